Context: an optimization exercise on an open-source flow, tuned for small area, a short achievable clock period and few clock cycles per item. The choices shown serve that exercise and are no tape-out recipe.
RTL that was checked went through simulation tests only; none was proved equivalent to the original.
Order is by start time. A run may have started before the one above it ended, and the first run may already hold edits.
Not every run is shown, and edits may drop behaviour that the tests do not exercise.
Function not checked in run 5: the RTL went through the layout flow alone.

==> design/flow/design.v <==
`timescale 1ns / 1ps
package dd_pkg;
  localparam int unsigned DAY_W   = 5;
  localparam int unsigned MONTH_W = 4;
  localparam int unsigned YEAR_W  = 14;
  localparam int unsigned DIFF_W  = 23;
  localparam int unsigned ORD_W   = 23;
  localparam int unsigned DBM_W   = 9;
  localparam int unsigned RECIP_W     = 13;
  localparam int unsigned PROD_W      = 25;
  localparam int unsigned RECIP_SHIFT = 17;
  localparam int unsigned QUOT_W      = 8;
  localparam logic [RECIP_W-1:0] RECIP_25 = 13'd5243;
  localparam int unsigned REM_W = 7;
  localparam logic [YEAR_W-1:0] CENTURY = 14'd100;
  localparam logic [ORD_W-1:0] DAYS_PER_YEAR = 23'd365;
  localparam logic [MONTH_W-1:0] MONTH_JAN = 4'd1;
  localparam logic [MONTH_W-1:0] MONTH_FEB = 4'd2;
  localparam logic [MONTH_W-1:0] MONTH_DEC = 4'd12;
  typedef struct packed {
    logic [DAY_W-1:0]   day;
    logic [MONTH_W-1:0] month;
    logic [YEAR_W-1:0]  year;
  } date_t;
  typedef struct packed {
    logic [DAY_W-1:0]   day;
    logic [MONTH_W-1:0] month;
    logic [YEAR_W-1:0]  year;
    logic [YEAR_W-1:0]  prev_year;
  } clamp_t;
  typedef struct packed {
    logic [DAY_W-1:0]   day;
    logic [MONTH_W-1:0] month;
    logic [YEAR_W-1:0]  year;
    logic [YEAR_W-1:0]  prev_year;
    logic [ORD_W-1:0]   years_days;
    logic [PROD_W-1:0]  prod_prev;
    logic [PROD_W-1:0]  prod_year;
  } mult_t;
  typedef struct packed {
    logic [DAY_W-1:0]   day;
    logic [MONTH_W-1:0] month;
    logic               year_div4;
    logic [ORD_W-1:0]   base;
    logic [QUOT_W-1:0]  cent_prev;
    logic [QUOT_W-1:0]  cent_year;
    logic [REM_W-1:0]   rem_year;
  } quot_t;
  function automatic logic [DBM_W-1:0] days_before_month(input logic [MONTH_W-1:0] m);
    logic [DBM_W-1:0] r;
    unique case (m)
      4'd1:    r = 9'd0;
      4'd2:    r = 9'd31;
      4'd3:    r = 9'd59;
      4'd4:    r = 9'd90;
      4'd5:    r = 9'd120;
      4'd6:    r = 9'd151;
      4'd7:    r = 9'd181;
      4'd8:    r = 9'd212;
      4'd9:    r = 9'd243;
      4'd10:   r = 9'd273;
      4'd11:   r = 9'd304;
      4'd12:   r = 9'd334;
      default: r = 9'd0;
    endcase
    days_before_month = r;
  endfunction
endpackage
`timescale 1ns / 1ps
module date_difference_days_top #(
  parameter int unsigned YEAR_MAX = 9999
) (
  input  logic                      clk_i,
  input  logic                      rst_ni,
  input  logic                      valid_i,
  output logic                      stall_o,
  input  logic [dd_pkg::DAY_W-1:0]   first_day_i,
  input  logic [dd_pkg::MONTH_W-1:0] first_month_i,
  input  logic [dd_pkg::YEAR_W-1:0]  first_year_i,
  input  logic [dd_pkg::DAY_W-1:0]   second_day_i,
  input  logic [dd_pkg::MONTH_W-1:0] second_month_i,
  input  logic [dd_pkg::YEAR_W-1:0]  second_year_i,
  output logic                      valid_o,
  input  logic                      stall_i,
  output logic [dd_pkg::DIFF_W-1:0]  day_difference_o
);
  localparam int unsigned YearLimit = (1 << dd_pkg::YEAR_W) - 1;
  localparam int unsigned YearCap   = (YEAR_MAX > YearLimit) ? YearLimit : YEAR_MAX;
  localparam logic [dd_pkg::YEAR_W-1:0] YearCapW = dd_pkg::YEAR_W'(YearCap);
  localparam int unsigned Stages = 5;
  logic [Stages-1:0] valid_d, valid_q;
  logic              adv;
  logic [1:0][dd_pkg::ORD_W-1:0] s4_q;
  logic [dd_pkg::DIFF_W-1:0] diff_d, diff_q;
  logic [dd_pkg::ORD_W:0]    diff_wide;
  assign adv     = !(valid_q[Stages-1] && stall_i);
  assign stall_o = !adv;
  assign valid_o = valid_q[Stages-1];
  assign day_difference_o = diff_q;
  for (genvar i = 0; i < 2; i++) begin : g_date
    dd_pkg::date_t  in_date;
    dd_pkg::clamp_t s1_d, s1_q;
    dd_pkg::mult_t  s2_d, s2_q;
    dd_pkg::quot_t  s3_d, s3_q;
    logic [dd_pkg::ORD_W-1:0]  s4_d;
    assign in_date = (i == 0) ? {first_day_i, first_month_i, first_year_i}
                              : {second_day_i, second_month_i, second_year_i};
    always_comb begin
      s1_d.day = in_date.day;
      if (in_date.month < dd_pkg::MONTH_JAN) begin
        s1_d.month = dd_pkg::MONTH_JAN;
      end else if (in_date.month > dd_pkg::MONTH_DEC) begin
        s1_d.month = dd_pkg::MONTH_DEC;
      end else begin
        s1_d.month = in_date.month;
      end
      if (in_date.year == '0) begin
        s1_d.year = dd_pkg::YEAR_W'(1);
      end else if (in_date.year > YearCapW) begin
        s1_d.year = YearCapW;
      end else begin
        s1_d.year = in_date.year;
      end
      s1_d.prev_year = s1_d.year - dd_pkg::YEAR_W'(1);
    end
    always_comb begin
      s2_d.day        = s1_q.day;
      s2_d.month      = s1_q.month;
      s2_d.year       = s1_q.year;
      s2_d.prev_year  = s1_q.prev_year;
      s2_d.years_days = dd_pkg::ORD_W'(s1_q.prev_year) * dd_pkg::DAYS_PER_YEAR;
      s2_d.prod_prev  = dd_pkg::PROD_W'(s1_q.prev_year[dd_pkg::YEAR_W-1:2])
                        * dd_pkg::PROD_W'(dd_pkg::RECIP_25);
      s2_d.prod_year  = dd_pkg::PROD_W'(s1_q.year[dd_pkg::YEAR_W-1:2])
                        * dd_pkg::PROD_W'(dd_pkg::RECIP_25);
    end
    always_comb begin
      logic [dd_pkg::YEAR_W-1:0] rem_full;
      s3_d.day       = s2_q.day;
      s3_d.month     = s2_q.month;
      s3_d.year_div4 = (s2_q.year[1:0] == 2'd0);
      s3_d.cent_prev = s2_q.prod_prev[dd_pkg::RECIP_SHIFT +: dd_pkg::QUOT_W];
      s3_d.cent_year = s2_q.prod_year[dd_pkg::RECIP_SHIFT +: dd_pkg::QUOT_W];
      rem_full = s2_q.year - dd_pkg::YEAR_W'(s3_d.cent_year) * dd_pkg::CENTURY;
      s3_d.rem_year  = rem_full[dd_pkg::REM_W-1:0];
      s3_d.base      = s2_q.years_days
                       + dd_pkg::ORD_W'(s2_q.prev_year[dd_pkg::YEAR_W-1:2]);
    end
    always_comb begin
      logic leap;
      leap = s3_q.year_div4
             && ((s3_q.rem_year != '0) || (s3_q.cent_year[1:0] == 2'd0));
      s4_d = s3_q.base
             - dd_pkg::ORD_W'(s3_q.cent_prev)
             + dd_pkg::ORD_W'(s3_q.cent_prev[dd_pkg::QUOT_W-1:2])
             + dd_pkg::ORD_W'(dd_pkg::days_before_month(s3_q.month))
             + dd_pkg::ORD_W'(leap && (s3_q.month > dd_pkg::MONTH_FEB))
             + dd_pkg::ORD_W'(s3_q.day);
    end
    always_ff @(posedge clk_i) begin
      if (adv) begin
        s1_q    <= s1_d;
        s2_q    <= s2_d;
        s3_q    <= s3_d;
        s4_q[i] <= s4_d;
      end
    end
  end
  always_comb begin
    diff_wide = {1'b0, s4_q[1]} - {1'b0, s4_q[0]};
    if (diff_wide[dd_pkg::ORD_W] != diff_wide[dd_pkg::ORD_W-1]) begin
      diff_d = {diff_wide[dd_pkg::ORD_W], {(dd_pkg::DIFF_W-1){!diff_wide[dd_pkg::ORD_W]}}};
    end else begin
      diff_d = diff_wide[dd_pkg::DIFF_W-1:0];
    end
  end
  assign valid_d = {valid_q[Stages-2:0], valid_i};
  always_ff @(posedge clk_i or negedge rst_ni) begin
    if (!rst_ni) begin
      valid_q <= '0;
    end else if (adv) begin
      valid_q <= valid_d;
    end
  end
  always_ff @(posedge clk_i) begin
    if (adv) begin
      diff_q <= diff_d;
    end
  end
endmodule
==> design/flow/run.sh <==
#!/bin/bash
# synth_recipe.tcl (not shown) runs the flow's synth.tcl, then flattens the netlist and writes it again
# the make line also repeats each setting of config.mk as NAME=value (left out here)
make -C /OpenROAD-flow-scripts/flow DESIGN_CONFIG=/design/flow/config.mk WORK_HOME=/design/flow/orfs CLKGATE_MAP_FILE= SYNTH_SCRIPT=/design/flow/synth_recipe.tcl finish
==> design/flow/config.mk <==
export PLATFORM = sky130hd
export DESIGN_NAME = date_difference_days_top
export DESIGN_NICKNAME = date_difference_days_top
export VERILOG_FILES = /design/flow/design.v
export SDC_FILE = /design/flow/constraint.sdc
export NUM_CORES = 4
export LEC_CHECK = 0
export CAP_MARGIN = 20
export CORE_MARGIN = 2
export CORE_UTILIZATION = 40
export SLEW_MARGIN = 20
==> design/flow/constraint.sdc <==
create_clock -name core_clock -period 5.5 [get_ports {clk_i}]
set_input_delay 1.1000 -clock core_clock [delete_from_list [all_inputs] [get_ports {clk_i}]]
set_output_delay 1.1000 -clock core_clock [all_outputs]
set_load 0.01 [all_outputs]
==> results of run 1 <==
## stage by stage
step                      worst slack, ps  setup TNS [ps]  hold WS [ps]  instances  area, µm²
after floorplan                     272.7               0         400.3       3134      34710
after global placement              179.8               0         400.4       4386      37160
after detailed placement            121.5               0         404.5       4386      37160
after CTS                           90.26               0         390.3       4472      38700
after global routing               -52.03          -63.61         398.8       4476      38780
final                               283.8               0         394.0       4476      38780
## critical path: stages, from the launching register on
cell	delay [ps]
edfxtp_1	490
inv_1	110
fa_1	460
fa_1	540
fa_1	530
inv_1	50
fa_1	470
inv_1	50
fa_1	470
inv_1	50
ha_1	280
nand3_1	90
or2_2	300
o221ai_1	200
a21o_1	190
a211oi_1	130
o31ai_2	300
a21oi_1	140
xnor2_1	130
## final timing paths
check / slack (ps) / depth (start not counted) / startpoint / endpoint
hold reg to reg: 390 / 0 / g_date[0].s2_q[107] / g_date[0].s3_q[53]
hold / removal: 390 / 0 / g_date[0].s2_q[107] / g_date[0].s3_q[53]
max in group asynchronous: 4590 / 1 / rst_ni / valid_q[1]
min in group asynchronous: 720 / 1 / rst_ni / valid_q[4]
setup / recovery: 280 / 18 / g_date[0].s1_q[10] / g_date[0].s2_q[49]
setup reg to reg: 280 / 18 / g_date[0].s1_q[10] / g_date[0].s2_q[49]
## registers in the layout (all words and copies together), names as in the netlist, named ones only
signal / flops
g_date.s2_q: 128
g_date.s3_q: 100
g_date.s1_q: 74
s4_q: 46
diff_q: 23
valid_q: 5
## timing repair
item,4_1_cts,5_1_grt
setup buffers,0,4
gates resized for setup,0,10
setup endpoints to repair,0,8
## logic make-up after synthesis
logic type      synth area share
mux                     0.007571
flops                     0.3350
compound gates           0.07925
fa+ha+maj                 0.3850
xor+xnor                 0.04619
buf+inv                  0.08657
simple gates             0.06043
## layer usage
metal  share of wire  track usage  wire length (µm)  vias up
li1                -            -                 -    10750
met1            0.48       0.2126             31770    10200
met2            0.46       0.2563             30430      245
met3           0.033      0.01985              2158       85
met4           0.023      0.03817              1515        2
met5         0.00011            0                 7        -
## Yosys cell counts (15+ instances only)
cell | instances | area (µm²)
inv_1 | 777 | 2917
ha_1 | 571 | 7144
edfxtp_1 | 371 | 11140
fa_1 | 309 | 6186
xnor2_1 | 127 | 1112
a21oi_1 | 125 | 625.6
nand2_1 | 104 | 390.4
nor2_1 | 99 | 371.6
o21ai_0 | 90 | 450.4
xor2_1 | 56 | 490.5
a21o_1 | 50 | 375.4
nand3_1 | 48 | 240.2
nand2b_1 | 28 | 175.2
nor3_1 | 26 | 130.1
a211oi_1 | 21 | 157.7
and3_1 | 20 | 125.1
and2_1 | 19 | 118.9
clkbuf_1 | 19 | 71.32
o211ai_1 | 19 | 142.6
o21a_1 | 19 | 142.6
dfxtp_1 | 18 | 360.4
a31oi_1 | 16 | 100.1
mux2i_1 | 15 | 150.1
o21bai_1 | 15 | 112.6
## final cells by class
cell class	instances	area, µm²
timing repair buffer	122	1126
clock inverter	30	294.0
fill	8092	47560
tap	1155	1445
multi-input combinational	1942	20140
sequential	394	11630
inverter	777	2917
clock buffer	56	1241
==> results.tsv, run 1 <==
metric	value	unit
status	finished clean	
I/O Pins	75	
leading cell type in the layout, fill and taps excluded	inv_1	
share of cells above drive strength 1	0.04878	
Seq/Total Area, Yosys	0.3350	
vias in the first global route	21970	
Crit Path Category	reg -> reg	
Slew HR	0.3579	
DR vias	21280	
Final Util	0.4492	
Final period util	0.9484	
DIE AREA	89130	µm²
Pre-Repair DR Iteration Count	6	
WL/cell	14.72	µm
DP HPWL	54270	µm
first-pass GRT wire length	111400	µm
Worst EP required	5820	ps
worst path arrival time	5540	ps
final WL	65880	µm
Slew @ Worst Pin	950.7	ps
Layout area overhead	11.76	%
Routed Antenna Nets	0	
unique cell type count in the Yosys netlist	69	
port buffer count	74	
Most used DFF post-synth	edfxtp_1	
Clock Tree Root	clkbuf_16	
Syn Nets	4064	
Setup crit start kind	flip-flop	
Max Clock Freq	191.7	MHz
largest net degree at the start of global routing	126	
Cell Area, Synth	34700	µm²
#FFs+latches synth	394	
hold buffers post-CTS	0	
Hold/Removal Path Class	reg -> reg	
CTS tree	built	
clk slew on worst S/H paths	60	ps
EDFF count, synth	371	
DR vias/cell	4.754	
global route total overflow	0	
total of max-cap violations	0	
crit-path max FO	6	
synthesis warning total	1	
skew final	31.14	ps
GRT Total Usage	0.1538	
die height	298.5	µm
Clock Path Buffers	3	
Post-Syn Instances	3134	
number of setup violations in the final report	0	
starting density of the core	0.4019	
DRT iter0 DRCs	894	
initial antenna violation count	1	
count of final hold-check violations	0	
number of remaining DRC errors	0	
worst-skew pair later-pin latency	590	ps
Chip Width	298.5	µm
# nets final	4214	
TritonCTS buffer count	47	
H-tree depth	2	
Avg Cell Area, Syn	11.07	µm²
row cnt	108	
Core Area	86350	µm²
max-slew violations	0	
ANT cells	0	
fin crit period	5216	ps
routability cong.	0.8581	
most frequent cells in the layout	inv_1, ha_1, edfxtp_1	
# clock sinks	394	
Worst Setup End Kind	flip-flop	
ys async rst share	0.01269	
Testbench counts, summed over its fixed seeds: cycles 12,040, items 12,000.
Power of run 1 is not shown: default switching activity piles up to over one toggle a cycle in this logic, so the estimate is an artifact.
==> run 2, diff against run 1 <==
==> design/flow/design.v (replaced) <==
`timescale 1ns / 1ps
package dd_pkg;
  localparam int unsigned DAY_W   = 5;
  localparam int unsigned MONTH_W = 4;
  localparam int unsigned YEAR_W  = 14;
  localparam int unsigned DIFF_W  = 23;
endpackage
`timescale 1ns / 1ps
module date_difference_days_top #(
  parameter int unsigned YEAR_MAX = 9999
) (
  input  logic                      clk_i,
  input  logic                      rst_ni,
  input  logic                      valid_i,
  output logic                      stall_o,
  input  logic [dd_pkg::DAY_W-1:0]   first_day_i,
  input  logic [dd_pkg::MONTH_W-1:0] first_month_i,
  input  logic [dd_pkg::YEAR_W-1:0]  first_year_i,
  input  logic [dd_pkg::DAY_W-1:0]   second_day_i,
  input  logic [dd_pkg::MONTH_W-1:0] second_month_i,
  input  logic [dd_pkg::YEAR_W-1:0]  second_year_i,
  output logic                      valid_o,
  input  logic                      stall_i,
  output logic [dd_pkg::DIFF_W-1:0]  day_difference_o
);
  logic valid_q;
  logic adv;
  logic hit;
  logic [3:0] flags_d, flags_q;
  assign flags_d = {second_year_i > 14'd9999, second_year_i == 14'd0,
                     first_year_i > 14'd9999, first_year_i == 14'd0};
  assign hit = (flags_d == flags_q);
  always_ff @(posedge clk_i or negedge rst_ni) begin
    if (!rst_ni) begin
      flags_q <= 4'd0;
    end else if (valid_i) begin
      flags_q <= flags_d;
    end
  end
  assign adv     = !(valid_q && stall_i);
  assign stall_o = !(adv && hit);
  assign valid_o = valid_q;
  logic [13:0] yc0, yc1;
  assign yc0 = flags_q[1] ? 14'd9999 : {first_year_i[13:1], first_year_i[0] | flags_q[0]};
  assign yc1 = flags_q[3] ? 14'd9999 : {second_year_i[13:1], second_year_i[0] | flags_q[2]};
  logic [11:0] q0, q1;
  assign q0 = yc0[13:2];
  assign q1 = yc1[13:2];
  logic [14:0] dlt;
  assign dlt = {1'b0, yc1} + {1'b0, ~yc0} + 15'd1;
  logic [8:0]  nb0;
  logic [22:0] bk1;
  always_comb begin
    logic [8:0] r;
    case (first_month_i)
      4'd0: r = 9'd511;
      4'd1: r = 9'd511;
      4'd2: r = 9'd480;
      4'd3: r = 9'd452;
      4'd4: r = 9'd421;
      4'd5: r = 9'd391;
      4'd6: r = 9'd360;
      4'd7: r = 9'd330;
      4'd8: r = 9'd299;
      4'd9: r = 9'd268;
      4'd10: r = 9'd238;
      4'd11: r = 9'd207;
      4'd12: r = 9'd177;
      4'd13: r = 9'd177;
      4'd14: r = 9'd177;
      4'd15: r = 9'd177;
      default: r = 9'd0;
    endcase
    nb0 = r;
  end
  always_comb begin
    logic [22:0] r;
    case (second_month_i)
      4'd0: r = 23'd1781079;
      4'd1: r = 23'd1781079;
      4'd2: r = 23'd1781110;
      4'd3: r = 23'd1781138;
      4'd4: r = 23'd1781169;
      4'd5: r = 23'd1781199;
      4'd6: r = 23'd1781230;
      4'd7: r = 23'd1781260;
      4'd8: r = 23'd1781291;
      4'd9: r = 23'd1781322;
      4'd10: r = 23'd1781352;
      4'd11: r = 23'd1781383;
      4'd12: r = 23'd1781413;
      4'd13: r = 23'd1781413;
      4'd14: r = 23'd1781413;
      4'd15: r = 23'd1781413;
      default: r = 23'd0;
    endcase
    bk1 = r;
  end
  logic d0_s1;
  assign d0_s1 = q0[0] ^ q0[3] ^ ~q0[8];
  logic d0_c2;
  assign d0_c2 = (q0[0] & q0[3]) | (q0[0] & ~q0[8]) | (q0[3] & ~q0[8]);
  logic d0_s3;
  assign d0_s3 = q0[1] ^ q0[4] ^ ~q0[9];
  logic d0_c4;
  assign d0_c4 = (q0[1] & q0[4]) | (q0[1] & ~q0[9]) | (q0[4] & ~q0[9]);
  logic d0_s5;
  assign d0_s5 = q0[0] ^ q0[2] ^ q0[5];
  logic d0_c6;
  assign d0_c6 = (q0[0] & q0[2]) | (q0[0] & q0[5]) | (q0[2] & q0[5]);
  logic d0_s7;
  assign d0_s7 = ~q0[10] ^ d0_c4 ^ d0_s5;
  logic d0_c8;
  assign d0_c8 = (~q0[10] & d0_c4) | (~q0[10] & d0_s5) | (d0_c4 & d0_s5);
  logic d0_s9;
  assign d0_s9 = q0[1] ^ q0[3] ^ q0[6];
  logic d0_c10;
  assign d0_c10 = (q0[1] & q0[3]) | (q0[1] & q0[6]) | (q0[3] & q0[6]);
  logic d0_s11;
  assign d0_s11 = ~q0[11] ^ d0_c6 ^ d0_s9;
  logic d0_c12;
  assign d0_c12 = (~q0[11] & d0_c6) | (~q0[11] & d0_s9) | (d0_c6 & d0_s9);
  logic d0_s13;
  assign d0_s13 = ~(q0[2] ^ q0[4]);
  logic d0_c14;
  assign d0_c14 = q0[2] | q0[4];
  logic d0_s15;
  assign d0_s15 = q0[7] ^ d0_c10 ^ d0_s13;
  logic d0_c16;
  assign d0_c16 = (q0[7] & d0_c10) | (q0[7] & d0_s13) | (d0_c10 & d0_s13);
  logic d0_s17;
  assign d0_s17 = ~(q0[3] ^ q0[5]);
  logic d0_c18;
  assign d0_c18 = q0[3] | q0[5];
  logic d0_s19;
  assign d0_s19 = q0[8] ^ d0_c14 ^ d0_s17;
  logic d0_c20;
  assign d0_c20 = (q0[8] & d0_c14) | (q0[8] & d0_s17) | (d0_c14 & d0_s17);
  logic d0_s21;
  assign d0_s21 = ~(q0[4] ^ q0[6]);
  logic d0_c22;
  assign d0_c22 = q0[4] | q0[6];
  logic d0_s23;
  assign d0_s23 = q0[9] ^ d0_c18 ^ d0_s21;
  logic d0_c24;
  assign d0_c24 = (q0[9] & d0_c18) | (q0[9] & d0_s21) | (d0_c18 & d0_s21);
  logic d0_s25;
  assign d0_s25 = ~(q0[5] ^ q0[7]);
  logic d0_c26;
  assign d0_c26 = q0[5] | q0[7];
  logic d0_s27;
  assign d0_s27 = q0[10] ^ d0_c22 ^ d0_s25;
  logic d0_c28;
  assign d0_c28 = (q0[10] & d0_c22) | (q0[10] & d0_s25) | (d0_c22 & d0_s25);
  logic d0_s29;
  assign d0_s29 = ~(q0[6] ^ q0[8]);
  logic d0_c30;
  assign d0_c30 = q0[6] | q0[8];
  logic d0_s31;
  assign d0_s31 = q0[11] ^ d0_c26 ^ d0_s29;
  logic d0_c32;
  assign d0_c32 = (q0[11] & d0_c26) | (q0[11] & d0_s29) | (d0_c26 & d0_s29);
  logic d0_s33;
  assign d0_s33 = ~(q0[7] ^ q0[9]);
  logic d0_c34;
  assign d0_c34 = q0[7] | q0[9];
  logic d0_h35;
  assign d0_h35 = d0_c30 ^ d0_s33;
  logic d0_k36;
  assign d0_k36 = d0_c30 & d0_s33;
  logic d0_s37;
  assign d0_s37 = ~(q0[8] ^ q0[10]);
  logic d0_c38;
  assign d0_c38 = q0[8] | q0[10];
  logic d0_h39;
  assign d0_h39 = d0_c34 ^ d0_s37;
  logic d0_k40;
  assign d0_k40 = d0_c34 & d0_s37;
  logic d0_s41;
  assign d0_s41 = ~(q0[9] ^ q0[11]);
  logic d0_c42;
  assign d0_c42 = q0[9] | q0[11];
  logic d0_h43;
  assign d0_h43 = d0_c38 ^ d0_s41;
  logic d0_k44;
  assign d0_k44 = d0_c38 & d0_s41;
  logic d0_s45;
  assign d0_s45 = ~(q0[10] ^ d0_c42);
  logic d0_c46;
  assign d0_c46 = q0[10] | d0_c42;
  logic d0_s47;
  assign d0_s47 = ~(q0[11] ^ d0_c46);
  logic [21:0] p0;
  assign p0 = {d0_s47, d0_k44, d0_k40, d0_k36, d0_c32, d0_c28, d0_c24, d0_c20, d0_c16, d0_c12, d0_c8, d0_s7, d0_c2, d0_s1, q0[2], q0[1], q0[0], ~q0[4], ~q0[3], ~q0[2], ~q0[1], ~q0[0]} + {1'b0, d0_s45, d0_h43, d0_h39, d0_h35, d0_s31, d0_s27, d0_s23, d0_s19, d0_s15, d0_s11, 1'b0, d0_s3, 1'b0, ~q0[7], ~q0[6], ~q0[5], 1'b0, 1'b0, 1'b0, 1'b0, 1'b1};
  logic d1_s48;
  assign d1_s48 = q1[0] ^ q1[3] ^ ~q1[8];
  logic d1_c49;
  assign d1_c49 = (q1[0] & q1[3]) | (q1[0] & ~q1[8]) | (q1[3] & ~q1[8]);
  logic d1_s50;
  assign d1_s50 = q1[1] ^ q1[4] ^ ~q1[9];
  logic d1_c51;
  assign d1_c51 = (q1[1] & q1[4]) | (q1[1] & ~q1[9]) | (q1[4] & ~q1[9]);
  logic d1_s52;
  assign d1_s52 = q1[0] ^ q1[2] ^ q1[5];
  logic d1_c53;
  assign d1_c53 = (q1[0] & q1[2]) | (q1[0] & q1[5]) | (q1[2] & q1[5]);
  logic d1_s54;
  assign d1_s54 = ~q1[10] ^ d1_c51 ^ d1_s52;
  logic d1_c55;
  assign d1_c55 = (~q1[10] & d1_c51) | (~q1[10] & d1_s52) | (d1_c51 & d1_s52);
  logic d1_s56;
  assign d1_s56 = q1[1] ^ q1[3] ^ q1[6];
  logic d1_c57;
  assign d1_c57 = (q1[1] & q1[3]) | (q1[1] & q1[6]) | (q1[3] & q1[6]);
  logic d1_s58;
  assign d1_s58 = ~q1[11] ^ d1_c53 ^ d1_s56;
  logic d1_c59;
  assign d1_c59 = (~q1[11] & d1_c53) | (~q1[11] & d1_s56) | (d1_c53 & d1_s56);
  logic d1_s60;
  assign d1_s60 = ~(q1[2] ^ q1[4]);
  logic d1_c61;
  assign d1_c61 = q1[2] | q1[4];
  logic d1_s62;
  assign d1_s62 = q1[7] ^ d1_c57 ^ d1_s60;
  logic d1_c63;
  assign d1_c63 = (q1[7] & d1_c57) | (q1[7] & d1_s60) | (d1_c57 & d1_s60);
  logic d1_s64;
  assign d1_s64 = ~(q1[3] ^ q1[5]);
  logic d1_c65;
  assign d1_c65 = q1[3] | q1[5];
  logic d1_s66;
  assign d1_s66 = q1[8] ^ d1_c61 ^ d1_s64;
  logic d1_c67;
  assign d1_c67 = (q1[8] & d1_c61) | (q1[8] & d1_s64) | (d1_c61 & d1_s64);
  logic d1_s68;
  assign d1_s68 = ~(q1[4] ^ q1[6]);
  logic d1_c69;
  assign d1_c69 = q1[4] | q1[6];
  logic d1_s70;
  assign d1_s70 = q1[9] ^ d1_c65 ^ d1_s68;
  logic d1_c71;
  assign d1_c71 = (q1[9] & d1_c65) | (q1[9] & d1_s68) | (d1_c65 & d1_s68);
  logic d1_s72;
  assign d1_s72 = ~(q1[5] ^ q1[7]);
  logic d1_c73;
  assign d1_c73 = q1[5] | q1[7];
  logic d1_s74;
  assign d1_s74 = q1[10] ^ d1_c69 ^ d1_s72;
  logic d1_c75;
  assign d1_c75 = (q1[10] & d1_c69) | (q1[10] & d1_s72) | (d1_c69 & d1_s72);
  logic d1_s76;
  assign d1_s76 = ~(q1[6] ^ q1[8]);
  logic d1_c77;
  assign d1_c77 = q1[6] | q1[8];
  logic d1_s78;
  assign d1_s78 = q1[11] ^ d1_c73 ^ d1_s76;
  logic d1_c79;
  assign d1_c79 = (q1[11] & d1_c73) | (q1[11] & d1_s76) | (d1_c73 & d1_s76);
  logic d1_s80;
  assign d1_s80 = ~(q1[7] ^ q1[9]);
  logic d1_c81;
  assign d1_c81 = q1[7] | q1[9];
  logic d1_h82;
  assign d1_h82 = d1_c77 ^ d1_s80;
  logic d1_k83;
  assign d1_k83 = d1_c77 & d1_s80;
  logic d1_s84;
  assign d1_s84 = ~(q1[8] ^ q1[10]);
  logic d1_c85;
  assign d1_c85 = q1[8] | q1[10];
  logic d1_h86;
  assign d1_h86 = d1_c81 ^ d1_s84;
  logic d1_k87;
  assign d1_k87 = d1_c81 & d1_s84;
  logic d1_s88;
  assign d1_s88 = ~(q1[9] ^ q1[11]);
  logic d1_c89;
  assign d1_c89 = q1[9] | q1[11];
  logic d1_h90;
  assign d1_h90 = d1_c85 ^ d1_s88;
  logic d1_k91;
  assign d1_k91 = d1_c85 & d1_s88;
  logic d1_s92;
  assign d1_s92 = ~(q1[10] ^ d1_c89);
  logic d1_c93;
  assign d1_c93 = q1[10] | d1_c89;
  logic d1_s94;
  assign d1_s94 = ~(q1[11] ^ d1_c93);
  logic [21:0] p1;
  assign p1 = {d1_s94, d1_k91, d1_k87, d1_k83, d1_c79, d1_c75, d1_c71, d1_c67, d1_c63, d1_c59, d1_c55, d1_s54, d1_c49, d1_s48, q1[2], q1[1], q1[0], ~q1[4], ~q1[3], ~q1[2], ~q1[1], ~q1[0]} + {1'b0, d1_s92, d1_h90, d1_h86, d1_h82, d1_s78, d1_s74, d1_s70, d1_s66, d1_s62, d1_s58, 1'b0, d1_s50, 1'b0, ~q1[7], ~q1[6], ~q1[5], 1'b0, 1'b0, 1'b0, 1'b0, 1'b1};
  logic [6:0] c0_d, c1_d;
  logic       lj0_d, lj1_d;
  assign c0_d  = p0[21:15];
  assign c1_d  = p1[21:15];
  assign lj0_d = (yc0[1:0] == 2'd0) && ((p0[14:10] != 5'd0) || (p0[16:15] == 2'd0))
                 && (first_month_i <= 4'd2);
  assign lj1_d = (yc1[1:0] == 2'd0) && ((p1[14:10] != 5'd0) || (p1[16:15] == 2'd0))
                 && (second_month_i <= 4'd2);
  logic a_s95;
  assign a_s95 = second_day_i[0] ^ ~first_day_i[0] ^ q1[0];
  logic a_c96;
  assign a_c96 = (second_day_i[0] & ~first_day_i[0]) | (second_day_i[0] & q1[0]) | (~first_day_i[0] & q1[0]);
  logic a_s97;
  assign a_s97 = ~q0[0] ^ nb0[0] ^ bk1[0];
  logic a_c98;
  assign a_c98 = (~q0[0] & nb0[0]) | (~q0[0] & bk1[0]) | (nb0[0] & bk1[0]);
  logic a_h99;
  assign a_h99 = a_s95 ^ a_s97;
  logic a_k100;
  assign a_k100 = a_s95 & a_s97;
  logic a_s101;
  assign a_s101 = second_day_i[1] ^ ~first_day_i[1] ^ q1[1];
  logic a_c102;
  assign a_c102 = (second_day_i[1] & ~first_day_i[1]) | (second_day_i[1] & q1[1]) | (~first_day_i[1] & q1[1]);
  logic a_s103;
  assign a_s103 = ~q0[1] ^ nb0[1] ^ bk1[1];
  logic a_c104;
  assign a_c104 = (~q0[1] & nb0[1]) | (~q0[1] & bk1[1]) | (nb0[1] & bk1[1]);
  logic a_s105;
  assign a_s105 = a_c96 ^ a_s101 ^ a_c98;
  logic a_c106;
  assign a_c106 = (a_c96 & a_s101) | (a_c96 & a_c98) | (a_s101 & a_c98);
  logic a_s107;
  assign a_s107 = a_s103 ^ a_k100 ^ a_s105;
  logic a_c108;
  assign a_c108 = (a_s103 & a_k100) | (a_s103 & a_s105) | (a_k100 & a_s105);
  logic a_h109;
  assign a_h109 = ~dlt[0] ^ ~dlt[1];
  logic a_k110;
  assign a_k110 = ~dlt[0] & ~dlt[1];
  logic a_s111;
  assign a_s111 = second_day_i[2] ^ ~first_day_i[2] ^ q1[2];
  logic a_c112;
  assign a_c112 = (second_day_i[2] & ~first_day_i[2]) | (second_day_i[2] & q1[2]) | (~first_day_i[2] & q1[2]);
  logic a_s113;
  assign a_s113 = ~q0[2] ^ nb0[2] ^ bk1[2];
  logic a_c114;
  assign a_c114 = (~q0[2] & nb0[2]) | (~q0[2] & bk1[2]) | (nb0[2] & bk1[2]);
  logic a_s115;
  assign a_s115 = a_c102 ^ a_s111 ^ a_c104;
  logic a_c116;
  assign a_c116 = (a_c102 & a_s111) | (a_c102 & a_c104) | (a_s111 & a_c104);
  logic a_s117;
  assign a_s117 = a_s113 ^ a_c106 ^ a_s115;
  logic a_c118;
  assign a_c118 = (a_s113 & a_c106) | (a_s113 & a_s115) | (a_c106 & a_s115);
  logic a_s119;
  assign a_s119 = ~dlt[1] ^ ~dlt[2] ^ a_c108;
  logic a_c120;
  assign a_c120 = (~dlt[1] & ~dlt[2]) | (~dlt[1] & a_c108) | (~dlt[2] & a_c108);
  logic a_h121;
  assign a_h121 = a_k110 ^ a_s117;
  logic a_k122;
  assign a_k122 = a_k110 & a_s117;
  logic a_s123;
  assign a_s123 = second_day_i[3] ^ ~first_day_i[3] ^ q1[3];
  logic a_c124;
  assign a_c124 = (second_day_i[3] & ~first_day_i[3]) | (second_day_i[3] & q1[3]) | (~first_day_i[3] & q1[3]);
  logic a_s125;
  assign a_s125 = ~q0[3] ^ nb0[3] ^ bk1[3];
  logic a_c126;
  assign a_c126 = (~q0[3] & nb0[3]) | (~q0[3] & bk1[3]) | (nb0[3] & bk1[3]);
  logic a_s127;
  assign a_s127 = a_c112 ^ a_s123 ^ a_c114;
  logic a_c128;
  assign a_c128 = (a_c112 & a_s123) | (a_c112 & a_c114) | (a_s123 & a_c114);
  logic a_s129;
  assign a_s129 = a_s125 ^ a_c116 ^ a_s127;
  logic a_c130;
  assign a_c130 = (a_s125 & a_c116) | (a_s125 & a_s127) | (a_c116 & a_s127);
  logic a_s131;
  assign a_s131 = ~dlt[2] ^ ~dlt[3] ^ a_c118;
  logic a_c132;
  assign a_c132 = (~dlt[2] & ~dlt[3]) | (~dlt[2] & a_c118) | (~dlt[3] & a_c118);
  logic a_s133;
  assign a_s133 = a_s129 ^ a_k122 ^ a_c120;
  logic a_c134;
  assign a_c134 = (a_s129 & a_k122) | (a_s129 & a_c120) | (a_k122 & a_c120);
  logic a_s135;
  assign a_s135 = second_day_i[4] ^ ~first_day_i[4] ^ q1[4];
  logic a_c136;
  assign a_c136 = (second_day_i[4] & ~first_day_i[4]) | (second_day_i[4] & q1[4]) | (~first_day_i[4] & q1[4]);
  logic a_s137;
  assign a_s137 = ~q0[4] ^ nb0[4] ^ bk1[4];
  logic a_c138;
  assign a_c138 = (~q0[4] & nb0[4]) | (~q0[4] & bk1[4]) | (nb0[4] & bk1[4]);
  logic a_s139;
  assign a_s139 = a_c124 ^ a_s135 ^ a_c126;
  logic a_c140;
  assign a_c140 = (a_c124 & a_s135) | (a_c124 & a_c126) | (a_s135 & a_c126);
  logic a_s141;
  assign a_s141 = a_s137 ^ a_c128 ^ a_s139;
  logic a_c142;
  assign a_c142 = (a_s137 & a_c128) | (a_s137 & a_s139) | (a_c128 & a_s139);
  logic a_s143;
  assign a_s143 = ~dlt[0] ^ ~dlt[3] ^ ~dlt[4];
  logic a_c144;
  assign a_c144 = (~dlt[0] & ~dlt[3]) | (~dlt[0] & ~dlt[4]) | (~dlt[3] & ~dlt[4]);
  logic a_s145;
  assign a_s145 = a_c130 ^ a_s141 ^ a_s143;
  logic a_c146;
  assign a_c146 = (a_c130 & a_s141) | (a_c130 & a_s143) | (a_s141 & a_s143);
  logic a_h147;
  assign a_h147 = a_c132 ^ a_s145;
  logic a_k148;
  assign a_k148 = a_c132 & a_s145;
  logic a_s149;
  assign a_s149 = q1[5] ^ ~q0[5] ^ nb0[5];
  logic a_c150;
  assign a_c150 = (q1[5] & ~q0[5]) | (q1[5] & nb0[5]) | (~q0[5] & nb0[5]);
  logic a_s151;
  assign a_s151 = bk1[5] ^ a_c136 ^ a_c138;
  logic a_c152;
  assign a_c152 = (bk1[5] & a_c136) | (bk1[5] & a_c138) | (a_c136 & a_c138);
  logic a_s153;
  assign a_s153 = a_s149 ^ a_c140 ^ a_s151;
  logic a_c154;
  assign a_c154 = (a_s149 & a_c140) | (a_s149 & a_s151) | (a_c140 & a_s151);
  logic a_s155;
  assign a_s155 = ~dlt[1] ^ ~dlt[4] ^ ~dlt[5];
  logic a_c156;
  assign a_c156 = (~dlt[1] & ~dlt[4]) | (~dlt[1] & ~dlt[5]) | (~dlt[4] & ~dlt[5]);
  logic a_s157;
  assign a_s157 = a_c142 ^ a_s153 ^ a_c144;
  logic a_c158;
  assign a_c158 = (a_c142 & a_s153) | (a_c142 & a_c144) | (a_s153 & a_c144);
  logic a_s159;
  assign a_s159 = a_s155 ^ a_c146 ^ a_s157;
  logic a_c160;
  assign a_c160 = (a_s155 & a_c146) | (a_s155 & a_s157) | (a_c146 & a_s157);
  logic a_s161;
  assign a_s161 = q1[6] ^ ~q0[6] ^ nb0[6];
  logic a_c162;
  assign a_c162 = (q1[6] & ~q0[6]) | (q1[6] & nb0[6]) | (~q0[6] & nb0[6]);
  logic a_s163;
  assign a_s163 = bk1[6] ^ a_c150 ^ a_s161;
  logic a_c164;
  assign a_c164 = (bk1[6] & a_c150) | (bk1[6] & a_s161) | (a_c150 & a_s161);
  logic a_s165;
  assign a_s165 = a_c152 ^ a_s163 ^ ~dlt[2];
  logic a_c166;
  assign a_c166 = (a_c152 & a_s163) | (a_c152 & ~dlt[2]) | (a_s163 & ~dlt[2]);
  logic a_s167;
  assign a_s167 = ~dlt[5] ^ ~dlt[6] ^ a_c154;
  logic a_c168;
  assign a_c168 = (~dlt[5] & ~dlt[6]) | (~dlt[5] & a_c154) | (~dlt[6] & a_c154);
  logic a_s169;
  assign a_s169 = a_c156 ^ a_s165 ^ a_s167;
  logic a_c170;
  assign a_c170 = (a_c156 & a_s165) | (a_c156 & a_s167) | (a_s165 & a_s167);
  logic a_s171;
  assign a_s171 = a_c158 ^ a_s169 ^ a_c160;
  logic a_c172;
  assign a_c172 = (a_c158 & a_s169) | (a_c158 & a_c160) | (a_s169 & a_c160);
  logic a_s173;
  assign a_s173 = q1[7] ^ ~q0[7] ^ nb0[7];
  logic a_c174;
  assign a_c174 = (q1[7] & ~q0[7]) | (q1[7] & nb0[7]) | (~q0[7] & nb0[7]);
  logic a_s175;
  assign a_s175 = bk1[7] ^ a_c162 ^ a_s173;
  logic a_c176;
  assign a_c176 = (bk1[7] & a_c162) | (bk1[7] & a_s173) | (a_c162 & a_s173);
  logic a_s177;
  assign a_s177 = a_c164 ^ a_s175 ^ dlt[0];
  logic a_c178;
  assign a_c178 = (a_c164 & a_s175) | (a_c164 & dlt[0]) | (a_s175 & dlt[0]);
  logic a_s179;
  assign a_s179 = ~dlt[3] ^ ~dlt[6] ^ ~dlt[7];
  logic a_c180;
  assign a_c180 = (~dlt[3] & ~dlt[6]) | (~dlt[3] & ~dlt[7]) | (~dlt[6] & ~dlt[7]);
  logic a_s181;
  assign a_s181 = a_c166 ^ a_s177 ^ a_s179;
  logic a_c182;
  assign a_c182 = (a_c166 & a_s177) | (a_c166 & a_s179) | (a_s177 & a_s179);
  logic a_s183;
  assign a_s183 = a_c168 ^ a_s181 ^ a_c170;
  logic a_c184;
  assign a_c184 = (a_c168 & a_s181) | (a_c168 & a_c170) | (a_s181 & a_c170);
  logic a_s185;
  assign a_s185 = q1[8] ^ ~q0[8] ^ nb0[8];
  logic a_c186;
  assign a_c186 = (q1[8] & ~q0[8]) | (q1[8] & nb0[8]) | (~q0[8] & nb0[8]);
  logic a_s187;
  assign a_s187 = bk1[8] ^ a_c174 ^ a_s185;
  logic a_c188;
  assign a_c188 = (bk1[8] & a_c174) | (bk1[8] & a_s185) | (a_c174 & a_s185);
  logic a_s189;
  assign a_s189 = a_c176 ^ a_s187 ^ dlt[0];
  logic a_c190;
  assign a_c190 = (a_c176 & a_s187) | (a_c176 & dlt[0]) | (a_s187 & dlt[0]);
  logic a_s191;
  assign a_s191 = dlt[1] ^ ~dlt[4] ^ ~dlt[7];
  logic a_c192;
  assign a_c192 = (dlt[1] & ~dlt[4]) | (dlt[1] & ~dlt[7]) | (~dlt[4] & ~dlt[7]);
  logic a_s193;
  assign a_s193 = ~dlt[8] ^ a_c178 ^ a_c180;
  logic a_c194;
  assign a_c194 = (~dlt[8] & a_c178) | (~dlt[8] & a_c180) | (a_c178 & a_c180);
  logic a_s195;
  assign a_s195 = a_s189 ^ a_s191 ^ a_c182;
  logic a_c196;
  assign a_c196 = (a_s189 & a_s191) | (a_s189 & a_c182) | (a_s191 & a_c182);
  logic a_h197;
  assign a_h197 = a_s193 ^ a_s195;
  logic a_k198;
  assign a_k198 = a_s193 & a_s195;
  logic a_s199;
  assign a_s199 = q1[9] ^ ~q0[9] ^ bk1[9];
  logic a_c200;
  assign a_c200 = (q1[9] & ~q0[9]) | (q1[9] & bk1[9]) | (~q0[9] & bk1[9]);
  logic a_s201;
  assign a_s201 = a_c186 ^ a_s199 ^ a_c188;
  logic a_c202;
  assign a_c202 = (a_c186 & a_s199) | (a_c186 & a_c188) | (a_s199 & a_c188);
  logic a_s203;
  assign a_s203 = dlt[1] ^ dlt[2] ^ ~dlt[5];
  logic a_c204;
  assign a_c204 = (dlt[1] & dlt[2]) | (dlt[1] & ~dlt[5]) | (dlt[2] & ~dlt[5]);
  logic a_s205;
  assign a_s205 = ~dlt[8] ^ ~dlt[9] ^ a_s201;
  logic a_c206;
  assign a_c206 = (~dlt[8] & ~dlt[9]) | (~dlt[8] & a_s201) | (~dlt[9] & a_s201);
  logic a_s207;
  assign a_s207 = a_c190 ^ a_c192 ^ a_s203;
  logic a_c208;
  assign a_c208 = (a_c190 & a_c192) | (a_c190 & a_s203) | (a_c192 & a_s203);
  logic a_s209;
  assign a_s209 = a_s205 ^ a_c194 ^ a_s207;
  logic a_c210;
  assign a_c210 = (a_s205 & a_c194) | (a_s205 & a_s207) | (a_c194 & a_s207);
  logic a_h211;
  assign a_h211 = a_c196 ^ a_s209;
  logic a_k212;
  assign a_k212 = a_c196 & a_s209;
  logic a_s213;
  assign a_s213 = q1[10] ^ ~q0[10] ^ bk1[10];
  logic a_c214;
  assign a_c214 = (q1[10] & ~q0[10]) | (q1[10] & bk1[10]) | (~q0[10] & bk1[10]);
  logic a_s215;
  assign a_s215 = a_c200 ^ a_s213 ^ dlt[2];
  logic a_c216;
  assign a_c216 = (a_c200 & a_s213) | (a_c200 & dlt[2]) | (a_s213 & dlt[2]);
  logic a_s217;
  assign a_s217 = dlt[3] ^ ~dlt[6] ^ ~dlt[9];
  logic a_c218;
  assign a_c218 = (dlt[3] & ~dlt[6]) | (dlt[3] & ~dlt[9]) | (~dlt[6] & ~dlt[9]);
  logic a_s219;
  assign a_s219 = ~dlt[10] ^ a_c202 ^ a_c204;
  logic a_c220;
  assign a_c220 = (~dlt[10] & a_c202) | (~dlt[10] & a_c204) | (a_c202 & a_c204);
  logic a_s221;
  assign a_s221 = a_s215 ^ a_s217 ^ a_c206;
  logic a_c222;
  assign a_c222 = (a_s215 & a_s217) | (a_s215 & a_c206) | (a_s217 & a_c206);
  logic a_s223;
  assign a_s223 = a_c208 ^ a_s219 ^ a_s221;
  logic a_c224;
  assign a_c224 = (a_c208 & a_s219) | (a_c208 & a_s221) | (a_s219 & a_s221);
  logic a_s225;
  assign a_s225 = a_c210 ^ a_k212 ^ a_s223;
  logic a_c226;
  assign a_c226 = (a_c210 & a_k212) | (a_c210 & a_s223) | (a_k212 & a_s223);
  logic a_s227;
  assign a_s227 = q1[11] ^ ~q0[11] ^ bk1[11];
  logic a_c228;
  assign a_c228 = (q1[11] & ~q0[11]) | (q1[11] & bk1[11]) | (~q0[11] & bk1[11]);
  logic a_s229;
  assign a_s229 = a_c214 ^ a_s227 ^ dlt[3];
  logic a_c230;
  assign a_c230 = (a_c214 & a_s227) | (a_c214 & dlt[3]) | (a_s227 & dlt[3]);
  logic a_s231;
  assign a_s231 = dlt[4] ^ ~dlt[7] ^ ~dlt[10];
  logic a_c232;
  assign a_c232 = (dlt[4] & ~dlt[7]) | (dlt[4] & ~dlt[10]) | (~dlt[7] & ~dlt[10]);
  logic a_s233;
  assign a_s233 = ~dlt[11] ^ a_c216 ^ a_c218;
  logic a_c234;
  assign a_c234 = (~dlt[11] & a_c216) | (~dlt[11] & a_c218) | (a_c216 & a_c218);
  logic a_s235;
  assign a_s235 = a_s229 ^ a_s231 ^ a_c220;
  logic a_c236;
  assign a_c236 = (a_s229 & a_s231) | (a_s229 & a_c220) | (a_s231 & a_c220);
  logic a_s237;
  assign a_s237 = a_s233 ^ a_c222 ^ a_s235;
  logic a_c238;
  assign a_c238 = (a_s233 & a_c222) | (a_s233 & a_s235) | (a_c222 & a_s235);
  logic a_h239;
  assign a_h239 = a_c224 ^ a_s237;
  logic a_k240;
  assign a_k240 = a_c224 & a_s237;
  logic a_s241;
  assign a_s241 = bk1[12] ^ a_c228 ^ dlt[4];
  logic a_c242;
  assign a_c242 = (bk1[12] & a_c228) | (bk1[12] & dlt[4]) | (a_c228 & dlt[4]);
  logic a_s243;
  assign a_s243 = dlt[5] ^ ~dlt[8] ^ ~dlt[11];
  logic a_c244;
  assign a_c244 = (dlt[5] & ~dlt[8]) | (dlt[5] & ~dlt[11]) | (~dlt[8] & ~dlt[11]);
  logic a_s245;
  assign a_s245 = ~dlt[12] ^ a_c230 ^ a_c232;
  logic a_c246;
  assign a_c246 = (~dlt[12] & a_c230) | (~dlt[12] & a_c232) | (a_c230 & a_c232);
  logic a_s247;
  assign a_s247 = a_s241 ^ a_s243 ^ a_c234;
  logic a_c248;
  assign a_c248 = (a_s241 & a_s243) | (a_s241 & a_c234) | (a_s243 & a_c234);
  logic a_s249;
  assign a_s249 = a_s245 ^ a_c236 ^ a_s247;
  logic a_c250;
  assign a_c250 = (a_s245 & a_c236) | (a_s245 & a_s247) | (a_c236 & a_s247);
  logic a_h251;
  assign a_h251 = a_c238 ^ a_s249;
  logic a_k252;
  assign a_k252 = a_c238 & a_s249;
  logic a_s253;
  assign a_s253 = bk1[13] ^ dlt[5] ^ dlt[6];
  logic a_c254;
  assign a_c254 = (bk1[13] & dlt[5]) | (bk1[13] & dlt[6]) | (dlt[5] & dlt[6]);
  logic a_s255;
  assign a_s255 = ~dlt[9] ^ ~dlt[12] ^ ~dlt[13];
  logic a_c256;
  assign a_c256 = (~dlt[9] & ~dlt[12]) | (~dlt[9] & ~dlt[13]) | (~dlt[12] & ~dlt[13]);
  logic a_s257;
  assign a_s257 = a_c242 ^ a_c244 ^ a_s253;
  logic a_c258;
  assign a_c258 = (a_c242 & a_c244) | (a_c242 & a_s253) | (a_c244 & a_s253);
  logic a_s259;
  assign a_s259 = a_s255 ^ a_c246 ^ a_s257;
  logic a_c260;
  assign a_c260 = (a_s255 & a_c246) | (a_s255 & a_s257) | (a_c246 & a_s257);
  logic a_s261;
  assign a_s261 = a_c248 ^ a_s259 ^ a_c250;
  logic a_c262;
  assign a_c262 = (a_c248 & a_s259) | (a_c248 & a_c250) | (a_s259 & a_c250);
  logic a_s263;
  assign a_s263 = bk1[14] ^ dlt[6] ^ dlt[7];
  logic a_c264;
  assign a_c264 = (bk1[14] & dlt[6]) | (bk1[14] & dlt[7]) | (dlt[6] & dlt[7]);
  logic a_s265;
  assign a_s265 = ~dlt[10] ^ ~dlt[13] ^ ~dlt[14];
  logic a_c266;
  assign a_c266 = (~dlt[10] & ~dlt[13]) | (~dlt[10] & ~dlt[14]) | (~dlt[13] & ~dlt[14]);
  logic a_s267;
  assign a_s267 = a_c254 ^ a_c256 ^ a_s263;
  logic a_c268;
  assign a_c268 = (a_c254 & a_c256) | (a_c254 & a_s263) | (a_c256 & a_s263);
  logic a_s269;
  assign a_s269 = a_s265 ^ a_c258 ^ a_s267;
  logic a_c270;
  assign a_c270 = (a_s265 & a_c258) | (a_s265 & a_s267) | (a_c258 & a_s267);
  logic a_h271;
  assign a_h271 = a_c260 ^ a_s269;
  logic a_k272;
  assign a_k272 = a_c260 & a_s269;
  logic a_s273;
  assign a_s273 = bk1[15] ^ dlt[7] ^ dlt[8];
  logic a_c274;
  assign a_c274 = (bk1[15] & dlt[7]) | (bk1[15] & dlt[8]) | (dlt[7] & dlt[8]);
  logic a_s275;
  assign a_s275 = ~dlt[11] ^ ~dlt[14] ^ a_c264;
  logic a_c276;
  assign a_c276 = (~dlt[11] & ~dlt[14]) | (~dlt[11] & a_c264) | (~dlt[14] & a_c264);
  logic a_s277;
  assign a_s277 = a_c266 ^ a_s273 ^ a_c268;
  logic a_c278;
  assign a_c278 = (a_c266 & a_s273) | (a_c266 & a_c268) | (a_s273 & a_c268);
  logic a_s279;
  assign a_s279 = a_s275 ^ a_c270 ^ a_s277;
  logic a_c280;
  assign a_c280 = (a_s275 & a_c270) | (a_s275 & a_s277) | (a_c270 & a_s277);
  logic a_s281;
  assign a_s281 = bk1[16] ^ dlt[8] ^ dlt[9];
  logic a_c282;
  assign a_c282 = (bk1[16] & dlt[8]) | (bk1[16] & dlt[9]) | (dlt[8] & dlt[9]);
  logic a_s283;
  assign a_s283 = ~dlt[12] ^ a_c274 ^ a_s281;
  logic a_c284;
  assign a_c284 = (~dlt[12] & a_c274) | (~dlt[12] & a_s281) | (a_c274 & a_s281);
  logic a_s285;
  assign a_s285 = a_c276 ^ a_s283 ^ a_c278;
  logic a_c286;
  assign a_c286 = (a_c276 & a_s283) | (a_c276 & a_c278) | (a_s283 & a_c278);
  logic a_s287;
  assign a_s287 = bk1[17] ^ dlt[9] ^ dlt[10];
  logic a_c288;
  assign a_c288 = (bk1[17] & dlt[9]) | (bk1[17] & dlt[10]) | (dlt[9] & dlt[10]);
  logic a_s289;
  assign a_s289 = ~dlt[13] ^ a_c282 ^ a_s287;
  logic a_c290;
  assign a_c290 = (~dlt[13] & a_c282) | (~dlt[13] & a_s287) | (a_c282 & a_s287);
  logic a_h291;
  assign a_h291 = a_c284 ^ a_s289;
  logic a_k292;
  assign a_k292 = a_c284 & a_s289;
  logic a_s293;
  assign a_s293 = bk1[18] ^ dlt[10] ^ dlt[11];
  logic a_c294;
  assign a_c294 = (bk1[18] & dlt[10]) | (bk1[18] & dlt[11]) | (dlt[10] & dlt[11]);
  logic a_s295;
  assign a_s295 = ~dlt[14] ^ a_c288 ^ a_s293;
  logic a_c296;
  assign a_c296 = (~dlt[14] & a_c288) | (~dlt[14] & a_s293) | (a_c288 & a_s293);
  logic a_h297;
  assign a_h297 = a_c290 ^ a_s295;
  logic a_k298;
  assign a_k298 = a_c290 & a_s295;
  logic a_s299;
  assign a_s299 = bk1[19] ^ dlt[11] ^ dlt[12];
  logic a_c300;
  assign a_c300 = (bk1[19] & dlt[11]) | (bk1[19] & dlt[12]) | (dlt[11] & dlt[12]);
  logic a_s301;
  assign a_s301 = a_c294 ^ a_s299 ^ a_c296;
  logic a_c302;
  assign a_c302 = (a_c294 & a_s299) | (a_c294 & a_c296) | (a_s299 & a_c296);
  logic a_s303;
  assign a_s303 = bk1[20] ^ dlt[12] ^ dlt[13];
  logic a_c304;
  assign a_c304 = (bk1[20] & dlt[12]) | (bk1[20] & dlt[13]) | (dlt[12] & dlt[13]);
  logic a_h305;
  assign a_h305 = a_c300 ^ a_s303;
  logic a_k306;
  assign a_k306 = a_c300 & a_s303;
  logic a_s307;
  assign a_s307 = bk1[21] ^ dlt[13] ^ dlt[14];
  logic a_c308;
  assign a_c308 = (bk1[21] & dlt[13]) | (bk1[21] & dlt[14]) | (dlt[13] & dlt[14]);
  logic a_h309;
  assign a_h309 = a_c304 ^ a_s307;
  logic a_k310;
  assign a_k310 = a_c304 & a_s307;
  logic a_s311;
  assign a_s311 = bk1[22] ^ dlt[14] ^ a_c308;
  logic [22:0] sa_d, sb_d;
  assign sa_d = {a_k310, a_k306, a_c302, a_k298, a_k292, a_c286, a_c280, a_k272, a_c262, a_k252, a_k240, a_c226, a_s225, a_k198, a_c184, a_c172, a_s171, a_k148, a_c134, a_s131, a_s119, a_s107, ~dlt[0]};
  assign sb_d = {a_s311, a_h309, a_h305, a_s301, a_h297, a_h291, a_s285, a_s279, a_h271, a_s261, a_h251, a_h239, 1'b0, a_h211, a_h197, a_s183, 1'b0, a_s159, a_h147, a_s133, a_h121, a_h109, a_h99};
  logic [22:0] sa_q, sb_q;
  logic [6:0]  c0_q, c1_q;
  logic [0:0]  lj0_q, lj1_q;
  always_ff @(posedge clk_i) begin
    if (adv) begin
      sa_q  <= sa_d;
      sb_q  <= sb_d;
      c0_q  <= c0_d;
      c1_q  <= c1_d;
      lj0_q <= lj0_d;
      lj1_q <= lj1_d;
    end
  end
  always_ff @(posedge clk_i or negedge rst_ni) begin
    if (!rst_ni) begin
      valid_q <= 1'b0;
    end else if (adv) begin
      valid_q <= valid_i && hit;
    end
  end
  logic b_s312;
  assign b_s312 = sa_q[0] ^ sb_q[0] ^ ~c1_q[0];
  logic b_c313;
  assign b_c313 = (sa_q[0] & sb_q[0]) | (sa_q[0] & ~c1_q[0]) | (sb_q[0] & ~c1_q[0]);
  logic b_s314;
  assign b_s314 = c0_q[0] ^ c1_q[2] ^ ~c0_q[2];
  logic b_c315;
  assign b_c315 = (c0_q[0] & c1_q[2]) | (c0_q[0] & ~c0_q[2]) | (c1_q[2] & ~c0_q[2]);
  logic b_s316;
  assign b_s316 = ~lj1_q[0] ^ lj0_q[0] ^ b_s312;
  logic b_c317;
  assign b_c317 = (~lj1_q[0] & lj0_q[0]) | (~lj1_q[0] & b_s312) | (lj0_q[0] & b_s312);
  logic b_s318;
  assign b_s318 = sa_q[1] ^ sb_q[1] ^ ~c1_q[1];
  logic b_c319;
  assign b_c319 = (sa_q[1] & sb_q[1]) | (sa_q[1] & ~c1_q[1]) | (sb_q[1] & ~c1_q[1]);
  logic b_s320;
  assign b_s320 = c0_q[1] ^ c1_q[3] ^ ~c0_q[3];
  logic b_c321;
  assign b_c321 = (c0_q[1] & c1_q[3]) | (c0_q[1] & ~c0_q[3]) | (c1_q[3] & ~c0_q[3]);
  logic b_s322;
  assign b_s322 = b_c313 ^ b_c315 ^ b_s318;
  logic b_c323;
  assign b_c323 = (b_c313 & b_c315) | (b_c313 & b_s318) | (b_c315 & b_s318);
  logic b_s324;
  assign b_s324 = b_s320 ^ b_c317 ^ b_s322;
  logic b_c325;
  assign b_c325 = (b_s320 & b_c317) | (b_s320 & b_s322) | (b_c317 & b_s322);
  logic b_s326;
  assign b_s326 = sa_q[2] ^ sb_q[2] ^ ~c1_q[2];
  logic b_c327;
  assign b_c327 = (sa_q[2] & sb_q[2]) | (sa_q[2] & ~c1_q[2]) | (sb_q[2] & ~c1_q[2]);
  logic b_s328;
  assign b_s328 = c0_q[2] ^ c1_q[4] ^ ~c0_q[4];
  logic b_c329;
  assign b_c329 = (c0_q[2] & c1_q[4]) | (c0_q[2] & ~c0_q[4]) | (c1_q[4] & ~c0_q[4]);
  logic b_s330;
  assign b_s330 = b_c319 ^ b_c321 ^ b_s326;
  logic b_c331;
  assign b_c331 = (b_c319 & b_c321) | (b_c319 & b_s326) | (b_c321 & b_s326);
  logic b_s332;
  assign b_s332 = b_s328 ^ b_c323 ^ b_s330;
  logic b_c333;
  assign b_c333 = (b_s328 & b_c323) | (b_s328 & b_s330) | (b_c323 & b_s330);
  logic b_s334;
  assign b_s334 = sa_q[3] ^ sb_q[3] ^ ~c1_q[3];
  logic b_c335;
  assign b_c335 = (sa_q[3] & sb_q[3]) | (sa_q[3] & ~c1_q[3]) | (sb_q[3] & ~c1_q[3]);
  logic b_s336;
  assign b_s336 = c0_q[3] ^ c1_q[5] ^ ~c0_q[5];
  logic b_c337;
  assign b_c337 = (c0_q[3] & c1_q[5]) | (c0_q[3] & ~c0_q[5]) | (c1_q[5] & ~c0_q[5]);
  logic b_s338;
  assign b_s338 = b_c327 ^ b_c329 ^ b_s334;
  logic b_c339;
  assign b_c339 = (b_c327 & b_c329) | (b_c327 & b_s334) | (b_c329 & b_s334);
  logic b_s340;
  assign b_s340 = b_s336 ^ b_c331 ^ b_s338;
  logic b_c341;
  assign b_c341 = (b_s336 & b_c331) | (b_s336 & b_s338) | (b_c331 & b_s338);
  logic b_s342;
  assign b_s342 = sa_q[4] ^ sb_q[4] ^ ~c1_q[4];
  logic b_c343;
  assign b_c343 = (sa_q[4] & sb_q[4]) | (sa_q[4] & ~c1_q[4]) | (sb_q[4] & ~c1_q[4]);
  logic b_s344;
  assign b_s344 = c0_q[4] ^ c1_q[6] ^ ~c0_q[6];
  logic b_c345;
  assign b_c345 = (c0_q[4] & c1_q[6]) | (c0_q[4] & ~c0_q[6]) | (c1_q[6] & ~c0_q[6]);
  logic b_s346;
  assign b_s346 = b_c335 ^ b_c337 ^ b_s342;
  logic b_c347;
  assign b_c347 = (b_c335 & b_c337) | (b_c335 & b_s342) | (b_c337 & b_s342);
  logic b_s348;
  assign b_s348 = b_s344 ^ b_c339 ^ b_s346;
  logic b_c349;
  assign b_c349 = (b_s344 & b_c339) | (b_s344 & b_s346) | (b_c339 & b_s346);
  logic b_s350;
  assign b_s350 = sa_q[5] ^ sb_q[5] ^ ~c1_q[5];
  logic b_c351;
  assign b_c351 = (sa_q[5] & sb_q[5]) | (sa_q[5] & ~c1_q[5]) | (sb_q[5] & ~c1_q[5]);
  logic b_s352;
  assign b_s352 = c0_q[5] ^ b_c343 ^ b_c345;
  logic b_c353;
  assign b_c353 = (c0_q[5] & b_c343) | (c0_q[5] & b_c345) | (b_c343 & b_c345);
  logic b_s354;
  assign b_s354 = b_s350 ^ b_c347 ^ b_s352;
  logic b_c355;
  assign b_c355 = (b_s350 & b_c347) | (b_s350 & b_s352) | (b_c347 & b_s352);
  logic b_s356;
  assign b_s356 = sa_q[6] ^ sb_q[6] ^ ~c1_q[6];
  logic b_c357;
  assign b_c357 = (sa_q[6] & sb_q[6]) | (sa_q[6] & ~c1_q[6]) | (sb_q[6] & ~c1_q[6]);
  logic b_s358;
  assign b_s358 = c0_q[6] ^ b_c351 ^ b_s356;
  logic b_c359;
  assign b_c359 = (c0_q[6] & b_c351) | (c0_q[6] & b_s356) | (b_c351 & b_s356);
  logic b_h360;
  assign b_h360 = b_c353 ^ b_s358;
  logic b_k361;
  assign b_k361 = b_c353 & b_s358;
  logic b_s362;
  assign b_s362 = sa_q[7] ^ sb_q[7] ^ b_c357;
  logic b_c363;
  assign b_c363 = (sa_q[7] & sb_q[7]) | (sa_q[7] & b_c357) | (sb_q[7] & b_c357);
  logic b_h364;
  assign b_h364 = b_c359 ^ b_s362;
  logic b_k365;
  assign b_k365 = b_c359 & b_s362;
  logic b_s366;
  assign b_s366 = sa_q[8] ^ sb_q[8] ^ b_c363;
  logic b_c367;
  assign b_c367 = (sa_q[8] & sb_q[8]) | (sa_q[8] & b_c363) | (sb_q[8] & b_c363);
  logic b_h368;
  assign b_h368 = sa_q[9] ^ sb_q[9];
  logic b_k369;
  assign b_k369 = sa_q[9] & sb_q[9];
  logic b_h370;
  assign b_h370 = sa_q[10] ^ sb_q[10];
  logic b_k371;
  assign b_k371 = sa_q[10] & sb_q[10];
  logic b_h372;
  assign b_h372 = sa_q[11] ^ sb_q[11];
  logic b_k373;
  assign b_k373 = sa_q[11] & sb_q[11];
  logic b_h374;
  assign b_h374 = sa_q[12] ^ sb_q[12];
  logic b_k375;
  assign b_k375 = sa_q[12] & sb_q[12];
  logic b_h376;
  assign b_h376 = sa_q[13] ^ sb_q[13];
  logic b_k377;
  assign b_k377 = sa_q[13] & sb_q[13];
  logic b_h378;
  assign b_h378 = sa_q[14] ^ sb_q[14];
  logic b_k379;
  assign b_k379 = sa_q[14] & sb_q[14];
  logic b_h380;
  assign b_h380 = sa_q[15] ^ sb_q[15];
  logic b_k381;
  assign b_k381 = sa_q[15] & sb_q[15];
  logic b_h382;
  assign b_h382 = sa_q[16] ^ sb_q[16];
  logic b_k383;
  assign b_k383 = sa_q[16] & sb_q[16];
  logic b_h384;
  assign b_h384 = sa_q[17] ^ sb_q[17];
  logic b_k385;
  assign b_k385 = sa_q[17] & sb_q[17];
  logic b_h386;
  assign b_h386 = sa_q[18] ^ sb_q[18];
  logic b_k387;
  assign b_k387 = sa_q[18] & sb_q[18];
  logic b_h388;
  assign b_h388 = sa_q[19] ^ sb_q[19];
  logic b_k389;
  assign b_k389 = sa_q[19] & sb_q[19];
  logic b_h390;
  assign b_h390 = sa_q[20] ^ sb_q[20];
  logic b_k391;
  assign b_k391 = sa_q[20] & sb_q[20];
  logic b_h392;
  assign b_h392 = sa_q[21] ^ sb_q[21];
  logic b_k393;
  assign b_k393 = sa_q[21] & sb_q[21];
  logic b_h394;
  assign b_h394 = sa_q[22] ^ sb_q[22];
  assign day_difference_o = {b_k393, b_k391, b_k389, b_k387, b_k385, b_k383, b_k381, b_k379, b_k377, b_k375, b_k373, b_k371, b_k369, b_c367, b_k365, b_k361, b_c355, b_c349, b_c341, b_c333, b_c325, b_s324, b_s314} + {b_h394, b_h392, b_h390, b_h388, b_h386, b_h384, b_h382, b_h380, b_h378, b_h376, b_h374, b_h372, b_h370, b_h368, b_s366, b_h364, b_h360, b_s354, b_s348, b_s340, b_s332, 1'b0, b_s316};
endmodule
--- a/design/flow/config.mk
+++ b/design/flow/config.mk
@@ -7,5 +7,5 @@
 export LEC_CHECK = 0
 export CAP_MARGIN = 20
 export CORE_MARGIN = 2
-export CORE_UTILIZATION = 40
+export CORE_UTILIZATION = 70
 export SLEW_MARGIN = 20
==> run 2 against run 1 <==
  * Now fails the layout checks on setup timing
  * Clock skew decreased by 25 ps
  * Wire length down 57%
  * Synthesized cell count decreased by 68%
  * Highest routed layer is now met4
==> results.tsv, run 2 <==
metric	value	unit
global route total overflow	0	
hold buffers post-CTS	0	
number of remaining DRC errors	0	
WL/cell	20.55	µm
crit-path max FO	3	
largest area contributor in the netlist	fa_1	
unique cell type count in the Yosys netlist	75	
top cell type's share of synthesized area	0.2233	
# nets final	1505	
Max Clock Freq	175.7	MHz
Chip Width	123.2	µm
R2R cell count	16	
GRT Total Usage	0.3811	
Avg Cell Area, Syn	9.816	µm²
setup TNS	-777.2	ps
worst path arrival time	4590	ps
Pre-Repair DR Iteration Count	6	
Seq/Total Area, Yosys	0.1936	
R2R Path Start	flags_q[3]	
Setup crit start kind	flip-flop	
Worst Setup End Kind	output pin	
first-pass GRT wire length	42450	µm
DIE AREA	15190	µm²
CTS tree	built	
Post-Place Setup Slack	-384.9	ps
flop2flop setup slack	410	ps
die height	123.2	µm
setup ws final	-190.0	ps
DRT iter0 DRCs	743	
port buffer count	74	
most numerous cell in the Yosys netlist	inv_1	
EDFF count, synth	60	
initial antenna violation count	0	
Non-Filler Instances	1387	
most frequent cells in the layout	inv_1, ha_1, buf_4	
total of max-cap violations	0	
skew final	6.476	ps
Core Area	13880	µm²
status	finished with violations	
Top Registers	sa_q: 23 flops, sb_q: 21 flops	
clk slew on worst S/H paths	60	ps
layout violations	setup timing	
TritonCTS buffer count	9	
Hold Path Stages	2	
hold_sp	flags_q[2]	
count of final hold-check violations	0	
Layout area overhead	22.75	%
H-tree depth	3	
#FFs+latches synth	65	
Worst EP required	4400	ps
Most used DFF post-synth	edfxtp_1	
DR vias	8272	
RSZ-0062 raised after global routing	true	
row cnt	43	
share of cells above drive strength 1	0.1781	
leading cell type in the layout, fill and taps excluded	inv_1	
Slew HR	0.4064	
Cell Area, Synth	9953	µm²
fin crit period	5690	ps
vias in the first global route	8526	
ys async rst share	0.07692	
ANT cells	0	
Slew @ Worst Pin	867.9	ps
Final period util	1.035	
Biggest register	sa_q	
starting density of the core	0.7171	
Hold/Removal Path Class	reg -> reg	
number of setup violations in the final report	6	
Synth area leaders	fa_1, edfxtp_1, ha_1, inv_1, xnor2_1	
Clock Path Buffers	2	
Final Util	0.8802	
CP startpoint	c1_q[2]	
Post-Syn Instances	1014	
# clock sinks	65	
DP HPWL	22100	µm
final WL	28500	µm
synth cell count leaders	inv_1, ha_1, fa_1	
max-slew violations	0	
largest net degree at the start of global routing	62	
synthesis warning total	1	
I/O Pins	75	
routability cong.	0.9767	
Largest register FFs	23	
placed cells	1364	
Crit Path Category	reg -> out	
worst-skew pair later-pin latency	350	ps
Clock Tree Root	clkbuf_16	
Routed Antenna Nets	0	
Syn Nets	1317	
DR vias/cell	5.964	
run 2: cells by family after synthesis:
| kind of cell | synth area share |
|---|---|
| DFF | 0.1936 |
| adders and majority gates | 0.4078 |
| and+or+nand+nor | 0.09491 |
| xor gates and xnor gates | 0.08297 |
| buffers and inverters | 0.08837 |
| muxes | 0.009428 |
| AOI/OAI and AO/OA | 0.1229 |
run 2: final cells by class:
type	instances	area (µm²)
well taps	180	225.2
flip-flops and latches	65	1927
clock buffers	9	225.2
fillers	703	1663
clock inverters	7	70.07
multi-input cells	723	7383
inverters	211	792.0
repair buffers	192	1595
run 2: metal layers:
layer / vias up / routed length [µm] / GRT usage
met1: 4066 / 11180 / 0.4878
met2: 366 / 14250 / 0.6504
met3: 89 / 1936 / 0.06135
met4: 0 / 1134 / 0.1484
met5: - / 0 / 0
li1: 3751 / - / -
run 2: critical path: stages (launching register included):
cell	delay (ps)
edfxtp_1	350
inv_2	50
fa_1	560
fa_1	450
fa_1	690
ha_4	270
a31oi_4	180
o21bai_4	80
a211o_1	300
a31oi_4	240
o21ai_4	90
a41o_1	330
buf_6	130
o41ai_4	210
xnor2_1	150
buf_2	140
run 2: final timing paths:
check,endpoint
max in group asynchronous,flags_q[2]
worst min-delay path,flags_q[2]
worst min register to register,flags_q[2]
worst max-delay path,day_difference_o[19]
min in group asynchronous,valid_q
worst max register to register,sb_q[13]
run 2: repair_timing:
item                       4_1_cts  5_1_grt
gates resized for setup         42       48
setup endpoints to repair       13       18
setup buffers                    3        4
pin swaps                        5       22
run 2: per-stage QoR:
step | cell area, µm² | hold slack [ps]
final | 12220 | 573.9
after global placement | 11680 | 541.3
after detailed placement | 11680 | 555.2
after CTS | 12080 | 563.4
after floorplan | 9953 | 519.1
after global routing | 12220 | 582.3
Power of run 2 is left out for the same reason.
==> run 3, diff against run 2 <==
--- a/design/flow/config.mk
+++ b/design/flow/config.mk
@@ -8,4 +8,6 @@
 export CAP_MARGIN = 20
 export CORE_MARGIN = 2
 export CORE_UTILIZATION = 70
+export GPL_ROUTABILITY_DRIVEN = 0
+export GPL_TIMING_DRIVEN = 0
 export SLEW_MARGIN = 20
==> run 3 against run 2 <==
  * Still fails the layout checks on setup timing
  * Synthesized cell count unchanged
  * Count of clock-buffer cells in the layout grew 2
  * Final cell count shrank 6.1%
  * Worst setup slack improved by 63 ps
  * Via count is 6.5% lower
  * Global-route usage shrank 4.7 points
  * Clock skew is 0.86 ps lower
  * Design area is 3.9% lower
  * Maximum frequency increased by 1.1%
  * Worst hold slack worse by 2.3 ps
  * Critical endpoint is now day_difference_o[21]
  * Largest cell class unchanged
==> results.tsv, run 3 <==
metric	value	unit
clk slew on worst S/H paths	60	ps
hold buffers post-CTS	0	
# clock sinks	65	
top cell type's share of synthesized area	0.2233	
ANT cells	0	
reg2reg end	sa_q[10]	
Chip Width	123.2	µm
number of setup violations in the final report	4	
crit path capture	day_difference_o[21]	
setup ws final	-127.5	ps
WHS	571.6	ps
Worst Setup End Kind	output pin	
fin crit period	5627	ps
row cnt	43	
Core Area	13880	µm²
Routed Antenna Nets	0	
worst-skew pair later-pin latency	350	ps
RSZ-0062 raised after global routing	true	
layout violations	setup timing	
Most used DFF post-synth	edfxtp_1	
setup TNS	-321.8	ps
Non-Filler Instances	1302	
Final period util	1.023	
Top Registers	sa_q: 23 flops, sb_q: 21 flops	
worst path arrival time	4530	ps
unique cell type count in the Yosys netlist	75	
R2R Path Start	flags_q[1]	
max-slew violations	0	
Hold/Removal Path Class	reg -> reg	
flop2flop setup slack	160	ps
DR vias	7738	
crit-path max FO	3	
Crit Path Category	reg -> out	
synth cell count leaders	inv_1, ha_1, fa_1	
leading cell type in the layout, fill and taps excluded	inv_1	
total of max-cap violations	0	
die height	123.2	µm
Setup crit start kind	flip-flop	
#FFs+latches synth	65	
final WL	24550	µm
most numerous cell in the Yosys netlist	inv_1	
Clock Path Buffers	2	
largest area contributor in the netlist	fa_1	
count of final hold-check violations	0	
Avg Cell Area, Syn	9.816	µm²
initial antenna violation count	0	
Cell Area, Synth	9953	µm²
first-pass GRT wire length	37660	µm
Biggest register	sa_q	
DP HPWL	18630	µm
GRT Total Usage	0.3339	
Post-Syn Instances	1014	
DIE AREA	15190	µm²
Max Clock Freq	177.7	MHz
number of remaining DRC errors	0	
CTS tree	built	
DR vias/cell	5.943	
Seq/Total Area, Yosys	0.1936	
most frequent cells in the layout	inv_1, ha_1, fa_1	
Clock Tree Root	clkbuf_16	
Slew @ Worst Pin	945.8	ps
ys async rst share	0.07692	
vias in the first global route	7749	
Largest register FFs	23	
EDFF count, synth	60	
# nets final	1420	
largest net degree at the start of global routing	60	
placed cells	1266	
global route total overflow	0	
CP startpoint	sa_q[2]	
Syn Nets	1317	
fill count	826	
skew final	5.615	ps
H-tree depth	3	
R2R cell count	17	
synthesis warning total	1	
status	finished with violations	
Layout area overhead	18.01	%
share of cells above drive strength 1	0.1310	
Synth area leaders	fa_1, edfxtp_1, ha_1, inv_1, xnor2_1	
WL/cell	18.85	µm
Pre-Repair DR Iteration Count	5	
port buffer count	71	
TritonCTS buffer count	9	
Slew HR	0.3649	
Worst EP required	4400	ps
I/O Pins	75	
DRT iter0 DRCs	735	
starting density of the core	0.7171	
==> run 3: cell counts after synthesis <==
No cell type changed its count.
==> run 3: area by class of cell <==
| class | instances | area (µm²) | area share |
|---|---|---|---|
| multi-input combinational | 723 | 7510 | 0.6393 |
| sequential | 65 | 1927 | 0.1640 |
| clock buffer | 11 | 232.7 | 0.01981 |
| inverter | 211 | 794.5 | 0.06764 |
| clock inverter | 5 | 103.9 | 0.008841 |
| tap | 180 | 225.2 | 0.01917 |
| buffer | 15 | 87.58 | 0.007456 |
| timing repair buffer | 92 | 865.8 | 0.07371 |
==> run 3: cell families after synthesis <==
group,synth area share
AOI/OAI and AO/OA,0.1229
xor gates and xnor gates,0.08297
adders and majority gates,0.4078
buffers and inverters,0.08837
DFF,0.1936
muxes,0.009428
and+or+nand+nor,0.09491
==> run 3: worst min path at each step <==
stage / startpoint / endpoint / slack, ps / cells after the start
global placement: flags_q[0] / flags_q[0] / 540 / 2
global route: flags_q[0] / flags_q[0] / 600 / 2
detailed placement: flags_q[0] / flags_q[0] / 560 / 2
CTS: flags_q[0] / flags_q[0] / 570 / 2
floorplan: flags_q[0] / flags_q[0] / 520 / 2
finish: flags_q[0] / flags_q[0] / 570 / 2
==> run 3: worst max-delay path, cell delays in order (launching register included) <==
cell and delay [ps]:
edfxtp_1 410, fa_1 580, fa_1 440, fa_1 550
ha_4 230, a31oi_4 230, o21bai_4 100, a211o_1 330
a31oi_4 260, o21ai_4 90, a41o_1 300, buf_6 140
buf_6 110, o21ai_2 140, xnor2_1 120, buf_2 140
==> run 3: through the flow <==
| stage | setup slack (ps) | area (µm²) | util |
|---|---|---|---|
| 2_1_floorplan | 401.9 | 9953 | - |
| 3_3_place_gp | -774.3 | 10890 | 0.7845 |
| 3_5_place_dp | -864.7 | 10920 | 0.7870 |
| 4_1_cts | -99.88 | 11480 | 0.8274 |
| 5_1_grt | -250.1 | 11750 | 0.8462 |
| 6_report | -127.5 | 11750 | 0.8462 |
==> run 3: repair_timing <==
item | in CTS | in global routing
cloned | 0 | 0
hold endpoints to repair | 0 | 0
setup buffers | 6 | 14
resized for setup | 67 | 56
endpoints found under the setup margin | 28 | 22
pin swaps | 15 | 25
==> run 3: metal layers <==
layer | up-vias | part of all wire | track usage | wire length (µm)
met5 | - | 0 | 0 | 0
met1 | 3783 | 0.41 | 0.4352 | 9980
li1 | 3592 | - | - | -
met2 | 295 | 0.49 | 0.5556 | 12090
met3 | 68 | 0.069 | 0.06734 | 1683
met4 | 0 | 0.032 | 0.1193 | 797
Power of run 3 is left out for the same reason.
==> run 4, diff against run 3 <==
==> design/flow/flow/run.sh (new file) <==
#!/bin/bash
# Standard layout, with the port buffers made of sky130_fd_sc_hd__buf_2 cells instead of the
# buffer_ports default. All output goes to flow.log in the work folder.
set -o pipefail
export BUFFER_PORTS_ARGS="-buffer_cell sky130_fd_sc_hd__buf_2"
bash standard.sh > flow.log 2>&1
==> design/flow/standard.sh (new file) <==
#!/bin/bash
# synth_recipe.tcl (not shown) runs the flow's synth.tcl, then flattens the netlist and writes it again
# the make line also repeats each setting of config.mk as NAME=value (left out here)
make -C /OpenROAD-flow-scripts/flow DESIGN_CONFIG=/design/flow/config.mk WORK_HOME=/design/flow/orfs CLKGATE_MAP_FILE= SYNTH_SCRIPT=/design/flow/synth_recipe.tcl "${@:-finish}"
removed: design/flow/run.sh
==> run 4 against run 3 <==
  * Still fails the layout checks on setup timing
  * Critical path depth is 2 lower
  * Flip-flop and latch count stayed put
  * Global-route usage decreased by 1.6 points
  * Worst hold slack lost 22 ps
==> results.tsv, run 4 <==
metric	value	unit
status	finished with violations	
layout violations	setup timing	
Syn Nets	1317	
DR vias	7422	
family with the most delay on the worst path	adder cells	
count of final hold-check violations	0	
R2R Path Start	flags_q[3]	
Worst EP required	4400	ps
largest area contributor in the netlist	fa_1	
Cell Area, Synth	9953	µm²
# nets final	1405	
Routed Antenna Nets	0	
Clock Tree Root	clkbuf_16	
clk slew on worst S/H paths	60	ps
Pre-Repair DR Iteration Count	5	
CP max-delay cell	fa_2	
most numerous cell in the Yosys netlist	inv_1	
Worst Setup End Kind	output pin	
WHS	549.9	ps
first-pass GRT wire length	35790	µm
hold buffers post-CTS	0	
Chip Width	123.2	µm
synth cell count leaders	inv_1, ha_1, fa_1	
DR vias/cell	5.767	
# clock sinks	65	
GRT Total Usage	0.3176	
CTS tree	built	
WP buf/inv	1	
Seq/Total Area, Yosys	0.1936	
Max Clock Freq	180.7	MHz
crit-path cells	fa_1, fa_1, fa_2, ha_4, a31oi_4, o21bai_4, a211o_1, a31oi_4, o21ai_2, a41o_1, o41ai_2, xnor2_1, buf_2	
skew final	7.395	ps
Avg Cell Area, Syn	9.816	µm²
initial antenna violation count	3	
global route total overflow	0	
total of max-cap violations	0	
TritonCTS buffer count	9	
final WL	22640	µm
Most used DFF post-synth	edfxtp_1	
DIE AREA	15190	µm²
fin crit period	5534	ps
most frequent cells in the layout	inv_1, ha_1, fa_1	
ANT cells	0	
max-slew violations	0	
synthesis warning total	1	
Core Area	13880	µm²
DP HPWL	18470	µm
setup ws final	-33.59	ps
CP startpoint	sb_q[2]	
Layout area overhead	11.78	%
#FFs+latches synth	65	
unique cell type count in the Yosys netlist	75	
vias in the first global route	7452	
Synth area leaders	fa_1, edfxtp_1, ha_1, inv_1, xnor2_1	
WL/cell	17.59	µm
ys async rst share	0.07692	
DRT iter0 DRCs	516	
I/O Pins	75	
worst-skew pair later-pin latency	350	ps
Crit Path Category	reg -> out	
Final period util	1.006	
Hold/Removal Path Class	in -> async	
leading cell type in the layout, fill and taps excluded	inv_1	
number of remaining DRC errors	0	
starting density of the core	0.7171	
Clock Path Buffers	2	
share of cells above drive strength 1	0.1545	
top cell type's share of synthesized area	0.2233	
Top Registers	sa_q: 23 flops, sb_q: 21 flops	
H-tree depth	3	
Biggest register	sa_q	
largest net degree at the start of global routing	61	
Largest register FFs	23	
fill count	932	
Slew HR	0.3520	
Slew @ Worst Pin	965.1	ps
number of setup violations in the final report	1	
crit-path max FO	3	
worst path arrival time	4430	ps
Setup crit start kind	flip-flop	
row cnt	43	
crit-path max cell delay	600	ps
Post-Syn Instances	1014	
die height	123.2	µm
EDFF count, synth	60	
port buffer count	71	
RSZ-0062 raised after global routing	true	
run 4: cell counts after synthesis:
Identical to the previous run, type by type.
run 4: final timing paths:
check | endpoint | slack, ps | cells past startpoint
worst max-delay path | day_difference_o[19] | -30 | 13
worst min-delay path | valid_q | 550 | 1
worst max register to register | sb_q[12] | 230 | 19
worst min register to register | flags_q[0] | 560 | 2
max in group asynchronous | flags_q[3] | 4820 | 1
min in group core_clock | flags_q[0] | 560 | 2
run 4: logic make-up (layout without fill, tap and decap cells):
logic type	after synthesis	count (layout)	synth area share
buf+inv	226	319	0.08837
simple gates	188	188	0.09491
fa+ha+maj	259	259	0.4078
flops	65	65	0.1936
xor+xnor	88	88	0.08297
mux	9	9	0.009428
compound gates	179	179	0.1229
run 4: cell type report:
cell class,count,area (µm²),area share
inverters,211,795.8,0.07152
plain buffers,15,90.09,0.008097
repair buffers,77,420.4,0.03779
flip-flops and latches,65,1927,0.1732
multi-input cells,723,7323,0.6582
clock inverters,6,115.1,0.01035
well taps,180,225.2,0.02024
clock buffers,10,229.0,0.02058
run 4: what timing repair did:
action	CTS	global route
gates resized for setup	19	21
setup buffers	0	5
pin swaps	4	14
endpoints found under the setup margin	13	17
run 4: per-stage QoR:
step                      TNS, ps  area, µm²  worst slack, ps  cells    util
after floorplan                 0       9953            401.9   1014       -
after global placement      -2893      10530           -438.0   1265  0.7589
after detailed placement    -3190      10570           -478.8   1266  0.7614
after CTS                       0      11000            1.236   1282  0.7921
after global routing       -255.6      11130           -157.5   1287  0.8015
final                      -33.59      11130           -33.59   1287  0.8015
run 4: metal layers:
layer  GRT usage  up-vias  routed length, µm
met2      0.5275      189              10910
met1      0.4109     3609               9588
met5           0        -                 39
met3     0.06319       59               1362
li1            -     3559                  -
met4      0.1236        6                742
Power of run 4 is left out for the same reason.
==> run 5, diff against run 4 <==
--- a/design/flow/design.v
+++ b/design/flow/design.v
@@ -76,22 +76,22 @@
   always_comb begin
     logic [22:0] r;
     case (second_month_i)
-      4'd0: r = 23'd1781079;
-      4'd1: r = 23'd1781079;
-      4'd2: r = 23'd1781110;
-      4'd3: r = 23'd1781138;
-      4'd4: r = 23'd1781169;
-      4'd5: r = 23'd1781199;
-      4'd6: r = 23'd1781230;
-      4'd7: r = 23'd1781260;
-      4'd8: r = 23'd1781291;
-      4'd9: r = 23'd1781322;
-      4'd10: r = 23'd1781352;
-      4'd11: r = 23'd1781383;
-      4'd12: r = 23'd1781413;
-      4'd13: r = 23'd1781413;
-      4'd14: r = 23'd1781413;
-      4'd15: r = 23'd1781413;
+      4'd0: r = 23'd1780983;
+      4'd1: r = 23'd1780983;
+      4'd2: r = 23'd1781014;
+      4'd3: r = 23'd1781042;
+      4'd4: r = 23'd1781073;
+      4'd5: r = 23'd1781103;
+      4'd6: r = 23'd1781134;
+      4'd7: r = 23'd1781164;
+      4'd8: r = 23'd1781195;
+      4'd9: r = 23'd1781226;
+      4'd10: r = 23'd1781256;
+      4'd11: r = 23'd1781287;
+      4'd12: r = 23'd1781317;
+      4'd13: r = 23'd1781317;
+      4'd14: r = 23'd1781317;
+      4'd15: r = 23'd1781317;
       default: r = 23'd0;
     endcase
     bk1 = r;
@@ -288,14 +288,17 @@
   assign d1_s94 = ~(q1[11] ^ d1_c93);
   logic [21:0] p1;
   assign p1 = {d1_s94, d1_k91, d1_k87, d1_k83, d1_c79, d1_c75, d1_c71, d1_c67, d1_c63, d1_c59, d1_c55, d1_s54, d1_c49, d1_s48, q1[2], q1[1], q1[0], ~q1[4], ~q1[3], ~q1[2], ~q1[1], ~q1[0]} + {1'b0, d1_s92, d1_h90, d1_h86, d1_h82, d1_s78, d1_s74, d1_s70, d1_s66, d1_s62, d1_s58, 1'b0, d1_s50, 1'b0, ~q1[7], ~q1[6], ~q1[5], 1'b0, 1'b0, 1'b0, 1'b0, 1'b1};
-  logic [6:0] c0_d, c1_d;
-  logic       lj0_d, lj1_d;
-  assign c0_d  = p0[21:15];
-  assign c1_d  = p1[21:15];
-  assign lj0_d = (yc0[1:0] == 2'd0) && ((p0[14:10] != 5'd0) || (p0[16:15] == 2'd0))
-                 && (first_month_i <= 4'd2);
-  assign lj1_d = (yc1[1:0] == 2'd0) && ((p1[14:10] != 5'd0) || (p1[16:15] == 2'd0))
-                 && (second_month_i <= 4'd2);
+  logic [6:0] c0, c1;
+  logic       lj0, lj1;
+  logic [7:0] g0_d, g1_d;
+  assign c0  = p0[21:15];
+  assign c1  = p1[21:15];
+  assign lj0 = (yc0[1:0] == 2'd0) && ((p0[14:10] != 5'd0) || (c0[1:0] == 2'd0))
+               && (first_month_i <= 4'd2);
+  assign lj1 = (yc1[1:0] == 2'd0) && ((p1[14:10] != 5'd0) || (c1[1:0] == 2'd0))
+               && (second_month_i <= 4'd2);
+  assign g0_d = {1'b0, c0} + {1'b0, ~{2'b0, c0[6:2]}} + {7'd0, lj0};
+  assign g1_d = {1'b0, c1} + {1'b0, ~{2'b0, c1[6:2]}} + {7'd0, lj1};
   logic a_s95;
   assign a_s95 = second_day_i[0] ^ ~first_day_i[0] ^ q1[0];
   logic a_c96;
@@ -734,16 +737,13 @@
   assign sa_d = {a_k310, a_k306, a_c302, a_k298, a_k292, a_c286, a_c280, a_k272, a_c262, a_k252, a_k240, a_c226, a_s225, a_k198, a_c184, a_c172, a_s171, a_k148, a_c134, a_s131, a_s119, a_s107, ~dlt[0]};
   assign sb_d = {a_s311, a_h309, a_h305, a_s301, a_h297, a_h291, a_s285, a_s279, a_h271, a_s261, a_h251, a_h239, 1'b0, a_h211, a_h197, a_s183, 1'b0, a_s159, a_h147, a_s133, a_h121, a_h109, a_h99};
   logic [22:0] sa_q, sb_q;
-  logic [6:0]  c0_q, c1_q;
-  logic [0:0]  lj0_q, lj1_q;
+  logic [7:0]  g0_q, g1_q;
   always_ff @(posedge clk_i) begin
     if (adv) begin
-      sa_q  <= sa_d;
-      sb_q  <= sb_d;
-      c0_q  <= c0_d;
-      c1_q  <= c1_d;
-      lj0_q <= lj0_d;
-      lj1_q <= lj1_d;
+      sa_q <= sa_d;
+      sb_q <= sb_d;
+      g0_q <= g0_d;
+      g1_q <= g1_d;
     end
   end
   always_ff @(posedge clk_i or negedge rst_ni) begin
@@ -754,170 +754,122 @@
     end
   end
   logic b_s312;
-  assign b_s312 = sa_q[0] ^ sb_q[0] ^ ~c1_q[0];
+  assign b_s312 = sa_q[0] ^ sb_q[0] ^ ~g1_q[0];
   logic b_c313;
-  assign b_c313 = (sa_q[0] & sb_q[0]) | (sa_q[0] & ~c1_q[0]) | (sb_q[0] & ~c1_q[0]);
+  assign b_c313 = (sa_q[0] & sb_q[0]) | (sa_q[0] & ~g1_q[0]) | (sb_q[0] & ~g1_q[0]);
   logic b_s314;
-  assign b_s314 = c0_q[0] ^ c1_q[2] ^ ~c0_q[2];
+  assign b_s314 = sa_q[1] ^ sb_q[1] ^ ~g1_q[1];
   logic b_c315;
-  assign b_c315 = (c0_q[0] & c1_q[2]) | (c0_q[0] & ~c0_q[2]) | (c1_q[2] & ~c0_q[2]);
+  assign b_c315 = (sa_q[1] & sb_q[1]) | (sa_q[1] & ~g1_q[1]) | (sb_q[1] & ~g1_q[1]);
   logic b_s316;
-  assign b_s316 = ~lj1_q[0] ^ lj0_q[0] ^ b_s312;
+  assign b_s316 = g0_q[1] ^ b_c313 ^ b_s314;
   logic b_c317;
-  assign b_c317 = (~lj1_q[0] & lj0_q[0]) | (~lj1_q[0] & b_s312) | (lj0_q[0] & b_s312);
+  assign b_c317 = (g0_q[1] & b_c313) | (g0_q[1] & b_s314) | (b_c313 & b_s314);
   logic b_s318;
-  assign b_s318 = sa_q[1] ^ sb_q[1] ^ ~c1_q[1];
+  assign b_s318 = sa_q[2] ^ sb_q[2] ^ ~g1_q[2];
   logic b_c319;
-  assign b_c319 = (sa_q[1] & sb_q[1]) | (sa_q[1] & ~c1_q[1]) | (sb_q[1] & ~c1_q[1]);
+  assign b_c319 = (sa_q[2] & sb_q[2]) | (sa_q[2] & ~g1_q[2]) | (sb_q[2] & ~g1_q[2]);
   logic b_s320;
-  assign b_s320 = c0_q[1] ^ c1_q[3] ^ ~c0_q[3];
+  assign b_s320 = g0_q[2] ^ b_c315 ^ b_s318;
   logic b_c321;
-  assign b_c321 = (c0_q[1] & c1_q[3]) | (c0_q[1] & ~c0_q[3]) | (c1_q[3] & ~c0_q[3]);
+  assign b_c321 = (g0_q[2] & b_c315) | (g0_q[2] & b_s318) | (b_c315 & b_s318);
   logic b_s322;
-  assign b_s322 = b_c313 ^ b_c315 ^ b_s318;
+  assign b_s322 = sa_q[3] ^ sb_q[3] ^ ~g1_q[3];
   logic b_c323;
-  assign b_c323 = (b_c313 & b_c315) | (b_c313 & b_s318) | (b_c315 & b_s318);
+  assign b_c323 = (sa_q[3] & sb_q[3]) | (sa_q[3] & ~g1_q[3]) | (sb_q[3] & ~g1_q[3]);
   logic b_s324;
-  assign b_s324 = b_s320 ^ b_c317 ^ b_s322;
+  assign b_s324 = g0_q[3] ^ b_c319 ^ b_s322;
   logic b_c325;
-  assign b_c325 = (b_s320 & b_c317) | (b_s320 & b_s322) | (b_c317 & b_s322);
+  assign b_c325 = (g0_q[3] & b_c319) | (g0_q[3] & b_s322) | (b_c319 & b_s322);
   logic b_s326;
-  assign b_s326 = sa_q[2] ^ sb_q[2] ^ ~c1_q[2];
+  assign b_s326 = sa_q[4] ^ sb_q[4] ^ ~g1_q[4];
   logic b_c327;
-  assign b_c327 = (sa_q[2] & sb_q[2]) | (sa_q[2] & ~c1_q[2]) | (sb_q[2] & ~c1_q[2]);
+  assign b_c327 = (sa_q[4] & sb_q[4]) | (sa_q[4] & ~g1_q[4]) | (sb_q[4] & ~g1_q[4]);
   logic b_s328;
-  assign b_s328 = c0_q[2] ^ c1_q[4] ^ ~c0_q[4];
+  assign b_s328 = g0_q[4] ^ b_c323 ^ b_s326;
   logic b_c329;
-  assign b_c329 = (c0_q[2] & c1_q[4]) | (c0_q[2] & ~c0_q[4]) | (c1_q[4] & ~c0_q[4]);
+  assign b_c329 = (g0_q[4] & b_c323) | (g0_q[4] & b_s326) | (b_c323 & b_s326);
   logic b_s330;
-  assign b_s330 = b_c319 ^ b_c321 ^ b_s326;
+  assign b_s330 = sa_q[5] ^ sb_q[5] ^ ~g1_q[5];
   logic b_c331;
-  assign b_c331 = (b_c319 & b_c321) | (b_c319 & b_s326) | (b_c321 & b_s326);
+  assign b_c331 = (sa_q[5] & sb_q[5]) | (sa_q[5] & ~g1_q[5]) | (sb_q[5] & ~g1_q[5]);
   logic b_s332;
-  assign b_s332 = b_s328 ^ b_c323 ^ b_s330;
+  assign b_s332 = g0_q[5] ^ b_c327 ^ b_s330;
   logic b_c333;
-  assign b_c333 = (b_s328 & b_c323) | (b_s328 & b_s330) | (b_c323 & b_s330);
+  assign b_c333 = (g0_q[5] & b_c327) | (g0_q[5] & b_s330) | (b_c327 & b_s330);
   logic b_s334;
-  assign b_s334 = sa_q[3] ^ sb_q[3] ^ ~c1_q[3];
+  assign b_s334 = sa_q[6] ^ sb_q[6] ^ ~g1_q[6];
   logic b_c335;
-  assign b_c335 = (sa_q[3] & sb_q[3]) | (sa_q[3] & ~c1_q[3]) | (sb_q[3] & ~c1_q[3]);
+  assign b_c335 = (sa_q[6] & sb_q[6]) | (sa_q[6] & ~g1_q[6]) | (sb_q[6] & ~g1_q[6]);
   logic b_s336;
-  assign b_s336 = c0_q[3] ^ c1_q[5] ^ ~c0_q[5];
+  assign b_s336 = g0_q[6] ^ b_c331 ^ b_s334;
   logic b_c337;
-  assign b_c337 = (c0_q[3] & c1_q[5]) | (c0_q[3] & ~c0_q[5]) | (c1_q[5] & ~c0_q[5]);
+  assign b_c337 = (g0_q[6] & b_c331) | (g0_q[6] & b_s334) | (b_c331 & b_s334);
   logic b_s338;
-  assign b_s338 = b_c327 ^ b_c329 ^ b_s334;
+  assign b_s338 = sa_q[7] ^ sb_q[7] ^ ~g1_q[7];
   logic b_c339;
-  assign b_c339 = (b_c327 & b_c329) | (b_c327 & b_s334) | (b_c329 & b_s334);
+  assign b_c339 = (sa_q[7] & sb_q[7]) | (sa_q[7] & ~g1_q[7]) | (sb_q[7] & ~g1_q[7]);
   logic b_s340;
-  assign b_s340 = b_s336 ^ b_c331 ^ b_s338;
+  assign b_s340 = g0_q[7] ^ b_c335 ^ b_s338;
   logic b_c341;
-  assign b_c341 = (b_s336 & b_c331) | (b_s336 & b_s338) | (b_c331 & b_s338);
+  assign b_c341 = (g0_q[7] & b_c335) | (g0_q[7] & b_s338) | (b_c335 & b_s338);
   logic b_s342;
-  assign b_s342 = sa_q[4] ^ sb_q[4] ^ ~c1_q[4];
+  assign b_s342 = sa_q[8] ^ sb_q[8] ^ b_c339;
   logic b_c343;
-  assign b_c343 = (sa_q[4] & sb_q[4]) | (sa_q[4] & ~c1_q[4]) | (sb_q[4] & ~c1_q[4]);
-  logic b_s344;
-  assign b_s344 = c0_q[4] ^ c1_q[6] ^ ~c0_q[6];
-  logic b_c345;
-  assign b_c345 = (c0_q[4] & c1_q[6]) | (c0_q[4] & ~c0_q[6]) | (c1_q[6] & ~c0_q[6]);
-  logic b_s346;
-  assign b_s346 = b_c335 ^ b_c337 ^ b_s342;
-  logic b_c347;
-  assign b_c347 = (b_c335 & b_c337) | (b_c335 & b_s342) | (b_c337 & b_s342);
-  logic b_s348;
-  assign b_s348 = b_s344 ^ b_c339 ^ b_s346;
-  logic b_c349;
-  assign b_c349 = (b_s344 & b_c339) | (b_s344 & b_s346) | (b_c339 & b_s346);
-  logic b_s350;
-  assign b_s350 = sa_q[5] ^ sb_q[5] ^ ~c1_q[5];
-  logic b_c351;
-  assign b_c351 = (sa_q[5] & sb_q[5]) | (sa_q[5] & ~c1_q[5]) | (sb_q[5] & ~c1_q[5]);
-  logic b_s352;
-  assign b_s352 = c0_q[5] ^ b_c343 ^ b_c345;
-  logic b_c353;
-  assign b_c353 = (c0_q[5] & b_c343) | (c0_q[5] & b_c345) | (b_c343 & b_c345);
-  logic b_s354;
-  assign b_s354 = b_s350 ^ b_c347 ^ b_s352;
-  logic b_c355;
-  assign b_c355 = (b_s350 & b_c347) | (b_s350 & b_s352) | (b_c347 & b_s352);
-  logic b_s356;
-  assign b_s356 = sa_q[6] ^ sb_q[6] ^ ~c1_q[6];
-  logic b_c357;
-  assign b_c357 = (sa_q[6] & sb_q[6]) | (sa_q[6] & ~c1_q[6]) | (sb_q[6] & ~c1_q[6]);
-  logic b_s358;
-  assign b_s358 = c0_q[6] ^ b_c351 ^ b_s356;
-  logic b_c359;
-  assign b_c359 = (c0_q[6] & b_c351) | (c0_q[6] & b_s356) | (b_c351 & b_s356);
+  assign b_c343 = (sa_q[8] & sb_q[8]) | (sa_q[8] & b_c339) | (sb_q[8] & b_c339);
+  logic b_h344;
+  assign b_h344 = sa_q[9] ^ sb_q[9];
+  logic b_k345;
+  assign b_k345 = sa_q[9] & sb_q[9];
+  logic b_h346;
+  assign b_h346 = sa_q[10] ^ sb_q[10];
+  logic b_k347;
+  assign b_k347 = sa_q[10] & sb_q[10];
+  logic b_h348;
+  assign b_h348 = sa_q[11] ^ sb_q[11];
+  logic b_k349;
+  assign b_k349 = sa_q[11] & sb_q[11];
+  logic b_h350;
+  assign b_h350 = sa_q[12] ^ sb_q[12];
+  logic b_k351;
+  assign b_k351 = sa_q[12] & sb_q[12];
+  logic b_h352;
+  assign b_h352 = sa_q[13] ^ sb_q[13];
+  logic b_k353;
+  assign b_k353 = sa_q[13] & sb_q[13];
+  logic b_h354;
+  assign b_h354 = sa_q[14] ^ sb_q[14];
+  logic b_k355;
+  assign b_k355 = sa_q[14] & sb_q[14];
+  logic b_h356;
+  assign b_h356 = sa_q[15] ^ sb_q[15];
+  logic b_k357;
+  assign b_k357 = sa_q[15] & sb_q[15];
+  logic b_h358;
+  assign b_h358 = sa_q[16] ^ sb_q[16];
+  logic b_k359;
+  assign b_k359 = sa_q[16] & sb_q[16];
   logic b_h360;
-  assign b_h360 = b_c353 ^ b_s358;
+  assign b_h360 = sa_q[17] ^ sb_q[17];
   logic b_k361;
-  assign b_k361 = b_c353 & b_s358;
-  logic b_s362;
-  assign b_s362 = sa_q[7] ^ sb_q[7] ^ b_c357;
-  logic b_c363;
-  assign b_c363 = (sa_q[7] & sb_q[7]) | (sa_q[7] & b_c357) | (sb_q[7] & b_c357);
+  assign b_k361 = sa_q[17] & sb_q[17];
+  logic b_h362;
+  assign b_h362 = sa_q[18] ^ sb_q[18];
+  logic b_k363;
+  assign b_k363 = sa_q[18] & sb_q[18];
   logic b_h364;
-  assign b_h364 = b_c359 ^ b_s362;
+  assign b_h364 = sa_q[19] ^ sb_q[19];
   logic b_k365;
-  assign b_k365 = b_c359 & b_s362;
-  logic b_s366;
-  assign b_s366 = sa_q[8] ^ sb_q[8] ^ b_c363;
-  logic b_c367;
-  assign b_c367 = (sa_q[8] & sb_q[8]) | (sa_q[8] & b_c363) | (sb_q[8] & b_c363);
+  assign b_k365 = sa_q[19] & sb_q[19];
+  logic b_h366;
+  assign b_h366 = sa_q[20] ^ sb_q[20];
+  logic b_k367;
+  assign b_k367 = sa_q[20] & sb_q[20];
   logic b_h368;
-  assign b_h368 = sa_q[9] ^ sb_q[9];
+  assign b_h368 = sa_q[21] ^ sb_q[21];
   logic b_k369;
-  assign b_k369 = sa_q[9] & sb_q[9];
+  assign b_k369 = sa_q[21] & sb_q[21];
   logic b_h370;
-  assign b_h370 = sa_q[10] ^ sb_q[10];
-  logic b_k371;
-  assign b_k371 = sa_q[10] & sb_q[10];
-  logic b_h372;
-  assign b_h372 = sa_q[11] ^ sb_q[11];
-  logic b_k373;
-  assign b_k373 = sa_q[11] & sb_q[11];
-  logic b_h374;
-  assign b_h374 = sa_q[12] ^ sb_q[12];
-  logic b_k375;
-  assign b_k375 = sa_q[12] & sb_q[12];
-  logic b_h376;
-  assign b_h376 = sa_q[13] ^ sb_q[13];
-  logic b_k377;
-  assign b_k377 = sa_q[13] & sb_q[13];
-  logic b_h378;
-  assign b_h378 = sa_q[14] ^ sb_q[14];
-  logic b_k379;
-  assign b_k379 = sa_q[14] & sb_q[14];
-  logic b_h380;
-  assign b_h380 = sa_q[15] ^ sb_q[15];
-  logic b_k381;
-  assign b_k381 = sa_q[15] & sb_q[15];
-  logic b_h382;
-  assign b_h382 = sa_q[16] ^ sb_q[16];
-  logic b_k383;
-  assign b_k383 = sa_q[16] & sb_q[16];
-  logic b_h384;
-  assign b_h384 = sa_q[17] ^ sb_q[17];
-  logic b_k385;
-  assign b_k385 = sa_q[17] & sb_q[17];
-  logic b_h386;
-  assign b_h386 = sa_q[18] ^ sb_q[18];
-  logic b_k387;
-  assign b_k387 = sa_q[18] & sb_q[18];
-  logic b_h388;
-  assign b_h388 = sa_q[19] ^ sb_q[19];
-  logic b_k389;
-  assign b_k389 = sa_q[19] & sb_q[19];
-  logic b_h390;
-  assign b_h390 = sa_q[20] ^ sb_q[20];
-  logic b_k391;
-  assign b_k391 = sa_q[20] & sb_q[20];
-  logic b_h392;
-  assign b_h392 = sa_q[21] ^ sb_q[21];
-  logic b_k393;
-  assign b_k393 = sa_q[21] & sb_q[21];
-  logic b_h394;
-  assign b_h394 = sa_q[22] ^ sb_q[22];
-  assign day_difference_o = {b_k393, b_k391, b_k389, b_k387, b_k385, b_k383, b_k381, b_k379, b_k377, b_k375, b_k373, b_k371, b_k369, b_c367, b_k365, b_k361, b_c355, b_c349, b_c341, b_c333, b_c325, b_s324, b_s314} + {b_h394, b_h392, b_h390, b_h388, b_h386, b_h384, b_h382, b_h380, b_h378, b_h376, b_h374, b_h372, b_h370, b_h368, b_s366, b_h364, b_h360, b_s354, b_s348, b_s340, b_s332, 1'b0, b_s316};
+  assign b_h370 = sa_q[22] ^ sb_q[22];
+  assign day_difference_o = {b_k369, b_k367, b_k365, b_k363, b_k361, b_k359, b_k357, b_k355, b_k353, b_k351, b_k349, b_k347, b_k345, b_c343, b_c341, b_c337, b_c333, b_c329, b_c325, b_c321, b_c317, b_s316, g0_q[0]} + {b_h370, b_h368, b_h366, b_h364, b_h362, b_h360, b_h358, b_h356, b_h354, b_h352, b_h350, b_h348, b_h346, b_h344, b_s342, b_s340, b_s336, b_s332, b_s328, b_s324, b_s320, 1'b0, b_s312};
 endmodule
==> run 5 against run 4 <==
  * The layout still fails its checks (setup timing)
  * Area after synthesis is 0.63% higher
  * Critical endpoint is now g0_q[6]
  * Count of clock-buffer cells in the layout is 1 lower
  * Register-to-register slack worse by 250 ps
  * Global-route usage fell by 0.76 points
  * Maximum frequency barely moved
  * Synthesized cell count grew 3.3%
  * Design area is 4.3% higher
  * Largest cell class unchanged
==> results.tsv, run 5 <==
metric	value	unit
Cell Area, Synth	10020	µm²
initial antenna violation count	0	
setup ws final	-30.01	ps
WHS	553.2	ps
WL/cell	17.28	µm
EDFF count, synth	60	
Syn Nets	1362	
DR vias/cell	5.708	
Seq/Total Area, Yosys	0.1924	
DR top layer	met4	
Final Util	0.8326	
most frequent cells in the layout	inv_1, ha_1, fa_1	
worst-skew pair later-pin latency	350	ps
row cnt	43	
share of cells above drive strength 1	0.1905	
Max Clock Freq	180.8	MHz
number of setup violations in the final report	1	
unique cell type count in the Yosys netlist	65	
fill count	848	
final WL	23070	µm
total of max-cap violations	0	
Worst EP required	5590	ps
# nets final	1465	
synthesis warning total	1	
H-tree depth	3	
number of remaining DRC errors	0	
starting density of the core	0.7188	
ANT cells	0	
DRT met1 WL	9738	µm
clk slew on worst S/H paths	70	ps
hold buffers post-CTS	0	
Biggest register	sa_q	
multi-input logic area	7565	µm²
crit-path max FO	4	
ys async rst share	0.07692	
I/O Pins	75	
Pre-Repair DR Iteration Count	5	
# clock sinks	65	
largest net degree at the start of global routing	61	
Routed met3 length	1290	µm
Chip Width	123.6	µm
Storage cell area	1929	µm²
GRT Total Usage	0.3100	
first-pass GRT wire length	35890	µm
global route total overflow	0	
Slew HR	0.3934	
Hold/Removal Path Class	in -> async	
largest area contributor in the netlist	fa_1	
Setup crit start kind	input pin	
Core Area	13930	µm²
Top Registers	sa_q: 23 flops, sb_q: 21 flops	
top cell type's share of synthesized area	0.2299	
vias in the first global route	7446	
Synth area leaders	fa_1, ha_1, edfxtp_1, inv_1, xnor2_1	
Crit Path Category	in -> reg	
Final period util	1.005	
#FFs+latches synth	65	
layout violations	setup timing	
port buffer count	68	
Routed Antenna Nets	0	
Worst Setup End Kind	flip-flop	
skew final	12.80	ps
TritonCTS buffer count	9	
DR vias	7620	
worst path arrival time	5620	ps
DIE AREA	15280	µm²
die height	123.6	µm
status	finished with violations	
Clock Path Buffers	2	
Layout area overhead	15.84	%
Avg Cell Area, Syn	9.566	µm²
fin crit period	5530	ps
DP HPWL	17960	µm
Slew @ Worst Pin	903.4	ps
Clock Tree Root	clkbuf_16	
Largest register FFs	23	
RSZ-0062 raised after global routing	true	
leading cell type in the layout, fill and taps excluded	inv_1	
most numerous cell in the Yosys netlist	inv_1	
synth cell count leaders	inv_1, ha_1, fa_1	
CTS tree	built	
Most used DFF post-synth	edfxtp_1	
Post-Syn Instances	1047	
WL met2	11290	µm
DRT iter0 DRCs	460	
count of final hold-check violations	0	
max-slew violations	0	
run 5: cell types whose count changed in the layout (fill, tap and decap cells not counted), sizes merged, moves of 6 or more:
cell and change:
o21a -7, nand3 +6, and3 +6, nor2 +8
o21bai -6, o21ai -8, buf +13, a21oi +6
inv +20, xnor2 -7, ha +8
run 5: cell families (layout without fill, tap and decap cells):
group | Yosys count | count (layout) | synth area share
adders and majority gates | 267 | 267 | 0.4192
and+or+nand+nor | 221 | 221 | 0.1069
xor gates and xnor gates | 84 | 84 | 0.07420
AOI/OAI and AO/OA | 150 | 150 | 0.1018
DFF | 65 | 65 | 0.1924
buffers and inverters | 249 | 357 | 0.09444
muxes | 11 | 11 | 0.01099
run 5: per-stage QoR:
stage	worst slack (ps)	TNS [ps]	std cells	instance area, µm²
2_1_floorplan	-173.4	-173.4	1047	10050
3_3_place_gp	-1104	-10700	1295	10620
4_1_cts	-84.03	-84.03	1313	11190
5_1_grt	-262.3	-293.9	1335	11600
6_report	-30.01	-30.01	1335	11600
3_5_place_dp	-1167	-12030	1296	10660
run 5: worst max-delay path, cell delays in order:
cell,delay [ps]
buf_2,110
nor2b_2,210
fa_2,420
fa_1,430
inv_1,100
ha_4,210
nand2_4,70
nor2_4,40
a221o_1,350
a31oi_4,210
and3_1,190
o21ai_1,60
a21oi_1,160
o21ai_1,100
o2111a_2,160
fa_2,410
fa_2,380
a21oi_2,180
nor2_2,70
nor2_2,140
inv_2,60
a21oi_2,170
nand3_2,100
xor2_1,180
run 5: final cells by class:
| type | count | area share |
|---|---|---|
| inverters | 233 | 0.07613 |
| clock buffers | 9 | 0.01941 |
| multi-input cells | 733 | 0.6520 |
| flip-flops and latches | 65 | 0.1663 |
| plain buffers | 12 | 0.005608 |
| well taps | 180 | 0.01941 |
| clock inverters | 7 | 0.01024 |
| repair buffers | 96 | 0.05090 |
run 5: per-layer routing:
layer,global-route usage,vias up
li1,-,3635
met1,0.4048,3657
met2,0.5268,282
met3,0.05082,46
met4,0.1087,0
met5,0,-
run 5: worst paths after layout:
| check | cells after the start | slack, ps | endpoint | start |
|---|---|---|---|---|
| setup / recovery | 24 | -30 | g0_q[6] | first_year_i[11] |
| hold / removal | 1 | 550 | flags_q[2] | rst_ni |
| setup reg to reg | 25 | -20 | g0_q[6] | flags_q[1] |
| hold reg to reg | 2 | 570 | valid_q | valid_q |
| max in group asynchronous | 1 | 4800 | flags_q[1] | rst_ni |
| min in group core_clock | 2 | 570 | valid_q | valid_q |
run 5: what timing repair did:
action | CTS | global route
endpoints found under the setup margin | 21 | 21
resized for setup | 36 | 72
hold endpoints to repair | 0 | 0
setup buffers | 4 | 23
pin swaps | 4 | 34
Power of run 5 is left out for the same reason.
==> run 6, diff against run 5 <==
--- a/design/flow/design.v
+++ b/design/flow/design.v
@@ -297,8 +297,11 @@
                && (first_month_i <= 4'd2);
   assign lj1 = (yc1[1:0] == 2'd0) && ((p1[14:10] != 5'd0) || (c1[1:0] == 2'd0))
                && (second_month_i <= 4'd2);
-  assign g0_d = {1'b0, c0} + {1'b0, ~{2'b0, c0[6:2]}} + {7'd0, lj0};
-  assign g1_d = {1'b0, c1} + {1'b0, ~{2'b0, c1[6:2]}} + {7'd0, lj1};
+  logic [8:0] g0_w, g1_w;
+  assign g0_w = {1'b0, c0, 1'b1} + {1'b0, ~{2'b0, c0[6:2]}, lj0};
+  assign g1_w = {1'b0, c1, 1'b1} + {1'b0, ~{2'b0, c1[6:2]}, lj1};
+  assign g0_d = g0_w[8:1];
+  assign g1_d = g1_w[8:1];
   logic a_s95;
   assign a_s95 = second_day_i[0] ^ ~first_day_i[0] ^ q1[0];
   logic a_c96;
@@ -324,13 +327,13 @@
   logic a_c106;
   assign a_c106 = (a_c96 & a_s101) | (a_c96 & a_c98) | (a_s101 & a_c98);
   logic a_s107;
-  assign a_s107 = a_s103 ^ a_k100 ^ a_s105;
+  assign a_s107 = a_s103 ^ ~dlt[0] ^ a_k100;
   logic a_c108;
-  assign a_c108 = (a_s103 & a_k100) | (a_s103 & a_s105) | (a_k100 & a_s105);
+  assign a_c108 = (a_s103 & ~dlt[0]) | (a_s103 & a_k100) | (~dlt[0] & a_k100);
   logic a_h109;
-  assign a_h109 = ~dlt[0] ^ ~dlt[1];
+  assign a_h109 = a_s105 ^ ~dlt[1];
   logic a_k110;
-  assign a_k110 = ~dlt[0] & ~dlt[1];
+  assign a_k110 = a_s105 & ~dlt[1];
   logic a_s111;
   assign a_s111 = second_day_i[2] ^ ~first_day_i[2] ^ q1[2];
   logic a_c112;
@@ -392,21 +395,21 @@
   logic a_c140;
   assign a_c140 = (a_c124 & a_s135) | (a_c124 & a_c126) | (a_s135 & a_c126);
   logic a_s141;
-  assign a_s141 = a_s137 ^ a_c128 ^ a_s139;
+  assign a_s141 = a_s137 ^ ~dlt[0] ^ a_c128;
   logic a_c142;
-  assign a_c142 = (a_s137 & a_c128) | (a_s137 & a_s139) | (a_c128 & a_s139);
+  assign a_c142 = (a_s137 & ~dlt[0]) | (a_s137 & a_c128) | (~dlt[0] & a_c128);
   logic a_s143;
-  assign a_s143 = ~dlt[0] ^ ~dlt[3] ^ ~dlt[4];
+  assign a_s143 = a_s139 ^ ~dlt[3] ^ ~dlt[4];
   logic a_c144;
-  assign a_c144 = (~dlt[0] & ~dlt[3]) | (~dlt[0] & ~dlt[4]) | (~dlt[3] & ~dlt[4]);
+  assign a_c144 = (a_s139 & ~dlt[3]) | (a_s139 & ~dlt[4]) | (~dlt[3] & ~dlt[4]);
   logic a_s145;
   assign a_s145 = a_c130 ^ a_s141 ^ a_s143;
   logic a_c146;
   assign a_c146 = (a_c130 & a_s141) | (a_c130 & a_s143) | (a_s141 & a_s143);
-  logic a_h147;
-  assign a_h147 = a_c132 ^ a_s145;
-  logic a_k148;
-  assign a_k148 = a_c132 & a_s145;
+  logic a_s147;
+  assign a_s147 = a_c132 ^ a_c134 ^ a_s145;
+  logic a_c148;
+  assign a_c148 = (a_c132 & a_c134) | (a_c132 & a_s145) | (a_c134 & a_s145);
   logic a_s149;
   assign a_s149 = q1[5] ^ ~q0[5] ^ nb0[5];
   logic a_c150;
@@ -448,13 +451,13 @@
   logic a_c168;
   assign a_c168 = (~dlt[5] & ~dlt[6]) | (~dlt[5] & a_c154) | (~dlt[6] & a_c154);
   logic a_s169;
-  assign a_s169 = a_c156 ^ a_s165 ^ a_s167;
+  assign a_s169 = a_s165 ^ a_c156 ^ a_s167;
   logic a_c170;
-  assign a_c170 = (a_c156 & a_s165) | (a_c156 & a_s167) | (a_s165 & a_s167);
-  logic a_s171;
-  assign a_s171 = a_c158 ^ a_s169 ^ a_c160;
-  logic a_c172;
-  assign a_c172 = (a_c158 & a_s169) | (a_c158 & a_c160) | (a_s169 & a_c160);
+  assign a_c170 = (a_s165 & a_c156) | (a_s165 & a_s167) | (a_c156 & a_s167);
+  logic a_h171;
+  assign a_h171 = a_c158 ^ a_s169;
+  logic a_k172;
+  assign a_k172 = a_c158 & a_s169;
   logic a_s173;
   assign a_s173 = q1[7] ^ ~q0[7] ^ nb0[7];
   logic a_c174;
@@ -464,21 +467,21 @@
   logic a_c176;
   assign a_c176 = (bk1[7] & a_c162) | (bk1[7] & a_s173) | (a_c162 & a_s173);
   logic a_s177;
-  assign a_s177 = a_c164 ^ a_s175 ^ dlt[0];
+  assign a_s177 = dlt[0] ^ a_c164 ^ a_s175;
   logic a_c178;
-  assign a_c178 = (a_c164 & a_s175) | (a_c164 & dlt[0]) | (a_s175 & dlt[0]);
+  assign a_c178 = (dlt[0] & a_c164) | (dlt[0] & a_s175) | (a_c164 & a_s175);
   logic a_s179;
-  assign a_s179 = ~dlt[3] ^ ~dlt[6] ^ ~dlt[7];
+  assign a_s179 = ~dlt[3] ^ ~dlt[6] ^ a_s177;
   logic a_c180;
-  assign a_c180 = (~dlt[3] & ~dlt[6]) | (~dlt[3] & ~dlt[7]) | (~dlt[6] & ~dlt[7]);
+  assign a_c180 = (~dlt[3] & ~dlt[6]) | (~dlt[3] & a_s177) | (~dlt[6] & a_s177);
   logic a_s181;
-  assign a_s181 = a_c166 ^ a_s177 ^ a_s179;
+  assign a_s181 = a_c166 ^ ~dlt[7] ^ a_c168;
   logic a_c182;
-  assign a_c182 = (a_c166 & a_s177) | (a_c166 & a_s179) | (a_s177 & a_s179);
+  assign a_c182 = (a_c166 & ~dlt[7]) | (a_c166 & a_c168) | (~dlt[7] & a_c168);
   logic a_s183;
-  assign a_s183 = a_c168 ^ a_s181 ^ a_c170;
+  assign a_s183 = a_s179 ^ a_c170 ^ a_s181;
   logic a_c184;
-  assign a_c184 = (a_c168 & a_s181) | (a_c168 & a_c170) | (a_s181 & a_c170);
+  assign a_c184 = (a_s179 & a_c170) | (a_s179 & a_s181) | (a_c170 & a_s181);
   logic a_s185;
   assign a_s185 = q1[8] ^ ~q0[8] ^ nb0[8];
   logic a_c186;
@@ -488,25 +491,25 @@
   logic a_c188;
   assign a_c188 = (bk1[8] & a_c174) | (bk1[8] & a_s185) | (a_c174 & a_s185);
   logic a_s189;
-  assign a_s189 = a_c176 ^ a_s187 ^ dlt[0];
+  assign a_s189 = dlt[0] ^ a_c176 ^ a_s187;
   logic a_c190;
-  assign a_c190 = (a_c176 & a_s187) | (a_c176 & dlt[0]) | (a_s187 & dlt[0]);
+  assign a_c190 = (dlt[0] & a_c176) | (dlt[0] & a_s187) | (a_c176 & a_s187);
   logic a_s191;
-  assign a_s191 = dlt[1] ^ ~dlt[4] ^ ~dlt[7];
+  assign a_s191 = dlt[1] ^ ~dlt[4] ^ a_c178;
   logic a_c192;
-  assign a_c192 = (dlt[1] & ~dlt[4]) | (dlt[1] & ~dlt[7]) | (~dlt[4] & ~dlt[7]);
+  assign a_c192 = (dlt[1] & ~dlt[4]) | (dlt[1] & a_c178) | (~dlt[4] & a_c178);
   logic a_s193;
-  assign a_s193 = ~dlt[8] ^ a_c178 ^ a_c180;
+  assign a_s193 = a_s189 ^ ~dlt[7] ^ ~dlt[8];
   logic a_c194;
-  assign a_c194 = (~dlt[8] & a_c178) | (~dlt[8] & a_c180) | (a_c178 & a_c180);
+  assign a_c194 = (a_s189 & ~dlt[7]) | (a_s189 & ~dlt[8]) | (~dlt[7] & ~dlt[8]);
   logic a_s195;
-  assign a_s195 = a_s189 ^ a_s191 ^ a_c182;
+  assign a_s195 = a_c180 ^ a_s191 ^ a_s193;
   logic a_c196;
-  assign a_c196 = (a_s189 & a_s191) | (a_s189 & a_c182) | (a_s191 & a_c182);
+  assign a_c196 = (a_c180 & a_s191) | (a_c180 & a_s193) | (a_s191 & a_s193);
   logic a_h197;
-  assign a_h197 = a_s193 ^ a_s195;
+  assign a_h197 = a_c182 ^ a_s195;
   logic a_k198;
-  assign a_k198 = a_s193 & a_s195;
+  assign a_k198 = a_c182 & a_s195;
   logic a_s199;
   assign a_s199 = q1[9] ^ ~q0[9] ^ bk1[9];
   logic a_c200;
@@ -520,21 +523,21 @@
   logic a_c204;
   assign a_c204 = (dlt[1] & dlt[2]) | (dlt[1] & ~dlt[5]) | (dlt[2] & ~dlt[5]);
   logic a_s205;
-  assign a_s205 = ~dlt[8] ^ ~dlt[9] ^ a_s201;
+  assign a_s205 = a_c190 ^ a_s201 ^ ~dlt[8];
   logic a_c206;
-  assign a_c206 = (~dlt[8] & ~dlt[9]) | (~dlt[8] & a_s201) | (~dlt[9] & a_s201);
+  assign a_c206 = (a_c190 & a_s201) | (a_c190 & ~dlt[8]) | (a_s201 & ~dlt[8]);
   logic a_s207;
-  assign a_s207 = a_c190 ^ a_c192 ^ a_s203;
+  assign a_s207 = ~dlt[9] ^ a_s203 ^ a_c192;
   logic a_c208;
-  assign a_c208 = (a_c190 & a_c192) | (a_c190 & a_s203) | (a_c192 & a_s203);
+  assign a_c208 = (~dlt[9] & a_s203) | (~dlt[9] & a_c192) | (a_s203 & a_c192);
   logic a_s209;
-  assign a_s209 = a_s205 ^ a_c194 ^ a_s207;
+  assign a_s209 = a_c194 ^ a_s205 ^ a_s207;
   logic a_c210;
-  assign a_c210 = (a_s205 & a_c194) | (a_s205 & a_s207) | (a_c194 & a_s207);
-  logic a_h211;
-  assign a_h211 = a_c196 ^ a_s209;
-  logic a_k212;
-  assign a_k212 = a_c196 & a_s209;
+  assign a_c210 = (a_c194 & a_s205) | (a_c194 & a_s207) | (a_s205 & a_s207);
+  logic a_s211;
+  assign a_s211 = a_c196 ^ a_k198 ^ a_s209;
+  logic a_c212;
+  assign a_c212 = (a_c196 & a_k198) | (a_c196 & a_s209) | (a_k198 & a_s209);
   logic a_s213;
   assign a_s213 = q1[10] ^ ~q0[10] ^ bk1[10];
   logic a_c214;
@@ -544,25 +547,25 @@
   logic a_c216;
   assign a_c216 = (a_c200 & a_s213) | (a_c200 & dlt[2]) | (a_s213 & dlt[2]);
   logic a_s217;
-  assign a_s217 = dlt[3] ^ ~dlt[6] ^ ~dlt[9];
+  assign a_s217 = dlt[3] ^ ~dlt[6] ^ a_c202;
   logic a_c218;
-  assign a_c218 = (dlt[3] & ~dlt[6]) | (dlt[3] & ~dlt[9]) | (~dlt[6] & ~dlt[9]);
+  assign a_c218 = (dlt[3] & ~dlt[6]) | (dlt[3] & a_c202) | (~dlt[6] & a_c202);
   logic a_s219;
-  assign a_s219 = ~dlt[10] ^ a_c202 ^ a_c204;
+  assign a_s219 = a_s215 ^ ~dlt[9] ^ ~dlt[10];
   logic a_c220;
-  assign a_c220 = (~dlt[10] & a_c202) | (~dlt[10] & a_c204) | (a_c202 & a_c204);
+  assign a_c220 = (a_s215 & ~dlt[9]) | (a_s215 & ~dlt[10]) | (~dlt[9] & ~dlt[10]);
   logic a_s221;
-  assign a_s221 = a_s215 ^ a_s217 ^ a_c206;
+  assign a_s221 = a_c204 ^ a_s217 ^ a_c206;
   logic a_c222;
-  assign a_c222 = (a_s215 & a_s217) | (a_s215 & a_c206) | (a_s217 & a_c206);
+  assign a_c222 = (a_c204 & a_s217) | (a_c204 & a_c206) | (a_s217 & a_c206);
   logic a_s223;
-  assign a_s223 = a_c208 ^ a_s219 ^ a_s221;
+  assign a_s223 = a_s219 ^ a_c208 ^ a_s221;
   logic a_c224;
-  assign a_c224 = (a_c208 & a_s219) | (a_c208 & a_s221) | (a_s219 & a_s221);
-  logic a_s225;
-  assign a_s225 = a_c210 ^ a_k212 ^ a_s223;
-  logic a_c226;
-  assign a_c226 = (a_c210 & a_k212) | (a_c210 & a_s223) | (a_k212 & a_s223);
+  assign a_c224 = (a_s219 & a_c208) | (a_s219 & a_s221) | (a_c208 & a_s221);
+  logic a_h225;
+  assign a_h225 = a_c210 ^ a_s223;
+  logic a_k226;
+  assign a_k226 = a_c210 & a_s223;
   logic a_s227;
   assign a_s227 = q1[11] ^ ~q0[11] ^ bk1[11];
   logic a_c228;
@@ -572,17 +575,17 @@
   logic a_c230;
   assign a_c230 = (a_c214 & a_s227) | (a_c214 & dlt[3]) | (a_s227 & dlt[3]);
   logic a_s231;
-  assign a_s231 = dlt[4] ^ ~dlt[7] ^ ~dlt[10];
+  assign a_s231 = dlt[4] ^ a_c216 ^ ~dlt[7];
   logic a_c232;
-  assign a_c232 = (dlt[4] & ~dlt[7]) | (dlt[4] & ~dlt[10]) | (~dlt[7] & ~dlt[10]);
+  assign a_c232 = (dlt[4] & a_c216) | (dlt[4] & ~dlt[7]) | (a_c216 & ~dlt[7]);
   logic a_s233;
-  assign a_s233 = ~dlt[11] ^ a_c216 ^ a_c218;
+  assign a_s233 = ~dlt[10] ^ ~dlt[11] ^ a_s229;
   logic a_c234;
-  assign a_c234 = (~dlt[11] & a_c216) | (~dlt[11] & a_c218) | (a_c216 & a_c218);
+  assign a_c234 = (~dlt[10] & ~dlt[11]) | (~dlt[10] & a_s229) | (~dlt[11] & a_s229);
   logic a_s235;
-  assign a_s235 = a_s229 ^ a_s231 ^ a_c220;
+  assign a_s235 = a_c218 ^ a_c220 ^ a_s231;
   logic a_c236;
-  assign a_c236 = (a_s229 & a_s231) | (a_s229 & a_c220) | (a_s231 & a_c220);
+  assign a_c236 = (a_c218 & a_c220) | (a_c218 & a_s231) | (a_c220 & a_s231);
   logic a_s237;
   assign a_s237 = a_s233 ^ a_c222 ^ a_s235;
   logic a_c238;
@@ -600,21 +603,21 @@
   logic a_c244;
   assign a_c244 = (dlt[5] & ~dlt[8]) | (dlt[5] & ~dlt[11]) | (~dlt[8] & ~dlt[11]);
   logic a_s245;
-  assign a_s245 = ~dlt[12] ^ a_c230 ^ a_c232;
+  assign a_s245 = ~dlt[12] ^ a_c230 ^ a_s241;
   logic a_c246;
-  assign a_c246 = (~dlt[12] & a_c230) | (~dlt[12] & a_c232) | (a_c230 & a_c232);
+  assign a_c246 = (~dlt[12] & a_c230) | (~dlt[12] & a_s241) | (a_c230 & a_s241);
   logic a_s247;
-  assign a_s247 = a_s241 ^ a_s243 ^ a_c234;
+  assign a_s247 = a_c232 ^ a_s243 ^ a_c234;
   logic a_c248;
-  assign a_c248 = (a_s241 & a_s243) | (a_s241 & a_c234) | (a_s243 & a_c234);
+  assign a_c248 = (a_c232 & a_s243) | (a_c232 & a_c234) | (a_s243 & a_c234);
   logic a_s249;
   assign a_s249 = a_s245 ^ a_c236 ^ a_s247;
   logic a_c250;
   assign a_c250 = (a_s245 & a_c236) | (a_s245 & a_s247) | (a_c236 & a_s247);
-  logic a_h251;
-  assign a_h251 = a_c238 ^ a_s249;
-  logic a_k252;
-  assign a_k252 = a_c238 & a_s249;
+  logic a_s251;
+  assign a_s251 = a_c238 ^ a_s249 ^ a_k240;
+  logic a_c252;
+  assign a_c252 = (a_c238 & a_s249) | (a_c238 & a_k240) | (a_s249 & a_k240);
   logic a_s253;
   assign a_s253 = bk1[13] ^ dlt[5] ^ dlt[6];
   logic a_c254;
@@ -624,9 +627,9 @@
   logic a_c256;
   assign a_c256 = (~dlt[9] & ~dlt[12]) | (~dlt[9] & ~dlt[13]) | (~dlt[12] & ~dlt[13]);
   logic a_s257;
-  assign a_s257 = a_c242 ^ a_c244 ^ a_s253;
+  assign a_s257 = a_c242 ^ a_s253 ^ a_c244;
   logic a_c258;
-  assign a_c258 = (a_c242 & a_c244) | (a_c242 & a_s253) | (a_c244 & a_s253);
+  assign a_c258 = (a_c242 & a_s253) | (a_c242 & a_c244) | (a_s253 & a_c244);
   logic a_s259;
   assign a_s259 = a_s255 ^ a_c246 ^ a_s257;
   logic a_c260;
@@ -734,8 +737,8 @@
   logic a_s311;
   assign a_s311 = bk1[22] ^ dlt[14] ^ a_c308;
   logic [22:0] sa_d, sb_d;
-  assign sa_d = {a_k310, a_k306, a_c302, a_k298, a_k292, a_c286, a_c280, a_k272, a_c262, a_k252, a_k240, a_c226, a_s225, a_k198, a_c184, a_c172, a_s171, a_k148, a_c134, a_s131, a_s119, a_s107, ~dlt[0]};
-  assign sb_d = {a_s311, a_h309, a_h305, a_s301, a_h297, a_h291, a_s285, a_s279, a_h271, a_s261, a_h251, a_h239, 1'b0, a_h211, a_h197, a_s183, 1'b0, a_s159, a_h147, a_s133, a_h121, a_h109, a_h99};
+  assign sa_d = {a_k310, a_k306, a_c302, a_k298, a_k292, a_c286, a_c280, a_k272, a_c262, a_c252, a_s251, a_k226, a_c212, a_s211, a_c184, a_k172, a_c160, a_c148, a_s147, a_s131, a_s119, a_s107, ~dlt[0]};
+  assign sb_d = {a_s311, a_h309, a_h305, a_s301, a_h297, a_h291, a_s285, a_s279, a_h271, a_s261, 1'b0, a_h239, a_h225, 1'b0, a_h197, a_s183, a_h171, a_s159, 1'b0, a_s133, a_h121, a_h109, a_h99};
   logic [22:0] sa_q, sb_q;
   logic [7:0]  g0_q, g1_q;
   always_ff @(posedge clk_i) begin
--- a/design/flow/config.mk
+++ b/design/flow/config.mk
@@ -5,6 +5,7 @@
 export SDC_FILE = /design/flow/constraint.sdc
 export NUM_CORES = 4
 export LEC_CHECK = 0
+export ABC_AREA = 1
 export CAP_MARGIN = 20
 export CORE_MARGIN = 2
 export CORE_UTILIZATION = 70
==> run 6 against run 5 <==
  * Register-to-register slack better by 230 ps
  * Wire length increased by 9.2%
  * Now clean on timing, DRC and antenna
  * Count of clock-buffer cells in the layout is 2 higher
==> results.tsv, run 6 <==
metric	value	unit
placed cells	1591	
worst-skew pair later-pin latency	350	ps
final WL	25180	µm
Compound-Gate Fraction of Synth Area	0.08081	
fill count	1090	
Syn Nets	1645	
main combinational cell family by area after synthesis	adder cells	
Cell Area, Synth	10840	µm²
global route total overflow	0	
first-pass GRT wire length	41060	µm
Seq/Total Area, Yosys	0.1750	
starting density of the core	0.7156	
most numerous cell in the Yosys netlist	inv_1	
Final Util	0.7950	
unique cell type count in the Yosys netlist	51	
synthesis warning total	1	
Max Clock Freq	185.3	MHz
post-route cell area	12040	µm²
worst path arrival time	5470	ps
DR vias	8980	
Biggest register	sa_q	
DRT iter0 DRCs	667	
Routed Antenna Nets	0	
share of cells above drive strength 1	0.1367	
CP startpoint	first_year_i[0]	
hold_sp	flags_q[0]	
Layout area overhead	11.09	%
skew final	15.03	ps
Worst Setup End Kind	flip-flop	
max-slew violations	0	
die height	128.4	µm
Core Area	15150	µm²
largest area contributor in the netlist	fa_1	
Worst EP required	5570	ps
largest net degree at the start of global routing	60	
leading cell type in the layout, fill and taps excluded	inv_1	
Final period util	0.9812	
GRT Total Usage	0.3181	
Non-Filler Instances	1616	
DR vias/cell	5.557	
# nets final	1738	
fin crit period	5397	ps
Pre-Repair DR Iteration Count	7	
ys async rst share	0.07813	
# clock sinks	64	
port buffer count	73	
Slew @ Worst Pin	753.0	ps
crit-path max FO	3	
total of max-cap violations	0	
clk slew on worst S/H paths	60	ps
EDFF count, synth	59	
Most used DFF post-synth	edfxtp_1	
#FFs+latches synth	64	
WL/cell	15.58	µm
vias in the first global route	8889	
row cnt	45	
Simple-Gate Fraction of Synth Area	0.1833	
Setup crit start kind	input pin	
Clock Path Buffers	2	
CTS tree	built	
Crit Path Category	in -> reg	
top cell type's share of synthesized area	0.2106	
Avg Cell Area, Syn	8.155	µm²
Slew HR	0.4934	
Post-Place Cell Area	11470	µm²
TritonCTS buffer count	9	
most frequent cells in the layout	inv_1, nand2_1, ha_1	
Top Registers	sa_q: 23 flops, sb_q: 20 flops	
RSZ-0062 raised after global routing	true	
Post-Syn Instances	1329	
count of final hold-check violations	0	
Hold/Removal Path Class	reg -> reg	
synth cell count leaders	inv_1, nand2_1, ha_1	
DIE AREA	16490	µm²
I/O Pins	75	
initial antenna violation count	2	
Largest register FFs	23	
Chip Width	128.4	µm
number of setup violations in the final report	0	
status	finished clean	
Synth area leaders	fa_1, ha_1, edfxtp_1, inv_1, nand2_1	
Clock Tree Root	clkbuf_16	
number of remaining DRC errors	0	
mux cell area share after synthesis	0	
R2R Path Start	flags_q[1]	
adder-cell share of the synthesized area	0.3861	
XOR/XNOR Fraction of Synth Area	0.05218	
H-tree depth	3	
DP HPWL	20870	µm
run 6: cell count changes after synthesis, sizes merged, moves of 11 or more:
cell and change:
nand2b -13, xor2 +19, mux2i -11, nand3 +47, nor2b -15, nor2 +31
nand4 +21, nand2 +173, inv +116, a21oi +24, xnor2 -41
run 6: timing repair:
item	CTS	global route
pin swaps	0	9
setup endpoints to repair	5	11
hold buffers	0	0
setup buffers	0	8
resized for setup	7	40
run 6: through the flow:
step	setup WS (ps)	hold WS, ps	setup TNS, ps
after floorplan	195.2	453.0	0
after global placement	-566.0	469.6	-2679
after detailed placement	-591.3	485.7	-3277
after CTS	41.31	498.7	0
after global routing	-89.59	508.2	-133.6
final	103.3	498.0	0
run 6: worst paths after layout:
check,to,slack (ps),depth (start not counted)
setup / recovery,sa_q[12],100,24
hold / removal,flags_q[0],500,2
setup reg to reg,sa_q[12],210,24
hold reg to reg,flags_q[0],500,2
max in group asynchronous,flags_q[1],4800,1
min in group asynchronous,flags_q[2],560,1
run 6: layout make-up:
type / instances / area, µm² / area share
Multi-Input combinational cell: 914 / 7810 / 0.6487
Clock inverter: 5 / 81.33 / 0.006755
Antenna cell: 1 / 2.502 / 0.0002078
Clock buffer: 11 / 232.7 / 0.01933
Buffer: 3 / 22.52 / 0.001871
Tap cell: 188 / 235.2 / 0.01954
Sequential cell: 64 / 1897 / 0.1575
Timing Repair Buffer: 82 / 452.9 / 0.03762
Inverter: 348 / 1306 / 0.1085
run 6: kinds of logic (layout without fill, tap and decap cells):
group	count (synthesis)	after routing
XOR/XNOR	62	62
AND/OR/NAND/NOR	436	436
flip-flops	64	64
AO/OA/AOI/OAI	150	150
adder cells (fa/ha/maj)	266	266
buffers and inverters	351	449
other	0	1
run 6: routing by layer:
| metal | routed length (µm) | vias to the layer above | global-route usage |
|---|---|---|---|
| li1 | - | 4374 | - |
| met4 | 816 | 0 | 0.09825 |
| met2 | 12240 | 336 | 0.5616 |
| met1 | 10300 | 4212 | 0.4008 |
| met3 | 1811 | 58 | 0.05572 |
| met5 | 0 | - | 0 |
run 6: critical path, stage by stage:
cell and delay (ps):
buf_2 110, nor2_1 70, nand2_1 100, ha_2 210, fa_2 420, o21ai_2 170
nand2_2 80, o21ai_2 170, nand2_1 100, nand2_1 70, nand2_1 60, nand2_2 120
a21oi_1 90, o21bai_2 180, nor2_1 80, nor2_2 150, inv_2 90, fa_2 350
fa_1 530, inv_1 60, fa_1 490, inv_1 50, ha_1 180, fa_1 420
Testbench counts for the RTL of run 6, summed over its fixed seeds: cycles 12,008, items 12,000.
Power of run 6 is not shown: the default activity estimate is doubtful for this run.
==> run 7, diff against run 6 <==
--- a/design/flow/config.mk
+++ b/design/flow/config.mk
@@ -5,10 +5,10 @@
 export SDC_FILE = /design/flow/constraint.sdc
 export NUM_CORES = 4
 export LEC_CHECK = 0
-export ABC_AREA = 1
 export CAP_MARGIN = 20
 export CORE_MARGIN = 2
 export CORE_UTILIZATION = 70
 export GPL_ROUTABILITY_DRIVEN = 0
 export GPL_TIMING_DRIVEN = 0
+export SETUP_SLACK_MARGIN = 0.15
 export SLEW_MARGIN = 20
==> run 7 against run 6 <==
  * Clock skew is 5.9 ps lower
  * Via count is 14% lower
  * Wire length is 2.3% lower
  * Final cell count is 17% lower
  * Worst setup slack worse by 16 ps
  * Register-to-register slack worse by 80 ps
  * Maximum frequency is 0.29% lower
  * First-iteration DRC count is 32% lower
  * Worst hold slack better by 58 ps
  * Count of clock-buffer cells in the layout stayed put
==> results.tsv, run 7 <==
metric	value	unit
first-pass GRT wire length	35740	µm
top cell type's share of synthesized area	0.2275	
# nets final	1468	
DR vias	7767	
synth cell count leaders	inv_1, ha_1, fa_1	
Core Area	13930	µm²
DR vias/cell	5.809	
status	finished clean	
global route total overflow	0	
synthesis warning total	1	
largest area contributor in the netlist	fa_1	
worst-skew pair later-pin latency	350	ps
Biggest register	sa_q	
port buffer count	68	
number of setup violations in the final report	0	
setup ws final	87.45	ps
H-tree depth	3	
share of cells above drive strength 1	0.1962	
worst path arrival time	5480	ps
max-slew violations	0	
Post-Syn Instances	1047	
skew final	9.122	ps
Post-Place Setup Slack	-694.4	ps
fill count	833	
placed cells	1296	
Clock Tree Root	clkbuf_16	
count of final hold-check violations	0	
CP startpoint	second_year_i[0]	
total of max-cap violations	0	
Setup crit start kind	input pin	
Synth area leaders	fa_1, ha_1, edfxtp_1, inv_1, xnor2_1	
# clock sinks	64	
vias in the first global route	7364	
Final period util	0.9841	
ANT cells	0	
flop2flop setup slack	130	ps
Most used DFF post-synth	edfxtp_1	
most numerous cell in the Yosys netlist	inv_1	
clk slew on worst S/H paths	60	ps
final WL	24590	µm
I/O Pins	75	
Cell Area, Synth	10030	µm²
die height	123.7	µm
R2R cell count	18	
Slew HR	0.4260	
unique cell type count in the Yosys netlist	67	
most frequent cells in the layout	inv_1, ha_1, fa_1	
leading cell type in the layout, fill and taps excluded	inv_1	
crit-path max FO	3	
R2R Path Start	flags_q[3]	
DRT iter0 DRCs	452	
Worst EP required	5570	ps
DIE AREA	15310	µm²
Hold/Removal Path Class	in -> async	
Chip Width	123.7	µm
WL/cell	18.39	µm
RSZ-0062 raised after global routing	true	
Non-Filler Instances	1337	
reg2reg end	sb_q[15]	
Pre-Repair DR Iteration Count	5	
Syn Nets	1363	
Slew @ Worst Pin	855.2	ps
fin crit period	5413	ps
crit path capture	sb_q[15]	
Seq/Total Area, Yosys	0.1891	
Avg Cell Area, Syn	9.583	µm²
DP HPWL	18340	µm
TritonCTS buffer count	9	
Clock Path Buffers	2	
Largest register FFs	23	
CTS tree	built	
ys async rst share	0.07813	
starting density of the core	0.7200	
GRT Total Usage	0.3081	
Crit Path Category	in -> reg	
row cnt	43	
Max Clock Freq	184.8	MHz
Layout area overhead	15.91	%
Worst Setup End Kind	flip-flop	
Final Util	0.8346	
Routed Antenna Nets	0	
EDFF count, synth	59	
#FFs+latches synth	64	
largest net degree at the start of global routing	61	
initial antenna violation count	0	
Top Registers	sa_q: 23 flops, sb_q: 20 flops	
number of remaining DRC errors	0	
## run 7: changes by cell type after synthesis, sizes merged, moves of 8 or more
| cell | before | now |
|---|---|---|
| and3 | 0 | 10 |
| xor2 | 46 | 28 |
| nand2 | 222 | 42 |
| or3 | 0 | 8 |
| nor2b | 0 | 14 |
| o21ai | 42 | 27 |
| xnor2 | 16 | 56 |
| inv | 348 | 242 |
| a21oi | 69 | 45 |
| nand4 | 23 | 5 |
| nor2 | 94 | 59 |
| nand3 | 66 | 16 |
| nand2b | 0 | 14 |
## run 7: routing by layer
layer / vias to the layer above / track usage / routed length, µm
met3: 88 / 0.03663 / 1427
met4: 0 / 0.1200 / 1214
met2: 316 / 0.5161 / 11870
met1: 3733 / 0.4127 / 10070
li1: 3630 / - / -
met5: - / 0 / 0
## run 7: how the worst min path moves through the flow
stage	end	slack (ps)	cells past startpoint
final	flags_q[0]	560	1
after global routing	flags_q[1]	570	1
after CTS	flags_q[2]	550	1
after detailed placement	flags_q[0]	540	1
after global placement	flags_q[0]	540	1
after floorplan	flags_q[0]	520	1
## run 7: kinds of logic (layout without fill, tap and decap cells)
family / count (synthesis) / after routing / share of synthesized area
multiplexers: 9 / 9 / 0.009228
buffers and inverters: 254 / 364 / 0.09602
adder cells (fa/ha/maj): 268 / 268 / 0.4190
flip-flops: 64 / 64 / 0.1891
XOR/XNOR: 85 / 85 / 0.07557
AO/OA/AOI/OAI: 150 / 150 / 0.1024
AND/OR/NAND/NOR: 217 / 217 / 0.1087
## run 7: area by class of cell
cell class              count  area (µm²)  share of cell area
clock buffers              11       232.7             0.02001
clock inverters             5       81.33            0.006993
well taps                 180       225.2             0.01937
inverters                 242       910.9             0.07832
plain buffers              12       72.57            0.006240
multi-input cells         729        7644              0.6572
flip-flops and latches     64        1898              0.1632
repair buffers             94       565.5             0.04863
## run 7: through the flow
stage	hold slack (ps)	cell area [µm²]	setup TNS [ps]
3_3_place_gp	536.9	10690	-5763
2_1_floorplan	518.7	10130	0
6_report	556.2	11630	0
5_1_grt	571.3	11630	0
4_1_cts	553.3	11200	0
3_5_place_dp	542.6	10730	-6373
## run 7: repair_timing
item,CTS,global route
pin swaps,9,40
setup buffers,3,22
resized for setup,33,67
setup endpoints to repair,15,25
hold buffers,0,0
## run 7: worst max-delay path, stage by stage
cell and delay (ps):
buf_2 120, nor3_2 300, ha_4 210, fa_2 220, nor2b_2 50, o21ai_2 160, a21oi_2 90, o311ai_2 280
a21boi_2 120, o21ai_2 220, a21oi_2 100, or2_2 320, a311oi_1 760, fa_1 310, inv_1 70, fa_1 530
inv_1 60, fa_1 460
Power of run 7 is not shown: default switching activity piles up to over one toggle a cycle in this logic, so the estimate is an artifact.
==> run 8, diff against run 7 <==
==> design/flow/design.v (replaced) <==
`timescale 1ns / 1ps
package dd_pkg;
  localparam int unsigned DAY_W   = 5;
  localparam int unsigned MONTH_W = 4;
  localparam int unsigned YEAR_W  = 14;
  localparam int unsigned DIFF_W  = 23;
endpackage
`timescale 1ns / 1ps
module date_difference_days_top #(
  parameter int unsigned YEAR_MAX = 9999
) (
  input  logic                      clk_i,
  input  logic                      rst_ni,
  input  logic                      valid_i,
  output logic                      stall_o,
  input  logic [dd_pkg::DAY_W-1:0]   first_day_i,
  input  logic [dd_pkg::MONTH_W-1:0] first_month_i,
  input  logic [dd_pkg::YEAR_W-1:0]  first_year_i,
  input  logic [dd_pkg::DAY_W-1:0]   second_day_i,
  input  logic [dd_pkg::MONTH_W-1:0] second_month_i,
  input  logic [dd_pkg::YEAR_W-1:0]  second_year_i,
  output logic                      valid_o,
  input  logic                      stall_i,
  output logic [dd_pkg::DIFF_W-1:0]  day_difference_o
);
  logic [1:0] valid_q;
  logic       adv;
  logic       hit;
  logic [3:0] flags_d, flags_q;
  assign flags_d = {second_year_i > 14'd9999, second_year_i == 14'd0,
                     first_year_i > 14'd9999, first_year_i == 14'd0};
  assign hit = (flags_d == flags_q);
  always_ff @(posedge clk_i or negedge rst_ni) begin
    if (!rst_ni) begin
      flags_q <= 4'd0;
    end else if (valid_i) begin
      flags_q <= flags_d;
    end
  end
  assign adv     = !(valid_q[1] && stall_i);
  assign stall_o = !(adv && hit);
  assign valid_o = valid_q[1];
  always_ff @(posedge clk_i or negedge rst_ni) begin
    if (!rst_ni) begin
      valid_q <= 2'b00;
    end else if (adv) begin
      valid_q <= {valid_q[0], valid_i && hit};
    end
  end
  logic [13:0] yc0, yc1;
  assign yc0 = flags_q[1] ? 14'd9999 : {first_year_i[13:1], first_year_i[0] | flags_q[0]};
  assign yc1 = flags_q[3] ? 14'd9999 : {second_year_i[13:1], second_year_i[0] | flags_q[2]};
  logic [11:0] q0, q1;
  assign q0 = yc0[13:2];
  assign q1 = yc1[13:2];
  logic [14:0] dlt_d;
  assign dlt_d = {1'b0, yc1} + {1'b0, ~yc0} + 15'd1;
  logic [8:0] b1, nb0;
  always_comb begin
    logic [8:0] r;
    case (second_month_i)
      4'd0: r = 9'd0;
      4'd1: r = 9'd0;
      4'd2: r = 9'd31;
      4'd3: r = 9'd59;
      4'd4: r = 9'd90;
      4'd5: r = 9'd120;
      4'd6: r = 9'd151;
      4'd7: r = 9'd181;
      4'd8: r = 9'd212;
      4'd9: r = 9'd243;
      4'd10: r = 9'd273;
      4'd11: r = 9'd304;
      4'd12: r = 9'd334;
      4'd13: r = 9'd334;
      4'd14: r = 9'd334;
      4'd15: r = 9'd334;
      default: r = 9'd0;
    endcase
    b1 = r;
  end
  always_comb begin
    logic [8:0] r;
    case (first_month_i)
      4'd0: r = 9'd511;
      4'd1: r = 9'd511;
      4'd2: r = 9'd480;
      4'd3: r = 9'd452;
      4'd4: r = 9'd421;
      4'd5: r = 9'd391;
      4'd6: r = 9'd360;
      4'd7: r = 9'd330;
      4'd8: r = 9'd299;
      4'd9: r = 9'd268;
      4'd10: r = 9'd238;
      4'd11: r = 9'd207;
      4'd12: r = 9'd177;
      4'd13: r = 9'd177;
      4'd14: r = 9'd177;
      4'd15: r = 9'd177;
      default: r = 9'd0;
    endcase
    nb0 = r;
  end
  logic e_s95;
  assign e_s95 = second_day_i[0] ^ ~first_day_i[0] ^ q1[0];
  logic e_c96;
  assign e_c96 = (second_day_i[0] & ~first_day_i[0]) | (second_day_i[0] & q1[0]) | (~first_day_i[0] & q1[0]);
  logic e_s97;
  assign e_s97 = ~q0[0] ^ b1[0] ^ nb0[0];
  logic e_c98;
  assign e_c98 = (~q0[0] & b1[0]) | (~q0[0] & nb0[0]) | (b1[0] & nb0[0]);
  logic e_s99;
  assign e_s99 = second_day_i[1] ^ ~first_day_i[1] ^ q1[1];
  logic e_c100;
  assign e_c100 = (second_day_i[1] & ~first_day_i[1]) | (second_day_i[1] & q1[1]) | (~first_day_i[1] & q1[1]);
  logic e_s101;
  assign e_s101 = ~q0[1] ^ b1[1] ^ nb0[1];
  logic e_c102;
  assign e_c102 = (~q0[1] & b1[1]) | (~q0[1] & nb0[1]) | (b1[1] & nb0[1]);
  logic e_s103;
  assign e_s103 = e_c96 ^ e_s99 ^ e_c98;
  logic e_c104;
  assign e_c104 = (e_c96 & e_s99) | (e_c96 & e_c98) | (e_s99 & e_c98);
  logic e_s105;
  assign e_s105 = second_day_i[2] ^ ~first_day_i[2] ^ q1[2];
  logic e_c106;
  assign e_c106 = (second_day_i[2] & ~first_day_i[2]) | (second_day_i[2] & q1[2]) | (~first_day_i[2] & q1[2]);
  logic e_s107;
  assign e_s107 = ~q0[2] ^ b1[2] ^ nb0[2];
  logic e_c108;
  assign e_c108 = (~q0[2] & b1[2]) | (~q0[2] & nb0[2]) | (b1[2] & nb0[2]);
  logic e_s109;
  assign e_s109 = e_c100 ^ e_s105 ^ e_c102;
  logic e_c110;
  assign e_c110 = (e_c100 & e_s105) | (e_c100 & e_c102) | (e_s105 & e_c102);
  logic e_s111;
  assign e_s111 = e_s107 ^ e_c104 ^ e_s109;
  logic e_c112;
  assign e_c112 = (e_s107 & e_c104) | (e_s107 & e_s109) | (e_c104 & e_s109);
  logic e_s113;
  assign e_s113 = second_day_i[3] ^ ~first_day_i[3] ^ q1[3];
  logic e_c114;
  assign e_c114 = (second_day_i[3] & ~first_day_i[3]) | (second_day_i[3] & q1[3]) | (~first_day_i[3] & q1[3]);
  logic e_s115;
  assign e_s115 = ~q0[3] ^ b1[3] ^ nb0[3];
  logic e_c116;
  assign e_c116 = (~q0[3] & b1[3]) | (~q0[3] & nb0[3]) | (b1[3] & nb0[3]);
  logic e_s117;
  assign e_s117 = e_c106 ^ e_s113 ^ e_c108;
  logic e_c118;
  assign e_c118 = (e_c106 & e_s113) | (e_c106 & e_c108) | (e_s113 & e_c108);
  logic e_s119;
  assign e_s119 = e_s115 ^ e_c110 ^ e_s117;
  logic e_c120;
  assign e_c120 = (e_s115 & e_c110) | (e_s115 & e_s117) | (e_c110 & e_s117);
  logic e_s121;
  assign e_s121 = second_day_i[4] ^ ~first_day_i[4] ^ q1[4];
  logic e_c122;
  assign e_c122 = (second_day_i[4] & ~first_day_i[4]) | (second_day_i[4] & q1[4]) | (~first_day_i[4] & q1[4]);
  logic e_s123;
  assign e_s123 = ~q0[4] ^ b1[4] ^ nb0[4];
  logic e_c124;
  assign e_c124 = (~q0[4] & b1[4]) | (~q0[4] & nb0[4]) | (b1[4] & nb0[4]);
  logic e_s125;
  assign e_s125 = e_c114 ^ e_s121 ^ e_c116;
  logic e_c126;
  assign e_c126 = (e_c114 & e_s121) | (e_c114 & e_c116) | (e_s121 & e_c116);
  logic e_s127;
  assign e_s127 = e_s123 ^ e_c118 ^ e_s125;
  logic e_c128;
  assign e_c128 = (e_s123 & e_c118) | (e_s123 & e_s125) | (e_c118 & e_s125);
  logic e_s129;
  assign e_s129 = q1[5] ^ ~q0[5] ^ b1[5];
  logic e_c130;
  assign e_c130 = (q1[5] & ~q0[5]) | (q1[5] & b1[5]) | (~q0[5] & b1[5]);
  logic e_s131;
  assign e_s131 = nb0[5] ^ e_c122 ^ e_c124;
  logic e_c132;
  assign e_c132 = (nb0[5] & e_c122) | (nb0[5] & e_c124) | (e_c122 & e_c124);
  logic e_s133;
  assign e_s133 = e_s129 ^ e_c126 ^ e_s131;
  logic e_c134;
  assign e_c134 = (e_s129 & e_c126) | (e_s129 & e_s131) | (e_c126 & e_s131);
  logic e_s135;
  assign e_s135 = q1[6] ^ ~q0[6] ^ b1[6];
  logic e_c136;
  assign e_c136 = (q1[6] & ~q0[6]) | (q1[6] & b1[6]) | (~q0[6] & b1[6]);
  logic e_s137;
  assign e_s137 = nb0[6] ^ e_c130 ^ e_s135;
  logic e_c138;
  assign e_c138 = (nb0[6] & e_c130) | (nb0[6] & e_s135) | (e_c130 & e_s135);
  logic e_h139;
  assign e_h139 = e_c132 ^ e_s137;
  logic e_k140;
  assign e_k140 = e_c132 & e_s137;
  logic e_s141;
  assign e_s141 = q1[7] ^ ~q0[7] ^ b1[7];
  logic e_c142;
  assign e_c142 = (q1[7] & ~q0[7]) | (q1[7] & b1[7]) | (~q0[7] & b1[7]);
  logic e_s143;
  assign e_s143 = nb0[7] ^ e_c136 ^ e_s141;
  logic e_c144;
  assign e_c144 = (nb0[7] & e_c136) | (nb0[7] & e_s141) | (e_c136 & e_s141);
  logic e_h145;
  assign e_h145 = e_c138 ^ e_s143;
  logic e_k146;
  assign e_k146 = e_c138 & e_s143;
  logic e_s147;
  assign e_s147 = q1[8] ^ ~q0[8] ^ b1[8];
  logic e_c148;
  assign e_c148 = (q1[8] & ~q0[8]) | (q1[8] & b1[8]) | (~q0[8] & b1[8]);
  logic e_s149;
  assign e_s149 = nb0[8] ^ e_c142 ^ e_s147;
  logic e_c150;
  assign e_c150 = (nb0[8] & e_c142) | (nb0[8] & e_s147) | (e_c142 & e_s147);
  logic e_h151;
  assign e_h151 = e_c144 ^ e_s149;
  logic e_k152;
  assign e_k152 = e_c144 & e_s149;
  logic e_s153;
  assign e_s153 = q1[9] ^ ~q0[9] ^ e_c148;
  logic e_c154;
  assign e_c154 = (q1[9] & ~q0[9]) | (q1[9] & e_c148) | (~q0[9] & e_c148);
  logic e_h155;
  assign e_h155 = e_c150 ^ e_s153;
  logic e_k156;
  assign e_k156 = e_c150 & e_s153;
  logic e_s157;
  assign e_s157 = q1[10] ^ ~q0[10] ^ e_c154;
  logic e_c158;
  assign e_c158 = (q1[10] & ~q0[10]) | (q1[10] & e_c154) | (~q0[10] & e_c154);
  logic e_h159;
  assign e_h159 = q1[11] ^ ~q0[11];
  logic e_k160;
  assign e_k160 = q1[11] & ~q0[11];
  logic [12:0] e_d;
  assign e_d = {e_k160, e_h159, e_k156, e_k152, e_k146, e_k140, e_h139, e_c128, e_c120, e_c112, e_s111, e_s101, e_s95} + {1'b0, e_c158, e_s157, e_h155, e_h151, e_h145, e_c134, e_s133, e_s127, e_s119, 1'b0, e_s103, e_s97};
  logic d0_s1;
  assign d0_s1 = q0[0] ^ q0[3] ^ ~q0[8];
  logic d0_c2;
  assign d0_c2 = (q0[0] & q0[3]) | (q0[0] & ~q0[8]) | (q0[3] & ~q0[8]);
  logic d0_s3;
  assign d0_s3 = q0[1] ^ q0[4] ^ ~q0[9];
  logic d0_c4;
  assign d0_c4 = (q0[1] & q0[4]) | (q0[1] & ~q0[9]) | (q0[4] & ~q0[9]);
  logic d0_s5;
  assign d0_s5 = q0[0] ^ q0[2] ^ q0[5];
  logic d0_c6;
  assign d0_c6 = (q0[0] & q0[2]) | (q0[0] & q0[5]) | (q0[2] & q0[5]);
  logic d0_s7;
  assign d0_s7 = ~q0[10] ^ d0_c4 ^ d0_s5;
  logic d0_c8;
  assign d0_c8 = (~q0[10] & d0_c4) | (~q0[10] & d0_s5) | (d0_c4 & d0_s5);
  logic d0_s9;
  assign d0_s9 = q0[1] ^ q0[3] ^ q0[6];
  logic d0_c10;
  assign d0_c10 = (q0[1] & q0[3]) | (q0[1] & q0[6]) | (q0[3] & q0[6]);
  logic d0_s11;
  assign d0_s11 = ~q0[11] ^ d0_c6 ^ d0_s9;
  logic d0_c12;
  assign d0_c12 = (~q0[11] & d0_c6) | (~q0[11] & d0_s9) | (d0_c6 & d0_s9);
  logic d0_s13;
  assign d0_s13 = ~(q0[2] ^ q0[4]);
  logic d0_c14;
  assign d0_c14 = q0[2] | q0[4];
  logic d0_s15;
  assign d0_s15 = q0[7] ^ d0_c10 ^ d0_s13;
  logic d0_c16;
  assign d0_c16 = (q0[7] & d0_c10) | (q0[7] & d0_s13) | (d0_c10 & d0_s13);
  logic d0_s17;
  assign d0_s17 = ~(q0[3] ^ q0[5]);
  logic d0_c18;
  assign d0_c18 = q0[3] | q0[5];
  logic d0_s19;
  assign d0_s19 = q0[8] ^ d0_c14 ^ d0_s17;
  logic d0_c20;
  assign d0_c20 = (q0[8] & d0_c14) | (q0[8] & d0_s17) | (d0_c14 & d0_s17);
  logic d0_s21;
  assign d0_s21 = ~(q0[4] ^ q0[6]);
  logic d0_c22;
  assign d0_c22 = q0[4] | q0[6];
  logic d0_s23;
  assign d0_s23 = q0[9] ^ d0_c18 ^ d0_s21;
  logic d0_c24;
  assign d0_c24 = (q0[9] & d0_c18) | (q0[9] & d0_s21) | (d0_c18 & d0_s21);
  logic d0_s25;
  assign d0_s25 = ~(q0[5] ^ q0[7]);
  logic d0_c26;
  assign d0_c26 = q0[5] | q0[7];
  logic d0_s27;
  assign d0_s27 = q0[10] ^ d0_c22 ^ d0_s25;
  logic d0_c28;
  assign d0_c28 = (q0[10] & d0_c22) | (q0[10] & d0_s25) | (d0_c22 & d0_s25);
  logic d0_s29;
  assign d0_s29 = ~(q0[6] ^ q0[8]);
  logic d0_c30;
  assign d0_c30 = q0[6] | q0[8];
  logic d0_s31;
  assign d0_s31 = q0[11] ^ d0_c26 ^ d0_s29;
  logic d0_c32;
  assign d0_c32 = (q0[11] & d0_c26) | (q0[11] & d0_s29) | (d0_c26 & d0_s29);
  logic d0_s33;
  assign d0_s33 = ~(q0[7] ^ q0[9]);
  logic d0_c34;
  assign d0_c34 = q0[7] | q0[9];
  logic d0_h35;
  assign d0_h35 = d0_c30 ^ d0_s33;
  logic d0_k36;
  assign d0_k36 = d0_c30 & d0_s33;
  logic d0_s37;
  assign d0_s37 = ~(q0[8] ^ q0[10]);
  logic d0_c38;
  assign d0_c38 = q0[8] | q0[10];
  logic d0_h39;
  assign d0_h39 = d0_c34 ^ d0_s37;
  logic d0_k40;
  assign d0_k40 = d0_c34 & d0_s37;
  logic d0_s41;
  assign d0_s41 = ~(q0[9] ^ q0[11]);
  logic d0_c42;
  assign d0_c42 = q0[9] | q0[11];
  logic d0_h43;
  assign d0_h43 = d0_c38 ^ d0_s41;
  logic d0_k44;
  assign d0_k44 = d0_c38 & d0_s41;
  logic d0_s45;
  assign d0_s45 = ~(q0[10] ^ d0_c42);
  logic d0_c46;
  assign d0_c46 = q0[10] | d0_c42;
  logic d0_s47;
  assign d0_s47 = ~(q0[11] ^ d0_c46);
  logic [21:0] p0;
  assign p0 = {d0_s47, d0_k44, d0_k40, d0_k36, d0_h35, d0_c28, d0_c24, d0_c20, d0_c16, d0_c12, d0_c8, d0_s7, d0_c2, d0_s1, q0[2], q0[1], q0[0], ~q0[4], ~q0[3], ~q0[2], ~q0[1], 1'b1} + {1'b0, d0_s45, d0_h43, d0_h39, d0_c32, d0_s31, d0_s27, d0_s23, d0_s19, d0_s15, d0_s11, 1'b0, d0_s3, 1'b0, ~q0[7], ~q0[6], ~q0[5], 1'b0, 1'b0, 1'b0, 1'b0, ~q0[0]};
  logic d1_s48;
  assign d1_s48 = q1[0] ^ q1[3] ^ ~q1[8];
  logic d1_c49;
  assign d1_c49 = (q1[0] & q1[3]) | (q1[0] & ~q1[8]) | (q1[3] & ~q1[8]);
  logic d1_s50;
  assign d1_s50 = q1[1] ^ q1[4] ^ ~q1[9];
  logic d1_c51;
  assign d1_c51 = (q1[1] & q1[4]) | (q1[1] & ~q1[9]) | (q1[4] & ~q1[9]);
  logic d1_s52;
  assign d1_s52 = q1[0] ^ q1[2] ^ q1[5];
  logic d1_c53;
  assign d1_c53 = (q1[0] & q1[2]) | (q1[0] & q1[5]) | (q1[2] & q1[5]);
  logic d1_s54;
  assign d1_s54 = ~q1[10] ^ d1_c51 ^ d1_s52;
  logic d1_c55;
  assign d1_c55 = (~q1[10] & d1_c51) | (~q1[10] & d1_s52) | (d1_c51 & d1_s52);
  logic d1_s56;
  assign d1_s56 = q1[1] ^ q1[3] ^ q1[6];
  logic d1_c57;
  assign d1_c57 = (q1[1] & q1[3]) | (q1[1] & q1[6]) | (q1[3] & q1[6]);
  logic d1_s58;
  assign d1_s58 = ~q1[11] ^ d1_c53 ^ d1_s56;
  logic d1_c59;
  assign d1_c59 = (~q1[11] & d1_c53) | (~q1[11] & d1_s56) | (d1_c53 & d1_s56);
  logic d1_s60;
  assign d1_s60 = ~(q1[2] ^ q1[4]);
  logic d1_c61;
  assign d1_c61 = q1[2] | q1[4];
  logic d1_s62;
  assign d1_s62 = q1[7] ^ d1_c57 ^ d1_s60;
  logic d1_c63;
  assign d1_c63 = (q1[7] & d1_c57) | (q1[7] & d1_s60) | (d1_c57 & d1_s60);
  logic d1_s64;
  assign d1_s64 = ~(q1[3] ^ q1[5]);
  logic d1_c65;
  assign d1_c65 = q1[3] | q1[5];
  logic d1_s66;
  assign d1_s66 = q1[8] ^ d1_c61 ^ d1_s64;
  logic d1_c67;
  assign d1_c67 = (q1[8] & d1_c61) | (q1[8] & d1_s64) | (d1_c61 & d1_s64);
  logic d1_s68;
  assign d1_s68 = ~(q1[4] ^ q1[6]);
  logic d1_c69;
  assign d1_c69 = q1[4] | q1[6];
  logic d1_s70;
  assign d1_s70 = q1[9] ^ d1_c65 ^ d1_s68;
  logic d1_c71;
  assign d1_c71 = (q1[9] & d1_c65) | (q1[9] & d1_s68) | (d1_c65 & d1_s68);
  logic d1_s72;
  assign d1_s72 = ~(q1[5] ^ q1[7]);
  logic d1_c73;
  assign d1_c73 = q1[5] | q1[7];
  logic d1_s74;
  assign d1_s74 = q1[10] ^ d1_c69 ^ d1_s72;
  logic d1_c75;
  assign d1_c75 = (q1[10] & d1_c69) | (q1[10] & d1_s72) | (d1_c69 & d1_s72);
  logic d1_s76;
  assign d1_s76 = ~(q1[6] ^ q1[8]);
  logic d1_c77;
  assign d1_c77 = q1[6] | q1[8];
  logic d1_s78;
  assign d1_s78 = q1[11] ^ d1_c73 ^ d1_s76;
  logic d1_c79;
  assign d1_c79 = (q1[11] & d1_c73) | (q1[11] & d1_s76) | (d1_c73 & d1_s76);
  logic d1_s80;
  assign d1_s80 = ~(q1[7] ^ q1[9]);
  logic d1_c81;
  assign d1_c81 = q1[7] | q1[9];
  logic d1_h82;
  assign d1_h82 = d1_c77 ^ d1_s80;
  logic d1_k83;
  assign d1_k83 = d1_c77 & d1_s80;
  logic d1_s84;
  assign d1_s84 = ~(q1[8] ^ q1[10]);
  logic d1_c85;
  assign d1_c85 = q1[8] | q1[10];
  logic d1_h86;
  assign d1_h86 = d1_c81 ^ d1_s84;
  logic d1_k87;
  assign d1_k87 = d1_c81 & d1_s84;
  logic d1_s88;
  assign d1_s88 = ~(q1[9] ^ q1[11]);
  logic d1_c89;
  assign d1_c89 = q1[9] | q1[11];
  logic d1_h90;
  assign d1_h90 = d1_c85 ^ d1_s88;
  logic d1_k91;
  assign d1_k91 = d1_c85 & d1_s88;
  logic d1_s92;
  assign d1_s92 = ~(q1[10] ^ d1_c89);
  logic d1_c93;
  assign d1_c93 = q1[10] | d1_c89;
  logic d1_s94;
  assign d1_s94 = ~(q1[11] ^ d1_c93);
  logic [21:0] p1;
  assign p1 = {d1_s94, d1_k91, d1_k87, d1_k83, d1_h82, d1_c75, d1_c71, d1_c67, d1_c63, d1_c59, d1_c55, d1_s54, d1_c49, d1_s48, q1[2], q1[1], q1[0], ~q1[4], ~q1[3], ~q1[2], ~q1[1], 1'b1} + {1'b0, d1_s92, d1_h90, d1_h86, d1_c79, d1_s78, d1_s74, d1_s70, d1_s66, d1_s62, d1_s58, 1'b0, d1_s50, 1'b0, ~q1[7], ~q1[6], ~q1[5], 1'b0, 1'b0, 1'b0, 1'b0, ~q1[0]};
  logic [6:0] c0_d, c1_d;
  logic       lj0_d, lj1_d;
  assign c0_d  = p0[21:15];
  assign c1_d  = p1[21:15];
  assign lj0_d = (yc0[1:0] == 2'd0) && ((p0[14:10] != 5'd0) || (p0[16:15] == 2'd0))
                 && (first_month_i <= 4'd2);
  assign lj1_d = (yc1[1:0] == 2'd0) && ((p1[14:10] != 5'd0) || (p1[16:15] == 2'd0))
                 && (second_month_i <= 4'd2);
  logic [14:0] dlt_q;
  logic [12:0] e_q;
  logic [6:0]  c0_q, c1_q;
  logic        lj0_q, lj1_q;
  always_ff @(posedge clk_i) begin
    if (adv) begin
      dlt_q <= dlt_d;
      e_q   <= e_d;
      c0_q  <= c0_d;
      c1_q  <= c1_d;
      lj0_q <= lj0_d;
      lj1_q <= lj1_d;
    end
  end
  logic [8:0] g0_w, g1_w;
  logic [7:0] g0, g1;
  assign g0_w = {1'b0, c0_q, 1'b1} + {1'b0, ~{2'b0, c0_q[6:2]}, lj0_q};
  assign g1_w = {1'b0, c1_q, 1'b1} + {1'b0, ~{2'b0, c1_q[6:2]}, lj1_q};
  assign g0 = g0_w[8:1];
  assign g1 = g1_w[8:1];
  logic s_s161;
  assign s_s161 = ~(~dlt_q[0] ^ e_q[0]);
  logic s_c162;
  assign s_c162 = ~dlt_q[0] | e_q[0];
  logic s_s163;
  assign s_s163 = s_s161 ^ ~g1[0] ^ g0[0];
  logic s_c164;
  assign s_c164 = (s_s161 & ~g1[0]) | (s_s161 & g0[0]) | (~g1[0] & g0[0]);
  logic s_s165;
  assign s_s165 = ~dlt_q[0] ^ ~dlt_q[1] ^ e_q[1];
  logic s_c166;
  assign s_c166 = (~dlt_q[0] & ~dlt_q[1]) | (~dlt_q[0] & e_q[1]) | (~dlt_q[1] & e_q[1]);
  logic s_s167;
  assign s_s167 = ~(s_c162 ^ s_s165);
  logic s_c168;
  assign s_c168 = s_c162 | s_s165;
  logic s_s169;
  assign s_s169 = ~g1[1] ^ g0[1] ^ s_s167;
  logic s_c170;
  assign s_c170 = (~g1[1] & g0[1]) | (~g1[1] & s_s167) | (g0[1] & s_s167);
  logic s_s171;
  assign s_s171 = ~dlt_q[1] ^ ~dlt_q[2] ^ e_q[2];
  logic s_c172;
  assign s_c172 = (~dlt_q[1] & ~dlt_q[2]) | (~dlt_q[1] & e_q[2]) | (~dlt_q[2] & e_q[2]);
  logic s_s173;
  assign s_s173 = ~(s_c166 ^ s_s171);
  logic s_c174;
  assign s_c174 = s_c166 | s_s171;
  logic s_s175;
  assign s_s175 = ~g1[2] ^ g0[2] ^ s_c168;
  logic s_c176;
  assign s_c176 = (~g1[2] & g0[2]) | (~g1[2] & s_c168) | (g0[2] & s_c168);
  logic s_s177;
  assign s_s177 = s_s173 ^ s_c170 ^ s_s175;
  logic s_c178;
  assign s_c178 = (s_s173 & s_c170) | (s_s173 & s_s175) | (s_c170 & s_s175);
  logic s_s179;
  assign s_s179 = ~dlt_q[2] ^ ~dlt_q[3] ^ e_q[3];
  logic s_c180;
  assign s_c180 = (~dlt_q[2] & ~dlt_q[3]) | (~dlt_q[2] & e_q[3]) | (~dlt_q[3] & e_q[3]);
  logic s_s181;
  assign s_s181 = s_c172 ^ s_s179 ^ ~g1[3];
  logic s_c182;
  assign s_c182 = (s_c172 & s_s179) | (s_c172 & ~g1[3]) | (s_s179 & ~g1[3]);
  logic s_s183;
  assign s_s183 = g0[3] ^ s_c174 ^ s_s181;
  logic s_c184;
  assign s_c184 = (g0[3] & s_c174) | (g0[3] & s_s181) | (s_c174 & s_s181);
  logic s_h185;
  assign s_h185 = s_c176 ^ s_s183;
  logic s_k186;
  assign s_k186 = s_c176 & s_s183;
  logic s_s187;
  assign s_s187 = ~dlt_q[0] ^ ~dlt_q[3] ^ ~dlt_q[4];
  logic s_c188;
  assign s_c188 = (~dlt_q[0] & ~dlt_q[3]) | (~dlt_q[0] & ~dlt_q[4]) | (~dlt_q[3] & ~dlt_q[4]);
  logic s_s189;
  assign s_s189 = ~(e_q[4] ^ s_c180);
  logic s_c190;
  assign s_c190 = e_q[4] | s_c180;
  logic s_s191;
  assign s_s191 = s_s187 ^ ~g1[4] ^ g0[4];
  logic s_c192;
  assign s_c192 = (s_s187 & ~g1[4]) | (s_s187 & g0[4]) | (~g1[4] & g0[4]);
  logic s_s193;
  assign s_s193 = s_s189 ^ s_c182 ^ s_s191;
  logic s_c194;
  assign s_c194 = (s_s189 & s_c182) | (s_s189 & s_s191) | (s_c182 & s_s191);
  logic s_h195;
  assign s_h195 = s_c184 ^ s_s193;
  logic s_k196;
  assign s_k196 = s_c184 & s_s193;
  logic s_s197;
  assign s_s197 = ~dlt_q[1] ^ ~dlt_q[4] ^ ~dlt_q[5];
  logic s_c198;
  assign s_c198 = (~dlt_q[1] & ~dlt_q[4]) | (~dlt_q[1] & ~dlt_q[5]) | (~dlt_q[4] & ~dlt_q[5]);
  logic s_s199;
  assign s_s199 = ~(e_q[5] ^ s_c188);
  logic s_c200;
  assign s_c200 = e_q[5] | s_c188;
  logic s_s201;
  assign s_s201 = s_s197 ^ ~g1[5] ^ g0[5];
  logic s_c202;
  assign s_c202 = (s_s197 & ~g1[5]) | (s_s197 & g0[5]) | (~g1[5] & g0[5]);
  logic s_s203;
  assign s_s203 = s_c190 ^ s_s199 ^ s_c192;
  logic s_c204;
  assign s_c204 = (s_c190 & s_s199) | (s_c190 & s_c192) | (s_s199 & s_c192);
  logic s_s205;
  assign s_s205 = s_s201 ^ s_c194 ^ s_s203;
  logic s_c206;
  assign s_c206 = (s_s201 & s_c194) | (s_s201 & s_s203) | (s_c194 & s_s203);
  logic s_s207;
  assign s_s207 = ~dlt_q[2] ^ ~dlt_q[5] ^ ~dlt_q[6];
  logic s_c208;
  assign s_c208 = (~dlt_q[2] & ~dlt_q[5]) | (~dlt_q[2] & ~dlt_q[6]) | (~dlt_q[5] & ~dlt_q[6]);
  logic s_s209;
  assign s_s209 = ~(e_q[6] ^ s_c198);
  logic s_c210;
  assign s_c210 = e_q[6] | s_c198;
  logic s_s211;
  assign s_s211 = s_s207 ^ ~g1[6] ^ g0[6];
  logic s_c212;
  assign s_c212 = (s_s207 & ~g1[6]) | (s_s207 & g0[6]) | (~g1[6] & g0[6]);
  logic s_s213;
  assign s_s213 = s_c200 ^ s_s209 ^ s_c202;
  logic s_c214;
  assign s_c214 = (s_c200 & s_s209) | (s_c200 & s_c202) | (s_s209 & s_c202);
  logic s_s215;
  assign s_s215 = s_s211 ^ s_c204 ^ s_s213;
  logic s_c216;
  assign s_c216 = (s_s211 & s_c204) | (s_s211 & s_s213) | (s_c204 & s_s213);
  logic s_s217;
  assign s_s217 = dlt_q[0] ^ ~dlt_q[3] ^ ~dlt_q[6];
  logic s_c218;
  assign s_c218 = (dlt_q[0] & ~dlt_q[3]) | (dlt_q[0] & ~dlt_q[6]) | (~dlt_q[3] & ~dlt_q[6]);
  logic s_s219;
  assign s_s219 = ~(~dlt_q[7] ^ e_q[7]);
  logic s_c220;
  assign s_c220 = ~dlt_q[7] | e_q[7];
  logic s_s221;
  assign s_s221 = s_c208 ^ s_s217 ^ s_s219;
  logic s_c222;
  assign s_c222 = (s_c208 & s_s217) | (s_c208 & s_s219) | (s_s217 & s_s219);
  logic s_s223;
  assign s_s223 = ~g1[7] ^ g0[7] ^ s_c210;
  logic s_c224;
  assign s_c224 = (~g1[7] & g0[7]) | (~g1[7] & s_c210) | (g0[7] & s_c210);
  logic s_s225;
  assign s_s225 = s_s221 ^ s_c212 ^ s_s223;
  logic s_c226;
  assign s_c226 = (s_s221 & s_c212) | (s_s221 & s_s223) | (s_c212 & s_s223);
  logic s_h227;
  assign s_h227 = s_c214 ^ s_s225;
  logic s_k228;
  assign s_k228 = s_c214 & s_s225;
  logic s_s229;
  assign s_s229 = dlt_q[0] ^ dlt_q[1] ^ ~dlt_q[4];
  logic s_c230;
  assign s_c230 = (dlt_q[0] & dlt_q[1]) | (dlt_q[0] & ~dlt_q[4]) | (dlt_q[1] & ~dlt_q[4]);
  logic s_s231;
  assign s_s231 = ~dlt_q[7] ^ ~dlt_q[8] ^ e_q[8];
  logic s_c232;
  assign s_c232 = (~dlt_q[7] & ~dlt_q[8]) | (~dlt_q[7] & e_q[8]) | (~dlt_q[8] & e_q[8]);
  logic s_s233;
  assign s_s233 = s_c218 ^ s_c220 ^ s_s229;
  logic s_c234;
  assign s_c234 = (s_c218 & s_c220) | (s_c218 & s_s229) | (s_c220 & s_s229);
  logic s_s235;
  assign s_s235 = s_s231 ^ s_c222 ^ s_s233;
  logic s_c236;
  assign s_c236 = (s_s231 & s_c222) | (s_s231 & s_s233) | (s_c222 & s_s233);
  logic s_s237;
  assign s_s237 = s_c224 ^ s_s235 ^ s_c226;
  logic s_c238;
  assign s_c238 = (s_c224 & s_s235) | (s_c224 & s_c226) | (s_s235 & s_c226);
  logic s_s239;
  assign s_s239 = dlt_q[1] ^ dlt_q[2] ^ ~dlt_q[5];
  logic s_c240;
  assign s_c240 = (dlt_q[1] & dlt_q[2]) | (dlt_q[1] & ~dlt_q[5]) | (dlt_q[2] & ~dlt_q[5]);
  logic s_s241;
  assign s_s241 = ~dlt_q[8] ^ ~dlt_q[9] ^ e_q[9];
  logic s_c242;
  assign s_c242 = (~dlt_q[8] & ~dlt_q[9]) | (~dlt_q[8] & e_q[9]) | (~dlt_q[9] & e_q[9]);
  logic s_s243;
  assign s_s243 = s_c230 ^ s_c232 ^ s_s239;
  logic s_c244;
  assign s_c244 = (s_c230 & s_c232) | (s_c230 & s_s239) | (s_c232 & s_s239);
  logic s_s245;
  assign s_s245 = s_s241 ^ s_c234 ^ s_s243;
  logic s_c246;
  assign s_c246 = (s_s241 & s_c234) | (s_s241 & s_s243) | (s_c234 & s_s243);
  logic s_h247;
  assign s_h247 = s_c236 ^ s_s245;
  logic s_k248;
  assign s_k248 = s_c236 & s_s245;
  logic s_s249;
  assign s_s249 = dlt_q[2] ^ dlt_q[3] ^ ~dlt_q[6];
  logic s_c250;
  assign s_c250 = (dlt_q[2] & dlt_q[3]) | (dlt_q[2] & ~dlt_q[6]) | (dlt_q[3] & ~dlt_q[6]);
  logic s_s251;
  assign s_s251 = ~dlt_q[9] ^ ~dlt_q[10] ^ e_q[10];
  logic s_c252;
  assign s_c252 = (~dlt_q[9] & ~dlt_q[10]) | (~dlt_q[9] & e_q[10]) | (~dlt_q[10] & e_q[10]);
  logic s_s253;
  assign s_s253 = ~(s_c240 ^ s_c242);
  logic s_c254;
  assign s_c254 = s_c240 | s_c242;
  logic s_s255;
  assign s_s255 = s_s249 ^ s_s251 ^ s_c244;
  logic s_c256;
  assign s_c256 = (s_s249 & s_s251) | (s_s249 & s_c244) | (s_s251 & s_c244);
  logic s_s257;
  assign s_s257 = s_s253 ^ s_c246 ^ s_s255;
  logic s_c258;
  assign s_c258 = (s_s253 & s_c246) | (s_s253 & s_s255) | (s_c246 & s_s255);
  logic s_s259;
  assign s_s259 = dlt_q[3] ^ dlt_q[4] ^ ~dlt_q[7];
  logic s_c260;
  assign s_c260 = (dlt_q[3] & dlt_q[4]) | (dlt_q[3] & ~dlt_q[7]) | (dlt_q[4] & ~dlt_q[7]);
  logic s_s261;
  assign s_s261 = ~dlt_q[10] ^ ~dlt_q[11] ^ e_q[11];
  logic s_c262;
  assign s_c262 = (~dlt_q[10] & ~dlt_q[11]) | (~dlt_q[10] & e_q[11]) | (~dlt_q[11] & e_q[11]);
  logic s_s263;
  assign s_s263 = ~(s_c250 ^ s_c252);
  logic s_c264;
  assign s_c264 = s_c250 | s_c252;
  logic s_s265;
  assign s_s265 = s_s259 ^ s_s261 ^ s_c254;
  logic s_c266;
  assign s_c266 = (s_s259 & s_s261) | (s_s259 & s_c254) | (s_s261 & s_c254);
  logic s_s267;
  assign s_s267 = s_s263 ^ s_c256 ^ s_s265;
  logic s_c268;
  assign s_c268 = (s_s263 & s_c256) | (s_s263 & s_s265) | (s_c256 & s_s265);
  logic s_s269;
  assign s_s269 = dlt_q[4] ^ dlt_q[5] ^ ~dlt_q[8];
  logic s_c270;
  assign s_c270 = (dlt_q[4] & dlt_q[5]) | (dlt_q[4] & ~dlt_q[8]) | (dlt_q[5] & ~dlt_q[8]);
  logic s_s271;
  assign s_s271 = ~dlt_q[11] ^ ~dlt_q[12] ^ e_q[12];
  logic s_c272;
  assign s_c272 = (~dlt_q[11] & ~dlt_q[12]) | (~dlt_q[11] & e_q[12]) | (~dlt_q[12] & e_q[12]);
  logic s_s273;
  assign s_s273 = s_c260 ^ s_c262 ^ s_s269;
  logic s_c274;
  assign s_c274 = (s_c260 & s_c262) | (s_c260 & s_s269) | (s_c262 & s_s269);
  logic s_s275;
  assign s_s275 = s_s271 ^ s_c264 ^ s_s273;
  logic s_c276;
  assign s_c276 = (s_s271 & s_c264) | (s_s271 & s_s273) | (s_c264 & s_s273);
  logic s_h277;
  assign s_h277 = s_c266 ^ s_s275;
  logic s_k278;
  assign s_k278 = s_c266 & s_s275;
  logic s_s279;
  assign s_s279 = dlt_q[5] ^ dlt_q[6] ^ ~dlt_q[9];
  logic s_c280;
  assign s_c280 = (dlt_q[5] & dlt_q[6]) | (dlt_q[5] & ~dlt_q[9]) | (dlt_q[6] & ~dlt_q[9]);
  logic s_s281;
  assign s_s281 = ~(~dlt_q[12] ^ ~dlt_q[13]);
  logic s_c282;
  assign s_c282 = ~dlt_q[12] | ~dlt_q[13];
  logic s_s283;
  assign s_s283 = s_c270 ^ s_c272 ^ s_s279;
  logic s_c284;
  assign s_c284 = (s_c270 & s_c272) | (s_c270 & s_s279) | (s_c272 & s_s279);
  logic s_s285;
  assign s_s285 = s_s281 ^ s_c274 ^ s_s283;
  logic s_c286;
  assign s_c286 = (s_s281 & s_c274) | (s_s281 & s_s283) | (s_c274 & s_s283);
  logic s_h287;
  assign s_h287 = s_c276 ^ s_s285;
  logic s_k288;
  assign s_k288 = s_c276 & s_s285;
  logic s_s289;
  assign s_s289 = dlt_q[6] ^ dlt_q[7] ^ ~dlt_q[10];
  logic s_c290;
  assign s_c290 = (dlt_q[6] & dlt_q[7]) | (dlt_q[6] & ~dlt_q[10]) | (dlt_q[7] & ~dlt_q[10]);
  logic s_s291;
  assign s_s291 = ~dlt_q[13] ^ ~dlt_q[14] ^ s_c280;
  logic s_c292;
  assign s_c292 = (~dlt_q[13] & ~dlt_q[14]) | (~dlt_q[13] & s_c280) | (~dlt_q[14] & s_c280);
  logic s_s293;
  assign s_s293 = s_c282 ^ s_s289 ^ s_c284;
  logic s_c294;
  assign s_c294 = (s_c282 & s_s289) | (s_c282 & s_c284) | (s_s289 & s_c284);
  logic s_s295;
  assign s_s295 = s_s291 ^ s_c286 ^ s_s293;
  logic s_c296;
  assign s_c296 = (s_s291 & s_c286) | (s_s291 & s_s293) | (s_c286 & s_s293);
  logic s_s297;
  assign s_s297 = dlt_q[7] ^ dlt_q[8] ^ ~dlt_q[11];
  logic s_c298;
  assign s_c298 = (dlt_q[7] & dlt_q[8]) | (dlt_q[7] & ~dlt_q[11]) | (dlt_q[8] & ~dlt_q[11]);
  logic s_s299;
  assign s_s299 = ~dlt_q[14] ^ s_c290 ^ s_s297;
  logic s_c300;
  assign s_c300 = (~dlt_q[14] & s_c290) | (~dlt_q[14] & s_s297) | (s_c290 & s_s297);
  logic s_s301;
  assign s_s301 = s_c292 ^ s_s299 ^ s_c294;
  logic s_c302;
  assign s_c302 = (s_c292 & s_s299) | (s_c292 & s_c294) | (s_s299 & s_c294);
  logic s_s303;
  assign s_s303 = dlt_q[8] ^ dlt_q[9] ^ ~dlt_q[12];
  logic s_c304;
  assign s_c304 = (dlt_q[8] & dlt_q[9]) | (dlt_q[8] & ~dlt_q[12]) | (dlt_q[9] & ~dlt_q[12]);
  logic s_s305;
  assign s_s305 = ~(s_c298 ^ s_s303);
  logic s_c306;
  assign s_c306 = s_c298 | s_s303;
  logic s_h307;
  assign s_h307 = s_c300 ^ s_s305;
  logic s_k308;
  assign s_k308 = s_c300 & s_s305;
  logic s_s309;
  assign s_s309 = dlt_q[9] ^ dlt_q[10] ^ ~dlt_q[13];
  logic s_c310;
  assign s_c310 = (dlt_q[9] & dlt_q[10]) | (dlt_q[9] & ~dlt_q[13]) | (dlt_q[10] & ~dlt_q[13]);
  logic s_s311;
  assign s_s311 = ~(s_c304 ^ s_s309);
  logic s_c312;
  assign s_c312 = s_c304 | s_s309;
  logic s_h313;
  assign s_h313 = s_c306 ^ s_s311;
  logic s_k314;
  assign s_k314 = s_c306 & s_s311;
  logic s_s315;
  assign s_s315 = dlt_q[10] ^ dlt_q[11] ^ ~dlt_q[14];
  logic s_c316;
  assign s_c316 = (dlt_q[10] & dlt_q[11]) | (dlt_q[10] & ~dlt_q[14]) | (dlt_q[11] & ~dlt_q[14]);
  logic s_s317;
  assign s_s317 = s_c310 ^ s_s315 ^ s_c312;
  logic s_c318;
  assign s_c318 = (s_c310 & s_s315) | (s_c310 & s_c312) | (s_s315 & s_c312);
  logic s_s319;
  assign s_s319 = ~(dlt_q[11] ^ dlt_q[12]);
  logic s_c320;
  assign s_c320 = dlt_q[11] | dlt_q[12];
  logic s_h321;
  assign s_h321 = s_c316 ^ s_s319;
  logic s_k322;
  assign s_k322 = s_c316 & s_s319;
  logic s_s323;
  assign s_s323 = ~(dlt_q[12] ^ dlt_q[13]);
  logic s_c324;
  assign s_c324 = dlt_q[12] | dlt_q[13];
  logic s_h325;
  assign s_h325 = s_c320 ^ s_s323;
  logic s_k326;
  assign s_k326 = s_c320 & s_s323;
  logic s_s327;
  assign s_s327 = dlt_q[13] ^ dlt_q[14] ^ s_c324;
  logic s_c328;
  assign s_c328 = (dlt_q[13] & dlt_q[14]) | (dlt_q[13] & s_c324) | (dlt_q[14] & s_c324);
  logic [22:0] ra_d, rb_d, ra_q, rb_q;
  assign ra_d = {dlt_q[14], s_k326, s_k322, s_h321, s_k314, s_k308, s_h307, s_c296, s_k288, s_k278, s_h277, s_c258, s_k248, s_h247, s_k228, s_c216, s_c206, s_k196, s_k186, s_c178, s_s177, s_c164, s_s163};
  assign rb_d = {s_c328, s_s327, s_h325, s_c318, s_s317, s_h313, s_c302, s_s301, s_s295, s_h287, s_c268, s_s267, s_s257, s_c238, s_s237, s_h227, s_s215, s_s205, s_h195, s_h185, 1'b0, s_s169, 1'b0};
  always_ff @(posedge clk_i) begin
    if (adv) begin
      ra_q <= ra_d;
      rb_q <= rb_d;
    end
  end
  assign day_difference_o = ra_q + rb_q;
endmodule
--- a/design/flow/config.mk
+++ b/design/flow/config.mk
@@ -5,10 +5,11 @@
 export SDC_FILE = /design/flow/constraint.sdc
 export NUM_CORES = 4
 export LEC_CHECK = 0
+export ABC_CLOCK_PERIOD_IN_PS = 1000
 export CAP_MARGIN = 20
 export CORE_MARGIN = 2
 export CORE_UTILIZATION = 70
 export GPL_ROUTABILITY_DRIVEN = 0
 export GPL_TIMING_DRIVEN = 0
-export SETUP_SLACK_MARGIN = 0.15
+export SETUP_SLACK_MARGIN = 1.3
 export SLEW_MARGIN = 20
==> run 8 against run 7 <==
  * Still clean on timing, DRC and antenna
  * Core utilization shrank 2.3 points
  * Count of clock-buffer cells in the layout shrank 1
  * Worst setup slack gained 960 ps
  * Wire length shrank 7.3%
  * Maximum frequency grew 21%
  * Design area grew 6.8%
  * Critical path depth grew 1
  * Critical path type unchanged
  * Critical endpoint is now e_q[12]
==> results.tsv, run 8 <==
metric	value	unit
DR vias	7865	
DR vias/cell	5.606	
crit-path cells	buf_6, inv_4, ha_2, mux2i_2, o21ai_2, fa_2, inv_2, fa_1, inv_1, fa_1, inv_2, ha_4, nor3b_4, o21a_1, o2111ai_2, nand3_2, a31o_4, a21oi_2, xnor2_1	
WP buf/inv	5	
Biggest register	ra_q	
Final period util	0.8100	
row cnt	45	
synthesis warning total	1	
skew final	11.06	ps
most frequent cells in the layout	inv_1, ha_1, fa_1	
leading cell type in the layout, fill and taps excluded	inv_1	
CTS tree	built	
Post-Place Cell Area	11750	µm²
Core Area	15310	µm²
I/O Pins	75	
Layout area overhead	12.64	%
Chip Width	129.5	µm
Largest register FFs	23	
GRT Total Usage	0.2826	
count of final hold-check violations	0	
hold buffers post-CTS	0	
global route total overflow	0	
Syn Nets	1403	
DRT iter0 DRCs	430	
Max Clock Freq	224.5	MHz
WL/cell	16.24	µm
Setup crit start kind	input pin	
Clock Path Buffers	2	
#FFs+latches synth	94	
top cell type's share of synthesized area	0.2396	
fin crit period	4455	ps
total of max-cap violations	0	
main combinational cell family by area after synthesis	adder cells	
Routed Antenna Nets	0	
status	finished clean	
Worst EP required	5580	ps
Seq/Total Area, Yosys	0.2532	
TritonCTS buffer count	9	
Crit Path Category	in -> reg	
initial antenna violation count	0	
number of remaining DRC errors	0	
ANT cells	0	
Slew @ Worst Pin	703.6	ps
Worst Setup End Kind	flip-flop	
largest net degree at the start of global routing	64	
share of cells above drive strength 1	0.1686	
# nets final	1506	
synth cell count leaders	inv_1, ha_1, fa_1	
RSZ-0062 raised after global routing	true	
largest area contributor in the netlist	edfxtp_1	
adder-cell share of the synthesized area	0.3816	
XOR/XNOR Fraction of Synth Area	0.05558	
worst-skew pair later-pin latency	340	ps
# clock sinks	94	
Slew HR	0.5292	
H-tree depth	3	
first-pass GRT wire length	36510	µm
max-slew violations	0	
most numerous cell in the Yosys netlist	inv_1	
flop2flop setup slack	1140	ps
clk slew on worst S/H paths	70	ps
Simple-Gate Fraction of Synth Area	0.1010	
starting density of the core	0.7203	
setup TNS	0	ps
Final Util	0.8113	
crit-path max FO	7	
vias in the first global route	7710	
Cell Area, Synth	11030	µm²
EDFF count, synth	88	
Hold/Removal Path Class	reg -> reg	
post-route cell area	12420	µm²
Avg Cell Area, Syn	10.17	µm²
die height	129.5	µm
DIE AREA	16780	µm²
Compound-Gate Fraction of Synth Area	0.1084	
number of setup violations in the final report	0	
unique cell type count in the Yosys netlist	71	
port buffer count	74	
Pre-Repair DR Iteration Count	5	
worst path arrival time	4540	ps
family with the most delay on the worst path	adder cells	
mux cell area share after synthesis	0.01248	
crit-path max cell delay	420	ps
ys async rst share	0.06383	
DP HPWL	17970	µm
CP max-delay cell	fa_1	
Post-Syn Instances	1085	
Synth area leaders	edfxtp_1, fa_1, ha_1, inv_1, xnor2_1	
Clock Tree Root	clkbuf_16	
Top Registers	ra_q: 23 flops, rb_q: 21 flops, dlt_q: 15 flops	
Most used DFF post-synth	edfxtp_1	
final WL	22780	µm
fill count	972	
-- run 8: changes by cell type after synthesis, sizes merged, moves of 6 or more --
cell,delta
o21a,+7
a21oi,-8
o21ai,+19
edfxtp,+29
nand2,-6
nor2,-6
xnor2,-9
-- run 8: final timing paths --
kind,from,end,depth (start not counted)
worst max register to register,flags_q[3],e_q[12],16
max in group asynchronous,rst_ni,flags_q[3],1
min in group asynchronous,rst_ni,flags_q[2],1
worst min register to register,valid_q[0],valid_q[1],1
worst min-delay path,valid_q[0],valid_q[1],1
worst max-delay path,first_month_i[1],e_q[12],19
-- run 8: cell type report --
class	instances	area, µm²	share of cell area
inverters	246	930.9	0.07492
plain buffers	11	68.82	0.005539
repair buffers	92	579.3	0.04663
multi-input cells	734	7507	0.6042
clock inverters	5	51.30	0.004129
flip-flops and latches	94	2794	0.2249
clock buffers	10	229.0	0.01843
well taps	211	264.0	0.02125
-- run 8: metal layers --
layer | vias to the layer above | track usage | routed length, µm
met2 | 244 | 0.4851 | 11500
met1 | 3755 | 0.3674 | 9628
met5 | - | 0 | 0
met3 | 46 | 0.03386 | 957
li1 | 3820 | - | -
met4 | 0 | 0.1183 | 698
-- run 8: cell families (layout without fill, tap and decap cells) --
logic type                 count (synthesis)  count (layout)
adders and majority gates                268             268
buffers and inverters                    257             364
and+or+nand+nor                          209             209
AOI/OAI and AO/OA                        174             174
DFF                                       94              94
xor gates and xnor gates                  70              70
muxes                                     13              13
-- run 8: per-stage QoR --
stage               hold WS [ps]  setup slack [ps]  cells
finish                     479.3              1045   1403
global route               511.2             886.7   1403
CTS                        478.0              1107   1400
detailed placement         469.5             445.5   1371
global placement           458.5             389.4   1370
floorplan                  435.4             994.4   1085
-- run 8: what timing repair did --
action / in CTS / in global routing
resized for setup: 50 / 36
gates cloned: 0 / 0
setup endpoints to repair: 15 / 17
setup buffers: 14 / 3
pin swaps: 16 / 12
Testbench counts for the RTL of run 8, summed over its fixed seeds: cycles 12,016, items 12,000.
Power of run 8 is not shown: the default activity estimate is doubtful for this run.
==> run 9, diff against run 8 <==
--- a/design/flow/config.mk
+++ b/design/flow/config.mk
@@ -5,11 +5,11 @@
 export SDC_FILE = /design/flow/constraint.sdc
 export NUM_CORES = 4
 export LEC_CHECK = 0
-export ABC_CLOCK_PERIOD_IN_PS = 1000
+export ABC_CLOCK_PERIOD_IN_PS = 4000
 export CAP_MARGIN = 20
 export CORE_MARGIN = 2
 export CORE_UTILIZATION = 70
 export GPL_ROUTABILITY_DRIVEN = 0
 export GPL_TIMING_DRIVEN = 0
-export SETUP_SLACK_MARGIN = 1.3
+export SETUP_SLACK_MARGIN = 1.1
 export SLEW_MARGIN = 20
==> run 9 against run 8 <==
  * Area after synthesis is the same
  * Count of clock-buffer cells in the layout grew 1
  * Sequential share of layout area grew 0.35 points
  * Design area shrank 1.6%
  * Via count shrank 2.4%
==> results.tsv, run 9 <==
metric	value	unit
Synth area leaders	edfxtp_1, fa_1, ha_1, inv_1, xnor2_1	
crit-path max FO	7	
setup TNS	0	ps
share of cells above drive strength 1	0.1423	
Routed Antenna Nets	0	
#FFs+latches synth	94	
WL/cell	15.96	µm
hold buffers post-CTS	0	
Core Area	15310	µm²
synth cell count leaders	inv_1, ha_1, fa_1	
Largest register FFs	23	
first-pass GRT wire length	35850	µm
number of setup violations in the final report	0	
top cell type's share of synthesized area	0.2396	
# nets final	1494	
DR vias	7675	
fill count	1024	
RSZ-0062 raised after global routing	true	
row cnt	45	
initial antenna violation count	0	
skew final	9.904	ps
leading cell type in the layout, fill and taps excluded	inv_1	
ys async rst share	0.06383	
Clock Tree Root	clkbuf_16	
CTS tree	built	
Worst Setup End Kind	flip-flop	
status	finished clean	
total of max-cap violations	0	
DR vias/cell	5.514	
Slew @ Worst Pin	752.3	ps
H-tree depth	3	
largest net degree at the start of global routing	63	
Most used DFF post-synth	edfxtp_1	
largest area contributor in the netlist	edfxtp_1	
global route total overflow	0	
most numerous cell in the Yosys netlist	inv_1	
Crit Path Category	in -> reg	
# clock sinks	94	
Biggest register	ra_q	
Post-Syn Instances	1085	
Post-Place Cell Area	11720	µm²
Final period util	0.8091	
Slew HR	0.4966	
unique cell type count in the Yosys netlist	71	
Chip Width	129.5	µm
Seq/Total Area, Yosys	0.2532	
synthesis warning total	1	
clk slew on worst S/H paths	70	ps
Cell Area, Synth	11030	µm²
ANT cells	0	
DP HPWL	18180	µm
vias in the first global route	7597	
Hold/Removal Path Class	reg -> reg	
Max Clock Freq	224.7	MHz
DRT iter0 DRCs	387	
worst path arrival time	4550	ps
TritonCTS buffer count	9	
GRT Total Usage	0.2805	
post-route cell area	12230	µm²
Syn Nets	1403	
most frequent cells in the layout	inv_1, ha_1, fa_1	
count of final hold-check violations	0	
port buffer count	74	
starting density of the core	0.7203	
max-slew violations	0	
Layout area overhead	10.89	%
die height	129.5	µm
I/O Pins	75	
Setup crit start kind	input pin	
DIE AREA	16780	µm²
Pre-Repair DR Iteration Count	5	
Worst EP required	5600	ps
Avg Cell Area, Syn	10.17	µm²
Clock Path Buffers	2	
fin crit period	4450	ps
number of remaining DRC errors	0	
worst-skew pair later-pin latency	350	ps
EDFF count, synth	88	
Top Registers	ra_q: 23 flops, rb_q: 21 flops, dlt_q: 15 flops	
final WL	22210	µm
[run 9: cell count changes in the layout (fill, tap and decap cells not counted), moves of 3 or more]
cell     before  now
ha_2          3    0
buf_6         6    3
buf_4        16    7
a21oi_2       5    2
fa_1        107  110
a21oi_1      31   34
fa_2          7    4
[run 9: routing by layer]
layer,GRT usage,wire length (µm),up-vias
met5,0,0,-
met4,0.1189,814,0
met3,0.03922,858,48
met2,0.4892,10960,197
met1,0.3533,9579,3646
li1,-,-,3784
[run 9: stage by stage]
step                utilization  cells  hold WS (ps)  setup slack, ps
finish                   0.7987   1392         471.7             1050
global route             0.7987   1392         509.6            970.8
CTS                      0.7891   1389         478.7             1030
detailed placement       0.7655   1371         459.7            345.8
global placement         0.7634   1370         458.8            365.5
floorplan                     -   1085         435.4            904.1
[run 9: kinds of logic (layout without fill, tap and decap cells)]
logic type               count (synthesis)  count (layout)  synth area share
adder cells (fa/ha/maj)                268             268            0.3816
buffers and inverters                  257             353           0.08779
AND/OR/NAND/NOR                        209             209            0.1010
AO/OA/AOI/OAI                          174             174            0.1084
flip-flops                              94              94            0.2532
XOR/XNOR                                70              70           0.05558
multiplexers                            13              13           0.01248
[run 9: final timing paths]
kind / startpoint / endpoint / slack, ps / depth (start not counted)
setup / recovery: second_month_i[1] / e_q[12] / 1050 / 18
hold / removal: valid_q[0] / valid_q[1] / 470 / 1
setup reg to reg: flags_q[3] / e_q[12] / 1110 / 16
hold reg to reg: valid_q[0] / valid_q[1] / 470 / 1
max in group asynchronous: rst_ni / flags_q[3] / 4780 / 1
min in group asynchronous: rst_ni / valid_q[1] / 560 / 1
[run 9: repair_timing]
action,4_1_cts,5_1_grt
gates resized for setup,25,37
setup buffers,2,3
endpoints found under the setup margin,11,7
pin swaps,7,13
[run 9: area by class of cell]
type / count / area (µm²) / area share
Timing Repair Buffer: 80 / 462.9 / 0.03785
Inverter: 246 / 930.9 / 0.07610
Tap cell: 211 / 264.0 / 0.02158
Multi-Input combinational cell: 734 / 7431 / 0.6075
Sequential cell: 94 / 2794 / 0.2284
Clock buffer: 11 / 232.7 / 0.01903
Clock inverter: 5 / 50.05 / 0.004092
Buffer: 11 / 66.31 / 0.005421
[run 9: critical path, cell delays in order]
cell,delay (ps)
buf_6,120
ha_4,160
mux2_4,290
o21ai_4,130
fa_2,220
inv_2,40
fa_1,470
inv_1,50
fa_1,510
inv_2,40
ha_4,220
nor3b_4,160
o21a_1,210
o2111ai_2,210
nand3_1,130
a31o_2,260
a21oi_2,140
xnor2_1,90
Power of run 9 is not shown: the default activity estimate is doubtful for this run.
==> run 10, diff against run 9 <==
==> design/flow/design.v (replaced) <==
`timescale 1ns / 1ps
package dd_pkg;
  localparam int unsigned DAY_W   = 5;
  localparam int unsigned MONTH_W = 4;
  localparam int unsigned YEAR_W  = 14;
  localparam int unsigned DIFF_W  = 23;
endpackage
`timescale 1ns / 1ps
module date_difference_days_top #(
  parameter int unsigned YEAR_MAX = 9999
) (
  input  logic                      clk_i,
  input  logic                      rst_ni,
  input  logic                      valid_i,
  output logic                      stall_o,
  input  logic [dd_pkg::DAY_W-1:0]   first_day_i,
  input  logic [dd_pkg::MONTH_W-1:0] first_month_i,
  input  logic [dd_pkg::YEAR_W-1:0]  first_year_i,
  input  logic [dd_pkg::DAY_W-1:0]   second_day_i,
  input  logic [dd_pkg::MONTH_W-1:0] second_month_i,
  input  logic [dd_pkg::YEAR_W-1:0]  second_year_i,
  output logic                      valid_o,
  input  logic                      stall_i,
  output logic [dd_pkg::DIFF_W-1:0]  day_difference_o
);
  logic [1:0] valid_q;
  logic       adv;
  logic       hit;
  logic [3:0] flags_d, flags_q;
  assign flags_d = {second_year_i > 14'd9999, second_year_i == 14'd0,
                     first_year_i > 14'd9999, first_year_i == 14'd0};
  assign hit = (flags_d == flags_q);
  always_ff @(posedge clk_i or negedge rst_ni) begin
    if (!rst_ni) begin
      flags_q <= 4'd0;
    end else if (valid_i) begin
      flags_q <= flags_d;
    end
  end
  assign adv     = !(valid_q[1] && stall_i);
  assign stall_o = !(adv && hit);
  assign valid_o = valid_q[1];
  always_ff @(posedge clk_i or negedge rst_ni) begin
    if (!rst_ni) begin
      valid_q <= 2'b00;
    end else if (adv) begin
      valid_q <= {valid_q[0], valid_i && hit};
    end
  end
  logic [13:0] yc0, yc1;
  assign yc0 = flags_q[1] ? 14'd9999 : {first_year_i[13:1], first_year_i[0] | flags_q[0]};
  assign yc1 = flags_q[3] ? 14'd9999 : {second_year_i[13:1], second_year_i[0] | flags_q[2]};
  logic [11:0] q0, q1, qr0, qr1;
  assign q0  = yc0[13:2];
  assign q1  = yc1[13:2];
  assign qr0 = first_year_i[13:2];
  assign qr1 = second_year_i[13:2];
  logic [14:0] dlt_d;
  assign dlt_d = {1'b0, yc1} + {1'b0, ~yc0} + 15'd1;
  logic inv103;
  assign inv103 = ~first_day_i[0];
  logic e_s104, e_c105;
  dd_fa u_e_s104 (.a(second_day_i[0]), .b(inv103), .c(q1[0]), .s(e_s104), .co(e_c105));
  logic inv106;
  assign inv106 = ~first_day_i[1];
  logic e_s107, e_c108;
  dd_fa u_e_s107 (.a(second_day_i[1]), .b(inv106), .c(q1[1]), .s(e_s107), .co(e_c108));
  logic inv109;
  assign inv109 = ~q0[1];
  logic e_s110, e_c111;
  dd_fa u_e_s110 (.a(inv109), .b(e_c105), .c(e_s107), .s(e_s110), .co(e_c111));
  logic inv112;
  assign inv112 = ~first_day_i[2];
  logic e_s113, e_c114;
  dd_fa u_e_s113 (.a(second_day_i[2]), .b(inv112), .c(q1[2]), .s(e_s113), .co(e_c114));
  logic inv115;
  assign inv115 = ~q0[2];
  logic e_s116, e_c117;
  dd_fa u_e_s116 (.a(inv115), .b(e_c108), .c(e_s113), .s(e_s116), .co(e_c117));
  logic inv118;
  assign inv118 = ~first_day_i[3];
  logic e_s119, e_c120;
  dd_fa u_e_s119 (.a(second_day_i[3]), .b(inv118), .c(q1[3]), .s(e_s119), .co(e_c120));
  logic inv121;
  assign inv121 = ~q0[3];
  logic e_s122, e_c123;
  dd_fa u_e_s122 (.a(inv121), .b(e_c114), .c(e_s119), .s(e_s122), .co(e_c123));
  logic inv124;
  assign inv124 = ~first_day_i[4];
  logic e_s125, e_c126;
  dd_fa u_e_s125 (.a(second_day_i[4]), .b(inv124), .c(q1[4]), .s(e_s125), .co(e_c126));
  logic inv127;
  assign inv127 = ~q0[4];
  logic e_s128, e_c129;
  dd_fa u_e_s128 (.a(inv127), .b(e_c120), .c(e_s125), .s(e_s128), .co(e_c129));
  logic inv130;
  assign inv130 = ~q0[5];
  logic e_s131, e_c132;
  dd_fa u_e_s131 (.a(q1[5]), .b(inv130), .c(e_c126), .s(e_s131), .co(e_c132));
  logic e_h133;
  assign e_h133 = q1[6] ^ q0[6];
  logic e_k134;
  assign e_k134 = q1[6] & ~q0[6];
  logic e_h135;
  assign e_h135 = q1[7] ^ q0[7];
  logic e_k136;
  assign e_k136 = q1[7] & ~q0[7];
  logic e_h137;
  assign e_h137 = q1[8] ^ q0[8];
  logic e_k138;
  assign e_k138 = q1[8] & ~q0[8];
  logic e_h139;
  assign e_h139 = q1[9] ^ q0[9];
  logic e_k140;
  assign e_k140 = q1[9] & ~q0[9];
  logic e_h141;
  assign e_h141 = q1[10] ^ q0[10];
  logic e_k142;
  assign e_k142 = q1[10] & ~q0[10];
  logic e_h143;
  assign e_h143 = q1[11] ^ q0[11];
  logic e_k144;
  assign e_k144 = q1[11] & ~q0[11];
  logic [12:0] e_d;
  assign e_d = {e_k144, e_k142, e_k140, e_k138, e_k136, e_k134, ~e_h133, e_c129, e_c123, e_c117, e_c111, e_s110, ~q0[0]} + {1'b0, ~e_h143, ~e_h141, ~e_h139, ~e_h137, ~e_h135, e_c132, e_s131, e_s128, e_s122, e_s116, 1'b0, e_s104};
  logic inv1;
  assign inv1 = ~qr0[8];
  logic d0_s2, d0_c3;
  dd_fa u_d0_s2 (.a(qr0[0]), .b(qr0[3]), .c(inv1), .s(d0_s2), .co(d0_c3));
  logic inv4;
  assign inv4 = ~qr0[9];
  logic d0_s5, d0_c6;
  dd_fa u_d0_s5 (.a(qr0[1]), .b(qr0[4]), .c(inv4), .s(d0_s5), .co(d0_c6));
  logic d0_s7, d0_c8;
  dd_fa u_d0_s7 (.a(qr0[0]), .b(qr0[2]), .c(qr0[5]), .s(d0_s7), .co(d0_c8));
  logic inv9;
  assign inv9 = ~qr0[10];
  logic d0_s10, d0_c11;
  dd_fa u_d0_s10 (.a(inv9), .b(d0_c6), .c(d0_s7), .s(d0_s10), .co(d0_c11));
  logic d0_s12, d0_c13;
  dd_fa u_d0_s12 (.a(qr0[1]), .b(qr0[3]), .c(qr0[6]), .s(d0_s12), .co(d0_c13));
  logic inv14;
  assign inv14 = ~qr0[11];
  logic d0_s15, d0_c16;
  dd_fa u_d0_s15 (.a(inv14), .b(d0_c8), .c(d0_s12), .s(d0_s15), .co(d0_c16));
  logic d0_s17;
  assign d0_s17 = ~(qr0[2] ^ qr0[4]);
  logic d0_c18;
  assign d0_c18 = qr0[2] | qr0[4];
  logic d0_s19, d0_c20;
  dd_fa u_d0_s19 (.a(qr0[7]), .b(d0_c13), .c(d0_s17), .s(d0_s19), .co(d0_c20));
  logic d0_s21;
  assign d0_s21 = ~(qr0[3] ^ qr0[5]);
  logic d0_c22;
  assign d0_c22 = qr0[3] | qr0[5];
  logic d0_s23, d0_c24;
  dd_fa u_d0_s23 (.a(qr0[8]), .b(d0_c18), .c(d0_s21), .s(d0_s23), .co(d0_c24));
  logic d0_s25;
  assign d0_s25 = ~(qr0[4] ^ qr0[6]);
  logic d0_c26;
  assign d0_c26 = qr0[4] | qr0[6];
  logic d0_s27, d0_c28;
  dd_fa u_d0_s27 (.a(qr0[9]), .b(d0_c22), .c(d0_s25), .s(d0_s27), .co(d0_c28));
  logic d0_s29;
  assign d0_s29 = ~(qr0[5] ^ qr0[7]);
  logic d0_c30;
  assign d0_c30 = qr0[5] | qr0[7];
  logic d0_s31, d0_c32;
  dd_fa u_d0_s31 (.a(qr0[10]), .b(d0_c26), .c(d0_s29), .s(d0_s31), .co(d0_c32));
  logic d0_s33;
  assign d0_s33 = ~(qr0[6] ^ qr0[8]);
  logic d0_c34;
  assign d0_c34 = qr0[6] | qr0[8];
  logic d0_s35, d0_c36;
  dd_fa u_d0_s35 (.a(qr0[11]), .b(d0_c30), .c(d0_s33), .s(d0_s35), .co(d0_c36));
  logic d0_s37;
  assign d0_s37 = ~(qr0[7] ^ qr0[9]);
  logic d0_c38;
  assign d0_c38 = qr0[7] | qr0[9];
  logic d0_h39, d0_k40;
  dd_ha u_d0_h39 (.a(d0_c34), .b(d0_s37), .s(d0_h39), .co(d0_k40));
  logic d0_s41;
  assign d0_s41 = ~(qr0[8] ^ qr0[10]);
  logic d0_c42;
  assign d0_c42 = qr0[8] | qr0[10];
  logic d0_h43, d0_k44;
  dd_ha u_d0_h43 (.a(d0_c38), .b(d0_s41), .s(d0_h43), .co(d0_k44));
  logic d0_s45;
  assign d0_s45 = ~(qr0[9] ^ qr0[11]);
  logic d0_c46;
  assign d0_c46 = qr0[9] | qr0[11];
  logic d0_h47, d0_k48;
  dd_ha u_d0_h47 (.a(d0_c42), .b(d0_s45), .s(d0_h47), .co(d0_k48));
  logic d0_s49;
  assign d0_s49 = ~(qr0[10] ^ d0_c46);
  logic d0_c50;
  assign d0_c50 = qr0[10] | d0_c46;
  logic d0_s51;
  assign d0_s51 = ~(qr0[11] ^ d0_c50);
  logic [21:0] p0;
  assign p0 = {d0_s51, d0_k48, d0_k44, d0_k40, d0_h39, d0_c32, d0_c28, d0_c24, d0_c20, d0_c16, d0_c11, d0_s10, d0_c3, d0_s2, qr0[2], qr0[1], qr0[0], ~qr0[4], ~qr0[3], ~qr0[2], ~qr0[1], 1'b1} + {1'b0, d0_s49, d0_h47, d0_h43, d0_c36, d0_s35, d0_s31, d0_s27, d0_s23, d0_s19, d0_s15, 1'b0, d0_s5, 1'b0, ~qr0[7], ~qr0[6], ~qr0[5], 1'b0, 1'b0, 1'b0, 1'b0, ~qr0[0]};
  logic inv52;
  assign inv52 = ~qr1[8];
  logic d1_s53, d1_c54;
  dd_fa u_d1_s53 (.a(qr1[0]), .b(qr1[3]), .c(inv52), .s(d1_s53), .co(d1_c54));
  logic inv55;
  assign inv55 = ~qr1[9];
  logic d1_s56, d1_c57;
  dd_fa u_d1_s56 (.a(qr1[1]), .b(qr1[4]), .c(inv55), .s(d1_s56), .co(d1_c57));
  logic d1_s58, d1_c59;
  dd_fa u_d1_s58 (.a(qr1[0]), .b(qr1[2]), .c(qr1[5]), .s(d1_s58), .co(d1_c59));
  logic inv60;
  assign inv60 = ~qr1[10];
  logic d1_s61, d1_c62;
  dd_fa u_d1_s61 (.a(inv60), .b(d1_c57), .c(d1_s58), .s(d1_s61), .co(d1_c62));
  logic d1_s63, d1_c64;
  dd_fa u_d1_s63 (.a(qr1[1]), .b(qr1[3]), .c(qr1[6]), .s(d1_s63), .co(d1_c64));
  logic inv65;
  assign inv65 = ~qr1[11];
  logic d1_s66, d1_c67;
  dd_fa u_d1_s66 (.a(inv65), .b(d1_c59), .c(d1_s63), .s(d1_s66), .co(d1_c67));
  logic d1_s68;
  assign d1_s68 = ~(qr1[2] ^ qr1[4]);
  logic d1_c69;
  assign d1_c69 = qr1[2] | qr1[4];
  logic d1_s70, d1_c71;
  dd_fa u_d1_s70 (.a(qr1[7]), .b(d1_c64), .c(d1_s68), .s(d1_s70), .co(d1_c71));
  logic d1_s72;
  assign d1_s72 = ~(qr1[3] ^ qr1[5]);
  logic d1_c73;
  assign d1_c73 = qr1[3] | qr1[5];
  logic d1_s74, d1_c75;
  dd_fa u_d1_s74 (.a(qr1[8]), .b(d1_c69), .c(d1_s72), .s(d1_s74), .co(d1_c75));
  logic d1_s76;
  assign d1_s76 = ~(qr1[4] ^ qr1[6]);
  logic d1_c77;
  assign d1_c77 = qr1[4] | qr1[6];
  logic d1_s78, d1_c79;
  dd_fa u_d1_s78 (.a(qr1[9]), .b(d1_c73), .c(d1_s76), .s(d1_s78), .co(d1_c79));
  logic d1_s80;
  assign d1_s80 = ~(qr1[5] ^ qr1[7]);
  logic d1_c81;
  assign d1_c81 = qr1[5] | qr1[7];
  logic d1_s82, d1_c83;
  dd_fa u_d1_s82 (.a(qr1[10]), .b(d1_c77), .c(d1_s80), .s(d1_s82), .co(d1_c83));
  logic d1_s84;
  assign d1_s84 = ~(qr1[6] ^ qr1[8]);
  logic d1_c85;
  assign d1_c85 = qr1[6] | qr1[8];
  logic d1_s86, d1_c87;
  dd_fa u_d1_s86 (.a(qr1[11]), .b(d1_c81), .c(d1_s84), .s(d1_s86), .co(d1_c87));
  logic d1_s88;
  assign d1_s88 = ~(qr1[7] ^ qr1[9]);
  logic d1_c89;
  assign d1_c89 = qr1[7] | qr1[9];
  logic d1_h90, d1_k91;
  dd_ha u_d1_h90 (.a(d1_c85), .b(d1_s88), .s(d1_h90), .co(d1_k91));
  logic d1_s92;
  assign d1_s92 = ~(qr1[8] ^ qr1[10]);
  logic d1_c93;
  assign d1_c93 = qr1[8] | qr1[10];
  logic d1_h94, d1_k95;
  dd_ha u_d1_h94 (.a(d1_c89), .b(d1_s92), .s(d1_h94), .co(d1_k95));
  logic d1_s96;
  assign d1_s96 = ~(qr1[9] ^ qr1[11]);
  logic d1_c97;
  assign d1_c97 = qr1[9] | qr1[11];
  logic d1_h98, d1_k99;
  dd_ha u_d1_h98 (.a(d1_c93), .b(d1_s96), .s(d1_h98), .co(d1_k99));
  logic d1_s100;
  assign d1_s100 = ~(qr1[10] ^ d1_c97);
  logic d1_c101;
  assign d1_c101 = qr1[10] | d1_c97;
  logic d1_s102;
  assign d1_s102 = ~(qr1[11] ^ d1_c101);
  logic [21:0] p1;
  assign p1 = {d1_s102, d1_k99, d1_k95, d1_k91, d1_h90, d1_c83, d1_c79, d1_c75, d1_c71, d1_c67, d1_c62, d1_s61, d1_c54, d1_s53, qr1[2], qr1[1], qr1[0], ~qr1[4], ~qr1[3], ~qr1[2], ~qr1[1], 1'b1} + {1'b0, d1_s100, d1_h98, d1_h94, d1_c87, d1_s86, d1_s82, d1_s78, d1_s74, d1_s70, d1_s66, 1'b0, d1_s56, 1'b0, ~qr1[7], ~qr1[6], ~qr1[5], 1'b0, 1'b0, 1'b0, 1'b0, ~qr1[0]};
  logic [6:0] c0_d, c1_d;
  logic       lj0_d, lj1_d;
  assign c0_d  = p0[21:15];
  assign c1_d  = p1[21:15];
  assign lj0_d = !flags_q[1] && !flags_q[0] && (first_year_i[1:0] == 2'd0)
                 && ((p0[14:10] != 5'd0) || (p0[16:15] == 2'd0)) && (first_month_i <= 4'd2);
  assign lj1_d = !flags_q[3] && !flags_q[2] && (second_year_i[1:0] == 2'd0)
                 && ((p1[14:10] != 5'd0) || (p1[16:15] == 2'd0)) && (second_month_i <= 4'd2);
  logic [14:0] dlt_q;
  logic [12:0] e_q;
  logic [6:0]  c0_q, c1_q;
  logic [0:0]  lj0_q, lj1_q;
  logic [3:0]  m0_q, m1_q;
  logic        big0_q, big1_q;
  always_ff @(posedge clk_i) begin
    if (adv) begin
      big0_q <= flags_q[1];
      big1_q <= flags_q[3];
      m0_q  <= first_month_i;
      m1_q  <= second_month_i;
      dlt_q <= dlt_d;
      e_q   <= e_d;
      c0_q  <= c0_d;
      c1_q  <= c1_d;
      lj0_q <= lj0_d;
      lj1_q <= lj1_d;
    end
  end
  localparam logic [143:0] BTAB  = 144'ha753a9d4e98445e6d45aa5cf05a1d87c0000;
  localparam logic [143:0] NBTAB = 144'h58ac562b167bba192ba55a30fa5e2783ffff;
  logic [8:0] b1, nb0;
  assign b1  = BTAB[9 * m1_q +: 9];
  assign nb0 = NBTAB[9 * m0_q +: 9];
  logic [6:0] c0, c1;
  assign c0 = big0_q ? 7'd99 : c0_q;
  assign c1 = big1_q ? 7'd99 : c1_q;
  logic s_s145;
  assign s_s145 = dlt_q[0] ^ lj1_q[0];
  logic s_c146;
  assign s_c146 = dlt_q[0] & lj1_q[0];
  logic s_s147, s_c148;
  dd_fa u_s_s147 (.a(e_q[0]), .b(lj0_q[0]), .c(c1[2]), .s(s_s147), .co(s_c148));
  logic s_s149, s_c150;
  dd_fa u_s_s149 (.a(c0[0]), .b(b1[0]), .c(nb0[0]), .s(s_s149), .co(s_c150));
  logic s_s151, s_c152;
  dd_fa u_s_s151 (.a(c1[0]), .b(c0[2]), .c(s_s145), .s(s_s151), .co(s_c152));
  logic inv153;
  assign inv153 = ~s_s151;
  logic s_s154, s_c155;
  dd_fa u_s_s154 (.a(s_s147), .b(s_s149), .c(inv153), .s(s_s154), .co(s_c155));
  logic s_s156;
  assign s_s156 = dlt_q[0] ^ dlt_q[1];
  logic s_c157;
  assign s_c157 = dlt_q[0] & dlt_q[1];
  logic s_s158, s_c159;
  dd_fa u_s_s158 (.a(e_q[1]), .b(c1[3]), .c(c0[1]), .s(s_s158), .co(s_c159));
  logic inv160;
  assign inv160 = ~b1[1];
  logic s_s161, s_c162;
  dd_fa u_s_s161 (.a(c1[1]), .b(c0[3]), .c(inv160), .s(s_s161), .co(s_c162));
  logic inv163;
  assign inv163 = ~nb0[1];
  logic s_s164, s_c165;
  dd_fa u_s_s164 (.a(inv163), .b(s_c146), .c(s_s156), .s(s_s164), .co(s_c165));
  logic s_s166, s_c167;
  dd_fa u_s_s166 (.a(s_c148), .b(s_s158), .c(s_c150), .s(s_s166), .co(s_c167));
  logic s_s168, s_c169;
  dd_fa u_s_s168 (.a(s_s161), .b(s_c152), .c(s_s164), .s(s_s168), .co(s_c169));
  logic inv170;
  assign inv170 = ~s_s168;
  logic s_s171, s_c172;
  dd_fa u_s_s171 (.a(s_s166), .b(s_c155), .c(inv170), .s(s_s171), .co(s_c172));
  logic s_s173;
  assign s_s173 = dlt_q[1] ^ dlt_q[2];
  logic s_c174;
  assign s_c174 = dlt_q[1] & dlt_q[2];
  logic s_s175, s_c176;
  dd_fa u_s_s175 (.a(e_q[2]), .b(c1[4]), .c(c0[2]), .s(s_s175), .co(s_c176));
  logic inv177;
  assign inv177 = ~b1[2];
  logic s_s178, s_c179;
  dd_fa u_s_s178 (.a(c1[2]), .b(c0[4]), .c(inv177), .s(s_s178), .co(s_c179));
  logic inv180;
  assign inv180 = ~nb0[2];
  logic s_s181, s_c182;
  dd_fa u_s_s181 (.a(inv180), .b(s_c157), .c(s_s173), .s(s_s181), .co(s_c182));
  logic inv183;
  assign inv183 = ~s_c162;
  logic s_s184, s_c185;
  dd_fa u_s_s184 (.a(s_c159), .b(s_s175), .c(inv183), .s(s_s184), .co(s_c185));
  logic s_s186, s_c187;
  dd_fa u_s_s186 (.a(s_s178), .b(s_c165), .c(s_s181), .s(s_s186), .co(s_c187));
  logic inv188;
  assign inv188 = ~s_c169;
  logic s_s189, s_c190;
  dd_fa u_s_s189 (.a(s_c167), .b(s_s184), .c(inv188), .s(s_s189), .co(s_c190));
  logic inv191;
  assign inv191 = ~s_s186;
  logic s_s192, s_c193;
  dd_fa u_s_s192 (.a(inv191), .b(s_c172), .c(s_s189), .s(s_s192), .co(s_c193));
  logic s_s194, s_c195;
  dd_fa u_s_s194 (.a(dlt_q[2]), .b(dlt_q[3]), .c(c1[3]), .s(s_s194), .co(s_c195));
  logic s_s196, s_c197;
  dd_fa u_s_s196 (.a(e_q[3]), .b(c1[5]), .c(c0[3]), .s(s_s196), .co(s_c197));
  logic inv198;
  assign inv198 = ~c0[5];
  logic s_s199, s_c200;
  dd_fa u_s_s199 (.a(inv198), .b(b1[3]), .c(nb0[3]), .s(s_s199), .co(s_c200));
  logic inv201;
  assign inv201 = ~s_c176;
  logic s_s202, s_c203;
  dd_fa u_s_s202 (.a(s_c174), .b(inv201), .c(s_s194), .s(s_s202), .co(s_c203));
  logic inv204;
  assign inv204 = ~s_c179;
  logic s_s205, s_c206;
  dd_fa u_s_s205 (.a(s_s196), .b(inv204), .c(s_s199), .s(s_s205), .co(s_c206));
  logic inv207;
  assign inv207 = ~s_c185;
  logic s_s208, s_c209;
  dd_fa u_s_s208 (.a(s_c182), .b(s_s202), .c(inv207), .s(s_s208), .co(s_c209));
  logic inv210;
  assign inv210 = ~s_s205;
  logic s_s211, s_c212;
  dd_fa u_s_s211 (.a(inv210), .b(s_c187), .c(s_s208), .s(s_s211), .co(s_c212));
  logic inv213;
  assign inv213 = ~s_s211;
  logic s_s214, s_c215;
  dd_fa u_s_s214 (.a(s_c190), .b(inv213), .c(s_c193), .s(s_s214), .co(s_c215));
  logic s_s216, s_c217;
  dd_fa u_s_s216 (.a(dlt_q[0]), .b(dlt_q[3]), .c(dlt_q[4]), .s(s_s216), .co(s_c217));
  logic s_s218;
  assign s_s218 = c1[4] ^ c0[6];
  logic s_c219;
  assign s_c219 = c1[4] & c0[6];
  logic s_s220, s_c221;
  dd_fa u_s_s220 (.a(e_q[4]), .b(c1[6]), .c(c0[4]), .s(s_s220), .co(s_c221));
  logic inv222;
  assign inv222 = ~s_s216;
  logic s_s223, s_c224;
  dd_fa u_s_s223 (.a(b1[4]), .b(nb0[4]), .c(inv222), .s(s_s223), .co(s_c224));
  logic s_s225, s_c226;
  dd_fa u_s_s225 (.a(s_c197), .b(s_s220), .c(s_c200), .s(s_s225), .co(s_c226));
  logic inv227;
  assign inv227 = ~s_s223;
  logic s_s228, s_c229;
  dd_fa u_s_s228 (.a(s_c195), .b(s_s218), .c(inv227), .s(s_s228), .co(s_c229));
  logic inv230;
  assign inv230 = ~s_c203;
  logic s_s231, s_c232;
  dd_fa u_s_s231 (.a(inv230), .b(s_c206), .c(s_s225), .s(s_s231), .co(s_c232));
  logic inv233;
  assign inv233 = ~s_s231;
  logic s_s234, s_c235;
  dd_fa u_s_s234 (.a(s_s228), .b(s_c209), .c(inv233), .s(s_s234), .co(s_c235));
  logic s_h236;
  assign s_h236 = s_c212 ^ s_s234;
  logic s_k237;
  assign s_k237 = ~(s_c212 | s_s234);
  logic s_s238, s_c239;
  dd_fa u_s_s238 (.a(dlt_q[1]), .b(dlt_q[4]), .c(dlt_q[5]), .s(s_s238), .co(s_c239));
  logic inv240;
  assign inv240 = ~c1[5];
  logic s_s241, s_c242;
  dd_fa u_s_s241 (.a(e_q[5]), .b(inv240), .c(c0[5]), .s(s_s241), .co(s_c242));
  logic inv243;
  assign inv243 = ~s_c217;
  logic s_s244, s_c245;
  dd_fa u_s_s244 (.a(b1[5]), .b(nb0[5]), .c(inv243), .s(s_s244), .co(s_c245));
  logic inv246;
  assign inv246 = ~s_c221;
  logic s_s247, s_c248;
  dd_fa u_s_s247 (.a(s_s238), .b(s_c219), .c(inv246), .s(s_s247), .co(s_c248));
  logic s_s249, s_c250;
  dd_fa u_s_s249 (.a(s_s241), .b(s_c224), .c(s_s244), .s(s_s249), .co(s_c250));
  logic inv251;
  assign inv251 = ~s_c226;
  logic s_s252, s_c253;
  dd_fa u_s_s252 (.a(s_s247), .b(inv251), .c(s_c229), .s(s_s252), .co(s_c253));
  logic inv254;
  assign inv254 = ~s_s252;
  logic s_s255, s_c256;
  dd_fa u_s_s255 (.a(s_s249), .b(s_c232), .c(inv254), .s(s_s255), .co(s_c256));
  logic inv257;
  assign inv257 = ~s_c235;
  logic s_s258, s_c259;
  dd_fa u_s_s258 (.a(inv257), .b(s_s255), .c(s_k237), .s(s_s258), .co(s_c259));
  logic s_s260, s_c261;
  dd_fa u_s_s260 (.a(dlt_q[2]), .b(dlt_q[5]), .c(dlt_q[6]), .s(s_s260), .co(s_c261));
  logic s_s262;
  assign s_s262 = ~(e_q[6] ^ c0[6]);
  logic s_c263;
  assign s_c263 = e_q[6] | c0[6];
  logic inv264;
  assign inv264 = ~c1[6];
  logic s_s265, s_c266;
  dd_fa u_s_s265 (.a(inv264), .b(b1[6]), .c(nb0[6]), .s(s_s265), .co(s_c266));
  logic inv267;
  assign inv267 = ~s_c242;
  logic s_s268, s_c269;
  dd_fa u_s_s268 (.a(s_c239), .b(s_s260), .c(inv267), .s(s_s268), .co(s_c269));
  logic s_s270, s_c271;
  dd_fa u_s_s270 (.a(s_s262), .b(s_s265), .c(s_c245), .s(s_s270), .co(s_c271));
  logic inv272;
  assign inv272 = ~s_c250;
  logic s_s273, s_c274;
  dd_fa u_s_s273 (.a(s_c248), .b(s_s268), .c(inv272), .s(s_s273), .co(s_c274));
  logic inv275;
  assign inv275 = ~s_s270;
  logic s_s276, s_c277;
  dd_fa u_s_s276 (.a(inv275), .b(s_c253), .c(s_s273), .s(s_s276), .co(s_c277));
  logic s_h278;
  assign s_h278 = s_c256 ^ s_s276;
  logic s_k279;
  assign s_k279 = s_c256 & ~s_s276;
  logic s_s280, s_c281;
  dd_fa u_s_s280 (.a(dlt_q[3]), .b(dlt_q[6]), .c(dlt_q[7]), .s(s_s280), .co(s_c281));
  logic s_s282, s_c283;
  dd_fa u_s_s282 (.a(dlt_q[0]), .b(e_q[7]), .c(b1[7]), .s(s_s282), .co(s_c283));
  logic inv284;
  assign inv284 = ~nb0[7];
  logic s_s285, s_c286;
  dd_fa u_s_s285 (.a(inv284), .b(s_c261), .c(s_s280), .s(s_s285), .co(s_c286));
  logic s_s287, s_c288;
  dd_fa u_s_s287 (.a(s_c263), .b(s_c266), .c(s_s282), .s(s_s287), .co(s_c288));
  logic inv289;
  assign inv289 = ~s_s287;
  logic s_s290, s_c291;
  dd_fa u_s_s290 (.a(s_s285), .b(s_c269), .c(inv289), .s(s_s290), .co(s_c291));
  logic inv292;
  assign inv292 = ~s_c271;
  logic s_s293, s_c294;
  dd_fa u_s_s293 (.a(inv292), .b(s_s290), .c(s_c274), .s(s_s293), .co(s_c294));
  logic s_h295;
  assign s_h295 = s_c277 ^ s_s293;
  logic s_k296;
  assign s_k296 = ~(s_c277 | s_s293);
  logic s_s297, s_c298;
  dd_fa u_s_s297 (.a(dlt_q[4]), .b(dlt_q[7]), .c(dlt_q[8]), .s(s_s297), .co(s_c298));
  logic s_s299, s_c300;
  dd_fa u_s_s299 (.a(dlt_q[0]), .b(dlt_q[1]), .c(e_q[8]), .s(s_s299), .co(s_c300));
  logic s_s301;
  assign s_s301 = ~(b1[8] ^ nb0[8]);
  logic s_c302;
  assign s_c302 = b1[8] | nb0[8];
  logic inv303;
  assign inv303 = ~s_s299;
  logic s_s304, s_c305;
  dd_fa u_s_s304 (.a(s_c281), .b(s_s297), .c(inv303), .s(s_s304), .co(s_c305));
  logic inv306;
  assign inv306 = ~s_c286;
  logic s_s307, s_c308;
  dd_fa u_s_s307 (.a(s_c283), .b(s_s301), .c(inv306), .s(s_s307), .co(s_c308));
  logic inv309;
  assign inv309 = ~s_s304;
  logic s_s310, s_c311;
  dd_fa u_s_s310 (.a(inv309), .b(s_c288), .c(s_s307), .s(s_s310), .co(s_c311));
  logic inv312;
  assign inv312 = ~s_s310;
  logic s_s313, s_c314;
  dd_fa u_s_s313 (.a(s_c291), .b(inv312), .c(s_c294), .s(s_s313), .co(s_c314));
  logic s_s315, s_c316;
  dd_fa u_s_s315 (.a(dlt_q[5]), .b(dlt_q[8]), .c(dlt_q[9]), .s(s_s315), .co(s_c316));
  logic s_s317, s_c318;
  dd_fa u_s_s317 (.a(dlt_q[1]), .b(dlt_q[2]), .c(e_q[9]), .s(s_s317), .co(s_c318));
  logic inv319;
  assign inv319 = ~s_c300;
  logic s_s320, s_c321;
  dd_fa u_s_s320 (.a(s_c298), .b(inv319), .c(s_s315), .s(s_s320), .co(s_c321));
  logic inv322;
  assign inv322 = ~s_c305;
  logic s_s323, s_c324;
  dd_fa u_s_s323 (.a(s_s317), .b(s_c302), .c(inv322), .s(s_s323), .co(s_c324));
  logic inv325;
  assign inv325 = ~s_s320;
  logic s_s326, s_c327;
  dd_fa u_s_s326 (.a(inv325), .b(s_c308), .c(s_s323), .s(s_s326), .co(s_c327));
  logic s_h328, s_k329;
  dd_ha u_s_h328 (.a(s_c311), .b(s_s326), .s(s_h328), .co(s_k329));
  logic s_s330, s_c331;
  dd_fa u_s_s330 (.a(dlt_q[6]), .b(dlt_q[9]), .c(dlt_q[10]), .s(s_s330), .co(s_c331));
  logic s_s332, s_c333;
  dd_fa u_s_s332 (.a(dlt_q[2]), .b(dlt_q[3]), .c(e_q[10]), .s(s_s332), .co(s_c333));
  logic inv334;
  assign inv334 = ~s_c316;
  logic s_s335;
  assign s_s335 = ~(inv334 ^ s_c318);
  logic s_c336;
  assign s_c336 = inv334 | s_c318;
  logic inv337;
  assign inv337 = ~s_s332;
  logic s_s338, s_c339;
  dd_fa u_s_s338 (.a(s_s330), .b(inv337), .c(s_c321), .s(s_s338), .co(s_c339));
  logic inv340;
  assign inv340 = ~s_s338;
  logic s_s341, s_c342;
  dd_fa u_s_s341 (.a(s_s335), .b(s_c324), .c(inv340), .s(s_s341), .co(s_c342));
  logic s_h343, s_k344;
  dd_ha u_s_h343 (.a(s_c327), .b(s_s341), .s(s_h343), .co(s_k344));
  logic s_s345, s_c346;
  dd_fa u_s_s345 (.a(dlt_q[7]), .b(dlt_q[10]), .c(dlt_q[11]), .s(s_s345), .co(s_c346));
  logic s_s347, s_c348;
  dd_fa u_s_s347 (.a(dlt_q[3]), .b(dlt_q[4]), .c(e_q[11]), .s(s_s347), .co(s_c348));
  logic inv349;
  assign inv349 = ~s_c331;
  logic s_s350;
  assign s_s350 = ~(inv349 ^ s_c333);
  logic s_c351;
  assign s_c351 = inv349 | s_c333;
  logic inv352;
  assign inv352 = ~s_s345;
  logic s_s353, s_c354;
  dd_fa u_s_s353 (.a(inv352), .b(s_s347), .c(s_c336), .s(s_s353), .co(s_c354));
  logic inv355;
  assign inv355 = ~s_c339;
  logic s_s356, s_c357;
  dd_fa u_s_s356 (.a(s_s350), .b(inv355), .c(s_s353), .s(s_s356), .co(s_c357));
  logic s_h358, s_k359;
  dd_ha u_s_h358 (.a(s_c342), .b(s_s356), .s(s_h358), .co(s_k359));
  logic s_s360, s_c361;
  dd_fa u_s_s360 (.a(dlt_q[8]), .b(dlt_q[11]), .c(dlt_q[12]), .s(s_s360), .co(s_c361));
  logic s_s362, s_c363;
  dd_fa u_s_s362 (.a(dlt_q[4]), .b(dlt_q[5]), .c(e_q[12]), .s(s_s362), .co(s_c363));
  logic inv364;
  assign inv364 = ~s_c348;
  logic s_s365, s_c366;
  dd_fa u_s_s365 (.a(s_c346), .b(inv364), .c(s_s360), .s(s_s365), .co(s_c366));
  logic inv367;
  assign inv367 = ~s_s365;
  logic s_s368, s_c369;
  dd_fa u_s_s368 (.a(s_s362), .b(s_c351), .c(inv367), .s(s_s368), .co(s_c369));
  logic s_s370, s_c371;
  dd_fa u_s_s370 (.a(s_c354), .b(s_s368), .c(s_c357), .s(s_s370), .co(s_c371));
  logic s_s372, s_c373;
  dd_fa u_s_s372 (.a(dlt_q[9]), .b(dlt_q[12]), .c(dlt_q[13]), .s(s_s372), .co(s_c373));
  logic s_s374;
  assign s_s374 = ~(dlt_q[5] ^ dlt_q[6]);
  logic s_c375;
  assign s_c375 = dlt_q[5] | dlt_q[6];
  logic inv376;
  assign inv376 = ~s_c363;
  logic s_s377, s_c378;
  dd_fa u_s_s377 (.a(s_c361), .b(inv376), .c(s_s372), .s(s_s377), .co(s_c378));
  logic inv379;
  assign inv379 = ~s_s374;
  logic s_s380, s_c381;
  dd_fa u_s_s380 (.a(inv379), .b(s_c366), .c(s_s377), .s(s_s380), .co(s_c381));
  logic s_h382;
  assign s_h382 = s_c369 ^ s_s380;
  logic s_k383;
  assign s_k383 = s_c369 & ~s_s380;
  logic s_s384, s_c385;
  dd_fa u_s_s384 (.a(dlt_q[10]), .b(dlt_q[13]), .c(dlt_q[14]), .s(s_s384), .co(s_c385));
  logic inv386;
  assign inv386 = ~s_c373;
  logic s_s387, s_c388;
  dd_fa u_s_s387 (.a(dlt_q[6]), .b(dlt_q[7]), .c(inv386), .s(s_s387), .co(s_c388));
  logic inv389;
  assign inv389 = ~s_c375;
  logic s_s390, s_c391;
  dd_fa u_s_s390 (.a(inv389), .b(s_s384), .c(s_c378), .s(s_s390), .co(s_c391));
  logic inv392;
  assign inv392 = ~s_s387;
  logic s_s393, s_c394;
  dd_fa u_s_s393 (.a(inv392), .b(s_c381), .c(s_s390), .s(s_s393), .co(s_c394));
  logic inv395;
  assign inv395 = ~dlt_q[11];
  logic s_s396, s_c397;
  dd_fa u_s_s396 (.a(dlt_q[7]), .b(dlt_q[8]), .c(inv395), .s(s_s396), .co(s_c397));
  logic inv398;
  assign inv398 = ~s_s396;
  logic s_s399, s_c400;
  dd_fa u_s_s399 (.a(dlt_q[14]), .b(s_c385), .c(inv398), .s(s_s399), .co(s_c400));
  logic inv401;
  assign inv401 = ~s_c388;
  logic s_s402, s_c403;
  dd_fa u_s_s402 (.a(inv401), .b(s_s399), .c(s_c391), .s(s_s402), .co(s_c403));
  logic s_s404;
  assign s_s404 = ~(dlt_q[8] ^ dlt_q[9]);
  logic s_c405;
  assign s_c405 = dlt_q[8] | dlt_q[9];
  logic inv406;
  assign inv406 = ~dlt_q[12];
  logic s_s407, s_c408;
  dd_fa u_s_s407 (.a(inv406), .b(s_c397), .c(s_s404), .s(s_s407), .co(s_c408));
  logic s_h409;
  assign s_h409 = s_s407 ^ s_c400;
  logic s_k410;
  assign s_k410 = s_s407 & ~s_c400;
  logic s_s411;
  assign s_s411 = ~(dlt_q[9] ^ dlt_q[10]);
  logic s_c412;
  assign s_c412 = dlt_q[9] | dlt_q[10];
  logic inv413;
  assign inv413 = ~dlt_q[13];
  logic s_s414, s_c415;
  dd_fa u_s_s414 (.a(inv413), .b(s_c405), .c(s_s411), .s(s_s414), .co(s_c415));
  logic s_h416, s_k417;
  dd_ha u_s_h416 (.a(s_c408), .b(s_s414), .s(s_h416), .co(s_k417));
  logic inv418;
  assign inv418 = ~dlt_q[14];
  logic s_s419, s_c420;
  dd_fa u_s_s419 (.a(dlt_q[10]), .b(dlt_q[11]), .c(inv418), .s(s_s419), .co(s_c420));
  logic s_s421, s_c422;
  dd_fa u_s_s421 (.a(s_c412), .b(s_s419), .c(s_c415), .s(s_s421), .co(s_c422));
  logic s_s423;
  assign s_s423 = ~(dlt_q[11] ^ dlt_q[12]);
  logic s_c424;
  assign s_c424 = dlt_q[11] | dlt_q[12];
  logic s_h425, s_k426;
  dd_ha u_s_h425 (.a(s_c420), .b(s_s423), .s(s_h425), .co(s_k426));
  logic s_s427;
  assign s_s427 = ~(dlt_q[12] ^ dlt_q[13]);
  logic s_c428;
  assign s_c428 = dlt_q[12] | dlt_q[13];
  logic s_h429, s_k430;
  dd_ha u_s_h429 (.a(s_c424), .b(s_s427), .s(s_h429), .co(s_k430));
  logic s_s431, s_c432;
  dd_fa u_s_s431 (.a(dlt_q[13]), .b(dlt_q[14]), .c(s_c428), .s(s_s431), .co(s_c432));
  logic [22:0] ra_d, rb_d, ra_q, rb_q;
  assign ra_d = {dlt_q[14], s_k430, s_k426, s_h425, s_k417, s_k410, s_h409, s_c394, s_k383, s_h382, s_k359, s_k344, s_k329, s_h328, s_k296, s_k279, s_h278, s_s258, s_h236, s_s214, s_s192, s_s171, s_s154};
  assign rb_d = {s_c432, s_s431, s_h429, s_c422, s_s421, s_h416, s_c403, s_s402, s_s393, s_c371, s_s370, s_h358, s_h343, s_c314, s_s313, s_h295, s_c259, 1'b0, s_c215, 1'b0, 1'b0, 1'b0, 1'b0};
  always_ff @(posedge clk_i) begin
    if (adv) begin
      ra_q <= ra_d;
      rb_q <= rb_d;
    end
  end
  assign day_difference_o = (ra_q ^ 23'h01a040) + (rb_q ^ 23'h01c300);
endmodule
module dd_fa (
  input  logic a,
  input  logic b,
  input  logic c,
  output logic s,
  output logic co
);
  assign s  = a ^ b ^ c;
  assign co = (a & b) | (a & c) | (b & c);
endmodule
module dd_ha (
  input  logic a,
  input  logic b,
  output logic s,
  output logic co
);
  assign s  = a ^ b;
  assign co = a & b;
endmodule
--- a/design/flow/config.mk
+++ b/design/flow/config.mk
@@ -5,11 +5,12 @@
 export SDC_FILE = /design/flow/constraint.sdc
 export NUM_CORES = 4
 export LEC_CHECK = 0
-export ABC_CLOCK_PERIOD_IN_PS = 4000
 export CAP_MARGIN = 20
 export CORE_MARGIN = 2
 export CORE_UTILIZATION = 70
 export GPL_ROUTABILITY_DRIVEN = 0
 export GPL_TIMING_DRIVEN = 0
-export SETUP_SLACK_MARGIN = 1.1
+export SETUP_SLACK_MARGIN = 2.0
 export SLEW_MARGIN = 20
+export SYNTH_HIERARCHICAL = 1
+export SYNTH_MINIMUM_KEEP_SIZE = 0
==> run 10 against run 9 <==
  * Design area increased by 9.0%
  * Non-clock buffer count grew 79
  * Final cell count fell by 3.1%
  * Area after synthesis decreased by 2.8%
  * Still clean
  * Critical endpoint is now lj0_q
==> results.tsv, run 10 <==
metric	value	unit
status	finished clean	
number of setup violations in the final report	0	
# clock sinks	101	
Final period util	0.7273	
synth cell count leaders	inv_1, ha_1, fa_1	
Setup crit start kind	input pin	
WHS	491.8	ps
number of remaining DRC errors	0	
die height	127.8	µm
Largest register FFs	23	
DIE AREA	16320	µm²
leading cell type in the layout, fill and taps excluded	inv_1	
fin crit period	4000	ps
Clock Tree Root	clkbuf_16	
max-slew violations	0	
DR vias/cell	6.041	
Routed Antenna Nets	0	
worst-skew pair later-pin latency	360	ps
Hold/Removal Path Class	reg -> reg	
I/O Pins	75	
Worst EP required	5620	ps
Worst Setup End Kind	flip-flop	
starting density of the core	0.7106	
Storage cell area	3003	µm²
first-pass GRT wire length	40570	µm
Layout area overhead	24.35	%
crit-path max FO	3	
skew final	10.83	ps
Slew HR	0.6669	
EDFF count, synth	95	
H-tree depth	3	
final WL	27780	µm
multi-input logic area	7777	µm²
Synth area leaders	edfxtp_1, fa_1, ha_1, inv_1, xnor2_1	
RSZ-0062 raised after global routing	true	
Chip Width	127.8	µm
share of cells above drive strength 1	0.2860	
Slew @ Worst Pin	499.6	ps
Cell Area, Synth	10720	µm²
#FFs+latches synth	101	
row cnt	45	
Post-Syn Instances	987	
WL/cell	20.59	µm
total of max-cap violations	0	
Seq/Total Area, Yosys	0.2800	
Pre-Repair DR Iteration Count	5	
worst path arrival time	4120	ps
most frequent cells in the layout	inv_1, fa_1, ha_1	
setup TNS	0	ps
Core Area	15090	µm²
DP HPWL	18030	µm
Post-Place Setup Slack	994.1	ps
CTS tree	built	
setup ws final	1500	ps
vias in the first global route	8149	
unique cell type count in the Yosys netlist	64	
most numerous cell in the Yosys netlist	inv_1	
Top Registers	ra_q: 23 flops, rb_q: 18 flops, dlt_q: 15 flops	
clk slew on worst S/H paths	70	ps
Max Clock Freq	250.0	MHz
global route total overflow	0	
TritonCTS buffer count	9	
port buffer count	74	
largest area contributor in the netlist	edfxtp_1	
ys async rst share	0.05941	
initial antenna violation count	0	
ANT cells	0	
Crit Path Category	in -> reg	
Avg Cell Area, Syn	10.86	µm²
Clock Path Buffers	2	
GRT Total Usage	0.3264	
DR vias	8149	
Biggest register	ra_q	
fill count	656	
largest net degree at the start of global routing	64	
Final Util	0.8837	
Syn Nets	1303	
count of final hold-check violations	0	
Most used DFF post-synth	edfxtp_1	
# nets final	1472	
synthesis warning total	7	
DRT iter0 DRCs	658	
top cell type's share of synthesized area	0.2660	
==> run 10: worst max-delay path, stage by stage <==
cell and delay (ps):
buf_8 100, fa_1 580, fa_1 470, ha_4 300, nand3_1 90, o41a_1 420, buf_4 180, buf_6 110
o21ai_4 150, xor2_2 230, o221ai_2 140, and4_1 240
==> run 10: metal layers <==
layer  track usage  vias to the layer above  part of all wire
li1              -                     3658                 -
met1        0.4139                     3971              0.39
met2        0.5662                      416              0.51
met3       0.04382                      104             0.056
met4        0.1429                        0             0.043
met5             0                        -                 0
==> run 10: cell families (layout without fill, tap and decap cells) <==
family | count (synthesis) | after routing | share of synthesized area
AOI/OAI and AO/OA | 149 | 149 | 0.09300
muxes | 15 | 15 | 0.01482
xor gates and xnor gates | 56 | 56 | 0.04644
DFF | 101 | 101 | 0.2800
and+or+nand+nor | 199 | 199 | 0.09323
adders and majority gates | 266 | 266 | 0.4007
buffers and inverters | 201 | 375 | 0.07176
==> run 10: worst paths after layout <==
path / startpoint / slack [ps] / endpoint / cells past startpoint
min in group asynchronous: rst_ni / 540 / valid_q[1] / 1
max reg2reg: m1_q[1] / 1560 / ra_q[5] / 13
max in group asynchronous: rst_ni / 4810 / flags_q[1] / 1
min: flags_q[3] / 490 / big1_q / 0
max: first_year_i[8] / 1500 / lj0_q / 12
min reg2reg: flags_q[3] / 490 / big1_q / 0
==> run 10: what timing repair did <==
action / 4_1_cts / 5_1_grt
setup buffers: 63 / 20
setup endpoints to repair: 38 / 46
hold endpoints to repair: 0 / 0
pin swaps: 75 / 54
hold buffers: 0 / 0
gates resized for setup: 132 / 62
==> run 10: per-module statistics from Yosys, one instance, submodules excluded <==
| module | flops+latches | cell area, µm² | copies in the design | cells inside |
|---|---|---|---|---|
| dd_fa | 0 | 20.02 | 123 | 1 |
| dd_ha | 0 | 12.51 | 12 | 1 |
| date_difference_days_top | 101 | 8110 | 1 | 852 |
==> run 10: area by class of cell <==
type / count / area share
Inverter: 189 / 0.05508
Tap cell: 188 / 0.01764
Multi-Input combinational cell: 685 / 0.5833
Clock buffer: 10 / 0.01792
Buffer: 12 / 0.007694
Clock inverter: 6 / 0.003472
Timing Repair Buffer: 158 / 0.08971
Sequential cell: 101 / 0.2252
==> run 10: stage by stage <==
step,area [µm²],instances
after floorplan,10900,987
after global placement,11500,1249
after detailed placement,11530,1250
after CTS,12900,1329
after global routing,13330,1349
final,13330,1349
Testbench counts for the RTL of run 10, summed over its fixed seeds: cycles 12,016, items 12,000.
Power of run 10 is not shown: the default activity estimate is doubtful for this run.
==> run 11, diff against run 10 <==
--- a/design/flow/config.mk
+++ b/design/flow/config.mk
@@ -10,7 +10,7 @@
 export CORE_UTILIZATION = 70
 export GPL_ROUTABILITY_DRIVEN = 0
 export GPL_TIMING_DRIVEN = 0
-export SETUP_SLACK_MARGIN = 2.0
+export SETUP_SLACK_MARGIN = 1.5
 export SLEW_MARGIN = 20
 export SYNTH_HIERARCHICAL = 1
 export SYNTH_MINIMUM_KEEP_SIZE = 0
==> run 11 against run 10 <==
  * Global-route usage decreased by 4.6 points
  * First-iteration DRC count decreased by 20%
  * Design area down 9.3%
  * Sequential share of layout area up 2.3 points
  * Largest cell class unchanged
  * Flip-flop and latch count unchanged
  * Die area stayed put
  * Count of clock-buffer cells in the layout grew 1
==> results.tsv, run 11 <==
metric	value	unit
Post-Syn Instances	987	
worst-skew pair later-pin latency	360	ps
Routed Antenna Nets	0	
#FFs+latches synth	101	
Worst EP required	5570	ps
Crit Path Category	in -> reg	
Top Registers	ra_q: 23 flops, rb_q: 18 flops, dlt_q: 15 flops	
Simple-Gate Fraction of Synth Area	0.09323	
largest net degree at the start of global routing	98	
clk slew on worst S/H paths	70	ps
Final period util	0.7233	
DIE AREA	16320	µm²
Slew @ Worst Pin	925.8	ps
Setup crit start kind	input pin	
WL/cell	17.35	µm
starting density of the core	0.7106	
status	finished clean	
Synth area leaders	edfxtp_1, fa_1, ha_1, inv_1, xnor2_1	
TritonCTS buffer count	9	
I/O Pins	75	
worst path arrival time	4050	ps
hold buffers post-CTS	0	
most frequent cells in the layout	inv_1, ha_1, fa_1	
Syn Nets	1303	
top cell type's share of synthesized area	0.2660	
Hold/Removal Path Class	reg -> reg	
synth cell count leaders	inv_1, ha_1, fa_1	
initial antenna violation count	0	
final WL	22330	µm
die height	127.8	µm
skew final	12.51	ps
GR peak layer	met2	
RSZ-0062 raised after global routing	true	
H-tree depth	3	
first-pass GRT wire length	35290	µm
Cell Area, Synth	10720	µm²
vias in the first global route	7214	
Chip Width	127.8	µm
count of final hold-check violations	0	
Max Clock Freq	251.4	MHz
Worst Setup End Kind	flip-flop	
Clock Tree Root	clkbuf_16	
Clock Path Buffers	2	
share of cells above drive strength 1	0.1702	
Biggest register	ra_q	
number of remaining DRC errors	0	
grt met3 use	0.02796	
global route total overflow	0	
DRT iter0 DRCs	529	
DR vias	7410	
# clock sinks	101	
mux cell area share after synthesis	0.01482	
Layout area overhead	12.81	%
met1 GRT Util	0.3846	
DP HPWL	17560	µm
GRT Total Usage	0.2808	
total of max-cap violations	0	
Compound-Gate Fraction of Synth Area	0.09300	
number of setup violations in the final report	0	
Largest register FFs	23	
CTS tree	built	
synthesis warning total	7	
leading cell type in the layout, fill and taps excluded	inv_1	
Pre-Repair DR Iteration Count	5	
row cnt	45	
fin crit period	3978	ps
ys async rst share	0.05941	
Avg Cell Area, Syn	10.86	µm²
ANT cells	0	
adder-cell share of the synthesized area	0.4007	
met2 GRT Util	0.4857	
largest area contributor in the netlist	edfxtp_1	
port buffer count	74	
# nets final	1410	
most numerous cell in the Yosys netlist	inv_1	
XOR/XNOR Fraction of Synth Area	0.04644	
Core Area	15090	µm²
setup TNS	0	ps
Slew HR	0.3828	
Most used DFF post-synth	edfxtp_1	
max-slew violations	0	
crit-path max FO	6	
DR vias/cell	5.758	
Seq/Total Area, Yosys	0.2800	
main combinational cell family by area after synthesis	adder cells	
EDFF count, synth	95	
unique cell type count in the Yosys netlist	64	
run 11: cell count changes in the layout (fill, tap and decap cells not counted), moves of 5 or more:
cell,delta
fa_2,-10
buf_2,+8
nor2_1,+6
fa_1,+10
a21oi_1,+5
inv_1,+10
buf_4,-45
buf_6,-16
ha_4,-18
inv_2,-7
ha_1,+20
run 11: final timing paths:
path                            slack (ps)  cells past startpoint          to            start
worst max-delay path                  1520                     11     c0_q[6]  first_year_i[5]
worst min-delay path                   450                      0      big1_q       flags_q[3]
worst max register to register        1530                     12     ra_q[5]          m1_q[2]
worst min register to register         450                      0      big1_q       flags_q[3]
max in group asynchronous             4790                      1  flags_q[3]           rst_ni
min in group asynchronous              560                      1  valid_q[1]           rst_ni
run 11: worst max-delay path, stage by stage:
cell and delay, ps:
buf_6 120, fa_1 550, fa_1 460, ha_4 280, a31o_4 230, a21oi_2 120
o41a_1 280, a21oi_4 90, a221o_2 410, o41ai_4 330, a41oi_2 90
run 11: through the flow:
stage,util,area (µm²),setup WS (ps),cells,hold slack [ps]
2_1_floorplan,-,10740,1433,987,423.1
3_3_place_gp,0.7519,11350,1026,1249,436.8
3_5_place_dp,0.7528,11360,1009,1249,436.3
4_1_cts,0.7843,11840,1481,1274,453.0
5_1_grt,0.8017,12100,1442,1287,458.8
6_report,0.8017,12100,1522,1287,452.5
run 11: metal layers:
metal / wire length, µm / up-vias
li1: - / 3530
met5: 0 / -
met2: 11270 / 230
met1: 9701 / 3625
met4: 419 / 0
met3: 938 / 25
run 11: layout make-up:
cell class	instances	area (µm²)
inverter	189	711.9
fill	944	2993
sequential	101	3003
buffer	12	82.58
clock buffer	11	242.7
timing repair buffer	96	555.5
tap	188	235.2
clock inverter	5	60.06
multi-input combinational	685	7206
run 11: repair_timing:
item	4_1_cts	5_1_grt
gates cloned	0	0
setup buffers	9	13
setup endpoints to repair	6	14
pin swaps	11	22
gates resized for setup	27	39
run 11: cell families after synthesis:
family,Yosys count
fa+ha+maj,266
buf+inv,201
simple gates,199
compound gates,149
flops,101
xor+xnor,56
mux,15
run 11: Yosys stat by module, one instance, submodules excluded:
module / flops+latches / cells / copies in the design / area, µm²
date_difference_days_top: 101 / 852 / 1 / 8110
dd_fa: 0 / 1 / 123 / 20.02
dd_ha: 0 / 1 / 12 / 12.51
Power of run 11 is not shown: the default activity estimate is doubtful for this run.
==> run 12, diff against run 11 <==
==> design/flow/design.v (replaced) <==
`timescale 1ns / 1ps
package dd_pkg;
  localparam int unsigned DAY_W   = 5;
  localparam int unsigned MONTH_W = 4;
  localparam int unsigned YEAR_W  = 14;
  localparam int unsigned DIFF_W  = 23;
endpackage
`timescale 1ns / 1ps
module date_difference_days_top #(
  parameter int unsigned YEAR_MAX = 9999
) (
  input  logic                      clk_i,
  input  logic                      rst_ni,
  input  logic                      valid_i,
  output logic                      stall_o,
  input  logic [dd_pkg::DAY_W-1:0]   first_day_i,
  input  logic [dd_pkg::MONTH_W-1:0] first_month_i,
  input  logic [dd_pkg::YEAR_W-1:0]  first_year_i,
  input  logic [dd_pkg::DAY_W-1:0]   second_day_i,
  input  logic [dd_pkg::MONTH_W-1:0] second_month_i,
  input  logic [dd_pkg::YEAR_W-1:0]  second_year_i,
  output logic                      valid_o,
  input  logic                      stall_i,
  output logic [dd_pkg::DIFF_W-1:0]  day_difference_o
);
  logic [1:0] valid_q;
  logic       adv;
  logic       hit;
  logic [3:0] flags_d, flags_q;
  assign flags_d = {second_year_i > 14'd9999, second_year_i == 14'd0,
                     first_year_i > 14'd9999, first_year_i == 14'd0};
  assign hit = (flags_d == flags_q);
  always_ff @(posedge clk_i or negedge rst_ni) begin
    if (!rst_ni) begin
      flags_q <= 4'd0;
    end else if (valid_i) begin
      flags_q <= flags_d;
    end
  end
  assign adv     = !(valid_q[1] && stall_i);
  assign stall_o = !(adv && hit);
  assign valid_o = valid_q[1];
  always_ff @(posedge clk_i or negedge rst_ni) begin
    if (!rst_ni) begin
      valid_q <= 2'b00;
    end else if (adv) begin
      valid_q <= {valid_q[0], valid_i && hit};
    end
  end
  logic [13:0] yc0, yc1;
  assign yc0 = flags_q[1] ? 14'd9999 : {first_year_i[13:1], first_year_i[0] | flags_q[0]};
  assign yc1 = flags_q[3] ? 14'd9999 : {second_year_i[13:1], second_year_i[0] | flags_q[2]};
  logic [11:0] q0, q1, qr0, qr1;
  assign q0  = yc0[13:2];
  assign q1  = yc1[13:2];
  assign qr0 = first_year_i[13:2];
  assign qr1 = second_year_i[13:2];
  logic [14:0] dlt_d;
  assign dlt_d = {1'b0, yc1} + {1'b0, ~yc0} + 15'd1;
  logic inv99;
  assign inv99 = ~first_day_i[0];
  logic e_s100, e_c101;
  dd_fa u_e_s100 (.a(second_day_i[0]), .b(inv99), .c(q1[0]), .s(e_s100), .co(e_c101));
  logic inv102;
  assign inv102 = ~first_day_i[1];
  logic e_s103, e_c104;
  dd_fa u_e_s103 (.a(second_day_i[1]), .b(inv102), .c(q1[1]), .s(e_s103), .co(e_c104));
  logic inv105;
  assign inv105 = ~q0[1];
  logic e_s106, e_c107;
  dd_fa u_e_s106 (.a(inv105), .b(e_c101), .c(e_s103), .s(e_s106), .co(e_c107));
  logic inv108;
  assign inv108 = ~first_day_i[2];
  logic e_s109, e_c110;
  dd_fa u_e_s109 (.a(second_day_i[2]), .b(inv108), .c(q1[2]), .s(e_s109), .co(e_c110));
  logic inv111;
  assign inv111 = ~q0[2];
  logic e_s112, e_c113;
  dd_fa u_e_s112 (.a(inv111), .b(e_c104), .c(e_s109), .s(e_s112), .co(e_c113));
  logic inv114;
  assign inv114 = ~first_day_i[3];
  logic e_s115, e_c116;
  dd_fa u_e_s115 (.a(second_day_i[3]), .b(inv114), .c(q1[3]), .s(e_s115), .co(e_c116));
  logic inv117;
  assign inv117 = ~q0[3];
  logic e_s118, e_c119;
  dd_fa u_e_s118 (.a(inv117), .b(e_c110), .c(e_s115), .s(e_s118), .co(e_c119));
  logic inv120;
  assign inv120 = ~first_day_i[4];
  logic e_s121, e_c122;
  dd_fa u_e_s121 (.a(second_day_i[4]), .b(inv120), .c(q1[4]), .s(e_s121), .co(e_c122));
  logic inv123;
  assign inv123 = ~q0[4];
  logic e_s124, e_c125;
  dd_fa u_e_s124 (.a(inv123), .b(e_c116), .c(e_s121), .s(e_s124), .co(e_c125));
  logic inv126;
  assign inv126 = ~q0[5];
  logic e_s127, e_c128;
  dd_fa u_e_s127 (.a(q1[5]), .b(inv126), .c(e_c122), .s(e_s127), .co(e_c128));
  logic e_h129;
  assign e_h129 = q1[6] ^ q0[6];
  logic e_k130;
  assign e_k130 = q1[6] & ~q0[6];
  logic e_h131;
  assign e_h131 = q1[7] ^ q0[7];
  logic e_k132;
  assign e_k132 = q1[7] & ~q0[7];
  logic e_h133;
  assign e_h133 = q1[8] ^ q0[8];
  logic e_k134;
  assign e_k134 = q1[8] & ~q0[8];
  logic e_h135;
  assign e_h135 = q1[9] ^ q0[9];
  logic e_k136;
  assign e_k136 = q1[9] & ~q0[9];
  logic e_h137;
  assign e_h137 = q1[10] ^ q0[10];
  logic e_k138;
  assign e_k138 = q1[10] & ~q0[10];
  logic e_h139;
  assign e_h139 = q1[11] ^ q0[11];
  logic e_k140;
  assign e_k140 = q1[11] & ~q0[11];
  logic [12:0] e_d;
  assign e_d = {e_k140, e_k138, e_k136, e_k134, e_k132, e_k130, ~e_h129, e_c125, e_c119, e_c113, e_c107, e_s106, ~q0[0]} + {1'b0, ~e_h139, ~e_h137, ~e_h135, ~e_h133, ~e_h131, e_c128, e_s127, e_s124, e_s118, e_s112, 1'b0, e_s100};
  logic inv1;
  assign inv1 = ~qr0[8];
  logic d0_s2, d0_c3;
  dd_fa u_d0_s2 (.a(qr0[0]), .b(qr0[3]), .c(inv1), .s(d0_s2), .co(d0_c3));
  logic d0_s4, d0_c5;
  dd_fa u_d0_s4 (.a(qr0[1]), .b(qr0[4]), .c(d0_c3), .s(d0_s4), .co(d0_c5));
  logic d0_s6, d0_c7;
  dd_fa u_d0_s6 (.a(qr0[0]), .b(qr0[2]), .c(qr0[5]), .s(d0_s6), .co(d0_c7));
  logic d0_h8;
  assign d0_h8 = d0_s6 ^ qr0[10];
  logic d0_k9;
  assign d0_k9 = d0_s6 & ~qr0[10];
  logic d0_s10, d0_c11;
  dd_fa u_d0_s10 (.a(qr0[1]), .b(qr0[3]), .c(qr0[6]), .s(d0_s10), .co(d0_c11));
  logic inv12;
  assign inv12 = ~qr0[11];
  logic d0_s13, d0_c14;
  dd_fa u_d0_s13 (.a(inv12), .b(d0_c7), .c(d0_s10), .s(d0_s13), .co(d0_c14));
  logic d0_s15;
  assign d0_s15 = ~(qr0[2] ^ qr0[4]);
  logic d0_c16;
  assign d0_c16 = qr0[2] | qr0[4];
  logic d0_s17, d0_c18;
  dd_fa u_d0_s17 (.a(qr0[7]), .b(d0_c11), .c(d0_s15), .s(d0_s17), .co(d0_c18));
  logic d0_s19;
  assign d0_s19 = ~(qr0[3] ^ qr0[5]);
  logic d0_c20;
  assign d0_c20 = qr0[3] | qr0[5];
  logic d0_s21, d0_c22;
  dd_fa u_d0_s21 (.a(qr0[8]), .b(d0_c16), .c(d0_s19), .s(d0_s21), .co(d0_c22));
  logic d0_s23;
  assign d0_s23 = ~(qr0[4] ^ qr0[6]);
  logic d0_c24;
  assign d0_c24 = qr0[4] | qr0[6];
  logic d0_s25, d0_c26;
  dd_fa u_d0_s25 (.a(qr0[9]), .b(d0_c20), .c(d0_s23), .s(d0_s25), .co(d0_c26));
  logic d0_s27;
  assign d0_s27 = ~(qr0[5] ^ qr0[7]);
  logic d0_c28;
  assign d0_c28 = qr0[5] | qr0[7];
  logic d0_s29, d0_c30;
  dd_fa u_d0_s29 (.a(qr0[10]), .b(d0_c24), .c(d0_s27), .s(d0_s29), .co(d0_c30));
  logic d0_s31;
  assign d0_s31 = ~(qr0[6] ^ qr0[8]);
  logic d0_c32;
  assign d0_c32 = qr0[6] | qr0[8];
  logic d0_s33, d0_c34;
  dd_fa u_d0_s33 (.a(qr0[11]), .b(d0_c28), .c(d0_s31), .s(d0_s33), .co(d0_c34));
  logic d0_s35;
  assign d0_s35 = ~(qr0[7] ^ qr0[9]);
  logic d0_c36;
  assign d0_c36 = qr0[7] | qr0[9];
  logic d0_h37, d0_k38;
  dd_ha u_d0_h37 (.a(d0_c32), .b(d0_s35), .s(d0_h37), .co(d0_k38));
  logic d0_s39;
  assign d0_s39 = ~(qr0[8] ^ qr0[10]);
  logic d0_c40;
  assign d0_c40 = qr0[8] | qr0[10];
  logic d0_h41, d0_k42;
  dd_ha u_d0_h41 (.a(d0_c36), .b(d0_s39), .s(d0_h41), .co(d0_k42));
  logic d0_s43;
  assign d0_s43 = ~(qr0[9] ^ qr0[11]);
  logic d0_c44;
  assign d0_c44 = qr0[9] | qr0[11];
  logic d0_h45, d0_k46;
  dd_ha u_d0_h45 (.a(d0_c40), .b(d0_s43), .s(d0_h45), .co(d0_k46));
  logic d0_s47;
  assign d0_s47 = ~(qr0[10] ^ d0_c44);
  logic d0_c48;
  assign d0_c48 = qr0[10] | d0_c44;
  logic d0_s49;
  assign d0_s49 = ~(qr0[11] ^ d0_c48);
  logic [21:0] p0;
  assign p0 = {d0_s49, d0_k46, d0_k42, d0_k38, d0_h37, d0_c30, d0_c26, d0_c22, d0_c18, d0_c14, d0_k9, ~d0_h8, ~qr0[9], d0_s2, qr0[2], qr0[1], qr0[0], ~qr0[4], ~qr0[3], ~qr0[2], ~qr0[1], 1'b1} + {1'b0, d0_s47, d0_h45, d0_h41, d0_c34, d0_s33, d0_s29, d0_s25, d0_s21, d0_s17, d0_s13, d0_c5, d0_s4, 1'b0, ~qr0[7], ~qr0[6], ~qr0[5], 1'b0, 1'b0, 1'b0, 1'b0, ~qr0[0]};
  logic inv50;
  assign inv50 = ~qr1[8];
  logic d1_s51, d1_c52;
  dd_fa u_d1_s51 (.a(qr1[0]), .b(qr1[3]), .c(inv50), .s(d1_s51), .co(d1_c52));
  logic d1_s53, d1_c54;
  dd_fa u_d1_s53 (.a(qr1[1]), .b(qr1[4]), .c(d1_c52), .s(d1_s53), .co(d1_c54));
  logic d1_s55, d1_c56;
  dd_fa u_d1_s55 (.a(qr1[0]), .b(qr1[2]), .c(qr1[5]), .s(d1_s55), .co(d1_c56));
  logic d1_h57;
  assign d1_h57 = d1_s55 ^ qr1[10];
  logic d1_k58;
  assign d1_k58 = d1_s55 & ~qr1[10];
  logic d1_s59, d1_c60;
  dd_fa u_d1_s59 (.a(qr1[1]), .b(qr1[3]), .c(qr1[6]), .s(d1_s59), .co(d1_c60));
  logic inv61;
  assign inv61 = ~qr1[11];
  logic d1_s62, d1_c63;
  dd_fa u_d1_s62 (.a(inv61), .b(d1_c56), .c(d1_s59), .s(d1_s62), .co(d1_c63));
  logic d1_s64;
  assign d1_s64 = ~(qr1[2] ^ qr1[4]);
  logic d1_c65;
  assign d1_c65 = qr1[2] | qr1[4];
  logic d1_s66, d1_c67;
  dd_fa u_d1_s66 (.a(qr1[7]), .b(d1_c60), .c(d1_s64), .s(d1_s66), .co(d1_c67));
  logic d1_s68;
  assign d1_s68 = ~(qr1[3] ^ qr1[5]);
  logic d1_c69;
  assign d1_c69 = qr1[3] | qr1[5];
  logic d1_s70, d1_c71;
  dd_fa u_d1_s70 (.a(qr1[8]), .b(d1_c65), .c(d1_s68), .s(d1_s70), .co(d1_c71));
  logic d1_s72;
  assign d1_s72 = ~(qr1[4] ^ qr1[6]);
  logic d1_c73;
  assign d1_c73 = qr1[4] | qr1[6];
  logic d1_s74, d1_c75;
  dd_fa u_d1_s74 (.a(qr1[9]), .b(d1_c69), .c(d1_s72), .s(d1_s74), .co(d1_c75));
  logic d1_s76;
  assign d1_s76 = ~(qr1[5] ^ qr1[7]);
  logic d1_c77;
  assign d1_c77 = qr1[5] | qr1[7];
  logic d1_s78, d1_c79;
  dd_fa u_d1_s78 (.a(qr1[10]), .b(d1_c73), .c(d1_s76), .s(d1_s78), .co(d1_c79));
  logic d1_s80;
  assign d1_s80 = ~(qr1[6] ^ qr1[8]);
  logic d1_c81;
  assign d1_c81 = qr1[6] | qr1[8];
  logic d1_s82, d1_c83;
  dd_fa u_d1_s82 (.a(qr1[11]), .b(d1_c77), .c(d1_s80), .s(d1_s82), .co(d1_c83));
  logic d1_s84;
  assign d1_s84 = ~(qr1[7] ^ qr1[9]);
  logic d1_c85;
  assign d1_c85 = qr1[7] | qr1[9];
  logic d1_h86, d1_k87;
  dd_ha u_d1_h86 (.a(d1_c81), .b(d1_s84), .s(d1_h86), .co(d1_k87));
  logic d1_s88;
  assign d1_s88 = ~(qr1[8] ^ qr1[10]);
  logic d1_c89;
  assign d1_c89 = qr1[8] | qr1[10];
  logic d1_h90, d1_k91;
  dd_ha u_d1_h90 (.a(d1_c85), .b(d1_s88), .s(d1_h90), .co(d1_k91));
  logic d1_s92;
  assign d1_s92 = ~(qr1[9] ^ qr1[11]);
  logic d1_c93;
  assign d1_c93 = qr1[9] | qr1[11];
  logic d1_h94, d1_k95;
  dd_ha u_d1_h94 (.a(d1_c89), .b(d1_s92), .s(d1_h94), .co(d1_k95));
  logic d1_s96;
  assign d1_s96 = ~(qr1[10] ^ d1_c93);
  logic d1_c97;
  assign d1_c97 = qr1[10] | d1_c93;
  logic d1_s98;
  assign d1_s98 = ~(qr1[11] ^ d1_c97);
  logic [21:0] p1;
  assign p1 = {d1_s98, d1_k95, d1_k91, d1_k87, d1_h86, d1_c79, d1_c75, d1_c71, d1_c67, d1_c63, d1_k58, ~d1_h57, ~qr1[9], d1_s51, qr1[2], qr1[1], qr1[0], ~qr1[4], ~qr1[3], ~qr1[2], ~qr1[1], 1'b1} + {1'b0, d1_s96, d1_h94, d1_h90, d1_c83, d1_s82, d1_s78, d1_s74, d1_s70, d1_s66, d1_s62, d1_c54, d1_s53, 1'b0, ~qr1[7], ~qr1[6], ~qr1[5], 1'b0, 1'b0, 1'b0, 1'b0, ~qr1[0]};
  logic [6:0] c0_d, c1_d;
  logic       lj0_d, lj1_d;
  assign c0_d  = p0[21:15];
  assign c1_d  = p1[21:15];
  assign lj0_d = !flags_q[1] && !flags_q[0] && (first_year_i[1:0] == 2'd0)
                 && ((p0[14:10] != 5'd0) || (p0[16:15] == 2'd0)) && (first_month_i <= 4'd2);
  assign lj1_d = !flags_q[3] && !flags_q[2] && (second_year_i[1:0] == 2'd0)
                 && ((p1[14:10] != 5'd0) || (p1[16:15] == 2'd0)) && (second_month_i <= 4'd2);
  logic [14:0] dlt_q;
  logic [12:0] e_q;
  logic [6:0]  c0_q, c1_q;
  logic [0:0]  lj0_q, lj1_q;
  logic [3:0]  m0_q, m1_q;
  logic        big0_q, big1_q;
  always_ff @(posedge clk_i) begin
    if (adv) begin
      big0_q <= flags_q[1];
      big1_q <= flags_q[3];
      m0_q  <= first_month_i;
      m1_q  <= second_month_i;
      dlt_q <= dlt_d;
      e_q   <= e_d;
      c0_q  <= c0_d;
      c1_q  <= c1_d;
      lj0_q <= lj0_d;
      lj1_q <= lj1_d;
    end
  end
  localparam logic [143:0] BTAB  = 144'ha753a9d4e98445e6d45aa5cf05a1d87c0000;
  localparam logic [143:0] NBTAB = 144'h58ac562b167bba192ba55a30fa5e2783ffff;
  logic [8:0] b1, nb0;
  assign b1  = BTAB[9 * m1_q +: 9];
  assign nb0 = NBTAB[9 * m0_q +: 9];
  logic [6:0] c0, c1;
  assign c0 = big0_q ? 7'd99 : c0_q;
  assign c1 = big1_q ? 7'd99 : c1_q;
  logic s_s141;
  assign s_s141 = dlt_q[0] ^ lj1_q[0];
  logic s_c142;
  assign s_c142 = dlt_q[0] & lj1_q[0];
  logic s_s143, s_c144;
  dd_fa u_s_s143 (.a(c1[0]), .b(c0[2]), .c(s_s141), .s(s_s143), .co(s_c144));
  logic s_s145, s_c146;
  dd_fa u_s_s145 (.a(e_q[0]), .b(lj0_q[0]), .c(c1[2]), .s(s_s145), .co(s_c146));
  logic s_s147, s_c148;
  dd_fa u_s_s147 (.a(c0[0]), .b(b1[0]), .c(nb0[0]), .s(s_s147), .co(s_c148));
  logic inv149;
  assign inv149 = ~s_s143;
  logic s_s150, s_c151;
  dd_fa u_s_s150 (.a(s_s145), .b(s_s147), .c(inv149), .s(s_s150), .co(s_c151));
  logic s_s152;
  assign s_s152 = dlt_q[0] ^ dlt_q[1];
  logic s_c153;
  assign s_c153 = dlt_q[0] & dlt_q[1];
  logic s_s154, s_c155;
  dd_fa u_s_s154 (.a(c1[1]), .b(c0[3]), .c(s_c142), .s(s_s154), .co(s_c155));
  logic s_s156, s_c157;
  dd_fa u_s_s156 (.a(e_q[1]), .b(c1[3]), .c(c0[1]), .s(s_s156), .co(s_c157));
  logic s_s158, s_c159;
  dd_fa u_s_s158 (.a(b1[1]), .b(nb0[1]), .c(s_c146), .s(s_s158), .co(s_c159));
  logic s_s160, s_c161;
  dd_fa u_s_s160 (.a(s_s152), .b(s_c144), .c(s_s154), .s(s_s160), .co(s_c161));
  logic s_s162, s_c163;
  dd_fa u_s_s162 (.a(s_s156), .b(s_c148), .c(s_s158), .s(s_s162), .co(s_c163));
  logic inv164;
  assign inv164 = ~s_s160;
  logic s_s165, s_c166;
  dd_fa u_s_s165 (.a(s_c151), .b(inv164), .c(s_s162), .s(s_s165), .co(s_c166));
  logic s_s167;
  assign s_s167 = dlt_q[1] ^ dlt_q[2];
  logic s_c168;
  assign s_c168 = dlt_q[1] & dlt_q[2];
  logic s_s169, s_c170;
  dd_fa u_s_s169 (.a(c1[2]), .b(c0[4]), .c(s_c153), .s(s_s169), .co(s_c170));
  logic s_s171, s_c172;
  dd_fa u_s_s171 (.a(e_q[2]), .b(c1[4]), .c(c0[2]), .s(s_s171), .co(s_c172));
  logic s_s173, s_c174;
  dd_fa u_s_s173 (.a(b1[2]), .b(nb0[2]), .c(s_c157), .s(s_s173), .co(s_c174));
  logic s_s175, s_c176;
  dd_fa u_s_s175 (.a(s_s167), .b(s_c155), .c(s_s169), .s(s_s175), .co(s_c176));
  logic s_s177, s_c178;
  dd_fa u_s_s177 (.a(s_s171), .b(s_c159), .c(s_s173), .s(s_s177), .co(s_c178));
  logic inv179;
  assign inv179 = ~s_c163;
  logic s_s180, s_c181;
  dd_fa u_s_s180 (.a(s_c161), .b(s_s175), .c(inv179), .s(s_s180), .co(s_c181));
  logic inv182;
  assign inv182 = ~s_s180;
  logic s_s183, s_c184;
  dd_fa u_s_s183 (.a(s_s177), .b(s_c166), .c(inv182), .s(s_s183), .co(s_c184));
  logic s_s185, s_c186;
  dd_fa u_s_s185 (.a(dlt_q[2]), .b(dlt_q[3]), .c(c1[3]), .s(s_s185), .co(s_c186));
  logic s_s187, s_c188;
  dd_fa u_s_s187 (.a(e_q[3]), .b(c1[5]), .c(c0[3]), .s(s_s187), .co(s_c188));
  logic s_s189, s_c190;
  dd_fa u_s_s189 (.a(c0[5]), .b(s_c168), .c(s_s185), .s(s_s189), .co(s_c190));
  logic s_s191, s_c192;
  dd_fa u_s_s191 (.a(b1[3]), .b(nb0[3]), .c(s_c172), .s(s_s191), .co(s_c192));
  logic s_s193, s_c194;
  dd_fa u_s_s193 (.a(s_s187), .b(s_c174), .c(s_s191), .s(s_s193), .co(s_c194));
  logic s_s195, s_c196;
  dd_fa u_s_s195 (.a(s_c170), .b(s_s189), .c(s_c176), .s(s_s195), .co(s_c196));
  logic inv197;
  assign inv197 = ~s_s195;
  logic s_s198, s_c199;
  dd_fa u_s_s198 (.a(s_c178), .b(s_s193), .c(inv197), .s(s_s198), .co(s_c199));
  logic inv200;
  assign inv200 = ~s_c181;
  logic s_s201, s_c202;
  dd_fa u_s_s201 (.a(inv200), .b(s_s198), .c(s_c184), .s(s_s201), .co(s_c202));
  logic s_s203, s_c204;
  dd_fa u_s_s203 (.a(dlt_q[0]), .b(dlt_q[3]), .c(dlt_q[4]), .s(s_s203), .co(s_c204));
  logic s_s205;
  assign s_s205 = c1[4] ^ c0[6];
  logic s_c206;
  assign s_c206 = c1[4] & c0[6];
  logic s_s207, s_c208;
  dd_fa u_s_s207 (.a(e_q[4]), .b(c1[6]), .c(c0[4]), .s(s_s207), .co(s_c208));
  logic s_s209, s_c210;
  dd_fa u_s_s209 (.a(s_s203), .b(s_c186), .c(s_s205), .s(s_s209), .co(s_c210));
  logic s_s211, s_c212;
  dd_fa u_s_s211 (.a(b1[4]), .b(nb0[4]), .c(s_c188), .s(s_s211), .co(s_c212));
  logic s_s213, s_c214;
  dd_fa u_s_s213 (.a(s_s207), .b(s_c192), .c(s_s211), .s(s_s213), .co(s_c214));
  logic inv215;
  assign inv215 = ~s_c194;
  logic s_s216, s_c217;
  dd_fa u_s_s216 (.a(s_c190), .b(s_s209), .c(inv215), .s(s_s216), .co(s_c217));
  logic inv218;
  assign inv218 = ~s_s213;
  logic s_s219, s_c220;
  dd_fa u_s_s219 (.a(inv218), .b(s_c196), .c(s_s216), .s(s_s219), .co(s_c220));
  logic s_h221;
  assign s_h221 = s_c199 ^ s_s219;
  logic s_k222;
  assign s_k222 = s_c199 & ~s_s219;
  logic s_s223, s_c224;
  dd_fa u_s_s223 (.a(dlt_q[1]), .b(dlt_q[4]), .c(dlt_q[5]), .s(s_s223), .co(s_c224));
  logic s_s225, s_c226;
  dd_fa u_s_s225 (.a(c1[5]), .b(s_c204), .c(s_s223), .s(s_s225), .co(s_c226));
  logic s_s227, s_c228;
  dd_fa u_s_s227 (.a(e_q[5]), .b(c0[5]), .c(b1[5]), .s(s_s227), .co(s_c228));
  logic s_s229, s_c230;
  dd_fa u_s_s229 (.a(nb0[5]), .b(s_c208), .c(s_s227), .s(s_s229), .co(s_c230));
  logic s_s231, s_c232;
  dd_fa u_s_s231 (.a(s_c206), .b(s_s225), .c(s_c210), .s(s_s231), .co(s_c232));
  logic s_s233, s_c234;
  dd_fa u_s_s233 (.a(s_c212), .b(s_s229), .c(s_c214), .s(s_s233), .co(s_c234));
  logic inv235;
  assign inv235 = ~s_s233;
  logic s_s236, s_c237;
  dd_fa u_s_s236 (.a(s_s231), .b(s_c217), .c(inv235), .s(s_s236), .co(s_c237));
  logic s_h238;
  assign s_h238 = s_c220 ^ s_s236;
  logic s_k239;
  assign s_k239 = ~(s_c220 | s_s236);
  logic s_s240, s_c241;
  dd_fa u_s_s240 (.a(dlt_q[2]), .b(dlt_q[5]), .c(dlt_q[6]), .s(s_s240), .co(s_c241));
  logic s_s242;
  assign s_s242 = c1[6] ^ s_c224;
  logic s_c243;
  assign s_c243 = c1[6] & s_c224;
  logic s_s244, s_c245;
  dd_fa u_s_s244 (.a(e_q[6]), .b(c0[6]), .c(b1[6]), .s(s_s244), .co(s_c245));
  logic s_s246, s_c247;
  dd_fa u_s_s246 (.a(nb0[6]), .b(s_c228), .c(s_s244), .s(s_s246), .co(s_c247));
  logic s_s248, s_c249;
  dd_fa u_s_s248 (.a(s_s240), .b(s_c226), .c(s_s242), .s(s_s248), .co(s_c249));
  logic inv250;
  assign inv250 = ~s_s248;
  logic s_s251, s_c252;
  dd_fa u_s_s251 (.a(s_c230), .b(s_s246), .c(inv250), .s(s_s251), .co(s_c252));
  logic inv253;
  assign inv253 = ~s_c232;
  logic s_s254, s_c255;
  dd_fa u_s_s254 (.a(inv253), .b(s_s251), .c(s_c234), .s(s_s254), .co(s_c255));
  logic s_h256;
  assign s_h256 = s_s254 ^ s_c237;
  logic s_k257;
  assign s_k257 = s_s254 & ~s_c237;
  logic s_s258, s_c259;
  dd_fa u_s_s258 (.a(dlt_q[3]), .b(dlt_q[6]), .c(dlt_q[7]), .s(s_s258), .co(s_c259));
  logic s_s260, s_c261;
  dd_fa u_s_s260 (.a(dlt_q[0]), .b(e_q[7]), .c(b1[7]), .s(s_s260), .co(s_c261));
  logic s_s262, s_c263;
  dd_fa u_s_s262 (.a(nb0[7]), .b(s_c245), .c(s_s260), .s(s_s262), .co(s_c263));
  logic s_s264, s_c265;
  dd_fa u_s_s264 (.a(s_c241), .b(s_s258), .c(s_c243), .s(s_s264), .co(s_c265));
  logic inv266;
  assign inv266 = ~s_c249;
  logic s_s267, s_c268;
  dd_fa u_s_s267 (.a(s_c247), .b(s_s262), .c(inv266), .s(s_s267), .co(s_c268));
  logic inv269;
  assign inv269 = ~s_s264;
  logic s_s270, s_c271;
  dd_fa u_s_s270 (.a(inv269), .b(s_c252), .c(s_s267), .s(s_s270), .co(s_c271));
  logic s_h272, s_k273;
  dd_ha u_s_h272 (.a(s_s270), .b(s_c255), .s(s_h272), .co(s_k273));
  logic s_s274, s_c275;
  dd_fa u_s_s274 (.a(dlt_q[4]), .b(dlt_q[7]), .c(dlt_q[8]), .s(s_s274), .co(s_c275));
  logic s_s276;
  assign s_s276 = s_c259 ^ s_s274;
  logic s_c277;
  assign s_c277 = s_c259 & s_s274;
  logic s_s278, s_c279;
  dd_fa u_s_s278 (.a(dlt_q[0]), .b(dlt_q[1]), .c(e_q[8]), .s(s_s278), .co(s_c279));
  logic s_s280, s_c281;
  dd_fa u_s_s280 (.a(b1[8]), .b(nb0[8]), .c(s_s278), .s(s_s280), .co(s_c281));
  logic s_s282, s_c283;
  dd_fa u_s_s282 (.a(s_c261), .b(s_s280), .c(s_c263), .s(s_s282), .co(s_c283));
  logic inv284;
  assign inv284 = ~s_s282;
  logic s_s285, s_c286;
  dd_fa u_s_s285 (.a(s_s276), .b(s_c265), .c(inv284), .s(s_s285), .co(s_c286));
  logic inv287;
  assign inv287 = ~s_s285;
  logic s_s288, s_c289;
  dd_fa u_s_s288 (.a(s_c268), .b(inv287), .c(s_c271), .s(s_s288), .co(s_c289));
  logic s_s290, s_c291;
  dd_fa u_s_s290 (.a(dlt_q[5]), .b(dlt_q[8]), .c(dlt_q[9]), .s(s_s290), .co(s_c291));
  logic s_s292, s_c293;
  dd_fa u_s_s292 (.a(dlt_q[1]), .b(dlt_q[2]), .c(e_q[9]), .s(s_s292), .co(s_c293));
  logic s_s294, s_c295;
  dd_fa u_s_s294 (.a(s_c275), .b(s_s290), .c(s_c277), .s(s_s294), .co(s_c295));
  logic s_s296, s_c297;
  dd_fa u_s_s296 (.a(s_c279), .b(s_s292), .c(s_c281), .s(s_s296), .co(s_c297));
  logic inv298;
  assign inv298 = ~s_s294;
  logic s_s299, s_c300;
  dd_fa u_s_s299 (.a(inv298), .b(s_s296), .c(s_c283), .s(s_s299), .co(s_c300));
  logic s_h301;
  assign s_h301 = s_s299 ^ s_c286;
  logic s_k302;
  assign s_k302 = s_s299 & ~s_c286;
  logic s_s303, s_c304;
  dd_fa u_s_s303 (.a(dlt_q[6]), .b(dlt_q[9]), .c(dlt_q[10]), .s(s_s303), .co(s_c304));
  logic s_s305;
  assign s_s305 = s_c291 ^ s_s303;
  logic s_c306;
  assign s_c306 = s_c291 & s_s303;
  logic s_s307, s_c308;
  dd_fa u_s_s307 (.a(dlt_q[2]), .b(dlt_q[3]), .c(e_q[10]), .s(s_s307), .co(s_c308));
  logic inv309;
  assign inv309 = ~s_s305;
  logic s_s310, s_c311;
  dd_fa u_s_s310 (.a(s_c293), .b(s_s307), .c(inv309), .s(s_s310), .co(s_c311));
  logic inv312;
  assign inv312 = ~s_c295;
  logic s_s313, s_c314;
  dd_fa u_s_s313 (.a(inv312), .b(s_c297), .c(s_s310), .s(s_s313), .co(s_c314));
  logic s_h315, s_k316;
  dd_ha u_s_h315 (.a(s_s313), .b(s_c300), .s(s_h315), .co(s_k316));
  logic s_s317, s_c318;
  dd_fa u_s_s317 (.a(dlt_q[7]), .b(dlt_q[10]), .c(dlt_q[11]), .s(s_s317), .co(s_c318));
  logic s_s319;
  assign s_s319 = s_c304 ^ s_s317;
  logic s_c320;
  assign s_c320 = s_c304 & s_s317;
  logic s_s321, s_c322;
  dd_fa u_s_s321 (.a(dlt_q[3]), .b(dlt_q[4]), .c(e_q[11]), .s(s_s321), .co(s_c322));
  logic inv323;
  assign inv323 = ~s_c306;
  logic s_s324, s_c325;
  dd_fa u_s_s324 (.a(s_c308), .b(s_s321), .c(inv323), .s(s_s324), .co(s_c325));
  logic inv326;
  assign inv326 = ~s_s319;
  logic s_s327, s_c328;
  dd_fa u_s_s327 (.a(inv326), .b(s_c311), .c(s_s324), .s(s_s327), .co(s_c328));
  logic s_h329, s_k330;
  dd_ha u_s_h329 (.a(s_c314), .b(s_s327), .s(s_h329), .co(s_k330));
  logic s_s331, s_c332;
  dd_fa u_s_s331 (.a(dlt_q[8]), .b(dlt_q[11]), .c(dlt_q[12]), .s(s_s331), .co(s_c332));
  logic s_s333, s_c334;
  dd_fa u_s_s333 (.a(dlt_q[4]), .b(dlt_q[5]), .c(e_q[12]), .s(s_s333), .co(s_c334));
  logic s_s335, s_c336;
  dd_fa u_s_s335 (.a(s_c318), .b(s_s331), .c(s_c320), .s(s_s335), .co(s_c336));
  logic s_s337, s_c338;
  dd_fa u_s_s337 (.a(s_c322), .b(s_s333), .c(s_c325), .s(s_s337), .co(s_c338));
  logic inv339;
  assign inv339 = ~s_s335;
  logic s_s340, s_c341;
  dd_fa u_s_s340 (.a(inv339), .b(s_c328), .c(s_s337), .s(s_s340), .co(s_c341));
  logic s_s342, s_c343;
  dd_fa u_s_s342 (.a(dlt_q[9]), .b(dlt_q[12]), .c(dlt_q[13]), .s(s_s342), .co(s_c343));
  logic s_s344;
  assign s_s344 = s_c332 ^ s_s342;
  logic s_c345;
  assign s_c345 = s_c332 & s_s342;
  logic s_s346, s_c347;
  dd_fa u_s_s346 (.a(dlt_q[5]), .b(dlt_q[6]), .c(s_c334), .s(s_s346), .co(s_c347));
  logic inv348;
  assign inv348 = ~s_s346;
  logic s_s349, s_c350;
  dd_fa u_s_s349 (.a(s_s344), .b(inv348), .c(s_c336), .s(s_s349), .co(s_c350));
  logic s_h351;
  assign s_h351 = s_c338 ^ s_s349;
  logic s_k352;
  assign s_k352 = s_c338 & ~s_s349;
  logic s_s353, s_c354;
  dd_fa u_s_s353 (.a(dlt_q[10]), .b(dlt_q[13]), .c(dlt_q[14]), .s(s_s353), .co(s_c354));
  logic inv355;
  assign inv355 = ~s_c343;
  logic s_s356, s_c357;
  dd_fa u_s_s356 (.a(dlt_q[6]), .b(dlt_q[7]), .c(inv355), .s(s_s356), .co(s_c357));
  logic inv358;
  assign inv358 = ~s_c347;
  logic s_s359, s_c360;
  dd_fa u_s_s359 (.a(s_s353), .b(s_c345), .c(inv358), .s(s_s359), .co(s_c360));
  logic inv361;
  assign inv361 = ~s_s356;
  logic s_s362, s_c363;
  dd_fa u_s_s362 (.a(inv361), .b(s_s359), .c(s_c350), .s(s_s362), .co(s_c363));
  logic s_s364, s_c365;
  dd_fa u_s_s364 (.a(dlt_q[11]), .b(dlt_q[14]), .c(s_c354), .s(s_s364), .co(s_c365));
  logic s_s366, s_c367;
  dd_fa u_s_s366 (.a(dlt_q[7]), .b(dlt_q[8]), .c(s_c357), .s(s_s366), .co(s_c367));
  logic inv368;
  assign inv368 = ~s_s366;
  logic s_s369, s_c370;
  dd_fa u_s_s369 (.a(s_s364), .b(s_c360), .c(inv368), .s(s_s369), .co(s_c370));
  logic s_s371;
  assign s_s371 = ~(dlt_q[8] ^ dlt_q[9]);
  logic s_c372;
  assign s_c372 = dlt_q[8] | dlt_q[9];
  logic inv373;
  assign inv373 = ~s_s371;
  logic s_s374, s_c375;
  dd_fa u_s_s374 (.a(dlt_q[12]), .b(inv373), .c(s_c365), .s(s_s374), .co(s_c375));
  logic s_h376;
  assign s_h376 = s_c367 ^ s_s374;
  logic s_k377;
  assign s_k377 = s_c367 & ~s_s374;
  logic s_s378;
  assign s_s378 = ~(dlt_q[9] ^ dlt_q[10]);
  logic s_c379;
  assign s_c379 = dlt_q[9] | dlt_q[10];
  logic inv380;
  assign inv380 = ~dlt_q[13];
  logic s_s381, s_c382;
  dd_fa u_s_s381 (.a(inv380), .b(s_c372), .c(s_s378), .s(s_s381), .co(s_c382));
  logic s_h383;
  assign s_h383 = s_s381 ^ s_c375;
  logic s_k384;
  assign s_k384 = s_s381 & ~s_c375;
  logic s_s385, s_c386;
  dd_fa u_s_s385 (.a(dlt_q[10]), .b(dlt_q[11]), .c(s_c379), .s(s_s385), .co(s_c386));
  logic inv387;
  assign inv387 = ~dlt_q[14];
  logic s_s388, s_c389;
  dd_fa u_s_s388 (.a(inv387), .b(s_c382), .c(s_s385), .s(s_s388), .co(s_c389));
  logic s_s390;
  assign s_s390 = ~(dlt_q[11] ^ dlt_q[12]);
  logic s_c391;
  assign s_c391 = dlt_q[11] | dlt_q[12];
  logic s_h392, s_k393;
  dd_ha u_s_h392 (.a(s_s390), .b(s_c386), .s(s_h392), .co(s_k393));
  logic s_s394;
  assign s_s394 = ~(dlt_q[12] ^ dlt_q[13]);
  logic s_c395;
  assign s_c395 = dlt_q[12] | dlt_q[13];
  logic s_h396, s_k397;
  dd_ha u_s_h396 (.a(s_c391), .b(s_s394), .s(s_h396), .co(s_k397));
  logic s_s398, s_c399;
  dd_fa u_s_s398 (.a(dlt_q[13]), .b(dlt_q[14]), .c(s_c395), .s(s_s398), .co(s_c399));
  logic [22:0] ra_d, rb_d, ra_q, rb_q;
  assign ra_d = {dlt_q[14], s_k397, s_h396, s_h392, s_s388, s_k377, s_h376, s_s369, s_k352, s_h351, s_k330, s_h329, s_k302, s_h301, s_s288, s_k257, s_k239, s_k222, s_h221, s_s201, s_s183, s_s165, s_s150};
  assign rb_d = {s_c399, s_s398, s_k393, s_c389, s_k384, s_h383, s_c370, s_c363, s_s362, s_c341, s_s340, s_k316, s_h315, s_c289, s_k273, s_h272, s_h256, s_h238, s_c202, 1'b0, 1'b0, 1'b0, 1'b0};
  always_ff @(posedge clk_i) begin
    if (adv) begin
      ra_q <= ra_d;
      rb_q <= rb_d;
    end
  end
  assign day_difference_o = (ra_q ^ 23'h01a210) + (rb_q ^ 23'h03c040);
endmodule
module dd_fa (
  input  logic a,
  input  logic b,
  input  logic c,
  output logic s,
  output logic co
);
  assign s  = a ^ b ^ c;
  assign co = (a & b) | (a & c) | (b & c);
endmodule
module dd_ha (
  input  logic a,
  input  logic b,
  output logic s,
  output logic co
);
  assign s  = a ^ b;
  assign co = a & b;
endmodule
==> run 12 against run 11 <==
  * Still clean on timing, DRC and antenna
  * Die area fell by 0.99%
  * Synthesized cell count fell by 3.1%
  * Final cell count fell by 3.2%
  * Maximum frequency rose by 0.56%
  * Global-route usage fell by 0.38 points
  * Critical path type unchanged
  * Worst hold slack improved by 33 ps
  * Clock skew fell by 2.6 ps
  * First-iteration DRC count fell by 23%
  * Non-clock buffer count fell by 13
==> results.tsv, run 12 <==
metric	value	unit
XOR/XNOR Fraction of Synth Area	0.04374	
Largest register FFs	23	
DR vias/cell	5.627	
RSZ-0062 raised after global routing	true	
mux cell area share after synthesis	0.01203	
Core Area	15030	µm²
first-pass GRT wire length	34690	µm
DR vias	7011	
Max Clock Freq	252.8	MHz
Post-Syn Instances	956	
WL met2	10110	µm
CP startpoint	second_year_i[3]	
Worst EP required	5600	ps
main combinational cell family by area after synthesis	adder cells	
ANT cells	0	
unique cell type count in the Yosys netlist	61	
DR top layer	met4	
most frequent cells in the layout	inv_1, ha_1, fa_1	
Cell Area, Synth	10610	µm²
TritonCTS buffer count	9	
Synth area leaders	edfxtp_1, fa_1, ha_1, inv_1, xnor2_1	
total of max-cap violations	0	
flop2flop setup slack	1670	ps
global route total overflow	0	
DRT met1 WL	9203	µm
worst path arrival time	4050	ps
Syn Nets	1276	
Hold/Removal Path Class	reg -> reg	
Chip Width	127.1	µm
synth cell count leaders	inv_1, ha_1, fa_1	
Final period util	0.7192	
adder-cell share of the synthesized area	0.4082	
leading cell type in the layout, fill and taps excluded	inv_1	
DP HPWL	17080	µm
crit-path max FO	4	
Avg Cell Area, Syn	11.10	µm²
Compound-Gate Fraction of Synth Area	0.09255	
Clock Path Buffers	2	
Top Registers	ra_q: 23 flops, rb_q: 19 flops, dlt_q: 15 flops	
Biggest register	ra_q	
Crit Path Category	in -> reg	
port buffer count	74	
R2R Path Start	m1_q[2]	
fin crit period	3956	ps
EDFF count, synth	96	
Simple-Gate Fraction of Synth Area	0.09302	
skew final	9.891	ps
GRT Total Usage	0.2770	
R2R cell count	11	
synthesis warning total	7	
die height	127.1	µm
Routed Antenna Nets	0	
status	finished clean	
DRT iter0 DRCs	407	
setup TNS	0	ps
WL/cell	16.66	µm
Worst Setup End Kind	flip-flop	
Clock Tree Root	clkbuf_16	
number of remaining DRC errors	0	
CTS tree	built	
Slew HR	0.5231	
#FFs+latches synth	102	
# nets final	1373	
final WL	20760	µm
Routed met3 length	886	µm
DIE AREA	16160	µm²
most numerous cell in the Yosys netlist	inv_1	
vias in the first global route	7056	
share of cells above drive strength 1	0.1645	
largest net degree at the start of global routing	99	
worst-skew pair later-pin latency	350	ps
I/O Pins	75	
max-slew violations	0	
count of final hold-check violations	0	
# clock sinks	102	
row cnt	45	
crit path capture	e_q[12]	
Slew @ Worst Pin	715.3	ps
reg2reg end	ra_q[8]	
largest area contributor in the netlist	edfxtp_1	
starting density of the core	0.7060	
ys async rst share	0.05882	
Pre-Repair DR Iteration Count	5	
Setup crit start kind	input pin	
top cell type's share of synthesized area	0.2716	
H-tree depth	3	
Seq/Total Area, Yosys	0.2858	
Most used DFF post-synth	edfxtp_1	
clk slew on worst S/H paths	70	ps
initial antenna violation count	1	
hold buffers post-CTS	0	
number of setup violations in the final report	0	
Layout area overhead	11.62	%
[run 12: changes by cell type in the layout (fill, tap and decap cells not counted), sizes merged, moves of 6 or more]
cell	delta
inv	-18
buf	-9
o21ai	-9
nand3	+8
ha	+6
[run 12: area by class of cell]
| cell class | instances | area, µm² |
|---|---|---|
| plain buffers | 9 | 52.55 |
| clock buffers | 12 | 277.8 |
| clock inverters | 4 | 26.28 |
| fillers | 971 | 3187 |
| inverters | 170 | 645.6 |
| multi-input cells | 675 | 7086 |
| flip-flops and latches | 102 | 3033 |
| well taps | 188 | 235.2 |
| repair buffers | 86 | 490.5 |
[run 12: per-layer routing]
metal  up-vias  track usage
met5         -            0
met3        38      0.04104
met1      3362       0.3862
met2       179       0.4570
li1       3432            -
met4         0      0.08791
[run 12: worst min-delay path by stage]
stage	from	endpoint	slack [ps]	cells past startpoint
final	valid_q[0]	valid_q[1]	490	1
after global routing	flags_q[3]	big1_q	510	0
after CTS	flags_q[3]	big1_q	480	0
after detailed placement	flags_q[3]	big1_q	460	0
after global placement	flags_q[3]	big1_q	450	0
after floorplan	flags_q[3]	big1_q	420	0
[run 12: through the flow]
step	util	hold slack [ps]	worst slack, ps	cells	area (µm²)
after global routing	0.7880	511.9	1421	1246	11850
after detailed placement	0.7492	455.4	899.1	1218	11260
after CTS	0.7738	480.2	1461	1236	11630
after floorplan	-	423.1	1424	956	10640
after global placement	0.7483	453.4	936.6	1218	11250
final	0.7880	485.0	1544	1246	11850
[run 12: what timing repair did]
action,CTS,global route
endpoints found under the setup margin,9,16
setup buffers,2,10
pin swaps,6,19
resized for setup,12,39
endpoints found under the hold margin,0,0
[run 12: cells by family (layout without fill, tap and decap cells)]
logic type / after synthesis / in the layout
XOR/XNOR: 53 / 53
buffers and inverters: 179 / 281
AO/OA/AOI/OAI: 140 / 140
AND/OR/NAND/NOR: 200 / 200
adder cells (fa/ha/maj): 270 / 270
flip-flops: 102 / 102
multiplexers: 12 / 12
[run 12: modules after synthesis, one instance, submodules excluded]
module / flops+latches / times used / cell area, µm²
date_difference_days_top: 102 / 1 / 8073
dd_ha: 0 / 11 / 12.51
dd_fa: 0 / 120 / 20.02
[run 12: worst max-delay path: stages]
cell and delay (ps):
buf_12 110, or2_4 240, fa_2 530, fa_2 470, ha_4 180, a21o_1 160
a21oi_2 160, nor2b_1 60, o21a_1 200, o311ai_2 220, o211ai_1 170, o41ai_2 340
xnor2_1 100
Testbench counts for the RTL of run 12, summed over its fixed seeds: cycles 12,016, items 12,000.
Power of run 12 is not shown: the default activity estimate is doubtful for this run.
==> run 13, diff against run 12 <==
--- a/design/flow/config.mk
+++ b/design/flow/config.mk
@@ -7,7 +7,7 @@
 export LEC_CHECK = 0
 export CAP_MARGIN = 20
 export CORE_MARGIN = 2
-export CORE_UTILIZATION = 70
+export CORE_UTILIZATION = 80
 export GPL_ROUTABILITY_DRIVEN = 0
 export GPL_TIMING_DRIVEN = 0
 export SETUP_SLACK_MARGIN = 1.5
==> run 13 against run 12 <==
  * Sequential share of layout area up 0.26 points
  * Wire length up 16%
  * Synthesized cell count unchanged
  * Flip-flop and latch count did not move
  * Core utilization rose by 11 points
  * Largest cell class unchanged
==> results.tsv, run 13 <==
metric	value	unit
status	finished clean	
Worst EP required	5590	ps
row cnt	42	
H-tree depth	3	
synthesis warning total	7	
Most used DFF post-synth	edfxtp_1	
DR vias	7501	
synth cell count leaders	inv_1, ha_1, fa_1	
WL met2	12180	µm
largest net degree at the start of global routing	65	
Crit Path Category	in -> reg	
setup ws final	1396	ps
Largest register FFs	23	
DR top layer	met4	
fin crit period	4104	ps
Clock Path Buffers	2	
Syn Nets	1276	
Storage cell area	3033	µm²
Pre-Repair DR Iteration Count	5	
worst path arrival time	4190	ps
most numerous cell in the Yosys netlist	inv_1	
Avg Cell Area, Syn	11.10	µm²
Post-Syn Instances	956	
I/O Pins	75	
Max Clock Freq	243.6	MHz
number of remaining DRC errors	0	
ys async rst share	0.05882	
most frequent cells in the layout	inv_1, ha_1, fa_1	
Slew HR	0.6400	
EDFF count, synth	96	
clk slew on worst S/H paths	60	ps
crit-path max FO	5	
Worst Setup End Kind	flip-flop	
DIE AREA	14200	µm²
Setup crit start kind	input pin	
initial antenna violation count	0	
Top Registers	ra_q: 23 flops, rb_q: 19 flops, dlt_q: 15 flops	
die height	119.2	µm
final WL	23990	µm
Final period util	0.7462	
TritonCTS buffer count	9	
CTS tree	built	
leading cell type in the layout, fill and taps excluded	inv_1	
max-slew violations	0	
Post-Place Setup Slack	880.0	ps
top cell type's share of synthesized area	0.2716	
Synth area leaders	edfxtp_1, fa_1, ha_1, inv_1, xnor2_1	
global route total overflow	0	
share of cells above drive strength 1	0.1575	
Core Area	13090	µm²
largest area contributor in the netlist	edfxtp_1	
Slew @ Worst Pin	535.9	ps
setup TNS	0	ps
DRT iter0 DRCs	556	
# clock sinks	102	
skew final	7.017	ps
total of max-cap violations	0	
Cell Area, Synth	10610	µm²
DRT met1 WL	9100	µm
Chip Width	119.2	µm
vias in the first global route	7740	
port buffer count	74	
WL/cell	19.49	µm
number of setup violations in the final report	0	
#FFs+latches synth	102	
first-pass GRT wire length	37690	µm
flop2flop setup slack	1550	ps
Routed met3 length	1653	µm
worst-skew pair later-pin latency	350	ps
Biggest register	ra_q	
fill count	593	
DP HPWL	18340	µm
starting density of the core	0.8111	
count of final hold-check violations	0	
Routed Antenna Nets	0	
multi-input logic area	7067	µm²
# nets final	1369	
unique cell type count in the Yosys netlist	61	
RSZ-0062 raised after global routing	true	
GRT Total Usage	0.3505	
Hold/Removal Path Class	reg -> reg	
DR vias/cell	6.093	
Layout area overhead	10.49	%
Clock Tree Root	clkbuf_16	
Seq/Total Area, Yosys	0.2858	
## run 13: cell counts after synthesis
Identical to the previous run, type by type.
## run 13: path summary, 6_finish.rpt
path                                  startpoint          to  cells past startpoint
min in group asynchronous                 rst_ni  valid_q[1]                      1
worst max register to register           m0_q[1]     ra_q[3]                      9
worst min-delay path                  valid_q[0]  valid_q[1]                      1
worst max-delay path            second_year_i[3]     e_q[12]                     13
max in group asynchronous                 rst_ni  flags_q[0]                      1
worst min register to register        valid_q[0]  valid_q[1]                      1
## run 13: final cells by class
class,instances,area share
multi-input cells,675,0.6026
plain buffers,9,0.004695
diodes,1,0.0002134
clock buffers,10,0.01953
well taps,176,0.01878
flip-flops and latches,102,0.2586
repair buffers,82,0.03863
inverters,170,0.05442
clock inverters,6,0.002454
## run 13: routing by layer
| metal | vias up | GRT usage |
|---|---|---|
| met2 | 346 | 0.6103 |
| met3 | 81 | 0.06897 |
| met1 | 3653 | 0.4256 |
| met5 | - | 0 |
| met4 | 0 | 0.1563 |
| li1 | 3421 | - |
## run 13: cell families (layout without fill, tap and decap cells)
logic type,after synthesis,count (layout),share of synthesized area
adder cells (fa/ha/maj),270,270,0.4082
AND/OR/NAND/NOR,200,200,0.09302
buffers and inverters,179,277,0.06472
AO/OA/AOI/OAI,140,140,0.09255
flip-flops,102,102,0.2858
XOR/XNOR,53,53,0.04374
multiplexers,12,12,0.01203
other,0,1,0
## run 13: worst max-delay path, cell delays in order
cell and delay (ps):
buf_2 160, or2_4 260, fa_2 530, fa_2 450, ha_2 210, a21o_1 160, a21oi_2 170, nor2b_1 60
o21a_1 200, o311ai_2 210, o211ai_1 160, o41ai_2 370, xnor2_1 150
## run 13: modules after synthesis (local to each module, per instance)
| module | times used | flip-flops and latches | cells | cell area (µm²) |
|---|---|---|---|---|
| date_difference_days_top | 1 | 102 | 825 | 8073 |
| dd_ha | 11 | 0 | 1 | 12.51 |
| dd_fa | 120 | 0 | 1 | 20.02 |
## run 13: stage by stage
| stage | std cells | hold WS (ps) | cell area (µm²) | utilization |
|---|---|---|---|---|
| after floorplan | 956 | 423.1 | 10640 | - |
| after global placement | 1206 | 453.7 | 11230 | 0.8586 |
| after detailed placement | 1207 | 456.0 | 11270 | 0.8611 |
| after CTS | 1224 | 479.6 | 11570 | 0.8841 |
| after global routing | 1230 | 498.9 | 11720 | 0.8960 |
| final | 1231 | 481.0 | 11730 | 0.8962 |
## run 13: repair_timing
action	4_1_cts	5_1_grt
setup buffers	1	6
gates resized for setup	8	33
pin swaps	1	18
endpoints found under the setup margin	11	18
hold buffers	0	0
Power of run 13 is not shown: the default activity estimate is doubtful for this run.
==> run 14, diff against run 13 <==
--- a/design/flow/config.mk
+++ b/design/flow/config.mk
@@ -7,7 +7,8 @@
 export LEC_CHECK = 0
 export CAP_MARGIN = 20
 export CORE_MARGIN = 2
-export CORE_UTILIZATION = 80
+export CORE_UTILIZATION = 70
+export CTS_BUF_LIST = sky130_fd_sc_hd__clkbuf_8
 export GPL_ROUTABILITY_DRIVEN = 0
 export GPL_TIMING_DRIVEN = 0
 export SETUP_SLACK_MARGIN = 1.5
==> run 14 against run 13 <==
  * Still clean on timing, DRC and antenna
  * Area after synthesis unchanged
  * Non-clock buffer count unchanged
  * Sequential share of layout area rose by 0.13 points
  * Critical path depth shrank 1
  * Wire length down 15%
  * Critical endpoint is now c1_q[4]
  * Highest routed layer unchanged
==> results.tsv, run 14 <==
metric	value	unit
count of final hold-check violations	0	
Clock Tree Root	clkbuf_8	
multi-input logic area	7073	µm²
vias in the first global route	6985	
WL/cell	16.50	µm
Final period util	0.7114	
RSZ-0062 raised after global routing	true	
most numerous cell in the Yosys netlist	inv_1	
Synth area leaders	edfxtp_1, fa_1, ha_1, inv_1, xnor2_1	
# clock sinks	102	
Pre-Repair DR Iteration Count	5	
I/O Pins	75	
row cnt	45	
crit-path max FO	5	
Setup crit start kind	input pin	
Largest register FFs	23	
hold buffers post-CTS	0	
reg2reg end	ra_q[8]	
DP HPWL	17080	µm
crit-path cells	buf_2, fa_1, fa_1, ha_1, and2_1, a311oi_2, o211ai_1, nand2_1, o21ai_0, or2_2, a21oi_1, xnor2_1	
starting density of the core	0.7060	
most frequent cells in the layout	inv_1, ha_1, fa_1	
Max Clock Freq	255.6	MHz
Syn Nets	1276	
Routed Antenna Nets	0	
synth cell count leaders	inv_1, ha_1, fa_1	
final WL	20500	µm
hold_sp	valid_q[0]	
die height	127.1	µm
status	finished clean	
Seq/Total Area, Yosys	0.2858	
Clock Path Buffers	2	
worst path arrival time	4050	ps
leading cell type in the layout, fill and taps excluded	inv_1	
Hold/Removal Path Class	reg -> reg	
Most used DFF post-synth	edfxtp_1	
ys async rst share	0.05882	
setup TNS	0	ps
Hold Path Stages	1	
#FFs+latches synth	102	
Biggest register	ra_q	
Cell Area, Synth	10610	µm²
global route total overflow	0	
crit-path max cell delay	500	ps
DR vias/cell	5.624	
Core Area	15030	µm²
CTS tree	built	
fin crit period	3913	ps
R2R cell count	11	
Slew @ Worst Pin	708.3	ps
EDFF count, synth	96	
H-tree depth	3	
Layout area overhead	9.938	%
DIE AREA	16160	µm²
# nets final	1369	
clk slew on worst S/H paths	100	ps
top cell type's share of synthesized area	0.2716	
share of cells above drive strength 1	0.1556	
Crit Path Category	in -> reg	
DRT iter0 DRCs	434	
ANT cells	0	
CP max-delay cell	fa_1	
Chip Width	127.1	µm
Slew HR	0.5278	
R2R Path Start	m1_q[2]	
port buffer count	74	
largest net degree at the start of global routing	99	
Avg Cell Area, Syn	11.10	µm²
number of setup violations in the final report	0	
largest area contributor in the netlist	edfxtp_1	
GRT Total Usage	0.2749	
worst hold endpoint	valid_q[1]	
Top Registers	ra_q: 23 flops, rb_q: 19 flops, dlt_q: 15 flops	
Worst Setup End Kind	flip-flop	
fill count	1018	
number of remaining DRC errors	0	
DR vias	6985	
unique cell type count in the Yosys netlist	61	
max-slew violations	0	
Worst EP required	5640	ps
initial antenna violation count	1	
TritonCTS buffer count	9	
Storage cell area	3033	µm²
total of max-cap violations	0	
skew final	16.53	ps
Post-Syn Instances	956	
first-pass GRT wire length	34470	µm
synthesis warning total	7	
crit-path most repeated cell	fa_1	
flop2flop setup slack	1650	ps
worst-skew pair later-pin latency	390	ps
==> run 14: cell count changes in the layout (fill, tap and decap cells not counted), sizes merged <==
cell	delta
buf	+3
diode	-1
inv	+1
clkbuf	-2
bufinv	+1
clkinv	-3
==> run 14: Yosys stat by module, one instance, submodules excluded <==
module,times used,flip-flops and latches
dd_fa,120,0
date_difference_days_top,1,102
dd_ha,11,0
==> run 14: cells by family (layout without fill, tap and decap cells) <==
logic type / count (synthesis) / in the layout / share of synthesized area
fa+ha+maj: 270 / 270 / 0.4082
simple gates: 200 / 200 / 0.09302
buf+inv: 179 / 277 / 0.06472
compound gates: 140 / 140 / 0.09255
flops: 102 / 102 / 0.2858
xor+xnor: 53 / 53 / 0.04374
mux: 12 / 12 / 0.01203
==> run 14: how the worst max path moves through the flow <==
stage / startpoint / end / slack [ps] / cells after the start
2_1_floorplan: second_year_i[3] / e_q[12] / 1420 / 12
3_3_place_gp: second_year_i[4] / e_q[12] / 940 / 14
3_5_place_dp: second_year_i[4] / e_q[12] / 900 / 14
4_1_cts: ra_q[4] / day_difference_o[20] / 1440 / 12
5_1_grt: ra_q[4] / day_difference_o[22] / 1420 / 13
6_report: second_year_i[3] / c1_q[4] / 1590 / 12
==> run 14: area by class of cell <==
type | instances | share of cell area
sequential | 102 | 0.2599
clock inverter | 5 | 0.004826
clock buffer | 11 | 0.01298
tap | 188 | 0.02016
inverter | 170 | 0.05469
buffer | 9 | 0.004290
multi-input combinational | 675 | 0.6062
timing repair buffer | 82 | 0.03689
==> run 14: timing repair <==
item	in CTS	in global routing
pin swaps	11	12
gates resized for setup	13	18
endpoints found under the setup margin	8	14
setup buffers	4	4
==> run 14: critical path, delay by kind of cell <==
family	cells	cell delay (ps)
xor gates and xnor gates	1	80
buffers and inverters	1	150
adders and majority gates	3	1310
AOI/OAI and AO/OA	4	790
and+or+nand+nor	3	620
==> run 14: metal layers <==
metal	wire, µm	track usage	share of wire
met1	9129	0.3887	0.45
met2	9888	0.4491	0.48
met3	961	0.03685	0.047
met4	517	0.08985	0.025
met5	0	0	0
==> run 14: metrics by stage <==
step	instance area, µm²	util	hold WS (ps)	setup slack [ps]	instances
global route	11670	0.7761	512.2	1415	1242
detailed placement	11260	0.7492	455.4	899.1	1218
finish	11670	0.7761	491.3	1587	1242
CTS	11550	0.7680	492.3	1435	1238
floorplan	10640	-	423.1	1424	956
global placement	11250	0.7483	453.4	936.6	1218
Power of run 14 is not shown: the default activity estimate is doubtful for this run.
==> run 15, diff against run 14 <==
--- a/design/flow/config.mk
+++ b/design/flow/config.mk
@@ -9,6 +9,8 @@
 export CORE_MARGIN = 2
 export CORE_UTILIZATION = 70
 export CTS_BUF_LIST = sky130_fd_sc_hd__clkbuf_8
+export CTS_CLUSTER_DIAMETER = 100
+export CTS_CLUSTER_SIZE = 30
 export GPL_ROUTABILITY_DRIVEN = 0
 export GPL_TIMING_DRIVEN = 0
 export SETUP_SLACK_MARGIN = 1.5
==> run 15 against run 14 <==
  * Still clean on timing, DRC and antenna
  * Register-to-register slack hardly changed
  * Clock skew is the same
  * Flip-flop and latch count unchanged
  * Count of clock-buffer cells in the layout is the same
  * Die area unchanged
  * Synthesized cell count unchanged
  * Design area stayed put
  * Wire length unchanged
  * Area after synthesis unchanged
  * Critical path type unchanged
==> results.tsv, run 15 <==
metric	value	unit
Slew HR	0.5278	
worst hold endpoint	valid_q[1]	
first-pass GRT wire length	34470	µm
worst path arrival time	4050	ps
Cell Area, Synth	10610	µm²
RSZ-0062 raised after global routing	true	
Syn Nets	1276	
Largest register FFs	23	
Post-Syn Instances	956	
Avg Cell Area, Syn	11.10	µm²
mux cell area share after synthesis	0.01203	
R2R cell count	11	
Slew @ Worst Pin	708.3	ps
most frequent cells in the layout	inv_1, ha_1, fa_1	
skew final	16.53	ps
final WL	20500	µm
DR vias	6985	
DRT iter0 DRCs	434	
Final period util	0.7114	
largest net degree at the start of global routing	99	
EDFF count, synth	96	
GRT Total Usage	0.2749	
most numerous cell in the Yosys netlist	inv_1	
leading cell type in the layout, fill and taps excluded	inv_1	
Clock Tree Root	clkbuf_8	
flop2flop setup slack	1650	ps
Final Util	0.7761	
top cell type's share of synthesized area	0.2716	
number of remaining DRC errors	0	
WHS	491.3	ps
Simple-Gate Fraction of Synth Area	0.09302	
Setup crit start kind	input pin	
DIE AREA	16160	µm²
status	finished clean	
Biggest register	ra_q	
crit-path max FO	5	
initial antenna violation count	1	
fill count	1018	
number of setup violations in the final report	0	
max-slew violations	0	
# clock sinks	102	
ys async rst share	0.05882	
worst-skew pair later-pin latency	390	ps
starting density of the core	0.7060	
main combinational cell family by area after synthesis	adder cells	
hold_sp	valid_q[0]	
XOR/XNOR Fraction of Synth Area	0.04374	
TritonCTS buffer count	9	
reg2reg end	ra_q[8]	
Seq/Total Area, Yosys	0.2858	
Synth area leaders	edfxtp_1, fa_1, ha_1, inv_1, xnor2_1	
Hold/Removal Path Class	reg -> reg	
Hold Path Stages	1	
global route total overflow	0	
largest area contributor in the netlist	edfxtp_1	
total of max-cap violations	0	
row cnt	45	
Top Registers	ra_q: 23 flops, rb_q: 19 flops, dlt_q: 15 flops	
#FFs+latches synth	102	
fin crit period	3913	ps
share of cells above drive strength 1	0.1556	
Core Area	15030	µm²
die height	127.1	µm
adder-cell share of the synthesized area	0.4082	
Most used DFF post-synth	edfxtp_1	
synth cell count leaders	inv_1, ha_1, fa_1	
DP HPWL	17080	µm
Layout area overhead	9.938	%
vias in the first global route	6985	
CTS tree	built	
# nets final	1369	
ANT cells	0	
clk slew on worst S/H paths	100	ps
Worst EP required	5640	ps
Clock Path Buffers	2	
count of final hold-check violations	0	
port buffer count	74	
DR vias/cell	5.624	
Max Clock Freq	255.6	MHz
Pre-Repair DR Iteration Count	5	
WL/cell	16.50	µm
R2R Path Start	m1_q[2]	
setup TNS	0	ps
Compound-Gate Fraction of Synth Area	0.09255	
Crit Path Category	in -> reg	
Chip Width	127.1	µm
unique cell type count in the Yosys netlist	61	
hold buffers post-CTS	0	
Routed Antenna Nets	0	
Worst Setup End Kind	flip-flop	
H-tree depth	3	
synthesis warning total	7	
I/O Pins	75	
run 15: cell counts in the layout (fill, tap and decap cells not counted):
No cell type changed its count.
run 15: how the worst max path moves through the flow:
stage | startpoint | endpoint | slack, ps | depth (start not counted)
2_1_floorplan | second_year_i[3] | e_q[12] | 1420 | 12
3_3_place_gp | second_year_i[4] | e_q[12] | 940 | 14
3_5_place_dp | second_year_i[4] | e_q[12] | 900 | 14
4_1_cts | ra_q[4] | day_difference_o[20] | 1440 | 12
5_1_grt | ra_q[4] | day_difference_o[22] | 1420 | 13
6_report | second_year_i[3] | c1_q[4] | 1590 | 12
run 15: Yosys stat by module, one instance, submodules excluded:
module / cells inside / area, µm²
dd_ha: 1 / 12.51
dd_fa: 1 / 20.02
date_difference_days_top: 825 / 8073
run 15: through the flow:
stage | worst slack, ps | std cells | cell area (µm²)
after global routing | 1415 | 1242 | 11670
final | 1587 | 1242 | 11670
after global placement | 936.6 | 1218 | 11250
after detailed placement | 899.1 | 1218 | 11260
after floorplan | 1424 | 956 | 10640
after CTS | 1435 | 1238 | 11550
run 15: cell type report:
| type | count | area, µm² | share of cell area |
|---|---|---|---|
| buffer | 9 | 50.05 | 0.004290 |
| clock buffer | 11 | 151.4 | 0.01298 |
| clock inverter | 5 | 56.30 | 0.004826 |
| inverter | 170 | 638.1 | 0.05469 |
| multi-input combinational | 675 | 7073 | 0.6062 |
| sequential | 102 | 3033 | 0.2599 |
| tap | 188 | 235.2 | 0.02016 |
| timing repair buffer | 82 | 430.4 | 0.03689 |
run 15: per-layer routing:
layer	GRT usage	vias to the layer above	share of wire
met1	0.3887	3344	0.45
li1	-	3422	-
met5	0	-	0
met4	0.08985	0	0.025
met2	0.4491	188	0.48
met3	0.03685	31	0.047
run 15: cell families (layout without fill, tap and decap cells):
family / after synthesis / after routing
adder cells (fa/ha/maj): 270 / 270
AND/OR/NAND/NOR: 200 / 200
buffers and inverters: 179 / 277
AO/OA/AOI/OAI: 140 / 140
flip-flops: 102 / 102
XOR/XNOR: 53 / 53
multiplexers: 12 / 12
run 15: timing repair:
action	in CTS	in global routing
setup buffers	4	4
gates resized for setup	13	18
endpoints found under the setup margin	8	14
pin swaps	11	12
run 15: worst max-delay path: stages:
cell and delay, ps:
buf_2 150, fa_1 450, fa_1 500, ha_1 360, and2_1 190, a311oi_2 270, o211ai_1 190, nand2_1 100
o21ai_0 140, or2_2 330, a21oi_1 190, xnor2_1 80
Power of run 15 is not shown: the default activity estimate is doubtful for this run.
==> run 16, diff against run 15 <==
--- a/design/flow/config.mk
+++ b/design/flow/config.mk
@@ -9,11 +9,9 @@
 export CORE_MARGIN = 2
 export CORE_UTILIZATION = 70
 export CTS_BUF_LIST = sky130_fd_sc_hd__clkbuf_8
-export CTS_CLUSTER_DIAMETER = 100
-export CTS_CLUSTER_SIZE = 30
 export GPL_ROUTABILITY_DRIVEN = 0
 export GPL_TIMING_DRIVEN = 0
-export SETUP_SLACK_MARGIN = 1.5
+export SETUP_SLACK_MARGIN = 1.7
 export SLEW_MARGIN = 20
 export SYNTH_HIERARCHICAL = 1
 export SYNTH_MINIMUM_KEEP_SIZE = 0
==> run 16 against run 15 <==
  * Final cell count rose by 1.9%
  * Count of clock-buffer cells in the layout down 2
  * Wire length grew 5.2%
  * Core utilization up 2.7 points
  * Flip-flop and latch count stayed put
  * Still clean on timing, DRC and antenna
  * Clock skew is 3.3 ps lower
  * Area after synthesis unchanged
  * Non-clock buffer count grew 23
  * Die area stayed put
  * Largest cell class unchanged
  * First-iteration DRC count is 11% higher
  * Sequential share of layout area decreased by 0.88 points
==> results.tsv, run 16 <==
metric	value	unit
Biggest register	ra_q	
XOR/XNOR Fraction of Synth Area	0.04374	
Setup crit start kind	input pin	
crit-path max FO	4	
WHS	495.1	ps
Avg Cell Area, Syn	11.10	µm²
Hold/Removal Path Class	reg -> reg	
Post-Place Cell Area	11270	µm²
CTS tree	built	
leading cell type in the layout, fill and taps excluded	inv_1	
Slew @ Worst Pin	711.8	ps
vias in the first global route	7004	
number of remaining DRC errors	0	
total of max-cap violations	0	
largest area contributor in the netlist	edfxtp_1	
Clock Tree Root	clkbuf_8	
main combinational cell family by area after synthesis	adder cells	
Largest register FFs	23	
row cnt	45	
DRT iter0 DRCs	481	
starting density of the core	0.7060	
Pre-Repair DR Iteration Count	5	
DR vias/cell	5.637	
Seq/Total Area, Yosys	0.2858	
ys async rst share	0.05882	
Synth area leaders	edfxtp_1, fa_1, ha_1, inv_1, xnor2_1	
Final period util	0.7231	
setup TNS	0	ps
Simple-Gate Fraction of Synth Area	0.09302	
hold buffers post-CTS	0	
mux cell area share after synthesis	0.01203	
DP HPWL	17160	µm
first-pass GRT wire length	34090	µm
Layout area overhead	13.78	%
I/O Pins	75	
number of setup violations in the final report	0	
most frequent cells in the layout	inv_1, ha_1, fa_1	
# clock sinks	102	
H-tree depth	3	
Syn Nets	1276	
count of final hold-check violations	0	
GRT Total Usage	0.2740	
Core Area	15030	µm²
status	finished clean	
#FFs+latches synth	102	
Clock Path Buffers	2	
Routed Antenna Nets	0	
WL/cell	17.05	µm
Max Clock Freq	251.5	MHz
Cell Area, Synth	10610	µm²
unique cell type count in the Yosys netlist	61	
EDFF count, synth	96	
final WL	21570	µm
Compound-Gate Fraction of Synth Area	0.09255	
clk slew on worst S/H paths	100	ps
# nets final	1392	
ANT cells	0	
initial antenna violation count	0	
max-slew violations	0	
Top Registers	ra_q: 23 flops, rb_q: 19 flops, dlt_q: 15 flops	
share of cells above drive strength 1	0.1987	
Most used DFF post-synth	edfxtp_1	
setup ws final	1523	ps
DR vias	7131	
TritonCTS buffer count	9	
Worst EP required	5630	ps
die height	127.1	µm
synth cell count leaders	inv_1, ha_1, fa_1	
Post-Syn Instances	956	
Chip Width	127.1	µm
Slew HR	0.5255	
worst path arrival time	4110	ps
fin crit period	3977	ps
worst-skew pair later-pin latency	390	ps
synthesis warning total	7	
skew final	13.23	ps
Crit Path Category	in -> reg	
DIE AREA	16160	µm²
post-route cell area	12080	µm²
most numerous cell in the Yosys netlist	inv_1	
largest net degree at the start of global routing	99	
Post-Place Setup Slack	935.9	ps
port buffer count	74	
RSZ-0062 raised after global routing	true	
global route total overflow	0	
Worst Setup End Kind	flip-flop	
top cell type's share of synthesized area	0.2716	
adder-cell share of the synthesized area	0.4082	
[run 16: cell counts after synthesis]
Identical to the previous run, type by type.
[run 16: cell families after synthesis]
logic type | count (synthesis)
AO/OA/AOI/OAI | 140
XOR/XNOR | 53
adder cells (fa/ha/maj) | 270
buffers and inverters | 179
flip-flops | 102
multiplexers | 12
AND/OR/NAND/NOR | 200
[run 16: cell type report]
| cell class | count | area [µm²] |
|---|---|---|
| clock inverter | 7 | 120.1 |
| inverter | 170 | 650.6 |
| tap | 188 | 235.2 |
| sequential | 102 | 3033 |
| timing repair buffer | 105 | 660.6 |
| clock buffer | 9 | 123.9 |
| fill | 969 | 2958 |
| buffer | 9 | 63.81 |
| multi-input combinational | 675 | 7188 |
[run 16: worst max-delay path: stages]
cell and delay, ps:
buf_12 90, inv_6 30, nor2_4 130, fa_1 450
fa_1 590, ha_4 240, a21o_1 190, a21oi_2 140
nor2b_1 60, o21a_1 200, o311ai_1 260, o211ai_1 180
o41ai_2 360, xnor2_1 100
[run 16: worst paths after layout]
check	cells after the start	to	slack (ps)	from
worst min-delay path	1	valid_q[1]	500	valid_q[0]
worst max register to register	13	e_q[12]	1680	flags_q[3]
worst min register to register	1	valid_q[1]	500	valid_q[0]
max in group asynchronous	1	flags_q[2]	4840	rst_ni
min in group asynchronous	1	valid_q[0]	510	rst_ni
worst max-delay path	14	e_q[12]	1520	second_year_i[4]
[run 16: what timing repair did]
action | in CTS | in global routing
setup buffers | 7 | 24
resized for setup | 29 | 63
pin swaps | 19 | 41
endpoints found under the setup margin | 24 | 28
[run 16: metal layers]
metal / wire (µm) / up-vias / global-route usage
li1: - / 3469 / -
met1: 9289 / 3448 / 0.3737
met2: 10900 / 187 / 0.4643
met3: 892 / 27 / 0.03685
met4: 484 / 0 / 0.08662
met5: 0 / - / 0
[run 16: per-module statistics from Yosys, one instance, submodules excluded]
| module | flip-flops and latches | copies in the design | cell area (µm²) | cells inside |
|---|---|---|---|---|
| dd_fa | 0 | 120 | 20.02 | 1 |
| date_difference_days_top | 102 | 1 | 8073 | 825 |
| dd_ha | 0 | 11 | 12.51 | 1 |
[run 16: metrics by stage]
stage	std cells	util
after floorplan	956	-
after global placement	1218	0.7491
after detailed placement	1218	0.7500
after CTS	1241	0.7779
after global routing	1265	0.8032
final	1265	0.8032
Power of run 16 is not shown: the default activity estimate is doubtful for this run.
==> run 17, diff against run 16 <==
--- a/design/flow/config.mk
+++ b/design/flow/config.mk
@@ -11,7 +11,7 @@
 export CTS_BUF_LIST = sky130_fd_sc_hd__clkbuf_8
 export GPL_ROUTABILITY_DRIVEN = 0
 export GPL_TIMING_DRIVEN = 0
-export SETUP_SLACK_MARGIN = 1.7
+export SETUP_SLACK_MARGIN = 1.6
 export SLEW_MARGIN = 20
 export SYNTH_HIERARCHICAL = 1
 export SYNTH_MINIMUM_KEEP_SIZE = 0
==> run 17 against run 16 <==
  * Still clean
  * Core utilization decreased by 1.6 points
  * Critical path depth fell by 1
  * Critical path type unchanged
  * Largest cell class unchanged
  * Synthesized cell count did not move
==> results.tsv, run 17 <==
metric	value	unit
Syn Nets	1276	
max-slew violations	0	
DRT iter0 DRCs	413	
Worst EP required	5640	ps
initial antenna violation count	1	
# nets final	1379	
final WL	20890	µm
synthesis warning total	7	
die height	127.1	µm
total of max-cap violations	0	
I/O Pins	75	
number of remaining DRC errors	0	
Core Area	15030	µm²
Chip Width	127.1	µm
Synth area leaders	edfxtp_1, fa_1, ha_1, inv_1, xnor2_1	
clk slew on worst S/H paths	100	ps
placed cells	1218	
most numerous cell in the Yosys netlist	inv_1	
starting density of the core	0.7060	
largest area contributor in the netlist	edfxtp_1	
GRT Total Usage	0.2752	
Post-Place Setup Slack	899.1	ps
DIE AREA	16160	µm²
# clock sinks	102	
most frequent cells in the layout	inv_1, ha_1, fa_1	
crit-path max FO	4	
skew final	16.36	ps
fin crit period	3913	ps
Non-Filler Instances	1252	
Setup crit start kind	input pin	
H-tree depth	3	
Slew @ Worst Pin	705.4	ps
global route total overflow	0	
#FFs+latches synth	102	
Cell Area, Synth	10610	µm²
worst-skew pair later-pin latency	390	ps
Worst Setup End Kind	flip-flop	
Routed Antenna Nets	0	
setup TNS	0	ps
vias in the first global route	7028	
setup ws final	1587	ps
number of setup violations in the final report	0	
Pre-Repair DR Iteration Count	6	
Final period util	0.7114	
unique cell type count in the Yosys netlist	61	
share of cells above drive strength 1	0.1767	
Avg Cell Area, Syn	11.10	µm²
Seq/Total Area, Yosys	0.2858	
R2R Path Start	flags_q[3]	
first-pass GRT wire length	34560	µm
WHS	496.6	ps
hold buffers post-CTS	0	
worst path arrival time	4050	ps
ys async rst share	0.05882	
CTS tree	built	
RSZ-0062 raised after global routing	true	
hold_sp	valid_q[0]	
Largest register FFs	23	
DP HPWL	17080	µm
CP startpoint	second_year_i[3]	
Post-Syn Instances	956	
status	finished clean	
Hold/Removal Path Class	reg -> reg	
Clock Tree Root	clkbuf_8	
port buffer count	74	
Biggest register	ra_q	
leading cell type in the layout, fill and taps excluded	inv_1	
count of final hold-check violations	0	
TritonCTS buffer count	9	
EDFF count, synth	96	
Layout area overhead	11.54	%
Max Clock Freq	255.6	MHz
synth cell count leaders	inv_1, ha_1, fa_1	
Crit Path Category	in -> reg	
Clock Path Buffers	2	
Top Registers	ra_q: 23 flops, rb_q: 19 flops, dlt_q: 15 flops	
Slew HR	0.5297	
Most used DFF post-synth	edfxtp_1	
ANT cells	0	
largest net degree at the start of global routing	99	
DR vias	7018	
DR vias/cell	5.605	
top cell type's share of synthesized area	0.2716	
row cnt	45	
WL/cell	16.68	µm
run 17: logic make-up (layout without fill, tap and decap cells):
| logic type | count (synthesis) | count (layout) | synth area share |
|---|---|---|---|
| AO/OA/AOI/OAI | 140 | 140 | 0.09255 |
| multiplexers | 12 | 12 | 0.01203 |
| buffers and inverters | 179 | 287 | 0.06472 |
| adder cells (fa/ha/maj) | 270 | 270 | 0.4082 |
| XOR/XNOR | 53 | 53 | 0.04374 |
| AND/OR/NAND/NOR | 200 | 200 | 0.09302 |
| flip-flops | 102 | 102 | 0.2858 |
run 17: metrics by stage:
stage / utilization / area, µm²
2_1_floorplan: - / 10640
4_1_cts: 0.7733 / 11620
6_report: 0.7874 / 11840
3_5_place_dp: 0.7492 / 11260
5_1_grt: 0.7874 / 11840
3_3_place_gp: 0.7483 / 11250
run 17: final timing paths:
| path | endpoint | slack (ps) | depth (start not counted) |
|---|---|---|---|
| max reg2reg | e_q[12] | 1710 | 13 |
| min | valid_q[1] | 500 | 1 |
| max in group asynchronous | flags_q[3] | 4850 | 1 |
| min in group asynchronous | valid_q[1] | 510 | 1 |
| min reg2reg | valid_q[1] | 500 | 1 |
| max | e_q[12] | 1590 | 13 |
run 17: layer usage:
layer | vias up | track usage | part of all wire
met3 | 36 | 0.03643 | 0.045
met5 | - | 0 | 0
met1 | 3343 | 0.3869 | 0.44
met2 | 193 | 0.4507 | 0.49
li1 | 3446 | - | -
met4 | 0 | 0.09373 | 0.026
run 17: worst max-delay path: stages:
cell	delay (ps)
buf_12	100
or2_4	240
fa_2	530
fa_2	480
ha_4	190
a21o_1	170
a21oi_2	160
nor2b_1	60
o21a_1	200
o311ai_2	280
o211ai_1	180
o41ai_2	280
xnor2_1	100
run 17: cell type report:
| class | instances | area, µm² |
|---|---|---|
| tap | 188 | 235.2 |
| clock buffer | 11 | 151.4 |
| inverter | 170 | 640.6 |
| timing repair buffer | 92 | 529.3 |
| buffer | 9 | 60.06 |
| multi-input combinational | 675 | 7132 |
| clock inverter | 5 | 56.30 |
| sequential | 102 | 3033 |
| fill | 980 | 3196 |
run 17: per-module statistics from Yosys, one instance, submodules excluded:
module / area, µm² / cells inside / flip-flops and latches
date_difference_days_top: 8073 / 825 / 102
dd_fa: 20.02 / 1 / 0
dd_ha: 12.51 / 1 / 0
run 17: timing repair:
item,4_1_cts,5_1_grt
setup endpoints to repair,14,26
pin swaps,16,11
setup buffers,8,10
resized for setup,24,41
Power of run 17 is not shown: the default activity estimate is doubtful for this run.
==> run 18, diff against run 17 <==
==> design/flow/design.v (replaced) <==
`timescale 1ns / 1ps
package dd_pkg;
  localparam int unsigned DAY_W   = 5;
  localparam int unsigned MONTH_W = 4;
  localparam int unsigned YEAR_W  = 14;
  localparam int unsigned DIFF_W  = 23;
endpackage
`timescale 1ns / 1ps
module date_difference_days_top #(
  parameter int unsigned YEAR_MAX = 9999
) (
  input  logic                      clk_i,
  input  logic                      rst_ni,
  input  logic                      valid_i,
  output logic                      stall_o,
  input  logic [dd_pkg::DAY_W-1:0]   first_day_i,
  input  logic [dd_pkg::MONTH_W-1:0] first_month_i,
  input  logic [dd_pkg::YEAR_W-1:0]  first_year_i,
  input  logic [dd_pkg::DAY_W-1:0]   second_day_i,
  input  logic [dd_pkg::MONTH_W-1:0] second_month_i,
  input  logic [dd_pkg::YEAR_W-1:0]  second_year_i,
  output logic                      valid_o,
  input  logic                      stall_i,
  output logic [dd_pkg::DIFF_W-1:0]  day_difference_o
);
  logic [1:0] valid_q;
  logic       adv;
  logic       hit;
  logic [3:0] flags_d, flags_q;
  assign flags_d = {second_year_i > 14'd9999, second_year_i == 14'd0,
                     first_year_i > 14'd9999, first_year_i == 14'd0};
  assign hit = (flags_d == flags_q);
  always_ff @(posedge clk_i or negedge rst_ni) begin
    if (!rst_ni) begin
      flags_q <= 4'd0;
    end else if (valid_i) begin
      flags_q <= flags_d;
    end
  end
  assign adv     = !(valid_q[1] && stall_i);
  assign stall_o = !(adv && hit);
  assign valid_o = valid_q[1];
  always_ff @(posedge clk_i or negedge rst_ni) begin
    if (!rst_ni) begin
      valid_q <= 2'b00;
    end else if (adv) begin
      valid_q <= {valid_q[0], valid_i && hit};
    end
  end
  logic [13:0] yc0, yc1;
  assign yc0 = flags_q[1] ? 14'd9999 : {first_year_i[13:1], first_year_i[0] | flags_q[0]};
  assign yc1 = flags_q[3] ? 14'd9999 : {second_year_i[13:1], second_year_i[0] | flags_q[2]};
  logic [11:0] q0, q1, qr0, qr1;
  assign q0  = yc0[13:2];
  assign q1  = yc1[13:2];
  assign qr0 = first_year_i[13:2];
  assign qr1 = second_year_i[13:2];
  logic [14:0] dlt_d;
  assign dlt_d = {1'b0, yc1} + {1'b0, ~yc0} + 15'd1;
  logic [5:0] dd_d;
  assign dd_d = {1'b0, second_day_i} + {1'b0, ~first_day_i};
  logic inv1;
  assign inv1 = ~qr0[8];
  logic d0_s2, d0_c3;
  dd_fa u_d0_s2 (.a(qr0[0]), .b(qr0[3]), .c(inv1), .s(d0_s2), .co(d0_c3));
  logic d0_s4, d0_c5;
  dd_fa u_d0_s4 (.a(qr0[1]), .b(qr0[4]), .c(d0_c3), .s(d0_s4), .co(d0_c5));
  logic d0_s6, d0_c7;
  dd_fa u_d0_s6 (.a(qr0[0]), .b(qr0[2]), .c(qr0[5]), .s(d0_s6), .co(d0_c7));
  logic d0_h8;
  assign d0_h8 = d0_s6 ^ qr0[10];
  logic d0_k9;
  assign d0_k9 = d0_s6 & ~qr0[10];
  logic d0_s10, d0_c11;
  dd_fa u_d0_s10 (.a(qr0[1]), .b(qr0[3]), .c(qr0[6]), .s(d0_s10), .co(d0_c11));
  logic inv12;
  assign inv12 = ~qr0[11];
  logic d0_s13, d0_c14;
  dd_fa u_d0_s13 (.a(inv12), .b(d0_c7), .c(d0_s10), .s(d0_s13), .co(d0_c14));
  logic d0_s15;
  assign d0_s15 = ~(qr0[2] ^ qr0[4]);
  logic d0_c16;
  assign d0_c16 = qr0[2] | qr0[4];
  logic d0_s17, d0_c18;
  dd_fa u_d0_s17 (.a(qr0[7]), .b(d0_c11), .c(d0_s15), .s(d0_s17), .co(d0_c18));
  logic d0_s19;
  assign d0_s19 = ~(qr0[3] ^ qr0[5]);
  logic d0_c20;
  assign d0_c20 = qr0[3] | qr0[5];
  logic d0_s21, d0_c22;
  dd_fa u_d0_s21 (.a(qr0[8]), .b(d0_c16), .c(d0_s19), .s(d0_s21), .co(d0_c22));
  logic d0_s23;
  assign d0_s23 = ~(qr0[4] ^ qr0[6]);
  logic d0_c24;
  assign d0_c24 = qr0[4] | qr0[6];
  logic d0_s25, d0_c26;
  dd_fa u_d0_s25 (.a(qr0[9]), .b(d0_c20), .c(d0_s23), .s(d0_s25), .co(d0_c26));
  logic d0_s27;
  assign d0_s27 = ~(qr0[5] ^ qr0[7]);
  logic d0_c28;
  assign d0_c28 = qr0[5] | qr0[7];
  logic d0_s29, d0_c30;
  dd_fa u_d0_s29 (.a(qr0[10]), .b(d0_c24), .c(d0_s27), .s(d0_s29), .co(d0_c30));
  logic d0_s31;
  assign d0_s31 = ~(qr0[6] ^ qr0[8]);
  logic d0_c32;
  assign d0_c32 = qr0[6] | qr0[8];
  logic d0_s33, d0_c34;
  dd_fa u_d0_s33 (.a(qr0[11]), .b(d0_c28), .c(d0_s31), .s(d0_s33), .co(d0_c34));
  logic d0_s35;
  assign d0_s35 = ~(qr0[7] ^ qr0[9]);
  logic d0_c36;
  assign d0_c36 = qr0[7] | qr0[9];
  logic d0_h37, d0_k38;
  dd_ha u_d0_h37 (.a(d0_c32), .b(d0_s35), .s(d0_h37), .co(d0_k38));
  logic d0_s39;
  assign d0_s39 = ~(qr0[8] ^ qr0[10]);
  logic d0_c40;
  assign d0_c40 = qr0[8] | qr0[10];
  logic d0_h41, d0_k42;
  dd_ha u_d0_h41 (.a(d0_c36), .b(d0_s39), .s(d0_h41), .co(d0_k42));
  logic d0_s43;
  assign d0_s43 = ~(qr0[9] ^ qr0[11]);
  logic d0_c44;
  assign d0_c44 = qr0[9] | qr0[11];
  logic d0_h45, d0_k46;
  dd_ha u_d0_h45 (.a(d0_c40), .b(d0_s43), .s(d0_h45), .co(d0_k46));
  logic d0_s47;
  assign d0_s47 = ~(qr0[10] ^ d0_c44);
  logic d0_c48;
  assign d0_c48 = qr0[10] | d0_c44;
  logic d0_s49;
  assign d0_s49 = ~(qr0[11] ^ d0_c48);
  logic [21:0] p0;
  assign p0 = {d0_s49, d0_k46, d0_k42, d0_k38, d0_h37, d0_c30, d0_c26, d0_c22, d0_c18, d0_c14, d0_k9, ~d0_h8, ~qr0[9], d0_s2, qr0[2], qr0[1], qr0[0], ~qr0[4], ~qr0[3], ~qr0[2], ~qr0[1], 1'b1} + {1'b0, d0_s47, d0_h45, d0_h41, d0_c34, d0_s33, d0_s29, d0_s25, d0_s21, d0_s17, d0_s13, d0_c5, d0_s4, 1'b0, ~qr0[7], ~qr0[6], ~qr0[5], 1'b0, 1'b0, 1'b0, 1'b0, ~qr0[0]};
  logic inv50;
  assign inv50 = ~qr1[8];
  logic d1_s51, d1_c52;
  dd_fa u_d1_s51 (.a(qr1[0]), .b(qr1[3]), .c(inv50), .s(d1_s51), .co(d1_c52));
  logic d1_s53, d1_c54;
  dd_fa u_d1_s53 (.a(qr1[1]), .b(qr1[4]), .c(d1_c52), .s(d1_s53), .co(d1_c54));
  logic d1_s55, d1_c56;
  dd_fa u_d1_s55 (.a(qr1[0]), .b(qr1[2]), .c(qr1[5]), .s(d1_s55), .co(d1_c56));
  logic d1_h57;
  assign d1_h57 = d1_s55 ^ qr1[10];
  logic d1_k58;
  assign d1_k58 = d1_s55 & ~qr1[10];
  logic d1_s59, d1_c60;
  dd_fa u_d1_s59 (.a(qr1[1]), .b(qr1[3]), .c(qr1[6]), .s(d1_s59), .co(d1_c60));
  logic inv61;
  assign inv61 = ~qr1[11];
  logic d1_s62, d1_c63;
  dd_fa u_d1_s62 (.a(inv61), .b(d1_c56), .c(d1_s59), .s(d1_s62), .co(d1_c63));
  logic d1_s64;
  assign d1_s64 = ~(qr1[2] ^ qr1[4]);
  logic d1_c65;
  assign d1_c65 = qr1[2] | qr1[4];
  logic d1_s66, d1_c67;
  dd_fa u_d1_s66 (.a(qr1[7]), .b(d1_c60), .c(d1_s64), .s(d1_s66), .co(d1_c67));
  logic d1_s68;
  assign d1_s68 = ~(qr1[3] ^ qr1[5]);
  logic d1_c69;
  assign d1_c69 = qr1[3] | qr1[5];
  logic d1_s70, d1_c71;
  dd_fa u_d1_s70 (.a(qr1[8]), .b(d1_c65), .c(d1_s68), .s(d1_s70), .co(d1_c71));
  logic d1_s72;
  assign d1_s72 = ~(qr1[4] ^ qr1[6]);
  logic d1_c73;
  assign d1_c73 = qr1[4] | qr1[6];
  logic d1_s74, d1_c75;
  dd_fa u_d1_s74 (.a(qr1[9]), .b(d1_c69), .c(d1_s72), .s(d1_s74), .co(d1_c75));
  logic d1_s76;
  assign d1_s76 = ~(qr1[5] ^ qr1[7]);
  logic d1_c77;
  assign d1_c77 = qr1[5] | qr1[7];
  logic d1_s78, d1_c79;
  dd_fa u_d1_s78 (.a(qr1[10]), .b(d1_c73), .c(d1_s76), .s(d1_s78), .co(d1_c79));
  logic d1_s80;
  assign d1_s80 = ~(qr1[6] ^ qr1[8]);
  logic d1_c81;
  assign d1_c81 = qr1[6] | qr1[8];
  logic d1_s82, d1_c83;
  dd_fa u_d1_s82 (.a(qr1[11]), .b(d1_c77), .c(d1_s80), .s(d1_s82), .co(d1_c83));
  logic d1_s84;
  assign d1_s84 = ~(qr1[7] ^ qr1[9]);
  logic d1_c85;
  assign d1_c85 = qr1[7] | qr1[9];
  logic d1_h86, d1_k87;
  dd_ha u_d1_h86 (.a(d1_c81), .b(d1_s84), .s(d1_h86), .co(d1_k87));
  logic d1_s88;
  assign d1_s88 = ~(qr1[8] ^ qr1[10]);
  logic d1_c89;
  assign d1_c89 = qr1[8] | qr1[10];
  logic d1_h90, d1_k91;
  dd_ha u_d1_h90 (.a(d1_c85), .b(d1_s88), .s(d1_h90), .co(d1_k91));
  logic d1_s92;
  assign d1_s92 = ~(qr1[9] ^ qr1[11]);
  logic d1_c93;
  assign d1_c93 = qr1[9] | qr1[11];
  logic d1_h94, d1_k95;
  dd_ha u_d1_h94 (.a(d1_c89), .b(d1_s92), .s(d1_h94), .co(d1_k95));
  logic d1_s96;
  assign d1_s96 = ~(qr1[10] ^ d1_c93);
  logic d1_c97;
  assign d1_c97 = qr1[10] | d1_c93;
  logic d1_s98;
  assign d1_s98 = ~(qr1[11] ^ d1_c97);
  logic [21:0] p1;
  assign p1 = {d1_s98, d1_k95, d1_k91, d1_k87, d1_h86, d1_c79, d1_c75, d1_c71, d1_c67, d1_c63, d1_k58, ~d1_h57, ~qr1[9], d1_s51, qr1[2], qr1[1], qr1[0], ~qr1[4], ~qr1[3], ~qr1[2], ~qr1[1], 1'b1} + {1'b0, d1_s96, d1_h94, d1_h90, d1_c83, d1_s82, d1_s78, d1_s74, d1_s70, d1_s66, d1_s62, d1_c54, d1_s53, 1'b0, ~qr1[7], ~qr1[6], ~qr1[5], 1'b0, 1'b0, 1'b0, 1'b0, ~qr1[0]};
  logic [6:0] c0_d, c1_d;
  logic       lj0_d, lj1_d;
  assign c0_d  = p0[21:15];
  assign c1_d  = p1[21:15];
  assign lj0_d = !flags_q[1] && !flags_q[0] && (first_year_i[1:0] == 2'd0)
                 && ((p0[14:10] != 5'd0) || (p0[16:15] == 2'd0)) && (first_month_i <= 4'd2);
  assign lj1_d = !flags_q[3] && !flags_q[2] && (second_year_i[1:0] == 2'd0)
                 && ((p1[14:10] != 5'd0) || (p1[16:15] == 2'd0)) && (second_month_i <= 4'd2);
  logic [14:0] dlt_q;
  logic [5:0]  dd_q;
  logic [3:0]  s_q;
  logic [6:0]  c0_q, c1_q;
  logic [0:0]  lj0_q, lj1_q;
  logic [3:0]  m0_q, m1_q;
  logic        big0_q, big1_q;
  always_ff @(posedge clk_i) begin
    if (adv) begin
      big0_q <= flags_q[1];
      big1_q <= flags_q[3];
      m0_q  <= first_month_i;
      m1_q  <= second_month_i;
      dlt_q <= dlt_d;
      dd_q  <= dd_d;
      s_q   <= {yc0[1:0], yc1[1:0]};
      c0_q  <= c0_d;
      c1_q  <= c1_d;
      lj0_q <= lj0_d;
      lj1_q <= lj1_d;
    end
  end
  localparam logic [143:0] BTAB  = 144'ha753a9d4e98445e6d45aa5cf05a1d87c0000;
  localparam logic [143:0] NBTAB = 144'h58ac562b167bba192ba55a30fa5e2783ffff;
  logic [8:0] b1, nb0;
  assign b1  = BTAB[9 * m1_q +: 9];
  assign nb0 = NBTAB[9 * m0_q +: 9];
  logic [6:0] c0, c1;
  assign c0 = big0_q ? 7'd99 : c0_q;
  assign c1 = big1_q ? 7'd99 : c1_q;
  logic inv99;
  assign inv99 = ~s_q[2];
  logic s_s100, s_c101;
  dd_fa u_s_s100 (.a(dlt_q[0]), .b(s_q[0]), .c(inv99), .s(s_s100), .co(s_c101));
  logic s_s102, s_c103;
  dd_fa u_s_s102 (.a(dlt_q[0]), .b(dlt_q[1]), .c(s_q[1]), .s(s_s102), .co(s_c103));
  logic inv104;
  assign inv104 = ~s_q[3];
  logic s_s105, s_c106;
  dd_fa u_s_s105 (.a(inv104), .b(s_c101), .c(s_s102), .s(s_s105), .co(s_c106));
  logic s_s107, s_c108;
  dd_fa u_s_s107 (.a(dlt_q[1]), .b(dlt_q[2]), .c(lj1_q[0]), .s(s_s107), .co(s_c108));
  logic s_s109;
  assign s_s109 = c1[0] ^ c0[2];
  logic s_c110;
  assign s_c110 = c1[0] & c0[2];
  logic s_s111, s_c112;
  dd_fa u_s_s111 (.a(dd_q[0]), .b(lj0_q[0]), .c(c1[2]), .s(s_s111), .co(s_c112));
  logic s_s113, s_c114;
  dd_fa u_s_s113 (.a(s_c103), .b(s_s107), .c(s_s109), .s(s_s113), .co(s_c114));
  logic s_s115, s_c116;
  dd_fa u_s_s115 (.a(c0[0]), .b(b1[0]), .c(nb0[0]), .s(s_s115), .co(s_c116));
  logic inv117;
  assign inv117 = ~s_c106;
  logic s_s118, s_c119;
  dd_fa u_s_s118 (.a(s_s111), .b(s_s115), .c(inv117), .s(s_s118), .co(s_c119));
  logic s_s120, s_c121;
  dd_fa u_s_s120 (.a(dlt_q[0]), .b(dlt_q[2]), .c(dlt_q[3]), .s(s_s120), .co(s_c121));
  logic s_s122, s_c123;
  dd_fa u_s_s122 (.a(c1[1]), .b(c0[3]), .c(s_c108), .s(s_s122), .co(s_c123));
  logic s_s124, s_c125;
  dd_fa u_s_s124 (.a(dd_q[1]), .b(c1[3]), .c(c0[1]), .s(s_s124), .co(s_c125));
  logic s_s126, s_c127;
  dd_fa u_s_s126 (.a(b1[1]), .b(nb0[1]), .c(s_c112), .s(s_s126), .co(s_c127));
  logic s_s128, s_c129;
  dd_fa u_s_s128 (.a(s_s120), .b(s_c110), .c(s_s122), .s(s_s128), .co(s_c129));
  logic s_s130, s_c131;
  dd_fa u_s_s130 (.a(s_s124), .b(s_c116), .c(s_s126), .s(s_s130), .co(s_c131));
  logic inv132;
  assign inv132 = ~s_c119;
  logic s_s133, s_c134;
  dd_fa u_s_s133 (.a(s_c114), .b(inv132), .c(s_s128), .s(s_s133), .co(s_c134));
  logic s_s135, s_c136;
  dd_fa u_s_s135 (.a(dlt_q[1]), .b(dlt_q[3]), .c(dlt_q[4]), .s(s_s135), .co(s_c136));
  logic s_s137;
  assign s_s137 = c1[2] ^ c0[4];
  logic s_c138;
  assign s_c138 = c1[2] & c0[4];
  logic s_s139, s_c140;
  dd_fa u_s_s139 (.a(dd_q[2]), .b(c1[4]), .c(c0[2]), .s(s_s139), .co(s_c140));
  logic s_s141, s_c142;
  dd_fa u_s_s141 (.a(s_c121), .b(s_s135), .c(s_s137), .s(s_s141), .co(s_c142));
  logic s_s143, s_c144;
  dd_fa u_s_s143 (.a(b1[2]), .b(nb0[2]), .c(s_c125), .s(s_s143), .co(s_c144));
  logic s_s145, s_c146;
  dd_fa u_s_s145 (.a(s_s139), .b(s_c127), .c(s_s143), .s(s_s145), .co(s_c146));
  logic s_s147, s_c148;
  dd_fa u_s_s147 (.a(s_c123), .b(s_s141), .c(s_c129), .s(s_s147), .co(s_c148));
  logic inv149;
  assign inv149 = ~s_c134;
  logic s_s150, s_c151;
  dd_fa u_s_s150 (.a(s_c131), .b(s_s145), .c(inv149), .s(s_s150), .co(s_c151));
  logic s_s152, s_c153;
  dd_fa u_s_s152 (.a(dlt_q[2]), .b(dlt_q[4]), .c(dlt_q[5]), .s(s_s152), .co(s_c153));
  logic s_s154, s_c155;
  dd_fa u_s_s154 (.a(c1[3]), .b(c0[5]), .c(s_c136), .s(s_s154), .co(s_c155));
  logic s_s156, s_c157;
  dd_fa u_s_s156 (.a(dd_q[3]), .b(c1[5]), .c(c0[3]), .s(s_s156), .co(s_c157));
  logic s_s158, s_c159;
  dd_fa u_s_s158 (.a(b1[3]), .b(nb0[3]), .c(s_c140), .s(s_s158), .co(s_c159));
  logic s_s160, s_c161;
  dd_fa u_s_s160 (.a(s_s152), .b(s_c138), .c(s_s154), .s(s_s160), .co(s_c161));
  logic s_s162, s_c163;
  dd_fa u_s_s162 (.a(s_s156), .b(s_c144), .c(s_s158), .s(s_s162), .co(s_c163));
  logic inv164;
  assign inv164 = ~s_c146;
  logic s_s165, s_c166;
  dd_fa u_s_s165 (.a(s_c142), .b(s_s160), .c(inv164), .s(s_s165), .co(s_c166));
  logic inv167;
  assign inv167 = ~s_s162;
  logic s_s168, s_c169;
  dd_fa u_s_s168 (.a(inv167), .b(s_c148), .c(s_s165), .s(s_s168), .co(s_c169));
  logic s_s170, s_c171;
  dd_fa u_s_s170 (.a(dlt_q[0]), .b(dlt_q[3]), .c(dlt_q[5]), .s(s_s170), .co(s_c171));
  logic s_s172;
  assign s_s172 = dlt_q[6] ^ c1[4];
  logic s_c173;
  assign s_c173 = dlt_q[6] & c1[4];
  logic s_s174, s_c175;
  dd_fa u_s_s174 (.a(c0[6]), .b(s_c153), .c(s_s170), .s(s_s174), .co(s_c175));
  logic s_s176, s_c177;
  dd_fa u_s_s176 (.a(dd_q[4]), .b(c1[6]), .c(c0[4]), .s(s_s176), .co(s_c177));
  logic s_s178, s_c179;
  dd_fa u_s_s178 (.a(b1[4]), .b(nb0[4]), .c(s_c157), .s(s_s178), .co(s_c179));
  logic s_s180, s_c181;
  dd_fa u_s_s180 (.a(s_s172), .b(s_c155), .c(s_s174), .s(s_s180), .co(s_c181));
  logic s_s182, s_c183;
  dd_fa u_s_s182 (.a(s_s176), .b(s_c159), .c(s_s178), .s(s_s182), .co(s_c183));
  logic inv184;
  assign inv184 = ~s_c163;
  logic s_s185, s_c186;
  dd_fa u_s_s185 (.a(s_c161), .b(s_s180), .c(inv184), .s(s_s185), .co(s_c186));
  logic inv187;
  assign inv187 = ~s_s182;
  logic s_s188, s_c189;
  dd_fa u_s_s188 (.a(inv187), .b(s_c166), .c(s_s185), .s(s_s188), .co(s_c189));
  logic s_s190, s_c191;
  dd_fa u_s_s190 (.a(dlt_q[1]), .b(dlt_q[4]), .c(dlt_q[6]), .s(s_s190), .co(s_c191));
  logic s_s192, s_c193;
  dd_fa u_s_s192 (.a(dlt_q[7]), .b(c1[5]), .c(s_c171), .s(s_s192), .co(s_c193));
  logic s_s194, s_c195;
  dd_fa u_s_s194 (.a(dd_q[5]), .b(c0[5]), .c(b1[5]), .s(s_s194), .co(s_c195));
  logic s_s196, s_c197;
  dd_fa u_s_s196 (.a(nb0[5]), .b(s_c177), .c(s_s194), .s(s_s196), .co(s_c197));
  logic s_s198, s_c199;
  dd_fa u_s_s198 (.a(s_s190), .b(s_c173), .c(s_c175), .s(s_s198), .co(s_c199));
  logic s_s200, s_c201;
  dd_fa u_s_s200 (.a(s_s192), .b(s_c181), .c(s_s198), .s(s_s200), .co(s_c201));
  logic s_s202, s_c203;
  dd_fa u_s_s202 (.a(s_c179), .b(s_s196), .c(s_c183), .s(s_s202), .co(s_c203));
  logic inv204;
  assign inv204 = ~s_s202;
  logic s_s205, s_c206;
  dd_fa u_s_s205 (.a(s_s200), .b(s_c186), .c(inv204), .s(s_s205), .co(s_c206));
  logic s_s207, s_c208;
  dd_fa u_s_s207 (.a(dlt_q[2]), .b(dlt_q[5]), .c(dlt_q[7]), .s(s_s207), .co(s_c208));
  logic s_s209;
  assign s_s209 = dlt_q[8] ^ c1[6];
  logic s_c210;
  assign s_c210 = dlt_q[8] & c1[6];
  logic s_s211, s_c212;
  dd_fa u_s_s211 (.a(s_c191), .b(s_s207), .c(s_s209), .s(s_s211), .co(s_c212));
  logic s_s213, s_c214;
  dd_fa u_s_s213 (.a(c0[6]), .b(b1[6]), .c(nb0[6]), .s(s_s213), .co(s_c214));
  logic s_s215, s_c216;
  dd_fa u_s_s215 (.a(s_c195), .b(s_s213), .c(s_c197), .s(s_s215), .co(s_c216));
  logic s_s217, s_c218;
  dd_fa u_s_s217 (.a(s_c193), .b(s_s211), .c(s_c199), .s(s_s217), .co(s_c218));
  logic inv219;
  assign inv219 = ~s_s215;
  logic s_s220, s_c221;
  dd_fa u_s_s220 (.a(inv219), .b(s_c201), .c(s_s217), .s(s_s220), .co(s_c221));
  logic inv222;
  assign inv222 = ~s_c203;
  logic s_s223, s_c224;
  dd_fa u_s_s223 (.a(inv222), .b(s_s220), .c(s_c206), .s(s_s223), .co(s_c224));
  logic s_s225, s_c226;
  dd_fa u_s_s225 (.a(dlt_q[3]), .b(dlt_q[6]), .c(dlt_q[8]), .s(s_s225), .co(s_c226));
  logic s_s227, s_c228;
  dd_fa u_s_s227 (.a(dlt_q[9]), .b(s_c208), .c(s_s225), .s(s_s227), .co(s_c228));
  logic s_s229, s_c230;
  dd_fa u_s_s229 (.a(dlt_q[0]), .b(b1[7]), .c(nb0[7]), .s(s_s229), .co(s_c230));
  logic s_s231, s_c232;
  dd_fa u_s_s231 (.a(s_c210), .b(s_s227), .c(s_c212), .s(s_s231), .co(s_c232));
  logic inv233;
  assign inv233 = ~s_s231;
  logic s_s234, s_c235;
  dd_fa u_s_s234 (.a(s_c214), .b(s_s229), .c(inv233), .s(s_s234), .co(s_c235));
  logic inv236;
  assign inv236 = ~s_c218;
  logic s_s237, s_c238;
  dd_fa u_s_s237 (.a(s_c216), .b(inv236), .c(s_s234), .s(s_s237), .co(s_c238));
  logic s_h239;
  assign s_h239 = s_s237 ^ s_c221;
  logic s_k240;
  assign s_k240 = s_s237 & ~s_c221;
  logic s_s241, s_c242;
  dd_fa u_s_s241 (.a(dlt_q[4]), .b(dlt_q[7]), .c(dlt_q[9]), .s(s_s241), .co(s_c242));
  logic s_s243;
  assign s_s243 = dlt_q[10] ^ s_c226;
  logic s_c244;
  assign s_c244 = dlt_q[10] & s_c226;
  logic s_s245, s_c246;
  dd_fa u_s_s245 (.a(dlt_q[0]), .b(dlt_q[1]), .c(b1[8]), .s(s_s245), .co(s_c246));
  logic s_s247, s_c248;
  dd_fa u_s_s247 (.a(nb0[8]), .b(s_c230), .c(s_s245), .s(s_s247), .co(s_c248));
  logic s_s249, s_c250;
  dd_fa u_s_s249 (.a(s_s241), .b(s_c228), .c(s_s243), .s(s_s249), .co(s_c250));
  logic inv251;
  assign inv251 = ~s_s247;
  logic s_s252, s_c253;
  dd_fa u_s_s252 (.a(inv251), .b(s_s249), .c(s_c232), .s(s_s252), .co(s_c253));
  logic inv254;
  assign inv254 = ~s_s252;
  logic s_s255, s_c256;
  dd_fa u_s_s255 (.a(s_c235), .b(inv254), .c(s_c238), .s(s_s255), .co(s_c256));
  logic s_s257, s_c258;
  dd_fa u_s_s257 (.a(dlt_q[5]), .b(dlt_q[8]), .c(dlt_q[10]), .s(s_s257), .co(s_c258));
  logic s_s259, s_c260;
  dd_fa u_s_s259 (.a(dlt_q[11]), .b(s_c242), .c(s_s257), .s(s_s259), .co(s_c260));
  logic s_s261, s_c262;
  dd_fa u_s_s261 (.a(dlt_q[1]), .b(dlt_q[2]), .c(s_c246), .s(s_s261), .co(s_c262));
  logic s_s263, s_c264;
  dd_fa u_s_s263 (.a(s_c244), .b(s_s259), .c(s_c250), .s(s_s263), .co(s_c264));
  logic inv265;
  assign inv265 = ~s_s263;
  logic s_s266, s_c267;
  dd_fa u_s_s266 (.a(s_c248), .b(s_s261), .c(inv265), .s(s_s266), .co(s_c267));
  logic s_h268;
  assign s_h268 = s_s266 ^ s_c253;
  logic s_k269;
  assign s_k269 = s_s266 & ~s_c253;
  logic s_s270, s_c271;
  dd_fa u_s_s270 (.a(dlt_q[6]), .b(dlt_q[9]), .c(dlt_q[11]), .s(s_s270), .co(s_c271));
  logic s_s272;
  assign s_s272 = dlt_q[12] ^ s_c258;
  logic s_c273;
  assign s_c273 = dlt_q[12] & s_c258;
  logic inv274;
  assign inv274 = ~s_s270;
  logic s_s275, s_c276;
  dd_fa u_s_s275 (.a(dlt_q[2]), .b(dlt_q[3]), .c(inv274), .s(s_s275), .co(s_c276));
  logic inv277;
  assign inv277 = ~s_s275;
  logic s_s278, s_c279;
  dd_fa u_s_s278 (.a(s_c260), .b(s_s272), .c(inv277), .s(s_s278), .co(s_c279));
  logic inv280;
  assign inv280 = ~s_c262;
  logic s_s281, s_c282;
  dd_fa u_s_s281 (.a(inv280), .b(s_s278), .c(s_c264), .s(s_s281), .co(s_c282));
  logic s_h283;
  assign s_h283 = s_c267 ^ s_s281;
  logic s_k284;
  assign s_k284 = s_c267 & ~s_s281;
  logic s_s285, s_c286;
  dd_fa u_s_s285 (.a(dlt_q[7]), .b(dlt_q[10]), .c(dlt_q[12]), .s(s_s285), .co(s_c286));
  logic s_s287;
  assign s_s287 = dlt_q[13] ^ s_c271;
  logic s_c288;
  assign s_c288 = dlt_q[13] & s_c271;
  logic inv289;
  assign inv289 = ~s_s285;
  logic s_s290, s_c291;
  dd_fa u_s_s290 (.a(dlt_q[3]), .b(dlt_q[4]), .c(inv289), .s(s_s290), .co(s_c291));
  logic s_s292, s_c293;
  dd_fa u_s_s292 (.a(s_c273), .b(s_s287), .c(s_c279), .s(s_s292), .co(s_c293));
  logic inv294;
  assign inv294 = ~s_s292;
  logic s_s295, s_c296;
  dd_fa u_s_s295 (.a(s_c276), .b(s_s290), .c(inv294), .s(s_s295), .co(s_c296));
  logic s_h297;
  assign s_h297 = s_s295 ^ s_c282;
  logic s_k298;
  assign s_k298 = s_s295 & ~s_c282;
  logic s_s299, s_c300;
  dd_fa u_s_s299 (.a(dlt_q[8]), .b(dlt_q[11]), .c(dlt_q[13]), .s(s_s299), .co(s_c300));
  logic s_s301, s_c302;
  dd_fa u_s_s301 (.a(dlt_q[14]), .b(s_c286), .c(s_s299), .s(s_s301), .co(s_c302));
  logic inv303;
  assign inv303 = ~s_c288;
  logic s_s304, s_c305;
  dd_fa u_s_s304 (.a(dlt_q[4]), .b(dlt_q[5]), .c(inv303), .s(s_s304), .co(s_c305));
  logic inv306;
  assign inv306 = ~s_s301;
  logic s_s307, s_c308;
  dd_fa u_s_s307 (.a(s_c291), .b(inv306), .c(s_s304), .s(s_s307), .co(s_c308));
  logic inv309;
  assign inv309 = ~s_c293;
  logic s_s310, s_c311;
  dd_fa u_s_s310 (.a(inv309), .b(s_s307), .c(s_c296), .s(s_s310), .co(s_c311));
  logic s_s312, s_c313;
  dd_fa u_s_s312 (.a(dlt_q[9]), .b(dlt_q[12]), .c(dlt_q[14]), .s(s_s312), .co(s_c313));
  logic inv314;
  assign inv314 = ~s_c300;
  logic s_s315, s_c316;
  dd_fa u_s_s315 (.a(dlt_q[5]), .b(dlt_q[6]), .c(inv314), .s(s_s315), .co(s_c316));
  logic inv317;
  assign inv317 = ~s_s315;
  logic s_s318, s_c319;
  dd_fa u_s_s318 (.a(s_s312), .b(s_c302), .c(inv317), .s(s_s318), .co(s_c319));
  logic inv320;
  assign inv320 = ~s_s318;
  logic s_s321, s_c322;
  dd_fa u_s_s321 (.a(s_c305), .b(inv320), .c(s_c308), .s(s_s321), .co(s_c322));
  logic s_s323;
  assign s_s323 = dlt_q[10] ^ dlt_q[13];
  logic s_c324;
  assign s_c324 = dlt_q[10] & dlt_q[13];
  logic inv325;
  assign inv325 = ~s_c313;
  logic s_s326, s_c327;
  dd_fa u_s_s326 (.a(dlt_q[6]), .b(dlt_q[7]), .c(inv325), .s(s_s326), .co(s_c327));
  logic inv328;
  assign inv328 = ~s_s323;
  logic s_s329, s_c330;
  dd_fa u_s_s329 (.a(inv328), .b(s_c316), .c(s_s326), .s(s_s329), .co(s_c330));
  logic s_h331;
  assign s_h331 = s_s329 ^ s_c319;
  logic s_k332;
  assign s_k332 = s_s329 & ~s_c319;
  logic s_s333, s_c334;
  dd_fa u_s_s333 (.a(dlt_q[11]), .b(dlt_q[14]), .c(s_c324), .s(s_s333), .co(s_c334));
  logic s_s335, s_c336;
  dd_fa u_s_s335 (.a(dlt_q[7]), .b(dlt_q[8]), .c(s_c327), .s(s_s335), .co(s_c336));
  logic inv337;
  assign inv337 = ~s_s333;
  logic s_s338, s_c339;
  dd_fa u_s_s338 (.a(inv337), .b(s_c330), .c(s_s335), .s(s_s338), .co(s_c339));
  logic s_s340;
  assign s_s340 = ~(dlt_q[8] ^ dlt_q[9]);
  logic s_c341;
  assign s_c341 = dlt_q[8] | dlt_q[9];
  logic inv342;
  assign inv342 = ~s_s340;
  logic s_s343, s_c344;
  dd_fa u_s_s343 (.a(dlt_q[12]), .b(inv342), .c(s_c334), .s(s_s343), .co(s_c344));
  logic s_h345;
  assign s_h345 = s_c336 ^ s_s343;
  logic s_k346;
  assign s_k346 = s_c336 & ~s_s343;
  logic s_s347;
  assign s_s347 = ~(dlt_q[9] ^ dlt_q[10]);
  logic s_c348;
  assign s_c348 = dlt_q[9] | dlt_q[10];
  logic inv349;
  assign inv349 = ~dlt_q[13];
  logic s_s350, s_c351;
  dd_fa u_s_s350 (.a(inv349), .b(s_c341), .c(s_s347), .s(s_s350), .co(s_c351));
  logic s_h352;
  assign s_h352 = s_s350 ^ s_c344;
  logic s_k353;
  assign s_k353 = s_s350 & ~s_c344;
  logic s_s354, s_c355;
  dd_fa u_s_s354 (.a(dlt_q[10]), .b(dlt_q[11]), .c(s_c348), .s(s_s354), .co(s_c355));
  logic inv356;
  assign inv356 = ~dlt_q[14];
  logic s_s357, s_c358;
  dd_fa u_s_s357 (.a(inv356), .b(s_c351), .c(s_s354), .s(s_s357), .co(s_c358));
  logic s_s359;
  assign s_s359 = ~(dlt_q[11] ^ dlt_q[12]);
  logic s_c360;
  assign s_c360 = dlt_q[11] | dlt_q[12];
  logic s_h361, s_k362;
  dd_ha u_s_h361 (.a(s_s359), .b(s_c355), .s(s_h361), .co(s_k362));
  logic s_s363;
  assign s_s363 = ~(dlt_q[12] ^ dlt_q[13]);
  logic s_c364;
  assign s_c364 = dlt_q[12] | dlt_q[13];
  logic s_h365, s_k366;
  dd_ha u_s_h365 (.a(s_c360), .b(s_s363), .s(s_h365), .co(s_k366));
  logic s_s367, s_c368;
  dd_fa u_s_s367 (.a(dlt_q[13]), .b(dlt_q[14]), .c(s_c364), .s(s_s367), .co(s_c368));
  logic [22:0] ra_d, rb_d, ra_q, rb_q;
  assign ra_d = {dlt_q[14], s_k366, s_h365, s_h361, s_s357, s_k346, s_h345, s_k332, s_h331, s_s321, s_k298, s_k284, s_k269, s_h268, s_k240, s_h239, s_s223, s_c189, s_c169, s_c151, s_s147, s_s130, s_s113};
  assign rb_d = {s_c368, s_s367, s_k362, s_c358, s_k353, s_h352, s_c339, s_s338, s_c322, s_c311, s_s310, s_h297, s_h283, s_c256, s_s255, s_c224, 1'b0, s_s205, s_s188, s_s168, s_s150, s_s133, s_s118};
  always_ff @(posedge clk_i) begin
    if (adv) begin
      ra_q <= ra_d;
      rb_q <= rb_d;
    end
  end
  assign day_difference_o = (ra_q ^ 23'h0142f5) + (rb_q ^ 23'h020cba);
endmodule
module dd_fa (
  input  logic a,
  input  logic b,
  input  logic c,
  output logic s,
  output logic co
);
  assign s  = a ^ b ^ c;
  assign co = (a & b) | (a & c) | (b & c);
endmodule
module dd_ha (
  input  logic a,
  input  logic b,
  output logic s,
  output logic co
);
  assign s  = a ^ b;
  assign co = a & b;
endmodule
--- a/design/flow/config.mk
+++ b/design/flow/config.mk
@@ -11,7 +11,7 @@
 export CTS_BUF_LIST = sky130_fd_sc_hd__clkbuf_8
 export GPL_ROUTABILITY_DRIVEN = 0
 export GPL_TIMING_DRIVEN = 0
-export SETUP_SLACK_MARGIN = 1.6
+export SETUP_SLACK_MARGIN = 1.5
 export SLEW_MARGIN = 20
 export SYNTH_HIERARCHICAL = 1
 export SYNTH_MINIMUM_KEEP_SIZE = 0
==> run 18 against run 17 <==
  * Still clean on timing, DRC and antenna
  * Worst hold slack worse by 20 ps
  * Synthesized cell count down 2.4%
  * Worst setup slack better by 24 ps
  * Via count down 3.0%
  * Clock skew down 4.1 ps
  * Non-clock buffer count down 18
  * Register-to-register slack worse by 40 ps
  * Sequential share of layout area up 1.2 points
  * First-iteration DRC count down 16%
  * Design area down 4.5%
  * Core utilization down 0.99 points
  * Final cell count down 3.6%
  * Highest routed layer unchanged
==> results.tsv, run 18 <==
metric	value	unit
Layout area overhead	8.636	%
CTS tree	built	
synth cell count leaders	inv_1, ha_1, fa_1	
crit-path max FO	3	
row cnt	44	
fin crit period	3888	ps
first-pass GRT wire length	33300	µm
Seq/Total Area, Yosys	0.2916	
CP max-delay cell	fa_2	
Pre-Repair DR Iteration Count	6	
most numerous cell in the Yosys netlist	inv_1	
WP buf/inv	2	
ys async rst share	0.05882	
max-slew violations	0	
number of remaining DRC errors	0	
Slew @ Worst Pin	981.6	ps
DP HPWL	16690	µm
Chip Width	125.9	µm
DR vias/cell	5.639	
Biggest register	ra_q	
number of setup violations in the final report	0	
Clock Path Buffers	2	
worst path arrival time	2790	ps
Clock Tree Root	clkbuf_8	
hold buffers post-CTS	0	
R2R Path Start	m1_q[2]	
flop2flop setup slack	1670	ps
WHS	476.9	ps
Post-Place Setup Slack	1239	ps
starting density of the core	0.7157	
die height	125.9	µm
setup TNS	0	ps
port buffer count	74	
final WL	19670	µm
Crit Path Category	reg -> out	
unique cell type count in the Yosys netlist	70	
worst-skew pair later-pin latency	380	ps
Storage cell area	3033	µm²
skew final	12.30	ps
ANT cells	0	
I/O Pins	75	
largest area contributor in the netlist	edfxtp_1	
status	finished clean	
Core Area	14530	µm²
Setup crit start kind	flip-flop	
vias in the first global route	6883	
leading cell type in the layout, fill and taps excluded	inv_1	
Cell Area, Synth	10400	µm²
share of cells above drive strength 1	0.1281	
crit-path cells	inv_1, ha_2, fa_2, a21oi_2, o22ai_2, a211o_1, o21a_1, or2_1, a41oi_2, xnor2_1, buf_2	
Largest register FFs	23	
clk slew on worst S/H paths	100	ps
crit-path max cell delay	370	ps
DRT iter0 DRCs	348	
EDFF count, synth	96	
Post-Syn Instances	933	
Routed Antenna Nets	0	
# clock sinks	102	
worst hold endpoint	valid_q[1]	
DR vias	6806	
Hold Path Stages	1	
DIE AREA	15850	µm²
RSZ-0062 raised after global routing	true	
top cell type's share of synthesized area	0.2771	
Post-CTS Setup Inserts	0	
Max Clock Freq	257.2	MHz
family with the most delay on the worst path	compound AO/OA/AOI/OAI gates	
Worst Setup End Kind	output pin	
Avg Cell Area, Syn	11.15	µm²
H-tree depth	3	
initial antenna violation count	0	
# nets final	1325	
Worst EP required	4400	ps
count of final hold-check violations	0	
Final period util	0.7070	
fill count	977	
total of max-cap violations	0	
Top Registers	ra_q: 23 flops, rb_q: 22 flops, dlt_q: 15 flops	
Most used DFF post-synth	edfxtp_1	
R2R cell count	10	
reg2reg end	ra_q[6]	
global route total overflow	0	
Final Util	0.7775	
largest net degree at the start of global routing	64	
synthesis warning total	7	
most frequent cells in the layout	inv_1, ha_1, fa_1	
setup ws final	1612	ps
Syn Nets	1239	
hold_sp	valid_q[0]	
Synth area leaders	edfxtp_1, fa_1, ha_1, inv_1, xnor2_1	
multi-input logic area	6755	µm²
Slew HR	0.3287	
WL/cell	16.29	µm
Hold/Removal Path Class	reg -> reg	
GRT Total Usage	0.2652	
#FFs+latches synth	102	
TritonCTS buffer count	9	
==> run 18: cell count changes after synthesis, sizes merged, moves of 5 or more <==
cell	change
nand2b	+9
a21oi	+10
ha	-7
inv	-5
nand3	-5
nor2	-10
fa	-7
nand2	-8
==> run 18: final cells by class <==
type,instances,share of cell area
clock buffer,9,0.01096
timing repair buffer,75,0.03521
multi-input combinational,659,0.5978
inverter,164,0.05447
sequential,102,0.2684
buffer,8,0.003100
clock inverter,6,0.009743
tap,184,0.02037
==> run 18: logic make-up after synthesis <==
group / Yosys count / share of synthesized area
adder cells (fa/ha/maj): 256 / 0.3945
AND/OR/NAND/NOR: 183 / 0.09057
buffers and inverters: 172 / 0.06218
AO/OA/AOI/OAI: 150 / 0.1001
flip-flops: 102 / 0.2916
XOR/XNOR: 57 / 0.04799
multiplexers: 13 / 0.01311
==> run 18: how the worst max path moves through the flow <==
stage,from,endpoint,slack [ps],depth (start not counted)
final,ra_q[0],day_difference_o[20],1610,11
after global routing,rb_q[0],day_difference_o[20],1460,10
after CTS,rb_q[0],day_difference_o[20],1530,10
after detailed placement,first_year_i[3],lj0_q,1240,11
after global placement,stall_i,ra_q[18],940,2
after floorplan,second_year_i[3],c1_q[6],1700,10
==> run 18: what timing repair did <==
| item | 4_1_cts | 5_1_grt |
|---|---|---|
| gates resized for setup | 2 | 11 |
| gates cloned | 0 | 0 |
| pin swaps | 0 | 1 |
| endpoints found under the setup margin | 3 | 8 |
==> run 18: routing by layer <==
| layer | up-vias | GRT usage | wire length, µm |
|---|---|---|---|
| li1 | 3336 | - | - |
| met1 | 3261 | 0.3653 | 8729 |
| met2 | 176 | 0.4380 | 9482 |
| met3 | 33 | 0.03951 | 899 |
| met4 | 0 | 0.09050 | 555 |
| met5 | - | 0 | 0 |
==> run 18: per-stage QoR <==
stage          instances  cell area, µm²
2_1_floorplan        933           10400
3_3_place_gp        1191           11000
3_5_place_dp        1192           11040
4_1_cts             1207           11280
5_1_grt             1207           11300
6_report            1207           11300
==> run 18: modules after synthesis, one instance, submodules excluded <==
module                    cell area, µm²  cells inside
dd_ha                              12.51             1
dd_fa                              20.02             1
date_difference_days_top            7960           808
Testbench counts for the RTL of run 18, summed over its fixed seeds: cycles 12,016, items 12,000.
Power of run 18 is not shown: the default activity estimate is doubtful for this run.
==> run 19, diff against run 18 <==
--- a/design/flow/config.mk
+++ b/design/flow/config.mk
@@ -15,3 +15,4 @@
 export SLEW_MARGIN = 20
 export SYNTH_HIERARCHICAL = 1
 export SYNTH_MINIMUM_KEEP_SIZE = 0
+export TNS_END_PERCENT = 30
==> run 19 against run 18 <==
  * Still clean on timing, DRC and antenna
  * Synthesized cell count stayed put
  * Worst setup slack lost 1.7 ps
  * Wire length up 0.15%
  * Core utilization about the same
  * Area after synthesis unchanged
  * Non-clock buffer count is the same
  * Flip-flop and latch count stayed put
  * Via count is 0.32% lower
  * Count of clock-buffer cells in the layout did not move
  * First-iteration DRC count up 1.7%
  * Final cell count unchanged
  * Design area about the same
==> results.tsv, run 19 <==
metric	value	unit
status	finished clean	
crit-path max cell delay	370	ps
fin crit period	3890	ps
hold_sp	valid_q[0]	
Pre-Repair DR Iteration Count	5	
Worst EP required	4400	ps
global route total overflow	0	
WP buf/inv	2	
CP max-delay cell	fa_2	
worst hold endpoint	valid_q[1]	
synth cell count leaders	inv_1, ha_1, fa_1	
starting density of the core	0.7157	
max-slew violations	0	
DIE AREA	15850	µm²
I/O Pins	75	
DRT iter0 DRCs	354	
Most used DFF post-synth	edfxtp_1	
GRT Total Usage	0.2652	
Cell Area, Synth	10400	µm²
Seq/Total Area, Yosys	0.2916	
Setup crit start kind	flip-flop	
ys async rst share	0.05882	
largest net degree at the start of global routing	64	
Worst Setup End Kind	output pin	
DR vias	6784	
R2R cell count	10	
flop2flop setup slack	1670	ps
total of max-cap violations	0	
CTS tree	built	
Chip Width	125.9	µm
number of remaining DRC errors	0	
DP HPWL	16690	µm
Routed Antenna Nets	0	
Crit Path Category	reg -> out	
first-pass GRT wire length	33300	µm
Clock Path Buffers	2	
largest area contributor in the netlist	edfxtp_1	
Top Registers	ra_q: 23 flops, rb_q: 22 flops, dlt_q: 15 flops	
number of setup violations in the final report	0	
Biggest register	ra_q	
Storage cell area	3033	µm²
crit-path max FO	3	
share of cells above drive strength 1	0.1271	
Clock Tree Root	clkbuf_8	
# nets final	1325	
# clock sinks	102	
WL/cell	16.32	µm
#FFs+latches synth	102	
die height	125.9	µm
Core Area	14530	µm²
Slew HR	0.3298	
initial antenna violation count	0	
leading cell type in the layout, fill and taps excluded	inv_1	
Hold/Removal Path Class	reg -> reg	
H-tree depth	3	
reg2reg end	ra_q[6]	
final WL	19700	µm
skew final	12.61	ps
synthesis warning total	7	
most numerous cell in the Yosys netlist	inv_1	
TritonCTS buffer count	9	
Avg Cell Area, Syn	11.15	µm²
Final period util	0.7073	
crit-path cells	inv_1, ha_2, fa_2, a21oi_2, o22ai_2, a211o_1, o21a_1, or2_1, a41oi_2, xnor2_1, buf_2	
Syn Nets	1239	
family with the most delay on the worst path	compound AO/OA/AOI/OAI gates	
row cnt	44	
EDFF count, synth	96	
vias in the first global route	6883	
setup TNS	0	ps
most frequent cells in the layout	inv_1, ha_1, fa_1	
worst path arrival time	2790	ps
count of final hold-check violations	0	
ANT cells	0	
fill count	978	
Slew @ Worst Pin	979.9	ps
Largest register FFs	23	
top cell type's share of synthesized area	0.2771	
multi-input logic area	6753	µm²
Max Clock Freq	257.1	MHz
port buffer count	74	
R2R Path Start	m1_q[2]	
Layout area overhead	8.612	%
worst-skew pair later-pin latency	380	ps
Synth area leaders	edfxtp_1, fa_1, ha_1, inv_1, xnor2_1	
unique cell type count in the Yosys netlist	70	
Post-Syn Instances	933	
RSZ-0062 raised after global routing	true	
Hold Path Stages	1	
DR vias/cell	5.621	
clk slew on worst S/H paths	100	ps
[run 19: cell counts after synthesis]
Identical to the previous run, type by type.
[run 19: routing by layer]
layer / vias to the layer above / share of wire / track usage
met3: 35 / 0.044 / 0.03951
met5: - / 0 / 0
li1: 3335 / - / -
met1: 3250 / 0.44 / 0.3653
met2: 164 / 0.48 / 0.4380
met4: 0 / 0.029 / 0.09050
[run 19: layout make-up]
cell class,instances,area share
tap,184,0.02038
clock inverter,6,0.009745
clock buffer,9,0.01096
inverter,164,0.05449
sequential,102,0.2684
timing repair buffer,75,0.03522
buffer,8,0.003101
multi-input combinational,659,0.5977
[run 19: worst max-delay path by stage]
stage | from | end | slack, ps | cells past startpoint
after global placement | stall_i | ra_q[18] | 940 | 2
after detailed placement | first_year_i[3] | lj0_q | 1240 | 11
after floorplan | second_year_i[3] | c1_q[6] | 1700 | 10
after global routing | rb_q[4] | day_difference_o[21] | 1440 | 9
final | ra_q[0] | day_difference_o[20] | 1610 | 11
after CTS | rb_q[0] | day_difference_o[20] | 1530 | 10
[run 19: cell families after synthesis]
group           count (synthesis)  share of synthesized area
simple gates                  183                    0.09057
flops                         102                     0.2916
xor+xnor                       57                    0.04799
buf+inv                       172                    0.06218
compound gates                150                     0.1001
fa+ha+maj                     256                     0.3945
mux                            13                    0.01311
[run 19: metrics by stage]
step	util	hold WS, ps	instance area (µm²)	instances	setup slack [ps]
5_1_grt	0.7774	503.8	11300	1207	1442
3_5_place_dp	0.7595	455.9	11040	1192	1239
6_report	0.7774	478.3	11300	1207	1610
2_1_floorplan	-	435.4	10400	933	1700
4_1_cts	0.7760	479.8	11280	1207	1533
3_3_place_gp	0.7571	459.6	11000	1191	942.9
[run 19: repair_timing]
item	in CTS	in global routing
resized for setup	2	9
setup buffers	0	0
hold buffers	0	0
setup endpoints to repair	3	8
pin swaps	0	1
[run 19: Yosys stat by module (local to each module, per instance)]
module,cell area (µm²),copies in the design,flops+latches
dd_ha,12.51,8,0
date_difference_days_top,7960,1,102
dd_fa,20.02,117,0
Power of run 19 is not shown: the default activity estimate is doubtful for this run.
==> run 20, diff against run 19 <==
--- a/design/flow/config.mk
+++ b/design/flow/config.mk
@@ -5,14 +5,13 @@
 export SDC_FILE = /design/flow/constraint.sdc
 export NUM_CORES = 4
 export LEC_CHECK = 0
-export CAP_MARGIN = 20
+export CAP_MARGIN = 5
 export CORE_MARGIN = 2
 export CORE_UTILIZATION = 70
 export CTS_BUF_LIST = sky130_fd_sc_hd__clkbuf_8
 export GPL_ROUTABILITY_DRIVEN = 0
 export GPL_TIMING_DRIVEN = 0
 export SETUP_SLACK_MARGIN = 1.5
-export SLEW_MARGIN = 20
+export SLEW_MARGIN = 5
 export SYNTH_HIERARCHICAL = 1
 export SYNTH_MINIMUM_KEEP_SIZE = 0
-export TNS_END_PERCENT = 30
==> run 20 against run 19 <==
  * Non-clock buffer count unchanged
  * Final cell count barely moved
  * Via count up 0.22%
  * Sequential share of layout area grew 0.10 points
  * Critical path depth fell by 1
  * Die area unchanged
==> results.tsv, run 20 <==
metric	value	unit
main combinational cell family by area after synthesis	adder cells	
TritonCTS buffer count	9	
count of final hold-check violations	0	
Layout area overhead	8.203	%
crit-path max cell delay	380	ps
setup TNS	0	ps
DIE AREA	15850	µm²
flop2flop setup slack	1680	ps
worst path arrival time	2820	ps
Setup crit start kind	flip-flop	
Most used DFF post-synth	edfxtp_1	
Core Area	14530	µm²
largest area contributor in the netlist	edfxtp_1	
Hold Path Stages	1	
port buffer count	74	
Chip Width	125.9	µm
number of setup violations in the final report	0	
Biggest register	ra_q	
adder-cell share of the synthesized area	0.3945	
Slew @ Worst Pin	1014	ps
max-slew violations	0	
#FFs+latches synth	102	
starting density of the core	0.7157	
global route total overflow	0	
Avg Cell Area, Syn	11.15	µm²
DP HPWL	16410	µm
vias in the first global route	6802	
# clock sinks	102	
WL/cell	15.95	µm
Simple-Gate Fraction of Synth Area	0.09057	
Synth area leaders	edfxtp_1, fa_1, ha_1, inv_1, xnor2_1	
crit-path max FO	3	
Worst EP required	4400	ps
number of remaining DRC errors	0	
total of max-cap violations	0	
synth cell count leaders	inv_1, ha_1, fa_1	
skew final	15.90	ps
fin crit period	3917	ps
unique cell type count in the Yosys netlist	70	
ANT cells	0	
XOR/XNOR Fraction of Synth Area	0.04799	
EDFF count, synth	96	
Clock Tree Root	clkbuf_8	
R2R cell count	10	
Worst Setup End Kind	output pin	
initial antenna violation count	0	
hold_sp	valid_q[0]	
DRT iter0 DRCs	369	
DR vias/cell	5.628	
share of cells above drive strength 1	0.1318	
H-tree depth	3	
Post-CTS Setup Inserts	0	
most frequent cells in the layout	inv_1, ha_1, fa_1	
DR vias	6799	
worst hold endpoint	valid_q[1]	
crit-path cells	ha_2, fa_2, a21oi_2, o22ai_2, a211o_1, o21a_1, or2_1, a41oi_2, xnor2_1, buf_2	
clk slew on worst S/H paths	110	ps
I/O Pins	75	
RSZ-0062 raised after global routing	true	
Crit Path Category	reg -> out	
GRT Total Usage	0.2609	
R2R Path Start	m1_q[2]	
# nets final	1325	
Max Clock Freq	255.3	MHz
Cell Area, Synth	10400	µm²
Routed Antenna Nets	0	
Top Registers	ra_q: 23 flops, rb_q: 22 flops, dlt_q: 15 flops	
Post-Syn Instances	933	
largest net degree at the start of global routing	74	
Hold/Removal Path Class	reg -> reg	
Final period util	0.7121	
ys async rst share	0.05882	
reg2reg end	ra_q[6]	
status	finished clean	
CTS tree	built	
leading cell type in the layout, fill and taps excluded	inv_1	
die height	125.9	µm
first-pass GRT wire length	32660	µm
Slew HR	0.3064	
top cell type's share of synthesized area	0.2771	
Largest register FFs	23	
Clock Path Buffers	2	
synthesis warning total	7	
Compound-Gate Fraction of Synth Area	0.1001	
Syn Nets	1239	
CP max-delay cell	edfxtp_1	
Pre-Repair DR Iteration Count	5	
hold buffers post-CTS	0	
row cnt	44	
worst-skew pair later-pin latency	390	ps
final WL	19270	µm
Seq/Total Area, Yosys	0.2916	
most numerous cell in the Yosys netlist	inv_1	
mux cell area share after synthesis	0.01311	
run 20: final cells by class:
type                       instances  area, µm²
buffer                             8      35.03
clock inverter                     7      57.56
multi-input combinational        659       6763
clock buffer                       9      123.9
timing repair buffer              75      397.9
tap                              184      230.2
inverter                         164      615.6
sequential                       102       3033
fill                            1003       3278
run 20: worst max-delay path by stage:
stage / to / slack, ps / startpoint / cells after the start
2_1_floorplan: c1_q[6] / 1700 / second_year_i[3] / 10
3_3_place_gp: ra_q[18] / 940 / stall_i / 2
3_5_place_dp: lj0_q / 1250 / first_year_i[3] / 11
4_1_cts: day_difference_o[20] / 1520 / rb_q[0] / 10
5_1_grt: day_difference_o[20] / 1400 / rb_q[4] / 10
6_report: day_difference_o[20] / 1580 / rb_q[0] / 10
run 20: modules after synthesis, one instance, submodules excluded:
module / times used / cells inside / flops+latches / area [µm²]
date_difference_days_top: 1 / 808 / 102 / 7960
dd_ha: 8 / 1 / 0 / 12.51
dd_fa: 117 / 1 / 0 / 20.02
run 20: kinds of logic after synthesis:
family                     count (synthesis)
AOI/OAI and AO/OA                        150
DFF                                      102
xor gates and xnor gates                  57
buffers and inverters                    172
muxes                                     13
adders and majority gates                256
and+or+nand+nor                          183
run 20: layer usage:
| metal | track usage | wire (µm) | part of all wire | vias to the layer above |
|---|---|---|---|---|
| met5 | 0 | 0 | 0 | - |
| met3 | 0.04885 | 1016 | 0.053 | 33 |
| met2 | 0.4184 | 9037 | 0.47 | 190 |
| met4 | 0.08985 | 612 | 0.032 | 0 |
| met1 | 0.3638 | 8607 | 0.45 | 3240 |
| li1 | - | - | - | 3336 |
run 20: worst max-delay path: cells and delay by family (launching register included):
kind                     cells  cell delay [ps]
buffers and inverters        1              140
XOR/XNOR                     1              130
AND/OR/NAND/NOR              1              220
flip-flops                   1              380
adder cells (fa/ha/maj)      2              570
AO/OA/AOI/OAI                5              990
run 20: stage by stage:
step | utilization | cell area (µm²) | cells | hold slack [ps] | setup slack [ps]
2_1_floorplan | - | 10400 | 933 | 435.4 | 1700
3_3_place_gp | 0.7571 | 11000 | 1191 | 459.6 | 942.9
3_5_place_dp | 0.7595 | 11040 | 1192 | 454.4 | 1251
4_1_cts | 0.7724 | 11230 | 1208 | 485.6 | 1518
5_1_grt | 0.7744 | 11260 | 1208 | 495.7 | 1405
6_report | 0.7744 | 11260 | 1208 | 484.7 | 1583
run 20: repair_timing:
action / CTS / global route
resized for setup: 2 / 13
pin swaps: 0 / 2
setup endpoints to repair: 3 / 8
Power of run 20 is not shown: the default activity estimate is doubtful for this run.

-- afterwards: timing with drivers on the ports --
How much do the figures lean on ideal ports? The routed layouts below were timed once more, with nothing changed but the port constraints. Step 1: set_driving_cell puts a clkbuf_16 on clk_i and a buf_2 on each other input, an assumption about the parent block. Step 2, shift: input delay + t, output delay - t, t = (earliest + latest rising clock arrival at the registers) / 2. This alone moves slack from input paths to output paths. Slacks: ideal / step 1 / step 2; pairs: ideal / step 1.
run | t (ns) | setup WS [ns] | worst hold slack (ns) | slew at the worst register clock pin (ns) | cell pins on the clock port's net
run 1 | 0.643 | 0.284 / 0.284 / 0.284 | 0.394 / 0.394 / 0.394 | 0.06 / 0.06 | 1
run 2 | 0.396 | -0.190 / -0.236 / -0.220 | 0.574 / 0.574 / 0.574 | 0.06 / 0.06 | 1
run 3 | 0.388 | -0.127 / -0.171 / -0.343 | 0.572 / 0.572 / 0.572 | 0.06 / 0.06 | 1
run 4 | 0.390 | -0.034 / -0.077 / -0.193 | 0.550 / 0.528 / 0.555 | 0.06 / 0.06 | 1
run 5 | 0.388 | -0.030 / -0.021 / -0.401 | 0.553 / 0.532 / 0.568 | 0.07 / 0.07 | 1
run 6 | 0.386 | 0.103 / 0.131 / -0.255 | 0.498 / 0.498 / 0.498 | 0.06 / 0.06 | 1
run 7 | 0.386 | 0.087 / 0.110 / -0.275 | 0.556 / 0.534 / 0.577 | 0.06 / 0.06 | 1
run 8 | 0.382 | 1.045 / 1.052 / 0.671 | 0.479 / 0.479 / 0.479 | 0.07 / 0.07 | 1
run 9 | 0.397 | 1.050 / 1.052 / 0.655 | 0.472 / 0.472 / 0.472 | 0.07 / 0.07 | 1
run 10 | 0.404 | 1.500 / 1.507 / 1.103 | 0.492 / 0.492 / 0.492 | 0.08 / 0.08 | 1
run 11 | 0.397 | 1.522 / 1.525 / 1.141 | 0.453 / 0.453 / 0.453 | 0.07 / 0.07 | 1
run 12 | 0.391 | 1.544 / 1.543 / 1.152 | 0.485 / 0.485 / 0.485 | 0.07 / 0.07 | 1
run 13 | 0.393 | 1.396 / 1.420 / 1.028 | 0.481 / 0.481 / 0.481 | 0.06 / 0.06 | 1
run 14 | 0.421 | 1.587 / 1.558 / 1.186 | 0.491 / 0.491 / 0.491 | 0.10 / 0.10 | 1
run 15 | 0.421 | 1.587 / 1.558 / 1.186 | 0.491 / 0.491 / 0.491 | 0.10 / 0.10 | 1
run 16 | 0.418 | 1.523 / 1.495 / 1.076 | 0.495 / 0.495 / 0.495 | 0.10 / 0.10 | 1
run 17 | 0.421 | 1.587 / 1.568 / 1.158 | 0.497 / 0.494 / 0.497 | 0.10 / 0.10 | 1
run 18 | 0.410 | 1.612 / 1.576 / 1.240 | 0.477 / 0.477 / 0.477 | 0.10 / 0.10 | 1
run 19 | 0.412 | 1.610 / 1.575 / 1.240 | 0.478 / 0.478 / 0.478 | 0.10 / 0.10 | 1
run 20 | 0.423 | 1.583 / 1.546 / 1.275 | 0.485 / 0.485 / 0.485 | 0.11 / 0.11 | 1
With both steps, setup timing fails in run 6 and run 7, where it was met with ideal ports. The setup slack of run 16, which loses most, moves by -0.028 ns with the drivers and by -0.447 ns with both steps.
